Context: an optimization exercise on an open-source flow, tuned for small area, a short achievable clock period and few clock cycles per item. The choices shown serve that exercise and are no tape-out recipe. In this exercise RTL edits were held to simulation tests only and were not proved equivalent to the original. Order is by start time. A run may have started before the one above it ended, and the first run may already hold edits. Not every run is shown, and edits may drop behaviour that the tests do not exercise. Power figures rest on the tool's default switching activity, not on a simulated workload.

==> flow/design.v <==
`timescale 1ns / 1ps
package sqllex_pkg;
  localparam int MAX_TEXT_DEF          = 65536;
  localparam int MAX_KEYWORD_CHARS_DEF = 14;
  localparam int KW_ROM_CHARS = 32;
  localparam int KW_NUM       = 98;
  typedef logic [8*KW_ROM_CHARS-1:0] kw_word_t;
  localparam logic [KW_NUM*8*KW_ROM_CHARS-1:0] KW_ROM = {
    kw_word_t'("DEFAULT"), kw_word_t'("FALSE"), kw_word_t'("TRUE"), kw_word_t'("PLS_INTEGER"),
    kw_word_t'("BINARY_INTEGER"), kw_word_t'("INDEX"), kw_word_t'("OF"), kw_word_t'("TABLE"),
    kw_word_t'("RECORD"), kw_word_t'("ROWTYPE"), kw_word_t'("TYPE"), kw_word_t'("TIMESTAMP"),
    kw_word_t'("INTEGER"), kw_word_t'("BLOB"), kw_word_t'("CLOB"), kw_word_t'("CHAR"),
    kw_word_t'("BOOLEAN"), kw_word_t'("DATE"), kw_word_t'("NUMBER"), kw_word_t'("VARCHAR2"),
    kw_word_t'("ROWID"), kw_word_t'("ROWNUM"), kw_word_t'("SYSDATE"), kw_word_t'("LTRIM"),
    kw_word_t'("RTRIM"), kw_word_t'("TRIM"), kw_word_t'("LOWER"), kw_word_t'("UPPER"),
    kw_word_t'("TO_NUMBER"), kw_word_t'("TO_DATE"), kw_word_t'("TO_CHAR"), kw_word_t'("INSTR"),
    kw_word_t'("SUBSTR"), kw_word_t'("DECODE"), kw_word_t'("NVL"), kw_word_t'("MAX"),
    kw_word_t'("MIN"), kw_word_t'("AVG"), kw_word_t'("SUM"), kw_word_t'("COUNT"),
    kw_word_t'("EXISTS"), kw_word_t'("BETWEEN"), kw_word_t'("LIKE"), kw_word_t'("NULL"),
    kw_word_t'("CLOSE"), kw_word_t'("FETCH"), kw_word_t'("OPEN"), kw_word_t'("RAISE"),
    kw_word_t'("EXCEPTION"), kw_word_t'("CASE"), kw_word_t'("WHEN"), kw_word_t'("EXIT"),
    kw_word_t'("WHILE"), kw_word_t'("FOR"), kw_word_t'("LOOP"), kw_word_t'("ELSIF"),
    kw_word_t'("ELSE"), kw_word_t'("THEN"), kw_word_t'("IF"), kw_word_t'("RETURN"),
    kw_word_t'("DECLARE"), kw_word_t'("END"), kw_word_t'("BEGIN"), kw_word_t'("FUNCTION"),
    kw_word_t'("PROCEDURE"), kw_word_t'("CURSOR"), kw_word_t'("DISTINCT"), kw_word_t'("MINUS"),
    kw_word_t'("INTERSECT"), kw_word_t'("ALL"), kw_word_t'("UNION"), kw_word_t'("HAVING"),
    kw_word_t'("ORDER"), kw_word_t'("BY"), kw_word_t'("GROUP"), kw_word_t'("ON"),
    kw_word_t'("CROSS"), kw_word_t'("FULL"), kw_word_t'("OUTER"), kw_word_t'("INNER"),
    kw_word_t'("RIGHT"), kw_word_t'("LEFT"), kw_word_t'("JOIN"), kw_word_t'("DELETE"),
    kw_word_t'("SET"), kw_word_t'("UPDATE"), kw_word_t'("VALUES"), kw_word_t'("INTO"),
    kw_word_t'("INSERT"), kw_word_t'("AS"), kw_word_t'("IS"), kw_word_t'("IN"),
    kw_word_t'("NOT"), kw_word_t'("OR"), kw_word_t'("AND"), kw_word_t'("WHERE"),
    kw_word_t'("FROM"), kw_word_t'("SELECT")
  };
  typedef enum logic [1:0] {
    CLS_COMMENT = 2'd0,
    CLS_STRING  = 2'd1,
    CLS_KEYWORD = 2'd2,
    CLS_NUMBER  = 2'd3
  } tok_cls_t;
  typedef struct packed {
    logic [1:0]  cls;
    logic [15:0] start;
    logic [16:0] stop;
    logic        last;
    logic        ovf;
  } tok_res_t;
endpackage
`timescale 1ns / 1ps
module sqllex_kwmatch #(
  parameter int MAX_KEYWORD_CHARS = sqllex_pkg::MAX_KEYWORD_CHARS_DEF,
  localparam int LW = $clog2(MAX_KEYWORD_CHARS + 2)
) (
  input  logic [8*MAX_KEYWORD_CHARS-1:0] word,
  input  logic [LW-1:0]                  len,
  output logic                           hit
);
  sqllex_pkg::kw_word_t word_ext;
  logic                 any;
  assign word_ext = sqllex_pkg::kw_word_t'(word);
  always_comb begin
    any = 1'b0;
    for (int k = 0; k < sqllex_pkg::KW_NUM; k++) begin
      if (word_ext == sqllex_pkg::KW_ROM[256*k +: 256]) any = 1'b1;
    end
  end
  assign hit = any && (len != '0) && (int'(len) <= MAX_KEYWORD_CHARS);
endmodule
`timescale 1ns / 1ps
module sqllex_ofifo (
  input  logic                 clk,
  input  logic                 rst_n,
  input  logic [1:0]           push_n,
  input  sqllex_pkg::tok_res_t push_a,
  input  sqllex_pkg::tok_res_t push_b,
  input  logic                 pop,
  output logic                 not_empty,
  output logic                 room2,
  output sqllex_pkg::tok_res_t head
);
  logic [36:0] mem [4];   
  logic [1:0] wp_r, rp_r;
  logic [2:0] cnt_r, cnt_nxt;
  logic [1:0] wp1;
  assign wp1       = wp_r + 2'd1;
  assign not_empty = cnt_r != 3'd0;
  assign room2     = cnt_r <= 3'd2;
  assign head      = mem[rp_r];
  assign cnt_nxt   = cnt_r + {1'b0, push_n} - {2'b00, pop};
  always_ff @(posedge clk) begin
    if (push_n != 2'd0) mem[wp_r] <= push_a;
    if (push_n == 2'd2) mem[wp1]  <= push_b;
    if (!rst_n) begin
      wp_r  <= '0;
      rp_r  <= '0;
      cnt_r <= '0;
    end else begin
      wp_r  <= wp_r + push_n;
      if (pop) rp_r <= rp_r + 2'd1;
      cnt_r <= cnt_nxt;
    end
  end
endmodule
`timescale 1ns / 1ps
module sqllex_scan #(
  parameter int MAX_TEXT          = sqllex_pkg::MAX_TEXT_DEF,
  parameter int MAX_KEYWORD_CHARS = sqllex_pkg::MAX_KEYWORD_CHARS_DEF,
  localparam int PW = $clog2(MAX_TEXT + 1),
  localparam int LW = $clog2(MAX_KEYWORD_CHARS + 2),
  localparam int WB = 8 * MAX_KEYWORD_CHARS
) (
  input  logic                 clk,
  input  logic                 rst_n,
  input  logic                 acc,
  input  logic [15:0]          code_unit,
  input  logic                 text_end,
  output logic [1:0]           push_n,
  output sqllex_pkg::tok_res_t push_a,
  output sqllex_pkg::tok_res_t push_b
);
  localparam int LIM_START = (MAX_TEXT - 1 < 65535) ? MAX_TEXT - 1 : 65535;
  localparam int LIM_END   = (MAX_TEXT < 65536) ? MAX_TEXT : 65536;
  typedef enum logic [2:0] {
    M_NORMAL, M_BLOCK, M_LINE, M_STRING, M_WORD, M_NUMBER
  } mode_t;
  typedef enum logic [2:0] {
    H_NONE, H_SLASH, H_DASH, H_STAR, H_QUOTE
  } held_t;
  typedef struct packed {
    logic        v;
    logic        kw;
    logic [1:0]  cls;
    logic [15:0] start;
    logic [16:0] stop;
  } ev_t;
  mode_t          mode_r, mode_nxt;
  held_t          held_r, held_nxt;
  logic [PW-1:0]  pos_r, pos_nxt;
  logic [15:0]    tb_r, tb_nxt;
  logic [LW-1:0]  wl_r, wl_nxt;
  logic [WB-1:0]  ws_r, ws_nxt;
  logic [31:0] p32, p1;
  logic [15:0] begin_pos;
  logic [16:0] end_here, end_after;
  logic        ovf;
  logic [7:0]  c8;
  logic        ascii, is_alpha, is_digit, is_wordc;
  logic        consumed;
  ev_t         ev0, ev1;
  logic [WB-1:0] kw_word;
  logic [LW-1:0] kw_len;
  logic        kw_hit, a_ok, b_ok;
  sqllex_pkg::tok_res_t ra, rb;
  assign p32       = 32'(pos_r);
  assign p1        = p32 + 32'd1;
  assign begin_pos = (p32 < LIM_START) ? p32[15:0] : 16'(LIM_START);
  assign end_here  = (p32 < LIM_END) ? p32[16:0] : 17'(LIM_END);
  assign end_after = (p1 < LIM_END) ? p1[16:0] : 17'(LIM_END);
  assign ovf       = p32 >= MAX_TEXT;
  assign c8       = code_unit[7:0];
  assign ascii    = code_unit[15:8] == 8'd0;
  assign is_alpha = ascii && ((c8 >= 8'h41 && c8 <= 8'h5A) || (c8 >= 8'h61 && c8 <= 8'h7A));
  assign is_digit = ascii && (c8 >= 8'h30 && c8 <= 8'h39);
  assign is_wordc = is_alpha || is_digit ||
                    (ascii && (c8 == 8'h5F || c8 == 8'h24 || c8 == 8'h23));
  always_comb begin
    mode_nxt = mode_r;
    held_nxt = held_r;
    pos_nxt  = pos_r;
    tb_nxt   = tb_r;
    wl_nxt   = wl_r;
    ws_nxt   = ws_r;
    consumed = 1'b0;
    ev0      = '0;
    ev1      = '0;
    case (mode_r)
      M_BLOCK: begin
        if (held_r == H_STAR && code_unit == 16'h002F) begin
          ev0      = {1'b1, 1'b0, sqllex_pkg::CLS_COMMENT, tb_r, end_after};
          mode_nxt = M_NORMAL;
          held_nxt = H_NONE;
        end else begin
          held_nxt = (code_unit == 16'h002A) ? H_STAR : H_NONE;
        end
        consumed = 1'b1;
      end
      M_LINE: begin
        if (code_unit == 16'h000D || code_unit == 16'h000A) begin
          ev0      = {1'b1, 1'b0, sqllex_pkg::CLS_COMMENT, tb_r, end_here};
          mode_nxt = M_NORMAL;
        end else begin
          consumed = 1'b1;
        end
      end
      M_STRING: begin
        if (held_r == H_QUOTE) begin
          held_nxt = H_NONE;
          if (code_unit == 16'h0027) begin
            consumed = 1'b1;
          end else begin
            ev0      = {1'b1, 1'b0, sqllex_pkg::CLS_STRING, tb_r, end_here};
            mode_nxt = M_NORMAL;
          end
        end else begin
          if (code_unit == 16'h0027) held_nxt = H_QUOTE;
          consumed = 1'b1;
        end
      end
      M_WORD: begin
        if (is_wordc) begin
          ws_nxt = {ws_nxt[WB-9:0], (c8 >= 8'h61 && c8 <= 8'h7A) ? c8 - 8'd32 : c8};
          if (int'(wl_nxt) <= MAX_KEYWORD_CHARS) wl_nxt = wl_nxt + LW'(1);
          consumed = 1'b1;
        end else begin
          ev0      = {1'b1, 1'b1, sqllex_pkg::CLS_KEYWORD, tb_r, end_here};
          wl_nxt   = '0;
          mode_nxt = M_NORMAL;
        end
      end
      M_NUMBER: begin
        if (is_digit || code_unit == 16'h002E || code_unit == 16'h0045 ||
            code_unit == 16'h0065) begin
          consumed = 1'b1;
        end else begin
          ev0      = {1'b1, 1'b0, sqllex_pkg::CLS_NUMBER, tb_r, end_here};
          mode_nxt = M_NORMAL;
        end
      end
      default: begin
        mode_nxt = M_NORMAL;
        if (held_r == H_SLASH && code_unit == 16'h002A) begin
          mode_nxt = M_BLOCK;
          consumed = 1'b1;
        end else if (held_r == H_DASH && code_unit == 16'h002D) begin
          mode_nxt = M_LINE;
          consumed = 1'b1;
        end
        held_nxt = H_NONE;
      end
    endcase
    if (!consumed) begin
      if (code_unit == 16'h002F || code_unit == 16'h002D) begin
        held_nxt = (code_unit == 16'h002F) ? H_SLASH : H_DASH;
        tb_nxt   = begin_pos;
      end else if (code_unit == 16'h0027) begin
        mode_nxt = M_STRING;
        tb_nxt   = begin_pos;
      end else if (is_alpha || code_unit == 16'h005F) begin
        mode_nxt = M_WORD;
        tb_nxt   = begin_pos;
        ws_nxt   = {{(WB-8){1'b0}}, (c8 >= 8'h61 && c8 <= 8'h7A) ? c8 - 8'd32 : c8};
        wl_nxt   = LW'(1);
      end else if (is_digit) begin
        mode_nxt = M_NUMBER;
        tb_nxt   = begin_pos;
      end
    end
    if (text_end) begin
      case (mode_nxt)
        M_BLOCK, M_LINE:
          ev1 = {1'b1, 1'b0, sqllex_pkg::CLS_COMMENT, tb_nxt, end_after};
        M_STRING:
          ev1 = {1'b1, 1'b0, sqllex_pkg::CLS_STRING, tb_nxt, end_after};
        M_WORD:
          ev1 = {1'b1, 1'b1, sqllex_pkg::CLS_KEYWORD, tb_nxt, end_after};
        M_NUMBER:
          ev1 = {1'b1, 1'b0, sqllex_pkg::CLS_NUMBER, tb_nxt, end_after};
        default: ev1 = '0;
      endcase
    end
    kw_word = ev0.kw ? ws_r : ws_nxt;
    kw_len  = ev0.kw ? wl_r : wl_nxt;
    if (text_end) begin
      mode_nxt = M_NORMAL;
      held_nxt = H_NONE;
      pos_nxt  = '0;
      tb_nxt   = '0;
      wl_nxt   = '0;
    end else if (p32 < MAX_TEXT) begin
      pos_nxt = p1[PW-1:0];
    end
  end
  sqllex_kwmatch #(.MAX_KEYWORD_CHARS(MAX_KEYWORD_CHARS)) u_kw (
    .word (kw_word),
    .len  (kw_len),
    .hit  (kw_hit)
  );
  assign a_ok = ev0.v && (!ev0.kw || kw_hit);
  assign b_ok = ev1.v && (!ev1.kw || kw_hit);
  assign ra = {ev0.cls, ev0.start, ev0.stop, !b_ok, ovf};
  assign rb = {ev1.cls, ev1.start, ev1.stop, 1'b1, ovf};
  always_comb begin
    push_a = a_ok ? ra : rb;
    push_b = rb;
    if (!acc) push_n = 2'd0;
    else      push_n = {1'b0, a_ok} + {1'b0, b_ok};
  end
  always_ff @(posedge clk) begin
    if (acc) ws_r <= ws_nxt;
    if (!rst_n) begin
      mode_r <= M_NORMAL;
      held_r <= H_NONE;
      pos_r  <= '0;
      tb_r   <= '0;
      wl_r   <= '0;
    end else if (acc) begin
      mode_r <= mode_nxt;
      held_r <= held_nxt;
      pos_r  <= pos_nxt;
      tb_r   <= tb_nxt;
      wl_r   <= wl_nxt;
    end
  end
endmodule
`timescale 1ns / 1ps
module sql_lexer_token_classifier_core #(
  parameter int MAX_TEXT          = sqllex_pkg::MAX_TEXT_DEF,
  parameter int MAX_KEYWORD_CHARS = sqllex_pkg::MAX_KEYWORD_CHARS_DEF
) (
  input  logic        clk,
  input  logic        rst_n,
  input  logic        in_valid,
  output logic        in_stall,
  input  logic [15:0] in_code_unit,
  input  logic        in_text_end,
  output logic        out_valid,
  input  logic        out_stall,
  output logic [1:0]  out_token_class,
  output logic [15:0] out_token_start,
  output logic [16:0] out_token_end,
  output logic        out_run_last,
  output logic        out_offset_overflow
);
  logic                 acc, room2;
  logic [1:0]           push_n;
  sqllex_pkg::tok_res_t push_a, push_b, head;
  assign in_stall = !room2;
  assign acc      = in_valid && room2;
  sqllex_scan #(
    .MAX_TEXT          (MAX_TEXT),
    .MAX_KEYWORD_CHARS (MAX_KEYWORD_CHARS)
  ) u_scan (
    .clk       (clk),
    .rst_n     (rst_n),
    .acc       (acc),
    .code_unit (in_code_unit),
    .text_end  (in_text_end),
    .push_n    (push_n),
    .push_a    (push_a),
    .push_b    (push_b)
  );
  sqllex_ofifo u_ofifo (
    .clk       (clk),
    .rst_n     (rst_n),
    .push_n    (push_n),
    .push_a    (push_a),
    .push_b    (push_b),
    .pop       (out_valid && !out_stall),
    .not_empty (out_valid),
    .room2     (room2),
    .head      (head)
  );
  assign out_token_class     = head.cls;
  assign out_token_start     = head.start;
  assign out_token_end       = head.stop;
  assign out_run_last        = head.last;
  assign out_offset_overflow = head.ovf;
endmodule
==> flow/run.sh <==
#!/bin/bash
# synth_recipe.tcl (not shown) runs the flow's synth.tcl, then flattens the netlist and writes it again
# the make line also repeats each setting of config.mk as NAME=value (left out here)
make -C /OpenROAD-flow-scripts/flow DESIGN_CONFIG=/design/flow/config.mk WORK_HOME=/design/flow/orfs CLKGATE_MAP_FILE= SYNTH_SCRIPT=/design/flow/synth_recipe.tcl finish
==> flow/config.mk <==
export PLATFORM = sky130hd
export DESIGN_NAME = sql_lexer_token_classifier_core
export DESIGN_NICKNAME = sql_lexer_token_classifier_core
export VERILOG_FILES = /design/flow/design.v
export SDC_FILE = /design/flow/constraint.sdc
export NUM_CORES = 4
export LEC_CHECK = 0
export CAP_MARGIN = 20
export CORE_MARGIN = 2
export CORE_UTILIZATION = 40
export SLEW_MARGIN = 20
==> flow/constraint.sdc <==
create_clock -name core_clock -period 8.5 [get_ports {clk}]
set_input_delay 1.7000 -clock core_clock [delete_from_list [all_inputs] [get_ports {clk}]]
set_output_delay 1.7000 -clock core_clock [all_outputs]
set_load 0.01 [all_outputs]
==> metrics list, run 1 <==
* Status: no timing/DRC/antenna violations
- Vias in the first global route: 21100
- Final period util: between 90 and 100%
* Worst-case clock buffer depth: 3
- Achievable Freq: 122 MHz
- Sequential elements use about two fifths of the synthesized area.
- Of the total power, the share spent switching nets is a little under a third.
- Shortest period the worst path allows: 8.20 ns
- From synthesis to final layout, the design area changed by 25.8%.
- Max-cap violations in this run came to 0.
- Dividing the synthesized area by the synthesized cell count gives ~9.3 µm².
- The top cell type by area accounts for 35.0% of the synthesized area.
- Synth unique cells: approximately 110
- Critical path's slowest cell: sky130_fd_sc_hd__or4_1
* Unrepaired setup endpoints after global routing: false
- Depth of the worst register-to-register path: 32
- The number of hold violations in the final report was 0.
* Number of cells in the design after placement: 3374
- Of all nets on the critical path, the largest fanout is 30.
- For this design the static power due to leakage is 9.55 nW.
- In this run the core area contains between 80 and 90 standard-cell rows.
- Area of all sequential standard cells: 8810 µm²
- Most repeated library cell on the critical path: sky130_fd_sc_hd__inv_1
* Non-filler cells, final: ~3400
- H-tree depth: 2
- The clock reaches the later pin of the worst-skew pair after between 0.5 and 0.6 ns.
- The congestion estimate from routability-driven global placement came to a little under 1.
- Port buffering added approximately 60 buffers.
* Cell area after synthesis: around 22000 µm²
* Total power divided by cell area: 171 nW/µm²
- Ports placed on the boundary: 60
- Cell types with the largest area share after synthesis: sky130_fd_sc_hd__edfxtp_1 (35%), sky130_fd_sc_hd__nand2_1 (5.1%), sky130_fd_sc_hd__dfxtp_1 (5.1%), sky130_fd_sc_hd__mux4_2 (3.8%), sky130_fd_sc_hd__a22o_1 (2.7%)
- Vias per cell: between 6 and 7
- Once detailed placement completed, the half-perimeter wirelength came to about 65000 µm.
- Router iterations before antenna repair: 6
* Overall die width: approximately 240 µm
* Clock sink total: 312
- Yosys mapped a number of flops with a built-in enable equal to approximately 260.
- The die is between 200 and 250 µm tall.
- Global routing used a little under a third of the available tracks.
- For this block, the initial DRC count from the detailed router was roughly 2400.
* Placeable core region: roughly 54000 µm²
- Headroom to the max-slew limit came out at roughly a quarter.
* Top flip-flop cell by instance count after synthesis: sky130_fd_sc_hd__edfxtp_1
* Arrival time at the worst endpoint: about 8.7 ns
- Summed over all layers, the routed wires come to ~90000 µm.
* Fillers: 5011
* Share of total power in the clock network: 33.5%
* Proportion of layout cells with a drive suffix above 1: 25.4%
* Number of diodes added for antenna fixing: 0
- IR analysis of the VDD net gives a maximum drop of between 150 and 200 µV.
- After detailed routing, the number of remaining DRC violations is 0.
- Clock tree root driver cell: sky130_fd_sc_hd__clkbuf_16
- The total overflow left after global routing is 0.
- Flip-flop and latch count after synthesis: about 310
* Synth warnings: 3
- The detail route stage leaves a number of antenna-violating nets equal to 0.
* Pre-CTS setup slack: -0.404 ns
- At the end of the flow, the number of nets in the layout was 2750.
* Worst-case hold slack: around 0.47 ns
- Maximum single-stage delay on the critical path: around 0.54 ns
* Launching element type of the critical path: input pin
- Top library cells by usage in the layout, fill and taps aside: sky130_fd_sc_hd__buf_4 (439), sky130_fd_sc_hd__nand2_1 (299), sky130_fd_sc_hd__edfxtp_1 (256)
- The number of clock buffers added by TritonCTS is 36.
* Cell type contributing the most total cell area after synthesis: sky130_fd_sc_hd__edfxtp_1
* Hold-critical path depth: 1
* Wire per inst: around 26 µm
* Clock tree from TritonCTS: done
- The worst setup path is of the input pin to register kind.
- In this run, flip-flops and latches consume between 40% and 50% of the power.
- The design draws roughly 4.7 mW.
- The multi-input combinational cells in the finished layout cover a total of 12000 µm².
- FFs w/ async S/R, synth: 0%
- Die area: about 57000 µm²
* Setup violations, final: 0
* Cell count after synthesis: about 2400
- Total number of vias: approximately 22000
- Starting utilization of the core area: about two fifths
- Slew @ Worst Pin: between 1 and 1.5 ns
- The worst setup path is captured at a register.
- Power share of the combinational group: around 23%
* Global-route wire length before repair: 133000 µm
* Final slew viol count: 0
- After clock tree synthesis, the setup repair step added 0 buffers.
* Maximum number of pins on one net before global-route repair: 87
- Initial antenna violation count: 0
- In this run the power spent charging and discharging nets is ~1.4 mW.
- The worst path meets setup with 0.300 ns of slack.
- Internal power component: about 3.3 mW
- For the final routed database, the setup TNS stands at 0 ns.
- Leading cell type in the layout, fill and taps excluded: sky130_fd_sc_hd__buf_4
- Data on the critical path is required at its endpoint by a little under 9 ns.
* Clock-pin slew on the worst setup and hold paths: approximately 0.070 ns
* Post-Synthesis Net Count: around 2400
- Across the routed clock network, the largest skew measured is 0.0178 ns.
- Hold Path Class: register to register
-- cell type report --
cell class,instances,share of cell area (%)
inverters,45,0.621
flip-flops and latches,312,31.9
clock buffers,46,3.51
multi-input cells,1791,43.6
well taps,696,3.16
repair buffers,530,16.4
clock inverters,18,0.780
-- power groups by stage --
stage	combinational, mW	sequential (mW)	clock (mW)
after detailed placement	1.08	2.07	0
after global placement	1.07	2.07	0
after floorplan	0.639	1.97	0
after global routing	1.17	2.07	1.67
after CTS	1.08	2.04	1.62
final	1.09	2.05	1.58
-- synth_stat cells, types with 13 or more instances --
cell type                   count
sky130_fd_sc_hd__o21ai_0       83
sky130_fd_sc_hd__mux4_2        37
sky130_fd_sc_hd__or4_1         13
sky130_fd_sc_hd__nor3_1        89
sky130_fd_sc_hd__nand4_1       81
sky130_fd_sc_hd__or2_2         33
sky130_fd_sc_hd__dfxtp_1       56
sky130_fd_sc_hd__buf_6         20
sky130_fd_sc_hd__nand2_1      299
sky130_fd_sc_hd__a21oi_1      106
sky130_fd_sc_hd__o2bb2ai_1     53
sky130_fd_sc_hd__o311ai_1      19
sky130_fd_sc_hd__and2_1        36
sky130_fd_sc_hd__and3_1        42
sky130_fd_sc_hd__inv_1         45
sky130_fd_sc_hd__edfxtp_1     256
sky130_fd_sc_hd__a211oi_1      15
sky130_fd_sc_hd__buf_1         16
sky130_fd_sc_hd__o22ai_1       33
sky130_fd_sc_hd__nor4_1        50
sky130_fd_sc_hd__nor2b_1       37
sky130_fd_sc_hd__nor3b_1       13
sky130_fd_sc_hd__buf_2         37
sky130_fd_sc_hd__or3_1         22
sky130_fd_sc_hd__nand2b_1      28
sky130_fd_sc_hd__o31ai_1       13
sky130_fd_sc_hd__mux2i_1       20
sky130_fd_sc_hd__o21bai_1      13
sky130_fd_sc_hd__nor2_1       151
sky130_fd_sc_hd__nand3_1       75
sky130_fd_sc_hd__o32ai_1       49
sky130_fd_sc_hd__a31oi_1       19
sky130_fd_sc_hd__clkbuf_1     119
sky130_fd_sc_hd__xnor2_1       13
sky130_fd_sc_hd__o221ai_2      17
sky130_fd_sc_hd__a22o_1        67
-- routing by layer --
metal  global-route usage [%]  up-vias  share of wire [%]
met2                     50.5      997                 47
met5                        0        -                  0
met1                     40.4    10600                 42
met3                     3.89      183                6.6
li1                         -     9934                  -
met4                     12.4        0                4.2
-- path summary, 6_finish.rpt --
| check | end | start | slack [ns] |
|---|---|---|---|
| worst max-delay path | u_ofifo.cnt_r[2]$_SDFF_PN0_ | in_code_unit[1] | 0.30 |
| worst min-delay path | u_ofifo.mem[3][1]$_SDFFE_PP1P_ | u_ofifo.mem[3][1]$_SDFFE_PP1P_ | 0.47 |
| worst max register to register | u_ofifo.cnt_r[2]$_SDFF_PN0_ | u_scan.mode_r[2]$_SDFFE_PN0P_ | 1.06 |
| worst min register to register | u_ofifo.mem[3][1]$_SDFFE_PP1P_ | u_ofifo.mem[3][1]$_SDFFE_PP1P_ | 0.47 |
-- metrics by stage --
step,util (%),cell area [µm²]
5_1_grt,51.1,27600
6_report,51.1,27600
3_5_place_dp,48.8,26400
4_1_cts,51.0,27500
3_3_place_gp,48.8,26400
2_1_floorplan,-,21900
-- worst max-delay path, delay by kind of cell --
kind | cells | cell delay, ns
muxes | 1 | 0.37
and+or+nand+nor | 7 | 2.14
buffers and inverters | 9 | 1.40
AOI/OAI and AO/OA | 7 | 1.70
xor gates and xnor gates | 2 | 0.30
adders and majority gates | 4 | 1.03
-- registers in the layout (all words and copies together) (netlist names), named ones only --
register	cells
u_scan.tb_r	16
u_scan.pos_r	17
u_scan.held_r	3
u_ofifo.rp_r	2
u_ofifo.mem	148
u_scan.mode_r	3
u_ofifo.cnt_r	3
u_scan.ws_r	112
u_ofifo.wp_r	2
u_scan.wl_r	4
-- cells by family after synthesis --
group,Yosys count,share of synthesized area [%]
muxes,64,5.10
and+or+nand+nor,1039,24.8
buffers and inverters,249,5.35
DFF,312,40.2
adders and majority gates,13,0.776
xor gates and xnor gates,17,0.679
AOI/OAI and AO/OA,658,23.1
-- timing repair --
action / in CTS / in global routing
hold buffers: 0 / 0
resized for setup: 0 / 9
setup endpoints to repair: 0 / 229
Testbench counts, summed over its fixed seeds: cycles 30,801, chars 30,799.
==> inputs of run 2 (changes only) <==
==> flow/design.v (replaced) <==
`timescale 1ns / 1ps
package sqllex_pkg;
  localparam logic [3:0] K_OTHER = 4'd0;
  localparam logic [3:0] K_SLASH = 4'd1;
  localparam logic [3:0] K_STAR  = 4'd2;
  localparam logic [3:0] K_DASH  = 4'd3;
  localparam logic [3:0] K_QUOTE = 4'd4;
  localparam logic [3:0] K_CRLF  = 4'd5;
  localparam logic [3:0] K_DOT   = 4'd6;
  localparam logic [3:0] K_DOLH  = 4'd8;    
  localparam logic [3:0] K_DIGIT = 4'd9;    
  localparam logic [3:0] K_LETE  = 4'd10;   
  localparam logic [3:0] K_LET   = 4'd11;   
  localparam logic [3:0] M_N   = 4'd0;    
  localparam logic [3:0] M_NS  = 4'd1;    
  localparam logic [3:0] M_ND  = 4'd2;    
  localparam logic [3:0] M_BC  = 4'd3;    
  localparam logic [3:0] M_B   = 4'd4;    
  localparam logic [3:0] M_BS  = 4'd5;    
  localparam logic [3:0] M_L   = 4'd6;    
  localparam logic [3:0] M_S   = 4'd8;    
  localparam logic [3:0] M_SQ  = 4'd9;    
  localparam logic [3:0] M_W   = 4'd10;   
  localparam logic [3:0] M_NUM = 4'd11;   
endpackage
`timescale 1ns / 1ps
module sqllex_kwmatch (
  input  logic [7:0] s,
  input  logic [4:0] sym,
  output logic [7:0] ns,
  output logic       acc
);
  assign acc = s >= 8'd252;
  always_comb begin
    ns = 8'd171;
    case ({s, sym})
      {8'd0, 5'd1}: ns = 8'd1;
      {8'd0, 5'd2}: ns = 8'd2;
      {8'd0, 5'd3}: ns = 8'd3;
      {8'd0, 5'd4}: ns = 8'd4;
      {8'd0, 5'd5}: ns = 8'd5;
      {8'd0, 5'd6}: ns = 8'd6;
      {8'd0, 5'd7}: ns = 8'd7;
      {8'd0, 5'd8}: ns = 8'd8;
      {8'd0, 5'd9}: ns = 8'd9;
      {8'd0, 5'd10}: ns = 8'd10;
      {8'd0, 5'd12}: ns = 8'd11;
      {8'd0, 5'd13}: ns = 8'd12;
      {8'd0, 5'd14}: ns = 8'd13;
      {8'd0, 5'd15}: ns = 8'd14;
      {8'd0, 5'd16}: ns = 8'd15;
      {8'd0, 5'd18}: ns = 8'd16;
      {8'd0, 5'd19}: ns = 8'd17;
      {8'd0, 5'd20}: ns = 8'd18;
      {8'd0, 5'd21}: ns = 8'd19;
      {8'd0, 5'd22}: ns = 8'd20;
      {8'd0, 5'd23}: ns = 8'd21;
      {8'd1, 5'd12}: ns = 8'd22;
      {8'd1, 5'd14}: ns = 8'd23;
      {8'd1, 5'd19}: ns = 8'd252;
      {8'd1, 5'd22}: ns = 8'd24;
      {8'd2, 5'd5}: ns = 8'd25;
      {8'd2, 5'd9}: ns = 8'd26;
      {8'd2, 5'd12}: ns = 8'd27;
      {8'd2, 5'd15}: ns = 8'd28;
      {8'd2, 5'd25}: ns = 8'd252;
      {8'd3, 5'd1}: ns = 8'd29;
      {8'd3, 5'd8}: ns = 8'd30;
      {8'd3, 5'd12}: ns = 8'd31;
      {8'd3, 5'd15}: ns = 8'd32;
      {8'd3, 5'd18}: ns = 8'd33;
      {8'd3, 5'd21}: ns = 8'd34;
      {8'd4, 5'd1}: ns = 8'd35;
      {8'd4, 5'd5}: ns = 8'd36;
      {8'd4, 5'd9}: ns = 8'd37;
      {8'd5, 5'd12}: ns = 8'd38;
      {8'd5, 5'd14}: ns = 8'd23;
      {8'd5, 5'd24}: ns = 8'd39;
      {8'd6, 5'd1}: ns = 8'd40;
      {8'd6, 5'd5}: ns = 8'd41;
      {8'd6, 5'd15}: ns = 8'd42;
      {8'd6, 5'd18}: ns = 8'd43;
      {8'd6, 5'd21}: ns = 8'd44;
      {8'd7, 5'd18}: ns = 8'd45;
      {8'd8, 5'd1}: ns = 8'd46;
      {8'd9, 5'd6}: ns = 8'd252;
      {8'd9, 5'd14}: ns = 8'd253;
      {8'd9, 5'd19}: ns = 8'd252;
      {8'd10, 5'd15}: ns = 8'd47;
      {8'd11, 5'd5}: ns = 8'd48;
      {8'd11, 5'd9}: ns = 8'd49;
      {8'd11, 5'd15}: ns = 8'd50;
      {8'd11, 5'd20}: ns = 8'd51;
      {8'd12, 5'd1}: ns = 8'd52;
      {8'd12, 5'd9}: ns = 8'd53;
      {8'd13, 5'd15}: ns = 8'd54;
      {8'd13, 5'd21}: ns = 8'd55;
      {8'd13, 5'd22}: ns = 8'd22;
      {8'd14, 5'd6}: ns = 8'd252;
      {8'd14, 5'd14}: ns = 8'd252;
      {8'd14, 5'd16}: ns = 8'd56;
      {8'd14, 5'd18}: ns = 8'd254;
      {8'd14, 5'd21}: ns = 8'd57;
      {8'd15, 5'd12}: ns = 8'd58;
      {8'd15, 5'd18}: ns = 8'd59;
      {8'd16, 5'd1}: ns = 8'd60;
      {8'd16, 5'd5}: ns = 8'd61;
      {8'd16, 5'd9}: ns = 8'd62;
      {8'd16, 5'd15}: ns = 8'd63;
      {8'd16, 5'd20}: ns = 8'd51;
      {8'd17, 5'd5}: ns = 8'd64;
      {8'd17, 5'd21}: ns = 8'd65;
      {8'd17, 5'd25}: ns = 8'd66;
      {8'd18, 5'd1}: ns = 8'd67;
      {8'd18, 5'd8}: ns = 8'd56;
      {8'd18, 5'd9}: ns = 8'd68;
      {8'd18, 5'd15}: ns = 8'd69;
      {8'd18, 5'd18}: ns = 8'd70;
      {8'd18, 5'd25}: ns = 8'd71;
      {8'd19, 5'd14}: ns = 8'd72;
      {8'd19, 5'd16}: ns = 8'd73;
      {8'd20, 5'd1}: ns = 8'd74;
      {8'd21, 5'd8}: ns = 8'd75;
      {8'd22, 5'd12}: ns = 8'd252;
      {8'd23, 5'd4}: ns = 8'd252;
      {8'd24, 5'd7}: ns = 8'd252;
      {8'd25, 5'd7}: ns = 8'd47;
      {8'd25, 5'd20}: ns = 8'd76;
      {8'd26, 5'd14}: ns = 8'd77;
      {8'd27, 5'd15}: ns = 8'd78;
      {8'd28, 5'd15}: ns = 8'd79;
      {8'd29, 5'd19}: ns = 8'd80;
      {8'd30, 5'd1}: ns = 8'd42;
      {8'd31, 5'd15}: ns = 8'd81;
      {8'd32, 5'd21}: ns = 8'd82;
      {8'd33, 5'd15}: ns = 8'd83;
      {8'd34, 5'd18}: ns = 8'd84;
      {8'd35, 5'd20}: ns = 8'd80;
      {8'd36, 5'd3}: ns = 8'd85;
      {8'd36, 5'd6}: ns = 8'd86;
      {8'd36, 5'd12}: ns = 8'd87;
      {8'd37, 5'd19}: ns = 8'd88;
      {8'd38, 5'd19}: ns = 8'd89;
      {8'd39, 5'd3}: ns = 8'd90;
      {8'd39, 5'd9}: ns = 8'd91;
      {8'd40, 5'd12}: ns = 8'd29;
      {8'd41, 5'd20}: ns = 8'd92;
      {8'd42, 5'd18}: ns = 8'd252;
      {8'd43, 5'd15}: ns = 8'd93;
      {8'd44, 5'd12}: ns = 8'd22;
      {8'd44, 5'd14}: ns = 8'd94;
      {8'd45, 5'd15}: ns = 8'd95;
      {8'd46, 5'd22}: ns = 8'd96;
      {8'd253, 5'd4}: ns = 8'd97;
      {8'd253, 5'd14}: ns = 8'd98;
      {8'd253, 5'd19}: ns = 8'd99;
      {8'd253, 5'd20}: ns = 8'd100;
      {8'd47, 5'd9}: ns = 8'd101;
      {8'd48, 5'd6}: ns = 8'd54;
      {8'd49, 5'd11}: ns = 8'd80;
      {8'd50, 5'd15}: ns = 8'd102;
      {8'd50, 5'd23}: ns = 8'd98;
      {8'd51, 5'd18}: ns = 8'd103;
      {8'd52, 5'd24}: ns = 8'd252;
      {8'd53, 5'd14}: ns = 8'd255;
      {8'd54, 5'd20}: ns = 8'd252;
      {8'd55, 5'd12}: ns = 8'd22;
      {8'd55, 5'd13}: ns = 8'd104;
      {8'd56, 5'd5}: ns = 8'd101;
      {8'd254, 5'd4}: ns = 8'd98;
      {8'd57, 5'd20}: ns = 8'd98;
      {8'd58, 5'd19}: ns = 8'd105;
      {8'd59, 5'd15}: ns = 8'd106;
      {8'd60, 5'd9}: ns = 8'd29;
      {8'd61, 5'd3}: ns = 8'd107;
      {8'd61, 5'd20}: ns = 8'd108;
      {8'd62, 5'd7}: ns = 8'd109;
      {8'd63, 5'd23}: ns = 8'd110;
      {8'd64, 5'd12}: ns = 8'd111;
      {8'd64, 5'd20}: ns = 8'd252;
      {8'd65, 5'd2}: ns = 8'd112;
      {8'd65, 5'd13}: ns = 8'd252;
      {8'd66, 5'd19}: ns = 8'd113;
      {8'd67, 5'd2}: ns = 8'd114;
      {8'd68, 5'd13}: ns = 8'd115;
      {8'd69, 5'd31}: ns = 8'd116;
      {8'd70, 5'd9}: ns = 8'd93;
      {8'd70, 5'd21}: ns = 8'd80;
      {8'd71, 5'd16}: ns = 8'd80;
      {8'd72, 5'd9}: ns = 8'd117;
      {8'd73, 5'd4}: ns = 8'd118;
      {8'd73, 5'd16}: ns = 8'd98;
      {8'd74, 5'd12}: ns = 8'd119;
      {8'd74, 5'd18}: ns = 8'd120;
      {8'd75, 5'd5}: ns = 8'd121;
      {8'd75, 5'd9}: ns = 8'd114;
      {8'd76, 5'd23}: ns = 8'd122;
      {8'd77, 5'd1}: ns = 8'd123;
      {8'd78, 5'd2}: ns = 8'd252;
      {8'd79, 5'd12}: ns = 8'd124;
      {8'd80, 5'd5}: ns = 8'd252;
      {8'd81, 5'd2}: ns = 8'd252;
      {8'd81, 5'd19}: ns = 8'd80;
      {8'd82, 5'd14}: ns = 8'd54;
      {8'd83, 5'd19}: ns = 8'd125;
      {8'd84, 5'd19}: ns = 8'd126;
      {8'd85, 5'd12}: ns = 8'd127;
      {8'd85, 5'd15}: ns = 8'd128;
      {8'd86, 5'd1}: ns = 8'd129;
      {8'd87, 5'd5}: ns = 8'd35;
      {8'd88, 5'd20}: ns = 8'd130;
      {8'd89, 5'd5}: ns = 8'd252;
      {8'd89, 5'd9}: ns = 8'd131;
      {8'd90, 5'd5}: ns = 8'd132;
      {8'd91, 5'd19}: ns = 8'd133;
      {8'd91, 5'd20}: ns = 8'd252;
      {8'd92, 5'd3}: ns = 8'd134;
      {8'd93, 5'd13}: ns = 8'd252;
      {8'd94, 5'd3}: ns = 8'd135;
      {8'd95, 5'd21}: ns = 8'd102;
      {8'd96, 5'd9}: ns = 8'd136;
      {8'd97, 5'd5}: ns = 8'd52;
      {8'd98, 5'd5}: ns = 8'd42;
      {8'd99, 5'd5}: ns = 8'd137;
      {8'd99, 5'd20}: ns = 8'd42;
      {8'd100, 5'd5}: ns = 8'd138;
      {8'd100, 5'd15}: ns = 8'd252;
      {8'd101, 5'd14}: ns = 8'd252;
      {8'd102, 5'd16}: ns = 8'd252;
      {8'd103, 5'd9}: ns = 8'd93;
      {8'd255, 5'd21}: ns = 8'd125;
      {8'd104, 5'd2}: ns = 8'd98;
      {8'd105, 5'd31}: ns = 8'd139;
      {8'd106, 5'd3}: ns = 8'd140;
      {8'd107, 5'd15}: ns = 8'd141;
      {8'd108, 5'd21}: ns = 8'd142;
      {8'd109, 5'd8}: ns = 8'd54;
      {8'd110, 5'd9}: ns = 8'd23;
      {8'd110, 5'd14}: ns = 8'd143;
      {8'd110, 5'd20}: ns = 8'd144;
      {8'd111, 5'd5}: ns = 8'd145;
      {8'd112, 5'd19}: ns = 8'd146;
      {8'd113, 5'd4}: ns = 8'd118;
      {8'd114, 5'd12}: ns = 8'd80;
      {8'd115, 5'd5}: ns = 8'd147;
      {8'd116, 5'd3}: ns = 8'd148;
      {8'd116, 5'd4}: ns = 8'd118;
      {8'd116, 5'd14}: ns = 8'd149;
      {8'd117, 5'd15}: ns = 8'd101;
      {8'd118, 5'd1}: ns = 8'd35;
      {8'd119, 5'd21}: ns = 8'd150;
      {8'd120, 5'd3}: ns = 8'd151;
      {8'd121, 5'd14}: ns = 8'd252;
      {8'd121, 5'd18}: ns = 8'd80;
      {8'd122, 5'd5}: ns = 8'd56;
      {8'd123, 5'd18}: ns = 8'd152;
      {8'd124, 5'd5}: ns = 8'd153;
      {8'd125, 5'd19}: ns = 8'd252;
      {8'd126, 5'd15}: ns = 8'd42;
      {8'd127, 5'd1}: ns = 8'd154;
      {8'd128, 5'd4}: ns = 8'd80;
      {8'd129, 5'd21}: ns = 8'd155;
      {8'd130, 5'd9}: ns = 8'd156;
      {8'd131, 5'd6}: ns = 8'd252;
      {8'd132, 5'd16}: ns = 8'd135;
      {8'd133, 5'd20}: ns = 8'd125;
      {8'd134, 5'd8}: ns = 8'd252;
      {8'd135, 5'd20}: ns = 8'd72;
      {8'd136, 5'd14}: ns = 8'd24;
      {8'd137, 5'd18}: ns = 8'd54;
      {8'd138, 5'd7}: ns = 8'd98;
      {8'd138, 5'd18}: ns = 8'd157;
      {8'd139, 5'd9}: ns = 8'd158;
      {8'd140, 5'd5}: ns = 8'd159;
      {8'd141, 5'd18}: ns = 8'd23;
      {8'd142, 5'd18}: ns = 8'd101;
      {8'd143, 5'd21}: ns = 8'd93;
      {8'd144, 5'd25}: ns = 8'd71;
      {8'd145, 5'd3}: ns = 8'd54;
      {8'd146, 5'd20}: ns = 8'd42;
      {8'd147, 5'd19}: ns = 8'd160;
      {8'd148, 5'd8}: ns = 8'd30;
      {8'd149, 5'd21}: ns = 8'd161;
      {8'd150, 5'd5}: ns = 8'd125;
      {8'd151, 5'd8}: ns = 8'd162;
      {8'd152, 5'd25}: ns = 8'd105;
      {8'd153, 5'd1}: ns = 8'd101;
      {8'd154, 5'd18}: ns = 8'd80;
      {8'd155, 5'd12}: ns = 8'd54;
      {8'd156, 5'd14}: ns = 8'd145;
      {8'd157, 5'd19}: ns = 8'd111;
      {8'd158, 5'd14}: ns = 8'd163;
      {8'd159, 5'd4}: ns = 8'd164;
      {8'd160, 5'd20}: ns = 8'd165;
      {8'd161, 5'd13}: ns = 8'd104;
      {8'd162, 5'd1}: ns = 8'd166;
      {8'd163, 5'd20}: ns = 8'd167;
      {8'd164, 5'd21}: ns = 8'd154;
      {8'd165, 5'd1}: ns = 8'd168;
      {8'd166, 5'd18}: ns = 8'd169;
      {8'd167, 5'd5}: ns = 8'd170;
      {8'd168, 5'd13}: ns = 8'd102;
      {8'd169, 5'd27}: ns = 8'd252;
      {8'd170, 5'd7}: ns = 8'd98;
      default: ;
    endcase
  end
endmodule
`timescale 1ns / 1ps
module sqllex_ofifo (
  input  logic        clk,
  input  logic        rst_n,
  input  logic        push,
  input  logic [1:0]  push_cls,
  input  logic [15:0] push_start,
  input  logic [16:0] push_end,
  input  logic        push_last,
  input  logic        push_ovf,
  input  logic        pop,
  output logic        full,
  output logic [1:0]  cls,
  output logic [15:0] start,
  output logic [16:0] stop,
  output logic        last,
  output logic        ovf
);
  always_ff @(posedge clk) begin
    if (!full) begin
      cls   <= push_cls;
      start <= push_start;
      stop  <= push_end;
      last  <= push_last;
      ovf   <= push_ovf;
    end
    if (!rst_n)    full <= 1'b0;
    else if (full) full <= !pop;
    else           full <= push;
  end
endmodule
`timescale 1ns / 1ps
module sqllex_scan (
  input  logic        clk,
  input  logic        rst_n,
  input  logic        in_valid,
  output logic        in_stall,
  input  logic [15:0] code_unit,
  input  logic        text_end,
  input  logic        busy,         
  output logic        emit,         
  output logic [1:0]  emit_cls,
  output logic [15:0] emit_start,
  output logic [16:0] emit_end,
  output logic        emit_last,
  output logic        emit_ovf
);
  logic [7:0] c8;
  logic       ascii, is_up, is_lo, is_letter;
  logic [3:0] k_in;
  logic [4:0] s_in;
  assign c8        = code_unit[7:0];
  assign ascii     = code_unit[15:8] == 8'd0;
  assign is_up     = c8 >= 8'h41 && c8 <= 8'h5A;
  assign is_lo     = c8 >= 8'h61 && c8 <= 8'h7A;
  assign is_letter = ascii && (is_up || is_lo);
  always_comb begin
    k_in = sqllex_pkg::K_OTHER;
    s_in = 5'd0;
    if (is_letter) begin
      k_in = (c8[4:0] == 5'd5) ? sqllex_pkg::K_LETE : sqllex_pkg::K_LET;
      s_in = c8[4:0];
    end else if (ascii) begin
      if (c8 >= 8'h30 && c8 <= 8'h39) begin
        k_in = sqllex_pkg::K_DIGIT;
        if (c8 == 8'h32) s_in = 5'd27;
      end else begin
        case (c8)
          8'h2F:       k_in = sqllex_pkg::K_SLASH;
          8'h2A:       k_in = sqllex_pkg::K_STAR;
          8'h2D:       k_in = sqllex_pkg::K_DASH;
          8'h27:       k_in = sqllex_pkg::K_QUOTE;
          8'h0D, 8'h0A: k_in = sqllex_pkg::K_CRLF;
          8'h2E:       k_in = sqllex_pkg::K_DOT;
          8'h24, 8'h23: k_in = sqllex_pkg::K_DOLH;
          8'h5F: begin k_in = sqllex_pkg::K_LET; s_in = 5'd31; end
          default:     k_in = sqllex_pkg::K_OTHER;
        endcase
      end
    end
  end
  logic       i_v, i_end;
  logic [3:0] i_k;
  logic [4:0] i_s;
  logic [3:0]  mode_r, m_nxt;
  logic        fin_r, pov_r;
  logic [16:0] pos_r, pos_inc;
  logic [15:0] tb_r;
  logic [7:0]  ds_r, ds_step;
  logic        acc;
  sqllex_kwmatch u_kw (.s(ds_r), .sym(i_s), .ns(ds_step), .acc(acc));
  logic slash, star, dash, quote, crlf, wordc, wstart, digit, numc;
  assign slash  = i_k == sqllex_pkg::K_SLASH;
  assign star   = i_k == sqllex_pkg::K_STAR;
  assign dash   = i_k == sqllex_pkg::K_DASH;
  assign quote  = i_k == sqllex_pkg::K_QUOTE;
  assign crlf   = i_k == sqllex_pkg::K_CRLF;
  assign wordc  = i_k[3];
  assign wstart = i_k == sqllex_pkg::K_LETE || i_k == sqllex_pkg::K_LET;
  assign digit  = i_k == sqllex_pkg::K_DIGIT;
  assign numc   = i_k == sqllex_pkg::K_DOT || i_k == sqllex_pkg::K_DIGIT || i_k == sqllex_pkg::K_LETE;
  logic close, rescan, newtok, tokopen, bc, blocked, go;
  assign bc = mode_r == sqllex_pkg::M_BC;
  always_comb begin
    close  = 1'b0;      
    rescan = 1'b0;
    m_nxt  = mode_r;
    case (mode_r)
      sqllex_pkg::M_B:   m_nxt = star ? sqllex_pkg::M_BS : sqllex_pkg::M_B;
      sqllex_pkg::M_BS:  m_nxt = slash ? sqllex_pkg::M_BC : (star ? sqllex_pkg::M_BS : sqllex_pkg::M_B);
      sqllex_pkg::M_L:   if (crlf) begin close = 1'b1; rescan = 1'b1; end
      sqllex_pkg::M_S:   m_nxt = quote ? sqllex_pkg::M_SQ : sqllex_pkg::M_S;
      sqllex_pkg::M_SQ:  if (quote) m_nxt = sqllex_pkg::M_S; else begin close = 1'b1; rescan = 1'b1; end
      sqllex_pkg::M_W:   if (!wordc) begin close = acc; rescan = 1'b1; end
      sqllex_pkg::M_NUM: if (!numc) begin close = 1'b1; rescan = 1'b1; end
      sqllex_pkg::M_NS:  if (star) m_nxt = sqllex_pkg::M_B; else rescan = 1'b1;
      sqllex_pkg::M_ND:  if (dash) m_nxt = sqllex_pkg::M_L; else rescan = 1'b1;
      default: rescan = 1'b1;
    endcase
    newtok = 1'b0;
    if (rescan) begin
      newtok = 1'b1;
      if (slash)       m_nxt = sqllex_pkg::M_NS;
      else if (dash)   m_nxt = sqllex_pkg::M_ND;
      else if (quote)  m_nxt = sqllex_pkg::M_S;
      else if (wstart) m_nxt = sqllex_pkg::M_W;
      else if (digit)  m_nxt = sqllex_pkg::M_NUM;
      else begin
        m_nxt  = sqllex_pkg::M_N;
        newtok = 1'b0;
      end
    end
  end
  assign tokopen = !(m_nxt == sqllex_pkg::M_N || m_nxt == sqllex_pkg::M_NS || m_nxt == sqllex_pkg::M_ND);
  assign blocked  = busy && (fin_r || bc || (i_v && close));
  assign go       = i_v && !fin_r && !blocked;
  assign in_stall = i_v && !go;
  assign emit       = fin_r ? (mode_r != sqllex_pkg::M_W || acc) : (bc || (i_v && close));
  assign emit_start = tb_r;
  assign emit_end   = pos_r;
  assign emit_ovf   = (fin_r || bc) ? pov_r : pos_r[16];
  assign emit_last  = fin_r || bc || !(i_end && (quote || digit));
  always_comb begin
    case (mode_r)
      sqllex_pkg::M_S, sqllex_pkg::M_SQ: emit_cls = 2'd1;
      sqllex_pkg::M_W:       emit_cls = 2'd2;
      sqllex_pkg::M_NUM:     emit_cls = 2'd3;
      default:   emit_cls = 2'd0;
    endcase
  end
  assign pos_inc = pos_r[16] ? pos_r : pos_r + 17'd1;
  always_ff @(posedge clk) begin
    if (!in_stall) begin
      i_end <= text_end;
      i_k   <= k_in;
      i_s   <= s_in;
    end
    if (go && newtok) tb_r <= pos_r[15:0] | {16{pos_r[16]}};
    if (go) pov_r <= pos_r[16];
    if (!rst_n) begin
      i_v    <= 1'b0;
      mode_r <= sqllex_pkg::M_N;
      fin_r  <= 1'b0;
      pos_r  <= '0;
      ds_r   <= '0;
    end else begin
      if (!in_stall) i_v <= in_valid;
      if (fin_r) begin
        if (!busy) begin
          mode_r <= sqllex_pkg::M_N;
          fin_r  <= 1'b0;
          pos_r  <= '0;
          ds_r   <= '0;
        end
      end else if (go) begin
        if (i_end && !tokopen) begin
          mode_r <= sqllex_pkg::M_N;
          pos_r  <= '0;
        end else begin
          mode_r <= m_nxt;
          pos_r  <= pos_inc;
        end
        fin_r <= i_end && tokopen;
        ds_r  <= (m_nxt == sqllex_pkg::M_W) ? ds_step : 8'd0;
      end else if (bc && !busy) begin
        mode_r <= sqllex_pkg::M_N;
      end
    end
  end
endmodule
`timescale 1ns / 1ps
module sql_lexer_token_classifier_core (
  input  logic        clk,
  input  logic        rst_n,
  input  logic        in_valid,
  output logic        in_stall,
  input  logic [15:0] in_code_unit,
  input  logic        in_text_end,
  output logic        out_valid,
  input  logic        out_stall,
  output logic [1:0]  out_token_class,
  output logic [15:0] out_token_start,
  output logic [16:0] out_token_end,
  output logic        out_run_last,
  output logic        out_offset_overflow
);
  logic        emit, emit_last, busy;
  logic [1:0]  emit_cls;
  logic [15:0] emit_start;
  logic [16:0] emit_end;
  logic        emit_ovf;
  sqllex_scan u_scan (
    .clk        (clk),
    .rst_n      (rst_n),
    .in_valid   (in_valid),
    .in_stall   (in_stall),
    .code_unit  (in_code_unit),
    .text_end   (in_text_end),
    .busy       (busy),
    .emit       (emit),
    .emit_cls   (emit_cls),
    .emit_start (emit_start),
    .emit_end   (emit_end),
    .emit_last  (emit_last),
    .emit_ovf   (emit_ovf)
  );
  sqllex_ofifo u_ofifo (
    .clk        (clk),
    .rst_n      (rst_n),
    .push       (emit),
    .push_cls   (emit_cls),
    .push_start (emit_start),
    .push_end   (emit_end),
    .push_last  (emit_last),
    .push_ovf   (emit_ovf),
    .pop        (!out_stall),
    .full       (busy),
    .cls        (out_token_class),
    .start      (out_token_start),
    .stop       (out_token_end),
    .last       (out_run_last),
    .ovf        (out_offset_overflow)
  );
  assign out_valid = busy;
endmodule
==> metrics list, run 2 <==
- The worst relative slew slack was 16.3% (-10 points).
- Total wire length: 39200 µm (-55%)
- The worst setup path is captured at an output port.
* Commonest cells post-synth: sky130_fd_sc_hd__nor2_1 (120), sky130_fd_sc_hd__nand2_1 (74), sky130_fd_sc_hd__a21oi_1 (66)
* Final worst clock skew: 0.00883 ns (-0.00895 ns)
* Power share of the combinational group: 14.4% (-8.6 points)
- The area share of the largest cell type after synthesis was 23.7% (-11 points).
- Maximum single-stage delay on the critical path: 0.60 ns (+0.06 ns)
* Proportion of layout cells with a drive suffix above 1: 11.2% (-14 points)
- Hold Crit Endpoint: u_ofifo.start[15]$_DFFE_PN_
- The final count of negative-setup-slack endpoints came to 0 (unchanged).
- Worst Min Path Start: u_scan.tb_r[15]$_DFFE_PP_
* Sw frac: 28.4% (-2.0 points)
- Startpoint of the lowest-slack register-to-register path: u_scan.ds_r[2]$_SDFFE_PN0P_
- Clock sink total: 96 (-69%)
* Hold Path Class: register to register
- The power per unit of standard cell area was 117 nW/µm² (-32%).
- The max-capacitance violation count is 0 (unchanged).
- The number of remaining DRC errors came to 0 (unchanged).
- Status: no timing/DRC/antenna violations
- The final critical path time including I/O delays and setup was 4.97 ns (-3.23 ns).
- Vias per cell: 7.33 (+16%)
- The number of H-tree branching levels was 3 (+1).
* Flop pwr share: 48.2% (+4.7 points)
- FFs w/ async S/R, synth: 0% (unchanged)
- Cell area after synthesis: 8110 µm² (-63%)
- Final period util: 58.5% (-38 points)
* Vias in the first global route: 8937 (-58%)
* Part of the Yosys area used for sequential elements: 31.6% (-8.6 points)
- The routability congestion estimate from global placement was 1.13 (+16%).
* Mean cell area of the mapped netlist: 7.91 µm² (-15%)
- Number of nets with antenna violations after routing: 0 (unchanged)
* Cts-stage hold buffer count: 0 (unchanged)
* Share of total power in the clock network: 37.5% (+4.0 points)
- Post-Synthesis Net Count: 1048 (-56%)
- The per-cell routed wire length was 29.7 µm (+16%).
- The maximum net fanout on the critical path was 13 (-57%).
- Sum of negative setup slack: 0 ns (unchanged)
- The number of nets in the final layout was 1065 (-61%).
- Maximum vdd drop: 86.6 µV (-50%)
* Count of routing violations after the opening detailed-route iteration: 1491 (-38%)
- The number of enable-type register cells in the synthesized netlist is 64 (-75%).
* Final global-route overflow total: 0 (unchanged)
- Most used standard cell by instance count after synthesis: sky130_fd_sc_hd__nor2_1
- The cell count after placement came to 1302 (-61%).
* Height of the chip: 146 µm (-39%)
* Total routing usage reported by global routing: 35.7% (+5.3 points)
- The post-place instance area was 8920 µm² (-66%).
- Flip-flop and latch count after synthesis: 96 (-69%)
* Initial antenna violation count: 4 (+4)
* Cell types with the largest area share after synthesis: sky130_fd_sc_hd__edfxtp_1 (24%), sky130_fd_sc_hd__dfxtp_1 (7.9%), sky130_fd_sc_hd__nor2_1 (5.6%), sky130_fd_sc_hd__a21oi_1 (4.1%), sky130_fd_sc_hd__o21ai_0 (3.5%)
- Top library cells by usage in the layout, fill and taps aside: sky130_fd_sc_hd__nor2_1 (118), sky130_fd_sc_hd__nand2_1 (74), sky130_fd_sc_hd__a21oi_1 (66)
- Most repeated library cell on the critical path: sky130_fd_sc_hd__nand2_1
* Synth warnings: 3 (unchanged)
- Final worst setup slack: 3.53 ns (+3.23 ns)
- The worst-case register-to-register setup slack was 4.08 ns (+3.02 ns).
- The number of CTS-inserted buffers was 9 (-75%).
- Top flop regs: u_ofifo.stop (17), u_scan.pos_r (17)
- The library cell used most frequently in the layout, excluding fill and tap cells, is sky130_fd_sc_hd__nor2_1.
* Count of endpoints failing hold in the final timing report: 0 (unchanged)
- The final max-slew violation count was 0 (unchanged).
- The clock-pin slew reported for the worst setup and hold paths after clock tree synthesis came to 0.07 ns (about the same).
* Cell type contributing the most total cell area after synthesis: sky130_fd_sc_hd__edfxtp_1
- Clock tree from TritonCTS: done
* Placeable core region: 20000 µm² (-63%)
* Ports placed on the boundary: 60 (unchanged)
* Total number of vias: 9682 (-55%)
- The post-CTS setup repair buffer count was 0 (unchanged).
- The worst path buffer plus inverter count is 2 (-7).
- The slew of the pin with the lowest slew margin is 1.24 ns (+0.133 ns).
- Worst endpoint required time: 6.80 ns (-2.15 ns)
- NetSw: 0.306 mW (-79%)
- The static power due to leakage was 3.04 nW (-68%).
- The clock latency reported for the late side of the worst-skew pair came to 0.35 ns (-0.20 ns).
- The maximum achievable frequency came to 201 MHz (+65%).
- The tree is rooted in a sky130_fd_sc_hd__clkbuf_16.
- The final hold slack was 0.414 ns (-0.0601 ns).
* Cell count after synthesis: 1026 (-56%)
- Final design utilization: 46.1% (-5.0 points)
* Pre-CTS setup slack: 3.89 ns (+4.30 ns)
* CP top delay family: simple AND/OR/NAND/NOR gates
- Die area: 21400 µm² (-62%)
- Traced cell by cell, the critical path runs through nor4b_4, or3_1, nand3_1, o2111ai_1, nand2_1, nand2_1, inv_1, clkdlybuf4s50_1.
- Starting utilization of the core area: 40.5% (-0.11 points)
* Internal power component: 0.772 mW (-77%)
- The largest individual stage delay along the critical path comes from the cell sky130_fd_sc_hd__edfxtp_1.
* Global-route wire length before repair: 57500 µm (-57%)
* IO buf count: 59 (unchanged)
- Unrepaired setup endpoints after global routing: false
- In the synthesized netlist the dominant register cell turns out to be sky130_fd_sc_hd__edfxtp_1.
* Row cnt: 52 (-39%)
- The maximum root-to-sink buffer count is 2 (-1).
* Hold-critical path depth: 0 (-1)
- The data arrival time of the critical path was 3.27 ns (-5.38 ns).
- The number of cells on the critical path came to 8 (-73%).
* Overall die width: 146 µm (-39%)
- Launching element type of the critical path: register
- The area growth from synthesis to layout is 13.8%.
- R2R Path End: u_scan.ds_r[3]$_SDFFE_PN0P_
* Maximum number of pins on one net before global-route repair: 43 (-51%)
- Crit path kind: register to output port
- Detailed-placement wirelength estimate: 28000 µm (-57%)
- The number of iterations in the first detailed-routing pass is 8 (+2).
- Non-filler cells, final: 1321 (-62%)
* Post-cts gate resize count: 0 (unchanged)
- Final Cell Area: 9230 µm² (-67%)
* Synth unique cells: 81 (-27%)
- Tot Pwr: 1.08 mW (-77%)
- The cell depth of the worst flop-to-flop path is 9 (-72%).
[run 2: changes by cell type after synthesis, moves of 43 or more]
cell                        previous run  this run
sky130_fd_sc_hd__edfxtp_1            256        64
sky130_fd_sc_hd__nand2_1             299        74
sky130_fd_sc_hd__o2bb2ai_1            53         0
sky130_fd_sc_hd__a22o_1               67         1
sky130_fd_sc_hd__nand3_1              75        32
sky130_fd_sc_hd__nor3_1               89        39
sky130_fd_sc_hd__nand4_1              81        22
sky130_fd_sc_hd__clkbuf_1            119        45
[run 2: worst max path at each step]
stage                                start       end  slack (ns)
6_report           u_scan.i_k[0]$_DFFE_PN_  in_stall        3.53
5_1_grt            u_scan.i_k[0]$_DFFE_PN_  in_stall        3.23
4_1_cts            u_scan.i_k[0]$_DFFE_PN_  in_stall        3.51
3_5_place_dp       u_scan.i_k[0]$_DFFE_PN_  in_stall        3.89
3_3_place_gp       u_scan.i_k[0]$_DFFE_PN_  in_stall        3.96
2_1_floorplan  u_scan.i_k[1]$_SDFFCE_PP1N_  in_stall        4.83
[run 2: power by group through the flow]
stage	combinational (mW)	clock [mW]	sequential, mW
floorplan	0.0927	0	0.528
global placement	0.150	0	0.529
detailed placement	0.148	0	0.530
CTS	0.149	0.409	0.519
global route	0.163	0.425	0.521
finish	0.155	0.404	0.519
[run 2: area by class of cell]
class                           instances  area, µm²
Tap cell                              270        338
Inverter                               11       41.3
Timing Repair Buffer                  106        943
Sequential cell                        96       2560
Clock inverter                          7       73.8
Fill cell                            2039      10800
Multi-Input combinational cell        819       5040
Antenna cell                            3       7.51
Clock buffer                            9        225
[run 2: per-layer routing]
metal | wire length [µm] | up-vias | GRT usage, %
li1 | - | 4070 | -
met1 | 14900 | 4509 | 45.5
met2 | 15300 | 839 | 49.4
met3 | 6020 | 262 | 17.7
met4 | 2920 | 2 | 18.9
met5 | 15 | - | 0
[run 2: logic make-up after synthesis]
family                     count (synthesis)  share of synthesized area [%]
buffers and inverters                    111                           6.38
DFF                                       96                           31.6
AOI/OAI and AO/OA                        318                           26.3
and+or+nand+nor                          490                           34.4
muxes                                      3                          0.401
xor gates and xnor gates                   7                          0.756
adders and majority gates                  1                          0.154
Testbench counts for the RTL of run 2, summed over its fixed seeds: cycles 30,852, chars 30,799.
==> inputs of run 3 (changes only) <==
--- a/flow/design.v
+++ b/flow/design.v
@@ -1,19 +1,7 @@
 `timescale 1ns / 1ps
 package sqllex_pkg;
-  localparam logic [3:0] K_OTHER = 4'd0;
-  localparam logic [3:0] K_SLASH = 4'd1;
-  localparam logic [3:0] K_STAR  = 4'd2;
-  localparam logic [3:0] K_DASH  = 4'd3;
-  localparam logic [3:0] K_QUOTE = 4'd4;
-  localparam logic [3:0] K_CRLF  = 4'd5;
-  localparam logic [3:0] K_DOT   = 4'd6;
-  localparam logic [3:0] K_DOLH  = 4'd8;    
-  localparam logic [3:0] K_DIGIT = 4'd9;    
-  localparam logic [3:0] K_LETE  = 4'd10;   
-  localparam logic [3:0] K_LET   = 4'd11;   
   localparam logic [3:0] M_N   = 4'd0;    
   localparam logic [3:0] M_NS  = 4'd1;    
   localparam logic [3:0] M_ND  = 4'd2;    
-  localparam logic [3:0] M_BC  = 4'd3;    
   localparam logic [3:0] M_B   = 4'd4;    
   localparam logic [3:0] M_BS  = 4'd5;    
@@ -39,5 +27,5 @@
       {8'd0, 5'd3}: ns = 8'd3;
       {8'd0, 5'd4}: ns = 8'd4;
-      {8'd0, 5'd5}: ns = 8'd5;
+      {8'd0, 5'd5}: ns = 8'd87;
       {8'd0, 5'd6}: ns = 8'd6;
       {8'd0, 5'd7}: ns = 8'd7;
@@ -53,5 +41,5 @@
       {8'd0, 5'd19}: ns = 8'd17;
       {8'd0, 5'd20}: ns = 8'd18;
-      {8'd0, 5'd21}: ns = 8'd19;
+      {8'd0, 5'd21}: ns = 8'd81;
       {8'd0, 5'd22}: ns = 8'd20;
       {8'd0, 5'd23}: ns = 8'd21;
@@ -70,11 +58,11 @@
       {8'd3, 5'd15}: ns = 8'd32;
       {8'd3, 5'd18}: ns = 8'd33;
-      {8'd3, 5'd21}: ns = 8'd34;
+      {8'd3, 5'd21}: ns = 8'd95;
       {8'd4, 5'd1}: ns = 8'd35;
       {8'd4, 5'd5}: ns = 8'd36;
       {8'd4, 5'd9}: ns = 8'd37;
-      {8'd5, 5'd12}: ns = 8'd38;
-      {8'd5, 5'd14}: ns = 8'd23;
-      {8'd5, 5'd24}: ns = 8'd39;
+      {8'd87, 5'd12}: ns = 8'd38;
+      {8'd87, 5'd14}: ns = 8'd23;
+      {8'd87, 5'd24}: ns = 8'd39;
       {8'd6, 5'd1}: ns = 8'd40;
       {8'd6, 5'd5}: ns = 8'd41;
@@ -110,14 +98,14 @@
       {8'd16, 5'd20}: ns = 8'd51;
       {8'd17, 5'd5}: ns = 8'd64;
-      {8'd17, 5'd21}: ns = 8'd65;
+      {8'd17, 5'd21}: ns = 8'd101;
       {8'd17, 5'd25}: ns = 8'd66;
       {8'd18, 5'd1}: ns = 8'd67;
       {8'd18, 5'd8}: ns = 8'd56;
-      {8'd18, 5'd9}: ns = 8'd68;
+      {8'd18, 5'd9}: ns = 8'd93;
       {8'd18, 5'd15}: ns = 8'd69;
       {8'd18, 5'd18}: ns = 8'd70;
       {8'd18, 5'd25}: ns = 8'd71;
-      {8'd19, 5'd14}: ns = 8'd72;
-      {8'd19, 5'd16}: ns = 8'd73;
+      {8'd81, 5'd14}: ns = 8'd72;
+      {8'd81, 5'd16}: ns = 8'd73;
       {8'd20, 5'd1}: ns = 8'd74;
       {8'd21, 5'd8}: ns = 8'd75;
@@ -132,12 +120,12 @@
       {8'd29, 5'd19}: ns = 8'd80;
       {8'd30, 5'd1}: ns = 8'd42;
-      {8'd31, 5'd15}: ns = 8'd81;
+      {8'd31, 5'd15}: ns = 8'd19;
       {8'd32, 5'd21}: ns = 8'd82;
       {8'd33, 5'd15}: ns = 8'd83;
-      {8'd34, 5'd18}: ns = 8'd84;
+      {8'd95, 5'd18}: ns = 8'd84;
       {8'd35, 5'd20}: ns = 8'd80;
       {8'd36, 5'd3}: ns = 8'd85;
-      {8'd36, 5'd6}: ns = 8'd86;
-      {8'd36, 5'd12}: ns = 8'd87;
+      {8'd36, 5'd6}: ns = 8'd144;
+      {8'd36, 5'd12}: ns = 8'd5;
       {8'd37, 5'd19}: ns = 8'd88;
       {8'd38, 5'd19}: ns = 8'd89;
@@ -147,14 +135,14 @@
       {8'd41, 5'd20}: ns = 8'd92;
       {8'd42, 5'd18}: ns = 8'd252;
-      {8'd43, 5'd15}: ns = 8'd93;
+      {8'd43, 5'd15}: ns = 8'd68;
       {8'd44, 5'd12}: ns = 8'd22;
       {8'd44, 5'd14}: ns = 8'd94;
-      {8'd45, 5'd15}: ns = 8'd95;
+      {8'd45, 5'd15}: ns = 8'd34;
       {8'd46, 5'd22}: ns = 8'd96;
       {8'd253, 5'd4}: ns = 8'd97;
       {8'd253, 5'd14}: ns = 8'd98;
       {8'd253, 5'd19}: ns = 8'd99;
-      {8'd253, 5'd20}: ns = 8'd100;
-      {8'd47, 5'd9}: ns = 8'd101;
+      {8'd253, 5'd20}: ns = 8'd166;
+      {8'd47, 5'd9}: ns = 8'd65;
       {8'd48, 5'd6}: ns = 8'd54;
       {8'd49, 5'd11}: ns = 8'd80;
@@ -167,5 +155,5 @@
       {8'd55, 5'd12}: ns = 8'd22;
       {8'd55, 5'd13}: ns = 8'd104;
-      {8'd56, 5'd5}: ns = 8'd101;
+      {8'd56, 5'd5}: ns = 8'd65;
       {8'd254, 5'd4}: ns = 8'd98;
       {8'd57, 5'd20}: ns = 8'd98;
@@ -179,11 +167,11 @@
       {8'd64, 5'd12}: ns = 8'd111;
       {8'd64, 5'd20}: ns = 8'd252;
-      {8'd65, 5'd2}: ns = 8'd112;
-      {8'd65, 5'd13}: ns = 8'd252;
+      {8'd101, 5'd2}: ns = 8'd112;
+      {8'd101, 5'd13}: ns = 8'd252;
       {8'd66, 5'd19}: ns = 8'd113;
       {8'd67, 5'd2}: ns = 8'd114;
-      {8'd68, 5'd13}: ns = 8'd115;
+      {8'd93, 5'd13}: ns = 8'd115;
       {8'd69, 5'd31}: ns = 8'd116;
-      {8'd70, 5'd9}: ns = 8'd93;
+      {8'd70, 5'd9}: ns = 8'd68;
       {8'd70, 5'd21}: ns = 8'd80;
       {8'd71, 5'd16}: ns = 8'd80;
@@ -200,6 +188,6 @@
       {8'd79, 5'd12}: ns = 8'd124;
       {8'd80, 5'd5}: ns = 8'd252;
-      {8'd81, 5'd2}: ns = 8'd252;
-      {8'd81, 5'd19}: ns = 8'd80;
+      {8'd19, 5'd2}: ns = 8'd252;
+      {8'd19, 5'd19}: ns = 8'd80;
       {8'd82, 5'd14}: ns = 8'd54;
       {8'd83, 5'd19}: ns = 8'd125;
@@ -207,6 +195,6 @@
       {8'd85, 5'd12}: ns = 8'd127;
       {8'd85, 5'd15}: ns = 8'd128;
-      {8'd86, 5'd1}: ns = 8'd129;
-      {8'd87, 5'd5}: ns = 8'd35;
+      {8'd144, 5'd1}: ns = 8'd129;
+      {8'd5, 5'd5}: ns = 8'd35;
       {8'd88, 5'd20}: ns = 8'd130;
       {8'd89, 5'd5}: ns = 8'd252;
@@ -216,7 +204,7 @@
       {8'd91, 5'd20}: ns = 8'd252;
       {8'd92, 5'd3}: ns = 8'd134;
-      {8'd93, 5'd13}: ns = 8'd252;
+      {8'd68, 5'd13}: ns = 8'd252;
       {8'd94, 5'd3}: ns = 8'd135;
-      {8'd95, 5'd21}: ns = 8'd102;
+      {8'd34, 5'd21}: ns = 8'd102;
       {8'd96, 5'd9}: ns = 8'd136;
       {8'd97, 5'd5}: ns = 8'd52;
@@ -224,9 +212,9 @@
       {8'd99, 5'd5}: ns = 8'd137;
       {8'd99, 5'd20}: ns = 8'd42;
-      {8'd100, 5'd5}: ns = 8'd138;
-      {8'd100, 5'd15}: ns = 8'd252;
-      {8'd101, 5'd14}: ns = 8'd252;
+      {8'd166, 5'd5}: ns = 8'd138;
+      {8'd166, 5'd15}: ns = 8'd252;
+      {8'd65, 5'd14}: ns = 8'd252;
       {8'd102, 5'd16}: ns = 8'd252;
-      {8'd103, 5'd9}: ns = 8'd93;
+      {8'd103, 5'd9}: ns = 8'd68;
       {8'd255, 5'd21}: ns = 8'd125;
       {8'd104, 5'd2}: ns = 8'd98;
@@ -238,5 +226,5 @@
       {8'd110, 5'd9}: ns = 8'd23;
       {8'd110, 5'd14}: ns = 8'd143;
-      {8'd110, 5'd20}: ns = 8'd144;
+      {8'd110, 5'd20}: ns = 8'd86;
       {8'd111, 5'd5}: ns = 8'd145;
       {8'd112, 5'd19}: ns = 8'd146;
@@ -247,5 +235,5 @@
       {8'd116, 5'd4}: ns = 8'd118;
       {8'd116, 5'd14}: ns = 8'd149;
-      {8'd117, 5'd15}: ns = 8'd101;
+      {8'd117, 5'd15}: ns = 8'd65;
       {8'd118, 5'd1}: ns = 8'd35;
       {8'd119, 5'd21}: ns = 8'd150;
@@ -274,7 +262,7 @@
       {8'd140, 5'd5}: ns = 8'd159;
       {8'd141, 5'd18}: ns = 8'd23;
-      {8'd142, 5'd18}: ns = 8'd101;
-      {8'd143, 5'd21}: ns = 8'd93;
-      {8'd144, 5'd25}: ns = 8'd71;
+      {8'd142, 5'd18}: ns = 8'd65;
+      {8'd143, 5'd21}: ns = 8'd68;
+      {8'd86, 5'd25}: ns = 8'd71;
       {8'd145, 5'd3}: ns = 8'd54;
       {8'd146, 5'd20}: ns = 8'd42;
@@ -285,5 +273,5 @@
       {8'd151, 5'd8}: ns = 8'd162;
       {8'd152, 5'd25}: ns = 8'd105;
-      {8'd153, 5'd1}: ns = 8'd101;
+      {8'd153, 5'd1}: ns = 8'd65;
       {8'd154, 5'd18}: ns = 8'd80;
       {8'd155, 5'd12}: ns = 8'd54;
@@ -294,9 +282,9 @@
       {8'd160, 5'd20}: ns = 8'd165;
       {8'd161, 5'd13}: ns = 8'd104;
-      {8'd162, 5'd1}: ns = 8'd166;
+      {8'd162, 5'd1}: ns = 8'd100;
       {8'd163, 5'd20}: ns = 8'd167;
       {8'd164, 5'd21}: ns = 8'd154;
       {8'd165, 5'd1}: ns = 8'd168;
-      {8'd166, 5'd18}: ns = 8'd169;
+      {8'd100, 5'd18}: ns = 8'd169;
       {8'd167, 5'd5}: ns = 8'd170;
       {8'd168, 5'd13}: ns = 8'd102;
@@ -355,42 +343,63 @@
 );
   logic [7:0] c8;
-  logic       ascii, is_up, is_lo, is_letter;
-  logic [3:0] k_in;
-  logic [4:0] s_in;
-  assign c8        = code_unit[7:0];
-  assign ascii     = code_unit[15:8] == 8'd0;
-  assign is_up     = c8 >= 8'h41 && c8 <= 8'h5A;
-  assign is_lo     = c8 >= 8'h61 && c8 <= 8'h7A;
-  assign is_letter = ascii && (is_up || is_lo);
+  logic       hz, letter, under, two;
+  logic       n_slash, n_star, n_dash, n_quote, n_crlf, n_wst, n_dig, n_wc, n_nc;
+  logic [4:0] n_sym;
+  assign c8      = code_unit[7:0];
+  assign hz      = code_unit[15:8] == 8'd0;
+  assign letter  = hz && (c8[7:6] == 2'b01) && (c8[4:0] != 5'd0) && (c8[4:0] <= 5'd26);
+  assign under   = hz && c8 == 8'h5F;
+  assign two     = hz && c8 == 8'h32;
+  assign n_slash = hz && c8 == 8'h2F;
+  assign n_star  = hz && c8 == 8'h2A;
+  assign n_dash  = hz && c8 == 8'h2D;
+  assign n_quote = hz && c8 == 8'h27;
+  assign n_crlf  = hz && (c8 == 8'h0D || c8 == 8'h0A);
+  assign n_dig   = hz && c8[7:4] == 4'h3 && c8[3:0] <= 4'd9;
+  assign n_wst   = letter || under;
+  assign n_wc    = n_wst || n_dig || (hz && (c8 == 8'h24 || c8 == 8'h23));
+  assign n_nc    = n_dig || (hz && (c8 == 8'h2E || c8 == 8'h45 || c8 == 8'h65));
+  assign n_sym   = n_wst ? c8[4:0] : {two, two, 1'b0, two, two};
+  localparam logic [3:0] K_OTHER = 4'b0000;
+  localparam logic [3:0] K_SLASH = 4'b0001;
+  localparam logic [3:0] K_STAR  = 4'b0010;
+  localparam logic [3:0] K_DASH  = 4'b0011;
+  localparam logic [3:0] K_QUOTE = 4'b0100;
+  localparam logic [3:0] K_CRLF  = 4'b0101;
+  localparam logic [3:0] K_DOT   = 4'b0110;
+  localparam logic [3:0] K_DOLH  = 4'b1000;    
+  localparam logic [3:0] K_DIGIT = 4'b1001;
+  localparam logic [3:0] K_LET   = 4'b1010;    
+  localparam logic [3:0] K_LETE  = 4'b1011;    
+  logic [3:0] n_k;
   always_comb begin
-    k_in = sqllex_pkg::K_OTHER;
-    s_in = 5'd0;
-    if (is_letter) begin
-      k_in = (c8[4:0] == 5'd5) ? sqllex_pkg::K_LETE : sqllex_pkg::K_LET;
-      s_in = c8[4:0];
-    end else if (ascii) begin
-      if (c8 >= 8'h30 && c8 <= 8'h39) begin
-        k_in = sqllex_pkg::K_DIGIT;
-        if (c8 == 8'h32) s_in = 5'd27;
-      end else begin
-        case (c8)
-          8'h2F:       k_in = sqllex_pkg::K_SLASH;
-          8'h2A:       k_in = sqllex_pkg::K_STAR;
-          8'h2D:       k_in = sqllex_pkg::K_DASH;
-          8'h27:       k_in = sqllex_pkg::K_QUOTE;
-          8'h0D, 8'h0A: k_in = sqllex_pkg::K_CRLF;
-          8'h2E:       k_in = sqllex_pkg::K_DOT;
-          8'h24, 8'h23: k_in = sqllex_pkg::K_DOLH;
-          8'h5F: begin k_in = sqllex_pkg::K_LET; s_in = 5'd31; end
-          default:     k_in = sqllex_pkg::K_OTHER;
-        endcase
-      end
-    end
+    n_k = K_OTHER;
+    if (n_wst)                                 n_k = (c8[4:0] == 5'd5) ? K_LETE : K_LET;
+    else if (n_dig)                            n_k = K_DIGIT;
+    else if (hz && (c8 == 8'h24 || c8 == 8'h23)) n_k = K_DOLH;
+    else if (n_slash)                          n_k = K_SLASH;
+    else if (n_star)                           n_k = K_STAR;
+    else if (n_dash)                           n_k = K_DASH;
+    else if (n_quote)                          n_k = K_QUOTE;
+    else if (n_crlf)                           n_k = K_CRLF;
+    else if (hz && c8 == 8'h2E)                n_k = K_DOT;
   end
   logic       i_v, i_end;
   logic [3:0] i_k;
+  logic       slash, star, dash, quote, crlf, wstart, digit, wordc, numc;
   logic [4:0] i_s;
-  logic [3:0]  mode_r, m_nxt;
+  assign slash  = i_k == K_SLASH;
+  assign star   = i_k == K_STAR;
+  assign dash   = i_k == K_DASH;
+  assign quote  = i_k == K_QUOTE;
+  assign crlf   = i_k == K_CRLF;
+  assign wordc  = i_k[3];
+  assign wstart = i_k[3] && i_k[1];
+  assign digit  = i_k == K_DIGIT;
+  assign numc   = (i_k[3] && i_k[0]) || i_k == K_DOT;
+  logic       cc_r;         
+  logic [3:0]  mode_r, m_nxt, mode_d;
   logic        fin_r, pov_r;
+  logic        bc_r, bc_d;      
   logic [16:0] pos_r, pos_inc;
   logic [15:0] tb_r;
@@ -398,16 +407,6 @@
   logic        acc;
   sqllex_kwmatch u_kw (.s(ds_r), .sym(i_s), .ns(ds_step), .acc(acc));
-  logic slash, star, dash, quote, crlf, wordc, wstart, digit, numc;
-  assign slash  = i_k == sqllex_pkg::K_SLASH;
-  assign star   = i_k == sqllex_pkg::K_STAR;
-  assign dash   = i_k == sqllex_pkg::K_DASH;
-  assign quote  = i_k == sqllex_pkg::K_QUOTE;
-  assign crlf   = i_k == sqllex_pkg::K_CRLF;
-  assign wordc  = i_k[3];
-  assign wstart = i_k == sqllex_pkg::K_LETE || i_k == sqllex_pkg::K_LET;
-  assign digit  = i_k == sqllex_pkg::K_DIGIT;
-  assign numc   = i_k == sqllex_pkg::K_DOT || i_k == sqllex_pkg::K_DIGIT || i_k == sqllex_pkg::K_LETE;
   logic close, rescan, newtok, tokopen, bc, blocked, go;
-  assign bc = mode_r == sqllex_pkg::M_BC;
+  assign bc = bc_r;
   always_comb begin
     close  = 1'b0;      
@@ -416,5 +415,5 @@
     case (mode_r)
       sqllex_pkg::M_B:   m_nxt = star ? sqllex_pkg::M_BS : sqllex_pkg::M_B;
-      sqllex_pkg::M_BS:  m_nxt = slash ? sqllex_pkg::M_BC : (star ? sqllex_pkg::M_BS : sqllex_pkg::M_B);
+      sqllex_pkg::M_BS:  m_nxt = slash ? sqllex_pkg::M_N : (star ? sqllex_pkg::M_BS : sqllex_pkg::M_B);
       sqllex_pkg::M_L:   if (crlf) begin close = 1'b1; rescan = 1'b1; end
       sqllex_pkg::M_S:   m_nxt = quote ? sqllex_pkg::M_SQ : sqllex_pkg::M_S;
@@ -440,6 +439,9 @@
     end
   end
-  assign tokopen = !(m_nxt == sqllex_pkg::M_N || m_nxt == sqllex_pkg::M_NS || m_nxt == sqllex_pkg::M_ND);
-  assign blocked  = busy && (fin_r || bc || (i_v && close));
+  logic bc_set;    
+  assign bc_set  = mode_r == sqllex_pkg::M_BS && slash;
+  assign tokopen = bc_set || !(m_nxt == sqllex_pkg::M_N || m_nxt == sqllex_pkg::M_NS ||
+                               m_nxt == sqllex_pkg::M_ND);
+  assign blocked  = busy && (fin_r || bc || (i_v && cc_r));
   assign go       = i_v && !fin_r && !blocked;
   assign in_stall = i_v && !go;
@@ -452,15 +454,41 @@
     case (mode_r)
       sqllex_pkg::M_S, sqllex_pkg::M_SQ: emit_cls = 2'd1;
-      sqllex_pkg::M_W:       emit_cls = 2'd2;
-      sqllex_pkg::M_NUM:     emit_cls = 2'd3;
-      default:   emit_cls = 2'd0;
+      sqllex_pkg::M_W:                   emit_cls = 2'd2;
+      sqllex_pkg::M_NUM:                 emit_cls = 2'd3;
+      default:                           emit_cls = 2'd0;
     endcase
   end
   assign pos_inc = pos_r[16] ? pos_r : pos_r + 17'd1;
+  logic [3:0] m_go;
+  assign m_go = (i_end && !tokopen) ? sqllex_pkg::M_N : m_nxt;
+  always_comb begin
+    mode_d = mode_r;
+    bc_d   = bc_r;
+    if (fin_r) begin
+      if (!busy) begin
+        mode_d = sqllex_pkg::M_N;
+        bc_d   = 1'b0;
+      end
+    end else if (go) begin
+      mode_d = m_go;
+      bc_d   = bc_set;
+    end else if (bc_r && !busy) begin
+      bc_d   = 1'b0;
+    end
+  end
+  function automatic logic may_close(input logic [3:0] m, input logic crlf_i, input logic quote_i,
+                                     input logic wc_i, input logic nc_i);
+    may_close = (m == sqllex_pkg::M_L && crlf_i) || (m == sqllex_pkg::M_SQ && !quote_i) ||
+                (m == sqllex_pkg::M_W && !wc_i) || (m == sqllex_pkg::M_NUM && !nc_i);
+  endfunction
+  logic cc_go, cc_hold;
+  assign cc_go   = may_close(m_go, n_crlf, n_quote, n_wc, n_nc);
+  assign cc_hold = may_close(mode_r, n_crlf, n_quote, n_wc, n_nc);
   always_ff @(posedge clk) begin
     if (!in_stall) begin
-      i_end <= text_end;
-      i_k   <= k_in;
-      i_s   <= s_in;
+      i_end  <= text_end;
+      i_k    <= n_k;
+      i_s    <= n_sym;
+      cc_r   <= go ? cc_go : cc_hold;
     end
     if (go && newtok) tb_r <= pos_r[15:0] | {16{pos_r[16]}};
@@ -469,4 +497,5 @@
       i_v    <= 1'b0;
       mode_r <= sqllex_pkg::M_N;
+      bc_r   <= 1'b0;
       fin_r  <= 1'b0;
       pos_r  <= '0;
@@ -474,23 +503,16 @@
     end else begin
       if (!in_stall) i_v <= in_valid;
+      mode_r <= mode_d;
+      bc_r   <= bc_d;
       if (fin_r) begin
         if (!busy) begin
-          mode_r <= sqllex_pkg::M_N;
-          fin_r  <= 1'b0;
-          pos_r  <= '0;
-          ds_r   <= '0;
+          fin_r <= 1'b0;
+          pos_r <= '0;
+          ds_r  <= '0;
         end
       end else if (go) begin
-        if (i_end && !tokopen) begin
-          mode_r <= sqllex_pkg::M_N;
-          pos_r  <= '0;
-        end else begin
-          mode_r <= m_nxt;
-          pos_r  <= pos_inc;
-        end
+        pos_r <= (i_end && !tokopen) ? 17'd0 : pos_inc;
         fin_r <= i_end && tokopen;
         ds_r  <= (m_nxt == sqllex_pkg::M_W) ? ds_step : 8'd0;
-      end else if (bc && !busy) begin
-        mode_r <= sqllex_pkg::M_N;
       end
     end
==> flow/flow/run.sh (new file) <==
#!/bin/bash
# Layout: the standard flow (standard.sh, all steps, standard synthesis) with one
# change: the buffers that ORFS puts on the input and output ports at global placement
# are sky130_fd_sc_hd__buf_2 instead of ORFS's default pick (a delay buffer cell).
# Each port still gets its own buffer. The whole make output goes to standard.log; the
# ORFS tools' own logs stay under orfs/logs/.
set -euo pipefail
cp config.mk config_ports.mk
echo 'export BUFFER_PORTS_ARGS = -buffer_cell sky130_fd_sc_hd__buf_2' >> config_ports.mk
sed "s#DESIGN_CONFIG=[^ ]*config.mk#DESIGN_CONFIG=$PWD/config_ports.mk#" standard.sh > standard_ports.sh
grep -q "config_ports.mk" standard_ports.sh
bash standard_ports.sh > standard.log 2>&1
test -f out/final.def
==> flow/standard.sh (new file) <==
#!/bin/bash
# synth_recipe.tcl (not shown) runs the flow's synth.tcl, then flattens the netlist and writes it again
# the make line also repeats each setting of config.mk as NAME=value (left out here)
make -C /OpenROAD-flow-scripts/flow DESIGN_CONFIG=/design/flow/config.mk WORK_HOME=/design/flow/orfs CLKGATE_MAP_FILE= SYNTH_SCRIPT=/design/flow/synth_recipe.tcl "${@:-finish}"
--- a/flow/config.mk
+++ b/flow/config.mk
@@ -9,3 +9,4 @@
 export CORE_MARGIN = 2
 export CORE_UTILIZATION = 40
+export SETUP_SLACK_MARGIN = 5
 export SLEW_MARGIN = 20
removed: flow/run.sh
==> metrics list, run 3 <==
- The peak supply drop is 110 µV (+27%).
- Commonest cells post-synth: sky130_fd_sc_hd__nor2_1 (123), sky130_fd_sc_hd__nand2_1 (89), sky130_fd_sc_hd__edfxtp_1 (65)
- Maximum single-stage delay on the critical path: 0.82 ns (+0.22 ns)
- The average via count per standard cell was 7.51 (+2.5%).
- Die area: 21900 µm² (+2.4%)
* IO buf count: 59 (unchanged)
- Critical Path Sink Type: register
* Clock-pin slew on the worst setup and hold paths: 0.08 ns (about the same)
* Internal power component: 0.782 mW (+1.3%)
- sky130_fd_sc_hd__edfxtp_1 takes more of the synthesized area than any other cell.
* Worst-case clock buffer depth: 2 (unchanged)
- The final max-slew violation count was 0 (unchanged).
- Clock sink total: 98 (+2.1%)
- Detailed-placement wirelength estimate: 31300 µm (+12%)
- Achievable Freq: 280 MHz (+39%)
- Cell count after synthesis: 1051 (+2.4%)
- Relative slew slack: 12.3% (-4.0 points)
* NetSw: 0.321 mW (+5.0%)
- The proportion of synthesized flip-flops having asynchronous set or reset is 0% (unchanged).
* Total length of routed met3 wires: 6080 µm (+1.1%)
- Placeable core region: 20300 µm² (+1.3%)
* Top flip-flop cell by instance count after synthesis: sky130_fd_sc_hd__edfxtp_1
* Overall die width: 148 µm (+1.2%)
* Synth unique cells: 82 (+1.2%)
- In the layout the commonest cells are sky130_fd_sc_hd__nor2_1 (119), sky130_fd_sc_hd__nand2_1 (87), sky130_fd_sc_hd__edfxtp_1 (65).
* Arrival time at the worst endpoint: 3.77 ns (+0.50 ns)
* Clock tree root driver cell: sky130_fd_sc_hd__clkbuf_16
- Count of routing violations after the opening detailed-route iteration: 1787 (+20%)
- The final critical path time including I/O delays and setup came to 3.57 ns (-1.41 ns).
- Worst Path Buf+Inv: 0 (-2)
* Clock latency (worst-skew pair): 0.36 ns (about the same)
- Post-Synthesis Net Count: 1073 (+2.4%)
- Hold Path Class: register to register
- The initial antenna violation count came to 1 (-3).
- Register-to-register setup slack: 4.93 ns (+0.85 ns)
- The sequential fraction of the synthesis area was 31.4% (-0.14 points).
- The number of nets in the final layout is 1113 (+4.5%).
- Instance area at placement: 8740 µm² (-2.1%)
* Height of the chip: 148 µm (+1.2%)
- The final critical-path share of the clock period was 41.9% (-17 points).
- Wire per inst: 33.1 µm (+12%)
- Walking the worst path, the cells encountered are or3b_2, nor2_1, o21ai_0, a21oi_1, nor4_1, and4_1, nand4_1, a32oi_1.
* Uppermost metal layer occupied by signal nets: met4
- The area growth from synthesis to layout is 14.8%.
- Crit path kind: register to register
- Global-route wire length before repair: 64700 µm (+12%)
- CP max FO: 15 (+2)
- Slew @ Worst Pin: 1.30 ns (+0.0579 ns)
- Cell types with the largest area share after synthesis: sky130_fd_sc_hd__edfxtp_1 (23%), sky130_fd_sc_hd__dfxtp_1 (7.9%), sky130_fd_sc_hd__nor2_1 (5.6%), sky130_fd_sc_hd__nand2_1 (4.0%), sky130_fd_sc_hd__nor4_1 (3.4%)
- Flip-flop and latch count after synthesis: 98 (+2.1%)
* Number of flops mapped to enable cells by yosys: 65 (+1.6%)
* Power share of the combinational group: 14.0% (-0.4 points)
* H-tree depth: 3 (unchanged)
- Final design utilization: 47.0% (+0.93 points)
* Vias in the first global route: 9467 (+5.9%)
- Most used standard cell by instance count after synthesis: sky130_fd_sc_hd__nor2_1
* Count of endpoints failing hold in the final timing report: 0 (unchanged)
* Mean cell area of the mapped netlist: 7.91 µm² (about the same)
* Remaining design rule violation count: 0 (unchanged)
- The endpoint required time on the critical path was 8.71 ns (+1.91 ns).
* Row cnt: 52 (unchanged)
* Share of total power in the clock network: 37.7% (+0.2 points)
- Leading cell type in the layout, fill and taps excluded: sky130_fd_sc_hd__nor2_1
* Synth warnings: 3 (unchanged)
- Leakage power: 3.41 nW (+12%)
* Total routed wire length on the met1 layer: 16500 µm (+11%)
- Launching element type of the critical path: register
- The number of iterations in the first detailed-routing pass was 7 (-1).
* Flop pwr share: 48.2% (about the same)
- The slowest stage of the critical path belongs to the cell sky130_fd_sc_hd__nor2_1.
- Total number of vias: 10300 (+6.1%)
- Proportion of layout cells with a drive suffix above 1: 19.9% (+8.7 points)
* Setup violations, final: 0 (unchanged)
* Top flop regs: u_ofifo.stop (17), u_scan.pos_r (17)
- Sw frac: 29.1% (+0.73 points)
* Placer's final routability congestion estimate: 1.20 (+5.7%)
- Max-cap violations: 0 (unchanged)
- Total power divided by cell area: 116 nW/µm² (-0.98%)
- Starting utilization of the core area: 40.9% (+0.45 points)
* Clock tree from TritonCTS: done
* Portion of synthesized cell area occupied by the leading cell type: 23.5% (-0.20 points)
* Clock buffers created by TritonCTS: 9 (unchanged)
- The sum of negative setup slack came to 0 ns (unchanged).
* Status: no timing/DRC/antenna violations
* Total routing usage reported by global routing: 40.3% (+4.5 points)
- Final global-route overflow total: 0 (unchanged)
- Among cell families on the critical path, the largest total delay comes from simple AND/OR/NAND/NOR gates.
* Number of nets with antenna violations after routing: 0 (unchanged)
- Total wire length: 45300 µm (+15%)
* Final Cell Area: 9540 µm² (+3.3%)
* Fillers: 2055 (+0.78%)
* Unrepaired setup endpoints after global routing: true
- The maximum number of pins on one net before global-route repair was 36 (-16%).
- Routed length on met2: 18800 µm (+23%)
- Cell area after synthesis: 8310 µm² (+2.4%)
- The I/O pin total is 60 (unchanged).
* Final worst clock skew: 0.0166 ns (+0.00774 ns)
-- run 3: power groups by stage --
| stage | logic, mW | registers (mW) | clock network (mW) |
|---|---|---|---|
| after global placement | 0.123 | 0.551 | 0 |
| after detailed placement | 0.122 | 0.552 | 0 |
| final | 0.155 | 0.532 | 0.416 |
| after CTS | 0.142 | 0.532 | 0.422 |
| after global routing | 0.162 | 0.534 | 0.433 |
| after floorplan | 0.0871 | 0.540 | 0 |
-- run 3: cells by family after synthesis --
| group | share of synthesized area [%] |
|---|---|
| AO/OA/AOI/OAI | 22.5 |
| flip-flops | 31.4 |
| XOR/XNOR | 2.00 |
| multiplexers | 0.632 |
| AND/OR/NAND/NOR | 37.0 |
| adder cells (fa/ha/maj) | 0.271 |
| buffers and inverters | 6.16 |
-- run 3: stage by stage --
stage,setup slack [ns],total power [mW],hold slack (ns),std cells
floorplan,5.12,0.627,0.400,1051
global placement,3.93,0.674,0.401,1318
detailed placement,4.37,0.674,0.405,1318
CTS,5.00,1.10,0.422,1352
global route,4.96,1.13,0.434,1366
finish,4.93,1.10,0.422,1367
-- run 3: path summary, 6_finish.rpt --
path | startpoint | to | cells after the start
max | u_scan.ds_r[4]$_SDFFE_PN0P_ | u_scan.ds_r[7]$_SDFFE_PN0P_ | 8
min | u_scan.tb_r[8]$_DFFE_PP_ | u_ofifo.start[8]$_DFFE_PN_ | 0
max reg2reg | u_scan.ds_r[4]$_SDFFE_PN0P_ | u_scan.ds_r[7]$_SDFFE_PN0P_ | 8
min reg2reg | u_scan.tb_r[8]$_DFFE_PP_ | u_ofifo.start[8]$_DFFE_PN_ | 0
-- run 3: worst reg2reg max path, stage by stage (launching register included) --
cell and delay, ns:
sky130_fd_sc_hd__dfxtp_1 0.69, sky130_fd_sc_hd__or3b_2 0.69, sky130_fd_sc_hd__nor2_1 0.82, sky130_fd_sc_hd__o21ai_0 0.22, sky130_fd_sc_hd__a21oi_1 0.32, sky130_fd_sc_hd__nor4_1 0.12
sky130_fd_sc_hd__and4_1 0.24, sky130_fd_sc_hd__nand4_1 0.18, sky130_fd_sc_hd__a32oi_1 0.13
-- run 3: metal layers --
layer | vias up | global-route usage [%]
met3 | 303 | 12.5
met2 | 946 | 59.2
met1 | 4857 | 51.1
li1 | 4166 | -
met5 | - | 0
met4 | 0 | 26.0
-- run 3: area by class of cell --
type | instances | area [µm²] | area share (%)
clock buffers | 9 | 225 | 2.36
flip-flops and latches | 98 | 2620 | 27.4
inverters | 10 | 37.5 | 0.394
clock inverters | 7 | 76.3 | 0.800
well taps | 270 | 338 | 3.54
diodes | 1 | 2.50 | 0.0262
multi-input cells | 851 | 5430 | 56.9
repair buffers | 121 | 817 | 8.57
-- run 3: timing repair --
item | CTS | global route
pin swaps | 1 | 5
resized for setup | 13 | 34
setup buffers | 18 | 14
hold buffers | 0 | 0
endpoints found under the setup margin | 9 | 10
gates cloned | 0 | 0
Testbench counts for the RTL of run 3, summed over its fixed seeds: cycles 30,878, chars 30,799.
==> inputs of run 4 (changes only) <==
==> flow/design.v (replaced) <==
`timescale 1ns / 1ps
package sqllex_pkg;
  localparam logic [3:0] M_N   = 4'd0;    
  localparam logic [3:0] M_NS  = 4'd1;    
  localparam logic [3:0] M_ND  = 4'd2;    
  localparam logic [3:0] M_B   = 4'd4;    
  localparam logic [3:0] M_BS  = 4'd5;    
  localparam logic [3:0] M_L   = 4'd6;    
  localparam logic [3:0] M_S   = 4'd8;    
  localparam logic [3:0] M_SQ  = 4'd9;    
  localparam logic [3:0] M_W   = 4'd10;   
  localparam logic [3:0] M_NUM = 4'd11;   
endpackage
`timescale 1ns / 1ps
module sqllex_kwmatch (
  input  logic [7:0] s,
  input  logic [4:0] sym,
  output logic [7:0] ns,
  output logic       acc
);
  assign acc = s >= 8'd252;
  always_comb begin
    ns = 8'd171;
    case ({s, sym})
      {8'd0, 5'd1}: ns = 8'd1;
      {8'd0, 5'd2}: ns = 8'd2;
      {8'd0, 5'd3}: ns = 8'd3;
      {8'd0, 5'd4}: ns = 8'd4;
      {8'd0, 5'd5}: ns = 8'd5;
      {8'd0, 5'd6}: ns = 8'd6;
      {8'd0, 5'd7}: ns = 8'd7;
      {8'd0, 5'd8}: ns = 8'd8;
      {8'd0, 5'd9}: ns = 8'd9;
      {8'd0, 5'd10}: ns = 8'd10;
      {8'd0, 5'd12}: ns = 8'd11;
      {8'd0, 5'd13}: ns = 8'd12;
      {8'd0, 5'd14}: ns = 8'd13;
      {8'd0, 5'd15}: ns = 8'd14;
      {8'd0, 5'd16}: ns = 8'd15;
      {8'd0, 5'd18}: ns = 8'd16;
      {8'd0, 5'd19}: ns = 8'd17;
      {8'd0, 5'd20}: ns = 8'd18;
      {8'd0, 5'd21}: ns = 8'd19;
      {8'd0, 5'd22}: ns = 8'd20;
      {8'd0, 5'd23}: ns = 8'd21;
      {8'd1, 5'd12}: ns = 8'd22;
      {8'd1, 5'd14}: ns = 8'd23;
      {8'd1, 5'd19}: ns = 8'd252;
      {8'd1, 5'd22}: ns = 8'd24;
      {8'd2, 5'd5}: ns = 8'd25;
      {8'd2, 5'd9}: ns = 8'd26;
      {8'd2, 5'd12}: ns = 8'd27;
      {8'd2, 5'd15}: ns = 8'd28;
      {8'd2, 5'd25}: ns = 8'd252;
      {8'd3, 5'd1}: ns = 8'd29;
      {8'd3, 5'd8}: ns = 8'd30;
      {8'd3, 5'd12}: ns = 8'd31;
      {8'd3, 5'd15}: ns = 8'd32;
      {8'd3, 5'd18}: ns = 8'd33;
      {8'd3, 5'd21}: ns = 8'd34;
      {8'd4, 5'd1}: ns = 8'd35;
      {8'd4, 5'd5}: ns = 8'd36;
      {8'd4, 5'd9}: ns = 8'd37;
      {8'd5, 5'd12}: ns = 8'd38;
      {8'd5, 5'd14}: ns = 8'd23;
      {8'd5, 5'd24}: ns = 8'd39;
      {8'd6, 5'd1}: ns = 8'd40;
      {8'd6, 5'd5}: ns = 8'd41;
      {8'd6, 5'd15}: ns = 8'd42;
      {8'd6, 5'd18}: ns = 8'd43;
      {8'd6, 5'd21}: ns = 8'd44;
      {8'd7, 5'd18}: ns = 8'd45;
      {8'd8, 5'd1}: ns = 8'd46;
      {8'd9, 5'd6}: ns = 8'd252;
      {8'd9, 5'd14}: ns = 8'd253;
      {8'd9, 5'd19}: ns = 8'd252;
      {8'd10, 5'd15}: ns = 8'd47;
      {8'd11, 5'd5}: ns = 8'd48;
      {8'd11, 5'd9}: ns = 8'd49;
      {8'd11, 5'd15}: ns = 8'd50;
      {8'd11, 5'd20}: ns = 8'd51;
      {8'd12, 5'd1}: ns = 8'd52;
      {8'd12, 5'd9}: ns = 8'd53;
      {8'd13, 5'd15}: ns = 8'd54;
      {8'd13, 5'd21}: ns = 8'd55;
      {8'd13, 5'd22}: ns = 8'd22;
      {8'd14, 5'd6}: ns = 8'd252;
      {8'd14, 5'd14}: ns = 8'd252;
      {8'd14, 5'd16}: ns = 8'd56;
      {8'd14, 5'd18}: ns = 8'd254;
      {8'd14, 5'd21}: ns = 8'd57;
      {8'd15, 5'd12}: ns = 8'd58;
      {8'd15, 5'd18}: ns = 8'd59;
      {8'd16, 5'd1}: ns = 8'd60;
      {8'd16, 5'd5}: ns = 8'd61;
      {8'd16, 5'd9}: ns = 8'd62;
      {8'd16, 5'd15}: ns = 8'd63;
      {8'd16, 5'd20}: ns = 8'd51;
      {8'd17, 5'd5}: ns = 8'd64;
      {8'd17, 5'd21}: ns = 8'd65;
      {8'd17, 5'd25}: ns = 8'd66;
      {8'd18, 5'd1}: ns = 8'd67;
      {8'd18, 5'd8}: ns = 8'd56;
      {8'd18, 5'd9}: ns = 8'd68;
      {8'd18, 5'd15}: ns = 8'd69;
      {8'd18, 5'd18}: ns = 8'd70;
      {8'd18, 5'd25}: ns = 8'd71;
      {8'd19, 5'd14}: ns = 8'd72;
      {8'd19, 5'd16}: ns = 8'd73;
      {8'd20, 5'd1}: ns = 8'd74;
      {8'd21, 5'd8}: ns = 8'd75;
      {8'd22, 5'd12}: ns = 8'd252;
      {8'd23, 5'd4}: ns = 8'd252;
      {8'd24, 5'd7}: ns = 8'd252;
      {8'd25, 5'd7}: ns = 8'd47;
      {8'd25, 5'd20}: ns = 8'd76;
      {8'd26, 5'd14}: ns = 8'd77;
      {8'd27, 5'd15}: ns = 8'd78;
      {8'd28, 5'd15}: ns = 8'd79;
      {8'd29, 5'd19}: ns = 8'd80;
      {8'd30, 5'd1}: ns = 8'd42;
      {8'd31, 5'd15}: ns = 8'd81;
      {8'd32, 5'd21}: ns = 8'd82;
      {8'd33, 5'd15}: ns = 8'd83;
      {8'd34, 5'd18}: ns = 8'd84;
      {8'd35, 5'd20}: ns = 8'd80;
      {8'd36, 5'd3}: ns = 8'd85;
      {8'd36, 5'd6}: ns = 8'd86;
      {8'd36, 5'd12}: ns = 8'd87;
      {8'd37, 5'd19}: ns = 8'd88;
      {8'd38, 5'd19}: ns = 8'd89;
      {8'd39, 5'd3}: ns = 8'd90;
      {8'd39, 5'd9}: ns = 8'd91;
      {8'd40, 5'd12}: ns = 8'd29;
      {8'd41, 5'd20}: ns = 8'd92;
      {8'd42, 5'd18}: ns = 8'd252;
      {8'd43, 5'd15}: ns = 8'd93;
      {8'd44, 5'd12}: ns = 8'd22;
      {8'd44, 5'd14}: ns = 8'd94;
      {8'd45, 5'd15}: ns = 8'd95;
      {8'd46, 5'd22}: ns = 8'd96;
      {8'd253, 5'd4}: ns = 8'd97;
      {8'd253, 5'd14}: ns = 8'd98;
      {8'd253, 5'd19}: ns = 8'd99;
      {8'd253, 5'd20}: ns = 8'd100;
      {8'd47, 5'd9}: ns = 8'd101;
      {8'd48, 5'd6}: ns = 8'd54;
      {8'd49, 5'd11}: ns = 8'd80;
      {8'd50, 5'd15}: ns = 8'd102;
      {8'd50, 5'd23}: ns = 8'd98;
      {8'd51, 5'd18}: ns = 8'd103;
      {8'd52, 5'd24}: ns = 8'd252;
      {8'd53, 5'd14}: ns = 8'd255;
      {8'd54, 5'd20}: ns = 8'd252;
      {8'd55, 5'd12}: ns = 8'd22;
      {8'd55, 5'd13}: ns = 8'd104;
      {8'd56, 5'd5}: ns = 8'd101;
      {8'd254, 5'd4}: ns = 8'd98;
      {8'd57, 5'd20}: ns = 8'd98;
      {8'd58, 5'd19}: ns = 8'd105;
      {8'd59, 5'd15}: ns = 8'd106;
      {8'd60, 5'd9}: ns = 8'd29;
      {8'd61, 5'd3}: ns = 8'd107;
      {8'd61, 5'd20}: ns = 8'd108;
      {8'd62, 5'd7}: ns = 8'd109;
      {8'd63, 5'd23}: ns = 8'd110;
      {8'd64, 5'd12}: ns = 8'd111;
      {8'd64, 5'd20}: ns = 8'd252;
      {8'd65, 5'd2}: ns = 8'd112;
      {8'd65, 5'd13}: ns = 8'd252;
      {8'd66, 5'd19}: ns = 8'd113;
      {8'd67, 5'd2}: ns = 8'd114;
      {8'd68, 5'd13}: ns = 8'd115;
      {8'd69, 5'd31}: ns = 8'd116;
      {8'd70, 5'd9}: ns = 8'd93;
      {8'd70, 5'd21}: ns = 8'd80;
      {8'd71, 5'd16}: ns = 8'd80;
      {8'd72, 5'd9}: ns = 8'd117;
      {8'd73, 5'd4}: ns = 8'd118;
      {8'd73, 5'd16}: ns = 8'd98;
      {8'd74, 5'd12}: ns = 8'd119;
      {8'd74, 5'd18}: ns = 8'd120;
      {8'd75, 5'd5}: ns = 8'd121;
      {8'd75, 5'd9}: ns = 8'd114;
      {8'd76, 5'd23}: ns = 8'd122;
      {8'd77, 5'd1}: ns = 8'd123;
      {8'd78, 5'd2}: ns = 8'd252;
      {8'd79, 5'd12}: ns = 8'd124;
      {8'd80, 5'd5}: ns = 8'd252;
      {8'd81, 5'd2}: ns = 8'd252;
      {8'd81, 5'd19}: ns = 8'd80;
      {8'd82, 5'd14}: ns = 8'd54;
      {8'd83, 5'd19}: ns = 8'd125;
      {8'd84, 5'd19}: ns = 8'd126;
      {8'd85, 5'd12}: ns = 8'd127;
      {8'd85, 5'd15}: ns = 8'd128;
      {8'd86, 5'd1}: ns = 8'd129;
      {8'd87, 5'd5}: ns = 8'd35;
      {8'd88, 5'd20}: ns = 8'd130;
      {8'd89, 5'd5}: ns = 8'd252;
      {8'd89, 5'd9}: ns = 8'd131;
      {8'd90, 5'd5}: ns = 8'd132;
      {8'd91, 5'd19}: ns = 8'd133;
      {8'd91, 5'd20}: ns = 8'd252;
      {8'd92, 5'd3}: ns = 8'd134;
      {8'd93, 5'd13}: ns = 8'd252;
      {8'd94, 5'd3}: ns = 8'd135;
      {8'd95, 5'd21}: ns = 8'd102;
      {8'd96, 5'd9}: ns = 8'd136;
      {8'd97, 5'd5}: ns = 8'd52;
      {8'd98, 5'd5}: ns = 8'd42;
      {8'd99, 5'd5}: ns = 8'd137;
      {8'd99, 5'd20}: ns = 8'd42;
      {8'd100, 5'd5}: ns = 8'd138;
      {8'd100, 5'd15}: ns = 8'd252;
      {8'd101, 5'd14}: ns = 8'd252;
      {8'd102, 5'd16}: ns = 8'd252;
      {8'd103, 5'd9}: ns = 8'd93;
      {8'd255, 5'd21}: ns = 8'd125;
      {8'd104, 5'd2}: ns = 8'd98;
      {8'd105, 5'd31}: ns = 8'd139;
      {8'd106, 5'd3}: ns = 8'd140;
      {8'd107, 5'd15}: ns = 8'd141;
      {8'd108, 5'd21}: ns = 8'd142;
      {8'd109, 5'd8}: ns = 8'd54;
      {8'd110, 5'd9}: ns = 8'd23;
      {8'd110, 5'd14}: ns = 8'd143;
      {8'd110, 5'd20}: ns = 8'd144;
      {8'd111, 5'd5}: ns = 8'd145;
      {8'd112, 5'd19}: ns = 8'd146;
      {8'd113, 5'd4}: ns = 8'd118;
      {8'd114, 5'd12}: ns = 8'd80;
      {8'd115, 5'd5}: ns = 8'd147;
      {8'd116, 5'd3}: ns = 8'd148;
      {8'd116, 5'd4}: ns = 8'd118;
      {8'd116, 5'd14}: ns = 8'd149;
      {8'd117, 5'd15}: ns = 8'd101;
      {8'd118, 5'd1}: ns = 8'd35;
      {8'd119, 5'd21}: ns = 8'd150;
      {8'd120, 5'd3}: ns = 8'd151;
      {8'd121, 5'd14}: ns = 8'd252;
      {8'd121, 5'd18}: ns = 8'd80;
      {8'd122, 5'd5}: ns = 8'd56;
      {8'd123, 5'd18}: ns = 8'd152;
      {8'd124, 5'd5}: ns = 8'd153;
      {8'd125, 5'd19}: ns = 8'd252;
      {8'd126, 5'd15}: ns = 8'd42;
      {8'd127, 5'd1}: ns = 8'd154;
      {8'd128, 5'd4}: ns = 8'd80;
      {8'd129, 5'd21}: ns = 8'd155;
      {8'd130, 5'd9}: ns = 8'd156;
      {8'd131, 5'd6}: ns = 8'd252;
      {8'd132, 5'd16}: ns = 8'd135;
      {8'd133, 5'd20}: ns = 8'd125;
      {8'd134, 5'd8}: ns = 8'd252;
      {8'd135, 5'd20}: ns = 8'd72;
      {8'd136, 5'd14}: ns = 8'd24;
      {8'd137, 5'd18}: ns = 8'd54;
      {8'd138, 5'd7}: ns = 8'd98;
      {8'd138, 5'd18}: ns = 8'd157;
      {8'd139, 5'd9}: ns = 8'd158;
      {8'd140, 5'd5}: ns = 8'd159;
      {8'd141, 5'd18}: ns = 8'd23;
      {8'd142, 5'd18}: ns = 8'd101;
      {8'd143, 5'd21}: ns = 8'd93;
      {8'd144, 5'd25}: ns = 8'd71;
      {8'd145, 5'd3}: ns = 8'd54;
      {8'd146, 5'd20}: ns = 8'd42;
      {8'd147, 5'd19}: ns = 8'd160;
      {8'd148, 5'd8}: ns = 8'd30;
      {8'd149, 5'd21}: ns = 8'd161;
      {8'd150, 5'd5}: ns = 8'd125;
      {8'd151, 5'd8}: ns = 8'd162;
      {8'd152, 5'd25}: ns = 8'd105;
      {8'd153, 5'd1}: ns = 8'd101;
      {8'd154, 5'd18}: ns = 8'd80;
      {8'd155, 5'd12}: ns = 8'd54;
      {8'd156, 5'd14}: ns = 8'd145;
      {8'd157, 5'd19}: ns = 8'd111;
      {8'd158, 5'd14}: ns = 8'd163;
      {8'd159, 5'd4}: ns = 8'd164;
      {8'd160, 5'd20}: ns = 8'd165;
      {8'd161, 5'd13}: ns = 8'd104;
      {8'd162, 5'd1}: ns = 8'd166;
      {8'd163, 5'd20}: ns = 8'd167;
      {8'd164, 5'd21}: ns = 8'd154;
      {8'd165, 5'd1}: ns = 8'd168;
      {8'd166, 5'd18}: ns = 8'd169;
      {8'd167, 5'd5}: ns = 8'd170;
      {8'd168, 5'd13}: ns = 8'd102;
      {8'd169, 5'd27}: ns = 8'd252;
      {8'd170, 5'd7}: ns = 8'd98;
      default: ;
    endcase
  end
endmodule
`timescale 1ns / 1ps
module sqllex_ofifo (
  input  logic       clk,
  input  logic       rst_n,
  input  logic       in_valid,
  output logic       in_stall,
  input  logic       n_end,       
  input  logic [3:0] n_k,
  input  logic [4:0] n_s,
  input  logic       consume,     
  output logic       i_v,
  output logic       i_end,
  output logic [3:0] i_k,
  output logic [4:0] i_s
);
  logic       s_v, s_end;
  logic [3:0] s_k;
  logic [4:0] s_s;
  logic       free, taken;
  assign in_stall = s_v;
  assign taken    = in_valid && !s_v;
  assign free     = !i_v || consume;    
  always_ff @(posedge clk) begin
    if (free) begin
      i_end <= s_v ? s_end : n_end;
      i_k   <= s_v ? s_k   : n_k;
      i_s   <= s_v ? s_s   : n_s;
    end else if (taken) begin
      s_end <= n_end;
      s_k   <= n_k;
      s_s   <= n_s;
    end
    if (!rst_n) begin
      i_v <= 1'b0;
      s_v <= 1'b0;
    end else if (free) begin
      i_v <= s_v || taken;
      s_v <= 1'b0;
    end else if (taken) begin
      s_v <= 1'b1;
    end
  end
endmodule
`timescale 1ns / 1ps
module sqllex_scan (
  input  logic        clk,
  input  logic        rst_n,
  input  logic [15:0] code_unit,
  input  logic        text_end,
  output logic        n_end,
  output logic [3:0]  n_k,
  output logic [4:0]  n_s,
  input  logic        i_v,
  input  logic        i_end,
  input  logic [3:0]  i_k,
  input  logic [4:0]  i_s,
  output logic        consume,
  input  logic        out_stall,
  output logic        out_valid,
  output logic [1:0]  out_cls,
  output logic [15:0] out_start,
  output logic [16:0] out_end,
  output logic        out_last,
  output logic        out_ovf
);
  localparam logic [3:0] K_OTHER = 4'b0000;
  localparam logic [3:0] K_SLASH = 4'b0001;
  localparam logic [3:0] K_STAR  = 4'b0010;
  localparam logic [3:0] K_DASH  = 4'b0011;
  localparam logic [3:0] K_QUOTE = 4'b0100;
  localparam logic [3:0] K_CRLF  = 4'b0101;
  localparam logic [3:0] K_DOT   = 4'b0110;
  localparam logic [3:0] K_DOLH  = 4'b1000;    
  localparam logic [3:0] K_DIGIT = 4'b1001;
  localparam logic [3:0] K_LET   = 4'b1010;    
  localparam logic [3:0] K_LETE  = 4'b1011;    
  logic [7:0] c8;
  logic       hz, letter, under, two, n_wst, n_dig;
  assign c8     = code_unit[7:0];
  assign hz     = code_unit[15:8] == 8'd0;
  assign letter = hz && (c8[7:6] == 2'b01) && (c8[4:0] != 5'd0) && (c8[4:0] <= 5'd26);
  assign under  = hz && c8 == 8'h5F;
  assign two    = hz && c8 == 8'h32;
  assign n_dig  = hz && c8[7:4] == 4'h3 && c8[3:0] <= 4'd9;
  assign n_wst  = letter || under;
  assign n_end  = text_end;
  assign n_s    = n_wst ? c8[4:0] : {two, two, 1'b0, two, two};
  always_comb begin
    n_k = K_OTHER;
    if (n_wst)                                   n_k = (c8[4:0] == 5'd5) ? K_LETE : K_LET;
    else if (n_dig)                              n_k = K_DIGIT;
    else if (hz && (c8 == 8'h24 || c8 == 8'h23)) n_k = K_DOLH;
    else if (hz && c8 == 8'h2F)                  n_k = K_SLASH;
    else if (hz && c8 == 8'h2A)                  n_k = K_STAR;
    else if (hz && c8 == 8'h2D)                  n_k = K_DASH;
    else if (hz && c8 == 8'h27)                  n_k = K_QUOTE;
    else if (hz && (c8 == 8'h0D || c8 == 8'h0A)) n_k = K_CRLF;
    else if (hz && c8 == 8'h2E)                  n_k = K_DOT;
  end
  logic slash, star, dash, quote, crlf, wstart, digit, wordc, numc;
  assign slash  = i_k == K_SLASH;
  assign star   = i_k == K_STAR;
  assign dash   = i_k == K_DASH;
  assign quote  = i_k == K_QUOTE;
  assign crlf   = i_k == K_CRLF;
  assign wordc  = i_k[3];
  assign wstart = i_k[3] && i_k[1];
  assign digit  = i_k == K_DIGIT;
  assign numc   = (i_k[3] && i_k[0]) || i_k == K_DOT;
  logic [3:0]  mode_r, m_nxt, m_go;
  logic        fin_r;     
  logic        bc_r;      
  logic        pov_r;     
  logic [16:0] pos_r, pos_inc;
  logic [15:0] tb_r;
  logic [7:0]  ds_r, ds_step;
  logic        acc;
  sqllex_kwmatch u_kw (.s(ds_r), .sym(i_s), .ns(ds_step), .acc(acc));
  logic close, rescan, newtok, tokopen, bc_set;
  always_comb begin
    close  = 1'b0;      
    rescan = 1'b0;
    m_nxt  = mode_r;
    case (mode_r)
      sqllex_pkg::M_B:   m_nxt = star ? sqllex_pkg::M_BS : sqllex_pkg::M_B;
      sqllex_pkg::M_BS:  m_nxt = slash ? sqllex_pkg::M_N : (star ? sqllex_pkg::M_BS : sqllex_pkg::M_B);
      sqllex_pkg::M_L:   if (crlf) begin close = 1'b1; rescan = 1'b1; end
      sqllex_pkg::M_S:   m_nxt = quote ? sqllex_pkg::M_SQ : sqllex_pkg::M_S;
      sqllex_pkg::M_SQ:  if (quote) m_nxt = sqllex_pkg::M_S; else begin close = 1'b1; rescan = 1'b1; end
      sqllex_pkg::M_W:   if (!wordc) begin close = acc; rescan = 1'b1; end
      sqllex_pkg::M_NUM: if (!numc) begin close = 1'b1; rescan = 1'b1; end
      sqllex_pkg::M_NS:  if (star) m_nxt = sqllex_pkg::M_B; else rescan = 1'b1;
      sqllex_pkg::M_ND:  if (dash) m_nxt = sqllex_pkg::M_L; else rescan = 1'b1;
      default: rescan = 1'b1;
    endcase
    newtok = 1'b0;
    if (rescan) begin
      newtok = 1'b1;
      if (slash)       m_nxt = sqllex_pkg::M_NS;
      else if (dash)   m_nxt = sqllex_pkg::M_ND;
      else if (quote)  m_nxt = sqllex_pkg::M_S;
      else if (wstart) m_nxt = sqllex_pkg::M_W;
      else if (digit)  m_nxt = sqllex_pkg::M_NUM;
      else begin
        m_nxt  = sqllex_pkg::M_N;
        newtok = 1'b0;
      end
    end
  end
  assign bc_set  = mode_r == sqllex_pkg::M_BS && slash;
  assign tokopen = bc_set || !(m_nxt == sqllex_pkg::M_N || m_nxt == sqllex_pkg::M_NS ||
                               m_nxt == sqllex_pkg::M_ND);
  assign m_go    = (i_end && !tokopen) ? sqllex_pkg::M_N : m_nxt;
  logic offer, wait_out, go, fin_go;
  assign offer     = fin_r ? (mode_r != sqllex_pkg::M_W || acc) : (bc_r || (i_v && close));
  assign wait_out  = offer && out_stall;       
  assign go        = i_v && !fin_r && !wait_out;
  assign fin_go    = fin_r && !wait_out;
  assign consume   = go;
  assign out_valid = offer;
  assign out_start = tb_r;
  assign out_end   = pos_r;
  assign out_ovf   = (fin_r || bc_r) ? pov_r : pos_r[16];
  assign out_last  = fin_r || bc_r || !(i_end && (quote || digit));
  always_comb begin
    case (mode_r)
      sqllex_pkg::M_S, sqllex_pkg::M_SQ: out_cls = 2'd1;
      sqllex_pkg::M_W:                   out_cls = 2'd2;
      sqllex_pkg::M_NUM:                 out_cls = 2'd3;
      default:                           out_cls = 2'd0;
    endcase
  end
  assign pos_inc = pos_r[16] ? pos_r : pos_r + 17'd1;
  always_ff @(posedge clk) begin
    if (go && newtok) tb_r <= pos_r[15:0] | {16{pos_r[16]}};
    if (go) pov_r <= pos_r[16];
    if (!rst_n) begin
      mode_r <= sqllex_pkg::M_N;
      bc_r   <= 1'b0;
      fin_r  <= 1'b0;
      pos_r  <= '0;
      ds_r   <= '0;
    end else if (fin_go) begin
      mode_r <= sqllex_pkg::M_N;
      bc_r   <= 1'b0;
      fin_r  <= 1'b0;
      pos_r  <= '0;
      ds_r   <= '0;
    end else if (go) begin
      mode_r <= m_go;
      bc_r   <= bc_set;
      fin_r  <= i_end && tokopen;
      pos_r  <= (i_end && !tokopen) ? 17'd0 : pos_inc;
      ds_r   <= (m_nxt == sqllex_pkg::M_W) ? ds_step : 8'd0;
    end else if (bc_r && !wait_out) begin
      bc_r   <= 1'b0;
    end
  end
endmodule
`timescale 1ns / 1ps
module sql_lexer_token_classifier_core (
  input  logic        clk,
  input  logic        rst_n,
  input  logic        in_valid,
  output logic        in_stall,
  input  logic [15:0] in_code_unit,
  input  logic        in_text_end,
  output logic        out_valid,
  input  logic        out_stall,
  output logic [1:0]  out_token_class,
  output logic [15:0] out_token_start,
  output logic [16:0] out_token_end,
  output logic        out_run_last,
  output logic        out_offset_overflow
);
  logic       n_end, consume, i_v, i_end;
  logic [3:0] n_k, i_k;
  logic [4:0] n_s, i_s;
  sqllex_ofifo u_q (
    .clk      (clk),
    .rst_n    (rst_n),
    .in_valid (in_valid),
    .in_stall (in_stall),
    .n_end    (n_end),
    .n_k      (n_k),
    .n_s      (n_s),
    .consume  (consume),
    .i_v      (i_v),
    .i_end    (i_end),
    .i_k      (i_k),
    .i_s      (i_s)
  );
  sqllex_scan u_scan (
    .clk       (clk),
    .rst_n     (rst_n),
    .code_unit (in_code_unit),
    .text_end  (in_text_end),
    .n_end     (n_end),
    .n_k       (n_k),
    .n_s       (n_s),
    .i_v       (i_v),
    .i_end     (i_end),
    .i_k       (i_k),
    .i_s       (i_s),
    .consume   (consume),
    .out_stall (out_stall),
    .out_valid (out_valid),
    .out_cls   (out_token_class),
    .out_start (out_token_start),
    .out_end   (out_token_end),
    .out_last  (out_run_last),
    .out_ovf   (out_offset_overflow)
  );
endmodule
==> metrics list, run 4 <==
* Wire per inst: 32.0 µm (-3.2%)
- The global-route usage over all layers came to 39.9% (-0.33 points).
* Top flip-flop cell by instance count after synthesis: sky130_fd_sc_hd__edfxtp_1
- Number of diodes added for antenna fixing: 0 (-1)
- The initial antenna violation count was 0 (-1).
- Final period util: 43.1% (+1.2 points)
- The post-synth net total was 1036 (-3.4%).
* Non-filler cells, final: 1295 (-5.3%)
* Part of the Yosys area used for sequential elements: 22.9% (-8.5 points)
* Max-cap violations: 0 (unchanged)
* Sum of negative setup slack: 0 ns (unchanged)
- The commonest cells after synthesis are sky130_fd_sc_hd__nand2_1 (91), sky130_fd_sc_hd__nor2_1 (87), sky130_fd_sc_hd__a21oi_1 (67).
* Final worst clock skew: 0.00886 ns (-0.00771 ns)
- The clock-pin slew reported for the worst setup and hold paths after clock tree synthesis is 0.06 ns (-0.02 ns).
- The worst relative slew slack is 11.6% (-0.71 points).
- The area growth from synthesis to layout is 13.2%.
- In the final layout, the registers with the most flip-flops are u_scan.pos_r (17), u_scan.tb_r (16), u_scan.ds_r (8).
* Total number of vias: 9768 (-4.9%)
- Leaving out fill and tap cells, the most frequent cell in the layout is sky130_fd_sc_hd__nand2_1.
- The average cell area after synthesis was 7.63 µm² (-3.5%).
- Max FFs per register: 17
- The final max-slew violation count came to 0 (unchanged).
- Worst path cell trace: nand2b_1, nor3_1, a311oi_2, a211oi_2, buf_2
- Clock buffers created by TritonCTS: 9 (unchanged)
- H-tree depth: 3 (unchanged)
- Maximum number of pins on one net before global-route repair: 41 (+14%)
* Vias in the first global route: 8936 (-5.6%)
* Number of flops mapped to enable cells by yosys: 37 (-43%)
- The filler cell count in the final layout came to 1895 (-7.8%).
* Overall die width: 143 µm (-3.4%)
- Clock tree root driver cell: sky130_fd_sc_hd__clkbuf_16
- The clock sink total is 70 (-29%).
- The maximum root-to-sink buffer count is 2 (unchanged).
* Maximum vdd drop: 119 µV (+8.4%)
* Synth warnings: 3 (unchanged)
- The initial standard-cell utilization of the core came to 41.1% (+0.16 points).
* Shortest period the worst path allows: 3.67 ns (+0.102 ns)
* Flip-flop and latch count after synthesis: 70 (-29%)
- Leakage power: 2.98 nW (-13%)
* Maximum single-stage delay on the critical path: 0.38 ns (-0.44 ns)
* Detailed-placement wirelength estimate: 28900 µm (-7.7%)
- Setup violations, final: 0 (unchanged)
* Count of routing violations after the opening detailed-route iteration: 1538 (-14%)
- Arrival time at the worst endpoint: 1.97 ns (-1.80 ns)
- The floorplan row count came to 50 (-3.8%).
- Summed over all instances, the cell type with the most area after synthesis is sky130_fd_sc_hd__edfxtp_1.
- Synth unique cells: 96 (+17%)
* Placeable core region: 18800 µm² (-7.2%)
- Register containing the most flip-flops in the final layout: u_scan.pos_r
- The run finished with no timing, DRC or antenna violations.
- The power per unit of standard cell area is 101 nW/µm² (-13%).
- Most used standard cell by instance count after synthesis: sky130_fd_sc_hd__nand2_1
- The average via count per standard cell came to 7.54 (+0.38%).
- Portion of synthesized cell area occupied by the leading cell type: 14.4% (-9.1 points)
* Worst endpoint required time: 6.80 ns (-1.91 ns)
* Height of the chip: 143 µm (-3.4%)
- Register-to-register setup slack: 4.98 ns (+0.05 ns)
* Area taken by multi-input logic gates: 5600 µm² (+3.1%)
- The number of iterations in the first detailed-routing pass came to 8 (+1).
- FFs w/ async S/R, synth: 0% (unchanged)
- Die area: 20500 µm² (-6.7%)
- The slew of the pin with the lowest slew margin was 1.32 ns (+0.0180 ns).
* Final global-route overflow total: 0 (unchanged)
- The cell count after placement was 1265 (-4.0%).
- Ranked by total cell area, the synthesized netlist is headed by sky130_fd_sc_hd__edfxtp_1 (14%), sky130_fd_sc_hd__dfxtp_1 (8.5%), sky130_fd_sc_hd__nand2_1 (4.4%), sky130_fd_sc_hd__a21oi_1 (4.3%), sky130_fd_sc_hd__nor2_1 (4.2%).
* Count of endpoints failing hold in the final timing report: 0 (unchanged)
- The number of nets in the final layout is 1052 (-5.5%).
* Cts-stage hold buffer count: 0 (unchanged)
* Number of nets with antenna violations after routing: 0 (unchanged)
- The slowest stage of the critical path is the sky130_fd_sc_hd__dfxtp_2 cell.
- The count of buffers from port buffering came to 59 (unchanged).
- Launching element type of the critical path: register
- The I/O pin total came to 60 (unchanged).
* Top library cells by usage in the layout, fill and taps aside: sky130_fd_sc_hd__nand2_1 (89), sky130_fd_sc_hd__nor2_1 (86), sky130_fd_sc_hd__a21oi_1 (65)
* Critical Path Sink Type: output port
- Total wire length: 41500 µm (-8.3%)
- Cell count after synthesis: 1014 (-3.5%)
* Achievable Freq: 273 MHz (-2.8%)
* Cell area after synthesis: 7740 µm² (-6.9%)
* Clock tree from TritonCTS: done
* Placer's final routability congestion estimate: 1.11 (-7.1%)
* CP max FO: 12 (-3)
* Crit path kind: register to output port
- Area of all sequential standard cells: 1790 µm² (-32%)
- Proportion of layout cells with a drive suffix above 1: 24.2% (+4.3 points)
- Setup repair after global routing could not meet its margin everywhere.
* Hold Path Class: register to register
- The number of remaining DRC errors was 0 (unchanged).
* Clock latency (worst-skew pair): 0.34 ns (-0.02 ns)
* Global-route wire length before repair: 59900 µm (-7.4%)
## run 4: what timing repair did
item | in CTS | in global routing
setup buffers | 13 | 1
endpoints found under the setup margin | 65 | 39
pin swaps | 6 | 1
resized for setup | 26 | 24
## run 4: layer usage
metal	vias up	track usage, %	wire length (µm)
met5	-	0	0
met4	0	23.1	3410
met3	258	18.4	6230
met2	868	55.0	16400
met1	4603	50.7	15500
li1	4039	-	-
## run 4: stage by stage
stage	utilization, %	hold WS [ns]	power (mW)	cell area [µm²]	setup WS, ns
CTS	45.9	0.518	0.879	8640	4.89
finish	46.5	0.516	0.883	8760	4.83
global route	46.5	0.538	0.913	8760	4.75
detailed placement	43.4	0.505	0.522	8170	4.16
floorplan	-	0.507	0.477	7750	5.05
global placement	43.4	0.489	0.524	8170	4.20
## run 4: path summary, 6_finish.rpt
path / start / endpoint / cells after the start
worst min register to register: u_scan.pos_r[8]$_SDFFE_PP0P_ / u_scan.pos_r[8]$_SDFFE_PP0P_ / 2
worst min-delay path: u_scan.pos_r[8]$_SDFFE_PP0P_ / u_scan.pos_r[8]$_SDFFE_PP0P_ / 2
worst max-delay path: u_scan.mode_r[2]$_SDFFE_PP0P_ / out_valid / 5
worst max register to register: u_q.i_s[1]$_DFFE_PP_ / u_scan.ds_r[0]$_SDFFE_PP0P_ / 10
## run 4: cell type report
| type | count | share of cell area, % |
|---|---|---|
| timing repair buffer | 112 | 8.45 |
| clock inverter | 7 | 0.557 |
| clock buffer | 9 | 2.57 |
| multi-input combinational | 828 | 63.9 |
| sequential | 70 | 20.4 |
| inverter | 9 | 0.443 |
| tap | 260 | 3.71 |
## run 4: cells by family (layout without fill, tap and decap cells)
group / Yosys count / after routing / synth area share, %
DFF: 70 / 70 / 22.9
buffers and inverters: 116 / 137 / 7.95
AOI/OAI and AO/OA: 306 / 306 / 27.1
xor gates and xnor gates: 5 / 5 / 0.566
and+or+nand+nor: 502 / 502 / 39.3
muxes: 13 / 13 / 1.86
adders and majority gates: 2 / 2 / 0.291
## run 4: worst max-delay path, delay by kind of cell, from the launching register on
kind	cells	cell delay (ns)
buffers and inverters	1	0.17
and+or+nand+nor	2	0.60
DFF	1	0.38
AOI/OAI and AO/OA	2	0.48
## run 4: power by group
group	switching, mW	internal [mW]	leakage, nW
clock	0.150	0.198	0.126
sequential	0.00839	0.363	0.668
combinational	0.110	0.0542	2.18
total	0.268	0.615	2.98
Testbench counts for the RTL of run 4, summed over its fixed seeds: cycles 30,831, chars 30,799.
==> inputs of run 5 (changes only) <==
==> flow/run.sh (new file) <==
#!/bin/bash
# synth_recipe.tcl (not shown) runs the flow's synth.tcl, then flattens the netlist and writes it again
# the make line also repeats each setting of config.mk as NAME=value (left out here)
make -C /OpenROAD-flow-scripts/flow DESIGN_CONFIG=/design/flow/config.mk WORK_HOME=/design/flow/orfs CLKGATE_MAP_FILE= SYNTH_SCRIPT=/design/flow/synth_recipe.tcl finish
removed: flow/flow/run.sh
removed: flow/standard.sh
==> metrics list, run 5 <==
- The utilization of the core after routing was 48.3% (+1.7 points).
- Achievable Freq: 270 MHz (-0.86%)
- Commonest cells post-synth: sky130_fd_sc_hd__nand2_1 (91), sky130_fd_sc_hd__nor2_1 (87), sky130_fd_sc_hd__a21oi_1 (67)
* Vias in the first global route: 9086 (+1.7%)
* Register containing the most flip-flops in the final layout: u_scan.pos_r
* Worst Setup EP: out_valid
- Cts-stage hold buffer count: 0 (unchanged)
* Arrival time at the worst endpoint: 2.00 ns (+0.03 ns)
- The maximum root-to-sink buffer count is 2 (unchanged).
- The first-pass GRT wire length is 60000 µm (+0.22%).
* Crit path kind: register to output port
- Vias per cell: 7.54 (about the same)
- The number of nets in the final layout was 1055 (+0.29%).
* Proportion of layout cells with a drive suffix above 1: 19.0% (-5.2 points)
- Cell count after synthesis: 1014 (unchanged)
* Most used standard cell by instance count after synthesis: sky130_fd_sc_hd__nand2_1
* Die area: 20500 µm² (unchanged)
* Starting utilization of the core area: 41.1% (unchanged)
* Maximum number of pins on one net before global-route repair: 41 (unchanged)
* Synth unique cells: 96 (unchanged)
- Setup repair after global routing could not meet its margin everywhere.
- Non-filler cells, final: 1300 (+0.39%)
- The flow ran to the end and the layout has no timing, DRC or antenna violations.
- Flip-flop and latch count after synthesis: 70 (unchanged)
* Number of cells in the design after placement: 1264 (-0.079%)
- The proportion of synthesized flip-flops having asynchronous set or reset is 0% (unchanged).
- The core area was 18800 µm² (unchanged).
* Count of routing violations after the opening detailed-route iteration: 1906 (+24%)
- Cell type contributing the most total cell area after synthesis: sky130_fd_sc_hd__edfxtp_1
* Cell area after synthesis: 7740 µm² (unchanged)
- The number of enable-type register cells in the synthesized netlist came to 37 (unchanged).
* Post-Synthesis Net Count: 1036 (unchanged)
- The via total after detailed routing is 9798 (+0.31%).
- Wire per inst: 31.9 µm (-0.58%)
* Ports placed on the boundary: 60 (unchanged)
- The filler cell count in the final layout came to 1894 (-0.053%).
* Clock-pin slew on the worst setup and hold paths: 0.06 ns (about the same)
- The setup clock skew after layout is 0.00548 ns (-0.00338 ns).
- Placer's final routability congestion estimate: 1.13 (+1.1%)
- The static power due to leakage was 2.94 nW (-1.2%).
* Register-to-register setup slack: 4.95 ns (-0.03 ns)
- Clock sink total: 70 (unchanged)
- The horizontal die dimension came to 143 µm (unchanged).
- The endpoint identified for the worst register-to-register timing path is u_scan.ds_r[1]$_SDFFE_PP0P_.
* IO buf count: 59 (unchanged)
- Synth warnings: 3 (unchanged)
- The sum of overflow across all layers after global routing was 0 (unchanged).
* Count of endpoints failing hold in the final timing report: 0 (unchanged)
- Slew @ Worst Pin: 1.18 ns (-0.135 ns)
- The worst setup path is launched from a register.
- The detailed-route wire length was 41400 µm (-0.19%).
- Compared with the post-synthesis result, the final layout area differs by 17.5%.
* Router iterations before antenna repair: 7 (-1)
- The remaining antenna violation count after routing is 0 (unchanged).
- Mean cell area of the mapped netlist: 7.63 µm² (unchanged)
- The number of remaining DRC errors is 0 (unchanged).
- The sequential fraction of the synthesis area came to 22.9% (unchanged).
- The number of CTS-inserted buffers is 9 (unchanged).
* Initial antenna violation count: 1 (+1)
- The final critical path time including I/O delays and setup came to 3.70 ns (+0.0320 ns).
* Worst endpoint required time: 6.80 ns (about the same)
* Hold-critical path depth: 2 (unchanged)
* Beginning of the critical path: u_q.i_k[1]$_DFFE_PP_
- The maximum net fanout on the critical path was 5 (-7).
* Relative slew slack: 20.6% (+9.0 points)
- Setup violations, final: 0 (unchanged)
* Final slew viol count: 0 (unchanged)
- In the final layout, the registers with the most flip-flops are u_scan.pos_r (17), u_scan.tb_r (16), u_scan.ds_r (8).
- The clock latency reported for the late side of the worst-skew pair was 0.33 ns (about the same).
* Total routing usage reported by global routing: 40.0% (+0.089 points)
* Total power divided by cell area: 100 nW/µm² (-0.37%)
* Maximum vdd drop: 116 µV (-2.5%)
* Hold Path Class: register to register
* Cell types with the largest area share after synthesis: sky130_fd_sc_hd__edfxtp_1 (14%), sky130_fd_sc_hd__dfxtp_1 (8.5%), sky130_fd_sc_hd__nand2_1 (4.4%), sky130_fd_sc_hd__a21oi_1 (4.3%), sky130_fd_sc_hd__nor2_1 (4.2%)
* Row cnt: 50 (unchanged)
* Detailed-placement wirelength estimate: 28200 µm (-2.4%)
- Top flip-flop cell by instance count after synthesis: sky130_fd_sc_hd__edfxtp_1
- STA classifies the critical path endpoint as an output port.
- Final period util: 43.5% (+0.38 points)
- Top library cells by usage in the layout, fill and taps aside: sky130_fd_sc_hd__nand2_1 (87), sky130_fd_sc_hd__nor2_1 (83), sky130_fd_sc_hd__a21oi_1 (64)
- Startpoint of the lowest-slack register-to-register path: u_scan.ds_r[1]$_SDFFE_PP0P_
- Clock tree from TritonCTS: done
- Sum of negative setup slack: 0 ns (unchanged)
* Height of the chip: 143 µm (unchanged)
* Leading cell type in the layout, fill and taps excluded: sky130_fd_sc_hd__nand2_1
- Max FFs per register: 17 (unchanged)
* H-tree depth: 3 (unchanged)
- The cell depth of the worst flop-to-flop path was 10 (unchanged).
* Portion of synthesized cell area occupied by the leading cell type: 14.4% (unchanged)
- The cell sitting at the root of the clock tree is a sky130_fd_sc_hd__clkbuf_16.
- Max-cap violations: 0 (unchanged)
run 5: kinds of logic after synthesis:
family | synth area share [%]
and+or+nand+nor | 39.3
muxes | 1.86
adders and majority gates | 0.291
AOI/OAI and AO/OA | 27.1
DFF | 22.9
buffers and inverters | 7.95
xor gates and xnor gates | 0.566
run 5: layout make-up:
class	instances	area (µm²)	share of cell area [%]
well taps	260	325	3.58
inverters	9	38.8	0.427
clock buffers	11	233	2.56
diodes	2	5.00	0.0551
multi-input cells	828	5590	61.4
repair buffers	115	1060	11.7
clock inverters	5	51.3	0.564
flip-flops and latches	70	1790	19.7
run 5: what timing repair did:
action | 4_1_cts | 5_1_grt
setup buffers | 14 | 4
endpoints found under the setup margin | 76 | 46
pin swaps | 5 | 5
gates resized for setup | 37 | 28
run 5: stage by stage:
stage,total power [mW],setup WS [ns],hold slack (ns),cell area [µm²]
3_5_place_dp,0.530,3.75,0.510,8450
2_1_floorplan,0.477,5.05,0.507,7750
4_1_cts,0.904,4.83,0.522,8930
5_1_grt,0.940,4.75,0.561,9080
3_3_place_gp,0.531,3.80,0.499,8440
6_report,0.913,4.80,0.526,9090
run 5: power breakdown:
part           switching, mW  total, mW  internal, mW
Clock                  0.141      0.367         0.225
Sequential           0.00874      0.371         0.363
Combinational          0.112      0.174        0.0627
run 5: worst min-delay path by stage:
stage                                  from                      endpoint
2_1_floorplan      u_scan.bc_r$_SDFFE_PP0P_      u_scan.bc_r$_SDFFE_PP0P_
3_3_place_gp   u_scan.pos_r[7]$_SDFFE_PP0P_  u_scan.pos_r[7]$_SDFFE_PP0P_
3_5_place_dp   u_scan.pos_r[7]$_SDFFE_PP0P_  u_scan.pos_r[7]$_SDFFE_PP0P_
4_1_cts        u_scan.pos_r[9]$_SDFFE_PP0P_  u_scan.pos_r[9]$_SDFFE_PP0P_
5_1_grt        u_scan.pos_r[7]$_SDFFE_PP0P_  u_scan.pos_r[7]$_SDFFE_PP0P_
6_report       u_scan.pos_r[8]$_SDFFE_PP0P_  u_scan.pos_r[8]$_SDFFE_PP0P_
run 5: routing by layer:
metal  part of all wire [%]  up-vias  global-route usage (%)  wire, µm
li1                       -     4046                       -         -
met1                     37     4528                    50.5     15400
met2                     38      926                    54.0     15900
met3                     16      296                    20.6      6640
met4                    8.3        2                    23.0      3440
met5                   0.12        -                       0        51
run 5: critical path, stage by stage (launching register included):
cell	delay, ns
sky130_fd_sc_hd__edfxtp_1	0.51
sky130_fd_sc_hd__or4b_4	0.58
sky130_fd_sc_hd__o21ai_2	0.18
sky130_fd_sc_hd__o21a_4	0.16
sky130_fd_sc_hd__a211oi_2	0.07
sky130_fd_sc_hd__buf_2	0.16
==> inputs of run 6 (changes only) <==
--- a/flow/design.v
+++ b/flow/design.v
@@ -17,9 +17,9 @@
   input  logic [4:0] sym,
   output logic [7:0] ns,
-  output logic       acc
+  output logic       nacc    
 );
-  assign acc = s >= 8'd252;
   always_comb begin
-    ns = 8'd171;
+    ns   = 8'd171;
+    nacc = 1'b0;
     case ({s, sym})
       {8'd0, 5'd1}: ns = 8'd1;
@@ -46,5 +46,5 @@
       {8'd1, 5'd12}: ns = 8'd22;
       {8'd1, 5'd14}: ns = 8'd23;
-      {8'd1, 5'd19}: ns = 8'd252;
+      {8'd1, 5'd19}: begin ns = 8'd252; nacc = 1'b1; end
       {8'd1, 5'd22}: ns = 8'd24;
       {8'd2, 5'd5}: ns = 8'd25;
@@ -52,5 +52,5 @@
       {8'd2, 5'd12}: ns = 8'd27;
       {8'd2, 5'd15}: ns = 8'd28;
-      {8'd2, 5'd25}: ns = 8'd252;
+      {8'd2, 5'd25}: begin ns = 8'd252; nacc = 1'b1; end
       {8'd3, 5'd1}: ns = 8'd29;
       {8'd3, 5'd8}: ns = 8'd30;
@@ -72,7 +72,7 @@
       {8'd7, 5'd18}: ns = 8'd45;
       {8'd8, 5'd1}: ns = 8'd46;
-      {8'd9, 5'd6}: ns = 8'd252;
-      {8'd9, 5'd14}: ns = 8'd253;
-      {8'd9, 5'd19}: ns = 8'd252;
+      {8'd9, 5'd6}: begin ns = 8'd252; nacc = 1'b1; end
+      {8'd9, 5'd14}: begin ns = 8'd253; nacc = 1'b1; end
+      {8'd9, 5'd19}: begin ns = 8'd252; nacc = 1'b1; end
       {8'd10, 5'd15}: ns = 8'd47;
       {8'd11, 5'd5}: ns = 8'd48;
@@ -85,8 +85,8 @@
       {8'd13, 5'd21}: ns = 8'd55;
       {8'd13, 5'd22}: ns = 8'd22;
-      {8'd14, 5'd6}: ns = 8'd252;
-      {8'd14, 5'd14}: ns = 8'd252;
+      {8'd14, 5'd6}: begin ns = 8'd252; nacc = 1'b1; end
+      {8'd14, 5'd14}: begin ns = 8'd252; nacc = 1'b1; end
       {8'd14, 5'd16}: ns = 8'd56;
-      {8'd14, 5'd18}: ns = 8'd254;
+      {8'd14, 5'd18}: begin ns = 8'd254; nacc = 1'b1; end
       {8'd14, 5'd21}: ns = 8'd57;
       {8'd15, 5'd12}: ns = 8'd58;
@@ -110,7 +110,7 @@
       {8'd20, 5'd1}: ns = 8'd74;
       {8'd21, 5'd8}: ns = 8'd75;
-      {8'd22, 5'd12}: ns = 8'd252;
-      {8'd23, 5'd4}: ns = 8'd252;
-      {8'd24, 5'd7}: ns = 8'd252;
+      {8'd22, 5'd12}: begin ns = 8'd252; nacc = 1'b1; end
+      {8'd23, 5'd4}: begin ns = 8'd252; nacc = 1'b1; end
+      {8'd24, 5'd7}: begin ns = 8'd252; nacc = 1'b1; end
       {8'd25, 5'd7}: ns = 8'd47;
       {8'd25, 5'd20}: ns = 8'd76;
@@ -134,5 +134,5 @@
       {8'd40, 5'd12}: ns = 8'd29;
       {8'd41, 5'd20}: ns = 8'd92;
-      {8'd42, 5'd18}: ns = 8'd252;
+      {8'd42, 5'd18}: begin ns = 8'd252; nacc = 1'b1; end
       {8'd43, 5'd15}: ns = 8'd93;
       {8'd44, 5'd12}: ns = 8'd22;
@@ -150,7 +150,7 @@
       {8'd50, 5'd23}: ns = 8'd98;
       {8'd51, 5'd18}: ns = 8'd103;
-      {8'd52, 5'd24}: ns = 8'd252;
-      {8'd53, 5'd14}: ns = 8'd255;
-      {8'd54, 5'd20}: ns = 8'd252;
+      {8'd52, 5'd24}: begin ns = 8'd252; nacc = 1'b1; end
+      {8'd53, 5'd14}: begin ns = 8'd255; nacc = 1'b1; end
+      {8'd54, 5'd20}: begin ns = 8'd252; nacc = 1'b1; end
       {8'd55, 5'd12}: ns = 8'd22;
       {8'd55, 5'd13}: ns = 8'd104;
@@ -166,7 +166,7 @@
       {8'd63, 5'd23}: ns = 8'd110;
       {8'd64, 5'd12}: ns = 8'd111;
-      {8'd64, 5'd20}: ns = 8'd252;
+      {8'd64, 5'd20}: begin ns = 8'd252; nacc = 1'b1; end
       {8'd65, 5'd2}: ns = 8'd112;
-      {8'd65, 5'd13}: ns = 8'd252;
+      {8'd65, 5'd13}: begin ns = 8'd252; nacc = 1'b1; end
       {8'd66, 5'd19}: ns = 8'd113;
       {8'd67, 5'd2}: ns = 8'd114;
@@ -185,8 +185,8 @@
       {8'd76, 5'd23}: ns = 8'd122;
       {8'd77, 5'd1}: ns = 8'd123;
-      {8'd78, 5'd2}: ns = 8'd252;
+      {8'd78, 5'd2}: begin ns = 8'd252; nacc = 1'b1; end
       {8'd79, 5'd12}: ns = 8'd124;
-      {8'd80, 5'd5}: ns = 8'd252;
-      {8'd81, 5'd2}: ns = 8'd252;
+      {8'd80, 5'd5}: begin ns = 8'd252; nacc = 1'b1; end
+      {8'd81, 5'd2}: begin ns = 8'd252; nacc = 1'b1; end
       {8'd81, 5'd19}: ns = 8'd80;
       {8'd82, 5'd14}: ns = 8'd54;
@@ -198,11 +198,11 @@
       {8'd87, 5'd5}: ns = 8'd35;
       {8'd88, 5'd20}: ns = 8'd130;
-      {8'd89, 5'd5}: ns = 8'd252;
+      {8'd89, 5'd5}: begin ns = 8'd252; nacc = 1'b1; end
       {8'd89, 5'd9}: ns = 8'd131;
       {8'd90, 5'd5}: ns = 8'd132;
       {8'd91, 5'd19}: ns = 8'd133;
-      {8'd91, 5'd20}: ns = 8'd252;
+      {8'd91, 5'd20}: begin ns = 8'd252; nacc = 1'b1; end
       {8'd92, 5'd3}: ns = 8'd134;
-      {8'd93, 5'd13}: ns = 8'd252;
+      {8'd93, 5'd13}: begin ns = 8'd252; nacc = 1'b1; end
       {8'd94, 5'd3}: ns = 8'd135;
       {8'd95, 5'd21}: ns = 8'd102;
@@ -213,7 +213,7 @@
       {8'd99, 5'd20}: ns = 8'd42;
       {8'd100, 5'd5}: ns = 8'd138;
-      {8'd100, 5'd15}: ns = 8'd252;
-      {8'd101, 5'd14}: ns = 8'd252;
-      {8'd102, 5'd16}: ns = 8'd252;
+      {8'd100, 5'd15}: begin ns = 8'd252; nacc = 1'b1; end
+      {8'd101, 5'd14}: begin ns = 8'd252; nacc = 1'b1; end
+      {8'd102, 5'd16}: begin ns = 8'd252; nacc = 1'b1; end
       {8'd103, 5'd9}: ns = 8'd93;
       {8'd255, 5'd21}: ns = 8'd125;
@@ -239,10 +239,10 @@
       {8'd119, 5'd21}: ns = 8'd150;
       {8'd120, 5'd3}: ns = 8'd151;
-      {8'd121, 5'd14}: ns = 8'd252;
+      {8'd121, 5'd14}: begin ns = 8'd252; nacc = 1'b1; end
       {8'd121, 5'd18}: ns = 8'd80;
       {8'd122, 5'd5}: ns = 8'd56;
       {8'd123, 5'd18}: ns = 8'd152;
       {8'd124, 5'd5}: ns = 8'd153;
-      {8'd125, 5'd19}: ns = 8'd252;
+      {8'd125, 5'd19}: begin ns = 8'd252; nacc = 1'b1; end
       {8'd126, 5'd15}: ns = 8'd42;
       {8'd127, 5'd1}: ns = 8'd154;
@@ -250,8 +250,8 @@
       {8'd129, 5'd21}: ns = 8'd155;
       {8'd130, 5'd9}: ns = 8'd156;
-      {8'd131, 5'd6}: ns = 8'd252;
+      {8'd131, 5'd6}: begin ns = 8'd252; nacc = 1'b1; end
       {8'd132, 5'd16}: ns = 8'd135;
       {8'd133, 5'd20}: ns = 8'd125;
-      {8'd134, 5'd8}: ns = 8'd252;
+      {8'd134, 5'd8}: begin ns = 8'd252; nacc = 1'b1; end
       {8'd135, 5'd20}: ns = 8'd72;
       {8'd136, 5'd14}: ns = 8'd24;
@@ -289,5 +289,5 @@
       {8'd167, 5'd5}: ns = 8'd170;
       {8'd168, 5'd13}: ns = 8'd102;
-      {8'd169, 5'd27}: ns = 8'd252;
+      {8'd169, 5'd27}: begin ns = 8'd252; nacc = 1'b1; end
       {8'd170, 5'd7}: ns = 8'd98;
       default: ;
@@ -304,10 +304,15 @@
   input  logic [3:0] n_k,
   input  logic [4:0] n_s,
+  input  logic [2:0] n_f,         
   input  logic       consume,     
   output logic       i_v,
   output logic       i_end,
   output logic [3:0] i_k,
-  output logic [4:0] i_s
+  output logic [4:0] i_s,
+  output logic [2:0] i_f
 );
+  function automatic logic [2:0] flags(input logic [3:0] k);
+    flags = {k == 4'b0101, k == 4'b0100, (k[3] && k[0]) || k == 4'b0110};
+  endfunction
   logic       s_v, s_end;
   logic [3:0] s_k;
@@ -319,8 +324,10 @@
   always_ff @(posedge clk) begin
     if (free) begin
-      i_end <= s_v ? s_end : n_end;
-      i_k   <= s_v ? s_k   : n_k;
-      i_s   <= s_v ? s_s   : n_s;
-    end else if (taken) begin
+      i_end <= s_v ? s_end    : n_end;
+      i_k   <= s_v ? s_k      : n_k;
+      i_s   <= s_v ? s_s      : n_s;
+      i_f   <= s_v ? flags(s_k) : n_f;
+    end
+    if (!s_v) begin
       s_end <= n_end;
       s_k   <= n_k;
@@ -347,8 +354,10 @@
   output logic [3:0]  n_k,
   output logic [4:0]  n_s,
+  output logic [2:0]  n_f,
   input  logic        i_v,
   input  logic        i_end,
   input  logic [3:0]  i_k,
   input  logic [4:0]  i_s,
+  input  logic [2:0]  i_f,
   output logic        consume,
   input  logic        out_stall,
@@ -394,14 +403,15 @@
     else if (hz && c8 == 8'h2E)                  n_k = K_DOT;
   end
+  assign n_f = {n_k == K_CRLF, n_k == K_QUOTE, (n_k[3] && n_k[0]) || n_k == K_DOT};
   logic slash, star, dash, quote, crlf, wstart, digit, wordc, numc;
   assign slash  = i_k == K_SLASH;
   assign star   = i_k == K_STAR;
   assign dash   = i_k == K_DASH;
-  assign quote  = i_k == K_QUOTE;
-  assign crlf   = i_k == K_CRLF;
+  assign quote  = i_f[1];
+  assign crlf   = i_f[2];
   assign wordc  = i_k[3];
   assign wstart = i_k[3] && i_k[1];
   assign digit  = i_k == K_DIGIT;
-  assign numc   = (i_k[3] && i_k[0]) || i_k == K_DOT;
+  assign numc   = i_f[0];
   logic [3:0]  mode_r, m_nxt, m_go;
   logic        fin_r;     
@@ -411,7 +421,11 @@
   logic [15:0] tb_r;
   logic [7:0]  ds_r, ds_step;
-  logic        acc;
-  sqllex_kwmatch u_kw (.s(ds_r), .sym(i_s), .ns(ds_step), .acc(acc));
+  logic        acc;       
+  logic        nacc;
+  sqllex_kwmatch u_kw (.s(ds_r), .sym(i_s), .ns(ds_step), .nacc(nacc));
   logic close, rescan, newtok, tokopen, bc_set;
+  logic m_l, m_sq, m_w, m_num;
+  logic close_o;      
+  assign close_o = (m_l && crlf) || (m_sq && !quote) || (m_w && !wordc && acc) || (m_num && !numc);
   always_comb begin
     close  = 1'b0;      
@@ -449,5 +463,5 @@
   assign m_go    = (i_end && !tokopen) ? sqllex_pkg::M_N : m_nxt;
   logic offer, wait_out, go, fin_go;
-  assign offer     = fin_r ? (mode_r != sqllex_pkg::M_W || acc) : (bc_r || (i_v && close));
+  assign offer     = fin_r ? (!m_w || acc) : (bc_r || (i_v && close_o));
   assign wait_out  = offer && out_stall;       
   assign go        = i_v && !fin_r && !wait_out;
@@ -477,4 +491,6 @@
       pos_r  <= '0;
       ds_r   <= '0;
+      acc    <= 1'b0;
+      {m_l, m_sq, m_w, m_num} <= 4'b0000;
     end else if (fin_go) begin
       mode_r <= sqllex_pkg::M_N;
@@ -483,10 +499,15 @@
       pos_r  <= '0;
       ds_r   <= '0;
+      acc    <= 1'b0;
+      {m_l, m_sq, m_w, m_num} <= 4'b0000;
     end else if (go) begin
       mode_r <= m_go;
+      {m_l, m_sq, m_w, m_num} <= {m_go == sqllex_pkg::M_L, m_go == sqllex_pkg::M_SQ,
+                                  m_go == sqllex_pkg::M_W, m_go == sqllex_pkg::M_NUM};
       bc_r   <= bc_set;
       fin_r  <= i_end && tokopen;
       pos_r  <= (i_end && !tokopen) ? 17'd0 : pos_inc;
       ds_r   <= (m_nxt == sqllex_pkg::M_W) ? ds_step : 8'd0;
+      acc    <= (m_nxt == sqllex_pkg::M_W) && nacc;
     end else if (bc_r && !wait_out) begin
       bc_r   <= 1'b0;
@@ -513,4 +534,5 @@
   logic [3:0] n_k, i_k;
   logic [4:0] n_s, i_s;
+  logic [2:0] n_f, i_f;
   sqllex_ofifo u_q (
     .clk      (clk),
@@ -521,9 +543,11 @@
     .n_k      (n_k),
     .n_s      (n_s),
+    .n_f      (n_f),
     .consume  (consume),
     .i_v      (i_v),
     .i_end    (i_end),
     .i_k      (i_k),
-    .i_s      (i_s)
+    .i_s      (i_s),
+    .i_f      (i_f)
   );
   sqllex_scan u_scan (
@@ -535,8 +559,10 @@
     .n_k       (n_k),
     .n_s       (n_s),
+    .n_f       (n_f),
     .i_v       (i_v),
     .i_end     (i_end),
     .i_k       (i_k),
     .i_s       (i_s),
+    .i_f       (i_f),
     .consume   (consume),
     .out_stall (out_stall),
==> flow/flow/run.sh (new file) <==
#!/bin/bash
# Layout: the standard flow (standard.sh, all steps, standard synthesis) with one
# change: the buffers that ORFS puts on the input and output ports at global placement
# are sky130_fd_sc_hd__buf_2 instead of ORFS's default pick (a delay buffer cell).
# Each port still gets its own buffer. The whole make output goes to standard.log; the
# ORFS tools' own logs stay under orfs/logs/.
set -euo pipefail
cp config.mk config_ports.mk
echo 'export BUFFER_PORTS_ARGS = -buffer_cell sky130_fd_sc_hd__buf_2' >> config_ports.mk
sed "s#DESIGN_CONFIG=[^ ]*config.mk#DESIGN_CONFIG=$PWD/config_ports.mk#" standard.sh > standard_ports.sh
grep -q "config_ports.mk" standard_ports.sh
bash standard_ports.sh > standard.log 2>&1
test -f out/final.def
==> flow/standard.sh (new file) <==
#!/bin/bash
# synth_recipe.tcl (not shown) runs the flow's synth.tcl, then flattens the netlist and writes it again
# the make line also repeats each setting of config.mk as NAME=value (left out here)
make -C /OpenROAD-flow-scripts/flow DESIGN_CONFIG=/design/flow/config.mk WORK_HOME=/design/flow/orfs CLKGATE_MAP_FILE= SYNTH_SCRIPT=/design/flow/synth_recipe.tcl "${@:-finish}"
removed: flow/run.sh
==> metrics list, run 6 <==
- Maximum single-stage delay on the critical path: 0.57 ns (about the same)
- The signal on the critical path passes through buf_4, or4b_2, nor3_1, a222oi_1, nand4_1, or4b_1, or4_1, nand4b_4, a32oi_1.
- The horizontal die dimension came to 142 µm (-0.63%).
* Cell type contributing the most total cell area after synthesis: sky130_fd_sc_hd__dfxtp_1
* Total number of vias: 9810 (+0.12%)
- Achievable Freq: 280 MHz (+3.7%)
- The maximum number of pins on one net before global-route repair came to 34 (-17%).
- Clock sink total: 78 (+11%)
- Final period util: 42.0% (-1.6 points)
- The final non-filler cell total came to 1329 (+2.2%).
* Proportion of layout cells with a drive suffix above 1: 20.5% (+1.5 points)
- The average via count per standard cell came to 7.38 (-2.1%).
* Hold Crit Endpoint: u_q.s_s[3]$_DFF_P_
- The core area is 18700 µm² (-0.66%).
- The final count of negative-setup-slack endpoints is 0 (unchanged).
* Depth of the worst register-to-register path: 9 (-1)
- The worst path buffer plus inverter count is 1 (unchanged).
* Worst Min Path Start: u_q.s_s[3]$_DFF_P_
* # nets final: 1111 (+5.3%)
- The startpoint identified for the worst register-to-register timing path is u_q.i_s[3]$_DFFE_PP_.
- The sum of overflow across all layers after global routing is 0 (unchanged).
- Final slew viol count: 0 (unchanged)
- The proportion of synthesized flip-flops having asynchronous set or reset was 0% (unchanged).
* Part of the Yosys area used for sequential elements: 24.4% (+1.5 points)
* Hold Path Class: register to register
- Top flip-flop cell by instance count after synthesis: sky130_fd_sc_hd__dfxtp_1
- The number of remaining DRC errors is 0 (unchanged).
* Starting utilization of the core area: 40.8% (-0.26 points)
- The worst relative slew slack is 24.1% (+3.5 points).
- The sum of negative setup slack is 0 ns (unchanged).
- Cts-stage hold buffer count: 0 (unchanged)
- The clock-pin slew reported for the worst setup and hold paths after clock tree synthesis is 0.06 ns (about the same).
- The run finished with no timing, DRC or antenna violations.
- The worst register-to-register path ends at u_scan.ds_r[5]$_SDFFE_PP0P_.
* Height of the chip: 142 µm (-0.63%)
- The I/O pin total came to 60 (unchanged).
* Max FFs per register: 17 (unchanged)
- STA classifies the critical path startpoint as a register.
- The die area was 20200 µm² (-1.3%).
* Flip-flop and latch count after synthesis: 78 (+11%)
* Initial antenna violation count: 3 (+2)
- Vias in the first global route: 8568 (-5.7%)
- Synth warnings: 3 (unchanged)
* Worst-case clock buffer depth: 2 (unchanged)
- Leading cell type in the layout, fill and taps excluded: sky130_fd_sc_hd__nor2_1
- sky130_fd_sc_hd__nor2_1 is the most common cell in the netlist.
- The number of hold violations in the final report was 0 (unchanged).
- Clock buffers created by TritonCTS: 9 (unchanged)
- Wire per inst: 30.2 µm (-5.1%)
* Leakage power: 3.23 nW (+9.9%)
* Top flop regs: u_scan.pos_r (17), u_scan.tb_r (16), u_scan.ds_r (8)
* Placer's final routability congestion estimate: 1.16 (+2.9%)
- Number of cells in the design after placement: 1278 (+1.1%)
* Arrival time at the worst endpoint: 3.82 ns (+1.82 ns)
- Number of nets with antenna violations after routing: 0 (unchanged)
- For this design, the slowest cell found on the critical path is sky130_fd_sc_hd__or4b_1.
- The critical path in this run is classified as register to register.
- H-tree depth: 3 (unchanged)
- The detailed-route wire length is 40200 µm (-3.0%).
- The first-pass GRT wire length was 58000 µm (-3.4%).
* Cell count after synthesis: 1054 (+3.9%)
* Count of routing violations after the opening detailed-route iteration: 1727 (-9.4%)
* Max-cap violations: 0 (unchanged)
* Number of flops mapped to enable cells by yosys: 30 (-19%)
- The worst setup path is captured at a register.
* Shortest period the worst path allows: 3.57 ns (-0.132 ns)
* CP max FO: 15 (+10)
* Detailed-placement wirelength estimate: 28100 µm (-0.26%)
* Worst endpoint required time: 8.75 ns (+1.95 ns)
- Commonest cells post-synth: sky130_fd_sc_hd__nor2_1 (127), sky130_fd_sc_hd__nand2_1 (82), sky130_fd_sc_hd__o21ai_0 (81)
* Cell types with the largest area share after synthesis: sky130_fd_sc_hd__dfxtp_1 (13%), sky130_fd_sc_hd__edfxtp_1 (12%), sky130_fd_sc_hd__nor2_1 (6.2%), sky130_fd_sc_hd__o21ai_0 (5.3%), sky130_fd_sc_hd__a21oi_1 (4.3%)
* Register-to-register setup slack: 4.93 ns (-0.02 ns)
- The post-synth net total is 1076 (+3.9%).
- Mean cell area of the mapped netlist: 7.25 µm² (-5.0%)
- Cell area after synthesis: 7640 µm² (-1.3%)
- From synthesis to final layout, the design area changed by 14.5%.
* Maximum vdd drop: 120 µV (+3.2%)
* CP top delay family: simple AND/OR/NAND/NOR gates
- Synth unique cells: 91 (-5.2%)
* Worst-case hold slack: 0.450 ns (-0.0760 ns)
- Router iterations before antenna repair: 8 (+1)
* Hold-critical path depth: 2 (unchanged)
- Final worst clock skew: 0.00894 ns (+0.00346 ns)
- The clock latency reported for the late side of the worst-skew pair was 0.34 ns (about the same).
- Total routing usage reported by global routing: 38.6% (-1.4 points)
- Slew @ Worst Pin: 1.12 ns (-0.0564 ns)
- Register containing the most flip-flops in the final layout: u_scan.pos_r
- The floorplan row count was 50 (unchanged).
- Clock tree root driver cell: sky130_fd_sc_hd__clkbuf_16
- The library cells used most frequently in the layout, excluding fill and tap cells, are sky130_fd_sc_hd__nor2_1 (124), sky130_fd_sc_hd__nand2_1 (80), sky130_fd_sc_hd__o21ai_0 (78).
* Clock tree from TritonCTS: done
- The count of buffers from port buffering was 59 (unchanged).
* Total power divided by cell area: 117 nW/µm² (+17%)
- The area share of the largest cell type after synthesis was 12.6% (-1.8 points).
- Unrepaired setup endpoints after global routing: false
## run 6: kinds of logic (layout without fill, tap and decap cells)
logic type / count (synthesis) / after routing / synth area share (%)
other: 0 / 1 / 0
flip-flops: 78 / 78 / 24.4
AND/OR/NAND/NOR: 555 / 556 / 41.2
buffers and inverters: 112 / 151 / 7.57
AO/OA/AOI/OAI: 294 / 294 / 25.0
adder cells (fa/ha/maj): 1 / 1 / 0.164
XOR/XNOR: 7 / 7 / 0.803
multiplexers: 7 / 7 / 0.966
## run 6: stage by stage
stage / util [%] / cell area, µm² / power, mW / worst slack (ns)
after floorplan: - / 7680 / 0.559 / 5.03
after CTS: 45.4 / 8490 / 1.01 / 5.00
final: 46.8 / 8750 / 1.03 / 4.93
after global placement: 42.6 / 7970 / 0.615 / 4.47
after detailed placement: 42.6 / 7970 / 0.614 / 4.53
after global routing: 46.8 / 8750 / 1.06 / 5.01
## run 6: layer usage
metal	vias to the layer above	part of all wire, %	GRT usage [%]
li1	4097	-	-
met3	250	15	17.2
met4	2	7.1	20.5
met5	-	0.040	0
met1	4592	39	51.6
met2	869	39	51.7
## run 6: tightest hold or removal path, delay by kind of cell (launching register included)
kind | cells | cell delay [ns]
buf+inv | 1 | 0.04
compound gates | 1 | 0.07
flops | 1 | 0.29
## run 6: where the power goes
group          total (mW)  internal, mW  switching (mW)
combinational       0.222        0.0733           0.148
clock               0.389         0.230           0.159
sequential          0.417         0.403          0.0137
total                1.03         0.706           0.321
## run 6: worst max path at each step
stage | startpoint | slack (ns) | endpoint | cells past startpoint
after floorplan | in_code_unit[10] | 5.03 | u_q.i_f[2]$_DFFE_PP_ | 7
after global placement | u_q.i_s[3]$_DFFE_PP_ | 4.47 | u_scan.ds_r[5]$_SDFFE_PP0P_ | 9
after detailed placement | u_q.i_s[0]$_DFFE_PP_ | 4.53 | u_scan.ds_r[0]$_SDFFE_PP0P_ | 8
after CTS | u_q.i_s[4]$_DFFE_PP_ | 5.00 | u_scan.ds_r[5]$_SDFFE_PP0P_ | 9
after global routing | u_q.i_s[0]$_DFFE_PP_ | 5.01 | u_scan.ds_r[5]$_SDFFE_PP0P_ | 11
final | u_q.i_s[3]$_DFFE_PP_ | 4.93 | u_scan.ds_r[5]$_SDFFE_PP0P_ | 9
## run 6: timing repair
item | in CTS | in global routing
pin swaps | 0 | 8
endpoints found under the setup margin | 9 | 14
endpoints found under the hold margin | 0 | 0
gates resized for setup | 18 | 34
cloned | 0 | 1
setup buffers | 20 | 13
## run 6: final cells by class
class / instances / area [µm²]
Inverter: 16 / 61.3
Multi-Input combinational cell: 865 / 5450
Clock inverter: 6 / 70.1
Antenna cell: 1 / 2.50
Clock buffer: 10 / 229
Timing Repair Buffer: 119 / 777
Tap cell: 234 / 293
Sequential cell: 78 / 1870
Fill cell: 1898 / 9960
Testbench counts for the RTL of run 6, summed over its fixed seeds: cycles 30,831, chars 30,799.
==> inputs of run 7 (changes only) <==
==> flow/design.v (replaced) <==
`timescale 1ns / 1ps
package sqllex_pkg;
  localparam logic [3:0] M_N   = 4'd0;    
  localparam logic [3:0] M_NS  = 4'd1;    
  localparam logic [3:0] M_ND  = 4'd2;    
  localparam logic [3:0] M_B   = 4'd4;    
  localparam logic [3:0] M_BS  = 4'd5;    
  localparam logic [3:0] M_L   = 4'd6;    
  localparam logic [3:0] M_S   = 4'd8;    
  localparam logic [3:0] M_SQ  = 4'd9;    
  localparam logic [3:0] M_W   = 4'd10;   
  localparam logic [3:0] M_NUM = 4'd11;   
endpackage
`timescale 1ns / 1ps
module sqllex_kwmatch (
  input  logic [7:0] s,
  input  logic [4:0] sym,
  output logic [7:0] ns,
  output logic       nacc    
);
  always_comb begin
    ns   = 8'd0;
    nacc = 1'b0;
    case ({s, sym})
      {8'd1, 5'd1}: ns = 8'd2;
      {8'd1, 5'd2}: ns = 8'd3;
      {8'd1, 5'd3}: ns = 8'd4;
      {8'd1, 5'd4}: ns = 8'd5;
      {8'd1, 5'd5}: ns = 8'd6;
      {8'd1, 5'd6}: ns = 8'd7;
      {8'd1, 5'd7}: ns = 8'd8;
      {8'd1, 5'd8}: ns = 8'd9;
      {8'd1, 5'd9}: ns = 8'd10;
      {8'd1, 5'd10}: ns = 8'd11;
      {8'd1, 5'd12}: ns = 8'd12;
      {8'd1, 5'd13}: ns = 8'd13;
      {8'd1, 5'd14}: ns = 8'd14;
      {8'd1, 5'd15}: ns = 8'd15;
      {8'd1, 5'd16}: ns = 8'd16;
      {8'd1, 5'd18}: ns = 8'd17;
      {8'd1, 5'd19}: ns = 8'd18;
      {8'd1, 5'd20}: ns = 8'd19;
      {8'd1, 5'd21}: ns = 8'd20;
      {8'd1, 5'd22}: ns = 8'd21;
      {8'd1, 5'd23}: ns = 8'd22;
      {8'd2, 5'd12}: ns = 8'd23;
      {8'd2, 5'd14}: ns = 8'd24;
      {8'd2, 5'd19}: begin ns = 8'd252; nacc = 1'b1; end
      {8'd2, 5'd22}: ns = 8'd25;
      {8'd3, 5'd5}: ns = 8'd26;
      {8'd3, 5'd9}: ns = 8'd27;
      {8'd3, 5'd12}: ns = 8'd28;
      {8'd3, 5'd15}: ns = 8'd29;
      {8'd3, 5'd25}: begin ns = 8'd252; nacc = 1'b1; end
      {8'd4, 5'd1}: ns = 8'd30;
      {8'd4, 5'd8}: ns = 8'd31;
      {8'd4, 5'd12}: ns = 8'd32;
      {8'd4, 5'd15}: ns = 8'd33;
      {8'd4, 5'd18}: ns = 8'd34;
      {8'd4, 5'd21}: ns = 8'd35;
      {8'd5, 5'd1}: ns = 8'd36;
      {8'd5, 5'd5}: ns = 8'd37;
      {8'd5, 5'd9}: ns = 8'd38;
      {8'd6, 5'd12}: ns = 8'd39;
      {8'd6, 5'd14}: ns = 8'd24;
      {8'd6, 5'd24}: ns = 8'd40;
      {8'd7, 5'd1}: ns = 8'd41;
      {8'd7, 5'd5}: ns = 8'd42;
      {8'd7, 5'd15}: ns = 8'd43;
      {8'd7, 5'd18}: ns = 8'd44;
      {8'd7, 5'd21}: ns = 8'd45;
      {8'd8, 5'd18}: ns = 8'd46;
      {8'd9, 5'd1}: ns = 8'd47;
      {8'd10, 5'd6}: begin ns = 8'd252; nacc = 1'b1; end
      {8'd10, 5'd14}: begin ns = 8'd253; nacc = 1'b1; end
      {8'd10, 5'd19}: begin ns = 8'd252; nacc = 1'b1; end
      {8'd11, 5'd15}: ns = 8'd48;
      {8'd12, 5'd5}: ns = 8'd49;
      {8'd12, 5'd9}: ns = 8'd50;
      {8'd12, 5'd15}: ns = 8'd51;
      {8'd12, 5'd20}: ns = 8'd52;
      {8'd13, 5'd1}: ns = 8'd53;
      {8'd13, 5'd9}: ns = 8'd54;
      {8'd14, 5'd15}: ns = 8'd55;
      {8'd14, 5'd21}: ns = 8'd56;
      {8'd14, 5'd22}: ns = 8'd23;
      {8'd15, 5'd6}: begin ns = 8'd252; nacc = 1'b1; end
      {8'd15, 5'd14}: begin ns = 8'd252; nacc = 1'b1; end
      {8'd15, 5'd16}: ns = 8'd57;
      {8'd15, 5'd18}: begin ns = 8'd254; nacc = 1'b1; end
      {8'd15, 5'd21}: ns = 8'd58;
      {8'd16, 5'd12}: ns = 8'd59;
      {8'd16, 5'd18}: ns = 8'd60;
      {8'd17, 5'd1}: ns = 8'd61;
      {8'd17, 5'd5}: ns = 8'd62;
      {8'd17, 5'd9}: ns = 8'd63;
      {8'd17, 5'd15}: ns = 8'd64;
      {8'd17, 5'd20}: ns = 8'd52;
      {8'd18, 5'd5}: ns = 8'd65;
      {8'd18, 5'd21}: ns = 8'd66;
      {8'd18, 5'd25}: ns = 8'd67;
      {8'd19, 5'd1}: ns = 8'd68;
      {8'd19, 5'd8}: ns = 8'd57;
      {8'd19, 5'd9}: ns = 8'd69;
      {8'd19, 5'd15}: ns = 8'd70;
      {8'd19, 5'd18}: ns = 8'd71;
      {8'd19, 5'd25}: ns = 8'd72;
      {8'd20, 5'd14}: ns = 8'd73;
      {8'd20, 5'd16}: ns = 8'd74;
      {8'd21, 5'd1}: ns = 8'd75;
      {8'd22, 5'd8}: ns = 8'd76;
      {8'd23, 5'd12}: begin ns = 8'd252; nacc = 1'b1; end
      {8'd24, 5'd4}: begin ns = 8'd252; nacc = 1'b1; end
      {8'd25, 5'd7}: begin ns = 8'd252; nacc = 1'b1; end
      {8'd26, 5'd7}: ns = 8'd48;
      {8'd26, 5'd20}: ns = 8'd77;
      {8'd27, 5'd14}: ns = 8'd78;
      {8'd28, 5'd15}: ns = 8'd79;
      {8'd29, 5'd15}: ns = 8'd80;
      {8'd30, 5'd19}: ns = 8'd81;
      {8'd31, 5'd1}: ns = 8'd43;
      {8'd32, 5'd15}: ns = 8'd82;
      {8'd33, 5'd21}: ns = 8'd83;
      {8'd34, 5'd15}: ns = 8'd84;
      {8'd35, 5'd18}: ns = 8'd85;
      {8'd36, 5'd20}: ns = 8'd81;
      {8'd37, 5'd3}: ns = 8'd86;
      {8'd37, 5'd6}: ns = 8'd87;
      {8'd37, 5'd12}: ns = 8'd88;
      {8'd38, 5'd19}: ns = 8'd89;
      {8'd39, 5'd19}: ns = 8'd90;
      {8'd40, 5'd3}: ns = 8'd91;
      {8'd40, 5'd9}: ns = 8'd92;
      {8'd41, 5'd12}: ns = 8'd30;
      {8'd42, 5'd20}: ns = 8'd93;
      {8'd43, 5'd18}: begin ns = 8'd252; nacc = 1'b1; end
      {8'd44, 5'd15}: ns = 8'd94;
      {8'd45, 5'd12}: ns = 8'd23;
      {8'd45, 5'd14}: ns = 8'd95;
      {8'd46, 5'd15}: ns = 8'd96;
      {8'd47, 5'd22}: ns = 8'd97;
      {8'd253, 5'd4}: ns = 8'd98;
      {8'd253, 5'd14}: ns = 8'd99;
      {8'd253, 5'd19}: ns = 8'd100;
      {8'd253, 5'd20}: ns = 8'd101;
      {8'd48, 5'd9}: ns = 8'd102;
      {8'd49, 5'd6}: ns = 8'd55;
      {8'd50, 5'd11}: ns = 8'd81;
      {8'd51, 5'd15}: ns = 8'd103;
      {8'd51, 5'd23}: ns = 8'd99;
      {8'd52, 5'd18}: ns = 8'd104;
      {8'd53, 5'd24}: begin ns = 8'd252; nacc = 1'b1; end
      {8'd54, 5'd14}: begin ns = 8'd255; nacc = 1'b1; end
      {8'd55, 5'd20}: begin ns = 8'd252; nacc = 1'b1; end
      {8'd56, 5'd12}: ns = 8'd23;
      {8'd56, 5'd13}: ns = 8'd105;
      {8'd57, 5'd5}: ns = 8'd102;
      {8'd254, 5'd4}: ns = 8'd99;
      {8'd58, 5'd20}: ns = 8'd99;
      {8'd59, 5'd19}: ns = 8'd106;
      {8'd60, 5'd15}: ns = 8'd107;
      {8'd61, 5'd9}: ns = 8'd30;
      {8'd62, 5'd3}: ns = 8'd108;
      {8'd62, 5'd20}: ns = 8'd109;
      {8'd63, 5'd7}: ns = 8'd110;
      {8'd64, 5'd23}: ns = 8'd111;
      {8'd65, 5'd12}: ns = 8'd112;
      {8'd65, 5'd20}: begin ns = 8'd252; nacc = 1'b1; end
      {8'd66, 5'd2}: ns = 8'd113;
      {8'd66, 5'd13}: begin ns = 8'd252; nacc = 1'b1; end
      {8'd67, 5'd19}: ns = 8'd114;
      {8'd68, 5'd2}: ns = 8'd115;
      {8'd69, 5'd13}: ns = 8'd116;
      {8'd70, 5'd31}: ns = 8'd117;
      {8'd71, 5'd9}: ns = 8'd94;
      {8'd71, 5'd21}: ns = 8'd81;
      {8'd72, 5'd16}: ns = 8'd81;
      {8'd73, 5'd9}: ns = 8'd118;
      {8'd74, 5'd4}: ns = 8'd119;
      {8'd74, 5'd16}: ns = 8'd99;
      {8'd75, 5'd12}: ns = 8'd120;
      {8'd75, 5'd18}: ns = 8'd121;
      {8'd76, 5'd5}: ns = 8'd122;
      {8'd76, 5'd9}: ns = 8'd115;
      {8'd77, 5'd23}: ns = 8'd123;
      {8'd78, 5'd1}: ns = 8'd124;
      {8'd79, 5'd2}: begin ns = 8'd252; nacc = 1'b1; end
      {8'd80, 5'd12}: ns = 8'd125;
      {8'd81, 5'd5}: begin ns = 8'd252; nacc = 1'b1; end
      {8'd82, 5'd2}: begin ns = 8'd252; nacc = 1'b1; end
      {8'd82, 5'd19}: ns = 8'd81;
      {8'd83, 5'd14}: ns = 8'd55;
      {8'd84, 5'd19}: ns = 8'd126;
      {8'd85, 5'd19}: ns = 8'd127;
      {8'd86, 5'd12}: ns = 8'd128;
      {8'd86, 5'd15}: ns = 8'd129;
      {8'd87, 5'd1}: ns = 8'd130;
      {8'd88, 5'd5}: ns = 8'd36;
      {8'd89, 5'd20}: ns = 8'd131;
      {8'd90, 5'd5}: begin ns = 8'd252; nacc = 1'b1; end
      {8'd90, 5'd9}: ns = 8'd132;
      {8'd91, 5'd5}: ns = 8'd133;
      {8'd92, 5'd19}: ns = 8'd134;
      {8'd92, 5'd20}: begin ns = 8'd252; nacc = 1'b1; end
      {8'd93, 5'd3}: ns = 8'd135;
      {8'd94, 5'd13}: begin ns = 8'd252; nacc = 1'b1; end
      {8'd95, 5'd3}: ns = 8'd136;
      {8'd96, 5'd21}: ns = 8'd103;
      {8'd97, 5'd9}: ns = 8'd137;
      {8'd98, 5'd5}: ns = 8'd53;
      {8'd99, 5'd5}: ns = 8'd43;
      {8'd100, 5'd5}: ns = 8'd138;
      {8'd100, 5'd20}: ns = 8'd43;
      {8'd101, 5'd5}: ns = 8'd139;
      {8'd101, 5'd15}: begin ns = 8'd252; nacc = 1'b1; end
      {8'd102, 5'd14}: begin ns = 8'd252; nacc = 1'b1; end
      {8'd103, 5'd16}: begin ns = 8'd252; nacc = 1'b1; end
      {8'd104, 5'd9}: ns = 8'd94;
      {8'd255, 5'd21}: ns = 8'd126;
      {8'd105, 5'd2}: ns = 8'd99;
      {8'd106, 5'd31}: ns = 8'd140;
      {8'd107, 5'd3}: ns = 8'd141;
      {8'd108, 5'd15}: ns = 8'd142;
      {8'd109, 5'd21}: ns = 8'd143;
      {8'd110, 5'd8}: ns = 8'd55;
      {8'd111, 5'd9}: ns = 8'd24;
      {8'd111, 5'd14}: ns = 8'd144;
      {8'd111, 5'd20}: ns = 8'd145;
      {8'd112, 5'd5}: ns = 8'd146;
      {8'd113, 5'd19}: ns = 8'd147;
      {8'd114, 5'd4}: ns = 8'd119;
      {8'd115, 5'd12}: ns = 8'd81;
      {8'd116, 5'd5}: ns = 8'd148;
      {8'd117, 5'd3}: ns = 8'd149;
      {8'd117, 5'd4}: ns = 8'd119;
      {8'd117, 5'd14}: ns = 8'd150;
      {8'd118, 5'd15}: ns = 8'd102;
      {8'd119, 5'd1}: ns = 8'd36;
      {8'd120, 5'd21}: ns = 8'd151;
      {8'd121, 5'd3}: ns = 8'd152;
      {8'd122, 5'd14}: begin ns = 8'd252; nacc = 1'b1; end
      {8'd122, 5'd18}: ns = 8'd81;
      {8'd123, 5'd5}: ns = 8'd57;
      {8'd124, 5'd18}: ns = 8'd153;
      {8'd125, 5'd5}: ns = 8'd154;
      {8'd126, 5'd19}: begin ns = 8'd252; nacc = 1'b1; end
      {8'd127, 5'd15}: ns = 8'd43;
      {8'd128, 5'd1}: ns = 8'd155;
      {8'd129, 5'd4}: ns = 8'd81;
      {8'd130, 5'd21}: ns = 8'd156;
      {8'd131, 5'd9}: ns = 8'd157;
      {8'd132, 5'd6}: begin ns = 8'd252; nacc = 1'b1; end
      {8'd133, 5'd16}: ns = 8'd136;
      {8'd134, 5'd20}: ns = 8'd126;
      {8'd135, 5'd8}: begin ns = 8'd252; nacc = 1'b1; end
      {8'd136, 5'd20}: ns = 8'd73;
      {8'd137, 5'd14}: ns = 8'd25;
      {8'd138, 5'd18}: ns = 8'd55;
      {8'd139, 5'd7}: ns = 8'd99;
      {8'd139, 5'd18}: ns = 8'd158;
      {8'd140, 5'd9}: ns = 8'd159;
      {8'd141, 5'd5}: ns = 8'd160;
      {8'd142, 5'd18}: ns = 8'd24;
      {8'd143, 5'd18}: ns = 8'd102;
      {8'd144, 5'd21}: ns = 8'd94;
      {8'd145, 5'd25}: ns = 8'd72;
      {8'd146, 5'd3}: ns = 8'd55;
      {8'd147, 5'd20}: ns = 8'd43;
      {8'd148, 5'd19}: ns = 8'd161;
      {8'd149, 5'd8}: ns = 8'd31;
      {8'd150, 5'd21}: ns = 8'd162;
      {8'd151, 5'd5}: ns = 8'd126;
      {8'd152, 5'd8}: ns = 8'd163;
      {8'd153, 5'd25}: ns = 8'd106;
      {8'd154, 5'd1}: ns = 8'd102;
      {8'd155, 5'd18}: ns = 8'd81;
      {8'd156, 5'd12}: ns = 8'd55;
      {8'd157, 5'd14}: ns = 8'd146;
      {8'd158, 5'd19}: ns = 8'd112;
      {8'd159, 5'd14}: ns = 8'd164;
      {8'd160, 5'd4}: ns = 8'd165;
      {8'd161, 5'd20}: ns = 8'd166;
      {8'd162, 5'd13}: ns = 8'd105;
      {8'd163, 5'd1}: ns = 8'd167;
      {8'd164, 5'd20}: ns = 8'd168;
      {8'd165, 5'd21}: ns = 8'd155;
      {8'd166, 5'd1}: ns = 8'd169;
      {8'd167, 5'd18}: ns = 8'd170;
      {8'd168, 5'd5}: ns = 8'd171;
      {8'd169, 5'd13}: ns = 8'd103;
      {8'd170, 5'd27}: begin ns = 8'd252; nacc = 1'b1; end
      {8'd171, 5'd7}: ns = 8'd99;
      default: ;
    endcase
  end
endmodule
`timescale 1ns / 1ps
module sqllex_ofifo (
  input  logic       clk,
  input  logic       rst_n,
  input  logic       in_valid,
  output logic       in_stall,
  input  logic       n_end,       
  input  logic [3:0] n_k,
  input  logic [4:0] n_s,
  input  logic [2:0] n_f,         
  input  logic       consume,     
  output logic       i_v,
  output logic       i_end,
  output logic [3:0] i_k,
  output logic [4:0] i_s,
  output logic [2:0] i_f
);
  function automatic logic [2:0] flags(input logic [3:0] k);
    flags = {k == 4'b0101, k == 4'b0100, (k[3] && k[0]) || k == 4'b0110};
  endfunction
  logic       s_v, s_end;
  logic [3:0] s_k;
  logic [4:0] s_s;
  logic       free, taken;
  assign in_stall = s_v;
  assign taken    = in_valid && !s_v;
  assign free     = !i_v || consume;    
  always_ff @(posedge clk) begin
    if (free) begin
      i_end <= s_v ? s_end    : n_end;
      i_k   <= s_v ? s_k      : n_k;
      i_s   <= s_v ? s_s      : n_s;
      i_f   <= s_v ? flags(s_k) : n_f;
    end
    if (!s_v) begin
      s_end <= n_end;
      s_k   <= n_k;
      s_s   <= n_s;
    end
    if (!rst_n) begin
      i_v <= 1'b0;
      s_v <= 1'b0;
    end else if (free) begin
      i_v <= s_v || taken;
      s_v <= 1'b0;
    end else if (taken) begin
      s_v <= 1'b1;
    end
  end
endmodule
`timescale 1ns / 1ps
module sqllex_scan (
  input  logic        clk,
  input  logic        rst_n,
  input  logic [15:0] code_unit,
  input  logic        text_end,
  output logic        n_end,
  output logic [3:0]  n_k,
  output logic [4:0]  n_s,
  output logic [2:0]  n_f,
  input  logic        i_v,
  input  logic        i_end,
  input  logic [3:0]  i_k,
  input  logic [4:0]  i_s,
  input  logic [2:0]  i_f,
  output logic        consume,
  input  logic        out_stall,
  output logic        out_valid,
  output logic [1:0]  out_cls,
  output logic [15:0] out_start,
  output logic [16:0] out_end,
  output logic        out_last,
  output logic        out_ovf
);
  localparam logic [3:0] K_OTHER = 4'b0000;
  localparam logic [3:0] K_SLASH = 4'b0001;
  localparam logic [3:0] K_STAR  = 4'b0010;
  localparam logic [3:0] K_DASH  = 4'b0011;
  localparam logic [3:0] K_QUOTE = 4'b0100;
  localparam logic [3:0] K_CRLF  = 4'b0101;
  localparam logic [3:0] K_DOT   = 4'b0110;
  localparam logic [3:0] K_DOLH  = 4'b1000;    
  localparam logic [3:0] K_DIGIT = 4'b1001;
  localparam logic [3:0] K_LET   = 4'b1010;    
  localparam logic [3:0] K_LETE  = 4'b1011;    
  logic [7:0] c8;
  logic       hz, letter, under, two, n_wst, n_dig;
  assign c8     = code_unit[7:0];
  assign hz     = code_unit[15:8] == 8'd0;
  assign letter = hz && (c8[7:6] == 2'b01) && (c8[4:0] != 5'd0) && (c8[4:0] <= 5'd26);
  assign under  = hz && c8 == 8'h5F;
  assign two    = hz && c8 == 8'h32;
  assign n_dig  = hz && c8[7:4] == 4'h3 && c8[3:0] <= 4'd9;
  assign n_wst  = letter || under;
  assign n_end  = text_end;
  assign n_s    = n_wst ? c8[4:0] : {two, two, 1'b0, two, two};
  logic d_e, d_dolh, d_slash, d_star, d_dash, d_quote, d_crlf, d_dot;
  assign d_e     = letter && c8[4:0] == 5'd5;
  assign d_dolh  = hz && (c8 == 8'h24 || c8 == 8'h23);
  assign d_slash = hz && c8 == 8'h2F;
  assign d_star  = hz && c8 == 8'h2A;
  assign d_dash  = hz && c8 == 8'h2D;
  assign d_quote = hz && c8 == 8'h27;
  assign d_crlf  = hz && (c8 == 8'h0D || c8 == 8'h0A);
  assign d_dot   = hz && c8 == 8'h2E;
  assign n_k = {n_wst || n_dig || d_dolh,
                d_quote || d_crlf || d_dot,
                n_wst || d_star || d_dash || d_dot,
                d_e || n_dig || d_slash || d_dash || d_crlf};
  assign n_f = {d_crlf, d_quote, n_dig || d_dot || d_e};
  logic slash, star, dash, quote, crlf, wstart, digit, wordc, numc;
  assign slash  = i_k == K_SLASH;
  assign star   = i_k == K_STAR;
  assign dash   = i_k == K_DASH;
  assign quote  = i_f[1];
  assign crlf   = i_f[2];
  assign wordc  = i_k[3];
  assign wstart = i_k[3] && i_k[1];
  assign digit  = i_k == K_DIGIT;
  assign numc   = i_f[0];
  logic [3:0]  mode_r, m_nxt, m_go;
  logic        fin_r;     
  logic        bc_r;      
  logic        pov_r;     
  logic [16:0] pos_r, pos_inc;
  logic [15:0] tb_r;
  localparam logic [7:0] DS_START = 8'd1;    
  logic [7:0]  ds_r, ds_step;
  logic        acc;       
  logic        nacc;
  sqllex_kwmatch u_kw (.s(ds_r), .sym(i_s), .ns(ds_step), .nacc(nacc));
  logic close, rescan, newtok, tokopen, bc_set;
  logic m_l, m_sq, m_w, m_num;
  logic close_o;      
  assign close_o = (m_l && crlf) || (m_sq && !quote) || (m_w && !wordc && acc) || (m_num && !numc);
  always_comb begin
    close  = 1'b0;      
    rescan = 1'b0;
    m_nxt  = mode_r;
    case (mode_r)
      sqllex_pkg::M_B:   m_nxt = star ? sqllex_pkg::M_BS : sqllex_pkg::M_B;
      sqllex_pkg::M_BS:  m_nxt = slash ? sqllex_pkg::M_N : (star ? sqllex_pkg::M_BS : sqllex_pkg::M_B);
      sqllex_pkg::M_L:   if (crlf) begin close = 1'b1; rescan = 1'b1; end
      sqllex_pkg::M_S:   m_nxt = quote ? sqllex_pkg::M_SQ : sqllex_pkg::M_S;
      sqllex_pkg::M_SQ:  if (quote) m_nxt = sqllex_pkg::M_S; else begin close = 1'b1; rescan = 1'b1; end
      sqllex_pkg::M_W:   if (!wordc) begin close = acc; rescan = 1'b1; end
      sqllex_pkg::M_NUM: if (!numc) begin close = 1'b1; rescan = 1'b1; end
      sqllex_pkg::M_NS:  if (star) m_nxt = sqllex_pkg::M_B; else rescan = 1'b1;
      sqllex_pkg::M_ND:  if (dash) m_nxt = sqllex_pkg::M_L; else rescan = 1'b1;
      default: rescan = 1'b1;
    endcase
    newtok = 1'b0;
    if (rescan) begin
      newtok = 1'b1;
      if (slash)       m_nxt = sqllex_pkg::M_NS;
      else if (dash)   m_nxt = sqllex_pkg::M_ND;
      else if (quote)  m_nxt = sqllex_pkg::M_S;
      else if (wstart) m_nxt = sqllex_pkg::M_W;
      else if (digit)  m_nxt = sqllex_pkg::M_NUM;
      else begin
        m_nxt  = sqllex_pkg::M_N;
        newtok = 1'b0;
      end
    end
  end
  assign bc_set  = mode_r == sqllex_pkg::M_BS && slash;
  assign tokopen = bc_set || !(m_nxt == sqllex_pkg::M_N || m_nxt == sqllex_pkg::M_NS ||
                               m_nxt == sqllex_pkg::M_ND);
  assign m_go    = (i_end && !tokopen) ? sqllex_pkg::M_N : m_nxt;
  logic offer, wait_out, go, fin_go;
  assign offer     = fin_r ? (!m_w || acc) : (bc_r || (i_v && close_o));
  assign wait_out  = offer && out_stall;       
  assign go        = i_v && !fin_r && !wait_out;
  assign fin_go    = fin_r && !wait_out;
  assign consume   = go;
  assign out_valid = offer;
  assign out_start = tb_r;
  assign out_end   = pos_r;
  assign out_ovf   = (fin_r || bc_r) ? pov_r : pos_r[16];
  assign out_last  = fin_r || bc_r || !(i_end && (quote || digit));
  always_comb begin
    case (mode_r)
      sqllex_pkg::M_S, sqllex_pkg::M_SQ: out_cls = 2'd1;
      sqllex_pkg::M_W:                   out_cls = 2'd2;
      sqllex_pkg::M_NUM:                 out_cls = 2'd3;
      default:                           out_cls = 2'd0;
    endcase
  end
  assign pos_inc = pos_r[16] ? pos_r : pos_r + 17'd1;
  always_ff @(posedge clk) begin
    if (go && newtok) tb_r <= pos_r[15:0] | {16{pos_r[16]}};
    if (go) pov_r <= pos_r[16];
    if (!rst_n) begin
      mode_r <= sqllex_pkg::M_N;
      bc_r   <= 1'b0;
      fin_r  <= 1'b0;
      pos_r  <= '0;
      ds_r   <= DS_START;
      acc    <= 1'b0;
      {m_l, m_sq, m_w, m_num} <= 4'b0000;
    end else if (fin_go) begin
      mode_r <= sqllex_pkg::M_N;
      bc_r   <= 1'b0;
      fin_r  <= 1'b0;
      pos_r  <= '0;
      ds_r   <= DS_START;
      acc    <= 1'b0;
      {m_l, m_sq, m_w, m_num} <= 4'b0000;
    end else if (go) begin
      mode_r <= m_go;
      {m_l, m_sq, m_w, m_num} <= {m_go == sqllex_pkg::M_L, m_go == sqllex_pkg::M_SQ,
                                  m_go == sqllex_pkg::M_W, m_go == sqllex_pkg::M_NUM};
      bc_r   <= bc_set;
      fin_r  <= i_end && tokopen;
      pos_r  <= (i_end && !tokopen) ? 17'd0 : pos_inc;
      ds_r   <= (m_nxt == sqllex_pkg::M_W) ? ds_step : DS_START;
      acc    <= (m_nxt == sqllex_pkg::M_W) && nacc;
    end else if (bc_r && !wait_out) begin
      bc_r   <= 1'b0;
    end
  end
endmodule
`timescale 1ns / 1ps
module sql_lexer_token_classifier_core (
  input  logic        clk,
  input  logic        rst_n,
  input  logic        in_valid,
  output logic        in_stall,
  input  logic [15:0] in_code_unit,
  input  logic        in_text_end,
  output logic        out_valid,
  input  logic        out_stall,
  output logic [1:0]  out_token_class,
  output logic [15:0] out_token_start,
  output logic [16:0] out_token_end,
  output logic        out_run_last,
  output logic        out_offset_overflow
);
  logic       n_end, consume, i_v, i_end;
  logic [3:0] n_k, i_k;
  logic [4:0] n_s, i_s;
  logic [2:0] n_f, i_f;
  sqllex_ofifo u_q (
    .clk      (clk),
    .rst_n    (rst_n),
    .in_valid (in_valid),
    .in_stall (in_stall),
    .n_end    (n_end),
    .n_k      (n_k),
    .n_s      (n_s),
    .n_f      (n_f),
    .consume  (consume),
    .i_v      (i_v),
    .i_end    (i_end),
    .i_k      (i_k),
    .i_s      (i_s),
    .i_f      (i_f)
  );
  sqllex_scan u_scan (
    .clk       (clk),
    .rst_n     (rst_n),
    .code_unit (in_code_unit),
    .text_end  (in_text_end),
    .n_end     (n_end),
    .n_k       (n_k),
    .n_s       (n_s),
    .n_f       (n_f),
    .i_v       (i_v),
    .i_end     (i_end),
    .i_k       (i_k),
    .i_s       (i_s),
    .i_f       (i_f),
    .consume   (consume),
    .out_stall (out_stall),
    .out_valid (out_valid),
    .out_cls   (out_token_class),
    .out_start (out_token_start),
    .out_end   (out_token_end),
    .out_last  (out_run_last),
    .out_ovf   (out_offset_overflow)
  );
endmodule
--- a/flow/config.mk
+++ b/flow/config.mk
@@ -9,4 +9,5 @@
 export CORE_MARGIN = 2
 export CORE_UTILIZATION = 40
+export CTS_BUF_LIST = sky130_fd_sc_hd__clkbuf_8
 export SETUP_SLACK_MARGIN = 5
 export SLEW_MARGIN = 20
==> metrics list, run 7 <==
- In this run the critical register-to-register path is launched from u_scan.ds_r[2]$_SDFFE_PP0P_.
- The number of remaining DRC errors came to 0 (unchanged).
- The final critical path time including I/O delays and setup is 3.59 ns (+0.0212 ns).
- Clock latency (worst-skew pair): 0.37 ns (+0.03 ns)
* Leading cell type in the layout, fill and taps excluded: sky130_fd_sc_hd__nand2_1
- The data arrival time of the critical path was 3.88 ns (+0.06 ns).
- The number of iterations in the first detailed-routing pass was 7 (-1).
- Beginning of the critical path: u_scan.ds_r[2]$_SDFFE_PP0P_
* Proportion of layout cells with a drive suffix above 1: 18.8% (-1.7 points)
* IO buf count: 59 (unchanged)
- In this run the most critical hold path is launched from u_q.s_s[4]$_DFF_P_.
- The routability congestion estimate from global placement was 1.06 (-8.5%).
* Commonest cells post-synth: sky130_fd_sc_hd__nand2_1 (127), sky130_fd_sc_hd__nor2_1 (76), sky130_fd_sc_hd__a21oi_1 (58)
- The via total after detailed routing came to 9376 (-4.4%).
- CP Depth: 7 (-2)
- The average cell area after synthesis came to 7.65 µm² (+5.6%).
- Detailed-placement wirelength estimate: 27600 µm (-2.0%)
* Max FFs per register: 17 (unchanged)
* Cell type contributing the most total cell area after synthesis: sky130_fd_sc_hd__dfxtp_1
- The post-synthesis register bit count was 78 (unchanged).
- Initial antenna violation count: 1 (-2)
- The global-route usage over all layers came to 38.0% (-0.62 points).
* Worst path cell trace: buf_4, nor4b_4, nand2_1, a41o_1, nand4b_1, nor3_1, a32oi_1
* Sum of negative setup slack: 0 ns (unchanged)
- Critical path's slowest cell: sky130_fd_sc_hd__nor4b_4
- Vias per cell: 7.51 (+1.7%)
- The clock sink total came to 78 (unchanged).
* Final design utilization: 44.1% (-2.7 points)
* Most used standard cell by instance count after synthesis: sky130_fd_sc_hd__nand2_1
* Slew @ Worst Pin: 1.15 ns (+0.0308 ns)
- Achievable Freq: 279 MHz (-0.59%)
- Maximum number of pins on one net before global-route repair: 40 (+18%)
- Leakage power: 2.65 nW (-18%)
- Placeable core region: 18700 µm² (unchanged)
- Part of the Yosys area used for sequential elements: 24.4% (unchanged)
- Status: no timing/DRC/antenna violations
* Worst Path Buf+Inv: 1 (unchanged)
- The maximum net fanout on the critical path came to 30 (+15).
* Maximum vdd drop: 101 µV (-16%)
- The final critical-path share of the clock period is 42.2% (+0.25 points).
- The via count of the first global-routing pass was 8686 (+1.4%).
- The detailed-route wire length came to 39400 µm (-2.0%).
- The number of buffers inserted for hold repair after clock tree synthesis came to 0 (unchanged).
- The worst setup path is captured at a register.
- The number of warning messages in the yosys log came to 3 (unchanged).
- The post-layout total power is 0.895 mW (-13%).
* CP top delay family: simple AND/OR/NAND/NOR gates
* Final slew viol count: 0 (unchanged)
* Hold-critical path depth: 2 (unchanged)
- Top flop regs: u_scan.pos_r (17), u_scan.tb_r (16), u_scan.ds_r (8)
- Clock tree from TritonCTS: done
- Launching element type of the critical path: register
- Compared with the post-synthesis result, the final layout area differs by 7.88%.
* Global-route wire length before repair: 56300 µm (-2.9%)
* Crit path kind: register to register
- The final non-filler cell total came to 1249 (-6.0%).
- The number of CTS-inserted buffers was 9 (unchanged).
* Maximum single-stage delay on the critical path: 0.93 ns (+0.36 ns)
- Fillers: 1896 (-0.11%)
- Number of cells in the design after placement: 1225 (-4.1%)
- The cell count after synthesis came to 998 (-5.3%).
- Worst endpoint required time: 8.79 ns (+0.04 ns)
- Number of nets with antenna violations after routing: 0 (unchanged)
* Post-Synthesis Net Count: 1020 (-5.2%)
- The maximum root-to-sink buffer count came to 2 (unchanged).
- Final worst clock skew: 0.0200 ns (+0.0111 ns)
- The sum of overflow across all layers after global routing is 0 (unchanged).
* Ports placed on the boundary: 60 (unchanged)
* Overall die width: 142 µm (unchanged)
- Count of endpoints failing hold in the final timing report: 0 (unchanged)
* Portion of synthesized cell area occupied by the leading cell type: 12.6% (unchanged)
- The number of H-tree branching levels is 3 (unchanged).
- Wire per inst: 31.5 µm (+4.3%)
* FFs w/ async S/R, synth: 0% (unchanged)
- The number of nets in the final layout is 1030 (-7.3%).
- The clock-pin slew reported for the worst setup and hold paths after clock tree synthesis came to 0.08 ns (+0.02 ns).
- Top flip-flop cell by instance count after synthesis: sky130_fd_sc_hd__dfxtp_1
- Worst-case hold slack: 0.451 ns (+0.00192 ns)
* Total power divided by cell area: 109 nW/µm² (-7.5%)
- The tree is rooted in a sky130_fd_sc_hd__clkbuf_8.
- The floorplan row count came to 50 (unchanged).
- The number of enable-type register cells in the synthesized netlist was 30 (unchanged).
* Cell area after synthesis: 7640 µm² (unchanged)
- The top cell types in the final layout, fill and taps aside, are sky130_fd_sc_hd__nand2_1 (126), sky130_fd_sc_hd__nor2_1 (75), sky130_fd_sc_hd__buf_2 (59).
- The final count of negative-setup-slack endpoints is 0 (unchanged).
- In the post-synthesis netlist, the biggest area contributors are sky130_fd_sc_hd__dfxtp_1 (13%), sky130_fd_sc_hd__edfxtp_1 (12%), sky130_fd_sc_hd__nand2_1 (6.2%), sky130_fd_sc_hd__a21oi_1 (3.8%), sky130_fd_sc_hd__nand4_1 (3.8%).
- Relative slew slack: 22.8% (-1.3 points)
* Starting utilization of the core area: 40.8% (unchanged)
* Die area: 20200 µm² (unchanged)
* Synth unique cells: 98 (+7.7%)
* Height of the chip: 142 µm (unchanged)
- Unrepaired setup endpoints after global routing: false
- Register containing the most flip-flops in the final layout: u_scan.pos_r
- The max-capacitance violation count is 0 (unchanged).
* Hold Path Class: register to register
- Count of routing violations after the opening detailed-route iteration: 1726 (-0.058%)
- The cell depth of the worst flop-to-flop path is 7 (-2).
run 7: cell count changes after synthesis, sizes merged, moves of 9 or more:
| cell | previous run | this run |
|---|---|---|
| or4 | 14 | 5 |
| nand2 | 82 | 129 |
| o21ai | 90 | 35 |
| nand4 | 23 | 46 |
| nand2b | 22 | 7 |
| nor2 | 130 | 76 |
| nor3 | 61 | 37 |
| o32ai | 1 | 11 |
| nor4 | 41 | 24 |
| xnor2 | 4 | 16 |
run 7: layer usage:
layer / up-vias / global-route usage [%] / share of wire [%]
li1: 3876 / - / -
met5: - / 0 / 0
met3: 287 / 14.5 / 14
met2: 842 / 54.8 / 41
met1: 4371 / 47.8 / 38
met4: 0 / 23.5 / 7.9
run 7: through the flow:
stage / instance area [µm²] / setup slack [ns]
final: 8240 / 4.91
after global routing: 8240 / 5.00
after CTS: 8180 / 5.06
after detailed placement: 7970 / 4.55
after global placement: 7960 / 4.66
after floorplan: 7640 / 5.06
run 7: power by group:
group	switching, mW	leakage (nW)	total, mW	internal [mW]
clock	0.151	0.106	0.291	0.140
combinational	0.127	1.87	0.187	0.0593
sequential	0.0131	0.680	0.417	0.404
total	0.291	2.65	0.895	0.603
run 7: timing repair:
item                                    CTS  global route
endpoints found under the setup margin    5             6
gates cloned                              0             0
resized for setup                         3             4
setup buffers                             0             6
pin swaps                                 0             1
run 7: layout make-up:
| type | instances | area (µm²) | area share, % |
|---|---|---|---|
| inverters | 22 | 86.3 | 1.05 |
| clock buffers | 9 | 124 | 1.50 |
| well taps | 234 | 293 | 3.55 |
| repair buffers | 96 | 573 | 6.95 |
| flip-flops and latches | 78 | 1870 | 22.6 |
| clock inverters | 7 | 78.8 | 0.957 |
| multi-input cells | 801 | 5220 | 63.3 |
| diodes | 2 | 5.00 | 0.0607 |
run 7: kinds of logic after synthesis:
logic type               Yosys count  synth area share (%)
flip-flops                        78                  24.4
adder cells (fa/ha/maj)            1                 0.164
multiplexers                      10                  1.39
AND/OR/NAND/NOR                  507                  38.9
AO/OA/AOI/OAI                    264                  24.5
XOR/XNOR                          19                  2.18
buffers and inverters            119                  8.55
run 7: worst register-to-register path, cell delays in order (launching register included):
cell                       delay (ns)
sky130_fd_sc_hd__dfxtp_1         0.57
sky130_fd_sc_hd__buf_4           0.44
sky130_fd_sc_hd__nor4b_4         0.96
sky130_fd_sc_hd__nand2_1         0.40
sky130_fd_sc_hd__a41o_1          0.34
sky130_fd_sc_hd__nand4b_1        0.40
sky130_fd_sc_hd__nor3_1          0.19
sky130_fd_sc_hd__a32oi_1         0.23
run 7: final timing paths:
kind | endpoint | slack [ns]
setup / recovery | u_scan.ds_r[6]$_SDFFE_PP0P_ | 4.91
hold / removal | u_q.s_s[4]$_DFF_P_ | 0.45
setup reg to reg | u_scan.ds_r[6]$_SDFFE_PP0P_ | 4.91
hold reg to reg | u_q.s_s[4]$_DFF_P_ | 0.45
Testbench counts for the RTL of run 7, summed over its fixed seeds: cycles 30,831, chars 30,799.
==> inputs of run 8 (changes only) <==
==> flow/flow/run.sh (replaced) <==
#!/bin/bash
# Layout: the standard flow (standard.sh, all steps, standard synthesis) with two
# changes:
#  - the buffers that ORFS puts on the input and output ports at global placement are
#    sky130_fd_sc_hd__buf_2 instead of ORFS's default pick (a delay buffer cell); each
#    port still gets its own buffer;
set -euo pipefail
M1=5.3
M2=5.3
cp config.mk config_ports.mk
echo 'export BUFFER_PORTS_ARGS = -buffer_cell sky130_fd_sc_hd__buf_2' >> config_ports.mk
sed "s#DESIGN_CONFIG=[^ ]*config.mk#DESIGN_CONFIG=$PWD/config_ports.mk#" standard.sh > standard_ports.sh
grep -q "config_ports.mk" standard_ports.sh
grep -q "SETUP_SLACK_MARGIN=" standard_ports.sh
sed "s#SETUP_SLACK_MARGIN=[0-9.]*#SETUP_SLACK_MARGIN=$M1#" standard_ports.sh > standard_m1.sh
sed "s#SETUP_SLACK_MARGIN=[0-9.]*#SETUP_SLACK_MARGIN=$M2#" standard_ports.sh > standard_m2.sh
bash standard_m1.sh cts > standard_cts.log 2>&1
bash standard_m2.sh > standard_finish.log 2>&1
test -f out/final.def
==> metrics list, run 8 <==
- Status: no timing/DRC/antenna violations
* Mean cell area of the mapped netlist: 7.65 µm² (unchanged)
- Number of diodes added for antenna fixing: 0 (-2)
- Maximum number of pins on one net before global-route repair: 40 (unchanged)
- R2R Path End: u_scan.ds_r[2]$_SDFFE_PP0P_
- The number of remaining DRC errors came to 0 (unchanged).
- Cell area after synthesis: 7640 µm² (unchanged)
- The via total after detailed routing is 9345 (-0.33%).
- Worst path cell trace: buf_4, nand2b_1, or2_1, buf_4, or4b_1, a31oi_1, a2111o_1, nor3_1, a31oi_1
- The final critical-path share of the clock period was 38.1% (-4.1 points).
- Number of nets with antenna violations after routing: 0 (unchanged)
* CP top delay family: simple AND/OR/NAND/NOR gates
- The share of cells above drive strength 1 came to 21.3% (+2.6 points).
* NetSw: 0.284 mW (-2.4%)
- The number of enable-type register cells in the synthesized netlist was 30 (unchanged).
- The area share of the largest cell type after synthesis came to 12.6% (unchanged).
* Sw frac: 31.8% (-0.78 points)
- IO buf count: 59 (unchanged)
- The I/O pin total was 60 (unchanged).
- The cell depth of the worst flop-to-flop path came to 9 (+2).
- Final Cell Area: 8380 µm² (+1.7%)
- Height of the chip: 142 µm (unchanged)
* Most used standard cell by instance count after synthesis: sky130_fd_sc_hd__nand2_1
* Setup violations, final: 0 (unchanged)
- # nets final: 1030 (unchanged)
* Clock buffers created by TritonCTS: 9 (unchanged)
- The maximum achievable frequency is 309 MHz (+11%).
* Top library cells by usage in the layout, fill and taps aside: sky130_fd_sc_hd__nand2_1 (122), sky130_fd_sc_hd__nor2_1 (73), sky130_fd_sc_hd__buf_2 (59)
- Top flop regs: u_scan.pos_r (17), u_scan.tb_r (16), u_scan.ds_r (8)
* Area delta synth->final: 9.71%
* Post-Synthesis Net Count: 1020 (unchanged)
* Part of the Yosys area used for sequential elements: 24.4% (unchanged)
* Flip-flop and latch count after synthesis: 78 (unchanged)
- Placer's final routability congestion estimate: 1.10 (+3.7%)
- Final global-route overflow total: 0 (unchanged)
- Instance area at placement: 7970 µm² (about the same)
- The worst setup path is launched from a register.
* Hold Path Class: register to register
- Synth warnings: 3 (unchanged)
- The detailed-route wire length is 37200 µm (-5.5%).
* Maximum vdd drop: 108 µV (+6.9%)
- Cts-stage hold buffer count: 0 (unchanged)
* Tot Pwr: 0.895 mW (about the same)
- Clock tree root driver cell: sky130_fd_sc_hd__clkbuf_8
* Top flip-flop cell by instance count after synthesis: sky130_fd_sc_hd__dfxtp_1
- Count of routing violations after the opening detailed-route iteration: 1699 (-1.6%)
- Setup repair after global routing could not meet its margin everywhere.
- Final slew viol count: 0 (unchanged)
* Cell type contributing the most total cell area after synthesis: sky130_fd_sc_hd__dfxtp_1
- The data arrival time of the critical path was 3.53 ns (-0.35 ns).
- Hold-critical path depth: 2 (unchanged)
* Die area: 20200 µm² (unchanged)
- The number of H-tree branching levels came to 3 (unchanged).
- Hold Crit Endpoint: u_q.s_s[0]$_DFF_P_
- Fillers: 1899 (+0.16%)
* Cell count after synthesis: 998 (unchanged)
* Power share of the combinational group: 21.4% (+0.5 points)
- The design internal power was 0.611 mW (+1.2%).
- Global-route wire length before repair: 54000 µm (-4.1%)
- The final worst-path setup slack came to 5.26 ns (+0.347 ns).
* Clock sink total: 78 (unchanged)
- The clock latency reported for the late side of the worst-skew pair came to 0.37 ns (about the same).
- Flop pwr share: 46.6% (about the same)
- STA classifies the critical path endpoint as a register.
- Share of total power in the clock network: 32.0% (-0.5 points)
- Shortest period the worst path allows: 3.24 ns (-0.347 ns)
- Clock-pin slew on the worst setup and hold paths: 0.08 ns (about the same)
- The global-route usage over all layers is 36.1% (-1.9 points).
- Crit path kind: register to register
- The proportion of synthesized flip-flops having asynchronous set or reset was 0% (unchanged).
* Worst Min Path Start: u_q.s_s[0]$_DFF_P_
- The worst path buffer plus inverter count came to 2 (+1).
- Critical path's slowest cell: sky130_fd_sc_hd__or4b_1
- The worst stage delay on the critical path is 0.53 ns (-0.40 ns).
- Final worst clock skew: 0.0169 ns (-0.00313 ns)
- Final design utilization: 44.8% (+0.75 points)
- Leading cell type in the layout, fill and taps excluded: sky130_fd_sc_hd__nand2_1
- Register containing the most flip-flops in the final layout: u_scan.pos_r
* Leakage power: 2.73 nW (+2.9%)
- Vias per cell: 7.49 (-0.17%)
* Slew @ Worst Pin: 1.25 ns (+0.0930 ns)
* Pre-CTS setup slack: 4.48 ns (-0.0725 ns)
- TritonCTS built the clock tree.
- Overall die width: 142 µm (unchanged)
- Startpoint of the lowest-slack register-to-register path: u_scan.ds_r[0]$_SDFFE_PP1P_
* Commonest cells post-synth: sky130_fd_sc_hd__nand2_1 (127), sky130_fd_sc_hd__nor2_1 (76), sky130_fd_sc_hd__a21oi_1 (58)
- Wire per inst: 29.8 µm (-5.3%)
- The core area came to 18700 µm² (unchanged).
* CP max FO: 36 (+20%)
* Detailed-placement wirelength estimate: 25700 µm (-6.9%)
- Row cnt: 50 (unchanged)
- The initial antenna violation count came to 0 (-1).
- The via count of the first global-routing pass is 8330 (-4.1%).
- The endpoint required time on the critical path was 8.79 ns (about the same).
* Total power divided by cell area: 107 nW/µm² (-1.6%)
* Max FFs per register: 17 (unchanged)
- The worst-case register-to-register setup slack is 5.26 ns (+0.35 ns).
* Starting utilization of the core area: 40.8% (unchanged)
* Sum of negative setup slack: 0 ns (unchanged)
- Max-cap violations: 0 (unchanged)
- The number of iterations in the first detailed-routing pass was 10 (+3).
- Worst-case clock buffer depth: 2 (unchanged)
* Count of endpoints failing hold in the final timing report: 0 (unchanged)
* Synth unique cells: 98 (unchanged)
- In the post-synthesis netlist, the biggest area contributors are sky130_fd_sc_hd__dfxtp_1 (13%), sky130_fd_sc_hd__edfxtp_1 (12%), sky130_fd_sc_hd__nand2_1 (6.2%), sky130_fd_sc_hd__a21oi_1 (3.8%), sky130_fd_sc_hd__nand4_1 (3.8%).
- The worst relative slew slack came to 15.6% (-7.2 points).
run 8: cell counts after synthesis:
Identical to the previous run, type by type.
run 8: timing repair:
item	CTS	global route
endpoints found under the hold margin	0	0
setup buffers	3	4
resized for setup	16	25
pin swaps	0	4
setup endpoints to repair	33	44
run 8: final cells by class:
| type | instances | area [µm²] | share of cell area, % |
|---|---|---|---|
| Clock inverter | 6 | 60.1 | 0.717 |
| Sequential cell | 78 | 1870 | 22.3 |
| Clock buffer | 10 | 138 | 1.64 |
| Inverter | 22 | 82.6 | 0.985 |
| Tap cell | 234 | 293 | 3.49 |
| Timing Repair Buffer | 96 | 593 | 7.08 |
| Multi-Input combinational cell | 801 | 5340 | 63.8 |
run 8: how the worst max path moves through the flow:
stage,endpoint,depth (start not counted),slack (ns),from
floorplan,u_q.i_s[0]$_DFFE_PP_,6,5.29,in_code_unit[10]
global placement,u_scan.ds_r[4]$_SDFFE_PP0P_,7,4.61,out_stall
detailed placement,u_scan.ds_r[4]$_SDFFE_PP0P_,7,4.48,out_stall
CTS,u_q.i_k[3]$_DFFE_PP_,8,5.26,in_code_unit[10]
global route,out_valid,5,5.29,u_q.i_k[3]$_DFFE_PP_
finish,u_scan.ds_r[2]$_SDFFE_PP0P_,9,5.26,u_scan.ds_r[0]$_SDFFE_PP1P_
run 8: logic make-up (layout without fill, tap and decap cells):
family / count (synthesis) / after routing / synth area share (%)
buffers and inverters: 119 / 134 / 8.55
AO/OA/AOI/OAI: 264 / 264 / 24.5
XOR/XNOR: 19 / 19 / 2.18
flip-flops: 78 / 78 / 24.4
AND/OR/NAND/NOR: 507 / 507 / 38.9
multiplexers: 10 / 10 / 1.39
adder cells (fa/ha/maj): 1 / 1 / 0.164
run 8: through the flow:
stage	hold slack, ns	std cells
after detailed placement	0.442	1224
after global placement	0.436	1224
after CTS	0.453	1243
after global routing	0.475	1247
after floorplan	0.427	998
final	0.450	1247
run 8: worst register-to-register path, cell delays in order (launching register included):
cell and delay [ns]:
sky130_fd_sc_hd__dfxtp_1 0.32, sky130_fd_sc_hd__buf_4 0.37, sky130_fd_sc_hd__nand2b_1 0.26, sky130_fd_sc_hd__or2_1 0.40
sky130_fd_sc_hd__buf_4 0.21, sky130_fd_sc_hd__or4b_1 0.53, sky130_fd_sc_hd__a31oi_1 0.50, sky130_fd_sc_hd__a2111o_1 0.28
sky130_fd_sc_hd__nor3_1 0.13, sky130_fd_sc_hd__a31oi_1 0.17
run 8: metal layers:
layer | part of all wire (%) | vias up | global-route usage (%)
met2 | 40 | 863 | 51.4
li1 | - | 3879 | -
met1 | 38 | 4355 | 46.3
met5 | 0 | - | 0
met4 | 7.6 | 0 | 20.1
met3 | 15 | 248 | 14.5
run 8: power groups by stage:
stage | combinational (mW) | clock (mW) | sequential, mW
final | 0.192 | 0.286 | 0.417
after global placement | 0.174 | 0 | 0.426
after global routing | 0.200 | 0.307 | 0.419
after CTS | 0.177 | 0.295 | 0.417
after detailed placement | 0.172 | 0 | 0.427
after floorplan | 0.121 | 0 | 0.424
==> inputs of run 9 (changes only) <==
==> flow/run.sh (new file) <==
#!/bin/bash
# synth_recipe.tcl (not shown) runs the flow's synth.tcl, then flattens the netlist and writes it again
# the make line also repeats each setting of config.mk as NAME=value (left out here)
make -C /OpenROAD-flow-scripts/flow DESIGN_CONFIG=/design/flow/config.mk WORK_HOME=/design/flow/orfs CLKGATE_MAP_FILE= SYNTH_SCRIPT=/design/flow/synth_recipe.tcl finish
removed: flow/flow/run.sh
removed: flow/standard.sh
==> metrics list, run 9 <==
- The number of library cell types mapped by synthesis is 98 (unchanged).
- The design area is 8700 µm² (+3.8%).
- The floorplan row count is 50 (unchanged).
- The max-capacitance violation count was 0 (unchanged).
* Flip-flop and latch count after synthesis: 78 (unchanged)
- Proportion of layout cells with a drive suffix above 1: 15.3% (-6.0 points)
- The min-delay analysis places its worst path in the category register to register.
- Post-Synthesis Net Count: 1020 (unchanged)
- Max FFs per register: 17 (unchanged)
* Router iterations before antenna repair: 6 (-4)
- The maximum achievable frequency was 284 MHz (-8.1%).
* Clock tree from TritonCTS: done
- IO buf count: 59 (unchanged)
- The slew of the pin with the lowest slew margin was 1.19 ns (-0.0533 ns).
- Count of endpoints failing hold in the final timing report: 0 (unchanged)
- The remaining antenna violation count after routing was 0 (unchanged).
- Cell count after synthesis: 998 (unchanged)
* Clock latency (worst-skew pair): 0.37 ns (about the same)
- Leading cell type in the layout, fill and taps excluded: sky130_fd_sc_hd__nand2_1
* Area of all sequential standard cells: 1880 µm² (+0.27%)
* Setup violations, final: 0 (unchanged)
- Clock-pin slew on the worst setup and hold paths: 0.08 ns (about the same)
- The die span in y was 142 µm (unchanged).
- In the post-synthesis netlist, the biggest area contributors are sky130_fd_sc_hd__dfxtp_1 (13%), sky130_fd_sc_hd__edfxtp_1 (12%), sky130_fd_sc_hd__nand2_1 (6.2%), sky130_fd_sc_hd__a21oi_1 (3.8%), sky130_fd_sc_hd__nand4_1 (3.8%).
* Final global-route overflow total: 0 (unchanged)
- The area of the mapped netlist was 7640 µm² (unchanged).
- The final critical-path share of the clock period is 41.5% (+3.3 points).
- The core area came to 18700 µm² (unchanged).
- The sequential fraction of the synthesis area is 24.4% (unchanged).
* Top flip-flop cell by instance count after synthesis: sky130_fd_sc_hd__dfxtp_1
- Arrival time at the worst endpoint: 3.77 ns (+0.24 ns)
- The detailed router's first-iteration violation count was 1535 (-9.7%).
- The endpoint required time on the critical path came to 8.74 ns (-0.05 ns).
* Launching element type of the critical path: register
* Ports placed on the boundary: 60 (unchanged)
* Crit path kind: register to register
* Global-route wire length before repair: 56000 µm (+3.7%)
- The total half-perimeter wirelength after legalization and detailed placement was 26400 µm (+2.8%).
- # nets final: 1040 (+0.97%)
* Status: no timing/DRC/antenna violations
- The tree is rooted in a sky130_fd_sc_hd__clkbuf_8.
* Top library cells by usage in the layout, fill and taps aside: sky130_fd_sc_hd__nand2_1 (125), sky130_fd_sc_hd__nor2_1 (74), sky130_fd_sc_hd__a21oi_1 (58)
* Fillers: 1897 (-0.11%)
- Cell type contributing the most total cell area after synthesis: sky130_fd_sc_hd__dfxtp_1
- Number of flops mapped to enable cells by yosys: 30 (unchanged)
- Total routing usage reported by global routing: 37.4% (+1.3 points)
- The number of H-tree branching levels is 3 (unchanged).
* Final design utilization: 46.5% (+1.7 points)
* Portion of synthesized cell area occupied by the leading cell type: 12.6% (unchanged)
* Wire per inst: 30.5 µm (+2.1%)
- Sum of negative setup slack: 0 ns (unchanged)
* Worst-case clock buffer depth: 2 (unchanged)
- The multi-input gate area in the final layout came to 5300 µm² (-0.77%).
* Critical Path Sink Type: register
- The via count of the first global-routing pass is 8736 (+4.9%).
* Mean cell area of the mapped netlist: 7.65 µm² (unchanged)
- CP max FO: 39 (+8.3%)
- The routability congestion estimate from global placement is 1.11 (+1.2%).
- The number of remaining DRC errors came to 0 (unchanged).
- Initial antenna violation count: 1 (+1)
* Maximum vdd drop: 86.7 µV (-20%)
- Setup repair after global routing left no endpoint under its margin.
* Clock buffers created by TritonCTS: 9 (unchanged)
* Top flop regs: u_scan.pos_r (17), u_scan.tb_r (16), u_scan.ds_r (8)
- Overall die width: 142 µm (unchanged)
* Leakage power: 2.72 nW (-0.29%)
- Area delta synth->final: 13.9%
- Final slew viol count: 0 (unchanged)
- The initial standard-cell utilization of the core came to 40.8% (unchanged).
- Vias per cell: 7.38 (-1.5%)
- Final worst clock skew: 0.0177 ns (+0.000831 ns)
- FFs w/ async S/R, synth: 0% (unchanged)
- The post-place instance area is 8270 µm² (+3.8%).
- The power per unit of standard cell area came to 104 nW/µm² (-2.5%).
- Yosys instantiated no cell more often than sky130_fd_sc_hd__nand2_1.
- Sorting the synthesized cells by how often they occur yields sky130_fd_sc_hd__nand2_1 (127), sky130_fd_sc_hd__nor2_1 (76), sky130_fd_sc_hd__a21oi_1 (58).
- The clock sink total came to 78 (unchanged).
* Total number of vias: 9297 (-0.51%)
- The worst relative slew slack is 19.2% (+3.6 points).
- Total wire length: 38400 µm (+3.1%)
* Synth warnings: 3 (unchanged)
- u_scan.pos_r holds more flip-flops than any other register.
- Shortest period the worst path allows: 3.52 ns (+0.284 ns)
- Maximum number of pins on one net before global-route repair: 40 (unchanged)
* Die area: 20200 µm² (unchanged)
## run 9: cell counts after synthesis
No cell type changed its count.
## run 9: repair_timing
item / CTS / global route
pin swaps: 0 / 4
setup endpoints to repair: 33 / 27
setup buffers: 4 / 11
hold buffers: 0 / 0
gates resized for setup: 17 / 18
## run 9: worst max-delay path, stage by stage, from the launching register on
cell and delay (ns):
sky130_fd_sc_hd__edfxtp_1 0.33, sky130_fd_sc_hd__buf_4 0.40, sky130_fd_sc_hd__or4bb_1 0.56, sky130_fd_sc_hd__o22ai_1 0.20
sky130_fd_sc_hd__a221o_1 0.50, sky130_fd_sc_hd__a2111oi_1 0.65, sky130_fd_sc_hd__nand4_1 0.25, sky130_fd_sc_hd__nor4_1 0.39
sky130_fd_sc_hd__o211ai_1 0.12
## run 9: layout make-up
class	instances	area share, %
multi-input combinational	801	60.9
sequential	78	21.6
timing repair buffer	106	10.9
tap	234	3.37
clock buffer	9	1.42
inverter	22	0.992
clock inverter	7	0.762
antenna	2	0.0575
## run 9: through the flow
stage / cells / setup slack, ns / power (mW) / hold slack [ns]
final: 1259 / 4.98 / 0.906 / 0.454
after global routing: 1257 / 4.98 / 0.939 / 0.478
after CTS: 1246 / 5.00 / 0.899 / 0.456
after detailed placement: 1226 / 4.13 / 0.614 / 0.443
after global placement: 1226 / 4.25 / 0.616 / 0.438
after floorplan: 998 / 5.06 / 0.544 / 0.427
## run 9: kinds of logic after synthesis
kind of cell | synth area share [%]
DFF | 24.4
AOI/OAI and AO/OA | 24.5
xor gates and xnor gates | 2.18
muxes | 1.39
adders and majority gates | 0.164
buffers and inverters | 8.55
and+or+nand+nor | 38.9
## run 9: per-layer routing
metal | global-route usage (%) | share of wire, %
met5 | 0 | 0
met4 | 23.3 | 8.1
met1 | 48.5 | 38
met2 | 53.4 | 41
met3 | 12.1 | 13
## run 9: worst paths after layout
kind | end | startpoint | slack [ns] | depth (start not counted)
worst max-delay path | u_scan.ds_r[3]$_SDFFE_PP0P_ | u_q.i_s[2]$_DFFE_PP_ | 4.98 | 8
worst min-delay path | u_q.s_s[4]$_DFF_P_ | u_q.s_s[4]$_DFF_P_ | 0.45 | 2
worst max register to register | u_scan.ds_r[3]$_SDFFE_PP0P_ | u_q.i_s[2]$_DFFE_PP_ | 4.98 | 8
worst min register to register | u_q.s_s[4]$_DFF_P_ | u_q.s_s[4]$_DFF_P_ | 0.45 | 2
## run 9: power by group
group	internal (mW)	total, mW	switching (mW)
registers	0.404	0.417	0.0128
clock network	0.134	0.279	0.145
logic	0.0775	0.209	0.132
total	0.616	0.906	0.290
==> inputs of run 10 (changes only) <==
==> flow/flow/run.sh (new file) <==
#!/bin/bash
# Layout: the standard flow (standard.sh, all steps, standard synthesis) with two
# changes:
#  - the buffers that ORFS puts on the input and output ports at global placement are
#    sky130_fd_sc_hd__buf_2 instead of ORFS's default pick (a delay buffer cell); each
#    port still gets its own buffer;
set -euo pipefail
M1=5.5
M2=5.5
cp config.mk config_ports.mk
echo 'export BUFFER_PORTS_ARGS = -buffer_cell sky130_fd_sc_hd__buf_2' >> config_ports.mk
sed "s#DESIGN_CONFIG=[^ ]*config.mk#DESIGN_CONFIG=$PWD/config_ports.mk#" standard.sh > standard_ports.sh
grep -q "config_ports.mk" standard_ports.sh
grep -q "SETUP_SLACK_MARGIN=" standard_ports.sh
sed "s#SETUP_SLACK_MARGIN=[0-9.]*#SETUP_SLACK_MARGIN=$M1#" standard_ports.sh > standard_m1.sh
sed "s#SETUP_SLACK_MARGIN=[0-9.]*#SETUP_SLACK_MARGIN=$M2#" standard_ports.sh > standard_m2.sh
bash standard_m1.sh cts > standard_cts.log 2>&1
bash standard_m2.sh > standard_finish.log 2>&1
test -f out/final.def
==> flow/standard.sh (new file) <==
#!/bin/bash
# synth_recipe.tcl (not shown) runs the flow's synth.tcl, then flattens the netlist and writes it again
# the make line also repeats each setting of config.mk as NAME=value (left out here)
make -C /OpenROAD-flow-scripts/flow DESIGN_CONFIG=/design/flow/config.mk WORK_HOME=/design/flow/orfs CLKGATE_MAP_FILE= SYNTH_SCRIPT=/design/flow/synth_recipe.tcl "${@:-finish}"
removed: flow/run.sh
==> metrics list, run 10 <==
- The final hold slack came to 0.454 ns (+0.000593 ns).
- The number of warning messages in the yosys log came to 3 (unchanged).
- The tree is rooted in a sky130_fd_sc_hd__clkbuf_8.
- Combinational family with the most area after synthesis: simple AND/OR/NAND/NOR gates
- The initial antenna violation count came to 1 (unchanged).
- Top library cells by usage in the layout, fill and taps aside: sky130_fd_sc_hd__nand2_1 (121), sky130_fd_sc_hd__nor2_1 (73), sky130_fd_sc_hd__a21oi_1 (56), sky130_fd_sc_hd__buf_2 (56), sky130_fd_sc_hd__nand4_1 (46)
- The library cell used most frequently in the layout, excluding fill and tap cells, is sky130_fd_sc_hd__nand2_1.
- Worst path cell trace: nand3b_1, o2111ai_2, nand2_1, a21boi_1, buf_2
- The min-delay analysis places its worst path in the category register to register.
* Multiplexer share of the synthesized area: 1.39% (unchanged)
- Pre-CTS setup slack: 4.63 ns (+0.505 ns)
- Shortest period the worst path allows: 3.20 ns (-0.325 ns)
* Final design utilization: 46.6% (+0.14 points)
- The final critical-path share of the clock period was 37.6% (-3.8 points).
- The setup clock skew after layout came to 0.0186 ns (+0.000866 ns).
* Vias in the first global route: 8561 (-2.0%)
* Clock tree from TritonCTS: done
- The clock latency reported for the late side of the worst-skew pair was 0.37 ns (about the same).
- The number of enable-type register cells in the synthesized netlist was 30 (unchanged).
- CP max FO: 2 (-95%)
- The remaining antenna violation count after routing is 0 (unchanged).
- The static power due to leakage was 2.81 nW (+3.2%).
- Clock-pin slew on the worst setup and hold paths: 0.09 ns (about the same)
- Part of the Yosys area used for sequential elements: 24.4% (unchanged)
- Die area: 20200 µm² (unchanged)
- The floorplan row count came to 50 (unchanged).
- Sum of negative setup slack: 0 ns (unchanged)
- Of all cell types, the one taking the most synthesized area is sky130_fd_sc_hd__dfxtp_1.
- The routability congestion estimate from global placement came to 1.12 (+0.22%).
- Arrival time at the worst endpoint: 1.50 ns (-2.27 ns)
* Global-route wire length before repair: 56500 µm (+0.85%)
- The slowest stage of the critical path is the sky130_fd_sc_hd__edfxtp_1 cell.
- The area of the mapped netlist was 7640 µm² (unchanged).
- Maximum single-stage delay on the critical path: 0.45 ns (-0.20 ns)
- Mean cell area of the mapped netlist: 7.65 µm² (unchanged)
- Vias per cell: 7.36 (-0.27%)
- The worst relative slew slack is 27.6% (+8.4 points).
- Among all flip-flop cells after synthesis, the most frequent one is sky130_fd_sc_hd__dfxtp_1.
- The worst setup path is of the register to output port kind.
- Worst endpoint required time: 6.80 ns (-1.94 ns)
- The post-synthesis register bit count was 78 (unchanged).
- The post-synth net total came to 1020 (unchanged).
* Total power divided by cell area: 103 nW/µm² (-0.79%)
- Synth unique cells: 98 (unchanged)
* Commonest cells post-synth: sky130_fd_sc_hd__nand2_1 (127), sky130_fd_sc_hd__nor2_1 (76), sky130_fd_sc_hd__a21oi_1 (58)
* Launching element type of the critical path: register
- The register with the most flip-flops in the final layout is u_scan.pos_r.
- Count of endpoints failing hold in the final timing report: 0 (unchanged)
* Cell types with the largest area share after synthesis: sky130_fd_sc_hd__dfxtp_1 (13%), sky130_fd_sc_hd__edfxtp_1 (12%), sky130_fd_sc_hd__nand2_1 (6.2%), sky130_fd_sc_hd__a21oi_1 (3.8%), sky130_fd_sc_hd__nand4_1 (3.8%)
* Starting utilization of the core area: 40.8% (unchanged)
- The flow ran to the end and the layout has no timing, DRC or antenna violations.
- Setup violations, final: 0 (unchanged)
- Final global-route overflow total: 0 (unchanged)
* FFs w/ async S/R, synth: 0% (unchanged)
- Max-cap violations: 0 (unchanged)
- Compound-cell area share of the yosys netlist: 24.5% (unchanged)
- Total wire length: 38600 µm (+0.51%)
* Area delta synth->final: 14.2%
- The final max-slew violation count came to 0 (unchanged).
- Wire per inst: 30.6 µm (+0.35%)
* Worst-case clock buffer depth: 2 (unchanged)
- Remaining design rule violation count: 0 (unchanged)
* Critical Path Sink Type: output port
* Total routing usage reported by global routing: 37.9% (+0.55 points)
- The fraction of the mapped netlist area in simple logic gates is 38.9% (unchanged).
- H-tree depth: 3 (unchanged)
- The number of CTS-inserted buffers came to 9 (unchanged).
- IO buf count: 59 (unchanged)
- Slew @ Worst Pin: 1.08 ns (-0.113 ns)
* Top flop regs: u_scan.pos_r (17), u_scan.tb_r (16), u_scan.ds_r (8)
- Router iterations before antenna repair: 10 (+4)
- Ports placed on the boundary: 60 (unchanged)
- Detailed-placement wirelength estimate: 27000 µm (+2.3%)
- Setup repair after global routing could not meet its margin everywhere.
- Final worst setup slack: 5.30 ns (+0.325 ns)
- Portion of synthesized cell area occupied by the leading cell type: 12.6% (unchanged)
- The via total after detailed routing was 9287 (-0.11%).
- The horizontal die dimension is 142 µm (unchanged).
- Max FFs per register: 17 (unchanged)
* Share of the synthesized netlist area taken by xor and xnor gates: 2.18% (unchanged)
- The share of cells above drive strength 1 was 24.5% (+9.1 points).
- Adder-Cell Fraction of Synth Area: 0.164% (unchanged)
* Cell count after synthesis: 998 (unchanged)
- Count of routing violations after the opening detailed-route iteration: 1554 (+1.2%)
* Placeable core region: 18700 µm² (unchanged)
* Most used standard cell by instance count after synthesis: sky130_fd_sc_hd__nand2_1
* Achievable Freq: 313 MHz (+10%)
* Height of the chip: 142 µm (unchanged)
- # nets final: 1042 (+0.19%)
* Maximum vdd drop: 92.0 µV (+6.1%)
- The maximum number of pins on one net before global-route repair is 40 (unchanged).
* Clock sink total: 78 (unchanged)
run 10: metrics by stage:
step	area, µm²	cells	power [mW]
final	8730	1261	0.901
after global routing	8720	1260	0.934
after CTS	8400	1245	0.889
after detailed placement	8030	1222	0.606
after global placement	8020	1222	0.606
after floorplan	7720	998	0.547
run 10: kinds of logic after synthesis:
logic type	count (synthesis)
flip-flops	78
AO/OA/AOI/OAI	264
AND/OR/NAND/NOR	507
XOR/XNOR	19
multiplexers	10
buffers and inverters	119
adder cells (fa/ha/maj)	1
run 10: critical path: cells and delay by family (launching register included):
| family | cells | cell delay (ns) |
|---|---|---|
| buffers and inverters | 1 | 0.15 |
| AOI/OAI and AO/OA | 2 | 0.24 |
| and+or+nand+nor | 2 | 0.29 |
| DFF | 1 | 0.45 |
run 10: metal layers:
layer / vias up / GRT usage (%) / routed length [µm] / part of all wire (%)
met5: - / 0 / 0 / 0
met3: 245 / 15.6 / 4950 / 13
met1: 4398 / 47.2 / 14600 / 38
li1: 3914 / - / - / -
met2: 730 / 55.5 / 16000 / 41
met4: 0 / 20.8 / 3050 / 7.9
run 10: final cells by class:
class / count / area, µm²
diodes: 2 / 5.00
clock buffers: 9 / 124
clock inverters: 7 / 57.6
fillers: 1856 / 9980
inverters: 22 / 86.3
multi-input cells: 801 / 5540
flip-flops and latches: 78 / 1880
well taps: 234 / 293
repair buffers: 108 / 741
run 10: power by group:
group	internal, mW	total, mW	switching, mW	leakage, nW
logic	0.0733	0.213	0.140	2.04
clock network	0.110	0.273	0.163	0.0882
registers	0.404	0.416	0.0118	0.684
run 10: path summary, 6_finish.rpt:
check,cells after the start,slack (ns),start,to
hold reg to reg,2,0.45,u_q.s_s[3]$_DFF_P_,u_q.s_s[3]$_DFF_P_
setup reg to reg,8,5.48,u_q.i_s[0]$_DFFE_PP_,u_scan.ds_r[0]$_SDFFE_PP1P_
setup / recovery,5,5.30,u_q.i_k[3]$_DFFE_PP_,out_valid
hold / removal,2,0.45,u_q.s_s[3]$_DFF_P_,u_q.s_s[3]$_DFF_P_
run 10: what timing repair did:
action / 4_1_cts / 5_1_grt
gates resized for setup: 40 / 49
hold endpoints to repair: 0 / 0
hold buffers: 0 / 0
setup buffers: 7 / 14
pin swaps: 6 / 17
endpoints found under the setup margin: 18 / 43
==> inputs of run 11 (changes only) <==
--- a/flow/flow/run.sh
+++ b/flow/flow/run.sh
@@ -6,6 +6,6 @@
 #    port still gets its own buffer;
 set -euo pipefail
-M1=5.5
-M2=5.5
+M1=5.7
+M2=5.7
 cp config.mk config_ports.mk
 echo 'export BUFFER_PORTS_ARGS = -buffer_cell sky130_fd_sc_hd__buf_2' >> config_ports.mk
==> metrics list, run 11 <==
- Of all cell types, the one taking the most synthesized area is sky130_fd_sc_hd__dfxtp_1.
- Achievable Freq: 316 MHz (+0.96%)
- The storage element area came to 1910 µm² (+1.3%).
- Maximum single-stage delay on the critical path: 0.44 ns (about the same)
- Flip-flop and latch count after synthesis: 78 (unchanged)
* Clock tree root driver cell: sky130_fd_sc_hd__clkbuf_8
- Fillers: 1766 (-4.8%)
* Clock latency (worst-skew pair): 0.38 ns (about the same)
- The initial standard-cell utilization of the core came to 40.8% (unchanged).
* Proportion of layout cells with a drive suffix above 1: 34.6% (+10 points)
- Total routing usage reported by global routing: 39.8% (+1.8 points)
- Height of the chip: 142 µm (unchanged)
* Register containing the most flip-flops in the final layout: u_scan.pos_r
- The detailed router's first-iteration violation count was 1686 (+8.5%).
- The detailed-route wire length is 42900 µm (+11%).
* Cell types with the largest area share after synthesis: sky130_fd_sc_hd__dfxtp_1 (13%), sky130_fd_sc_hd__edfxtp_1 (12%), sky130_fd_sc_hd__nand2_1 (6.2%), sky130_fd_sc_hd__a21oi_1 (3.8%), sky130_fd_sc_hd__nand4_1 (3.8%)
- Total number of vias: 9950 (+7.1%)
- Slew @ Worst Pin: 0.847 ns (-0.234 ns)
- Unrepaired setup endpoints after global routing: true
* Max-cap violations: 0 (unchanged)
- The final critical path time including I/O delays and setup is 3.17 ns (-0.0305 ns).
- The proportion of synthesized flip-flops having asynchronous set or reset is 0% (unchanged).
* Final period util: 37.3% (-0.36 points)
- Leakage power: 3.37 nW (+20%)
* Mean cell area of the mapped netlist: 7.65 µm² (unchanged)
- The final count of negative-setup-slack endpoints was 0 (unchanged).
* Count of endpoints failing hold in the final timing report: 0 (unchanged)
- Worst-case clock buffer depth: 2 (unchanged)
* Beginning of the critical path: u_q.i_k[3]$_DFFE_PP_
- The routability congestion estimate from global placement was 1.11 (-0.45%).
- The horizontal die dimension came to 142 µm (unchanged).
- Max FFs per register: 17 (unchanged)
- The maximum net fanout on the critical path is 2 (unchanged).
- The cell count after placement is 1221 (-0.082%).
* Router iterations before antenna repair: 8 (-2)
- Synth warnings: 3 (unchanged)
- Area delta synth->final: 29.0%
- The sum of overflow across all layers after global routing is 0 (unchanged).
* Top library cells by usage in the layout, fill and taps aside: sky130_fd_sc_hd__nand2_1 (115), sky130_fd_sc_hd__buf_4 (87), sky130_fd_sc_hd__nor2_1 (71)
- The final non-filler cell total is 1330 (+5.5%).
- Wire per inst: 32.3 µm (+5.6%)
- Critical path's slowest cell: sky130_fd_sc_hd__edfxtp_1
- Initial antenna violation count: 2 (+1)
* Launching element type of the critical path: register
- The area of the mapped netlist was 7640 µm² (unchanged).
- Maximum vdd drop: 101 µV (+9.6%)
* Part of the Yosys area used for sequential elements: 24.4% (unchanged)
- Status: no timing/DRC/antenna violations
* Most used standard cell by instance count after synthesis: sky130_fd_sc_hd__nand2_1
- Leading cell type in the layout, fill and taps excluded: sky130_fd_sc_hd__nand2_1
- Portion of synthesized cell area occupied by the leading cell type: 12.6% (unchanged)
- The first-pass GRT wire length was 59100 µm (+4.5%).
* Hold Path Class: register to register
- Worst endpoint required time: 6.80 ns (about the same)
- Detailed-placement wirelength estimate: 27300 µm (+1.1%)
- Critical Path Sink Type: output port
- Area taken by multi-input logic gates: 5890 µm² (+6.4%)
* Sum of negative setup slack: 0 ns (unchanged)
* Vias per cell: 7.48 (+1.6%)
- Startpoint of the lowest-slack register-to-register path: u_q.i_s[2]$_DFFE_PP_
* IO buf count: 59 (unchanged)
- The utilization of the core after routing was 52.7% (+6.0 points).
- In the synthesized netlist the dominant register cell turns out to be sky130_fd_sc_hd__dfxtp_1.
- The worst slack after detailed placement was 4.81 ns (+0.178 ns).
- The startpoint identified for the worst hold timing path is u_q.s_s[3]$_DFF_P_.
- Post-Synthesis Net Count: 1020 (unchanged)
- Vias in the first global route: 9037 (+5.6%)
- Number of flops mapped to enable cells by yosys: 30 (unchanged)
- The final max-slew violation count was 0 (unchanged).
- Worst path cell trace: nand3b_1, o2111ai_2, nand2_1, a21boi_1, buf_2
- The final worst-path setup slack is 5.33 ns (+0.0305 ns).
- Commonest cells post-synth: sky130_fd_sc_hd__nand2_1 (127), sky130_fd_sc_hd__nor2_1 (76), sky130_fd_sc_hd__a21oi_1 (58)
- Number of nets with antenna violations after routing: 0 (unchanged)
* Maximum number of pins on one net before global-route repair: 38 (-5.0%)
* Clock buffers created by TritonCTS: 9 (unchanged)
- The power per unit of standard cell area was 97.0 nW/µm² (-6.1%).
* # nets final: 1112 (+6.7%)
- The setup clock skew after layout was 0.0229 ns (+0.00434 ns).
* Cell count after synthesis: 998 (unchanged)
- The floorplan row count came to 50 (unchanged).
- The I/O pin total came to 60 (unchanged).
- The clock sink total came to 78 (unchanged).
* Clock-pin slew on the worst setup and hold paths: 0.09 ns (about the same)
- The core area was 18700 µm² (unchanged).
* Remaining design rule violation count: 0 (unchanged)
- H-tree depth: 3 (unchanged)
- The number of library cell types mapped by synthesis was 98 (unchanged).
- Crit path kind: register to output port
- The post-layout total power came to 0.956 mW (+6.0%).
* Arrival time at the worst endpoint: 1.47 ns (-0.03 ns)
- Worst Path Buf+Inv: 1 (unchanged)
* Relative slew slack: 43.3% (+16 points)
* Die area: 20200 µm² (unchanged)
- The largest registers in the layout are u_scan.pos_r (17), u_scan.tb_r (16), u_scan.ds_r (8).
- CP top delay family: flip-flops
- TritonCTS built the clock tree.
run 11: cell counts after synthesis:
No cell type changed its count.
run 11: worst paths after layout:
check / endpoint / slack (ns) / depth (start not counted)
setup / recovery: out_valid / 5.33 / 5
hold / removal: u_q.s_s[3]$_DFF_P_ / 0.46 / 2
setup reg to reg: u_scan.ds_r[3]$_SDFFE_PP0P_ / 5.47 / 9
hold reg to reg: u_q.s_s[3]$_DFF_P_ / 0.46 / 2
run 11: kinds of logic (layout without fill, tap and decap cells):
kind of cell / count (synthesis) / in the layout / share of synthesized area (%)
buffers and inverters: 119 / 216 / 8.55
other: 0 / 1 / 0
muxes: 10 / 10 / 1.39
xor gates and xnor gates: 19 / 19 / 2.18
DFF: 78 / 78 / 24.4
adders and majority gates: 1 / 1 / 0.164
and+or+nand+nor: 507 / 507 / 38.9
AOI/OAI and AO/OA: 264 / 264 / 24.5
run 11: stage by stage:
| stage | cell area, µm² | hold slack (ns) |
|---|---|---|
| 2_1_floorplan | 7740 | 0.427 |
| 3_3_place_gp | 8010 | 0.437 |
| 3_5_place_dp | 8010 | 0.444 |
| 4_1_cts | 8990 | 0.457 |
| 5_1_grt | 9850 | 0.493 |
| 6_report | 9850 | 0.459 |
run 11: routing by layer:
| layer | vias to the layer above | part of all wire [%] | GRT usage, % |
|---|---|---|---|
| met5 | - | 0 | 0 |
| met4 | 0 | 8.9 | 26.4 |
| met3 | 322 | 15 | 15.6 |
| met2 | 889 | 40 | 57.0 |
| met1 | 4677 | 36 | 49.2 |
| li1 | 4062 | - | - |
run 11: repair_timing:
action	4_1_cts	5_1_grt
cloned	3	3
setup buffers	38	48
hold buffers	0	0
pin swaps	16	41
setup endpoints to repair	34	73
resized for setup	112	83
run 11: report_power, final:
part / switching (mW) / internal [mW] / leakage, nW / total, mW
Combinational: 0.157 / 0.103 / 2.59 / 0.260
Sequential: 0.0130 / 0.402 / 0.690 / 0.415
Clock: 0.168 / 0.112 / 0.0906 / 0.280
Total: 0.338 / 0.618 / 3.37 / 0.956
run 11: worst reg2reg max path, delay by kind of cell, from the launching register on:
| kind | cells | cell delay [ns] |
|---|---|---|
| AO/OA/AOI/OAI | 4 | 1.09 |
| flip-flops | 1 | 0.52 |
| AND/OR/NAND/NOR | 3 | 0.84 |
| buffers and inverters | 2 | 0.47 |
run 11: cell type report:
class                           instances  area share (%)
Antenna cell                            1          0.0254
Clock buffer                            9            1.26
Clock inverter                          7           0.622
Inverter                               22           0.876
Multi-Input combinational cell        801            59.8
Sequential cell                        78            19.3
Tap cell                              234            2.97
Timing Repair Buffer                  178            15.1
==> inputs of run 12 (changes only) <==
--- a/flow/flow/run.sh
+++ b/flow/flow/run.sh
@@ -6,6 +6,6 @@
 #    port still gets its own buffer;
 set -euo pipefail
-M1=5.7
-M2=5.7
+M1=5.2
+M2=5.2
 cp config.mk config_ports.mk
 echo 'export BUFFER_PORTS_ARGS = -buffer_cell sky130_fd_sc_hd__buf_2' >> config_ports.mk
==> metrics list, run 12 <==
- The run finished with no timing, DRC or antenna violations.
- Flip-flop and latch count after synthesis: 78 (unchanged)
- Maximum vdd drop: 114 µV (+13%)
* Clock latency (worst-skew pair): 0.37 ns (about the same)
- Achievable Freq: 302 MHz (-4.4%)
* Final worst setup slack: 5.19 ns (-0.145 ns)
- Leading cell type in the layout, fill and taps excluded: sky130_fd_sc_hd__nand2_1
- The number of hold violations in the final report was 0 (unchanged).
- Ports placed on the boundary: 60 (unchanged)
* Critical Path Sink Type: register
- The max-capacitance violation count is 0 (unchanged).
* Maximum number of pins on one net before global-route repair: 40 (+5.3%)
* Pre-CTS setup slack: 4.48 ns (-0.328 ns)
- Total number of vias: 9260 (-6.9%)
- Height of the chip: 142 µm (unchanged)
* Mean cell area of the mapped netlist: 7.65 µm² (unchanged)
- After synthesis, the most frequently instantiated cells are sky130_fd_sc_hd__nand2_1 (127), sky130_fd_sc_hd__nor2_1 (76), sky130_fd_sc_hd__a21oi_1 (58).
* Cell type contributing the most total cell area after synthesis: sky130_fd_sc_hd__dfxtp_1
* Multiplexer share of the synthesized area: 1.39% (unchanged)
- Wire per inst: 29.7 µm (-8.1%)
* Shortest period the worst path allows: 3.31 ns (+0.145 ns)
* Max FFs per register: 17 (unchanged)
* Tot Pwr: 0.892 mW (-6.7%)
- The worst hold path belongs to the class register to register.
- Compound-cell area share of the yosys netlist: 24.5% (unchanged)
* Launching element type of the critical path: register
- Number of diodes added for antenna fixing: 0 (-1)
- Cell types with the largest area share after synthesis: sky130_fd_sc_hd__dfxtp_1 (13%), sky130_fd_sc_hd__edfxtp_1 (12%), sky130_fd_sc_hd__nand2_1 (6.2%), sky130_fd_sc_hd__a21oi_1 (3.8%), sky130_fd_sc_hd__nand4_1 (3.8%)
- Cell count after synthesis: 998 (unchanged)
- H-tree depth: 3 (unchanged)
- The cell count after placement came to 1224 (+0.25%).
- Clock-pin slew on the worst setup and hold paths: 0.08 ns (about the same)
- Setup violations, final: 0 (unchanged)
- Total power divided by cell area: 107 nW/µm² (+10%)
- The initial standard-cell utilization of the core came to 40.8% (unchanged).
- Setup repair after global routing left no endpoint under its margin.
- The detailed router's first-iteration violation count came to 1823 (+8.1%).
- The final max-slew violation count came to 0 (unchanged).
- The filler cell count in the final layout came to 1899 (+7.5%).
- Final global-route overflow total: 0 (unchanged)
- Clock buffers created by TritonCTS: 9 (unchanged)
* Relative slew slack: 17.6% (-26 points)
- Final worst clock skew: 0.0161 ns (-0.00680 ns)
- The total half-perimeter wirelength after legalization and detailed placement came to 25700 µm (-6.0%).
- The area of the mapped netlist was 7640 µm² (unchanged).
- Final period util: 39.0% (+1.7 points)
- Remaining design rule violation count: 0 (unchanged)
- Register containing the most flip-flops in the final layout: u_scan.pos_r
- The clock sink total came to 78 (unchanged).
- Total wire length: 37000 µm (-14%)
- The post-place instance area was 7970 µm² (-0.59%).
- Most used standard cell by instance count after synthesis: sky130_fd_sc_hd__nand2_1
- Top flip-flop cell by instance count after synthesis: sky130_fd_sc_hd__dfxtp_1
* Share of the synthesized netlist area taken by xor and xnor gates: 2.18% (unchanged)
- Global-route wire length before repair: 54000 µm (-8.5%)
* Number of flops mapped to enable cells by yosys: 30 (unchanged)
- Adder-Cell Fraction of Synth Area: 0.164% (unchanged)
- CP max FO: 36 (+34)
- TritonCTS built the clock tree.
* Synth warnings: 3 (unchanged)
* Area delta synth->final: 9.22%
- The data arrival time of the critical path came to 3.61 ns (+2.14 ns).
- Combinational family with the most area after synthesis: simple AND/OR/NAND/NOR gates
- Startpoint of the lowest-slack register-to-register path: u_scan.ds_r[0]$_SDFFE_PP1P_
- Beginning of the critical path: u_scan.ds_r[0]$_SDFFE_PP1P_
- IO buf count: 59 (unchanged)
- # nets final: 1030 (-7.4%)
* Vias in the first global route: 8309 (-8.1%)
- The routability congestion estimate from global placement came to 1.10 (-1.0%).
- Synth unique cells: 98 (unchanged)
- Total routing usage reported by global routing: 36.2% (-3.6 points)
- Slew @ Worst Pin: 1.22 ns (+0.371 ns)
- By startpoint and endpoint, the worst setup path is classified as register to register.
- Overall die width: 142 µm (unchanged)
- The sum of negative setup slack is 0 ns (unchanged).
* Non-filler cells, final: 1247 (-6.2%)
* Router iterations before antenna repair: 6 (-2)
- The maximum root-to-sink buffer count came to 2 (unchanged).
* FFs w/ async S/R, synth: 0% (unchanged)
- Worst endpoint required time: 8.79 ns (+1.99 ns)
* Proportion of layout cells with a drive suffix above 1: 20.4% (-14 points)
* Row cnt: 50 (unchanged)
- Leaving out fill and tap cells, the most frequent cells in the layout are sky130_fd_sc_hd__nand2_1 (123), sky130_fd_sc_hd__nor2_1 (74), sky130_fd_sc_hd__buf_2 (59).
- The design area came to 8340 µm² (-15%).
- The post-synth net total is 1020 (unchanged).
- The die area was 20200 µm² (unchanged).
* Part of the Yosys area used for sequential elements: 24.4% (unchanged)
- Leakage power: 2.72 nW (-19%)
- Top flop regs: u_scan.pos_r (17), u_scan.tb_r (16), u_scan.ds_r (8)
- Placeable core region: 18700 µm² (unchanged)
* Portion of synthesized cell area occupied by the leading cell type: 12.6% (unchanged)
- CTS placed an instance of sky130_fd_sc_hd__clkbuf_8 at the clock tree root.
* Post-synthesis simple-gate area fraction: 38.9% (unchanged)
- The initial antenna violation count was 0 (-2).
- Vias per cell: 7.43 (-0.74%)
- The worst hold path begins at u_q.s_s[0]$_DFF_P_.
* Number of nets with antenna violations after routing: 0 (unchanged)
==> run 12: metrics by stage <==
step,utilization [%],hold slack [ns]
global route,44.6,0.475
floorplan,-,0.427
finish,44.6,0.450
global placement,42.6,0.436
detailed placement,42.6,0.442
CTS,43.9,0.453
==> run 12: final timing paths <==
kind | end | slack (ns) | cells after the start
max | u_scan.ds_r[2]$_SDFFE_PP0P_ | 5.19 | 9
min | u_q.s_s[0]$_DFF_P_ | 0.45 | 2
max reg2reg | u_scan.ds_r[2]$_SDFFE_PP0P_ | 5.19 | 9
min reg2reg | u_q.s_s[0]$_DFF_P_ | 0.45 | 2
==> run 12: per-layer routing <==
layer  vias up  GRT usage, %  routed length [µm]
met5         -             0                   0
met3       240          14.8                5510
met2       833          51.4               14800
li1       3879             -                   -
met4         0          20.0                2730
met1      4308          46.3               13900
==> run 12: layout make-up <==
| cell class | instances | area [µm²] | share of cell area, % |
|---|---|---|---|
| Multi-Input combinational cell | 801 | 5310 | 63.7 |
| Inverter | 22 | 82.6 | 0.990 |
| Timing Repair Buffer | 96 | 589 | 7.06 |
| Sequential cell | 78 | 1870 | 22.4 |
| Clock inverter | 6 | 60.1 | 0.720 |
| Tap cell | 234 | 293 | 3.51 |
| Clock buffer | 10 | 138 | 1.65 |
==> run 12: cells by family (layout without fill, tap and decap cells) <==
group,count (synthesis),count (layout)
fa+ha+maj,1,1
compound gates,264,264
xor+xnor,19,19
flops,78,78
simple gates,507,507
buf+inv,119,134
mux,10,10
==> run 12: power by group <==
part	switching, mW	internal, mW	total, mW
Combinational	0.128	0.0619	0.189
Sequential	0.0121	0.404	0.417
Clock	0.143	0.143	0.285
Total	0.282	0.609	0.892
==> run 12: critical path, cell delays in order (launching register included) <==
cell and delay (ns):
sky130_fd_sc_hd__dfxtp_1 0.33, sky130_fd_sc_hd__buf_4 0.38, sky130_fd_sc_hd__nand2b_1 0.24, sky130_fd_sc_hd__or2_0 0.43
sky130_fd_sc_hd__buf_4 0.25, sky130_fd_sc_hd__or4b_1 0.53, sky130_fd_sc_hd__a31oi_1 0.49, sky130_fd_sc_hd__a2111o_1 0.28
sky130_fd_sc_hd__nor3_1 0.12, sky130_fd_sc_hd__a31oi_1 0.17
==> run 12: what timing repair did <==
item / CTS / global route
hold endpoints to repair: 0 / 0
pin swaps: 0 / 2
endpoints found under the setup margin: 9 / 26
hold buffers: 0 / 0
setup buffers: 2 / 5
gates resized for setup: 8 / 20
==> inputs of run 13 (changes only) <==
--- a/flow/flow/run.sh
+++ b/flow/flow/run.sh
@@ -6,6 +6,6 @@
 #    port still gets its own buffer;
 set -euo pipefail
-M1=5.2
-M2=5.2
+M1=5.4
+M2=5.4
 cp config.mk config_ports.mk
 echo 'export BUFFER_PORTS_ARGS = -buffer_cell sky130_fd_sc_hd__buf_2' >> config_ports.mk
==> metrics list, run 13 <==
- The die span in y came to 142 µm (unchanged).
* Post-Synthesis Net Count: 1020 (unchanged)
- The number of warning messages in the yosys log came to 3 (unchanged).
- Vias in the first global route: 8459 (+1.8%)
- Leakage power: 2.77 nW (+1.9%)
- Number of diodes added for antenna fixing: 0 (unchanged)
- The global-route usage over all layers was 38.2% (+2.0 points).
- Number of nets with antenna violations after routing: 0 (unchanged)
- The cell count after placement came to 1222 (-0.16%).
- Detailed-placement wirelength estimate: 27500 µm (+7.0%)
* Ports placed on the boundary: 60 (unchanged)
* Area delta synth->final: 12.4%
* Remaining design rule violation count: 0 (unchanged)
- Clock tree from TritonCTS: done
* H-tree depth: 3 (unchanged)
- The number of CTS-inserted buffers was 9 (unchanged).
* Row cnt: 50 (unchanged)
* Cell type contributing the most total cell area after synthesis: sky130_fd_sc_hd__dfxtp_1
- Leading cell type in the layout, fill and taps excluded: sky130_fd_sc_hd__nand2_1
- Cell count after synthesis: 998 (unchanged)
- Total power divided by cell area: 107 nW/µm² (-0.25%)
- The number of iterations in the first detailed-routing pass is 7 (+1).
- The area of the mapped netlist came to 7640 µm² (unchanged).
- Shortest period the worst path allows: 3.25 ns (-0.0651 ns)
- The initial standard-cell utilization of the core came to 40.8% (unchanged).
- The min-delay analysis places its worst path in the category register to register.
* Top flop regs: u_scan.pos_r (17), u_scan.tb_r (16), u_scan.ds_r (8)
- Ranked by flip-flop count, first place goes to u_scan.pos_r.
- The maximum net fanout on the critical path was 9 (-75%).
- The number of nets in the final layout came to 1035 (+0.49%).
- Maximum number of pins on one net before global-route repair: 40 (unchanged)
- The maximum achievable frequency came to 308 MHz (+2.0%).
- The worst relative slew slack is 35.4% (+18 points).
* Slew @ Worst Pin: 0.955 ns (-0.263 ns)
* Proportion of layout cells with a drive suffix above 1: 24.1% (+3.6 points)
* Final period util: 38.2% (-0.77 points)
- The post-synthesis register bit count was 78 (unchanged).
* Die area: 20200 µm² (unchanged)
- The setup path with the least slack is of type register to register.
- The peak supply drop is 128 µV (+13%).
* Worst endpoint required time: 8.74 ns (-0.05 ns)
- Commonest cells post-synth: sky130_fd_sc_hd__nand2_1 (127), sky130_fd_sc_hd__nor2_1 (76), sky130_fd_sc_hd__a21oi_1 (58)
* Status: no timing/DRC/antenna violations
- The sum of overflow across all layers after global routing is 0 (unchanged).
- The final non-filler cell total is 1252 (+0.40%).
* Setup violations, final: 0 (unchanged)
- Total number of vias: 9114 (-1.6%)
* Placeable core region: 18700 µm² (unchanged)
- Number of flops mapped to enable cells by yosys: 30 (unchanged)
- The number of hold violations in the final report came to 0 (unchanged).
- Arrival time at the worst endpoint: 3.48 ns (-0.13 ns)
- Worst-case clock buffer depth: 2 (unchanged)
- The detailed router's first-iteration violation count is 1422 (-22%).
* Top library cells by usage in the layout, fill and taps aside: sky130_fd_sc_hd__nand2_1 (124), sky130_fd_sc_hd__nor2_1 (73), sky130_fd_sc_hd__buf_2 (59)
- The horizontal die dimension was 142 µm (unchanged).
* Top flip-flop cell by instance count after synthesis: sky130_fd_sc_hd__dfxtp_1
* Total wire length: 38900 µm (+5.1%)
- Clock-pin slew on the worst setup and hold paths: 0.09 ns (about the same)
- The average cell area after synthesis came to 7.65 µm² (unchanged).
- By area the synthesized netlist is led by sky130_fd_sc_hd__dfxtp_1 (13%), sky130_fd_sc_hd__edfxtp_1 (12%), sky130_fd_sc_hd__nand2_1 (6.2%), sky130_fd_sc_hd__a21oi_1 (3.8%), sky130_fd_sc_hd__nand4_1 (3.8%).
- The number of flip-flops under the largest register name was 17 (unchanged).
* Placer's final routability congestion estimate: 1.08 (-2.0%)
- IO buf count: 59 (unchanged)
- The max-capacitance violation count came to 0 (unchanged).
- Launching element type of the critical path: register
- Portion of synthesized cell area occupied by the leading cell type: 12.6% (unchanged)
- Final worst clock skew: 0.0138 ns (-0.00228 ns)
* Global-route wire length before repair: 56600 µm (+4.8%)
- Clock sink total: 78 (unchanged)
- Wire per inst: 31.1 µm (+4.7%)
* Critical Path Sink Type: register
- The clock latency reported for the late side of the worst-skew pair came to 0.36 ns (about the same).
- Clock tree root driver cell: sky130_fd_sc_hd__clkbuf_8
- The proportion of synthesized flip-flops having asynchronous set or reset came to 0% (unchanged).
- Initial antenna violation count: 1 (+1)
- Setup repair after global routing could not meet its margin everywhere.
* Synth unique cells: 98 (unchanged)
- The average via count per standard cell was 7.28 (-2.0%).
- Part of the Yosys area used for sequential elements: 24.4% (unchanged)
- The sum of negative setup slack was 0 ns (unchanged).
- Most used standard cell by instance count after synthesis: sky130_fd_sc_hd__nand2_1
* Cts-stage hold buffer count: 0 (unchanged)
- The final max-slew violation count came to 0 (unchanged).
==> run 13: final cells by class <==
class                      count  area [µm²]
fill                        1933       10100
multi-input combinational    801        5480
sequential                    78        1880
timing repair buffer         101         646
tap                          234         293
clock buffer                   9         124
inverter                      22        86.3
clock inverter                 7        77.6
==> run 13: what timing repair did <==
action,in CTS,in global routing
setup endpoints to repair,14,19
setup buffers,10,4
gates resized for setup,33,38
pin swaps,5,10
==> run 13: routing by layer <==
metal	vias up	part of all wire (%)	track usage, %
met5	-	0	0
met4	0	7.5	23.7
met3	229	13	13.0
met2	702	41	54.9
met1	4293	39	48.9
li1	3890	-	-
==> run 13: stage by stage <==
stage	utilization, %	worst slack [ns]	hold WS (ns)	power [mW]	area (µm²)
after floorplan	-	5.35	0.427	0.546	7710
after global placement	42.7	4.82	0.439	0.600	7980
after detailed placement	42.7	4.76	0.443	0.601	7990
after CTS	44.7	5.33	0.456	0.914	8370
after global routing	45.9	5.31	0.488	0.948	8590
final	45.9	5.25	0.453	0.915	8590
==> run 13: final timing paths <==
check	end	slack, ns	cells past startpoint	start
setup / recovery	u_scan.ds_r[1]$_SDFFE_PP0P_	5.25	7	u_scan.ds_r[4]$_SDFFE_PP0P_
hold / removal	u_q.s_s[1]$_DFF_P_	0.45	2	u_q.s_s[1]$_DFF_P_
setup reg to reg	u_scan.ds_r[1]$_SDFFE_PP0P_	5.25	7	u_scan.ds_r[4]$_SDFFE_PP0P_
hold reg to reg	u_q.s_s[1]$_DFF_P_	0.45	2	u_q.s_s[1]$_DFF_P_
==> run 13: kinds of logic (layout without fill, tap and decap cells) <==
logic type,Yosys count,after routing,synth area share [%]
AOI/OAI and AO/OA,264,264,24.5
muxes,10,10,1.39
and+or+nand+nor,507,507,38.9
DFF,78,78,24.4
buffers and inverters,119,139,8.55
adders and majority gates,1,1,0.164
xor gates and xnor gates,19,19,2.18
==> run 13: where the power goes <==
part / switching [mW] / internal [mW]
Sequential: 0.0136 / 0.404
Combinational: 0.130 / 0.0688
Clock: 0.158 / 0.140
==> run 13: critical path, cell delays in order (launching register included) <==
cell and delay (ns):
sky130_fd_sc_hd__dfxtp_1 0.54, sky130_fd_sc_hd__and3b_1 0.40, sky130_fd_sc_hd__nand2_1 0.43, sky130_fd_sc_hd__o221ai_1 0.29
sky130_fd_sc_hd__nor3_1 0.64, sky130_fd_sc_hd__o21ai_0 0.29, sky130_fd_sc_hd__nor4_1 0.38, sky130_fd_sc_hd__a32oi_1 0.16
==> inputs of run 14 (changes only) <==
--- a/flow/flow/run.sh
+++ b/flow/flow/run.sh
@@ -6,6 +6,6 @@
 #    port still gets its own buffer;
 set -euo pipefail
-M1=5.4
-M2=5.4
+M1=5.3
+M2=5.3
 cp config.mk config_ports.mk
 echo 'export BUFFER_PORTS_ARGS = -buffer_cell sky130_fd_sc_hd__buf_2' >> config_ports.mk
--- a/flow/config.mk
+++ b/flow/config.mk
@@ -12,2 +12,3 @@
 export SETUP_SLACK_MARGIN = 5
 export SLEW_MARGIN = 20
+export SYNTH_HIERARCHICAL = 1
==> metrics list, run 14 <==
- The global-route usage over all layers is 37.4% (-0.71 points).
- Cell count after synthesis: 983 (-1.5%)
- Arrival time at the worst endpoint: 3.49 ns (about the same)
- Relative slew slack: 31.1% (-4.3 points)
* CP max FO: 23 (+14)
* Maximum single-stage delay on the critical path: 0.67 ns (+0.03 ns)
- The flow ran to the end and the layout has no timing, DRC or antenna violations.
- Portion of synthesized cell area occupied by the leading cell type: 12.8% (+0.25 points)
* Clock buffers created by TritonCTS: 9 (unchanged)
- The routability congestion estimate from global placement is 1.08 (+0.43%).
* Total power divided by cell area: 105 nW/µm² (-1.3%)
- The post-place instance area came to 7910 µm² (-1.0%).
- The final critical-path share of the clock period is 37.9% (-0.36 points).
* IO buf count: 59 (unchanged)
* Remaining design rule violation count: 0 (unchanged)
* Unrepaired setup endpoints after global routing: true
- The worst setup path is of the register to register kind.
- Number of cells in the design after placement: 1219 (-0.25%)
- Top flop regs: u_scan.pos_r (17), u_scan.tb_r (16), u_scan.ds_r (8)
- The die span in y came to 141 µm (-0.94%).
- Ports placed on the boundary: 60 (unchanged)
* H-tree depth: 3 (unchanged)
* Clock latency (worst-skew pair): 0.37 ns (about the same)
- The clock-pin slew reported for the worst setup and hold paths after clock tree synthesis was 0.10 ns (about the same).
- Flip-flop and latch count after synthesis: 78 (unchanged)
- Traced cell by cell, the critical path runs through nor3_1, nand2_1, buf_4, nor2_1, a211oi_1, nand3_1, nor4_1, nand4_1, a22o_1.
- The number of iterations in the first detailed-routing pass is 6 (-1).
* Vias in the first global route: 8219 (-2.8%)
- The number of antenna repair diodes was 0 (unchanged).
- The final non-filler cell total is 1255 (+0.24%).
- Worst-case clock buffer depth: 2 (unchanged)
* Worst endpoint required time: 8.77 ns (+0.03 ns)
* Detailed-placement wirelength estimate: 27400 µm (-0.13%)
- The commonest cells after synthesis are sky130_fd_sc_hd__nand2_1 (123), sky130_fd_sc_hd__nor2_1 (69), sky130_fd_sc_hd__a21oi_1 (54).
- The final hold slack was 0.475 ns (+0.0225 ns).
- Wire per inst: 30.5 µm (-2.0%)
- The number of library cell types mapped by synthesis was 100 (+2.0%).
- The number of warning messages in the yosys log is 9 (+6).
- The static power due to leakage came to 2.91 nW (+5.2%).
* Final design utilization: 45.5% (-0.37 points)
- Clock tree root driver cell: sky130_fd_sc_hd__clkbuf_8
- The multi-input gate area in the final layout came to 5280 µm² (-3.5%).
- The number of hold violations in the final report is 0 (unchanged).
- Vias per cell: 7.35 (+1.0%)
* Area of all sequential standard cells: 1870 µm² (-0.73%)
* Shortest period the worst path allows: 3.22 ns (-0.0302 ns)
- The core area is 18500 µm² (-1.0%).
* Max-cap violations: 0 (unchanged)
- Row cnt: 50 (unchanged)
- CP top delay family: simple AND/OR/NAND/NOR gates
- The sum of negative setup slack was 0 ns (unchanged).
- TritonCTS built the clock tree.
- Area delta synth->final: 12.5%
- Leading cell type in the layout, fill and taps excluded: sky130_fd_sc_hd__nand2_1
- Critical Path Sink Type: register
- The number of flip-flops under the largest register name was 17 (unchanged).
* Part of the Yosys area used for sequential elements: 24.8% (+0.48 points)
- Total number of vias: 9228 (+1.3%)
- Mean cell area of the mapped netlist: 7.62 µm² (-0.42%)
* Overall die width: 141 µm (-0.94%)
- Launching element type of the critical path: register
* Worst Path Buf+Inv: 1 (+1)
- Total wire length: 38200 µm (-1.7%)
* Final global-route overflow total: 0 (unchanged)
- Setup violations, final: 0 (unchanged)
- Top flip-flop cell by instance count after synthesis: sky130_fd_sc_hd__dfxtp_1
- Post-Synthesis Net Count: 1005 (-1.5%)
* Final slew viol count: 0 (unchanged)
* Initial antenna violation count: 0 (-1)
- The filler cell count in the final layout is 1899 (-1.8%).
- The number of enable-type register cells in the synthesized netlist is 30 (unchanged).
- The setup clock skew after layout is 0.0142 ns (+0.000391 ns).
* Slew @ Worst Pin: 1.03 ns (+0.0742 ns)
* Clock sink total: 78 (unchanged)
* Cell area after synthesis: 7490 µm² (-1.9%)
- The most common cell in the synthesized netlist is sky130_fd_sc_hd__nand2_1.
* Global-route wire length before repair: 55200 µm (-2.4%)
- Maximum vdd drop: 74.4 µV (-42%)
- Register containing the most flip-flops in the final layout: u_scan.pos_r
- The maximum achievable frequency is 311 MHz (+0.94%).
* Starting utilization of the core area: 40.5% (-0.38 points)
* Hold Path Class: register to register
- Die area: 19800 µm² (-1.9%)
* Maximum number of pins on one net before global-route repair: 34 (-15%)
- The number of nets in the final layout was 1038 (+0.29%).
- Cell type contributing the most total cell area after synthesis: sky130_fd_sc_hd__dfxtp_1
- The share of cells above drive strength 1 came to 22.4% (-1.6 points).
- Count of routing violations after the opening detailed-route iteration: 1892 (+33%)
- The top cell types in the final layout, fill and taps aside, are sky130_fd_sc_hd__nand2_1 (114), sky130_fd_sc_hd__nor2_1 (68), sky130_fd_sc_hd__buf_2 (59).
- Number of nets with antenna violations after routing: 0 (unchanged)
* Final Cell Area: 8430 µm² (-1.8%)
- After synthesis, the cell types taking the most area are sky130_fd_sc_hd__dfxtp_1 (13%), sky130_fd_sc_hd__edfxtp_1 (12%), sky130_fd_sc_hd__nand2_1 (6.2%), sky130_fd_sc_hd__o22ai_1 (4.1%), sky130_fd_sc_hd__a21oi_1 (3.6%).
* Critical path's slowest cell: sky130_fd_sc_hd__dfxtp_1
- The proportion of synthesized flip-flops having asynchronous set or reset is 0% (unchanged).
run 14: where the power goes:
group          switching [mW]  internal, mW  leakage, nW  total (mW)
combinational           0.114        0.0636         2.10       0.177
sequential             0.0113         0.398        0.714       0.409
clock                   0.160         0.140        0.103       0.301
run 14: stage by stage:
step           total power [mW]  worst slack (ns)
2_1_floorplan             0.521              5.25
3_3_place_gp              0.568              4.77
3_5_place_dp              0.567              4.72
4_1_cts                   0.874              5.29
6_report                  0.887              5.28
5_1_grt                   0.920              5.24
run 14: worst register-to-register path, stage by stage, from the launching register on:
cell and delay, ns:
sky130_fd_sc_hd__dfxtp_1 0.67, sky130_fd_sc_hd__nor3_1 0.30, sky130_fd_sc_hd__nand2_1 0.12, sky130_fd_sc_hd__buf_4 0.35, sky130_fd_sc_hd__nor2_1 0.25, sky130_fd_sc_hd__a211oi_1 0.53
sky130_fd_sc_hd__nand3_1 0.20, sky130_fd_sc_hd__nor4_1 0.35, sky130_fd_sc_hd__nand4_1 0.14, sky130_fd_sc_hd__a22o_1 0.22
run 14: worst paths after layout:
| kind | startpoint | end | slack [ns] | cells after the start |
|---|---|---|---|---|
| worst max-delay path | u_scan.ds_r[6]$_SDFFE_PP0P_ | u_scan.ds_r[2]$_SDFFE_PP0P_ | 5.28 | 9 |
| worst min-delay path | u_scan.m_sq$_SDFFE_PP0P_ | u_scan.m_sq$_SDFFE_PP0P_ | 0.48 | 2 |
| worst max register to register | u_scan.ds_r[6]$_SDFFE_PP0P_ | u_scan.ds_r[2]$_SDFFE_PP0P_ | 5.28 | 9 |
| worst min register to register | u_scan.m_sq$_SDFFE_PP0P_ | u_scan.m_sq$_SDFFE_PP0P_ | 0.48 | 2 |
run 14: area by class of cell:
class | count | area share, %
Sequential cell | 78 | 22.2
Clock inverter | 7 | 0.950
Tap cell | 234 | 3.47
Inverter | 23 | 1.07
Clock buffer | 9 | 1.47
Timing Repair Buffer | 106 | 8.22
Multi-Input combinational cell | 798 | 62.7
run 14: cells by family (layout without fill, tap and decap cells):
kind of cell,after synthesis,in the layout,synth area share [%]
fa+ha+maj,1,1,0.167
flops,78,78,24.8
mux,15,15,2.34
xor+xnor,10,10,1.17
buf+inv,107,145,7.46
simple gates,480,480,36.8
compound gates,292,292,27.3
run 14: timing repair:
action                                  CTS  global route
setup buffers                            12             8
cloned                                    0             0
hold buffers                              0             0
pin swaps                                 1             1
endpoints found under the hold margin     0             0
endpoints found under the setup margin   47            57
resized for setup                        11            29
run 14: per-module statistics from Yosys, one instance, submodules excluded, excerpt:
module          flip-flops and latches  cells inside  area, µm²
sqllex_scan                         53           339       3030
sqllex_ofifo                        25            53        893
sqllex_kwmatch                       0           591       3560
run 14: routing by layer:
layer,routed length [µm],track usage (%),up-vias,share of wire [%]
li1,-,-,3894,-
met1,14900,50.6,4318,39
met2,15000,51.8,800,39
met3,5590,14.1,216,15
met4,2710,19.2,0,7.1
met5,0,0,-,0
==> inputs of run 15 (changes only) <==
==> flow/design.v (replaced) <==
`timescale 1ns / 1ps
package sqllex_pkg;
  localparam logic [3:0] M_N   = 4'd0;    
  localparam logic [3:0] M_NS  = 4'd1;    
  localparam logic [3:0] M_ND  = 4'd2;    
  localparam logic [3:0] M_B   = 4'd4;    
  localparam logic [3:0] M_BS  = 4'd5;    
  localparam logic [3:0] M_L   = 4'd6;    
  localparam logic [3:0] M_S   = 4'd8;    
  localparam logic [3:0] M_SQ  = 4'd9;    
  localparam logic [3:0] M_W   = 4'd10;   
  localparam logic [3:0] M_NUM = 4'd11;   
endpackage
`timescale 1ns / 1ps
module sqllex_kwmatch (
  input  logic [7:0] s,
  input  logic [4:0] sym,
  output logic [7:0] ns,
  output logic       nacc    
);
  always_comb begin
    ns   = 8'd0;
    nacc = 1'b0;
    case ({s, sym})
      {8'd1, 5'd1}: ns = 8'd8;
      {8'd1, 5'd2}: ns = 8'd21;
      {8'd1, 5'd3}: ns = 8'd5;
      {8'd1, 5'd4}: ns = 8'd18;
      {8'd1, 5'd5}: ns = 8'd3;
      {8'd1, 5'd6}: ns = 8'd10;
      {8'd1, 5'd7}: ns = 8'd22;
      {8'd1, 5'd8}: ns = 8'd7;
      {8'd1, 5'd9}: ns = 8'd17;
      {8'd1, 5'd10}: ns = 8'd15;
      {8'd1, 5'd12}: ns = 8'd14;
      {8'd1, 5'd13}: ns = 8'd16;
      {8'd1, 5'd14}: ns = 8'd6;
      {8'd1, 5'd15}: ns = 8'd19;
      {8'd1, 5'd16}: ns = 8'd4;
      {8'd1, 5'd18}: ns = 8'd9;
      {8'd1, 5'd19}: ns = 8'd2;
      {8'd1, 5'd20}: ns = 8'd11;
      {8'd1, 5'd21}: ns = 8'd13;
      {8'd1, 5'd22}: ns = 8'd20;
      {8'd1, 5'd23}: ns = 8'd12;
      {8'd8, 5'd12}: ns = 8'd27;
      {8'd8, 5'd14}: ns = 8'd38;
      {8'd8, 5'd19}: begin ns = 8'd252; nacc = 1'b1; end
      {8'd8, 5'd22}: ns = 8'd24;
      {8'd21, 5'd5}: ns = 8'd56;
      {8'd21, 5'd9}: ns = 8'd45;
      {8'd21, 5'd12}: ns = 8'd58;
      {8'd21, 5'd15}: ns = 8'd41;
      {8'd21, 5'd25}: begin ns = 8'd252; nacc = 1'b1; end
      {8'd5, 5'd1}: ns = 8'd61;
      {8'd5, 5'd8}: ns = 8'd49;
      {8'd5, 5'd12}: ns = 8'd57;
      {8'd5, 5'd15}: ns = 8'd71;
      {8'd5, 5'd18}: ns = 8'd55;
      {8'd5, 5'd21}: ns = 8'd29;
      {8'd18, 5'd1}: ns = 8'd25;
      {8'd18, 5'd5}: ns = 8'd74;
      {8'd18, 5'd9}: ns = 8'd48;
      {8'd3, 5'd12}: ns = 8'd33;
      {8'd3, 5'd14}: ns = 8'd38;
      {8'd3, 5'd24}: ns = 8'd73;
      {8'd10, 5'd1}: ns = 8'd54;
      {8'd10, 5'd5}: ns = 8'd64;
      {8'd10, 5'd15}: ns = 8'd69;
      {8'd10, 5'd18}: ns = 8'd40;
      {8'd10, 5'd21}: ns = 8'd43;
      {8'd22, 5'd18}: ns = 8'd68;
      {8'd7, 5'd1}: ns = 8'd28;
      {8'd17, 5'd6}: begin ns = 8'd252; nacc = 1'b1; end
      {8'd17, 5'd14}: begin ns = 8'd253; nacc = 1'b1; end
      {8'd17, 5'd19}: begin ns = 8'd252; nacc = 1'b1; end
      {8'd15, 5'd15}: ns = 8'd26;
      {8'd14, 5'd5}: ns = 8'd60;
      {8'd14, 5'd9}: ns = 8'd63;
      {8'd14, 5'd15}: ns = 8'd75;
      {8'd14, 5'd20}: ns = 8'd67;
      {8'd16, 5'd1}: ns = 8'd50;
      {8'd16, 5'd9}: ns = 8'd34;
      {8'd6, 5'd15}: ns = 8'd30;
      {8'd6, 5'd21}: ns = 8'd53;
      {8'd6, 5'd22}: ns = 8'd27;
      {8'd19, 5'd6}: begin ns = 8'd252; nacc = 1'b1; end
      {8'd19, 5'd14}: begin ns = 8'd252; nacc = 1'b1; end
      {8'd19, 5'd16}: ns = 8'd52;
      {8'd19, 5'd18}: begin ns = 8'd254; nacc = 1'b1; end
      {8'd19, 5'd21}: ns = 8'd72;
      {8'd4, 5'd12}: ns = 8'd51;
      {8'd4, 5'd18}: ns = 8'd62;
      {8'd9, 5'd1}: ns = 8'd36;
      {8'd9, 5'd5}: ns = 8'd37;
      {8'd9, 5'd9}: ns = 8'd23;
      {8'd9, 5'd15}: ns = 8'd42;
      {8'd9, 5'd20}: ns = 8'd67;
      {8'd2, 5'd5}: ns = 8'd39;
      {8'd2, 5'd21}: ns = 8'd47;
      {8'd2, 5'd25}: ns = 8'd44;
      {8'd11, 5'd1}: ns = 8'd66;
      {8'd11, 5'd8}: ns = 8'd52;
      {8'd11, 5'd9}: ns = 8'd70;
      {8'd11, 5'd15}: ns = 8'd32;
      {8'd11, 5'd18}: ns = 8'd46;
      {8'd11, 5'd25}: ns = 8'd31;
      {8'd13, 5'd14}: ns = 8'd59;
      {8'd13, 5'd16}: ns = 8'd76;
      {8'd20, 5'd1}: ns = 8'd35;
      {8'd12, 5'd8}: ns = 8'd65;
      {8'd27, 5'd12}: begin ns = 8'd252; nacc = 1'b1; end
      {8'd38, 5'd4}: begin ns = 8'd252; nacc = 1'b1; end
      {8'd24, 5'd7}: begin ns = 8'd252; nacc = 1'b1; end
      {8'd56, 5'd7}: ns = 8'd26;
      {8'd56, 5'd20}: ns = 8'd94;
      {8'd45, 5'd14}: ns = 8'd78;
      {8'd58, 5'd15}: ns = 8'd115;
      {8'd41, 5'd15}: ns = 8'd95;
      {8'd61, 5'd19}: ns = 8'd89;
      {8'd49, 5'd1}: ns = 8'd69;
      {8'd57, 5'd15}: ns = 8'd101;
      {8'd71, 5'd21}: ns = 8'd92;
      {8'd55, 5'd15}: ns = 8'd99;
      {8'd29, 5'd18}: ns = 8'd103;
      {8'd25, 5'd20}: ns = 8'd89;
      {8'd74, 5'd3}: ns = 8'd100;
      {8'd74, 5'd6}: ns = 8'd110;
      {8'd74, 5'd12}: ns = 8'd93;
      {8'd48, 5'd19}: ns = 8'd84;
      {8'd33, 5'd19}: ns = 8'd83;
      {8'd73, 5'd3}: ns = 8'd85;
      {8'd73, 5'd9}: ns = 8'd107;
      {8'd54, 5'd12}: ns = 8'd61;
      {8'd64, 5'd20}: ns = 8'd97;
      {8'd69, 5'd18}: begin ns = 8'd252; nacc = 1'b1; end
      {8'd40, 5'd15}: ns = 8'd116;
      {8'd43, 5'd12}: ns = 8'd27;
      {8'd43, 5'd14}: ns = 8'd106;
      {8'd68, 5'd15}: ns = 8'd112;
      {8'd28, 5'd22}: ns = 8'd121;
      {8'd253, 5'd4}: ns = 8'd81;
      {8'd253, 5'd14}: ns = 8'd79;
      {8'd253, 5'd19}: ns = 8'd87;
      {8'd253, 5'd20}: ns = 8'd98;
      {8'd26, 5'd9}: ns = 8'd108;
      {8'd60, 5'd6}: ns = 8'd30;
      {8'd63, 5'd11}: ns = 8'd89;
      {8'd75, 5'd15}: ns = 8'd113;
      {8'd75, 5'd23}: ns = 8'd79;
      {8'd67, 5'd18}: ns = 8'd96;
      {8'd50, 5'd24}: begin ns = 8'd252; nacc = 1'b1; end
      {8'd34, 5'd14}: begin ns = 8'd255; nacc = 1'b1; end
      {8'd30, 5'd20}: begin ns = 8'd252; nacc = 1'b1; end
      {8'd53, 5'd12}: ns = 8'd27;
      {8'd53, 5'd13}: ns = 8'd77;
      {8'd52, 5'd5}: ns = 8'd108;
      {8'd254, 5'd4}: ns = 8'd79;
      {8'd72, 5'd20}: ns = 8'd79;
      {8'd51, 5'd19}: ns = 8'd117;
      {8'd62, 5'd15}: ns = 8'd91;
      {8'd36, 5'd9}: ns = 8'd61;
      {8'd37, 5'd3}: ns = 8'd118;
      {8'd37, 5'd20}: ns = 8'd80;
      {8'd23, 5'd7}: ns = 8'd119;
      {8'd42, 5'd23}: ns = 8'd114;
      {8'd39, 5'd12}: ns = 8'd122;
      {8'd39, 5'd20}: begin ns = 8'd252; nacc = 1'b1; end
      {8'd47, 5'd2}: ns = 8'd109;
      {8'd47, 5'd13}: begin ns = 8'd252; nacc = 1'b1; end
      {8'd44, 5'd19}: ns = 8'd90;
      {8'd66, 5'd2}: ns = 8'd120;
      {8'd70, 5'd13}: ns = 8'd102;
      {8'd32, 5'd31}: ns = 8'd82;
      {8'd46, 5'd9}: ns = 8'd116;
      {8'd46, 5'd21}: ns = 8'd89;
      {8'd31, 5'd16}: ns = 8'd89;
      {8'd59, 5'd9}: ns = 8'd111;
      {8'd76, 5'd4}: ns = 8'd105;
      {8'd76, 5'd16}: ns = 8'd79;
      {8'd35, 5'd12}: ns = 8'd104;
      {8'd35, 5'd18}: ns = 8'd88;
      {8'd65, 5'd5}: ns = 8'd86;
      {8'd65, 5'd9}: ns = 8'd120;
      {8'd94, 5'd23}: ns = 8'd142;
      {8'd78, 5'd1}: ns = 8'd138;
      {8'd115, 5'd2}: begin ns = 8'd252; nacc = 1'b1; end
      {8'd95, 5'd12}: ns = 8'd127;
      {8'd89, 5'd5}: begin ns = 8'd252; nacc = 1'b1; end
      {8'd101, 5'd2}: begin ns = 8'd252; nacc = 1'b1; end
      {8'd101, 5'd19}: ns = 8'd89;
      {8'd92, 5'd14}: ns = 8'd30;
      {8'd99, 5'd19}: ns = 8'd136;
      {8'd103, 5'd19}: ns = 8'd149;
      {8'd100, 5'd12}: ns = 8'd147;
      {8'd100, 5'd15}: ns = 8'd139;
      {8'd110, 5'd1}: ns = 8'd134;
      {8'd93, 5'd5}: ns = 8'd25;
      {8'd84, 5'd20}: ns = 8'd132;
      {8'd83, 5'd5}: begin ns = 8'd252; nacc = 1'b1; end
      {8'd83, 5'd9}: ns = 8'd130;
      {8'd85, 5'd5}: ns = 8'd128;
      {8'd107, 5'd19}: ns = 8'd137;
      {8'd107, 5'd20}: begin ns = 8'd252; nacc = 1'b1; end
      {8'd97, 5'd3}: ns = 8'd126;
      {8'd116, 5'd13}: begin ns = 8'd252; nacc = 1'b1; end
      {8'd106, 5'd3}: ns = 8'd148;
      {8'd112, 5'd21}: ns = 8'd113;
      {8'd121, 5'd9}: ns = 8'd146;
      {8'd81, 5'd5}: ns = 8'd50;
      {8'd79, 5'd5}: ns = 8'd69;
      {8'd87, 5'd5}: ns = 8'd143;
      {8'd87, 5'd20}: ns = 8'd69;
      {8'd98, 5'd5}: ns = 8'd124;
      {8'd98, 5'd15}: begin ns = 8'd252; nacc = 1'b1; end
      {8'd108, 5'd14}: begin ns = 8'd252; nacc = 1'b1; end
      {8'd113, 5'd16}: begin ns = 8'd252; nacc = 1'b1; end
      {8'd96, 5'd9}: ns = 8'd116;
      {8'd255, 5'd21}: ns = 8'd136;
      {8'd77, 5'd2}: ns = 8'd79;
      {8'd117, 5'd31}: ns = 8'd133;
      {8'd91, 5'd3}: ns = 8'd135;
      {8'd118, 5'd15}: ns = 8'd125;
      {8'd80, 5'd21}: ns = 8'd152;
      {8'd119, 5'd8}: ns = 8'd30;
      {8'd114, 5'd9}: ns = 8'd38;
      {8'd114, 5'd14}: ns = 8'd151;
      {8'd114, 5'd20}: ns = 8'd140;
      {8'd122, 5'd5}: ns = 8'd145;
      {8'd109, 5'd19}: ns = 8'd129;
      {8'd90, 5'd4}: ns = 8'd105;
      {8'd120, 5'd12}: ns = 8'd89;
      {8'd102, 5'd5}: ns = 8'd131;
      {8'd82, 5'd3}: ns = 8'd141;
      {8'd82, 5'd4}: ns = 8'd105;
      {8'd82, 5'd14}: ns = 8'd150;
      {8'd111, 5'd15}: ns = 8'd108;
      {8'd105, 5'd1}: ns = 8'd25;
      {8'd104, 5'd21}: ns = 8'd144;
      {8'd88, 5'd3}: ns = 8'd123;
      {8'd86, 5'd14}: begin ns = 8'd252; nacc = 1'b1; end
      {8'd86, 5'd18}: ns = 8'd89;
      {8'd142, 5'd5}: ns = 8'd52;
      {8'd138, 5'd18}: ns = 8'd157;
      {8'd127, 5'd5}: ns = 8'd159;
      {8'd136, 5'd19}: begin ns = 8'd252; nacc = 1'b1; end
      {8'd149, 5'd15}: ns = 8'd69;
      {8'd147, 5'd1}: ns = 8'd158;
      {8'd139, 5'd4}: ns = 8'd89;
      {8'd134, 5'd21}: ns = 8'd160;
      {8'd132, 5'd9}: ns = 8'd163;
      {8'd130, 5'd6}: begin ns = 8'd252; nacc = 1'b1; end
      {8'd128, 5'd16}: ns = 8'd148;
      {8'd137, 5'd20}: ns = 8'd136;
      {8'd126, 5'd8}: begin ns = 8'd252; nacc = 1'b1; end
      {8'd148, 5'd20}: ns = 8'd59;
      {8'd146, 5'd14}: ns = 8'd24;
      {8'd143, 5'd18}: ns = 8'd30;
      {8'd124, 5'd7}: ns = 8'd79;
      {8'd124, 5'd18}: ns = 8'd153;
      {8'd133, 5'd9}: ns = 8'd154;
      {8'd135, 5'd5}: ns = 8'd156;
      {8'd125, 5'd18}: ns = 8'd38;
      {8'd152, 5'd18}: ns = 8'd108;
      {8'd151, 5'd21}: ns = 8'd116;
      {8'd140, 5'd25}: ns = 8'd31;
      {8'd145, 5'd3}: ns = 8'd30;
      {8'd129, 5'd20}: ns = 8'd69;
      {8'd131, 5'd19}: ns = 8'd162;
      {8'd141, 5'd8}: ns = 8'd49;
      {8'd150, 5'd21}: ns = 8'd155;
      {8'd144, 5'd5}: ns = 8'd136;
      {8'd123, 5'd8}: ns = 8'd161;
      {8'd157, 5'd25}: ns = 8'd117;
      {8'd159, 5'd1}: ns = 8'd108;
      {8'd158, 5'd18}: ns = 8'd89;
      {8'd160, 5'd12}: ns = 8'd30;
      {8'd163, 5'd14}: ns = 8'd145;
      {8'd153, 5'd19}: ns = 8'd122;
      {8'd154, 5'd14}: ns = 8'd166;
      {8'd156, 5'd4}: ns = 8'd164;
      {8'd162, 5'd20}: ns = 8'd165;
      {8'd155, 5'd13}: ns = 8'd77;
      {8'd161, 5'd1}: ns = 8'd167;
      {8'd166, 5'd20}: ns = 8'd169;
      {8'd164, 5'd21}: ns = 8'd158;
      {8'd165, 5'd1}: ns = 8'd168;
      {8'd167, 5'd18}: ns = 8'd170;
      {8'd169, 5'd5}: ns = 8'd171;
      {8'd168, 5'd13}: ns = 8'd113;
      {8'd170, 5'd27}: begin ns = 8'd252; nacc = 1'b1; end
      {8'd171, 5'd7}: ns = 8'd79;
      default: ;
    endcase
  end
endmodule
`timescale 1ns / 1ps
module sqllex_ofifo (
  input  logic       clk,
  input  logic       rst_n,
  input  logic       in_valid,
  output logic       in_stall,
  input  logic       n_end,       
  input  logic [3:0] n_k,
  input  logic [4:0] n_s,
  input  logic [2:0] n_f,         
  input  logic       consume,     
  output logic       i_v,
  output logic       i_end,
  output logic [3:0] i_k,
  output logic [4:0] i_s,
  output logic [2:0] i_f
);
  function automatic logic [2:0] flags(input logic [3:0] k);
    flags = {k == 4'b0101, k == 4'b0100, (k[3] && k[0]) || k == 4'b0110};
  endfunction
  logic       s_v, s_end;
  logic [3:0] s_k;
  logic [4:0] s_s;
  logic       free, taken;
  assign in_stall = s_v;
  assign taken    = in_valid && !s_v;
  assign free     = !i_v || consume;    
  always_ff @(posedge clk) begin
    if (free) begin
      i_end <= s_v ? s_end    : n_end;
      i_k   <= s_v ? s_k      : n_k;
      i_s   <= s_v ? s_s      : n_s;
      i_f   <= s_v ? flags(s_k) : n_f;
    end
    if (!s_v) begin
      s_end <= n_end;
      s_k   <= n_k;
      s_s   <= n_s;
    end
    if (!rst_n) begin
      i_v <= 1'b0;
      s_v <= 1'b0;
    end else if (free) begin
      i_v <= s_v || taken;
      s_v <= 1'b0;
    end else if (taken) begin
      s_v <= 1'b1;
    end
  end
endmodule
`timescale 1ns / 1ps
module sqllex_scan (
  input  logic        clk,
  input  logic        rst_n,
  input  logic [15:0] code_unit,
  input  logic        text_end,
  output logic        n_end,
  output logic [3:0]  n_k,
  output logic [4:0]  n_s,
  output logic [2:0]  n_f,
  input  logic        i_v,
  input  logic        i_end,
  input  logic [3:0]  i_k,
  input  logic [4:0]  i_s,
  input  logic [2:0]  i_f,
  output logic        consume,
  input  logic        out_stall,
  output logic        out_valid,
  output logic [1:0]  out_cls,
  output logic [15:0] out_start,
  output logic [16:0] out_end,
  output logic        out_last,
  output logic        out_ovf
);
  localparam logic [3:0] K_OTHER = 4'b0000;
  localparam logic [3:0] K_SLASH = 4'b0001;
  localparam logic [3:0] K_STAR  = 4'b0010;
  localparam logic [3:0] K_DASH  = 4'b0011;
  localparam logic [3:0] K_QUOTE = 4'b0100;
  localparam logic [3:0] K_CRLF  = 4'b0101;
  localparam logic [3:0] K_DOT   = 4'b0110;
  localparam logic [3:0] K_DOLH  = 4'b1000;    
  localparam logic [3:0] K_DIGIT = 4'b1001;
  localparam logic [3:0] K_LET   = 4'b1010;    
  localparam logic [3:0] K_LETE  = 4'b1011;    
  logic [7:0] c8;
  logic       hz, letter, under, two, n_wst, n_dig;
  assign c8     = code_unit[7:0];
  assign hz     = code_unit[15:8] == 8'd0;
  assign letter = hz && (c8[7:6] == 2'b01) && (c8[4:0] != 5'd0) && (c8[4:0] <= 5'd26);
  assign under  = hz && c8 == 8'h5F;
  assign two    = hz && c8 == 8'h32;
  assign n_dig  = hz && c8[7:4] == 4'h3 && c8[3:0] <= 4'd9;
  assign n_wst  = letter || under;
  assign n_end  = text_end;
  assign n_s    = n_wst ? c8[4:0] : {two, two, 1'b0, two, two};
  logic d_e, d_dolh, d_slash, d_star, d_dash, d_quote, d_crlf, d_dot;
  assign d_e     = letter && c8[4:0] == 5'd5;
  assign d_dolh  = hz && (c8 == 8'h24 || c8 == 8'h23);
  assign d_slash = hz && c8 == 8'h2F;
  assign d_star  = hz && c8 == 8'h2A;
  assign d_dash  = hz && c8 == 8'h2D;
  assign d_quote = hz && c8 == 8'h27;
  assign d_crlf  = hz && (c8 == 8'h0D || c8 == 8'h0A);
  assign d_dot   = hz && c8 == 8'h2E;
  assign n_k = {n_wst || n_dig || d_dolh,
                d_quote || d_crlf || d_dot,
                n_wst || d_star || d_dash || d_dot,
                d_e || n_dig || d_slash || d_dash || d_crlf};
  assign n_f = {d_crlf, d_quote, n_dig || d_dot || d_e};
  logic slash, star, dash, quote, crlf, wstart, digit, wordc, numc;
  assign slash  = i_k == K_SLASH;
  assign star   = i_k == K_STAR;
  assign dash   = i_k == K_DASH;
  assign quote  = i_f[1];
  assign crlf   = i_f[2];
  assign wordc  = i_k[3];
  assign wstart = i_k[3] && i_k[1];
  assign digit  = i_k == K_DIGIT;
  assign numc   = i_f[0];
  logic [3:0]  mode_r, m_nxt, m_go;
  logic        fin_r;     
  logic        bc_r;      
  logic        pov_r;     
  logic [16:0] pos_r, pos_inc;
  logic [15:0] tb_r;
  localparam logic [7:0] DS_START = 8'd1;    
  logic [7:0]  ds_r, ds_step;
  logic        acc;       
  logic        nacc;
  sqllex_kwmatch u_kw (.s(ds_r), .sym(i_s), .ns(ds_step), .nacc(nacc));
  logic close, rescan, newtok, tokopen, bc_set;
  logic m_l, m_sq, m_w, m_num;
  logic close_o;      
  assign close_o = (m_l && crlf) || (m_sq && !quote) || (m_w && !wordc && acc) || (m_num && !numc);
  always_comb begin
    close  = 1'b0;      
    rescan = 1'b0;
    m_nxt  = mode_r;
    case (mode_r)
      sqllex_pkg::M_B:   m_nxt = star ? sqllex_pkg::M_BS : sqllex_pkg::M_B;
      sqllex_pkg::M_BS:  m_nxt = slash ? sqllex_pkg::M_N : (star ? sqllex_pkg::M_BS : sqllex_pkg::M_B);
      sqllex_pkg::M_L:   if (crlf) begin close = 1'b1; rescan = 1'b1; end
      sqllex_pkg::M_S:   m_nxt = quote ? sqllex_pkg::M_SQ : sqllex_pkg::M_S;
      sqllex_pkg::M_SQ:  if (quote) m_nxt = sqllex_pkg::M_S; else begin close = 1'b1; rescan = 1'b1; end
      sqllex_pkg::M_W:   if (!wordc) begin close = acc; rescan = 1'b1; end
      sqllex_pkg::M_NUM: if (!numc) begin close = 1'b1; rescan = 1'b1; end
      sqllex_pkg::M_NS:  if (star) m_nxt = sqllex_pkg::M_B; else rescan = 1'b1;
      sqllex_pkg::M_ND:  if (dash) m_nxt = sqllex_pkg::M_L; else rescan = 1'b1;
      default: rescan = 1'b1;
    endcase
    newtok = 1'b0;
    if (rescan) begin
      newtok = 1'b1;
      if (slash)       m_nxt = sqllex_pkg::M_NS;
      else if (dash)   m_nxt = sqllex_pkg::M_ND;
      else if (quote)  m_nxt = sqllex_pkg::M_S;
      else if (wstart) m_nxt = sqllex_pkg::M_W;
      else if (digit)  m_nxt = sqllex_pkg::M_NUM;
      else begin
        m_nxt  = sqllex_pkg::M_N;
        newtok = 1'b0;
      end
    end
  end
  assign bc_set  = mode_r == sqllex_pkg::M_BS && slash;
  assign tokopen = bc_set || !(m_nxt == sqllex_pkg::M_N || m_nxt == sqllex_pkg::M_NS ||
                               m_nxt == sqllex_pkg::M_ND);
  assign m_go    = (i_end && !tokopen) ? sqllex_pkg::M_N : m_nxt;
  logic offer, wait_out, go, fin_go;
  assign offer     = fin_r ? (!m_w || acc) : (bc_r || (i_v && close_o));
  assign wait_out  = offer && out_stall;       
  assign go        = i_v && !fin_r && !wait_out;
  assign fin_go    = fin_r && !wait_out;
  assign consume   = go;
  assign out_valid = offer;
  assign out_start = tb_r;
  assign out_end   = pos_r;
  assign out_ovf   = (fin_r || bc_r) ? pov_r : pos_r[16];
  assign out_last  = fin_r || bc_r || !(i_end && (quote || digit));
  always_comb begin
    case (mode_r)
      sqllex_pkg::M_S, sqllex_pkg::M_SQ: out_cls = 2'd1;
      sqllex_pkg::M_W:                   out_cls = 2'd2;
      sqllex_pkg::M_NUM:                 out_cls = 2'd3;
      default:                           out_cls = 2'd0;
    endcase
  end
  assign pos_inc = pos_r[16] ? pos_r : pos_r + 17'd1;
  always_ff @(posedge clk) begin
    if (go && newtok) tb_r <= pos_r[15:0] | {16{pos_r[16]}};
    if (go) pov_r <= pos_r[16];
    if (!rst_n) begin
      mode_r <= sqllex_pkg::M_N;
      bc_r   <= 1'b0;
      fin_r  <= 1'b0;
      pos_r  <= '0;
      ds_r   <= DS_START;
      acc    <= 1'b0;
      {m_l, m_sq, m_w, m_num} <= 4'b0000;
    end else if (fin_go) begin
      mode_r <= sqllex_pkg::M_N;
      bc_r   <= 1'b0;
      fin_r  <= 1'b0;
      pos_r  <= '0;
      ds_r   <= DS_START;
      acc    <= 1'b0;
      {m_l, m_sq, m_w, m_num} <= 4'b0000;
    end else if (go) begin
      mode_r <= m_go;
      {m_l, m_sq, m_w, m_num} <= {m_go == sqllex_pkg::M_L, m_go == sqllex_pkg::M_SQ,
                                  m_go == sqllex_pkg::M_W, m_go == sqllex_pkg::M_NUM};
      bc_r   <= bc_set;
      fin_r  <= i_end && tokopen;
      pos_r  <= (i_end && !tokopen) ? 17'd0 : pos_inc;
      ds_r   <= (m_nxt == sqllex_pkg::M_W) ? ds_step : DS_START;
      acc    <= (m_nxt == sqllex_pkg::M_W) && nacc;
    end else if (bc_r && !wait_out) begin
      bc_r   <= 1'b0;
    end
  end
endmodule
`timescale 1ns / 1ps
module sql_lexer_token_classifier_core (
  input  logic        clk,
  input  logic        rst_n,
  input  logic        in_valid,
  output logic        in_stall,
  input  logic [15:0] in_code_unit,
  input  logic        in_text_end,
  output logic        out_valid,
  input  logic        out_stall,
  output logic [1:0]  out_token_class,
  output logic [15:0] out_token_start,
  output logic [16:0] out_token_end,
  output logic        out_run_last,
  output logic        out_offset_overflow
);
  logic       n_end, consume, i_v, i_end;
  logic [3:0] n_k, i_k;
  logic [4:0] n_s, i_s;
  logic [2:0] n_f, i_f;
  sqllex_ofifo u_q (
    .clk      (clk),
    .rst_n    (rst_n),
    .in_valid (in_valid),
    .in_stall (in_stall),
    .n_end    (n_end),
    .n_k      (n_k),
    .n_s      (n_s),
    .n_f      (n_f),
    .consume  (consume),
    .i_v      (i_v),
    .i_end    (i_end),
    .i_k      (i_k),
    .i_s      (i_s),
    .i_f      (i_f)
  );
  sqllex_scan u_scan (
    .clk       (clk),
    .rst_n     (rst_n),
    .code_unit (in_code_unit),
    .text_end  (in_text_end),
    .n_end     (n_end),
    .n_k       (n_k),
    .n_s       (n_s),
    .n_f       (n_f),
    .i_v       (i_v),
    .i_end     (i_end),
    .i_k       (i_k),
    .i_s       (i_s),
    .i_f       (i_f),
    .consume   (consume),
    .out_stall (out_stall),
    .out_valid (out_valid),
    .out_cls   (out_token_class),
    .out_start (out_token_start),
    .out_end   (out_token_end),
    .out_last  (out_run_last),
    .out_ovf   (out_offset_overflow)
  );
endmodule
--- a/flow/config.mk
+++ b/flow/config.mk
@@ -12,3 +12,2 @@
 export SETUP_SLACK_MARGIN = 5
 export SLEW_MARGIN = 20
-export SYNTH_HIERARCHICAL = 1
==> metrics list, run 15 <==
- Status: no timing/DRC/antenna violations
- Maximum single-stage delay on the critical path: 0.95 ns (+0.28 ns)
- The design internal power was 0.607 mW (+0.83%).
- Top library cells by usage in the layout, fill and taps aside: sky130_fd_sc_hd__nand2_1 (139), sky130_fd_sc_hd__nor2_1 (75), sky130_fd_sc_hd__a21oi_1 (66)
- The power per unit of standard cell area came to 105 nW/µm² (-0.51%).
* Clock sink total: 78 (unchanged)
- Synth unique cells: 81 (-19%)
* Clock buffers created by TritonCTS: 9 (unchanged)
- Relative to the synthesized area, the layout overhead comes to 18.4%.
- NetSw: 0.286 mW (+0.16%)
* Initial antenna violation count: 0 (unchanged)
* Power share of the combinational group: 22.0% (+2.0 points)
* Die area: 19100 µm² (-3.7%)
- Vias in the first global route: 9045 (+10%)
- Global-route wire length before repair: 60100 µm (+8.7%)
- The post-layout total power was 0.893 mW (+0.61%).
- The average via count per standard cell is 7.44 (+1.2%).
- Crit path kind: register to register
- Router iterations before antenna repair: 12 (+6)
- The number of enable-type register cells in the synthesized netlist is 30 (unchanged).
* Max-cap violations: 0 (unchanged)
- The tree is rooted in a sky130_fd_sc_hd__clkbuf_8.
- Total routing usage reported by global routing: 41.7% (+4.3 points)
* Most used standard cell by instance count after synthesis: sky130_fd_sc_hd__nand2_1
- The slew of the pin with the lowest slew margin is 1.12 ns (+0.0915 ns).
- Sw frac: 32.0% (-0.14 points)
* Flip-flop and latch count after synthesis: 78 (unchanged)
- The initial standard-cell utilization of the core came to 40.4% (-0.085 points).
- H-tree depth: 3 (unchanged)
- Total number of vias: 9568 (+3.7%)
* Sum of negative setup slack: 0 ns (unchanged)
- The maximum achievable frequency came to 304 MHz (-2.2%).
* Number of diodes added for antenna fixing: 0 (unchanged)
- Setup repair after global routing could not meet its margin everywhere.
* # nets final: 1074 (+3.5%)
* Final Cell Area: 8530 µm² (+1.1%)
- Final worst clock skew: 0.0202 ns (+0.00599 ns)
- Cts-stage hold buffer count: 0 (unchanged)
- Arrival time at the worst endpoint: 3.61 ns (+0.12 ns)
- Maximum number of pins on one net before global-route repair: 34 (unchanged)
- After synthesis, the cell types taking the most area are sky130_fd_sc_hd__dfxtp_1 (13%), sky130_fd_sc_hd__edfxtp_1 (13%), sky130_fd_sc_hd__nand2_1 (7.9%), sky130_fd_sc_hd__a21oi_1 (4.9%), sky130_fd_sc_hd__nor2_1 (4.1%).
- The final non-filler cell total came to 1286 (+2.5%).
* Launching element type of the critical path: register
* Worst-case clock buffer depth: 2 (unchanged)
- The final critical path time including I/O delays and setup came to 3.29 ns (+0.0721 ns).
- The area share of the largest cell type after synthesis was 13.3% (+0.51 points).
- The final count of negative-setup-slack endpoints is 0 (unchanged).
* Cell count after synthesis: 1005 (+2.2%)
- The die span in y came to 138 µm (-1.9%).
* Leading cell type in the layout, fill and taps excluded: sky130_fd_sc_hd__nand2_1
- The number of warning messages in the yosys log is 3 (-6).
- Pre-CTS setup slack: 4.30 ns (-0.428 ns)
- Detailed-placement wirelength estimate: 27000 µm (-1.6%)
* Worst endpoint required time: 8.82 ns (+0.05 ns)
* Cell type contributing the most total cell area after synthesis: sky130_fd_sc_hd__dfxtp_1
- Clock-pin slew on the worst setup and hold paths: 0.09 ns (about the same)
* Worst-case hold slack: 0.456 ns (-0.0193 ns)
* Cell area after synthesis: 7200 µm² (-3.9%)
* Commonest cells post-synth: sky130_fd_sc_hd__nand2_1 (152), sky130_fd_sc_hd__nor2_1 (79), sky130_fd_sc_hd__a21oi_1 (70)
- The clock network fraction of total power came to 31.8% (-2.1 points).
* Ports placed on the boundary: 60 (unchanged)
- The sum of overflow across all layers after global routing was 0 (unchanged).
- CP max FO: 28 (+22%)
- Post-Synthesis Net Count: 1027 (+2.2%)
- The detailed router's first-iteration violation count is 1603 (-15%).
* Row cnt: 49 (-2.0%)
- Clock tree from TritonCTS: done
- Top flop regs: u_scan.pos_r (17), u_scan.tb_r (16), u_scan.ds_r (8)
- Flop pwr share: 46.2% (about the same)
- Number of nets with antenna violations after routing: 0 (unchanged)
- Register containing the most flip-flops in the final layout: u_scan.pos_r
- The slowest stage of the critical path is the sky130_fd_sc_hd__nor4b_2 cell.
- Final slew viol count: 0 (unchanged)
* Max FFs per register: 17 (unchanged)
- Relative slew slack: 25.1% (-6.0 points)
* CP top delay family: simple AND/OR/NAND/NOR gates
* IO buf count: 59 (unchanged)
- The filler cell count in the final layout is 1813 (-4.5%).
- Count of endpoints failing hold in the final timing report: 0 (unchanged)
- The share of cells above drive strength 1 came to 23.7% (+1.3 points).
- The horizontal die dimension was 138 µm (-1.9%).
- The signal on the critical path passes through buf_6, nor4b_2, nand2_1, a31oi_1, a211o_1, nor3_1, and3_1, nand3_1, a22o_1.
- The proportion of synthesized flip-flops having asynchronous set or reset came to 0% (unchanged).
- Mean cell area of the mapped netlist: 7.17 µm² (-6.0%)
- In this run the worst hold path is classified as register to register.
* Wire per inst: 31.5 µm (+3.4%)
- Final worst setup slack: 5.21 ns (-0.0721 ns)
- The utilization of the core after routing was 47.8% (+2.3 points).
* Part of the Yosys area used for sequential elements: 25.8% (+1.0 points)
- Clock latency (worst-skew pair): 0.37 ns (about the same)
* Startpoint of the lowest-slack register-to-register path: u_q.i_s[4]$_DFFE_PP_
- Placeable core region: 17800 µm² (-3.7%)
* Worst Path Buf+Inv: 1 (unchanged)
* Beginning of the critical path: u_q.i_s[4]$_DFFE_PP_
- The post-place instance area is 7700 µm² (-2.6%).
* Top flip-flop cell by instance count after synthesis: sky130_fd_sc_hd__dfxtp_1
- Number of cells in the design after placement: 1230 (+0.90%)
- Placer's final routability congestion estimate: 1.19 (+10%)
* Critical Path Sink Type: register
* Remaining design rule violation count: 0 (unchanged)
- Maximum vdd drop: 109 µV (+46%)
- Worst Min Path Start: u_q.s_s[4]$_DFF_P_
- The final critical-path share of the clock period is 38.7% (+0.85 points).
- The static power due to leakage was 2.85 nW (-2.1%).
* Total wire length: 40500 µm (+5.9%)
[run 15: cell count changes after synthesis, moves of 10 or more]
cell and change:
sky130_fd_sc_hd__nand2_1 +29, sky130_fd_sc_hd__o21ai_0 +23, sky130_fd_sc_hd__a21oi_1 +16, sky130_fd_sc_hd__clkbuf_1 +11, sky130_fd_sc_hd__a21o_1 -10, sky130_fd_sc_hd__nor2_1 +10
[run 15: cell families (layout without fill, tap and decap cells)]
kind of cell | Yosys count | in the layout | share of synthesized area (%)
AO/OA/AOI/OAI | 286 | 286 | 26.2
XOR/XNOR | 6 | 6 | 0.730
adder cells (fa/ha/maj) | 1 | 1 | 0.174
buffers and inverters | 104 | 156 | 6.69
flip-flops | 78 | 78 | 25.8
multiplexers | 8 | 8 | 1.18
AND/OR/NAND/NOR | 522 | 522 | 39.1
[run 15: timing repair]
item,in CTS,in global routing
pin swaps,2,11
setup buffers,25,14
resized for setup,19,60
gates cloned,1,0
endpoints found under the setup margin,49,42
[run 15: final timing paths]
kind                                 end  slack (ns)  cells after the start
min                   u_q.s_s[4]$_DFF_P_        0.46                      2
min reg2reg           u_q.s_s[4]$_DFF_P_        0.46                      2
max reg2reg  u_scan.ds_r[2]$_SDFFE_PP0P_        5.21                      9
max          u_scan.ds_r[2]$_SDFFE_PP0P_        5.21                      9
[run 15: power groups by stage]
stage	Sequential [mW]	Clock (mW)	Combinational, mW
2_1_floorplan	0.420	0	0.101
3_3_place_gp	0.431	0	0.149
3_5_place_dp	0.432	0	0.147
4_1_cts	0.412	0.290	0.175
5_1_grt	0.414	0.307	0.205
6_report	0.413	0.284	0.196
[run 15: final cells by class]
| cell class | instances | area (µm²) | share of cell area, % |
|---|---|---|---|
| clock buffer | 9 | 124 | 1.45 |
| clock inverter | 7 | 71.3 | 0.836 |
| inverter | 17 | 67.6 | 0.792 |
| multi-input combinational | 823 | 5300 | 62.2 |
| sequential | 78 | 1870 | 21.9 |
| tap | 229 | 287 | 3.36 |
| timing repair buffer | 122 | 803 | 9.42 |
| timing repair inverter | 1 | 5.00 | 0.0587 |
[run 15: worst min-delay path, cell delays in order (launching register included)]
cell                      delay [ns]
sky130_fd_sc_hd__dfxtp_1        0.30
sky130_fd_sc_hd__inv_1          0.06
sky130_fd_sc_hd__a21oi_2        0.06
[run 15: per-layer routing]
layer | vias to the layer above | GRT usage (%) | wire length (µm) | share of wire [%]
li1 | 3960 | - | - | -
met1 | 4450 | 50.7 | 14700 | 36
met2 | 883 | 59.8 | 16400 | 41
met3 | 275 | 18.9 | 5760 | 14
met4 | 0 | 26.6 | 3620 | 8.9
met5 | - | 0 | 0 | 0
Testbench counts for the RTL of run 15, summed over its fixed seeds: cycles 30,831, chars 30,799.

==> re-timing with driven ports <==
The flow's constraints put no driver on any port. The routed layouts listed below were extracted and timed again, unchanged, in two steps.
Step 1 assumes that a clkbuf_16 drives the clock port and a buf_2 every other input.
Step 2 moves the port delays by t, midway between the first and last clock arrival at a register: inputs arrive t later, outputs are due t later. That takes back most of the time a late clock gives input paths.
a / b / c = no drivers / after step 1 / after step 2; a / b = the first two.
| run | t, ns | setup WS [ns] | worst setup path after step 2 | slew at the worst register clock pin (ns) |
|---|---|---|---|---|
| run 1 | 0.598 | 0.300 / 0.331 / -0.267 | input to register | 0.07 / 0.07 |
| run 2 | 0.396 | 3.529 / 3.482 / 3.878 | register to output | 0.08 / 0.08 |
| run 3 | 0.393 | 4.934 / 4.934 / 4.750 | input to register | 0.08 / 0.08 |
| run 4 | 0.377 | 4.833 / 4.789 / 4.845 | input to register | 0.06 / 0.06 |
| run 5 | 0.369 | 4.801 / 4.762 / 4.599 | input to register | 0.06 / 0.06 |
| run 6 | 0.372 | 4.933 / 4.933 / 4.757 | input to register | 0.07 / 0.07 |
| run 7 | 0.397 | 4.912 / 4.912 / 4.896 | input to register | 0.09 / 0.09 |
| run 8 | 0.403 | 5.259 / 5.259 / 5.076 | input to register | 0.09 / 0.09 |
| run 9 | 0.402 | 4.976 / 4.976 / 4.753 | input to register | 0.09 / 0.09 |
| run 10 | 0.408 | 5.301 / 5.257 / 5.133 | input to register | 0.10 / 0.10 |
| run 11 | 0.413 | 5.331 / 5.287 / 5.123 | input to register | 0.11 / 0.11 |
| run 12 | 0.400 | 5.186 / 5.186 / 5.013 | input to register | 0.09 / 0.09 |
| run 13 | 0.398 | 5.251 / 5.251 / 5.068 | input to register | 0.09 / 0.09 |
| run 14 | 0.403 | 5.281 / 5.281 / 5.014 | input to register | 0.10 / 0.10 |
| run 15 | 0.400 | 5.209 / 5.209 / 5.009 | input to register | 0.10 / 0.10 |
Met with ideal ports but missed after step 2: setup timing in run 1. The setup slack of run 1, which loses most, moves by +0.031 ns with the drivers and by -0.567 ns with both steps.
